This design comes from an exercise in tuning for small area, a short achievable clock period and few clock cycles per item on the open sky130 flow, not from production work.
At most, simulation tests tie the RTL to the original design; equivalence was not proved.
Order is by start time. A run may have started before the one above it ended, and the first run may already hold edits.
Some runs may be left out. An edit can pass the tests and still lose a function that they never use.
For runs 5, 6, 8, 10, 13, 16, 18 and 26, only the layout was checked, not whether the RTL still works.

**design/flow/run.sh**
```bash
#!/bin/bash
# synth_recipe.tcl (not shown) runs the flow's synth.tcl, then flattens the netlist and writes it again
# the make line also repeats each setting of config.mk as NAME=value (left out here)
make -C /OpenROAD-flow-scripts/flow DESIGN_CONFIG=/design/flow/config.mk WORK_HOME=/design/flow/orfs CLKGATE_MAP_FILE= SYNTH_SCRIPT=/design/flow/synth_recipe.tcl finish
```
**design/flow/config.mk**
```make
export PLATFORM = sky130hd
export DESIGN_NAME = pv_perturb_observe_mppt
export DESIGN_NICKNAME = pv_perturb_observe_mppt
export VERILOG_FILES = /design/flow/design.v
export SDC_FILE = /design/flow/constraint.sdc
export NUM_CORES = 4
export LEC_CHECK = 0
export CAP_MARGIN = 20
export CORE_MARGIN = 2
export CORE_UTILIZATION = 40
export SLEW_MARGIN = 20
```
**design/flow/constraint.sdc**
```tcl
create_clock -name core_clock -period 11.5 [get_ports {clk}]
set_input_delay 2.3000 -clock core_clock [delete_from_list [all_inputs] [get_ports {clk}]]
set_output_delay 2.3000 -clock core_clock [all_outputs]
set_load 0.01 [all_outputs]
```
**design/flow/design.v**
```verilog
package pvpo_pkg;
	localparam int unsigned VOLT_W  = 15;
	localparam int unsigned CNT_W   = 16;
	localparam int unsigned POWER_W = 2 * VOLT_W;
	localparam int unsigned CFG_IDX_W  = 3;
	localparam int unsigned CFG_DATA_W = 16;
	localparam logic [7:0]         SEED_NUM     = 8'd218;
	localparam logic [POWER_W-1:0] MIN_POWER_UP = POWER_W'(120000);
	localparam logic [VOLT_W-1:0]  REF_MAX      = '1;
	localparam logic [VOLT_W-1:0] RST_LOW_LIMIT   = '0;
	localparam logic [CNT_W-1:0]  RST_INTERVAL    = CNT_W'(25);
	localparam logic [VOLT_W-1:0] RST_STEP        = VOLT_W'(10);
	localparam logic [VOLT_W-1:0] RST_CURRENT_MIN = '0;
	localparam logic [CNT_W-1:0]  RST_FILTER      = CNT_W'(250);
	typedef enum logic [1:0] {
		ACT_INIT    = 2'd0,
		ACT_TICK    = 2'd1,
		ACT_DISTURB = 2'd2
	} action_t;
	typedef enum logic [CFG_IDX_W-1:0] {
		CFG_LOW_LIMIT   = 3'd0,
		CFG_INTERVAL    = 3'd1,
		CFG_STEP        = 3'd2,
		CFG_CURRENT_MIN = 3'd3,
		CFG_FILTER      = 3'd4
	} cfg_idx_t;
	typedef struct packed {
		logic [VOLT_W-1:0] low_voltage_limit;
		logic [CNT_W-1:0]  tick_interval;
		logic [VOLT_W-1:0] voltage_step;
		logic [VOLT_W-1:0] current_min_limit;
		logic [CNT_W-1:0]  disturb_filter;
	} cfg_t;
	typedef struct packed {
		logic [CNT_W-1:0]   tick_count;
		logic [VOLT_W-1:0]  reference_voltage;
		logic [CNT_W-1:0]   previous_voltage;
		logic [POWER_W-1:0] previous_power;
		logic [CNT_W-1:0]   stall_count;
	} state_t;
	typedef struct packed {
		logic [1:0]        action;
		logic [VOLT_W-1:0] pv_voltage;
		logic [VOLT_W-1:0] pv_current;
		logic [VOLT_W-1:0] charge_current;
		logic              pause;
	} item_t;
	typedef struct packed {
		logic [VOLT_W-1:0] voltage_ref;
		logic              evaluated;
		logic              forced_pulldown;
	} res_t;
endpackage
import pvpo_pkg::*;
module pvpo_core (
	input  pvpo_pkg::cfg_t   cfg,
	input  pvpo_pkg::state_t state,
	input  pvpo_pkg::item_t  item,
	output pvpo_pkg::state_t state_next,
	output pvpo_pkg::res_t   res
);
	logic [VOLT_W+7:0]         seed_prod;
	logic [VOLT_W-1:0]         seed_raw;
	logic [VOLT_W-1:0]         seed_ref;
	logic [POWER_W-1:0]        power;
	logic signed [VOLT_W+2:0]  ref_ext;
	logic signed [VOLT_W+2:0]  step_ext;
	logic signed [VOLT_W+2:0]  next_ref;
	logic [VOLT_W-1:0]         limited_ref;
	logic                      go_up;
	logic                      go_hold;
	logic [CNT_W-1:0]          tick_inc;
	logic [CNT_W-1:0]          volt_plus_step;
	logic                      stall;
	logic [CNT_W-1:0]          stall_new;
	assign seed_prod = (VOLT_W+8)'(item.pv_voltage) * (VOLT_W+8)'(SEED_NUM);
	assign seed_raw  = seed_prod[VOLT_W+7:8];
	assign seed_ref  = (seed_raw < cfg.low_voltage_limit) ? cfg.low_voltage_limit : seed_raw;
	assign power          = POWER_W'(item.pv_voltage) * POWER_W'(item.pv_current);
	assign tick_inc       = state.tick_count + CNT_W'(1);
	assign volt_plus_step = CNT_W'(item.pv_voltage) + CNT_W'(cfg.voltage_step);
	always_comb begin
		go_up   = 1'b0;
		go_hold = 1'b0;
		if (state.reference_voltage <= cfg.low_voltage_limit) begin
			go_up   = (power >= MIN_POWER_UP);
			go_hold = !go_up;
		end else if (power < state.previous_power) begin
			go_up = (CNT_W'(item.pv_voltage) < state.previous_voltage);
		end else begin
			go_up = !(CNT_W'(item.pv_voltage) <= state.previous_voltage);
		end
	end
	assign ref_ext  = $signed((VOLT_W+3)'(state.reference_voltage));
	assign step_ext = $signed((VOLT_W+3)'(cfg.voltage_step));
	always_comb begin
		if (go_hold) begin
			next_ref = ref_ext;
		end else if (go_up) begin
			next_ref = ref_ext + step_ext;
		end else begin
			next_ref = ref_ext - step_ext;
		end
		if (next_ref < $signed((VOLT_W+3)'(cfg.low_voltage_limit))) begin
			limited_ref = cfg.low_voltage_limit;
		end else if (next_ref > $signed((VOLT_W+3)'(REF_MAX))) begin
			limited_ref = REF_MAX;
		end else begin
			limited_ref = next_ref[VOLT_W-1:0];
		end
	end
	assign stall = (CNT_W'(state.reference_voltage) > volt_plus_step)
		&& (item.charge_current < cfg.current_min_limit);
	assign stall_new = stall ? (state.stall_count + CNT_W'(1)) : '0;
	always_comb begin
		state_next          = state;
		res.evaluated       = 1'b0;
		res.forced_pulldown = 1'b0;
		case (item.action)
			ACT_INIT: begin
				state_next.reference_voltage = seed_ref;
				state_next.previous_voltage  = CNT_W'(seed_ref);
				state_next.previous_power    = '0;
			end
			ACT_TICK: begin
				if (item.pause) begin
					state_next.tick_count        = '0;
					state_next.reference_voltage = item.pv_voltage;
					state_next.previous_power    = '0;
					state_next.previous_voltage  = volt_plus_step;
				end else if (tick_inc >= cfg.tick_interval) begin
					state_next.tick_count        = '0;
					state_next.reference_voltage = limited_ref;
					state_next.previous_voltage  = CNT_W'(item.pv_voltage);
					state_next.previous_power    = power;
					res.evaluated                = 1'b1;
				end else begin
					state_next.tick_count = tick_inc;
				end
			end
			ACT_DISTURB: begin
				if (stall_new >= cfg.disturb_filter) begin
					state_next.stall_count       = '0;
					state_next.reference_voltage = seed_ref;
					res.forced_pulldown          = 1'b1;
				end else begin
					state_next.stall_count = stall_new;
				end
			end
			default: begin
				state_next = state;
			end
		endcase
		res.voltage_ref = state_next.reference_voltage;
	end
endmodule
import pvpo_pkg::*;
module pv_perturb_observe_mppt (
	input  logic        clk,
	input  logic        arst_n,
	input  logic        sample_valid,
	output logic        sample_ready,
	input  logic [1:0]  sample_action,
	input  logic [14:0] sample_pv_voltage,
	input  logic [14:0] sample_pv_current,
	input  logic [14:0] sample_charge_current,
	input  logic        sample_pause,
	output logic        result_valid,
	input  logic        result_ready,
	output logic [14:0] result_voltage_ref,
	output logic        result_evaluated,
	output logic        result_forced_pulldown,
	input  logic        cfg_valid,
	output logic        cfg_ready,
	input  logic [2:0]  cfg_index,
	input  logic [15:0] cfg_data
);
	pvpo_pkg::cfg_t   cfg_q;
	pvpo_pkg::state_t state_q;
	pvpo_pkg::state_t state_next;
	pvpo_pkg::item_t  item_s1;
	logic   valid_s1;
	pvpo_pkg::res_t   res_next;
	pvpo_pkg::res_t   res_q;
	logic   res_valid_q;
	logic   advance;
	logic   take;
	assign advance      = valid_s1 && (!res_valid_q || result_ready);
	assign sample_ready = !valid_s1 || advance;
	assign take         = sample_valid && sample_ready;
	assign cfg_ready    = 1'b1;
	pvpo_core u_core (
		.cfg        (cfg_q),
		.state      (state_q),
		.item       (item_s1),
		.state_next (state_next),
		.res        (res_next)
	);
	always_ff @(posedge clk or negedge arst_n) begin
		if (!arst_n) begin
			cfg_q.low_voltage_limit <= RST_LOW_LIMIT;
			cfg_q.tick_interval     <= RST_INTERVAL;
			cfg_q.voltage_step      <= RST_STEP;
			cfg_q.current_min_limit <= RST_CURRENT_MIN;
			cfg_q.disturb_filter    <= RST_FILTER;
		end else if (cfg_valid) begin
			case (cfg_index)
				CFG_LOW_LIMIT:   cfg_q.low_voltage_limit <= cfg_data[VOLT_W-1:0];
				CFG_INTERVAL:    cfg_q.tick_interval     <= cfg_data[CNT_W-1:0];
				CFG_STEP:        cfg_q.voltage_step      <= cfg_data[VOLT_W-1:0];
				CFG_CURRENT_MIN: cfg_q.current_min_limit <= cfg_data[VOLT_W-1:0];
				CFG_FILTER:      cfg_q.disturb_filter    <= cfg_data[CNT_W-1:0];
				default: begin
				end
			endcase
		end
	end
	always_ff @(posedge clk or negedge arst_n) begin
		if (!arst_n) begin
			valid_s1 <= 1'b0;
		end else if (sample_ready) begin
			valid_s1 <= sample_valid;
		end
	end
	always_ff @(posedge clk) begin
		if (take) begin
			item_s1.action         <= sample_action;
			item_s1.pv_voltage     <= sample_pv_voltage;
			item_s1.pv_current     <= sample_pv_current;
			item_s1.charge_current <= sample_charge_current;
			item_s1.pause          <= sample_pause;
		end
	end
	always_ff @(posedge clk or negedge arst_n) begin
		if (!arst_n) begin
			state_q <= '0;
		end else if (advance) begin
			state_q <= state_next;
		end
	end
	always_ff @(posedge clk or negedge arst_n) begin
		if (!arst_n) begin
			res_valid_q <= 1'b0;
		end else if (advance) begin
			res_valid_q <= 1'b1;
		end else if (result_ready) begin
			res_valid_q <= 1'b0;
		end
	end
	always_ff @(posedge clk) begin
		if (advance) begin
			res_q <= res_next;
		end
	end
	assign result_valid           = res_valid_q;
	assign result_voltage_ref     = res_q.voltage_ref;
	assign result_evaluated       = res_q.evaluated;
	assign result_forced_pulldown = res_q.forced_pulldown;
endmodule
```
==> results of run 1 <==
## state kept, by name, summed over array words and instances, names as in the netlist
register and cells:
state_q 93, cfg_q 77, item_s1 48, res_q 17, res_valid_q 1, valid_s1 1
## per-stage QoR
stage	cell area (sq um)	TNS [ns]	util (%)	hold WS (ns)
floorplan	26300	0	-	0.4444
finish	29690	0	45.41	0.4804
global route	29690	-0.05252	45.40	0.5196
global placement	28310	0	43.29	0.4586
CTS	29290	0	44.79	0.4819
detailed placement	28310	0	43.29	0.4666
## per-layer routing
layer / track usage, % / vias up / share of wire (%)
met5: 0 / - / 0
met4: 8.667 / 0 / 3.9
met3: 2.768 / 138 / 5.1
met2: 40.88 / 679 / 47
met1: 32.95 / 10893 / 44
li1: - / 10315 / -
## final timing paths
| check | to | cells past startpoint |
|---|---|---|
| min in group asynchronous | state_q[18] | 1 |
| max reg2reg | res_q[7] | 44 |
| max in group asynchronous | state_q[9] | 3 |
| min reg2reg | state_q[16] | 2 |
| min | state_q[16] | 2 |
| max | res_q[7] | 44 |
## cell families (layout without fill, tap and decap cells)
kind of cell	count (synthesis)	after routing	synth area share, %
XOR/XNOR	67	67	2.231
adder cells (fa/ha/maj)	540	540	31.48
multiplexers	46	46	1.879
other	1	3	0.01426
AO/OA/AOI/OAI	670	670	16.56
AND/OR/NAND/NOR	880	880	16.42
buffers and inverters	518	640	7.573
flip-flops	237	237	23.84
## repair_timing
item / CTS / global route
endpoints found under the setup margin: 0 / 30
setup buffers: 0 / 27
gates resized for setup: 0 / 36
## worst max-delay path, delay by kind of cell, from the launching register on
kind                     cells  cell delay, ns
adder cells (fa/ha/maj)      9            3.99
AO/OA/AOI/OAI               20            3.54
AND/OR/NAND/NOR              8            2.13
buffers and inverters        7            0.72
flip-flops                   1            0.39
## layout make-up
type | count | area [sq um]
antenna | 2 | 5.005
clock buffer | 37 | 798.3
clock inverter | 21 | 182.7
fill | 6388 | 35700
inverter | 402 | 1509
multi-input combinational | 2204 | 18240
sequential | 237 | 6270
tap | 864 | 1081
timing repair buffer | 180 | 1608
## placed cells by master (no fill, tap or decap), drive strengths merged, types with 89 or more instances in the layout
cell type	n
inv	406
ha	337
nand2	306
o21ai	206
fa	203
dfrtp	161
nor2	155
a21oi	152
and2	147
buf	90
clkdlybuf4s50	89
## Yosys cell counts (30+ instances only)
cell type / number / area (sq um)
dfrtp_1: 161 / 4029
a211oi_1: 30 / 225.2
nor2_1: 153 / 574.3
a21o_1: 50 / 375.4
a21oi_1: 148 / 740.7
fa_1: 203 / 4064
inv_1: 401 / 1505
and2_1: 147 / 919.6
o21ai_0: 201 / 1006
edfxtp_1: 65 / 1952
ha_1: 337 / 4217
nor3_1: 54 / 270.3
clkbuf_1: 87 / 326.6
nand2_1: 306 / 1149
xnor2_1: 38 / 332.8
nand3_1: 50 / 250.2
o211ai_1: 33 / 247.7
==> results.cfg, run 1 <==
[clocking]
clkTransAtPathRegs_ns = 0.06
cts_num_sinks = 237
cts_tree = done
root_buffer = clkbuf_16
htree_levels = 1
ctsHoldBuffers = 0
clk_latency_ns = 0.61
cts_buffers = 31
clock_path_buffers = 3

[drt]
vias = 22025
route.detailed.drc = 0
detail_route.wl_per_cell_um = 21.04
first_pass_iters = 5
drt-total-wl_um = 83030
ant_nets = 0
drtIter0Drc = 1657
viasPerCell = 5.580

[yosys]
syn_inst = 2959
synth_edf_count = 65
ys_seq_area_share_pct = 23.84
async_flop_share_pct = 72.57
ys_types = 91
synth_area_per_cell_sq_um = 8.889
ys.flop_type = dfrtp_1
yosys_register_bits = 237
syn-num-nets = 3571
yosysWarnings = 2
synth_area_sq_um = 26300

[setup_path]
worstSetupPathType = flip-flop to flip-flop
start_kind = flip-flop
worstReg2RegStart = item_s1[21]
cp_slowest_cell = fa_1
endpoint_kind = flip-flop
max_stage_delay_ns = 0.56
critPathArrivalTime_ns = 11.33
cp.required_ns = 11.83
ff2ff_setup_slack_ns = 0.51
startpoint = item_s1[21]
path_max_fanout = 14
critPathMostFrequentCell = fa_1

[layout]
instances_no_fill = 3947
drive_gt1_share_pct = 8.212
area_growth_pct = 12.89
fin_nets = 3668

[floorplanning]
io_pins = 92
coreArea_sq_um = 65390
rows = 94
die-width_um = 260.4
initial_utilization_pct = 40.22
fp.dieH_um = 260.4
dieArea_sq_um = 67820

[status]
status = timing/DRC/antenna clean

[sta]
fin_crit_ns = 10.99
clock_skew_ns = 0.01123
hold_viol_final = 0
setup_violations = 0
slew-limit-headroom_pct = 24.02
worst_slew_pin_slew_ns = 1.111
drv_slew = 0
fin_ws_ns = 0.5052
fmax_ghz = 0.09095
fin_crit_sh_pct = 95.61

[hold_path]
hold_path_class = flip-flop to flip-flop
min_from = state_q[16]

[global_routing]
antenna_found_initial = 3
grt_pass1_vias = 22288
grt_use_total_pct = 24.51
gr-total-overflow = 0
grt_pass1_wl_um = 129200
grt_max_degree = 65

[placed_design]
pre_cts_ws_ns = 0.1623
dp_hpwl_um = 65080
numPortBuffers = 90
gp_congestion = 0.9479
dp.cells = 3859

[run]
cap_violations = 0
Testbench counts, summed over its fixed seeds: cycles 12,099, items 12,083.
Power of run 1 is left out: the tool's default activity adds up to more than one toggle a clock period on the data nets, which glitch-free logic cannot reach.
==> run 2, diff against run 1 <==
==> design/flow/design.v (replaced) <==
package pvpo_pkg;
	localparam int unsigned VOLT_W  = 15;
	localparam int unsigned CNT_W   = 16;
	localparam int unsigned POWER_W = 2 * VOLT_W;
	localparam logic [VOLT_W-1:0]  SEED_NUM     = VOLT_W'(218);
	localparam logic [POWER_W-1:0] MIN_POWER_UP = POWER_W'(120000);
	localparam logic [VOLT_W-1:0] RST_LOW_LIMIT   = '0;
	localparam logic [CNT_W-1:0]  RST_INTERVAL    = CNT_W'(25);
	localparam logic [VOLT_W-1:0] RST_STEP        = VOLT_W'(10);
	localparam logic [VOLT_W-1:0] RST_CURRENT_MIN = '0;
	localparam logic [CNT_W-1:0]  RST_FILTER      = CNT_W'(250);
endpackage
import pvpo_pkg::*;
module pvpo_core (
	input  logic [VOLT_W-1:0]  low_limit,
	input  logic [VOLT_W-1:0]  step,
	input  logic [CNT_W-1:0]   filter,
	input  logic [VOLT_W-1:0]  ref_q,
	input  logic [CNT_W-1:0]   stall_q,
	input  logic               do_seed,      
	input  logic               do_pause,     
	input  logic               do_eval,      
	input  logic               do_disturb,   
	input  logic               pge,          
	input  logic               up_trend,     
	input  logic               chg_low,      
	input  logic [VOLT_W-1:0]  seed,
	input  logic [VOLT_W-1:0]  volt,
	input  logic [CNT_W-1:0]   volt_step,    
	output logic               ref_we,
	output logic [VOLT_W-1:0]  ref_d,
	output logic               stall_we,
	output logic [CNT_W-1:0]   stall_d,
	output logic               forced
);
	logic              at_low;
	logic              go_up;
	logic [CNT_W-1:0]  up_sum;
	logic [CNT_W:0]    dn_diff;
	logic [VOLT_W-1:0] up_ref;
	logic [VOLT_W-1:0] dn_ref;
	logic [VOLT_W-1:0] eval_ref;
	logic              stall;
	logic [CNT_W-1:0]  stall_new;
	assign at_low  = (ref_q <= low_limit);
	assign go_up   = at_low ? pge : up_trend;
	assign up_sum  = CNT_W'(ref_q) + CNT_W'(step);
	assign dn_diff = (CNT_W+1)'(ref_q) - (CNT_W+1)'(step);
	always_comb begin
		if (up_sum < CNT_W'(low_limit))
			up_ref = low_limit;
		else if (up_sum[CNT_W-1])
			up_ref = '1;
		else
			up_ref = up_sum[VOLT_W-1:0];
		if (dn_diff[CNT_W] || (dn_diff[VOLT_W-1:0] < low_limit))
			dn_ref = low_limit;
		else
			dn_ref = dn_diff[VOLT_W-1:0];
		if (at_low && !pge)
			eval_ref = low_limit;
		else if (go_up)
			eval_ref = up_ref;
		else
			eval_ref = dn_ref;
	end
	assign stall     = (CNT_W'(ref_q) > volt_step) && chg_low;
	assign stall_new = stall ? (stall_q + CNT_W'(1)) : '0;
	assign forced    = do_disturb && (stall_new >= filter);
	assign stall_we  = do_disturb;
	assign stall_d   = forced ? '0 : stall_new;
	assign ref_we = do_seed || do_pause || do_eval || forced;
	always_comb begin
		if (do_eval)
			ref_d = eval_ref;
		else if (do_pause)
			ref_d = volt;
		else
			ref_d = seed;
	end
endmodule
import pvpo_pkg::*;
module pv_perturb_observe_mppt (
	input  logic        clk,
	input  logic        arst_n,
	input  logic        sample_valid,
	output logic        sample_ready,
	input  logic [1:0]  sample_action,
	input  logic [14:0] sample_pv_voltage,
	input  logic [14:0] sample_pv_current,
	input  logic [14:0] sample_charge_current,
	input  logic        sample_pause,
	output logic        result_valid,
	input  logic        result_ready,
	output logic [14:0] result_voltage_ref,
	output logic        result_evaluated,
	output logic        result_forced_pulldown,
	input  logic        cfg_valid,
	output logic        cfg_ready,
	input  logic [2:0]  cfg_index,
	input  logic [15:0] cfg_data
);
	logic [VOLT_W-1:0] low_limit;
	logic [CNT_W-1:0]  interval;
	logic [VOLT_W-1:0] step;
	logic [VOLT_W-1:0] cur_min;
	logic [CNT_W-1:0]  filter;
	assign cfg_ready = 1'b1;
	always_ff @(posedge clk or negedge arst_n) begin
		if (!arst_n) begin
			low_limit <= RST_LOW_LIMIT;
			interval  <= RST_INTERVAL;
			step      <= RST_STEP;
			cur_min   <= RST_CURRENT_MIN;
			filter    <= RST_FILTER;
		end else if (cfg_valid) begin
			case (cfg_index)
				3'd0: low_limit <= cfg_data[VOLT_W-1:0];
				3'd1: interval  <= cfg_data[CNT_W-1:0];
				3'd2: step      <= cfg_data[VOLT_W-1:0];
				3'd3: cur_min   <= cfg_data[VOLT_W-1:0];
				3'd4: filter    <= cfg_data[CNT_W-1:0];
				default: begin
				end
			endcase
		end
	end
	logic              hv_q;    
	logic              en_q;    
	logic              en;
	assign en           = en_q;
	assign sample_ready = en_q;
	logic              s1_valid;
	logic [1:0]        s1_act;
	logic              s1_pause;
	logic              s1_chg;
	logic [VOLT_W-1:0] s1_v;
	logic [VOLT_W-1:0] s1_b;
	always_ff @(posedge clk or negedge arst_n) begin
		if (!arst_n)
			s1_valid <= 1'b0;
		else if (en)
			s1_valid <= sample_valid;
	end
	always_ff @(posedge clk) begin
		if (en) begin
			s1_act   <= sample_action;
			s1_pause <= sample_pause;
			s1_chg   <= (sample_charge_current < cur_min);
			s1_v     <= sample_pv_voltage;
			s1_b     <= sample_action[0] ? sample_pv_current : SEED_NUM;
		end
	end
	logic                s2_valid;
	logic [1:0]          s2_act;
	logic                s2_pause;
	logic                s2_chg;
	logic [VOLT_W-1:0]   s2_v;
	logic [POWER_W-1:0]  s2_p;
	always_ff @(posedge clk or negedge arst_n) begin
		if (!arst_n)
			s2_valid <= 1'b0;
		else if (en)
			s2_valid <= s1_valid;
	end
	always_ff @(posedge clk) begin
		if (en) begin
			s2_act   <= s1_act;
			s2_pause <= s1_pause;
			s2_chg   <= s1_chg;
			s2_v     <= s1_v;
			s2_p     <= POWER_W'(s1_v) * POWER_W'(s1_b);
		end
	end
	logic [CNT_W-1:0]   tick_q;
	logic [VOLT_W-1:0]  ref_q;
	logic [CNT_W-1:0]   prev_v_q;
	logic [POWER_W-1:0] prev_p_q;
	logic               prev_p_zero_q;
	logic [CNT_W-1:0]   stall_q;
	logic               go;
	logic               is_init, is_tick, is_dist;
	logic               do_pause, do_eval;
	logic [CNT_W-1:0]   tick_inc;
	logic [VOLT_W-1:0]  seed_raw;
	logic [VOLT_W-1:0]  seed;
	logic [CNT_W-1:0]   volt_step;
	logic               pge;
	logic               pfell;
	logic               up_trend;
	logic               ref_we;
	logic [VOLT_W-1:0]  ref_d;
	logic               stall_we;
	logic [CNT_W-1:0]   stall_d;
	logic               forced;
	assign go       = en && s2_valid;
	assign is_init  = (s2_act == 2'd0);
	assign is_tick  = (s2_act == 2'd1);
	assign is_dist  = (s2_act == 2'd2);
	assign tick_inc = tick_q + CNT_W'(1);
	assign do_pause = is_tick && s2_pause;
	assign do_eval  = is_tick && !s2_pause && (tick_inc >= interval);
	assign seed_raw  = s2_p[VOLT_W+7:8];
	assign seed      = (seed_raw < low_limit) ? low_limit : seed_raw;
	assign volt_step = CNT_W'(s2_v) + CNT_W'(step);
	assign pge       = (s2_p >= MIN_POWER_UP);
	assign pfell     = !prev_p_zero_q && (s2_p < prev_p_q);
	assign up_trend  = pfell ? (CNT_W'(s2_v) < prev_v_q) : (CNT_W'(s2_v) > prev_v_q);
	pvpo_core u_core (
		.low_limit  (low_limit),
		.step       (step),
		.filter     (filter),
		.ref_q      (ref_q),
		.stall_q    (stall_q),
		.do_seed    (is_init),
		.do_pause   (do_pause),
		.do_eval    (do_eval),
		.do_disturb (is_dist),
		.pge        (pge),
		.up_trend   (up_trend),
		.chg_low    (s2_chg),
		.seed       (seed),
		.volt       (s2_v),
		.volt_step  (volt_step),
		.ref_we     (ref_we),
		.ref_d      (ref_d),
		.stall_we   (stall_we),
		.stall_d    (stall_d),
		.forced     (forced)
	);
	always_ff @(posedge clk or negedge arst_n) begin
		if (!arst_n) begin
			tick_q        <= '0;
			ref_q         <= '0;
			prev_v_q      <= '0;
			prev_p_zero_q <= 1'b1;
			stall_q       <= '0;
		end else if (go) begin
			if (is_tick)
				tick_q <= (s2_pause || do_eval) ? '0 : tick_inc;
			if (ref_we)
				ref_q <= ref_d;
			if (is_init)
				prev_v_q <= CNT_W'(seed);
			else if (do_pause)
				prev_v_q <= volt_step;
			else if (do_eval)
				prev_v_q <= CNT_W'(s2_v);
			if (is_init || do_pause)
				prev_p_zero_q <= 1'b1;
			else if (do_eval)
				prev_p_zero_q <= 1'b0;
			if (stall_we)
				stall_q <= stall_d;
		end
	end
	always_ff @(posedge clk) begin
		if (go && do_eval)
			prev_p_q <= s2_p;
	end
	logic [VOLT_W+1:0] res_new;
	logic [VOLT_W+1:0] head_q;
	logic [VOLT_W+1:0] skid_q;
	logic              take;
	assign res_new = {(ref_we ? ref_d : ref_q), do_eval, forced};
	assign take    = hv_q && result_ready;
	always_ff @(posedge clk or negedge arst_n) begin
		if (!arst_n) begin
			hv_q <= 1'b0;
			en_q <= 1'b1;
		end else begin
			if (!hv_q)
				hv_q <= go;
			else if (take && en_q)
				hv_q <= go;
			en_q <= en_q ? !(hv_q && !take && go) : take;
		end
	end
	always_ff @(posedge clk) begin
		if (!en_q) begin
			if (take)
				head_q <= skid_q;
		end else if (go && (!hv_q || take)) begin
			head_q <= res_new;
		end
		if (en_q && go && hv_q && !take)
			skid_q <= res_new;
	end
	assign result_valid           = hv_q;
	assign result_voltage_ref     = head_q[VOLT_W+1:2];
	assign result_evaluated       = head_q[1];
	assign result_forced_pulldown = head_q[0];
endmodule
==> run 2 against run 1 <==
Global-route usage is 2.6 points lower. Largest cell class unchanged. Final area is 6.1% lower. Count of clock-buffer cells in the layout is 11 higher. Critical path depth is 14 lower. Fmax is 46% higher. Sequential share of layout area is 7.8 points higher. Non-clock buffer count is 73 lower. Die area is 5.2% lower. Sequential cell count is 55 higher. Worst hold slack worse by 0.057 ns. Register-to-register slack better by 3.5 ns. First-iteration DRC count is 18% lower.
==> results.cfg, run 2 <==
[sta]
finalSetupTns_ns = 0
clock_skew_ns = 0.02900
fmax_ghz = 0.1331
fin_crit_ns = 7.515
rsz0062_at_grt = false
drv_slew = 0
hold_viol_final = 0
fin_crit_sh_pct = 65.35
slew-limit-headroom_pct = 32.84
setup_violations = 0
worst_slew_pin_slew_ns = 1.007

[layout]
top_regs = prev_p_q x30, s2_p x30
n_fill_cell = 5843
drive_gt1_share_pct = 4.893
fin_nets = 3173
fin_util_pct = 45.27
final_common_cell = inv_1
area_growth_pct = 11.90
stdcell_area_sq_um = 27890
n_antenna_cell = 0
layout_common_cells = inv_1, ha_1, nand2_1, fa_1, edfxtp_1

[setup_path]
max_stage_delay_ns = 0.61
cp.required_ns = 11.89
critPathArrivalTime_ns = 7.90
worstSetupPathType = flip-flop to flip-flop
path_max_fanout = 16
endpoint_kind = flip-flop
start_kind = flip-flop
cp_slowest_cell = dfstp_2

[floorplanning]
die-width_um = 253.6
io_pins = 92
fp.dieH_um = 253.6
rows = 91
coreArea_sq_um = 61600
initial_utilization_pct = 40.46
dieArea_sq_um = 64320

[drt]
ant_nets = 0
drt-total-wl_um = 68770
drtIter0Drc = 1366
detail_route.wl_per_cell_um = 19.68
viasPerCell = 5.369
first_pass_iters = 7
route.detailed.drc = 0
vias = 18759

[yosys]
syn-num-nets = 3121
ys_seq_area_share_pct = 32.34
ys_types = 80
synth_top_area_cell = edfxtp_1
yosysMostFrequentCell = inv_1
synth_area_sq_um = 24920
yosys_register_bits = 292
ys.flop_type = edfxtp_1
synth_area_per_cell_sq_um = 9.674
yosysWarnings = 2
syn_inst = 2576
synthTopCellsByArea = edfxtp_1, ha_1, fa_1, dfrtp_1, inv_1
synth_edf_count = 147
synth_top_area_share_pct = 17.71
synth_common_cells = inv_1, ha_1, nand2_1
async_flop_share_pct = 49.66

[placed_design]
placed_area_sq_um = 26660
dp_hpwl_um = 53410
numPortBuffers = 90
gp_congestion = 0.9494

[clocking]
cts_buffers = 37
clock_path_buffers = 3
cts_tree = done
cts_resized = 0
cts_num_sinks = 292
clk_latency_ns = 0.57
ctsHoldBuffers = 0
htree_levels = 2
root_buffer = clkbuf_16
clkTransAtPathRegs_ns = 0.06
cts_setup_buffers = 0

[status]
status = timing/DRC/antenna clean

[global_routing]
grt_pass1_vias = 19209
grt_use_total_pct = 21.90
antenna_found_initial = 0
grt_pass1_wl_um = 108400
gr-total-overflow = 0
grt_max_degree = 89

[run]
cap_violations = 0

[hold_path]
hold_path_class = flip-flop to flip-flop
-- run 2: layout make-up --
| type | count | area (sq um) | share of cell area (%) |
|---|---|---|---|
| repair buffers | 107 | 1030 | 3.693 |
| multi-input cells | 1862 | 15290 | 54.81 |
| flip-flops and latches | 292 | 8063 | 28.91 |
| well taps | 837 | 1047 | 3.755 |
| clock inverters | 20 | 252.7 | 0.9063 |
| inverters | 328 | 1231 | 4.415 |
| clock buffers | 48 | 977.2 | 3.504 |
-- run 2: worst paths after layout --
check / startpoint / cells past startpoint / slack, ns / to
min in group asynchronous: arst_n / 1 / 1.81 / cur_min[4]
worst min register to register: s1_act[0] / 0 / 0.42 / s2_act[0]
worst max register to register: step[1] / 30 / 3.98 / head_q[3]
worst min-delay path: s1_act[0] / 0 / 0.42 / s2_act[0]
max in group asynchronous: arst_n / 2 / 8.24 / low_limit[8]
worst max-delay path: step[1] / 30 / 3.98 / head_q[3]
-- run 2: logic make-up after synthesis --
| kind of cell | share of synthesized area, % |
|---|---|
| simple gates | 13.75 |
| fa+ha+maj | 28.87 |
| other cells | 0.01505 |
| mux | 1.772 |
| buf+inv | 6.401 |
| xor+xnor | 3.128 |
| flops | 32.34 |
| compound gates | 13.73 |
-- run 2: stage by stage --
| stage | cells | hold slack, ns | setup slack (ns) |
|---|---|---|---|
| after floorplan | 2576 | 0.4003 | 4.806 |
| after global placement | 3426 | 0.4250 | 4.191 |
| after detailed placement | 3426 | 0.4289 | 4.040 |
| after CTS | 3494 | 0.4373 | 4.026 |
| after global routing | 3494 | 0.4477 | 3.310 |
| final | 3494 | 0.4230 | 3.985 |
-- run 2: routing by layer --
layer  global-route usage [%]  share of wire (%)  vias to the layer above
li1                         -                  -                     8899
met1                    28.75                 44                     9263
met2                    35.59                 46                      469
met3                    3.902                5.5                      128
met4                    9.248                4.6                        0
met5                        0                  0                        -
-- run 2: worst max-delay path, delay by kind of cell, from the launching register on --
kind                       cells  cell delay (ns)
buffers and inverters          2             0.49
adders and majority gates      3             0.84
AOI/OAI and AO/OA             18             3.77
xor gates and xnor gates       1             0.23
and+or+nand+nor                6             1.36
DFF                            1             0.61
Testbench counts for the RTL of run 2, summed over its fixed seeds: cycles 12,107, items 12,083.
Power of run 2 is left out for the same reason.
==> run 3, diff against run 2 <==
==> design/flow/flow/run.sh (new file) <==
#!/bin/bash
# Standard ORFS layout, with the timing repair steps aiming for extra setup slack.
# The clock period and all constraints stay the design's; only the repair target changes.
set -euo pipefail
MARGIN=$(cat flow/margin.txt)
bash standard.sh SETUP_SLACK_MARGIN=$MARGIN finish > flow_standard.log 2>&1
==> design/flow/flow/margin.txt (new file) <==
7.5
==> design/flow/standard.sh (new file) <==
#!/bin/bash
# synth_recipe.tcl (not shown) runs the flow's synth.tcl, then flattens the netlist and writes it again
# the make line also repeats each setting of config.mk as NAME=value (left out here)
make -C /OpenROAD-flow-scripts/flow DESIGN_CONFIG=/design/flow/config.mk WORK_HOME=/design/flow/orfs CLKGATE_MAP_FILE= SYNTH_SCRIPT=/design/flow/synth_recipe.tcl "${@:-finish}"
removed: design/flow/run.sh
==> run 3 against run 2 <==
Worst hold slack got worse by 0.019 ns. Area after synthesis unchanged. Count of clock-buffer cells in the layout decreased by 3. Final cell count increased by 4.3%. Die area unchanged. Sequential share of layout area decreased by 2.2 points. First-iteration DRC count increased by 8.6%. Synthesized cell count unchanged. Fmax increased by 17%.
==> results.cfg, run 3 <==
[status]
status = timing/DRC/antenna clean

[sta]
finalSetupTns_ns = 0
fin_crit_ns = 6.434
setup_violations = 0
drv_slew = 0
fin_crit_sh_pct = 55.95
clock_skew_ns = 0.03093
slew-limit-headroom_pct = 35.24
hold_viol_final = 0
fin_hold_ws_ns = 0.4045
rsz0062_at_grt = true
fmax_ghz = 0.1554
worst_slew_pin_slew_ns = 0.9714

[clocking]
htree_levels = 2
cts_tree = done
clock_path_buffers = 3
cts_num_sinks = 292
clk_latency_ns = 0.57
cts_buffers = 37
root_buffer = clkbuf_16
clkTransAtPathRegs_ns = 0.06

[layout]
fin_nets = 3323
layout_common_cells = inv_1, nand2_1, ha_1, fa_1, edfxtp_1
n_antenna_cell = 0
stdcell_area_sq_um = 30160
drive_gt1_share_pct = 14.26
final_common_cell = inv_1
top_regs = prev_p_q x30, s2_p x30
area_growth_pct = 21.02

[setup_path]
critPathArrivalTime_ns = 6.74
start_kind = flip-flop
worstSetupPathType = flip-flop to flip-flop
endpoint_kind = flip-flop
path_max_fanout = 7
ff2ff_setup_slack_ns = 5.07
cp.required_ns = 11.81

[floorplanning]
fp.dieH_um = 253.6
io_pins = 92
coreArea_sq_um = 61600
die-width_um = 253.6
initial_utilization_pct = 40.46
rows = 91
dieArea_sq_um = 64320

[yosys]
yosys_register_bits = 292
ys.flop_type = edfxtp_1
synth_common_cells = inv_1, ha_1, nand2_1
syn_inst = 2576
synth_area_sq_um = 24920
synth_top_area_share_pct = 17.71
async_flop_share_pct = 49.66
synth_area_per_cell_sq_um = 9.674
yosysMostFrequentCell = inv_1
yosysWarnings = 2
synth_edf_count = 147
ys_seq_area_share_pct = 32.34
ys_types = 80
synthTopCellsByArea = edfxtp_1, ha_1, fa_1, dfrtp_1, inv_1
syn-num-nets = 3121
synth_top_area_cell = edfxtp_1

[hold_path]
hold_path_class = flip-flop to flip-flop

[placed_design]
numPortBuffers = 90
dp_hpwl_um = 53480
placed_area_sq_um = 26930
gp_congestion = 0.9755

[drt]
ant_nets = 0
detail_route.wl_per_cell_um = 20.25
route.detailed.drc = 0
viasPerCell = 5.347
drt-total-wl_um = 73750
vias = 19478
first_pass_iters = 6
drtIter0Drc = 1484

[global_routing]
gr-total-overflow = 0
antenna_found_initial = 1
grt_pass1_vias = 20110
grt_max_degree = 81
grt_use_total_pct = 23.17
grt_pass1_wl_um = 114700

[run]
cap_violations = 0
run 3: cell counts after synthesis:
Identical to the previous run, type by type.
run 3: logic make-up (layout without fill, tap and decap cells):
group                    after synthesis  in the layout  synth area share (%)
buffers and inverters                422            651                 6.401
AND/OR/NAND/NOR                      724            725                 13.75
AO/OA/AOI/OAI                        534            534                 13.73
XOR/XNOR                              89             89                 3.128
multiplexers                          41             41                 1.772
other                                  1              1               0.01505
adder cells (fa/ha/maj)              473            473                 28.87
flip-flops                           292            292                 32.34
run 3: area by class of cell:
type | instances | area (sq um)
fillers | 5685 | 31440
clock inverters | 22 | 274.0
repair buffers | 256 | 2451
flip-flops and latches | 292 | 8064
well taps | 837 | 1047
clock buffers | 45 | 975.9
multi-input cells | 1863 | 16110
inverters | 328 | 1234
run 3: final timing paths:
path                            from          end  cells after the start
hold / removal             s1_act[1]    s2_act[1]                      0
min in group asynchronous     arst_n  cur_min[14]                      1
hold reg to reg            s1_act[1]    s2_act[1]                      0
setup / recovery             s1_v[7]     s2_p[26]                     18
max in group asynchronous     arst_n    tick_q[0]                      2
setup reg to reg             s1_v[7]     s2_p[26]                     18
run 3: routing by layer:
layer / global-route usage, % / vias to the layer above / share of wire [%]
met1: 30.29 / 9690 / 44
li1: - / 9202 / -
met4: 8.014 / 0 / 3.9
met3: 2.970 / 123 / 4.4
met5: 0 / - / 0
met2: 39.53 / 463 / 48
run 3: worst max-delay path: stages (launching register included):
cell	delay (ns)
edfxtp_1	0.59
nand2_1	0.15
fa_1	0.55
inv_1	0.06
fa_1	0.57
fa_1	0.44
fa_1	0.51
fa_1	0.43
fa_1	0.56
ha_4	0.23
and3_4	0.20
a221oi_4	0.30
o22ai_2	0.12
o41a_1	0.35
a41o_1	0.24
or4_4	0.44
a31oi_4	0.22
o21ai_1	0.11
xnor2_1	0.13
run 3: repair_timing:
item                                    in CTS  in global routing
setup buffers                              128                 17
hold endpoints to repair                     0                  0
gates cloned                                 3                  2
pin swaps                                   72                 29
endpoints found under the setup margin      91                151
hold buffers                                 0                  0
gates resized for setup                     83                 51
run 3: through the flow:
| step | cells | setup slack, ns | utilization [%] |
|---|---|---|---|
| 6_report | 3643 | 5.066 | 48.96 |
| 5_1_grt | 3643 | 4.878 | 48.96 |
| 4_1_cts | 3623 | 5.073 | 48.29 |
| 3_5_place_dp | 3425 | 4.439 | 43.71 |
| 3_3_place_gp | 3425 | 4.554 | 43.71 |
| 2_1_floorplan | 2576 | 5.247 | - |
Power of run 3 is left out for the same reason.
==> run 4, diff against run 3 <==
==> design/flow/run.sh (new file) <==
#!/bin/bash
# synth_recipe.tcl (not shown) runs the flow's synth.tcl, then flattens the netlist and writes it again
# the make line also repeats each setting of config.mk as NAME=value (left out here)
make -C /OpenROAD-flow-scripts/flow DESIGN_CONFIG=/design/flow/config.mk WORK_HOME=/design/flow/orfs CLKGATE_MAP_FILE= SYNTH_SCRIPT=/design/flow/synth_recipe.tcl finish
--- a/design/flow/config.mk
+++ b/design/flow/config.mk
@@ -10,2 +10,3 @@
 export CORE_UTILIZATION = 40
+export SETUP_SLACK_MARGIN = 5
 export SLEW_MARGIN = 20
removed: design/flow/flow/run.sh
removed: design/flow/flow/margin.txt
removed: design/flow/standard.sh
==> run 4 against run 3 <==
Count of clock-buffer cells in the layout grew 4. Area after synthesis did not move. Critical endpoint unchanged. Worst hold slack better by 0.018 ns. Still clean.
==> results.cfg, run 4 <==
[floorplanning]
dieArea_sq_um = 64320
die-width_um = 253.6
rows = 91
io_pins = 92
initial_utilization_pct = 40.46
fp.dieH_um = 253.6
coreArea_sq_um = 61600

[setup_path]
worstReg2RegStart = s1_v[8]
path_max_fanout = 3
cp-endpoint = s2_p[26]
ff2ff_setup_slack_ns = 5.05
worstSetupPathType = flip-flop to flip-flop
cp.required_ns = 11.81
r2r-end = s2_p[26]
start_kind = flip-flop
startpoint = s1_v[8]
critPathArrivalTime_ns = 6.75
reg2reg_depth = 20
endpoint_kind = flip-flop

[sta]
fin_crit_ns = 6.448
slew-limit-headroom_pct = 31.31
clock_skew_ns = 0.02950
worst_slew_pin_slew_ns = 1.030
rsz0062_at_grt = true
finalSetupTns_ns = 0
fin_hold_ws_ns = 0.4221
drv_slew = 0
setup_violations = 0
fmax_ghz = 0.1551
hold_viol_final = 0
fin_crit_sh_pct = 56.07

[clocking]
clock_path_buffers = 3
clk_latency_ns = 0.57
clkTransAtPathRegs_ns = 0.06
cts_tree = done
htree_levels = 2
cts_num_sinks = 292
root_buffer = clkbuf_16
cts_buffers = 37
ctsHoldBuffers = 0

[layout]
fin_util_pct = 47.27
area_growth_pct = 16.83
layout_common_cells = inv_1, ha_1, nand2_1, fa_1, edfxtp_1
fin_nets = 3284
drive_gt1_share_pct = 10.26
stdcell_area_sq_um = 29120
final_common_cell = inv_1
n_antenna_cell = 0
top_regs = prev_p_q x30, s2_p x30

[global_routing]
grtUsageMet1_pct = 29.91
antenna_found_initial = 0
grt_max_degree = 80
met3_usage_pct = 2.919
gr-total-overflow = 0
grt.busiest_layer = met2
grtUsageMet2_pct = 38.77
grt_pass1_wl_um = 111900
grt_use_total_pct = 22.65
grt_pass1_vias = 19756

[yosys]
yosysMostFrequentCell = inv_1
syn_inst = 2576
synth_area_sq_um = 24920
synth_area_per_cell_sq_um = 9.674
synthTopCellsByArea = edfxtp_1, ha_1, fa_1, dfrtp_1, inv_1
yosys_register_bits = 292
ys.flop_type = edfxtp_1
yosysWarnings = 2
synth_top_area_cell = edfxtp_1
synth_top_area_share_pct = 17.71
synth_edf_count = 147
ys_seq_area_share_pct = 32.34
synth_common_cells = inv_1, ha_1, nand2_1
ys_types = 80
syn-num-nets = 3121
async_flop_share_pct = 49.66

[drt]
route.detailed.drc = 0
vias = 19365
first_pass_iters = 6
detail_route.wl_per_cell_um = 20.08
viasPerCell = 5.372
ant_nets = 0
drt-total-wl_um = 72390
drtIter0Drc = 1586

[placed_design]
placed_area_sq_um = 26710
numPortBuffers = 90
dp_hpwl_um = 54380
gp_congestion = 0.9286

[hold_path]
hold_path_class = flip-flop to flip-flop

[status]
status = timing/DRC/antenna clean

[run]
cap_violations = 0
==> run 4: cell count changes in the layout (fill, tap and decap cells not counted), moves of 12 or more <==
cell   delta
ha_4     -12
buf_6    -22
ha_1     +13
buf_4    -13
==> run 4: cell type report <==
| class | instances | area, sq um |
|---|---|---|
| sequential | 292 | 8063 |
| timing repair buffer | 218 | 2018 |
| multi-input combinational | 1862 | 15540 |
| inverter | 328 | 1231 |
| fill | 5723 | 32480 |
| tap | 837 | 1047 |
| clock inverter | 19 | 195.2 |
| clock buffer | 49 | 1021 |
==> run 4: cells by family (layout without fill, tap and decap cells) <==
| family | Yosys count | count (layout) | share of synthesized area, % |
|---|---|---|---|
| simple gates | 724 | 724 | 13.75 |
| flops | 292 | 292 | 32.34 |
| buf+inv | 422 | 614 | 6.401 |
| other cells | 1 | 1 | 0.01505 |
| mux | 41 | 41 | 1.772 |
| fa+ha+maj | 473 | 473 | 28.87 |
| xor+xnor | 89 | 89 | 3.128 |
| compound gates | 534 | 534 | 13.73 |
==> run 4: through the flow <==
step           std cells  setup slack (ns)
6_report            3605             5.052
5_1_grt             3605             4.874
4_1_cts             3577             4.995
3_5_place_dp        3431             4.117
3_3_place_gp        3431             4.287
2_1_floorplan       2576             5.002
==> run 4: worst min-delay path by stage <==
stage,startpoint,to,cells after the start
global route,s1_pause,s2_pause,0
finish,s1_pause,s2_pause,0
CTS,s1_act[0],s2_act[0],0
floorplan,s1_act[0],s2_act[0],0
detailed placement,s1_act[0],s2_act[0],0
global placement,s1_act[0],s2_act[0],0
==> run 4: worst max-delay path, stage by stage, from the launching register on <==
cell	delay (ns)
edfxtp_1	0.49
buf_6	0.18
and2_4	0.14
fa_1	0.55
fa_1	0.43
fa_1	0.51
inv_1	0.05
fa_1	0.46
fa_1	0.56
inv_2	0.04
fa_1	0.55
ha_4	0.21
and3_4	0.16
a221oi_4	0.30
o22ai_2	0.12
o41a_1	0.35
a41o_1	0.22
or4_4	0.44
a31oi_4	0.22
o21ai_2	0.09
xnor2_1	0.12
==> run 4: repair_timing <==
| item | in CTS | in global routing |
|---|---|---|
| pin swaps | 25 | 21 |
| endpoints found under the setup margin | 66 | 67 |
| setup buffers | 78 | 27 |
| cloned | 0 | 1 |
| gates resized for setup | 37 | 29 |
| endpoints found under the hold margin | 0 | 0 |
==> run 4: metal layers <==
metal	share of wire, %	wire (um)
met1	43	31380
met2	48	35010
met3	5.3	3816
met4	3.0	2180
met5	0	0
Power of run 4 is left out for the same reason.
==> run 5, diff against run 4 <==
--- a/design/flow/design.v
+++ b/design/flow/design.v
@@ -43,3 +43,5 @@
 	logic              stall;
-	logic [CNT_W-1:0]  stall_new;
+	logic [CNT_W-1:0]  stall_inc;
+	logic              trip_inc;
+	logic              trip_zero;
 	assign at_low  = (ref_q <= low_limit);
@@ -67,6 +69,8 @@
 	assign stall     = (CNT_W'(ref_q) > volt_step) && chg_low;
-	assign stall_new = stall ? (stall_q + CNT_W'(1)) : '0;
-	assign forced    = do_disturb && (stall_new >= filter);
+	assign stall_inc = stall_q + CNT_W'(1);
+	assign trip_inc  = (stall_inc >= filter);
+	assign trip_zero = (filter == '0);
+	assign forced    = do_disturb && (stall ? trip_inc : trip_zero);
 	assign stall_we  = do_disturb;
-	assign stall_d   = forced ? '0 : stall_new;
+	assign stall_d   = (forced || !stall) ? '0 : stall_inc;
 	assign ref_we = do_seed || do_pause || do_eval || forced;
@@ -81,2 +85,378 @@
 endmodule
+module pvpo_mul_tree (
+	input  logic [14:0] a,
+	input  logic [14:0] b,
+	output logic [29:0] row_a,
+	output logic [29:0] row_b
+);
+	logic [14:0] pp [15];
+	logic t1, t2, t3, t4, t5, t6, t7, t8, t9, t10, t11, t12, t13, t14, t15, t16, t17, t18, t19, t20, t21, t22, t23, t24, t25, t26, t27, t28, t29, t30, t31, t32, t33, t34, t35, t36, t37, t38, t39, t40, t41, t42, t43, t44, t45, t46, t47, t48, t49, t50, t51, t52, t53, t54, t55, t56, t57, t58, t59, t60, t61, t62, t63, t64, t65, t66, t67, t68, t69, t70, t71, t72, t73, t74, t75, t76, t77, t78, t79, t80, t81, t82, t83, t84, t85, t86, t87, t88, t89, t90, t91, t92, t93, t94, t95, t96, t97, t98, t99, t100, t101, t102, t103, t104, t105, t106, t107, t108, t109, t110, t111, t112, t113, t114, t115, t116, t117, t118, t119, t120, t121, t122, t123, t124, t125, t126, t127, t128, t129, t130, t131, t132, t133, t134, t135, t136, t137, t138, t139, t140, t141, t142, t143, t144, t145, t146, t147, t148, t149, t150, t151, t152, t153, t154, t155, t156, t157, t158, t159, t160, t161, t162, t163, t164, t165, t166, t167, t168, t169, t170, t171, t172, t173, t174, t175, t176, t177, t178, t179, t180, t181, t182, t183, t184, t185, t186, t187, t188, t189, t190, t191, t192, t193, t194, t195, t196, t197, t198, t199, t200, t201, t202, t203, t204, t205, t206, t207, t208, t209, t210, t211, t212, t213, t214, t215, t216, t217, t218, t219, t220, t221, t222, t223, t224, t225, t226, t227, t228, t229, t230, t231, t232, t233, t234, t235, t236, t237, t238, t239, t240, t241, t242, t243, t244, t245, t246, t247, t248, t249, t250, t251, t252, t253, t254, t255, t256, t257, t258, t259, t260, t261, t262, t263, t264, t265, t266, t267, t268, t269, t270, t271, t272, t273, t274, t275, t276, t277, t278, t279, t280, t281, t282, t283, t284, t285, t286, t287, t288, t289, t290, t291, t292, t293, t294, t295, t296, t297, t298, t299, t300, t301, t302, t303, t304, t305, t306, t307, t308, t309, t310, t311, t312, t313, t314, t315, t316, t317, t318, t319, t320, t321, t322, t323, t324, t325, t326, t327, t328, t329, t330, t331, t332, t333, t334, t335, t336, t337, t338, t339, t340, t341, t342, t343, t344, t345, t346, t347, t348, t349, t350, t351, t352, t353, t354, t355, t356, t357, t358, t359, t360, t361, t362, t363, t364;
+	always_comb for (int i = 0; i < 15; i++) pp[i] = b & {15{a[i]}};
+	assign t1 = pp[0][13] ^ pp[1][12];
+	assign t2 = pp[0][13] & pp[1][12];
+	assign t3 = pp[0][14] ^ pp[1][13] ^ pp[2][12];
+	assign t4 = (pp[0][14] & pp[1][13]) | (pp[0][14] & pp[2][12]) | (pp[1][13] & pp[2][12]);
+	assign t5 = pp[3][11] ^ pp[4][10];
+	assign t6 = pp[3][11] & pp[4][10];
+	assign t7 = pp[1][14] ^ pp[2][13] ^ pp[3][12];
+	assign t8 = (pp[1][14] & pp[2][13]) | (pp[1][14] & pp[3][12]) | (pp[2][13] & pp[3][12]);
+	assign t9 = pp[4][11] ^ pp[5][10];
+	assign t10 = pp[4][11] & pp[5][10];
+	assign t11 = pp[2][14] ^ pp[3][13] ^ pp[4][12];
+	assign t12 = (pp[2][14] & pp[3][13]) | (pp[2][14] & pp[4][12]) | (pp[3][13] & pp[4][12]);
+	assign t13 = pp[0][9] ^ pp[1][8];
+	assign t14 = pp[0][9] & pp[1][8];
+	assign t15 = pp[0][10] ^ pp[1][9] ^ pp[2][8];
+	assign t16 = (pp[0][10] & pp[1][9]) | (pp[0][10] & pp[2][8]) | (pp[1][9] & pp[2][8]);
+	assign t17 = pp[3][7] ^ pp[4][6];
+	assign t18 = pp[3][7] & pp[4][6];
+	assign t19 = pp[0][11] ^ pp[1][10] ^ pp[2][9];
+	assign t20 = (pp[0][11] & pp[1][10]) | (pp[0][11] & pp[2][9]) | (pp[1][10] & pp[2][9]);
+	assign t21 = pp[3][8] ^ pp[4][7] ^ pp[5][6];
+	assign t22 = (pp[3][8] & pp[4][7]) | (pp[3][8] & pp[5][6]) | (pp[4][7] & pp[5][6]);
+	assign t23 = pp[6][5] ^ pp[7][4];
+	assign t24 = pp[6][5] & pp[7][4];
+	assign t25 = pp[0][12] ^ pp[1][11] ^ pp[2][10];
+	assign t26 = (pp[0][12] & pp[1][11]) | (pp[0][12] & pp[2][10]) | (pp[1][11] & pp[2][10]);
+	assign t27 = pp[3][9] ^ pp[4][8] ^ pp[5][7];
+	assign t28 = (pp[3][9] & pp[4][8]) | (pp[3][9] & pp[5][7]) | (pp[4][8] & pp[5][7]);
+	assign t29 = pp[6][6] ^ pp[7][5] ^ pp[8][4];
+	assign t30 = (pp[6][6] & pp[7][5]) | (pp[6][6] & pp[8][4]) | (pp[7][5] & pp[8][4]);
+	assign t31 = pp[9][3] ^ pp[10][2];
+	assign t32 = pp[9][3] & pp[10][2];
+	assign t33 = pp[2][11] ^ pp[3][10] ^ pp[4][9];
+	assign t34 = (pp[2][11] & pp[3][10]) | (pp[2][11] & pp[4][9]) | (pp[3][10] & pp[4][9]);
+	assign t35 = pp[5][8] ^ pp[6][7] ^ pp[7][6];
+	assign t36 = (pp[5][8] & pp[6][7]) | (pp[5][8] & pp[7][6]) | (pp[6][7] & pp[7][6]);
+	assign t37 = pp[8][5] ^ pp[9][4] ^ pp[10][3];
+	assign t38 = (pp[8][5] & pp[9][4]) | (pp[8][5] & pp[10][3]) | (pp[9][4] & pp[10][3]);
+	assign t39 = pp[11][2] ^ pp[12][1] ^ pp[13][0];
+	assign t40 = (pp[11][2] & pp[12][1]) | (pp[11][2] & pp[13][0]) | (pp[12][1] & pp[13][0]);
+	assign t41 = pp[5][9] ^ pp[6][8] ^ pp[7][7];
+	assign t42 = (pp[5][9] & pp[6][8]) | (pp[5][9] & pp[7][7]) | (pp[6][8] & pp[7][7]);
+	assign t43 = pp[8][6] ^ pp[9][5] ^ pp[10][4];
+	assign t44 = (pp[8][6] & pp[9][5]) | (pp[8][6] & pp[10][4]) | (pp[9][5] & pp[10][4]);
+	assign t45 = pp[11][3] ^ pp[12][2] ^ pp[13][1];
+	assign t46 = (pp[11][3] & pp[12][2]) | (pp[11][3] & pp[13][1]) | (pp[12][2] & pp[13][1]);
+	assign t47 = pp[14][0] ^ t2 ^ t3;
+	assign t48 = (pp[14][0] & t2) | (pp[14][0] & t3) | (t2 & t3);
+	assign t49 = pp[6][9] ^ pp[7][8] ^ pp[8][7];
+	assign t50 = (pp[6][9] & pp[7][8]) | (pp[6][9] & pp[8][7]) | (pp[7][8] & pp[8][7]);
+	assign t51 = pp[9][6] ^ pp[10][5] ^ pp[11][4];
+	assign t52 = (pp[9][6] & pp[10][5]) | (pp[9][6] & pp[11][4]) | (pp[10][5] & pp[11][4]);
+	assign t53 = pp[12][3] ^ pp[13][2] ^ pp[14][1];
+	assign t54 = (pp[12][3] & pp[13][2]) | (pp[12][3] & pp[14][1]) | (pp[13][2] & pp[14][1]);
+	assign t55 = t4 ^ t6 ^ t7;
+	assign t56 = (t4 & t6) | (t4 & t7) | (t6 & t7);
+	assign t57 = pp[5][11] ^ pp[6][10] ^ pp[7][9];
+	assign t58 = (pp[5][11] & pp[6][10]) | (pp[5][11] & pp[7][9]) | (pp[6][10] & pp[7][9]);
+	assign t59 = pp[8][8] ^ pp[9][7] ^ pp[10][6];
+	assign t60 = (pp[8][8] & pp[9][7]) | (pp[8][8] & pp[10][6]) | (pp[9][7] & pp[10][6]);
+	assign t61 = pp[11][5] ^ pp[12][4] ^ pp[13][3];
+	assign t62 = (pp[11][5] & pp[12][4]) | (pp[11][5] & pp[13][3]) | (pp[12][4] & pp[13][3]);
+	assign t63 = pp[14][2] ^ t8 ^ t10;
+	assign t64 = (pp[14][2] & t8) | (pp[14][2] & t10) | (t8 & t10);
+	assign t65 = pp[3][14] ^ pp[4][13] ^ pp[5][12];
+	assign t66 = (pp[3][14] & pp[4][13]) | (pp[3][14] & pp[5][12]) | (pp[4][13] & pp[5][12]);
+	assign t67 = pp[6][11] ^ pp[7][10] ^ pp[8][9];
+	assign t68 = (pp[6][11] & pp[7][10]) | (pp[6][11] & pp[8][9]) | (pp[7][10] & pp[8][9]);
+	assign t69 = pp[9][8] ^ pp[10][7] ^ pp[11][6];
+	assign t70 = (pp[9][8] & pp[10][7]) | (pp[9][8] & pp[11][6]) | (pp[10][7] & pp[11][6]);
+	assign t71 = pp[12][5] ^ pp[13][4] ^ pp[14][3];
+	assign t72 = (pp[12][5] & pp[13][4]) | (pp[12][5] & pp[14][3]) | (pp[13][4] & pp[14][3]);
+	assign t73 = pp[4][14] ^ pp[5][13] ^ pp[6][12];
+	assign t74 = (pp[4][14] & pp[5][13]) | (pp[4][14] & pp[6][12]) | (pp[5][13] & pp[6][12]);
+	assign t75 = pp[7][11] ^ pp[8][10] ^ pp[9][9];
+	assign t76 = (pp[7][11] & pp[8][10]) | (pp[7][11] & pp[9][9]) | (pp[8][10] & pp[9][9]);
+	assign t77 = pp[10][8] ^ pp[11][7] ^ pp[12][6];
+	assign t78 = (pp[10][8] & pp[11][7]) | (pp[10][8] & pp[12][6]) | (pp[11][7] & pp[12][6]);
+	assign t79 = pp[5][14] ^ pp[6][13] ^ pp[7][12];
+	assign t80 = (pp[5][14] & pp[6][13]) | (pp[5][14] & pp[7][12]) | (pp[6][13] & pp[7][12]);
+	assign t81 = pp[8][11] ^ pp[9][10] ^ pp[10][9];
+	assign t82 = (pp[8][11] & pp[9][10]) | (pp[8][11] & pp[10][9]) | (pp[9][10] & pp[10][9]);
+	assign t83 = pp[6][14] ^ pp[7][13] ^ pp[8][12];
+	assign t84 = (pp[6][14] & pp[7][13]) | (pp[6][14] & pp[8][12]) | (pp[7][13] & pp[8][12]);
+	assign t85 = pp[0][6] ^ pp[1][5];
+	assign t86 = pp[0][6] & pp[1][5];
+	assign t87 = pp[0][7] ^ pp[1][6] ^ pp[2][5];
+	assign t88 = (pp[0][7] & pp[1][6]) | (pp[0][7] & pp[2][5]) | (pp[1][6] & pp[2][5]);
+	assign t89 = pp[3][4] ^ pp[4][3];
+	assign t90 = pp[3][4] & pp[4][3];
+	assign t91 = pp[0][8] ^ pp[1][7] ^ pp[2][6];
+	assign t92 = (pp[0][8] & pp[1][7]) | (pp[0][8] & pp[2][6]) | (pp[1][7] & pp[2][6]);
+	assign t93 = pp[3][5] ^ pp[4][4] ^ pp[5][3];
+	assign t94 = (pp[3][5] & pp[4][4]) | (pp[3][5] & pp[5][3]) | (pp[4][4] & pp[5][3]);
+	assign t95 = pp[6][2] ^ pp[7][1];
+	assign t96 = pp[6][2] & pp[7][1];
+	assign t97 = pp[2][7] ^ pp[3][6] ^ pp[4][5];
+	assign t98 = (pp[2][7] & pp[3][6]) | (pp[2][7] & pp[4][5]) | (pp[3][6] & pp[4][5]);
+	assign t99 = pp[5][4] ^ pp[6][3] ^ pp[7][2];
+	assign t100 = (pp[5][4] & pp[6][3]) | (pp[5][4] & pp[7][2]) | (pp[6][3] & pp[7][2]);
+	assign t101 = pp[8][1] ^ pp[9][0] ^ t13;
+	assign t102 = (pp[8][1] & pp[9][0]) | (pp[8][1] & t13) | (pp[9][0] & t13);
+	assign t103 = pp[5][5] ^ pp[6][4] ^ pp[7][3];
+	assign t104 = (pp[5][5] & pp[6][4]) | (pp[5][5] & pp[7][3]) | (pp[6][4] & pp[7][3]);
+	assign t105 = pp[8][2] ^ pp[9][1] ^ pp[10][0];
+	assign t106 = (pp[8][2] & pp[9][1]) | (pp[8][2] & pp[10][0]) | (pp[9][1] & pp[10][0]);
+	assign t107 = t14 ^ t15 ^ t17;
+	assign t108 = (t14 & t15) | (t14 & t17) | (t15 & t17);
+	assign t109 = pp[8][3] ^ pp[9][2] ^ pp[10][1];
+	assign t110 = (pp[8][3] & pp[9][2]) | (pp[8][3] & pp[10][1]) | (pp[9][2] & pp[10][1]);
+	assign t111 = pp[11][0] ^ t16 ^ t18;
+	assign t112 = (pp[11][0] & t16) | (pp[11][0] & t18) | (t16 & t18);
+	assign t113 = t19 ^ t21 ^ t23;
+	assign t114 = (t19 & t21) | (t19 & t23) | (t21 & t23);
+	assign t115 = pp[11][1] ^ pp[12][0] ^ t20;
+	assign t116 = (pp[11][1] & pp[12][0]) | (pp[11][1] & t20) | (pp[12][0] & t20);
+	assign t117 = t22 ^ t24 ^ t25;
+	assign t118 = (t22 & t24) | (t22 & t25) | (t24 & t25);
+	assign t119 = t27 ^ t29 ^ t31;
+	assign t120 = (t27 & t29) | (t27 & t31) | (t29 & t31);
+	assign t121 = t1 ^ t26 ^ t28;
+	assign t122 = (t1 & t26) | (t1 & t28) | (t26 & t28);
+	assign t123 = t30 ^ t32 ^ t33;
+	assign t124 = (t30 & t32) | (t30 & t33) | (t32 & t33);
+	assign t125 = t35 ^ t37 ^ t39;
+	assign t126 = (t35 & t37) | (t35 & t39) | (t37 & t39);
+	assign t127 = t5 ^ t34 ^ t36;
+	assign t128 = (t5 & t34) | (t5 & t36) | (t34 & t36);
+	assign t129 = t38 ^ t40 ^ t41;
+	assign t130 = (t38 & t40) | (t38 & t41) | (t40 & t41);
+	assign t131 = t43 ^ t45 ^ t47;
+	assign t132 = (t43 & t45) | (t43 & t47) | (t45 & t47);
+	assign t133 = t9 ^ t42 ^ t44;
+	assign t134 = (t9 & t42) | (t9 & t44) | (t42 & t44);
+	assign t135 = t46 ^ t48 ^ t49;
+	assign t136 = (t46 & t48) | (t46 & t49) | (t48 & t49);
+	assign t137 = t51 ^ t53 ^ t55;
+	assign t138 = (t51 & t53) | (t51 & t55) | (t53 & t55);
+	assign t139 = t11 ^ t50 ^ t52;
+	assign t140 = (t11 & t50) | (t11 & t52) | (t50 & t52);
+	assign t141 = t54 ^ t56 ^ t57;
+	assign t142 = (t54 & t56) | (t54 & t57) | (t56 & t57);
+	assign t143 = t59 ^ t61 ^ t63;
+	assign t144 = (t59 & t61) | (t59 & t63) | (t61 & t63);
+	assign t145 = t12 ^ t58 ^ t60;
+	assign t146 = (t12 & t58) | (t12 & t60) | (t58 & t60);
+	assign t147 = t62 ^ t64 ^ t65;
+	assign t148 = (t62 & t64) | (t62 & t65) | (t64 & t65);
+	assign t149 = t67 ^ t69 ^ t71;
+	assign t150 = (t67 & t69) | (t67 & t71) | (t69 & t71);
+	assign t151 = pp[13][5] ^ pp[14][4] ^ t66;
+	assign t152 = (pp[13][5] & pp[14][4]) | (pp[13][5] & t66) | (pp[14][4] & t66);
+	assign t153 = t68 ^ t70 ^ t72;
+	assign t154 = (t68 & t70) | (t68 & t72) | (t70 & t72);
+	assign t155 = t73 ^ t75 ^ t77;
+	assign t156 = (t73 & t75) | (t73 & t77) | (t75 & t77);
+	assign t157 = pp[11][8] ^ pp[12][7] ^ pp[13][6];
+	assign t158 = (pp[11][8] & pp[12][7]) | (pp[11][8] & pp[13][6]) | (pp[12][7] & pp[13][6]);
+	assign t159 = pp[14][5] ^ t74 ^ t76;
+	assign t160 = (pp[14][5] & t74) | (pp[14][5] & t76) | (t74 & t76);
+	assign t161 = t78 ^ t79 ^ t81;
+	assign t162 = (t78 & t79) | (t78 & t81) | (t79 & t81);
+	assign t163 = pp[9][11] ^ pp[10][10] ^ pp[11][9];
+	assign t164 = (pp[9][11] & pp[10][10]) | (pp[9][11] & pp[11][9]) | (pp[10][10] & pp[11][9]);
+	assign t165 = pp[12][8] ^ pp[13][7] ^ pp[14][6];
+	assign t166 = (pp[12][8] & pp[13][7]) | (pp[12][8] & pp[14][6]) | (pp[13][7] & pp[14][6]);
+	assign t167 = t80 ^ t82 ^ t83;
+	assign t168 = (t80 & t82) | (t80 & t83) | (t82 & t83);
+	assign t169 = pp[7][14] ^ pp[8][13] ^ pp[9][12];
+	assign t170 = (pp[7][14] & pp[8][13]) | (pp[7][14] & pp[9][12]) | (pp[8][13] & pp[9][12]);
+	assign t171 = pp[10][11] ^ pp[11][10] ^ pp[12][9];
+	assign t172 = (pp[10][11] & pp[11][10]) | (pp[10][11] & pp[12][9]) | (pp[11][10] & pp[12][9]);
+	assign t173 = pp[13][8] ^ pp[14][7] ^ t84;
+	assign t174 = (pp[13][8] & pp[14][7]) | (pp[13][8] & t84) | (pp[14][7] & t84);
+	assign t175 = pp[8][14] ^ pp[9][13] ^ pp[10][12];
+	assign t176 = (pp[8][14] & pp[9][13]) | (pp[8][14] & pp[10][12]) | (pp[9][13] & pp[10][12]);
+	assign t177 = pp[11][11] ^ pp[12][10] ^ pp[13][9];
+	assign t178 = (pp[11][11] & pp[12][10]) | (pp[11][11] & pp[13][9]) | (pp[12][10] & pp[13][9]);
+	assign t179 = pp[9][14] ^ pp[10][13] ^ pp[11][12];
+	assign t180 = (pp[9][14] & pp[10][13]) | (pp[9][14] & pp[11][12]) | (pp[10][13] & pp[11][12]);
+	assign t181 = pp[0][4] ^ pp[1][3];
+	assign t182 = pp[0][4] & pp[1][3];
+	assign t183 = pp[0][5] ^ pp[1][4] ^ pp[2][3];
+	assign t184 = (pp[0][5] & pp[1][4]) | (pp[0][5] & pp[2][3]) | (pp[1][4] & pp[2][3]);
+	assign t185 = pp[3][2] ^ pp[4][1];
+	assign t186 = pp[3][2] & pp[4][1];
+	assign t187 = pp[2][4] ^ pp[3][3] ^ pp[4][2];
+	assign t188 = (pp[2][4] & pp[3][3]) | (pp[2][4] & pp[4][2]) | (pp[3][3] & pp[4][2]);
+	assign t189 = pp[5][1] ^ pp[6][0] ^ t85;
+	assign t190 = (pp[5][1] & pp[6][0]) | (pp[5][1] & t85) | (pp[6][0] & t85);
+	assign t191 = pp[5][2] ^ pp[6][1] ^ pp[7][0];
+	assign t192 = (pp[5][2] & pp[6][1]) | (pp[5][2] & pp[7][0]) | (pp[6][1] & pp[7][0]);
+	assign t193 = t86 ^ t87 ^ t89;
+	assign t194 = (t86 & t87) | (t86 & t89) | (t87 & t89);
+	assign t195 = pp[8][0] ^ t88 ^ t90;
+	assign t196 = (pp[8][0] & t88) | (pp[8][0] & t90) | (t88 & t90);
+	assign t197 = t91 ^ t93 ^ t95;
+	assign t198 = (t91 & t93) | (t91 & t95) | (t93 & t95);
+	assign t199 = t92 ^ t94 ^ t96;
+	assign t200 = (t92 & t94) | (t92 & t96) | (t94 & t96);
+	assign t201 = t97 ^ t99 ^ t101;
+	assign t202 = (t97 & t99) | (t97 & t101) | (t99 & t101);
+	assign t203 = t98 ^ t100 ^ t102;
+	assign t204 = (t98 & t100) | (t98 & t102) | (t100 & t102);
+	assign t205 = t103 ^ t105 ^ t107;
+	assign t206 = (t103 & t105) | (t103 & t107) | (t105 & t107);
+	assign t207 = t104 ^ t106 ^ t108;
+	assign t208 = (t104 & t106) | (t104 & t108) | (t106 & t108);
+	assign t209 = t109 ^ t111 ^ t113;
+	assign t210 = (t109 & t111) | (t109 & t113) | (t111 & t113);
+	assign t211 = t110 ^ t112 ^ t114;
+	assign t212 = (t110 & t112) | (t110 & t114) | (t112 & t114);
+	assign t213 = t115 ^ t117 ^ t119;
+	assign t214 = (t115 & t117) | (t115 & t119) | (t117 & t119);
+	assign t215 = t116 ^ t118 ^ t120;
+	assign t216 = (t116 & t118) | (t116 & t120) | (t118 & t120);
+	assign t217 = t121 ^ t123 ^ t125;
+	assign t218 = (t121 & t123) | (t121 & t125) | (t123 & t125);
+	assign t219 = t122 ^ t124 ^ t126;
+	assign t220 = (t122 & t124) | (t122 & t126) | (t124 & t126);
+	assign t221 = t127 ^ t129 ^ t131;
+	assign t222 = (t127 & t129) | (t127 & t131) | (t129 & t131);
+	assign t223 = t128 ^ t130 ^ t132;
+	assign t224 = (t128 & t130) | (t128 & t132) | (t130 & t132);
+	assign t225 = t133 ^ t135 ^ t137;
+	assign t226 = (t133 & t135) | (t133 & t137) | (t135 & t137);
+	assign t227 = t134 ^ t136 ^ t138;
+	assign t228 = (t134 & t136) | (t134 & t138) | (t136 & t138);
+	assign t229 = t139 ^ t141 ^ t143;
+	assign t230 = (t139 & t141) | (t139 & t143) | (t141 & t143);
+	assign t231 = t140 ^ t142 ^ t144;
+	assign t232 = (t140 & t142) | (t140 & t144) | (t142 & t144);
+	assign t233 = t145 ^ t147 ^ t149;
+	assign t234 = (t145 & t147) | (t145 & t149) | (t147 & t149);
+	assign t235 = t146 ^ t148 ^ t150;
+	assign t236 = (t146 & t148) | (t146 & t150) | (t148 & t150);
+	assign t237 = t151 ^ t153 ^ t155;
+	assign t238 = (t151 & t153) | (t151 & t155) | (t153 & t155);
+	assign t239 = t152 ^ t154 ^ t156;
+	assign t240 = (t152 & t154) | (t152 & t156) | (t154 & t156);
+	assign t241 = t157 ^ t159 ^ t161;
+	assign t242 = (t157 & t159) | (t157 & t161) | (t159 & t161);
+	assign t243 = t158 ^ t160 ^ t162;
+	assign t244 = (t158 & t160) | (t158 & t162) | (t160 & t162);
+	assign t245 = t163 ^ t165 ^ t167;
+	assign t246 = (t163 & t165) | (t163 & t167) | (t165 & t167);
+	assign t247 = t164 ^ t166 ^ t168;
+	assign t248 = (t164 & t166) | (t164 & t168) | (t166 & t168);
+	assign t249 = t169 ^ t171 ^ t173;
+	assign t250 = (t169 & t171) | (t169 & t173) | (t171 & t173);
+	assign t251 = pp[14][8] ^ t170 ^ t172;
+	assign t252 = (pp[14][8] & t170) | (pp[14][8] & t172) | (t170 & t172);
+	assign t253 = t174 ^ t175 ^ t177;
+	assign t254 = (t174 & t175) | (t174 & t177) | (t175 & t177);
+	assign t255 = pp[12][11] ^ pp[13][10] ^ pp[14][9];
+	assign t256 = (pp[12][11] & pp[13][10]) | (pp[12][11] & pp[14][9]) | (pp[13][10] & pp[14][9]);
+	assign t257 = t176 ^ t178 ^ t179;
+	assign t258 = (t176 & t178) | (t176 & t179) | (t178 & t179);
+	assign t259 = pp[10][14] ^ pp[11][13] ^ pp[12][12];
+	assign t260 = (pp[10][14] & pp[11][13]) | (pp[10][14] & pp[12][12]) | (pp[11][13] & pp[12][12]);
+	assign t261 = pp[13][11] ^ pp[14][10] ^ t180;
+	assign t262 = (pp[13][11] & pp[14][10]) | (pp[13][11] & t180) | (pp[14][10] & t180);
+	assign t263 = pp[11][14] ^ pp[12][13] ^ pp[13][12];
+	assign t264 = (pp[11][14] & pp[12][13]) | (pp[11][14] & pp[13][12]) | (pp[12][13] & pp[13][12]);
+	assign t265 = pp[0][3] ^ pp[1][2];
+	assign t266 = pp[0][3] & pp[1][2];
+	assign t267 = pp[2][2] ^ pp[3][1] ^ pp[4][0];
+	assign t268 = (pp[2][2] & pp[3][1]) | (pp[2][2] & pp[4][0]) | (pp[3][1] & pp[4][0]);
+	assign t269 = pp[5][0] ^ t182 ^ t183;
+	assign t270 = (pp[5][0] & t182) | (pp[5][0] & t183) | (t182 & t183);
+	assign t271 = t184 ^ t186 ^ t187;
+	assign t272 = (t184 & t186) | (t184 & t187) | (t186 & t187);
+	assign t273 = t188 ^ t190 ^ t191;
+	assign t274 = (t188 & t190) | (t188 & t191) | (t190 & t191);
+	assign t275 = t192 ^ t194 ^ t195;
+	assign t276 = (t192 & t194) | (t192 & t195) | (t194 & t195);
+	assign t277 = t196 ^ t198 ^ t199;
+	assign t278 = (t196 & t198) | (t196 & t199) | (t198 & t199);
+	assign t279 = t200 ^ t202 ^ t203;
+	assign t280 = (t200 & t202) | (t200 & t203) | (t202 & t203);
+	assign t281 = t204 ^ t206 ^ t207;
+	assign t282 = (t204 & t206) | (t204 & t207) | (t206 & t207);
+	assign t283 = t208 ^ t210 ^ t211;
+	assign t284 = (t208 & t210) | (t208 & t211) | (t210 & t211);
+	assign t285 = t212 ^ t214 ^ t215;
+	assign t286 = (t212 & t214) | (t212 & t215) | (t214 & t215);
+	assign t287 = t216 ^ t218 ^ t219;
+	assign t288 = (t216 & t218) | (t216 & t219) | (t218 & t219);
+	assign t289 = t220 ^ t222 ^ t223;
+	assign t290 = (t220 & t222) | (t220 & t223) | (t222 & t223);
+	assign t291 = t224 ^ t226 ^ t227;
+	assign t292 = (t224 & t226) | (t224 & t227) | (t226 & t227);
+	assign t293 = t228 ^ t230 ^ t231;
+	assign t294 = (t228 & t230) | (t228 & t231) | (t230 & t231);
+	assign t295 = t232 ^ t234 ^ t235;
+	assign t296 = (t232 & t234) | (t232 & t235) | (t234 & t235);
+	assign t297 = t236 ^ t238 ^ t239;
+	assign t298 = (t236 & t238) | (t236 & t239) | (t238 & t239);
+	assign t299 = t240 ^ t242 ^ t243;
+	assign t300 = (t240 & t242) | (t240 & t243) | (t242 & t243);
+	assign t301 = t244 ^ t246 ^ t247;
+	assign t302 = (t244 & t246) | (t244 & t247) | (t246 & t247);
+	assign t303 = t248 ^ t250 ^ t251;
+	assign t304 = (t248 & t250) | (t248 & t251) | (t250 & t251);
+	assign t305 = t252 ^ t254 ^ t255;
+	assign t306 = (t252 & t254) | (t252 & t255) | (t254 & t255);
+	assign t307 = t256 ^ t258 ^ t259;
+	assign t308 = (t256 & t258) | (t256 & t259) | (t258 & t259);
+	assign t309 = pp[14][11] ^ t260 ^ t262;
+	assign t310 = (pp[14][11] & t260) | (pp[14][11] & t262) | (t260 & t262);
+	assign t311 = pp[12][14] ^ pp[13][13] ^ pp[14][12];
+	assign t312 = (pp[12][14] & pp[13][13]) | (pp[12][14] & pp[14][12]) | (pp[13][13] & pp[14][12]);
+	assign t313 = pp[0][2] ^ pp[1][1];
+	assign t314 = pp[0][2] & pp[1][1];
+	assign t315 = pp[2][1] ^ pp[3][0] ^ t265;
+	assign t316 = (pp[2][1] & pp[3][0]) | (pp[2][1] & t265) | (pp[3][0] & t265);
+	assign t317 = t181 ^ t266 ^ t267;
+	assign t318 = (t181 & t266) | (t181 & t267) | (t266 & t267);
+	assign t319 = t185 ^ t268 ^ t269;
+	assign t320 = (t185 & t268) | (t185 & t269) | (t268 & t269);
+	assign t321 = t189 ^ t270 ^ t271;
+	assign t322 = (t189 & t270) | (t189 & t271) | (t270 & t271);
+	assign t323 = t193 ^ t272 ^ t273;
+	assign t324 = (t193 & t272) | (t193 & t273) | (t272 & t273);
+	assign t325 = t197 ^ t274 ^ t275;
+	assign t326 = (t197 & t274) | (t197 & t275) | (t274 & t275);
+	assign t327 = t201 ^ t276 ^ t277;
+	assign t328 = (t201 & t276) | (t201 & t277) | (t276 & t277);
+	assign t329 = t205 ^ t278 ^ t279;
+	assign t330 = (t205 & t278) | (t205 & t279) | (t278 & t279);
+	assign t331 = t209 ^ t280 ^ t281;
+	assign t332 = (t209 & t280) | (t209 & t281) | (t280 & t281);
+	assign t333 = t213 ^ t282 ^ t283;
+	assign t334 = (t213 & t282) | (t213 & t283) | (t282 & t283);
+	assign t335 = t217 ^ t284 ^ t285;
+	assign t336 = (t217 & t284) | (t217 & t285) | (t284 & t285);
+	assign t337 = t221 ^ t286 ^ t287;
+	assign t338 = (t221 & t286) | (t221 & t287) | (t286 & t287);
+	assign t339 = t225 ^ t288 ^ t289;
+	assign t340 = (t225 & t288) | (t225 & t289) | (t288 & t289);
+	assign t341 = t229 ^ t290 ^ t291;
+	assign t342 = (t229 & t290) | (t229 & t291) | (t290 & t291);
+	assign t343 = t233 ^ t292 ^ t293;
+	assign t344 = (t233 & t292) | (t233 & t293) | (t292 & t293);
+	assign t345 = t237 ^ t294 ^ t295;
+	assign t346 = (t237 & t294) | (t237 & t295) | (t294 & t295);
+	assign t347 = t241 ^ t296 ^ t297;
+	assign t348 = (t241 & t296) | (t241 & t297) | (t296 & t297);
+	assign t349 = t245 ^ t298 ^ t299;
+	assign t350 = (t245 & t298) | (t245 & t299) | (t298 & t299);
+	assign t351 = t249 ^ t300 ^ t301;
+	assign t352 = (t249 & t300) | (t249 & t301) | (t300 & t301);
+	assign t353 = t253 ^ t302 ^ t303;
+	assign t354 = (t253 & t302) | (t253 & t303) | (t302 & t303);
+	assign t355 = t257 ^ t304 ^ t305;
+	assign t356 = (t257 & t304) | (t257 & t305) | (t304 & t305);
+	assign t357 = t261 ^ t306 ^ t307;
+	assign t358 = (t261 & t306) | (t261 & t307) | (t306 & t307);
+	assign t359 = t263 ^ t308 ^ t309;
+	assign t360 = (t263 & t308) | (t263 & t309) | (t308 & t309);
+	assign t361 = t264 ^ t310 ^ t311;
+	assign t362 = (t264 & t310) | (t264 & t311) | (t310 & t311);
+	assign t363 = pp[13][14] ^ pp[14][13] ^ t312;
+	assign t364 = (pp[13][14] & pp[14][13]) | (pp[13][14] & t312) | (pp[14][13] & t312);
+	assign row_a = {1'b0, pp[14][14], t362, t360, t358, t356, t354, t352, t350, t348, t346, t344, t342, t340, t338, t336, t334, t332, t330, t328, t326, t324, t322, t320, t318, t316, t314, pp[2][0], pp[0][1], pp[0][0]};
+	assign row_b = {1'b0, t364, t363, t361, t359, t357, t355, t353, t351, t349, t347, t345, t343, t341, t339, t337, t335, t333, t331, t329, t327, t325, t323, t321, t319, t317, t315, t313, pp[1][0], 1'b0};
+endmodule
 import pvpo_pkg::*;
@@ -129,4 +509,2 @@
 	logic              en_q;    
-	logic              en;
-	assign en           = en_q;
 	assign sample_ready = en_q;
@@ -141,3 +519,3 @@
 			s1_valid <= 1'b0;
-		else if (en)
+		else if (en_q)
 			s1_valid <= sample_valid;
@@ -145,3 +523,3 @@
 	always_ff @(posedge clk) begin
-		if (en) begin
+		if (en_q) begin
 			s1_act   <= sample_action;
@@ -153,8 +531,32 @@
 	end
+	logic [POWER_W-1:0] row_a;
+	logic [POWER_W-1:0] row_b;
+	logic [CNT_W-1:0]   tick_q;
+	logic [CNT_W-1:0]   tick_inc;
+	logic               s1_tick;
+	logic               s1_eval;
+	pvpo_mul_tree u_mul (
+		.a     (s1_v),
+		.b     (s1_b),
+		.row_a (row_a),
+		.row_b (row_b)
+	);
+	assign s1_tick  = (s1_act == 2'd1);
+	assign tick_inc = tick_q + CNT_W'(1);
+	assign s1_eval  = s1_tick && !s1_pause && (tick_inc >= interval);
+	always_ff @(posedge clk or negedge arst_n) begin
+		if (!arst_n)
+			tick_q <= '0;
+		else if (en_q && s1_valid && s1_tick)
+			tick_q <= (s1_pause || s1_eval) ? '0 : tick_inc;
+	end
 	logic                s2_valid;
-	logic [1:0]          s2_act;
+	logic                s2_init;
 	logic                s2_pause;
+	logic                s2_eval;
+	logic                s2_dist;
 	logic                s2_chg;
 	logic [VOLT_W-1:0]   s2_v;
-	logic [POWER_W-1:0]  s2_p;
+	logic [POWER_W-1:0]  s2_ra;
+	logic [POWER_W-1:0]  s2_rb;
 	always_ff @(posedge clk or negedge arst_n) begin
@@ -162,3 +564,3 @@
 			s2_valid <= 1'b0;
-		else if (en)
+		else if (en_q)
 			s2_valid <= s1_valid;
@@ -166,11 +568,13 @@
 	always_ff @(posedge clk) begin
-		if (en) begin
-			s2_act   <= s1_act;
-			s2_pause <= s1_pause;
+		if (en_q) begin
+			s2_init  <= (s1_act == 2'd0);
+			s2_pause <= s1_tick && s1_pause;
+			s2_eval  <= s1_eval;
+			s2_dist  <= (s1_act == 2'd2);
 			s2_chg   <= s1_chg;
 			s2_v     <= s1_v;
-			s2_p     <= POWER_W'(s1_v) * POWER_W'(s1_b);
+			s2_ra    <= row_a;
+			s2_rb    <= row_b;
 		end
 	end
-	logic [CNT_W-1:0]   tick_q;
 	logic [VOLT_W-1:0]  ref_q;
@@ -181,5 +585,4 @@
 	logic               go;
-	logic               is_init, is_tick, is_dist;
-	logic               do_pause, do_eval;
-	logic [CNT_W-1:0]   tick_inc;
+	logic [POWER_W-1:0] power;
+	logic [POWER_W:0]   fall_sum;
 	logic [VOLT_W-1:0]  seed_raw;
@@ -189,2 +592,4 @@
 	logic               pfell;
+	logic               v_gt;
+	logic               v_eq;
 	logic               up_trend;
@@ -195,15 +600,13 @@
 	logic               forced;
-	assign go       = en && s2_valid;
-	assign is_init  = (s2_act == 2'd0);
-	assign is_tick  = (s2_act == 2'd1);
-	assign is_dist  = (s2_act == 2'd2);
-	assign tick_inc = tick_q + CNT_W'(1);
-	assign do_pause = is_tick && s2_pause;
-	assign do_eval  = is_tick && !s2_pause && (tick_inc >= interval);
-	assign seed_raw  = s2_p[VOLT_W+7:8];
+	assign go    = en_q && s2_valid;
+	assign power = s2_ra + s2_rb;
+	assign fall_sum = {1'b0, s2_ra} + {1'b0, s2_rb} + {1'b0, ~prev_p_q} + (POWER_W+1)'(1);
+	assign pfell    = !prev_p_zero_q && !fall_sum[POWER_W];
+	assign pge      = (power >= MIN_POWER_UP);
+	assign seed_raw  = power[VOLT_W+7:8];
 	assign seed      = (seed_raw < low_limit) ? low_limit : seed_raw;
 	assign volt_step = CNT_W'(s2_v) + CNT_W'(step);
-	assign pge       = (s2_p >= MIN_POWER_UP);
-	assign pfell     = !prev_p_zero_q && (s2_p < prev_p_q);
-	assign up_trend  = pfell ? (CNT_W'(s2_v) < prev_v_q) : (CNT_W'(s2_v) > prev_v_q);
+	assign v_gt      = (CNT_W'(s2_v) > prev_v_q);
+	assign v_eq      = (CNT_W'(s2_v) == prev_v_q);
+	assign up_trend  = pfell ? !(v_gt || v_eq) : v_gt;
 	pvpo_core u_core (
@@ -214,6 +617,6 @@
 		.stall_q    (stall_q),
-		.do_seed    (is_init),
-		.do_pause   (do_pause),
-		.do_eval    (do_eval),
-		.do_disturb (is_dist),
+		.do_seed    (s2_init),
+		.do_pause   (s2_pause),
+		.do_eval    (s2_eval),
+		.do_disturb (s2_dist),
 		.pge        (pge),
@@ -232,3 +635,2 @@
 		if (!arst_n) begin
-			tick_q        <= '0;
 			ref_q         <= '0;
@@ -238,15 +640,13 @@
 		end else if (go) begin
-			if (is_tick)
-				tick_q <= (s2_pause || do_eval) ? '0 : tick_inc;
 			if (ref_we)
 				ref_q <= ref_d;
-			if (is_init)
+			if (s2_init)
 				prev_v_q <= CNT_W'(seed);
-			else if (do_pause)
+			else if (s2_pause)
 				prev_v_q <= volt_step;
-			else if (do_eval)
+			else if (s2_eval)
 				prev_v_q <= CNT_W'(s2_v);
-			if (is_init || do_pause)
+			if (s2_init || s2_pause)
 				prev_p_zero_q <= 1'b1;
-			else if (do_eval)
+			else if (s2_eval)
 				prev_p_zero_q <= 1'b0;
@@ -257,4 +657,4 @@
 	always_ff @(posedge clk) begin
-		if (go && do_eval)
-			prev_p_q <= s2_p;
+		if (go && s2_eval)
+			prev_p_q <= power;
 	end
@@ -264,3 +664,3 @@
 	logic              take;
-	assign res_new = {(ref_we ? ref_d : ref_q), do_eval, forced};
+	assign res_new = {(ref_we ? ref_d : ref_q), s2_eval, forced};
 	assign take    = hv_q && result_ready;
==> design/flow/flow/run.sh (new file) <==
#!/bin/bash
# Standard ORFS layout, with the timing repair steps aiming for extra setup slack.
# The clock period and all constraints stay the design's; only the repair target changes.
set -euo pipefail
MARGIN=$(cat flow/margin.txt)
bash standard.sh SETUP_SLACK_MARGIN=$MARGIN finish > flow_standard.log 2>&1
==> design/flow/flow/margin.txt (new file) <==
8
==> design/flow/standard.sh (new file) <==
#!/bin/bash
# synth_recipe.tcl (not shown) runs the flow's synth.tcl, then flattens the netlist and writes it again
# the make line also repeats each setting of config.mk as NAME=value (left out here)
make -C /OpenROAD-flow-scripts/flow DESIGN_CONFIG=/design/flow/config.mk WORK_HOME=/design/flow/orfs CLKGATE_MAP_FILE= SYNTH_SCRIPT=/design/flow/synth_recipe.tcl "${@:-finish}"
--- a/design/flow/config.mk
+++ b/design/flow/config.mk
@@ -10,3 +10,2 @@
 export CORE_UTILIZATION = 40
-export SETUP_SLACK_MARGIN = 5
 export SLEW_MARGIN = 20
removed: design/flow/run.sh
==> run 5 against run 4 <==
Die area increased by 8.2%. Sequential cell count increased by 28. Synthesized cell count rose by 8.7%. Via count is 11% higher. Still clean. Setup slack gained 1.7 ns. Final area up 16%. Non-clock buffer count rose by 86. Worst hold slack better by 0.025 ns. Clock skew increased by 0.022 ns. Fmax up 35%. Global-route usage rose by 0.40 points.
==> results.cfg, run 5 <==
[floorplanning]
die-width_um = 263.8
initial_utilization_pct = 40.27
dieArea_sq_um = 69590
io_pins = 92
fp.dieH_um = 263.8
rows = 95
coreArea_sq_um = 67040

[clocking]
cts_tree = done
ctsHoldBuffers = 0
clock_path_buffers = 3
cts_buffers = 43
cts_num_sinks = 320
clkTransAtPathRegs_ns = 0.06
root_buffer = clkbuf_16
htree_levels = 2
clk_latency_ns = 0.59

[yosys]
synth_top_area_cell = edfxtp_1
synth_top_area_share_pct = 19.47
ys_types = 87
synthMuxAreaShare_pct = 1.363
yosysWarnings = 4
synth_area_per_cell_sq_um = 9.645
async_flop_share_pct = 45.31
yosys.area_share.simple_pct = 15.28
ys.flop_type = edfxtp_1
syn-num-nets = 3321
synth-xor-area-share_pct = 2.758
yosys_register_bits = 320
synth_comb_area_leader = adder cells
synth_common_cells = inv_1, ha_1, nand2_1
synthTopCellsByArea = edfxtp_1, fa_1, dfrtp_1, ha_1, inv_1
ys_seq_area_share_pct = 32.97
synth_area_sq_um = 27000
synth_compound_area_share_pct = 13.93
synth_fa_ha_area_share_pct = 26.42
yosysMostFrequentCell = inv_1
synth_edf_count = 175
syn_inst = 2799

[drt]
ant_nets = 0
viasPerCell = 5.448
route.detailed.drc = 0
drtIter0Drc = 1502
first_pass_iters = 5
drt-total-wl_um = 82880
detail_route.wl_per_cell_um = 20.91
vias = 21590

[layout]
top_regs = prev_p_q x30, s2_ra x29, s2_rb x28
fin_nets = 3578
drive_gt1_share_pct = 22.78
largest-register = prev_p_q
final_common_cell = inv_1
layout_common_cells = inv_1, nand2_1, ha_1, and2_1, edfxtp_1
n_antenna_cell = 0
n_fill_cell = 6065
area_growth_pct = 24.99
largest_register_ffs = 30

[sta]
worst_slew_pin_slew_ns = 1.159
rsz0062_at_grt = true
drv_slew = 0
fin_crit_sh_pct = 41.63
fin_crit_ns = 4.787
hold_viol_final = 0
setup_violations = 0
fmax_ghz = 0.2089
clock_skew_ns = 0.05149
slew-limit-headroom_pct = 22.26
finalSetupTns_ns = 0

[setup_path]
critPathArrivalTime_ns = 5.28
cp.required_ns = 11.99
worstSetupPathType = flip-flop to flip-flop
endpoint_kind = flip-flop
path_max_fanout = 6
start_kind = flip-flop
ff2ff_setup_slack_ns = 6.71

[placed_design]
dp_hpwl_um = 58960
numPortBuffers = 90
gp_congestion = 0.9148

[global_routing]
antenna_found_initial = 0
grt_max_degree = 93
grt_use_total_pct = 23.05
grt_pass1_vias = 21905
gr-total-overflow = 0
grt_pass1_wl_um = 124700

[run]
cap_violations = 0

[status]
status = timing/DRC/antenna clean

[hold_path]
hold_path_class = flip-flop to flip-flop
==> run 5: cell count changes in the layout (fill, tap and decap cells not counted), moves of 33 or more <==
cell / change
nand2_1: -66
ha_1: -75
nand2b_1: +34
and2_1: +69
inv_1: +53
buf_6: +33
fa_2: +56
inv_2: +40
a21oi_1: -41
o21ai_1: -39
buf_4: +40
==> run 5: layout make-up <==
| type | instances | area [sq um] | area share, % |
|---|---|---|---|
| Clock buffer | 45 | 1084 | 3.211 |
| Clock inverter | 34 | 350.3 | 1.038 |
| Inverter | 422 | 1587 | 4.702 |
| Multi-Input combinational cell | 1965 | 17850 | 52.91 |
| Sequential cell | 320 | 8910 | 26.40 |
| Tap cell | 873 | 1092 | 3.237 |
| Timing Repair Buffer | 304 | 2868 | 8.498 |
==> run 5: metrics by stage <==
step	hold slack (ns)	std cells	utilization (%)	setup WS [ns]	cell area [sq um]
2_1_floorplan	0.4003	2799	-	7.142	27330
3_3_place_gp	0.4404	3682	43.29	5.783	29020
3_5_place_dp	0.4385	3682	43.29	5.728	29020
4_1_cts	0.4643	3905	48.26	6.820	32350
5_1_grt	0.4757	3963	50.34	6.617	33740
6_report	0.4469	3963	50.34	6.713	33740
==> run 5: what timing repair did <==
action | CTS | global route
gates resized for setup | 282 | 214
setup buffers | 141 | 48
gates cloned | 3 | 10
setup endpoints to repair | 151 | 132
pin swaps | 104 | 134
==> run 5: layer usage <==
metal / track usage [%] / routed length [um] / vias up
met3: 3.309 / 4701 / 175
li1: - / - / 10016
met2: 39.20 / 39750 / 663
met5: 0 / 0 / -
met1: 30.11 / 35360 / 10736
met4: 7.924 / 3062 / 0
==> run 5: path summary, 6_finish.rpt <==
| path | start | end | cells after the start |
|---|---|---|---|
| max | s2_v[0] | ref_q[10] | 27 |
| min | s2_ra[0] | prev_p_q[0] | 0 |
| max reg2reg | s2_v[0] | ref_q[10] | 27 |
| min reg2reg | s2_ra[0] | prev_p_q[0] | 0 |
| max in group asynchronous | arst_n | step[2] | 2 |
| min in group asynchronous | arst_n | cur_min[9] | 1 |
==> run 5: worst max-delay path, cell delays in order (launching register included) <==
cell,delay [ns]
edfxtp_1,0.41
ha_4,0.17
inv_2,0.04
fa_2,0.40
nor2b_2,0.13
o21ai_2,0.07
a21oi_2,0.17
o21ai_2,0.09
a21oi_2,0.19
o21ai_2,0.10
a21oi_2,0.19
nor2_1,0.08
xor2_1,0.17
ha_2,0.35
o21a_1,0.13
o21a_1,0.12
o21ai_2,0.05
a41oi_2,0.17
nand3_2,0.14
mux2i_4,0.26
buf_6,0.18
buf_6,0.10
buf_6,0.10
buf_8,0.13
a21oi_4,0.28
buf_12,0.19
nor2_2,0.04
a31oi_1,0.21
==> run 5: cell families (layout without fill, tap and decap cells) <==
| group | after synthesis | after routing |
|---|---|---|
| adder cells (fa/ha/maj) | 450 | 450 |
| buffers and inverters | 517 | 805 |
| XOR/XNOR | 85 | 85 |
| multiplexers | 33 | 33 |
| flip-flops | 320 | 320 |
| AND/OR/NAND/NOR | 826 | 828 |
| other | 1 | 1 |
| AO/OA/AOI/OAI | 567 | 568 |
Power of run 5 is left out for the same reason.
==> run 6, diff against run 5 <==
--- a/design/flow/design.v
+++ b/design/flow/design.v
@@ -43,5 +43,3 @@
 	logic              stall;
-	logic [CNT_W-1:0]  stall_inc;
-	logic              trip_inc;
-	logic              trip_zero;
+	logic [CNT_W-1:0]  stall_new;
 	assign at_low  = (ref_q <= low_limit);
@@ -69,8 +67,6 @@
 	assign stall     = (CNT_W'(ref_q) > volt_step) && chg_low;
-	assign stall_inc = stall_q + CNT_W'(1);
-	assign trip_inc  = (stall_inc >= filter);
-	assign trip_zero = (filter == '0);
-	assign forced    = do_disturb && (stall ? trip_inc : trip_zero);
+	assign stall_new = stall ? (stall_q + CNT_W'(1)) : '0;
+	assign forced    = do_disturb && (stall_new >= filter);
 	assign stall_we  = do_disturb;
-	assign stall_d   = (forced || !stall) ? '0 : stall_inc;
+	assign stall_d   = forced ? '0 : stall_new;
 	assign ref_we = do_seed || do_pause || do_eval || forced;
@@ -85,9 +81,9 @@
 endmodule
-module pvpo_mul_tree (
+module pvpo_mul (
 	input  logic [14:0] a,
 	input  logic [14:0] b,
-	output logic [29:0] row_a,
-	output logic [29:0] row_b
+	output logic [29:0] p
 );
 	logic [14:0] pp [15];
+	logic [29:0] row_a, row_b;
 	logic t1, t2, t3, t4, t5, t6, t7, t8, t9, t10, t11, t12, t13, t14, t15, t16, t17, t18, t19, t20, t21, t22, t23, t24, t25, t26, t27, t28, t29, t30, t31, t32, t33, t34, t35, t36, t37, t38, t39, t40, t41, t42, t43, t44, t45, t46, t47, t48, t49, t50, t51, t52, t53, t54, t55, t56, t57, t58, t59, t60, t61, t62, t63, t64, t65, t66, t67, t68, t69, t70, t71, t72, t73, t74, t75, t76, t77, t78, t79, t80, t81, t82, t83, t84, t85, t86, t87, t88, t89, t90, t91, t92, t93, t94, t95, t96, t97, t98, t99, t100, t101, t102, t103, t104, t105, t106, t107, t108, t109, t110, t111, t112, t113, t114, t115, t116, t117, t118, t119, t120, t121, t122, t123, t124, t125, t126, t127, t128, t129, t130, t131, t132, t133, t134, t135, t136, t137, t138, t139, t140, t141, t142, t143, t144, t145, t146, t147, t148, t149, t150, t151, t152, t153, t154, t155, t156, t157, t158, t159, t160, t161, t162, t163, t164, t165, t166, t167, t168, t169, t170, t171, t172, t173, t174, t175, t176, t177, t178, t179, t180, t181, t182, t183, t184, t185, t186, t187, t188, t189, t190, t191, t192, t193, t194, t195, t196, t197, t198, t199, t200, t201, t202, t203, t204, t205, t206, t207, t208, t209, t210, t211, t212, t213, t214, t215, t216, t217, t218, t219, t220, t221, t222, t223, t224, t225, t226, t227, t228, t229, t230, t231, t232, t233, t234, t235, t236, t237, t238, t239, t240, t241, t242, t243, t244, t245, t246, t247, t248, t249, t250, t251, t252, t253, t254, t255, t256, t257, t258, t259, t260, t261, t262, t263, t264, t265, t266, t267, t268, t269, t270, t271, t272, t273, t274, t275, t276, t277, t278, t279, t280, t281, t282, t283, t284, t285, t286, t287, t288, t289, t290, t291, t292, t293, t294, t295, t296, t297, t298, t299, t300, t301, t302, t303, t304, t305, t306, t307, t308, t309, t310, t311, t312, t313, t314, t315, t316, t317, t318, t319, t320, t321, t322, t323, t324, t325, t326, t327, t328, t329, t330, t331, t332, t333, t334, t335, t336, t337, t338, t339, t340, t341, t342, t343, t344, t345, t346, t347, t348, t349, t350, t351, t352, t353, t354, t355, t356, t357, t358, t359, t360, t361, t362, t363, t364;
@@ -460,2 +456,3 @@
 	assign row_b = {1'b0, t364, t363, t361, t359, t357, t355, t353, t351, t349, t347, t345, t343, t341, t339, t337, t335, t333, t331, t329, t327, t325, t323, t321, t319, t317, t315, t313, pp[1][0], 1'b0};
+	assign p = row_a + row_b;
 endmodule
@@ -509,2 +506,4 @@
 	logic              en_q;    
+	logic              en;
+	assign en           = en_q;
 	assign sample_ready = en_q;
@@ -519,3 +518,3 @@
 			s1_valid <= 1'b0;
-		else if (en_q)
+		else if (en)
 			s1_valid <= sample_valid;
@@ -523,3 +522,3 @@
 	always_ff @(posedge clk) begin
-		if (en_q) begin
+		if (en) begin
 			s1_act   <= sample_action;
@@ -531,32 +530,14 @@
 	end
-	logic [POWER_W-1:0] row_a;
-	logic [POWER_W-1:0] row_b;
-	logic [CNT_W-1:0]   tick_q;
-	logic [CNT_W-1:0]   tick_inc;
-	logic               s1_tick;
-	logic               s1_eval;
-	pvpo_mul_tree u_mul (
-		.a     (s1_v),
-		.b     (s1_b),
-		.row_a (row_a),
-		.row_b (row_b)
-	);
-	assign s1_tick  = (s1_act == 2'd1);
-	assign tick_inc = tick_q + CNT_W'(1);
-	assign s1_eval  = s1_tick && !s1_pause && (tick_inc >= interval);
-	always_ff @(posedge clk or negedge arst_n) begin
-		if (!arst_n)
-			tick_q <= '0;
-		else if (en_q && s1_valid && s1_tick)
-			tick_q <= (s1_pause || s1_eval) ? '0 : tick_inc;
-	end
 	logic                s2_valid;
-	logic                s2_init;
+	logic [1:0]          s2_act;
 	logic                s2_pause;
-	logic                s2_eval;
-	logic                s2_dist;
 	logic                s2_chg;
 	logic [VOLT_W-1:0]   s2_v;
-	logic [POWER_W-1:0]  s2_ra;
-	logic [POWER_W-1:0]  s2_rb;
+	logic [POWER_W-1:0]  s2_p;
+	logic [POWER_W-1:0]  product;
+	pvpo_mul u_mul (
+		.a (s1_v),
+		.b (s1_b),
+		.p (product)
+	);
 	always_ff @(posedge clk or negedge arst_n) begin
@@ -564,3 +545,3 @@
 			s2_valid <= 1'b0;
-		else if (en_q)
+		else if (en)
 			s2_valid <= s1_valid;
@@ -568,13 +549,11 @@
 	always_ff @(posedge clk) begin
-		if (en_q) begin
-			s2_init  <= (s1_act == 2'd0);
-			s2_pause <= s1_tick && s1_pause;
-			s2_eval  <= s1_eval;
-			s2_dist  <= (s1_act == 2'd2);
+		if (en) begin
+			s2_act   <= s1_act;
+			s2_pause <= s1_pause;
 			s2_chg   <= s1_chg;
 			s2_v     <= s1_v;
-			s2_ra    <= row_a;
-			s2_rb    <= row_b;
+			s2_p     <= product;
 		end
 	end
+	logic [CNT_W-1:0]   tick_q;
 	logic [VOLT_W-1:0]  ref_q;
@@ -585,4 +564,5 @@
 	logic               go;
-	logic [POWER_W-1:0] power;
-	logic [POWER_W:0]   fall_sum;
+	logic               is_init, is_tick, is_dist;
+	logic               do_pause, do_eval;
+	logic [CNT_W-1:0]   tick_inc;
 	logic [VOLT_W-1:0]  seed_raw;
@@ -592,5 +572,4 @@
 	logic               pfell;
-	logic               v_gt;
-	logic               v_eq;
 	logic               up_trend;
+	logic [CNT_W:0]     trend_sum;
 	logic               ref_we;
@@ -600,13 +579,16 @@
 	logic               forced;
-	assign go    = en_q && s2_valid;
-	assign power = s2_ra + s2_rb;
-	assign fall_sum = {1'b0, s2_ra} + {1'b0, s2_rb} + {1'b0, ~prev_p_q} + (POWER_W+1)'(1);
-	assign pfell    = !prev_p_zero_q && !fall_sum[POWER_W];
-	assign pge      = (power >= MIN_POWER_UP);
-	assign seed_raw  = power[VOLT_W+7:8];
+	assign go       = en && s2_valid;
+	assign is_init  = (s2_act == 2'd0);
+	assign is_tick  = (s2_act == 2'd1);
+	assign is_dist  = (s2_act == 2'd2);
+	assign tick_inc = tick_q + CNT_W'(1);
+	assign do_pause = is_tick && s2_pause;
+	assign do_eval  = is_tick && !s2_pause && (tick_inc >= interval);
+	assign seed_raw  = s2_p[VOLT_W+7:8];
 	assign seed      = (seed_raw < low_limit) ? low_limit : seed_raw;
 	assign volt_step = CNT_W'(s2_v) + CNT_W'(step);
-	assign v_gt      = (CNT_W'(s2_v) > prev_v_q);
-	assign v_eq      = (CNT_W'(s2_v) == prev_v_q);
-	assign up_trend  = pfell ? !(v_gt || v_eq) : v_gt;
+	assign pge       = (s2_p >= MIN_POWER_UP);
+	assign pfell     = !prev_p_zero_q && (s2_p < prev_p_q);
+	assign trend_sum = {1'b0, CNT_W'(s2_v)} + {1'b0, ~prev_v_q} + (CNT_W+1)'(pfell);
+	assign up_trend  = trend_sum[CNT_W] ^ pfell;
 	pvpo_core u_core (
@@ -617,6 +599,6 @@
 		.stall_q    (stall_q),
-		.do_seed    (s2_init),
-		.do_pause   (s2_pause),
-		.do_eval    (s2_eval),
-		.do_disturb (s2_dist),
+		.do_seed    (is_init),
+		.do_pause   (do_pause),
+		.do_eval    (do_eval),
+		.do_disturb (is_dist),
 		.pge        (pge),
@@ -635,2 +617,3 @@
 		if (!arst_n) begin
+			tick_q        <= '0;
 			ref_q         <= '0;
@@ -640,13 +623,15 @@
 		end else if (go) begin
+			if (is_tick)
+				tick_q <= (s2_pause || do_eval) ? '0 : tick_inc;
 			if (ref_we)
 				ref_q <= ref_d;
-			if (s2_init)
+			if (is_init)
 				prev_v_q <= CNT_W'(seed);
-			else if (s2_pause)
+			else if (do_pause)
 				prev_v_q <= volt_step;
-			else if (s2_eval)
+			else if (do_eval)
 				prev_v_q <= CNT_W'(s2_v);
-			if (s2_init || s2_pause)
+			if (is_init || do_pause)
 				prev_p_zero_q <= 1'b1;
-			else if (s2_eval)
+			else if (do_eval)
 				prev_p_zero_q <= 1'b0;
@@ -657,4 +642,4 @@
 	always_ff @(posedge clk) begin
-		if (go && s2_eval)
-			prev_p_q <= power;
+		if (go && do_eval)
+			prev_p_q <= s2_p;
 	end
@@ -664,3 +649,3 @@
 	logic              take;
-	assign res_new = {(ref_we ? ref_d : ref_q), s2_eval, forced};
+	assign res_new = {(ref_we ? ref_d : ref_q), do_eval, forced};
 	assign take    = hv_q && result_ready;
==> design/flow/run.sh (new file) <==
#!/bin/bash
# synth_recipe.tcl (not shown) runs the flow's synth.tcl, then flattens the netlist and writes it again
# the make line also repeats each setting of config.mk as NAME=value (left out here)
make -C /OpenROAD-flow-scripts/flow DESIGN_CONFIG=/design/flow/config.mk WORK_HOME=/design/flow/orfs CLKGATE_MAP_FILE= SYNTH_SCRIPT=/design/flow/synth_recipe.tcl finish
--- a/design/flow/config.mk
+++ b/design/flow/config.mk
@@ -10,2 +10,3 @@
 export CORE_UTILIZATION = 40
+export SETUP_SLACK_MARGIN = 5
 export SLEW_MARGIN = 20
removed: design/flow/flow/run.sh
removed: design/flow/flow/margin.txt
removed: design/flow/standard.sh
==> run 6 against run 5 <==
Count of clock-buffer cells in the layout decreased by 4. Worst hold slack worse by 0.028 ns. First-iteration DRC count decreased by 1.2%. Synthesized cell count decreased by 6.8%. Die area decreased by 7.1%. Core utilization down 3.7 points. Global-route usage is 0.59 points higher. Sequential cell count down 28. Non-clock buffer count down 140. Final cell count fell by 9.5%. Setup slack got worse by 1.8 ns. Register-to-register slack worse by 1.8 ns. Critical endpoint is now head_q[6].
==> results.cfg, run 6 <==
[sta]
hold_viol_final = 0
fmax_ghz = 0.1516
rsz0062_at_grt = true
clock_skew_ns = 0.03502
fin_crit_sh_pct = 57.36
worst_slew_pin_slew_ns = 1.099
drv_slew = 0
fin_hold_ws_ns = 0.4188
finalSetupTns_ns = 0
setup_violations = 0
fin_crit_ns = 6.596
slew-limit-headroom_pct = 26.57

[yosys]
synthTopCellsByArea = edfxtp_1, fa_1, dfrtp_1, ha_1, inv_1
synth_area_sq_um = 25040
yosys_register_bits = 292
ys_types = 84
synth_top_area_cell = edfxtp_1
yosysMostFrequentCell = inv_1
ys_seq_area_share_pct = 32.18
synth_common_cells = inv_1, ha_1, nand2_1
synth_top_area_share_pct = 17.63
synth_area_per_cell_sq_um = 9.595
ys.flop_type = edfxtp_1
async_flop_share_pct = 49.66
yosysWarnings = 4
synth_edf_count = 147
syn-num-nets = 3105
syn_inst = 2610

[setup_path]
cp_top_family = compound AO/OA/AOI/OAI gates
start_kind = flip-flop
path_depth = 31
worstReg2RegStart = s2_v[0]
startpoint = s2_v[0]
reg2reg_depth = 31
cp_slowest_cell = or3_4
endpoint_kind = flip-flop
cp-endpoint = head_q[6]
path_max_fanout = 8
path_buf_inv = 3
r2r-end = head_q[6]
max_stage_delay_ns = 0.44
worstSetupPathType = flip-flop to flip-flop
ff2ff_setup_slack_ns = 4.90
critPathMostFrequentCell = a21oi_2
critPathArrivalTime_ns = 6.92
cp.required_ns = 11.83

[layout]
area_growth_pct = 15.18
top_regs = prev_p_q x30, s2_p x30
n_antenna_cell = 0
n_fill_cell = 5831
layout_common_cells = inv_1, ha_1, nand2_1, and2_1, fa_1
fin_util_pct = 46.66
fin_nets = 3217
drive_gt1_share_pct = 9.815
final_common_cell = inv_1

[floorplanning]
coreArea_sq_um = 61830
fp.dieH_um = 254.2
dieArea_sq_um = 64630
initial_utilization_pct = 40.51
rows = 91
die-width_um = 254.2
io_pins = 92

[clocking]
cts_tree = done
cts_buffers = 37
htree_levels = 2
cts_num_sinks = 292
ctsHoldBuffers = 0
root_buffer = clkbuf_16
clk_latency_ns = 0.58
clkTransAtPathRegs_ns = 0.06
clock_path_buffers = 3

[global_routing]
grt_max_degree = 82
grtUsageMet1_pct = 29.49
grt_pass1_vias = 20364
antenna_found_initial = 1
grtUsageMet2_pct = 41.13
gr-total-overflow = 0
grt_use_total_pct = 23.63
met3_usage_pct = 3.225
grt.busiest_layer = met2
grt_pass1_wl_um = 116700

[status]
status = timing/DRC/antenna clean

[drt]
first_pass_iters = 6
ant_nets = 0
detail_route.wl_per_cell_um = 20.92
route.detailed.drc = 0
drtIter0Drc = 1484
viasPerCell = 5.461
drt-total-wl_um = 75070
vias = 19593

[placed_design]
gp_congestion = 0.9561
dp_hpwl_um = 55690
numPortBuffers = 90

[run]
cap_violations = 0

[hold_path]
hold_path_class = flip-flop to flip-flop
## run 6: cell types whose count changed after synthesis, moves of 14 or more
cell      previous run  this run
inv_1              420       342
nor2_1             161       108
a21oi_1            110       145
and2_1             204       172
a31oi_1             46        15
edfxtp_1           175       147
fa_1               200       172
nor3_1              28        52
and3_1               9        29
mux2_2              22        39
a22o_1              17         2
o21ai_0            157       172
o211ai_1            29        15
## run 6: worst min path at each step
stage / startpoint / to / slack, ns / cells past startpoint
floorplan: s1_act[0] / s2_act[0] / 0.40 / 0
global placement: s1_act[0] / s2_act[0] / 0.41 / 0
CTS: s1_act[0] / s2_act[0] / 0.42 / 0
global route: s1_act[0] / s2_act[0] / 0.43 / 0
detailed placement: s1_act[0] / s2_act[0] / 0.40 / 0
finish: s1_act[0] / s2_act[0] / 0.42 / 0
## run 6: final cells by class
type                            count  area, sq um  share of cell area, %
Multi-Input combinational cell   1885        15690                  54.40
Sequential cell                   292         8063                  27.95
Timing Repair Buffer              164         1525                  5.288
Inverter                          342         1284                  4.450
Tap cell                          837         1047                  3.631
Clock buffer                       41        940.9                  3.262
Clock inverter                     27        294.0                  1.019
## run 6: stage by stage
| step | instance area, sq um | cells | setup WS (ns) |
|---|---|---|---|
| CTS | 28430 | 3560 | 4.977 |
| global placement | 26810 | 3466 | 3.848 |
| global route | 28850 | 3588 | 4.723 |
| floorplan | 25050 | 2610 | 5.010 |
| detailed placement | 26810 | 3466 | 3.742 |
| finish | 28850 | 3588 | 4.904 |
## run 6: metal layers
metal / share of wire (%) / up-vias / routed length (um)
li1: - / 9178 / -
met1: 42 / 9694 / 31420
met2: 49 / 541 / 36530
met3: 5.4 / 180 / 4031
met4: 4.1 / 0 / 3093
met5: 0 / - / 0
## run 6: what timing repair did
action	in CTS	in global routing
gates resized for setup	40	46
setup buffers	24	28
gates cloned	2	0
setup endpoints to repair	62	64
pin swaps	26	32
## run 6: logic make-up (layout without fill, tap and decap cells)
group                      count (synthesis)  after routing  share of synthesized area [%]
xor gates and xnor gates                  72             72                          2.518
buffers and inverters                    434            574                          6.620
and+or+nand+nor                          772            773                          15.66
other                                      1              1                        0.01497
adders and majority gates                423            423                          26.29
AOI/OAI and AO/OA                        560            560                          14.28
DFF                                      292            292                          32.18
muxes                                     56             56                          2.433
Power of run 6 is left out for the same reason.
==> run 7, diff against run 6 <==
--- a/design/flow/design.v
+++ b/design/flow/design.v
@@ -26,4 +26,3 @@
 	input  logic               chg_low,      
-	input  logic [VOLT_W-1:0]  seed,
-	input  logic [VOLT_W-1:0]  volt,
+	input  logic [VOLT_W-1:0]  load,         
 	input  logic [CNT_W-1:0]   volt_step,    
@@ -43,3 +42,5 @@
 	logic              stall;
-	logic [CNT_W-1:0]  stall_new;
+	logic [CNT_W-1:0]  stall_inc;
+	logic              trip_inc;
+	logic              trip_zero;
 	assign at_low  = (ref_q <= low_limit);
@@ -67,6 +68,8 @@
 	assign stall     = (CNT_W'(ref_q) > volt_step) && chg_low;
-	assign stall_new = stall ? (stall_q + CNT_W'(1)) : '0;
-	assign forced    = do_disturb && (stall_new >= filter);
+	assign stall_inc = stall_q + CNT_W'(1);
+	assign trip_inc  = (stall_inc >= filter);
+	assign trip_zero = (filter == '0);
+	assign forced    = do_disturb && (stall ? trip_inc : trip_zero);
 	assign stall_we  = do_disturb;
-	assign stall_d   = forced ? '0 : stall_new;
+	assign stall_d   = (forced || !stall) ? '0 : stall_inc;
 	assign ref_we = do_seed || do_pause || do_eval || forced;
@@ -75,15 +78,13 @@
 			ref_d = eval_ref;
-		else if (do_pause)
-			ref_d = volt;
 		else
-			ref_d = seed;
+			ref_d = load;
 	end
 endmodule
-module pvpo_mul (
+module pvpo_mul_tree (
 	input  logic [14:0] a,
 	input  logic [14:0] b,
-	output logic [29:0] p
+	output logic [29:0] row_a,
+	output logic [29:0] row_b
 );
 	logic [14:0] pp [15];
-	logic [29:0] row_a, row_b;
 	logic t1, t2, t3, t4, t5, t6, t7, t8, t9, t10, t11, t12, t13, t14, t15, t16, t17, t18, t19, t20, t21, t22, t23, t24, t25, t26, t27, t28, t29, t30, t31, t32, t33, t34, t35, t36, t37, t38, t39, t40, t41, t42, t43, t44, t45, t46, t47, t48, t49, t50, t51, t52, t53, t54, t55, t56, t57, t58, t59, t60, t61, t62, t63, t64, t65, t66, t67, t68, t69, t70, t71, t72, t73, t74, t75, t76, t77, t78, t79, t80, t81, t82, t83, t84, t85, t86, t87, t88, t89, t90, t91, t92, t93, t94, t95, t96, t97, t98, t99, t100, t101, t102, t103, t104, t105, t106, t107, t108, t109, t110, t111, t112, t113, t114, t115, t116, t117, t118, t119, t120, t121, t122, t123, t124, t125, t126, t127, t128, t129, t130, t131, t132, t133, t134, t135, t136, t137, t138, t139, t140, t141, t142, t143, t144, t145, t146, t147, t148, t149, t150, t151, t152, t153, t154, t155, t156, t157, t158, t159, t160, t161, t162, t163, t164, t165, t166, t167, t168, t169, t170, t171, t172, t173, t174, t175, t176, t177, t178, t179, t180, t181, t182, t183, t184, t185, t186, t187, t188, t189, t190, t191, t192, t193, t194, t195, t196, t197, t198, t199, t200, t201, t202, t203, t204, t205, t206, t207, t208, t209, t210, t211, t212, t213, t214, t215, t216, t217, t218, t219, t220, t221, t222, t223, t224, t225, t226, t227, t228, t229, t230, t231, t232, t233, t234, t235, t236, t237, t238, t239, t240, t241, t242, t243, t244, t245, t246, t247, t248, t249, t250, t251, t252, t253, t254, t255, t256, t257, t258, t259, t260, t261, t262, t263, t264, t265, t266, t267, t268, t269, t270, t271, t272, t273, t274, t275, t276, t277, t278, t279, t280, t281, t282, t283, t284, t285, t286, t287, t288, t289, t290, t291, t292, t293, t294, t295, t296, t297, t298, t299, t300, t301, t302, t303, t304, t305, t306, t307, t308, t309, t310, t311, t312, t313, t314, t315, t316, t317, t318, t319, t320, t321, t322, t323, t324, t325, t326, t327, t328, t329, t330, t331, t332, t333, t334, t335, t336, t337, t338, t339, t340, t341, t342, t343, t344, t345, t346, t347, t348, t349, t350, t351, t352, t353, t354, t355, t356, t357, t358, t359, t360, t361, t362, t363, t364;
@@ -456,3 +457,2 @@
 	assign row_b = {1'b0, t364, t363, t361, t359, t357, t355, t353, t351, t349, t347, t345, t343, t341, t339, t337, t335, t333, t331, t329, t327, t325, t323, t321, t319, t317, t315, t313, pp[1][0], 1'b0};
-	assign p = row_a + row_b;
 endmodule
@@ -506,4 +506,2 @@
 	logic              en_q;    
-	logic              en;
-	assign en           = en_q;
 	assign sample_ready = en_q;
@@ -518,3 +516,3 @@
 			s1_valid <= 1'b0;
-		else if (en)
+		else if (en_q)
 			s1_valid <= sample_valid;
@@ -522,3 +520,3 @@
 	always_ff @(posedge clk) begin
-		if (en) begin
+		if (en_q) begin
 			s1_act   <= sample_action;
@@ -530,14 +528,32 @@
 	end
+	logic [POWER_W-1:0] row_a;
+	logic [POWER_W-1:0] row_b;
+	logic [CNT_W-1:0]   tick_q;
+	logic [CNT_W-1:0]   tick_inc;
+	logic               s1_tick;
+	logic               s1_eval;
+	pvpo_mul_tree u_mul (
+		.a     (s1_v),
+		.b     (s1_b),
+		.row_a (row_a),
+		.row_b (row_b)
+	);
+	assign s1_tick  = (s1_act == 2'd1);
+	assign tick_inc = tick_q + CNT_W'(1);
+	assign s1_eval  = s1_tick && !s1_pause && (tick_inc >= interval);
+	always_ff @(posedge clk or negedge arst_n) begin
+		if (!arst_n)
+			tick_q <= '0;
+		else if (en_q && s1_valid && s1_tick)
+			tick_q <= (s1_pause || s1_eval) ? '0 : tick_inc;
+	end
 	logic                s2_valid;
-	logic [1:0]          s2_act;
+	logic                s2_init;
 	logic                s2_pause;
+	logic                s2_eval;
+	logic                s2_dist;
 	logic                s2_chg;
 	logic [VOLT_W-1:0]   s2_v;
-	logic [POWER_W-1:0]  s2_p;
-	logic [POWER_W-1:0]  product;
-	pvpo_mul u_mul (
-		.a (s1_v),
-		.b (s1_b),
-		.p (product)
-	);
+	logic [POWER_W-1:0]  s2_ra;
+	logic [POWER_W-1:0]  s2_rb;
 	always_ff @(posedge clk or negedge arst_n) begin
@@ -545,3 +561,3 @@
 			s2_valid <= 1'b0;
-		else if (en)
+		else if (en_q)
 			s2_valid <= s1_valid;
@@ -549,12 +565,13 @@
 	always_ff @(posedge clk) begin
-		if (en) begin
-			s2_act   <= s1_act;
-			s2_pause <= s1_pause;
+		if (en_q) begin
+			s2_init  <= (s1_act == 2'd0);
+			s2_pause <= s1_tick && s1_pause;
+			s2_eval  <= s1_eval;
+			s2_dist  <= (s1_act == 2'd2);
 			s2_chg   <= s1_chg;
 			s2_v     <= s1_v;
-			s2_p     <= product;
+			s2_ra    <= row_a;
+			s2_rb    <= row_b;
 		end
 	end
-	logic [CNT_W-1:0]   tick_q;
-	logic [VOLT_W-1:0]  ref_q;
 	logic [CNT_W-1:0]   prev_v_q;
@@ -562,7 +579,5 @@
 	logic               prev_p_zero_q;
-	logic [CNT_W-1:0]   stall_q;
-	logic               go;
-	logic               is_init, is_tick, is_dist;
-	logic               do_pause, do_eval;
-	logic [CNT_W-1:0]   tick_inc;
+	logic               go2;
+	logic [POWER_W-1:0] power;
+	logic [POWER_W:0]   fall_sum;
 	logic [VOLT_W-1:0]  seed_raw;
@@ -570,6 +585,67 @@
 	logic [CNT_W-1:0]   volt_step;
-	logic               pge;
 	logic               pfell;
-	logic               up_trend;
-	logic [CNT_W:0]     trend_sum;
+	logic               v_gt;
+	logic               v_eq;
+	assign go2   = en_q && s2_valid;
+	assign power = s2_ra + s2_rb;
+	assign fall_sum = {1'b0, s2_ra} + {1'b0, s2_rb} + {1'b0, ~prev_p_q} + (POWER_W+1)'(1);
+	assign pfell    = !prev_p_zero_q && !fall_sum[POWER_W];
+	assign seed_raw  = power[VOLT_W+7:8];
+	assign seed      = (seed_raw < low_limit) ? low_limit : seed_raw;
+	assign volt_step = CNT_W'(s2_v) + CNT_W'(step);
+	assign v_gt      = (CNT_W'(s2_v) > prev_v_q);
+	assign v_eq      = (CNT_W'(s2_v) == prev_v_q);
+	always_ff @(posedge clk or negedge arst_n) begin
+		if (!arst_n) begin
+			prev_v_q      <= '0;
+			prev_p_zero_q <= 1'b1;
+		end else if (go2) begin
+			if (s2_init)
+				prev_v_q <= CNT_W'(seed);
+			else if (s2_pause)
+				prev_v_q <= volt_step;
+			else if (s2_eval)
+				prev_v_q <= CNT_W'(s2_v);
+			if (s2_init || s2_pause)
+				prev_p_zero_q <= 1'b1;
+			else if (s2_eval)
+				prev_p_zero_q <= 1'b0;
+		end
+	end
+	always_ff @(posedge clk) begin
+		if (go2 && s2_eval)
+			prev_p_q <= power;
+	end
+	logic                s3_valid;
+	logic                s3_init;
+	logic                s3_pause;
+	logic                s3_eval;
+	logic                s3_dist;
+	logic                s3_chg;
+	logic                s3_pge;
+	logic                s3_up;
+	logic [VOLT_W-1:0]   s3_load;    
+	logic [CNT_W-1:0]    s3_vstep;   
+	always_ff @(posedge clk or negedge arst_n) begin
+		if (!arst_n)
+			s3_valid <= 1'b0;
+		else if (en_q)
+			s3_valid <= s2_valid;
+	end
+	always_ff @(posedge clk) begin
+		if (en_q) begin
+			s3_init  <= s2_init;
+			s3_pause <= s2_pause;
+			s3_eval  <= s2_eval;
+			s3_dist  <= s2_dist;
+			s3_chg   <= s2_chg;
+			s3_pge   <= (power >= MIN_POWER_UP);
+			s3_up    <= pfell ? !(v_gt || v_eq) : v_gt;
+			s3_load  <= s2_pause ? s2_v : seed;
+			s3_vstep <= volt_step;
+		end
+	end
+	logic [VOLT_W-1:0]  ref_q;
+	logic [CNT_W-1:0]   stall_q;
+	logic               go;
 	logic               ref_we;
@@ -579,16 +655,3 @@
 	logic               forced;
-	assign go       = en && s2_valid;
-	assign is_init  = (s2_act == 2'd0);
-	assign is_tick  = (s2_act == 2'd1);
-	assign is_dist  = (s2_act == 2'd2);
-	assign tick_inc = tick_q + CNT_W'(1);
-	assign do_pause = is_tick && s2_pause;
-	assign do_eval  = is_tick && !s2_pause && (tick_inc >= interval);
-	assign seed_raw  = s2_p[VOLT_W+7:8];
-	assign seed      = (seed_raw < low_limit) ? low_limit : seed_raw;
-	assign volt_step = CNT_W'(s2_v) + CNT_W'(step);
-	assign pge       = (s2_p >= MIN_POWER_UP);
-	assign pfell     = !prev_p_zero_q && (s2_p < prev_p_q);
-	assign trend_sum = {1'b0, CNT_W'(s2_v)} + {1'b0, ~prev_v_q} + (CNT_W+1)'(pfell);
-	assign up_trend  = trend_sum[CNT_W] ^ pfell;
+	assign go = en_q && s3_valid;
 	pvpo_core u_core (
@@ -599,12 +662,11 @@
 		.stall_q    (stall_q),
-		.do_seed    (is_init),
-		.do_pause   (do_pause),
-		.do_eval    (do_eval),
-		.do_disturb (is_dist),
-		.pge        (pge),
-		.up_trend   (up_trend),
-		.chg_low    (s2_chg),
-		.seed       (seed),
-		.volt       (s2_v),
-		.volt_step  (volt_step),
+		.do_seed    (s3_init),
+		.do_pause   (s3_pause),
+		.do_eval    (s3_eval),
+		.do_disturb (s3_dist),
+		.pge        (s3_pge),
+		.up_trend   (s3_up),
+		.chg_low    (s3_chg),
+		.load       (s3_load),
+		.volt_step  (s3_vstep),
 		.ref_we     (ref_we),
@@ -617,22 +679,7 @@
 		if (!arst_n) begin
-			tick_q        <= '0;
-			ref_q         <= '0;
-			prev_v_q      <= '0;
-			prev_p_zero_q <= 1'b1;
-			stall_q       <= '0;
+			ref_q   <= '0;
+			stall_q <= '0;
 		end else if (go) begin
-			if (is_tick)
-				tick_q <= (s2_pause || do_eval) ? '0 : tick_inc;
 			if (ref_we)
 				ref_q <= ref_d;
-			if (is_init)
-				prev_v_q <= CNT_W'(seed);
-			else if (do_pause)
-				prev_v_q <= volt_step;
-			else if (do_eval)
-				prev_v_q <= CNT_W'(s2_v);
-			if (is_init || do_pause)
-				prev_p_zero_q <= 1'b1;
-			else if (do_eval)
-				prev_p_zero_q <= 1'b0;
 			if (stall_we)
@@ -641,6 +688,2 @@
 	end
-	always_ff @(posedge clk) begin
-		if (go && do_eval)
-			prev_p_q <= s2_p;
-	end
 	logic [VOLT_W+1:0] res_new;
@@ -649,3 +692,3 @@
 	logic              take;
-	assign res_new = {(ref_we ? ref_d : ref_q), do_eval, forced};
+	assign res_new = {(ref_we ? ref_d : ref_q), s3_eval, forced};
 	assign take    = hv_q && result_ready;
==> design/flow/flow/run.sh (new file) <==
#!/bin/bash
# Standard ORFS layout, with the timing repair steps aiming for extra setup slack.
# The clock period and all constraints stay the design's; only the repair target changes.
set -euo pipefail
MARGIN=$(cat flow/margin.txt)
bash standard.sh SETUP_SLACK_MARGIN=$MARGIN finish > flow_standard.log 2>&1
==> design/flow/flow/margin.txt (new file) <==
8
==> design/flow/standard.sh (new file) <==
#!/bin/bash
# synth_recipe.tcl (not shown) runs the flow's synth.tcl, then flattens the netlist and writes it again
# the make line also repeats each setting of config.mk as NAME=value (left out here)
make -C /OpenROAD-flow-scripts/flow DESIGN_CONFIG=/design/flow/config.mk WORK_HOME=/design/flow/orfs CLKGATE_MAP_FILE= SYNTH_SCRIPT=/design/flow/synth_recipe.tcl "${@:-finish}"
--- a/design/flow/config.mk
+++ b/design/flow/config.mk
@@ -10,3 +10,2 @@
 export CORE_UTILIZATION = 40
-export SETUP_SLACK_MARGIN = 5
 export SLEW_MARGIN = 20
removed: design/flow/run.sh
==> run 7 against run 6 <==
Still clean on timing, DRC and antenna. Die area is 14% higher. Fmax is 41% higher. Final cell count increased by 14%. Count of clock-buffer cells in the layout is 19 higher. Core utilization up 3.5 points. Final area is 22% higher. First-iteration DRC count decreased by 3.8%. Critical path type unchanged. Largest cell class unchanged.
==> results.cfg, run 7 <==
[status]
status = timing/DRC/antenna clean

[layout]
stdcell_area_sq_um = 35240
area_growth_pct = 23.50
final_common_cell = inv_1
n_fill_cell = 6257
n_antenna_cell = 0
top_regs = prev_p_q x30, s2_ra x29, s2_rb x28
fin_util_pct = 50.15
largest_register_ffs = 30
fin_nets = 3642
layout_common_cells = inv_1, nand2_1, ha_1, edfxtp_1, buf_4
largest-register = prev_p_q
drive_gt1_share_pct = 23.05

[sta]
fmax_ghz = 0.2144
clock_skew_ns = 0.02879
fin_crit_ns = 4.664
hold_viol_final = 0
setup_violations = 0
slew-limit-headroom_pct = 35.51
drv_slew = 0
rsz0062_at_grt = true
fin_crit_sh_pct = 40.56
finalSetupTns_ns = 0
worst_slew_pin_slew_ns = 0.9674

[floorplanning]
dieArea_sq_um = 73490
coreArea_sq_um = 70270
io_pins = 92
die-width_um = 271.1
fp.dieH_um = 271.1
rows = 97
initial_utilization_pct = 40.61

[drt]
route.detailed.drc = 0
first_pass_iters = 8
viasPerCell = 5.421
vias = 22220
ant_nets = 0
detail_route.wl_per_cell_um = 20.25
drtIter0Drc = 1427
drt-total-wl_um = 83020

[yosys]
synthTopCellsByArea = edfxtp_1, fa_1, dfrtp_1, ha_1, inv_1
ys_seq_area_share_pct = 35.27
yosys_register_bits = 359
synth_area_sq_um = 28540
synth_edf_count = 213
yosysMostFrequentCell = inv_1
synth_common_cells = inv_1, nand2_1, ha_1
synth_top_area_cell = edfxtp_1
synth_top_area_share_pct = 22.41
ys.flop_type = edfxtp_1
syn-num-nets = 3398
yosysWarnings = 4
ys_types = 85
synth_area_per_cell_sq_um = 9.922
syn_inst = 2876
async_flop_share_pct = 40.67

[run]
cap_violations = 0

[placed_design]
gp_congestion = 0.9378
numPortBuffers = 90
placed_area_sq_um = 30790
dp_hpwl_um = 59600

[setup_path]
cp.required_ns = 11.82
reg2reg_depth = 19
endpoint_kind = flip-flop
r2r-end = skid_q[13]
worstReg2RegStart = step[5]
startpoint = step[5]
path_max_fanout = 6
ff2ff_setup_slack_ns = 6.84
critPathArrivalTime_ns = 4.99
start_kind = flip-flop
worstSetupPathType = flip-flop to flip-flop

[clocking]
clkTransAtPathRegs_ns = 0.07
root_buffer = clkbuf_16
cts_tree = done
htree_levels = 2
cts_buffers = 47
cts_num_sinks = 359
clock_path_buffers = 3
clk_latency_ns = 0.60

[hold_path]
whs_endpoint = s3_dist
min_path_cells = 0
min_from = s2_dist
hold_path_class = flip-flop to flip-flop

[global_routing]
antenna_found_initial = 1
grt_pass1_vias = 23141
grt_use_total_pct = 22.72
grt_pass1_wl_um = 131300
grt_max_degree = 89
gr-total-overflow = 0
-- run 7: metrics by stage --
stage	hold slack, ns	worst slack, ns	instances
after CTS	0.4207	6.980	4071
final	0.4200	6.836	4099
after floorplan	0.4003	7.152	2876
after global routing	0.4284	6.752	4099
after detailed placement	0.4072	6.170	3825
after global placement	0.4107	6.305	3825
-- run 7: layout make-up --
type	count	area [sq um]	share of cell area, %
Sequential cell	359	10090	28.62
Clock inverter	28	352.8	1.001
Multi-Input combinational cell	2002	18240	51.76
Timing Repair Buffer	298	2561	7.268
Clock buffer	60	1276	3.621
Inverter	412	1546	4.388
Tap cell	940	1176	3.337
-- run 7: worst max-delay path, cell delays in order (launching register included) --
cell      delay [ns]
dfrtp_1         0.40
inv_2           0.10
ha_4            0.20
or4_4           0.53
or4_4           0.44
a21oi_4         0.22
nor4b_4         0.08
o21ba_2         0.21
or2_4           0.24
ha_4            0.27
o211ai_1        0.10
o21bai_1        0.20
a21oi_2         0.09
a31oi_4         0.23
or2_4           0.24
buf_4           0.14
mux2i_2         0.22
a21o_1          0.16
o2111a_2        0.25
o31ai_1         0.08
-- run 7: cells by family (layout without fill, tap and decap cells) --
| family | after synthesis | in the layout | synth area share (%) |
|---|---|---|---|
| adders and majority gates | 450 | 450 | 24.99 |
| xor gates and xnor gates | 81 | 81 | 2.486 |
| other | 1 | 1 | 0.01314 |
| DFF | 359 | 359 | 35.27 |
| AOI/OAI and AO/OA | 594 | 594 | 13.30 |
| buffers and inverters | 516 | 798 | 6.858 |
| and+or+nand+nor | 810 | 811 | 14.58 |
| muxes | 65 | 65 | 2.495 |
-- run 7: layer usage --
layer,vias up,wire length (um),GRT usage [%]
met2,700,37830,36.82
met5,-,0,0
met4,0,3943,9.688
met3,212,4655,2.849
met1,10976,36600,30.70
li1,10332,-,-
-- run 7: how the worst max path moves through the flow --
stage,to,cells past startpoint
final,skid_q[13],19
after global routing,head_q[14],18
after CTS,skid_q[14],17
after detailed placement,ref_q[9],16
after global placement,ref_q[9],16
after floorplan,head_q[14],19
-- run 7: what timing repair did --
item / in CTS / in global routing
cloned: 2 / 0
setup endpoints to repair: 182 / 122
pin swaps: 138 / 86
setup buffers: 156 / 28
hold buffers: 0 / 0
gates resized for setup: 350 / 109
Testbench counts for the RTL of run 7, summed over its fixed seeds: cycles 12,115, items 12,083.
Power of run 7 is not shown: the default activity estimate is doubtful for this run.
==> run 8, diff against run 7 <==
--- a/design/flow/design.v
+++ b/design/flow/design.v
@@ -38,5 +38,7 @@
 	logic [CNT_W:0]    dn_diff;
-	logic [VOLT_W-1:0] up_ref;
-	logic [VOLT_W-1:0] dn_ref;
-	logic [VOLT_W-1:0] eval_ref;
+	logic [CNT_W:0]    up_low_sum;
+	logic [CNT_W+1:0]  dn_low_sum;
+	logic              up_below;
+	logic              dn_below;
+	logic              sel_low, sel_max, sel_up, sel_dn, sel_load;
 	logic              stall;
@@ -49,20 +51,16 @@
 	assign dn_diff = (CNT_W+1)'(ref_q) - (CNT_W+1)'(step);
-	always_comb begin
-		if (up_sum < CNT_W'(low_limit))
-			up_ref = low_limit;
-		else if (up_sum[CNT_W-1])
-			up_ref = '1;
-		else
-			up_ref = up_sum[VOLT_W-1:0];
-		if (dn_diff[CNT_W] || (dn_diff[VOLT_W-1:0] < low_limit))
-			dn_ref = low_limit;
-		else
-			dn_ref = dn_diff[VOLT_W-1:0];
-		if (at_low && !pge)
-			eval_ref = low_limit;
-		else if (go_up)
-			eval_ref = up_ref;
-		else
-			eval_ref = dn_ref;
-	end
+	assign up_low_sum = (CNT_W+1)'(ref_q) + (CNT_W+1)'(step) + {1'b0, 1'b1, ~low_limit} + (CNT_W+1)'(1);
+	assign up_below   = !up_low_sum[CNT_W];
+	assign dn_low_sum = (CNT_W+2)'(ref_q) + {2'b00, 1'b1, ~step} + {2'b00, 1'b1, ~low_limit} + (CNT_W+2)'(2);
+	assign dn_below   = !dn_low_sum[CNT_W+1];
+	assign sel_low  = do_eval && ((at_low && !pge) || (go_up ? up_below : dn_below));
+	assign sel_max  = do_eval && !(at_low && !pge) && go_up && !up_below && up_sum[CNT_W-1];
+	assign sel_up   = do_eval && !(at_low && !pge) && go_up && !up_below && !up_sum[CNT_W-1];
+	assign sel_dn   = do_eval && !(at_low && !pge) && !go_up && !dn_below;
+	assign sel_load = !do_eval;
+	assign ref_d = ({VOLT_W{sel_low}}  & low_limit)
+	             | ({VOLT_W{sel_max}})
+	             | ({VOLT_W{sel_up}}   & up_sum[VOLT_W-1:0])
+	             | ({VOLT_W{sel_dn}}   & dn_diff[VOLT_W-1:0])
+	             | ({VOLT_W{sel_load}} & load);
 	assign stall     = (CNT_W'(ref_q) > volt_step) && chg_low;
@@ -75,8 +73,2 @@
 	assign ref_we = do_seed || do_pause || do_eval || forced;
-	always_comb begin
-		if (do_eval)
-			ref_d = eval_ref;
-		else
-			ref_d = load;
-	end
 endmodule
@@ -582,2 +574,3 @@
 	logic [POWER_W:0]   fall_sum;
+	logic [POWER_W:0]   seed_sum;
 	logic [VOLT_W-1:0]  seed_raw;
@@ -592,4 +585,5 @@
 	assign pfell    = !prev_p_zero_q && !fall_sum[POWER_W];
+	assign seed_sum  = {1'b0, s2_ra} + {1'b0, s2_rb} + {1'b0, ~{7'd0, low_limit, 8'd0}} + (POWER_W+1)'(1);
 	assign seed_raw  = power[VOLT_W+7:8];
-	assign seed      = (seed_raw < low_limit) ? low_limit : seed_raw;
+	assign seed      = seed_sum[POWER_W] ? seed_raw : low_limit;
 	assign volt_step = CNT_W'(s2_v) + CNT_W'(step);
==> design/flow/flow/margin.txt (replaced) <==
7
==> run 8 against run 7 <==
Highest routed layer unchanged. Critical path type unchanged. Routed wire length grew 4.4%. Core utilization shrank 1.8 points. Clock skew decreased by 0.0059 ns. Final cell count fell by 1.4%. Final area is 1.9% lower. Setup slack got worse by 0.23 ns. Critical path depth increased by 4. Synthesized cell count grew 0.87%. Critical endpoint is now head_q[12]. Area after synthesis grew 1.1%. First-iteration DRC count grew 14%. Still clean on timing, DRC and antenna. Fmax down 4.8%.
==> results.cfg, run 8 <==
[yosys]
synthTopCellsByArea = edfxtp_1, fa_1, ha_1, dfrtp_1, inv_1
async_flop_share_pct = 40.67
synth_compound_area_share_pct = 13.99
synth_area_sq_um = 28860
ys_seq_area_share_pct = 34.87
yosysWarnings = 3
synth-xor-area-share_pct = 2.852
yosys.area_share.simple_pct = 15.87
ys.flop_type = edfxtp_1
syn_inst = 2901
synthMuxAreaShare_pct = 2.206
yosys_register_bits = 359
synth_edf_count = 213
synth_comb_area_leader = adder cells
ys_types = 101
yosysMostFrequentCell = inv_1
synth_top_area_share_pct = 22.16
synth_top_area_cell = edfxtp_1
synth_area_per_cell_sq_um = 9.950
syn-num-nets = 3413
synth_fa_ha_area_share_pct = 23.57
synth_common_cells = inv_1, ha_1, nand2_1

[drt]
first_pass_iters = 8
vias = 22555
drtIter0Drc = 1624
route.detailed.drc = 0
ant_nets = 0
detail_route.wl_per_cell_um = 21.45
drt-total-wl_um = 86700
viasPerCell = 5.582

[layout]
area_growth_pct = 19.80
largest_register_ffs = 30
largest-register = prev_p_q
n_antenna_cell = 0
layout_common_cells = inv_1, ha_1, nand2_1, edfxtp_1, and2_1
fin_nets = 3567
top_regs = prev_p_q x30, s2_ra x29, s2_rb x28
final_common_cell = inv_1
drive_gt1_share_pct = 16.53

[clocking]
cts_num_sinks = 359
cts_buffers = 44
root_buffer = clkbuf_16
clk_latency_ns = 0.61
clkTransAtPathRegs_ns = 0.06
ctsHoldBuffers = 0
cts_tree = done
clock_path_buffers = 3
htree_levels = 2

[global_routing]
grt.busiest_layer = met2
gr-total-overflow = 0
grt_pass1_vias = 23129
grt_pass1_wl_um = 132600
grt_max_degree = 79
grtUsageMet2_pct = 39.93
met3_usage_pct = 2.935
grt_use_total_pct = 22.82
antenna_found_initial = 1
grtUsageMet1_pct = 28.95

[hold_path]
whs_endpoint = s2_chg
hold_path_class = flip-flop to flip-flop
min_from = s1_chg
min_path_cells = 0

[sta]
hold_viol_final = 0
rsz0062_at_grt = true
fmax_ghz = 0.2042
finalSetupTns_ns = 0
fin_crit_sh_pct = 42.59
slew-limit-headroom_pct = 26.30
worst_slew_pin_slew_ns = 1.103
drv_slew = 0
clock_skew_ns = 0.02293
setup_violations = 0
fin_crit_ns = 4.898

[setup_path]
endpoint_kind = flip-flop
critPathArrivalTime_ns = 5.25
path_max_fanout = 7
path_buf_inv = 3
cp.required_ns = 11.85
r2r-end = head_q[12]
cp_slowest_cell = dfrtp_1
critPathMostFrequentCell = a21o_1
crit_chain = inv_2, ha_4, nand2_4, o211ai_1, a21oi_2, a21boi_2, o21ai_2, a21oi_1, o21bai_1, xnor2_1, ha_1, ha_4, a21o_1, a21o_1, a21o_1, a41o_1, o311a_4, buf_12, a21oi_4, buf_6, a31o_4, o31a_1, mux2_4
cp_top_family = compound AO/OA/AOI/OAI gates
reg2reg_depth = 23
start_kind = flip-flop
worstSetupPathType = flip-flop to flip-flop
worstReg2RegStart = step[7]
max_stage_delay_ns = 0.39
ff2ff_setup_slack_ns = 6.60

[status]
status = timing/DRC/antenna clean

[placed_design]
gp_congestion = 0.9422
numPortBuffers = 90
dp_hpwl_um = 62930

[floorplanning]
coreArea_sq_um = 71490
fp.dieH_um = 272.6
initial_utilization_pct = 40.38
dieArea_sq_um = 74320
io_pins = 92
die-width_um = 272.6
rows = 98

[run]
cap_violations = 0
-- run 8: logic make-up (layout without fill, tap and decap cells) --
family / Yosys count / count (layout)
multiplexers: 57 / 57
XOR/XNOR: 94 / 94
AO/OA/AOI/OAI: 598 / 598
adder cells (fa/ha/maj): 440 / 440
buffers and inverters: 483 / 673
other: 1 / 1
flip-flops: 359 / 359
AND/OR/NAND/NOR: 869 / 869
-- run 8: stage by stage --
| stage | hold WS (ns) | util, % | setup slack (ns) | std cells | instance area, sq um |
|---|---|---|---|---|---|
| finish | 0.4314 | 48.37 | 6.602 | 4041 | 34580 |
| floorplan | 0.4003 | - | 6.949 | 2901 | 28940 |
| detailed placement | 0.4172 | 42.84 | 5.900 | 3840 | 30630 |
| CTS | 0.4322 | 46.66 | 6.657 | 3975 | 33350 |
| global route | 0.4322 | 48.37 | 6.368 | 4041 | 34580 |
| global placement | 0.4058 | 42.84 | 5.963 | 3840 | 30630 |
-- run 8: worst max path at each step --
| stage | start | endpoint | slack (ns) | depth (start not counted) |
|---|---|---|---|---|
| global placement | ref_q[4] | head_q[13] | 5.96 | 21 |
| finish | step[7] | head_q[12] | 6.60 | 23 |
| global route | step[5] | head_q[12] | 6.37 | 23 |
| CTS | step[0] | head_q[6] | 6.66 | 23 |
| floorplan | step[0] | head_q[13] | 6.95 | 24 |
| detailed placement | ref_q[1] | head_q[13] | 5.90 | 22 |
-- run 8: worst register-to-register path, stage by stage (launching register included) --
cell and delay [ns]:
dfrtp_1 0.39, inv_2 0.07, ha_4 0.34, nand2_4 0.07
o211ai_1 0.29, a21oi_2 0.11, a21boi_2 0.17, o21ai_2 0.17
a21oi_1 0.09, o21bai_1 0.24, xnor2_1 0.12, ha_1 0.34
ha_4 0.29, a21o_1 0.10, a21o_1 0.10, a21o_1 0.14
a41o_1 0.12, o311a_4 0.28, buf_12 0.13, a21oi_4 0.05
buf_6 0.18, a31o_4 0.23, o31a_1 0.36, mux2_4 0.28
-- run 8: area by class of cell --
type                    instances  area, sq um
clock buffers                  57         1261
repair buffers                228         2216
multi-input cells            2059        18260
flip-flops and latches        359        10080
clock inverters                25        200.2
well taps                     950         1189
inverters                     363         1371
fillers                      6515        36910
-- run 8: timing repair --
item                       4_1_cts  5_1_grt
setup endpoints to repair       77       85
gates cloned                     1        7
setup buffers                   52       59
pin swaps                       76       95
gates resized for setup        147      133
-- run 8: per-layer routing --
layer	vias to the layer above	share of wire, %
li1	10388	-
met1	11300	42
met4	0	3.7
met5	-	0
met3	185	5.1
met2	682	49
Power of run 8 is left out: the tool's default activity adds up to more than one toggle a clock period on the data nets, which glitch-free logic cannot reach.
==> run 9, diff against run 8 <==
==> design/flow/design.v: back to that of run 7 <==
==> run 9 against run 8 <==
Via count is 5.2% lower. Clock skew rose by 0.0024 ns. Fmax is 7.9% higher. Critical path type unchanged. Highest routed layer unchanged.
==> results.cfg, run 9 <==
[yosys]
syn_inst = 2876
synthTopCellsByArea = edfxtp_1, fa_1, dfrtp_1, ha_1, inv_1
yosys_register_bits = 359
synth_top_area_share_pct = 22.41
async_flop_share_pct = 40.67
synth_area_sq_um = 28540
synth_area_per_cell_sq_um = 9.922
synth_edf_count = 213
synth_common_cells = inv_1, nand2_1, ha_1
ys_seq_area_share_pct = 35.27
yosysMostFrequentCell = inv_1
synth_top_area_cell = edfxtp_1
syn-num-nets = 3398
ys_types = 85
yosysWarnings = 4
ys.flop_type = edfxtp_1

[floorplanning]
fp.dieH_um = 271.1
io_pins = 92
die-width_um = 271.1
coreArea_sq_um = 70270
initial_utilization_pct = 40.61
rows = 97
dieArea_sq_um = 73490

[drt]
detail_route.wl_per_cell_um = 20.02
vias = 21382
drtIter0Drc = 1544
viasPerCell = 5.386
ant_nets = 0
drt-total-wl_um = 79480
first_pass_iters = 5
route.detailed.drc = 0

[sta]
clock_skew_ns = 0.02537
worst_slew_pin_slew_ns = 0.8682
fin_crit_ns = 4.538
setup_violations = 0
fmax_ghz = 0.2203
finalSetupTns_ns = 0
slew-limit-headroom_pct = 40.63
fin_crit_sh_pct = 39.46
rsz0062_at_grt = true
hold_viol_final = 0
drv_slew = 0

[clocking]
ctsHoldBuffers = 0
root_buffer = clkbuf_16
htree_levels = 2
clock_path_buffers = 3
cts_num_sinks = 359
clkTransAtPathRegs_ns = 0.06
clk_latency_ns = 0.60
cts_buffers = 45
cts_tree = done

[setup_path]
endpoint_kind = flip-flop
start_kind = flip-flop
worstSetupPathType = flip-flop to flip-flop
crit_chain = ha_4, or4_4, or4_4, a21oi_4, nor4b_4, o21ba_2, or2_4, ha_4, o211ai_1, o21bai_1, a21oi_2, a31oi_4, or2_4, buf_4, nand3_4, o221ai_4, o211ai_2, mux2_2
r2r-end = head_q[11]
path_max_fanout = 6
max_stage_delay_ns = 0.51
ff2ff_setup_slack_ns = 6.96
startpoint = ref_q[7]
critPathArrivalTime_ns = 4.89
cp-endpoint = head_q[11]
cp.required_ns = 11.85
worstReg2RegStart = ref_q[7]
cp_slowest_cell = or4_4
reg2reg_depth = 18

[placed_design]
numPortBuffers = 90
dp_hpwl_um = 59070
gp_congestion = 0.9507

[global_routing]
gr-total-overflow = 0
grt_max_degree = 84
grt_pass1_wl_um = 123900
grt_pass1_vias = 21791
grt_use_total_pct = 21.51
antenna_found_initial = 0

[status]
status = timing/DRC/antenna clean

[hold_path]
hold_path_class = flip-flop to flip-flop

[layout]
drive_gt1_share_pct = 12.38
layout_common_cells = inv_1, nand2_1, ha_1, edfxtp_1, fa_1
largest_register_ffs = 30
area_growth_pct = 16.71
final_common_cell = inv_1
fin_nets = 3515
largest-register = prev_p_q
top_regs = prev_p_q x30, s2_ra x29, s2_rb x28
n_antenna_cell = 0

[run]
cap_violations = 0
## run 9: cell types whose count changed in the layout (fill, tap and decap cells not counted), moves of 20 or more
cell and delta:
inv_1 +58, nand2_1 +36, fa_1 +28, nor2_1 -28, buf_4 -27, nor3_1 -25, o21ai_1 +23, and3_1 -20
## run 9: repair_timing
action,CTS,global route
setup buffers,31,27
pin swaps,32,75
hold endpoints to repair,0,0
setup endpoints to repair,76,85
gates cloned,2,0
gates resized for setup,76,107
## run 9: metrics by stage
stage               utilization [%]  area, sq um  cells  hold WS [ns]  setup WS [ns]
floorplan                         -        28610   2876        0.4003          7.057
detailed placement            43.44        30530   3826        0.4153          6.269
finish                        47.39        33300   3970        0.4295          6.962
CTS                           46.43        32630   3943        0.4306          6.991
global route                  47.39        33300   3970        0.4536          6.758
global placement              43.44        30530   3826        0.4212          6.360
## run 9: logic make-up (layout without fill, tap and decap cells)
group	Yosys count	after routing	share of synthesized area (%)
flops	359	359	35.27
xor+xnor	81	81	2.486
buf+inv	516	669	6.858
fa+ha+maj	450	450	24.99
compound gates	594	594	13.30
mux	65	65	2.495
simple gates	810	811	14.58
other cells	1	1	0.01314
## run 9: cell type report
class	instances	area (sq um)
Fill cell	6350	36970
Multi-Input combinational cell	2002	17420
Sequential cell	359	10080
Timing Repair Buffer	173	1562
Inverter	412	1546
Tap cell	940	1176
Clock buffer	51	1159
Clock inverter	33	365.4
## run 9: metal layers
layer	share of wire [%]	global-route usage [%]	wire (um)
met3	5.5	2.680	4398
met2	46	34.77	36810
met4	2.7	6.883	2166
met1	45	30.03	36100
met5	0	0	0
## run 9: worst min-delay path by stage
stage / startpoint / to / slack [ns] / depth (start not counted)
2_1_floorplan: s1_chg / s2_chg / 0.40 / 0
3_3_place_gp: s2_dist / s3_dist / 0.42 / 0
3_5_place_dp: s1_chg / s2_chg / 0.42 / 0
4_1_cts: s2_dist / s3_dist / 0.43 / 0
5_1_grt: s2_dist / s3_dist / 0.45 / 0
6_report: s2_dist / s3_dist / 0.43 / 0
## run 9: worst max-delay path, delay by kind of cell (launching register included)
family	cells	cell delay (ns)
multiplexers	1	0.28
buffers and inverters	1	0.14
adder cells (fa/ha/maj)	2	0.55
AND/OR/NAND/NOR	6	1.59
AO/OA/AOI/OAI	8	1.26
flip-flops	1	0.46
Testbench counts for the RTL of run 9, summed over its fixed seeds: cycles 12,115, items 12,083.
Power of run 9 is not shown: the default activity estimate is doubtful for this run.
==> run 10, diff against run 9 <==
--- a/design/flow/design.v
+++ b/design/flow/design.v
@@ -16,3 +16,5 @@
 	input  logic [VOLT_W-1:0]  step,
-	input  logic [CNT_W-1:0]   filter,
+	input  logic [CNT_W:0]     low_minus_step,   
+	input  logic [CNT_W-1:0]   low_plus_step,    
+	input  logic [CNT_W:0]     filter_minus_1,   
 	input  logic [VOLT_W-1:0]  ref_q,
@@ -35,48 +37,38 @@
 	logic              at_low;
+	logic              hold_low;
 	logic              go_up;
 	logic [CNT_W-1:0]  up_sum;
-	logic [CNT_W:0]    dn_diff;
-	logic [VOLT_W-1:0] up_ref;
-	logic [VOLT_W-1:0] dn_ref;
-	logic [VOLT_W-1:0] eval_ref;
+	logic [VOLT_W-1:0] dn_diff;
+	logic              up_below;    
+	logic              up_over;     
+	logic              dn_below;    
+	logic              sel_low, sel_max, sel_up, sel_dn, sel_load;
 	logic              stall;
-	logic [CNT_W-1:0]  stall_inc;
 	logic              trip_inc;
 	logic              trip_zero;
-	assign at_low  = (ref_q <= low_limit);
-	assign go_up   = at_low ? pge : up_trend;
-	assign up_sum  = CNT_W'(ref_q) + CNT_W'(step);
-	assign dn_diff = (CNT_W+1)'(ref_q) - (CNT_W+1)'(step);
-	always_comb begin
-		if (up_sum < CNT_W'(low_limit))
-			up_ref = low_limit;
-		else if (up_sum[CNT_W-1])
-			up_ref = '1;
-		else
-			up_ref = up_sum[VOLT_W-1:0];
-		if (dn_diff[CNT_W] || (dn_diff[VOLT_W-1:0] < low_limit))
-			dn_ref = low_limit;
-		else
-			dn_ref = dn_diff[VOLT_W-1:0];
-		if (at_low && !pge)
-			eval_ref = low_limit;
-		else if (go_up)
-			eval_ref = up_ref;
-		else
-			eval_ref = dn_ref;
-	end
+	assign at_low   = (ref_q <= low_limit);
+	assign hold_low = at_low && !pge;
+	assign go_up    = at_low ? pge : up_trend;
+	assign up_sum   = CNT_W'(ref_q) + CNT_W'(step);
+	assign dn_diff  = ref_q - step;
+	assign up_below = ($signed({2'b00, ref_q}) < $signed(low_minus_step));
+	assign up_over  = (ref_q > ~step);
+	assign dn_below = ({1'b0, ref_q} < low_plus_step);
+	assign sel_low  = do_eval && (hold_low || (go_up ? up_below : dn_below));
+	assign sel_max  = do_eval && !hold_low && go_up && !up_below && up_over;
+	assign sel_up   = do_eval && !hold_low && go_up && !up_below && !up_over;
+	assign sel_dn   = do_eval && !hold_low && !go_up && !dn_below;
+	assign sel_load = !do_eval;
+	assign ref_d = ({VOLT_W{sel_low}}  & low_limit)
+	             | ({VOLT_W{sel_max}})
+	             | ({VOLT_W{sel_up}}   & up_sum[VOLT_W-1:0])
+	             | ({VOLT_W{sel_dn}}   & dn_diff)
+	             | ({VOLT_W{sel_load}} & load);
 	assign stall     = (CNT_W'(ref_q) > volt_step) && chg_low;
-	assign stall_inc = stall_q + CNT_W'(1);
-	assign trip_inc  = (stall_inc >= filter);
-	assign trip_zero = (filter == '0);
+	assign trip_inc  = ($signed({1'b0, stall_q}) >= $signed(filter_minus_1));
+	assign trip_zero = filter_minus_1[CNT_W];
 	assign forced    = do_disturb && (stall ? trip_inc : trip_zero);
 	assign stall_we  = do_disturb;
-	assign stall_d   = (forced || !stall) ? '0 : stall_inc;
+	assign stall_d   = (forced || !stall) ? '0 : (stall_q + CNT_W'(1));
 	assign ref_we = do_seed || do_pause || do_eval || forced;
-	always_comb begin
-		if (do_eval)
-			ref_d = eval_ref;
-		else
-			ref_d = load;
-	end
 endmodule
@@ -485,2 +477,10 @@
 	assign cfg_ready = 1'b1;
+	logic [CNT_W:0]    low_minus_step;
+	logic [CNT_W-1:0]  low_plus_step;
+	logic [CNT_W:0]    filter_minus_1;
+	always_ff @(posedge clk) begin
+		low_minus_step <= {2'b00, low_limit} - {2'b00, step};
+		low_plus_step  <= {1'b0, low_limit} + {1'b0, step};
+		filter_minus_1 <= {1'b0, filter} - (CNT_W+1)'(1);
+	end
 	always_ff @(posedge clk or negedge arst_n) begin
@@ -582,2 +582,3 @@
 	logic [POWER_W:0]   fall_sum;
+	logic [POWER_W:0]   seed_sum;
 	logic [VOLT_W-1:0]  seed_raw;
@@ -592,4 +593,5 @@
 	assign pfell    = !prev_p_zero_q && !fall_sum[POWER_W];
+	assign seed_sum  = {1'b0, s2_ra} + {1'b0, s2_rb} + {1'b0, ~{7'd0, low_limit, 8'd0}} + (POWER_W+1)'(1);
 	assign seed_raw  = power[VOLT_W+7:8];
-	assign seed      = (seed_raw < low_limit) ? low_limit : seed_raw;
+	assign seed      = seed_sum[POWER_W] ? seed_raw : low_limit;
 	assign volt_step = CNT_W'(s2_v) + CNT_W'(step);
@@ -659,3 +661,5 @@
 		.step       (step),
-		.filter     (filter),
+		.low_minus_step (low_minus_step),
+		.low_plus_step  (low_plus_step),
+		.filter_minus_1 (filter_minus_1),
 		.ref_q      (ref_q),
==> design/flow/flow/run.sh (replaced) <==
#!/bin/bash
# Standard ORFS layout (standard.sh), with extra make settings read from
# flow/knobs.txt: the timing repair aims for extra setup slack and the port buffers use a
# plain buffer cell. The clock period and all constraints stay the design's.
set -euo pipefail
mapfile -t KNOBS < <(grep -v '^#' flow/knobs.txt | grep .)
bash standard.sh "${KNOBS[@]}" finish > flow_standard.log 2>&1
==> design/flow/flow/knobs.txt (new file) <==
SETUP_SLACK_MARGIN=7
BUFFER_PORTS_ARGS=-buffer_cell sky130_fd_sc_hd__buf_2
removed: design/flow/flow/margin.txt
==> run 10 against run 9 <==
Still clean on timing, DRC and antenna. Fmax down 21%. Critical path depth up 4. Register-to-register slack worse by 1.2 ns. Via count up 0.73%. Core utilization down 2.2 points. Critical endpoint is now s3_load[8].
==> results.cfg, run 10 <==
[drt]
viasPerCell = 5.409
detail_route.wl_per_cell_um = 19.62
drtIter0Drc = 1680
first_pass_iters = 25
vias = 21538
route.detailed.drc = 0
drt-total-wl_um = 78110
ant_nets = 0

[yosys]
syn-num-nets = 3417
yosys_register_bits = 407
ys_types = 83
yosysWarnings = 3
synth_area_sq_um = 29540
synth_area_per_cell_sq_um = 10.21
yosysMostFrequentCell = inv_1
synth_top_area_share_pct = 21.65
synth_top_area_cell = edfxtp_1
async_flop_share_pct = 35.87
synth_common_cells = inv_1, ha_1, edfxtp_1
syn_inst = 2894
synthTopCellsByArea = edfxtp_1, fa_1, ha_1, dfrtp_1, inv_1
ys_seq_area_share_pct = 37.33
ys.flop_type = edfxtp_1
synth_edf_count = 213

[sta]
finalSetupTns_ns = 0
worst_slew_pin_slew_ns = 1.122
clock_skew_ns = 0.02398
setup_violations = 0
rsz0062_at_grt = true
fin_crit_sh_pct = 50.14
drv_slew = 0
fmax_ghz = 0.1734
hold_viol_final = 0
fin_crit_ns = 5.766
slew-limit-headroom_pct = 24.89

[layout]
largest-register = prev_p_q
n_fill_cell = 6846
final_common_cell = inv_1
layout_common_cells = inv_1, ha_1, edfxtp_1, nand2_1, and2_1
fin_nets = 3508
drive_gt1_share_pct = 11.05
top_regs = prev_p_q x30, s2_ra x29, s2_rb x28
area_growth_pct = 11.79
largest_register_ffs = 30
n_antenna_cell = 0

[setup_path]
critPathArrivalTime_ns = 6.10
cp.required_ns = 11.84
path_max_fanout = 6
worstSetupPathType = flip-flop to flip-flop
start_kind = flip-flop
endpoint_kind = flip-flop

[clocking]
clock_path_buffers = 3
clkTransAtPathRegs_ns = 0.06
cts_num_sinks = 407
cts_tree = done
clk_latency_ns = 0.60
cts_buffers = 47
htree_levels = 2
root_buffer = clkbuf_16

[floorplanning]
fp.dieH_um = 275.8
io_pins = 92
coreArea_sq_um = 73080
die-width_um = 275.8
initial_utilization_pct = 40.42
rows = 99
dieArea_sq_um = 76040

[hold_path]
hold_path_class = flip-flop to flip-flop

[global_routing]
antenna_found_initial = 0
grt_max_degree = 78
grt_pass1_vias = 22378
grt_pass1_wl_um = 124000
gr-total-overflow = 0
grt_use_total_pct = 20.89

[placed_design]
numPortBuffers = 90
dp_hpwl_um = 59030
gp_congestion = 1.008

[run]
cap_violations = 0

[status]
status = timing/DRC/antenna clean
## run 10: changes by cell type after synthesis, sizes merged, moves of 16 or more
cell,before,now
nor3,18,41
ha,250,277
dfxtp,0,48
xor2,27,49
o21ai,193,159
nand3,60,41
a31oi,30,14
fa,200,174
nand2,253,208
## run 10: through the flow
step / setup WS, ns / hold slack (ns) / utilization (%) / std cells / area (sq um)
floorplan: 5.853 / 0.4003 / - / 2894 / 29580
global placement: 5.243 / 0.4040 / 42.46 / 3871 / 31030
detailed placement: 5.139 / 0.4099 / 42.47 / 3871 / 31040
CTS: 5.729 / 0.4222 / 45.06 / 3977 / 32930
global route: 5.526 / 0.4292 / 45.18 / 3982 / 33020
finish: 5.734 / 0.4212 / 45.18 / 3982 / 33020
## run 10: worst paths after layout
check                         start          end  slack [ns]  depth (start not counted)
max                        s2_ra[1]   s3_load[8]        5.73                         22
min                          s2_chg       s3_chg        0.42                          0
max reg2reg                s2_ra[1]   s3_load[8]        5.73                         22
min reg2reg                  s2_chg       s3_chg        0.42                          0
max in group asynchronous    arst_n  interval[3]        8.39                          3
min in group asynchronous    arst_n     ref_q[3]        1.77                          1
## run 10: metal layers
layer	global-route usage, %	vias up	part of all wire, %	wire [um]
met2	35.64	597	48	37670
met3	2.505	137	4.7	3645
met5	0	-	0	0
li1	-	10115	-	-
met1	27.58	10689	44	34520
met4	6.876	0	2.9	2273
## run 10: cell families after synthesis
logic type                 after synthesis  synth area share (%)
AOI/OAI and AO/OA                      578                 13.01
xor gates and xnor gates               115                 3.410
adders and majority gates              453                 23.59
buffers and inverters                  492                 6.290
DFF                                    407                 37.33
muxes                                   87                 3.194
other                                    1               0.01269
and+or+nand+nor                        761                 13.16
## run 10: critical path: stages (launching register included)
cell       delay [ns]
edfxtp_1         0.37
ha_2             0.21
fa_2             0.35
a21o_1           0.18
a311o_1          0.33
a2111oi_4        0.34
o21bai_1         0.13
a21oi_2          0.21
o311ai_2         0.15
a21oi_2          0.20
xnor2_2          0.14
ha_1             0.27
and3_4           0.16
a221o_1          0.33
a21oi_2          0.18
o2111ai_2        0.14
o21ai_2          0.19
maj3_2           0.23
o311ai_4         0.11
a2111oi_4        0.47
buf_6            0.22
mux2_4           0.32
mux2_2           0.26
## run 10: final cells by class
| class | count | area [sq um] | share of cell area, % |
|---|---|---|---|
| clock inverters | 25 | 269.0 | 0.8146 |
| inverters | 405 | 1520 | 4.604 |
| multi-input cells | 1995 | 16930 | 51.26 |
| repair buffers | 129 | 780.7 | 2.364 |
| well taps | 959 | 1200 | 3.634 |
| flip-flops and latches | 407 | 11030 | 33.40 |
| clock buffers | 62 | 1295 | 3.922 |
## run 10: timing repair
action	in CTS	in global routing
setup endpoints to repair	31	32
cloned	1	0
setup buffers	18	4
hold buffers	0	0
pin swaps	28	11
resized for setup	32	9
hold endpoints to repair	0	0
Power of run 10 is not shown: the default activity estimate is doubtful for this run.
==> run 11, diff against run 10 <==
==> design/flow/design.v: back to that of run 7 <==
==> run 11 against run 10 <==
Count of clock-buffer cells in the layout grew 8. Critical path depth fell by 3. Final area up 0.14%. Global-route usage grew 0.77 points. First-iteration DRC count fell by 8.6%. Critical path type unchanged. Still clean. Fmax is 24% higher.
==> results.cfg, run 11 <==
[status]
status = timing/DRC/antenna clean

[layout]
layout_common_cells = inv_1, nand2_1, ha_1, edfxtp_1, fa_1
instances_no_fill = 3991
n_antenna_cell = 0
largest-register = prev_p_q
final_common_cell = inv_1
fin_nets = 3537
area_growth_pct = 15.88
n_fill_cell = 6506
top_regs = prev_p_q x30, s2_ra x29, s2_rb x28
largest_register_ffs = 30
drive_gt1_share_pct = 16.03

[setup_path]
ff2ff_setup_slack_ns = 6.83
cp.required_ns = 11.82
endpoint_kind = flip-flop
worstSetupPathType = flip-flop to flip-flop
path_max_fanout = 6
cp_slowest_cell = or4_4
max_stage_delay_ns = 0.53
path_buf_inv = 2
critPathArrivalTime_ns = 4.99
crit_chain = ha_4, or4_4, or4_4, a21oi_4, nor4b_4, o21ba_2, or2_4, ha_4, o211ai_1, o21bai_1, a21oi_2, a31oi_4, or2_4, buf_4, buf_6, mux2i_1, a21oi_1, a21oi_2, o221ai_1
start_kind = flip-flop
cp_top_family = simple AND/OR/NAND/NOR gates

[clocking]
cts_tree = done
cts_num_sinks = 359
clk_latency_ns = 0.60
clkTransAtPathRegs_ns = 0.06
htree_levels = 2
cts_buffers = 44
clock_path_buffers = 3
root_buffer = clkbuf_16
ctsHoldBuffers = 0

[yosys]
yosysWarnings = 4
syn-num-nets = 3398
yosysMostFrequentCell = inv_1
ys.flop_type = edfxtp_1
synth_area_sq_um = 28540
ys_seq_area_share_pct = 35.27
synth_common_cells = inv_1, nand2_1, ha_1
syn_inst = 2876
ys_types = 85
synthTopCellsByArea = edfxtp_1, fa_1, dfrtp_1, ha_1, inv_1
async_flop_share_pct = 40.67
synth_top_area_cell = edfxtp_1
yosys_register_bits = 359
synth_area_per_cell_sq_um = 9.922
synth_edf_count = 213
synth_top_area_share_pct = 22.41

[drt]
wl_met1_um = 35980
drtIter0Drc = 1535
detail_route.wl_per_cell_um = 20.25
route.detailed.drc = 0
top_layer = met4
ant_nets = 0
vias = 21721
wl_met2_um = 37710
drt-total-wl_um = 80810
viasPerCell = 5.442
first_pass_iters = 5
wl_met3_um = 4427

[placed_design]
dp_hpwl_um = 59350
gp_congestion = 0.9632
numPortBuffers = 90
dp.cells = 3825
pre_cts_ws_ns = 6.166

[sta]
finalSetupTns_ns = 0
setup_violations = 0
fmax_ghz = 0.2143
slew-limit-headroom_pct = 24.19
fin_crit_sh_pct = 40.57
fin_ws_ns = 6.834
drv_slew = 0
clock_skew_ns = 0.03267
fin_crit_ns = 4.666
hold_viol_final = 0
rsz0062_at_grt = true
worst_slew_pin_slew_ns = 1.133

[global_routing]
antenna_found_initial = 1
gr-total-overflow = 0
grt_pass1_vias = 22212
grt_use_total_pct = 21.65
grt_pass1_wl_um = 125700
grt_max_degree = 100

[floorplanning]
initial_utilization_pct = 40.61
dieArea_sq_um = 73490
die-width_um = 271.1
fp.dieH_um = 271.1
io_pins = 92
coreArea_sq_um = 70270
rows = 97

[run]
cap_violations = 0

[hold_path]
hold_path_class = flip-flop to flip-flop
-- run 11: area by class of cell --
| type | count | area, sq um | area share, % |
|---|---|---|---|
| Multi-Input combinational cell | 2003 | 17500 | 52.91 |
| Tap cell | 940 | 1176 | 3.557 |
| Timing Repair Buffer | 195 | 1310 | 3.962 |
| Clock inverter | 12 | 167.7 | 0.5070 |
| Clock buffer | 70 | 1290 | 3.901 |
| Inverter | 412 | 1546 | 4.677 |
| Sequential cell | 359 | 10080 | 30.49 |
-- run 11: worst paths after layout --
| path | start | end | depth (start not counted) |
|---|---|---|---|
| max | ref_q[8] | head_q[10] | 19 |
| min | s2_chg | s3_chg | 0 |
| max reg2reg | ref_q[8] | head_q[10] | 19 |
| min reg2reg | s2_chg | s3_chg | 0 |
| max in group asynchronous | arst_n | prev_v_q[9] | 2 |
| min in group asynchronous | arst_n | stall_q[11] | 1 |
-- run 11: logic make-up (layout without fill, tap and decap cells) --
logic type / after synthesis / after routing / synth area share (%)
AOI/OAI and AO/OA: 594 / 594 / 13.30
xor gates and xnor gates: 81 / 81 / 2.486
adders and majority gates: 450 / 450 / 24.99
buffers and inverters: 516 / 689 / 6.858
DFF: 359 / 359 / 35.27
muxes: 65 / 65 / 2.495
other: 1 / 1 / 0.01314
and+or+nand+nor: 810 / 812 / 14.58
-- run 11: per-layer routing --
layer / track usage, % / vias up
met3: 2.920 / 157
li1: - / 10094
met5: 0 / -
met2: 35.76 / 671
met1: 29.51 / 10799
met4: 6.781 / 0
-- run 11: timing repair --
item                                    in CTS  in global routing
hold endpoints to repair                     0                  0
endpoints found under the setup margin      75                 76
pin swaps                                   23                 91
cloned                                       2                  1
gates resized for setup                     78                124
setup buffers                               28                 53
-- run 11: through the flow --
step           util [%]  area (sq um)  hold WS (ns)
2_1_floorplan         -         28610        0.4003
3_3_place_gp      42.77         30060        0.4069
3_5_place_dp      42.79         30070        0.4062
4_1_cts           45.65         32080        0.4201
5_1_grt           47.06         33070        0.4377
6_report          47.06         33070        0.4257
-- run 11: worst register-to-register path: cells and delay by family (launching register included) --
family / cells / cell delay (ns)
adder cells (fa/ha/maj): 2 / 0.51
buffers and inverters: 2 / 0.21
flip-flops: 1 / 0.44
multiplexers: 1 / 0.20
AND/OR/NAND/NOR: 5 / 1.53
AO/OA/AOI/OAI: 9 / 1.51
Testbench counts for the RTL of run 11, summed over its fixed seeds: cycles 12,115, items 12,083.
Power of run 11 is not shown: the default activity estimate is doubtful for this run.
==> run 12, diff against run 11 <==
==> design/flow/flow/knobs.txt (replaced) <==
SETUP_SLACK_MARGIN=6
BUFFER_PORTS_ARGS=-buffer_cell sky130_fd_sc_hd__buf_2
==> run 12 against run 11 <==
Register-to-register slack lost 0.65 ns. Count of clock-buffer cells in the layout shrank 16. Sequential share of layout area grew 1.3 points. Final cell count shrank 2.1%. Critical path type unchanged. Critical path depth shrank 2. Routed wire length shrank 2.7%. Die area is the same. Setup slack lost 0.65 ns. Synthesized cell count is the same.
==> results.cfg, run 12 <==
[global_routing]
grt_max_degree = 158
antenna_found_initial = 0
gr-total-overflow = 0
grt_use_total_pct = 21.47
grt_pass1_wl_um = 123600
grt_pass1_vias = 21631

[sta]
fmax_ghz = 0.1881
fin_crit_ns = 5.317
fin_crit_sh_pct = 46.23
finalSetupTns_ns = 0
rsz0062_at_grt = true
drv_slew = 0
clock_skew_ns = 0.02892
slew-limit-headroom_pct = 29.01
worst_slew_pin_slew_ns = 1.064
hold_viol_final = 0
setup_violations = 0

[setup_path]
r2r-end = head_q[10]
cp.required_ns = 11.83
worstSetupPathType = flip-flop to flip-flop
worstReg2RegStart = ref_q[8]
reg2reg_depth = 17
path_max_fanout = 12
ff2ff_setup_slack_ns = 6.18
critPathArrivalTime_ns = 5.65
endpoint_kind = flip-flop
start_kind = flip-flop

[run]
cap_violations = 0

[floorplanning]
die-width_um = 271.1
coreArea_sq_um = 70270
rows = 97
initial_utilization_pct = 40.61
fp.dieH_um = 271.1
io_pins = 92
dieArea_sq_um = 73490

[yosys]
syn_inst = 2876
synth_common_cells = inv_1, nand2_1, ha_1
synth_edf_count = 213
syn-num-nets = 3398
synth_area_sq_um = 28540
synth_top_area_share_pct = 22.41
ys.flop_type = edfxtp_1
synth_top_area_cell = edfxtp_1
synth_area_per_cell_sq_um = 9.922
yosysWarnings = 4
yosys_register_bits = 359
ys_seq_area_share_pct = 35.27
ys_types = 85
yosysMostFrequentCell = inv_1
synthTopCellsByArea = edfxtp_1, fa_1, dfrtp_1, ha_1, inv_1
async_flop_share_pct = 40.67

[placed_design]
gp_congestion = 0.9718
numPortBuffers = 90
dp_hpwl_um = 60240

[drt]
route.detailed.drc = 0
drtIter0Drc = 1664
vias = 21080
viasPerCell = 5.394
drt-total-wl_um = 78590
first_pass_iters = 5
ant_nets = 0
detail_route.wl_per_cell_um = 20.11

[hold_path]
whs_endpoint = s2_chg
min_from = s1_chg
hold_path_class = flip-flop to flip-flop
min_path_cells = 0

[layout]
final_common_cell = inv_1
largest-register = prev_p_q
top_regs = prev_p_q x30, s2_ra x29, s2_rb x28
layout_common_cells = inv_1, nand2_1, ha_1, edfxtp_1, fa_1
n_antenna_cell = 0
largest_register_ffs = 30
fin_nets = 3454
drive_gt1_share_pct = 9.973
area_growth_pct = 11.14

[clocking]
htree_levels = 2
clkTransAtPathRegs_ns = 0.06
clk_latency_ns = 0.60
cts_num_sinks = 359
ctsHoldBuffers = 0
cts_buffers = 46
clock_path_buffers = 3
root_buffer = clkbuf_16
cts_tree = done

[status]
status = timing/DRC/antenna clean
[run 12: cell types whose count changed in the layout (fill, tap and decap cells not counted), moves of 13 or more]
cell | previous run | this run
buf_4 | 94 | 21
ha_1 | 229 | 250
o21ai_0 | 153 | 173
o21ai_1 | 34 | 18
a21oi_1 | 114 | 129
clkbuf_1 | 18 | 3
ha_4 | 14 | 0
a21oi_2 | 16 | 3
[run 12: stage by stage]
stage	hold slack, ns	instances	utilization [%]	cell area [sq um]	setup slack (ns)
6_report	0.4166	3908	45.13	31720	6.183
5_1_grt	0.4388	3908	45.13	31720	5.963
4_1_cts	0.4227	3906	45.06	31670	6.167
3_5_place_dp	0.4045	3822	42.69	30000	5.992
3_3_place_gp	0.4080	3822	42.69	30000	6.054
2_1_floorplan	0.4003	2876	-	28540	6.603
[run 12: final cells by class]
| type | instances | area (sq um) |
|---|---|---|
| inverter | 412 | 1546 |
| clock inverter | 30 | 409.1 |
| clock buffer | 54 | 1242 |
| sequential | 359 | 10070 |
| fill | 6591 | 38560 |
| timing repair buffer | 112 | 634.4 |
| tap | 940 | 1176 |
| multi-input combinational | 2001 | 16640 |
[run 12: critical path, cell delays in order (launching register included)]
cell and delay [ns]:
dfrtp_1 0.50, ha_1 0.45, or4_1 0.56, or4_1 0.50, a21oi_2 0.20, nor4b_2 0.11, o21ba_2 0.23, or2_2 0.29
ha_1 0.30, o211ai_1 0.11, o21bai_1 0.15, a21oi_1 0.08, a31oi_1 0.35, or2_4 0.34, mux2i_1 0.21, a21oi_1 0.08
a21oi_1 0.38, o221ai_1 0.18
[run 12: how the worst max path moves through the flow]
| stage | depth (start not counted) | startpoint | end | slack, ns |
|---|---|---|---|---|
| after floorplan | 19 | ref_q[8] | head_q[14] | 6.60 |
| after global placement | 17 | ref_q[8] | skid_q[14] | 6.05 |
| after detailed placement | 17 | ref_q[8] | skid_q[14] | 5.99 |
| after CTS | 17 | ref_q[8] | head_q[14] | 6.17 |
| after global routing | 17 | ref_q[8] | skid_q[12] | 5.96 |
| final | 17 | ref_q[8] | head_q[10] | 6.18 |
[run 12: layer usage]
layer	share of wire [%]	wire (um)	track usage, %
met1	45	35530	29.06
met2	46	36180	35.30
met3	4.9	3841	2.583
met4	3.9	3038	8.068
met5	0	0	0
[run 12: kinds of logic after synthesis]
family | Yosys count | synth area share (%)
compound gates | 594 | 13.30
buf+inv | 516 | 6.858
xor+xnor | 81 | 2.486
mux | 65 | 2.495
flops | 359 | 35.27
simple gates | 810 | 14.58
fa+ha+maj | 450 | 24.99
other cells | 1 | 0.01314
[run 12: what timing repair did]
action,4_1_cts,5_1_grt
pin swaps,0,2
endpoints found under the setup margin,3,46
resized for setup,2,6
gates cloned,0,0
setup buffers,0,2
Power of run 12 is not shown: the default activity estimate is doubtful for this run.
==> run 13, diff against run 12 <==
--- a/design/flow/design.v
+++ b/design/flow/design.v
@@ -16,3 +16,5 @@
 	input  logic [VOLT_W-1:0]  step,
-	input  logic [CNT_W-1:0]   filter,
+	input  logic [CNT_W:0]     low_minus_step,   
+	input  logic [CNT_W-1:0]   low_plus_step,    
+	input  logic [CNT_W:0]     filter_minus_1,   
 	input  logic [VOLT_W-1:0]  ref_q,
@@ -35,48 +37,38 @@
 	logic              at_low;
+	logic              hold_low;
 	logic              go_up;
 	logic [CNT_W-1:0]  up_sum;
-	logic [CNT_W:0]    dn_diff;
-	logic [VOLT_W-1:0] up_ref;
-	logic [VOLT_W-1:0] dn_ref;
-	logic [VOLT_W-1:0] eval_ref;
+	logic [VOLT_W-1:0] dn_diff;
+	logic              up_below;    
+	logic              up_over;     
+	logic              dn_below;    
+	logic              sel_low, sel_max, sel_up, sel_dn, sel_load;
 	logic              stall;
-	logic [CNT_W-1:0]  stall_inc;
 	logic              trip_inc;
 	logic              trip_zero;
-	assign at_low  = (ref_q <= low_limit);
-	assign go_up   = at_low ? pge : up_trend;
-	assign up_sum  = CNT_W'(ref_q) + CNT_W'(step);
-	assign dn_diff = (CNT_W+1)'(ref_q) - (CNT_W+1)'(step);
-	always_comb begin
-		if (up_sum < CNT_W'(low_limit))
-			up_ref = low_limit;
-		else if (up_sum[CNT_W-1])
-			up_ref = '1;
-		else
-			up_ref = up_sum[VOLT_W-1:0];
-		if (dn_diff[CNT_W] || (dn_diff[VOLT_W-1:0] < low_limit))
-			dn_ref = low_limit;
-		else
-			dn_ref = dn_diff[VOLT_W-1:0];
-		if (at_low && !pge)
-			eval_ref = low_limit;
-		else if (go_up)
-			eval_ref = up_ref;
-		else
-			eval_ref = dn_ref;
-	end
+	assign at_low   = (ref_q <= low_limit);
+	assign hold_low = at_low && !pge;
+	assign go_up    = at_low ? pge : up_trend;
+	assign up_sum   = CNT_W'(ref_q) + CNT_W'(step);
+	assign dn_diff  = ref_q - step;
+	assign up_below = ($signed({2'b00, ref_q}) < $signed(low_minus_step));
+	assign up_over  = (ref_q > ~step);
+	assign dn_below = ({1'b0, ref_q} < low_plus_step);
+	assign sel_low  = do_eval && (hold_low || (go_up ? up_below : dn_below));
+	assign sel_max  = do_eval && !hold_low && go_up && !up_below && up_over;
+	assign sel_up   = do_eval && !hold_low && go_up && !up_below && !up_over;
+	assign sel_dn   = do_eval && !hold_low && !go_up && !dn_below;
+	assign sel_load = !do_eval;
+	assign ref_d = ({VOLT_W{sel_low}}  & low_limit)
+	             | ({VOLT_W{sel_max}})
+	             | ({VOLT_W{sel_up}}   & up_sum[VOLT_W-1:0])
+	             | ({VOLT_W{sel_dn}}   & dn_diff)
+	             | ({VOLT_W{sel_load}} & load);
 	assign stall     = (CNT_W'(ref_q) > volt_step) && chg_low;
-	assign stall_inc = stall_q + CNT_W'(1);
-	assign trip_inc  = (stall_inc >= filter);
-	assign trip_zero = (filter == '0);
+	assign trip_inc  = ($signed({1'b0, stall_q}) >= $signed(filter_minus_1));
+	assign trip_zero = filter_minus_1[CNT_W];
 	assign forced    = do_disturb && (stall ? trip_inc : trip_zero);
 	assign stall_we  = do_disturb;
-	assign stall_d   = (forced || !stall) ? '0 : stall_inc;
+	assign stall_d   = (forced || !stall) ? '0 : (stall_q + CNT_W'(1));
 	assign ref_we = do_seed || do_pause || do_eval || forced;
-	always_comb begin
-		if (do_eval)
-			ref_d = eval_ref;
-		else
-			ref_d = load;
-	end
 endmodule
@@ -485,2 +477,10 @@
 	assign cfg_ready = 1'b1;
+	logic [CNT_W:0]    low_minus_step;
+	logic [CNT_W-1:0]  low_plus_step;
+	logic [CNT_W:0]    filter_minus_1;
+	always_ff @(posedge clk) begin
+		low_minus_step <= {2'b00, low_limit} - {2'b00, step};
+		low_plus_step  <= {1'b0, low_limit} + {1'b0, step};
+		filter_minus_1 <= {1'b0, filter} - (CNT_W+1)'(1);
+	end
 	always_ff @(posedge clk or negedge arst_n) begin
@@ -581,3 +581,7 @@
 	logic [POWER_W-1:0] power;
+	logic [POWER_W-1:0] fall_s, fall_c;
 	logic [POWER_W:0]   fall_sum;
+	logic [POWER_W-1:0] low_row;
+	logic [POWER_W-1:0] seed_s, seed_c;
+	logic [POWER_W:0]   seed_sum;
 	logic [VOLT_W-1:0]  seed_raw;
@@ -590,6 +594,12 @@
 	assign power = s2_ra + s2_rb;
-	assign fall_sum = {1'b0, s2_ra} + {1'b0, s2_rb} + {1'b0, ~prev_p_q} + (POWER_W+1)'(1);
+	assign fall_s   = s2_ra ^ s2_rb ^ ~prev_p_q;
+	assign fall_c   = (s2_ra & s2_rb) | (s2_ra & ~prev_p_q) | (s2_rb & ~prev_p_q);
+	assign fall_sum = {1'b0, fall_s} + {fall_c, 1'b1};
 	assign pfell    = !prev_p_zero_q && !fall_sum[POWER_W];
+	assign low_row   = ~{7'd0, low_limit, 8'd0};
+	assign seed_s    = s2_ra ^ s2_rb ^ low_row;
+	assign seed_c    = (s2_ra & s2_rb) | (s2_ra & low_row) | (s2_rb & low_row);
+	assign seed_sum  = {1'b0, seed_s} + {seed_c, 1'b1};
 	assign seed_raw  = power[VOLT_W+7:8];
-	assign seed      = (seed_raw < low_limit) ? low_limit : seed_raw;
+	assign seed      = seed_sum[POWER_W] ? seed_raw : low_limit;
 	assign volt_step = CNT_W'(s2_v) + CNT_W'(step);
@@ -659,3 +669,5 @@
 		.step       (step),
-		.filter     (filter),
+		.low_minus_step (low_minus_step),
+		.low_plus_step  (low_plus_step),
+		.filter_minus_1 (filter_minus_1),
 		.ref_q      (ref_q),
==> design/flow/flow/knobs.txt (replaced) <==
SETUP_SLACK_MARGIN=7
BUFFER_PORTS_ARGS=-buffer_cell sky130_fd_sc_hd__buf_2
==> run 13 against run 12 <==
Area after synthesis is 9.2% higher. Worst hold slack improved by 0.039 ns. Sequential share of layout area rose by 0.36 points. Core utilization fell by 0.72 points. Fmax grew 28%. Non-clock buffer count fell by 7. Critical path type unchanged. Critical path depth decreased by 5. Clock skew increased by 0.0077 ns. Highest routed layer unchanged. First-iteration DRC count down 24%. Largest cell class unchanged. Sequential cell count up 48. Routed wire length decreased by 4.5%.
==> results.cfg, run 13 <==
[sta]
fin_ws_ns = 7.341
setup_violations = 0
finalSetupTns_ns = 0
slew-limit-headroom_pct = 24.57
rsz0062_at_grt = false
fin_hold_ws_ns = 0.4552
drv_slew = 0
worst_slew_pin_slew_ns = 1.123
fmax_ghz = 0.2405
fin_crit_ns = 4.159
fin_crit_sh_pct = 36.16
hold_viol_final = 0
clock_skew_ns = 0.03663

[hold_path]
whs_endpoint = s2_chg
min_from = s1_chg
hold_path_class = flip-flop to flip-flop
min_path_cells = 0

[yosys]
ys_types = 98
synth_area_per_cell_sq_um = 10.17
synth_edf_count = 213
async_flop_share_pct = 35.87
ys.flop_type = edfxtp_1
ys_seq_area_share_pct = 35.37
yosysMostFrequentCell = inv_1
yosysWarnings = 3
synth_top_area_cell = edfxtp_1
yosys_register_bits = 407
syn_inst = 3064
syn-num-nets = 3662
synthTopCellsByArea = edfxtp_1, fa_1, ha_1, dfrtp_1, inv_1
synth_common_cells = inv_1, ha_1, nand2_1
synth_area_sq_um = 31170
synth_top_area_share_pct = 20.52

[floorplanning]
rows = 102
die-width_um = 283.2
fp.dieH_um = 283.2
io_pins = 92
initial_utilization_pct = 40.31
coreArea_sq_um = 77340
dieArea_sq_um = 80180

[setup_path]
max_stage_delay_ns = 0.85
cp_slowest_cell = nor4_4
worstReg2RegStart = step[13]
start_kind = flip-flop
r2r-end = head_q[13]
crit_chain = inv_1, ha_1, or4b_1, and4bb_1, nor3_1, o21ai_1, nand2_1, nor4_4, a221oi_1, o21ai_0, mux2_2, mux2_2
path_max_fanout = 18
critPathMostFrequentCell = mux2_2
worstSetupPathType = flip-flop to flip-flop
reg2reg_depth = 12
cp.required_ns = 11.97
ff2ff_setup_slack_ns = 7.34
endpoint_kind = flip-flop
startpoint = step[13]
critPathArrivalTime_ns = 4.63

[layout]
largest-register = prev_p_q
fin_nets = 3731
layout_common_cells = inv_1, ha_1, nand2_1, fa_1, edfxtp_1
n_antenna_cell = 0
area_growth_pct = 10.18
drive_gt1_share_pct = 9.830
final_common_cell = inv_1
stdcell_area_sq_um = 34350
top_regs = prev_p_q x30, s2_ra x29, s2_rb x28
largest_register_ffs = 30

[drt]
vias = 21318
ant_nets = 0
drtIter0Drc = 1271
detail_route.wl_per_cell_um = 17.81
first_pass_iters = 8
viasPerCell = 5.059
drt-total-wl_um = 75060
route.detailed.drc = 0

[global_routing]
grt_pass1_wl_um = 120700
gr-total-overflow = 0
grt_use_total_pct = 18.95
grt_max_degree = 86
grt_pass1_vias = 21578
antenna_found_initial = 0

[run]
cap_violations = 0

[placed_design]
gp_congestion = 0.9318
pre_cts_ws_ns = 7.337
numPortBuffers = 90
dp_hpwl_um = 57870
placed_area_sq_um = 32720

[clocking]
cts_num_sinks = 407
clkTransAtPathRegs_ns = 0.06
ctsHoldBuffers = 0
cts_tree = done
clock_path_buffers = 3
cts_resized = 0
cts_setup_buffers = 0
htree_levels = 2
root_buffer = clkbuf_16
cts_buffers = 49
clk_latency_ns = 0.61

[status]
status = timing/DRC/antenna clean
run 13: cell types whose count changed after synthesis, moves of 20 or more:
cell,previous run,this run
inv_1,411,529
ha_1,250,309
o21ai_0,174,124
dfxtp_1,0,48
mux2_2,49,81
and2_1,192,167
nand2_1,253,233
run 13: through the flow:
stage | cells | utilization, %
floorplan | 3064 | -
global placement | 4122 | 42.30
detailed placement | 4122 | 42.30
CTS | 4214 | 44.40
global route | 4214 | 44.41
finish | 4214 | 44.41
run 13: layout make-up:
cell class	count	area [sq um]
Clock buffer	67	1388
Clock inverter	25	235.2
Fill cell	7406	42990
Inverter	532	1997
Multi-Input combinational cell	2038	17830
Sequential cell	407	11030
Tap cell	1040	1301
Timing Repair Buffer	105	569.3
run 13: per-layer routing:
layer  track usage [%]  routed length (um)  vias up
met4             5.595                2069        0
met3             2.182                3003      114
met5                 0                   0        -
met1             26.66               35730    10317
li1                  -                   -    10449
met2             30.77               34250      438
run 13: how the worst max path moves through the flow:
stage | to | slack (ns) | depth (start not counted)
floorplan | s1_chg | 7.60 | 10
global placement | head_q[16] | 7.36 | 11
detailed placement | head_q[15] | 7.34 | 11
CTS | prev_v_q[14] | 7.31 | 14
global route | head_q[13] | 7.07 | 12
finish | head_q[13] | 7.34 | 12
run 13: cells by family (layout without fill, tap and decap cells):
logic type	after synthesis	count (layout)	share of synthesized area [%]
other	1	1	0.01203
AO/OA/AOI/OAI	542	542	11.67
adder cells (fa/ha/maj)	526	526	26.34
flip-flops	407	407	35.37
buffers and inverters	619	729	7.534
AND/OR/NAND/NOR	759	759	12.46
multiplexers	96	96	3.408
XOR/XNOR	114	114	3.203
run 13: worst max-delay path: cells and delay by family, from the launching register on:
family | cells | cell delay, ns
adder cells (fa/ha/maj) | 1 | 0.43
buffers and inverters | 1 | 0.15
AO/OA/AOI/OAI | 3 | 0.59
flip-flops | 1 | 0.47
multiplexers | 2 | 0.37
AND/OR/NAND/NOR | 5 | 2.01
Power of run 13 is not shown: the default activity estimate is doubtful for this run.
==> run 14, diff against run 13 <==
--- a/design/flow/design.v
+++ b/design/flow/design.v
@@ -18,5 +18,5 @@
 	input  logic [CNT_W-1:0]   low_plus_step,    
-	input  logic [CNT_W:0]     filter_minus_1,   
+	input  logic [CNT_W-1:0]   filter,
 	input  logic [VOLT_W-1:0]  ref_q,
-	input  logic [CNT_W-1:0]   stall_q,
+	input  logic [CNT_W-1:0]   stall1_q,         
 	input  logic               do_seed,      
@@ -33,3 +33,3 @@
 	output logic               stall_we,
-	output logic [CNT_W-1:0]   stall_d,
+	output logic [CNT_W-1:0]   stall1_d,
 	output logic               forced
@@ -67,7 +67,7 @@
 	assign stall     = (CNT_W'(ref_q) > volt_step) && chg_low;
-	assign trip_inc  = ($signed({1'b0, stall_q}) >= $signed(filter_minus_1));
-	assign trip_zero = filter_minus_1[CNT_W];
+	assign trip_inc  = (stall1_q >= filter);
+	assign trip_zero = (filter == '0);
 	assign forced    = do_disturb && (stall ? trip_inc : trip_zero);
 	assign stall_we  = do_disturb;
-	assign stall_d   = (forced || !stall) ? '0 : (stall_q + CNT_W'(1));
+	assign stall1_d  = (forced || !stall) ? CNT_W'(1) : (stall1_q + CNT_W'(1));
 	assign ref_we = do_seed || do_pause || do_eval || forced;
@@ -479,3 +479,2 @@
 	logic [CNT_W-1:0]  low_plus_step;
-	logic [CNT_W:0]    filter_minus_1;
 	always_ff @(posedge clk) begin
@@ -483,3 +482,2 @@
 		low_plus_step  <= {1'b0, low_limit} + {1'b0, step};
-		filter_minus_1 <= {1'b0, filter} - (CNT_W+1)'(1);
 	end
@@ -530,4 +528,3 @@
 	logic [POWER_W-1:0] row_b;
-	logic [CNT_W-1:0]   tick_q;
-	logic [CNT_W-1:0]   tick_inc;
+	logic [CNT_W-1:0]   tick1_q;    
 	logic               s1_tick;
@@ -541,9 +538,8 @@
 	assign s1_tick  = (s1_act == 2'd1);
-	assign tick_inc = tick_q + CNT_W'(1);
-	assign s1_eval  = s1_tick && !s1_pause && (tick_inc >= interval);
+	assign s1_eval  = s1_tick && !s1_pause && (tick1_q >= interval);
 	always_ff @(posedge clk or negedge arst_n) begin
 		if (!arst_n)
-			tick_q <= '0;
+			tick1_q <= CNT_W'(1);
 		else if (en_q && s1_valid && s1_tick)
-			tick_q <= (s1_pause || s1_eval) ? '0 : tick_inc;
+			tick1_q <= (s1_pause || s1_eval) ? CNT_W'(1) : (tick1_q + CNT_W'(1));
 	end
@@ -576,3 +572,2 @@
 	end
-	logic [CNT_W-1:0]   prev_v_q;
 	logic [POWER_W-1:0] prev_p_q;
@@ -583,11 +578,3 @@
 	logic [POWER_W:0]   fall_sum;
-	logic [POWER_W-1:0] low_row;
-	logic [POWER_W-1:0] seed_s, seed_c;
-	logic [POWER_W:0]   seed_sum;
-	logic [VOLT_W-1:0]  seed_raw;
-	logic [VOLT_W-1:0]  seed;
-	logic [CNT_W-1:0]   volt_step;
 	logic               pfell;
-	logic               v_gt;
-	logic               v_eq;
 	assign go2   = en_q && s2_valid;
@@ -598,22 +585,6 @@
 	assign pfell    = !prev_p_zero_q && !fall_sum[POWER_W];
-	assign low_row   = ~{7'd0, low_limit, 8'd0};
-	assign seed_s    = s2_ra ^ s2_rb ^ low_row;
-	assign seed_c    = (s2_ra & s2_rb) | (s2_ra & low_row) | (s2_rb & low_row);
-	assign seed_sum  = {1'b0, seed_s} + {seed_c, 1'b1};
-	assign seed_raw  = power[VOLT_W+7:8];
-	assign seed      = seed_sum[POWER_W] ? seed_raw : low_limit;
-	assign volt_step = CNT_W'(s2_v) + CNT_W'(step);
-	assign v_gt      = (CNT_W'(s2_v) > prev_v_q);
-	assign v_eq      = (CNT_W'(s2_v) == prev_v_q);
 	always_ff @(posedge clk or negedge arst_n) begin
-		if (!arst_n) begin
-			prev_v_q      <= '0;
+		if (!arst_n)
 			prev_p_zero_q <= 1'b1;
-		end else if (go2) begin
-			if (s2_init)
-				prev_v_q <= CNT_W'(seed);
-			else if (s2_pause)
-				prev_v_q <= volt_step;
-			else if (s2_eval)
-				prev_v_q <= CNT_W'(s2_v);
+		else if (go2) begin
 			if (s2_init || s2_pause)
@@ -635,5 +606,6 @@
 	logic                s3_pge;
-	logic                s3_up;
-	logic [VOLT_W-1:0]   s3_load;    
-	logic [CNT_W-1:0]    s3_vstep;   
+	logic                s3_fell;
+	logic [VOLT_W-1:0]   s3_v;
+	logic [VOLT_W-1:0]   s3_seed_raw;   
+	logic [CNT_W-1:0]    s3_vstep;      
 	always_ff @(posedge clk or negedge arst_n) begin
@@ -646,11 +618,12 @@
 		if (en_q) begin
-			s3_init  <= s2_init;
-			s3_pause <= s2_pause;
-			s3_eval  <= s2_eval;
-			s3_dist  <= s2_dist;
-			s3_chg   <= s2_chg;
-			s3_pge   <= (power >= MIN_POWER_UP);
-			s3_up    <= pfell ? !(v_gt || v_eq) : v_gt;
-			s3_load  <= s2_pause ? s2_v : seed;
-			s3_vstep <= volt_step;
+			s3_init     <= s2_init;
+			s3_pause    <= s2_pause;
+			s3_eval     <= s2_eval;
+			s3_dist     <= s2_dist;
+			s3_chg      <= s2_chg;
+			s3_pge      <= (power >= MIN_POWER_UP);
+			s3_fell     <= pfell;
+			s3_v        <= s2_v;
+			s3_seed_raw <= power[VOLT_W+7:8];
+			s3_vstep    <= CNT_W'(s2_v) + CNT_W'(step);
 		end
@@ -658,4 +631,9 @@
 	logic [VOLT_W-1:0]  ref_q;
-	logic [CNT_W-1:0]   stall_q;
+	logic [CNT_W-1:0]   stall1_q;    
+	logic [CNT_W-1:0]   prev_v_q;
 	logic               go;
+	logic [VOLT_W-1:0]  seed;
+	logic               v_gt;
+	logic               v_eq;
+	logic               up_trend;
 	logic               ref_we;
@@ -663,27 +641,31 @@
 	logic               stall_we;
-	logic [CNT_W-1:0]   stall_d;
+	logic [CNT_W-1:0]   stall1_d;
 	logic               forced;
-	assign go = en_q && s3_valid;
+	assign go       = en_q && s3_valid;
+	assign seed     = (s3_seed_raw < low_limit) ? low_limit : s3_seed_raw;
+	assign v_gt     = (CNT_W'(s3_v) > prev_v_q);
+	assign v_eq     = (CNT_W'(s3_v) == prev_v_q);
+	assign up_trend = s3_fell ? !(v_gt || v_eq) : v_gt;
 	pvpo_core u_core (
-		.low_limit  (low_limit),
-		.step       (step),
+		.low_limit      (low_limit),
+		.step           (step),
 		.low_minus_step (low_minus_step),
 		.low_plus_step  (low_plus_step),
-		.filter_minus_1 (filter_minus_1),
-		.ref_q      (ref_q),
-		.stall_q    (stall_q),
-		.do_seed    (s3_init),
-		.do_pause   (s3_pause),
-		.do_eval    (s3_eval),
-		.do_disturb (s3_dist),
-		.pge        (s3_pge),
-		.up_trend   (s3_up),
-		.chg_low    (s3_chg),
-		.load       (s3_load),
-		.volt_step  (s3_vstep),
-		.ref_we     (ref_we),
-		.ref_d      (ref_d),
-		.stall_we   (stall_we),
-		.stall_d    (stall_d),
-		.forced     (forced)
+		.filter         (filter),
+		.ref_q          (ref_q),
+		.stall1_q       (stall1_q),
+		.do_seed        (s3_init),
+		.do_pause       (s3_pause),
+		.do_eval        (s3_eval),
+		.do_disturb     (s3_dist),
+		.pge            (s3_pge),
+		.up_trend       (up_trend),
+		.chg_low        (s3_chg),
+		.load           (s3_pause ? s3_v : seed),
+		.volt_step      (s3_vstep),
+		.ref_we         (ref_we),
+		.ref_d          (ref_d),
+		.stall_we       (stall_we),
+		.stall1_d       (stall1_d),
+		.forced         (forced)
 	);
@@ -691,4 +673,5 @@
 		if (!arst_n) begin
-			ref_q   <= '0;
-			stall_q <= '0;
+			ref_q    <= '0;
+			stall1_q <= CNT_W'(1);
+			prev_v_q <= '0;
 		end else if (go) begin
@@ -697,3 +680,9 @@
 			if (stall_we)
-				stall_q <= stall_d;
+				stall1_q <= stall1_d;
+			if (s3_init)
+				prev_v_q <= CNT_W'(seed);
+			else if (s3_pause)
+				prev_v_q <= s3_vstep;
+			else if (s3_eval)
+				prev_v_q <= CNT_W'(s3_v);
 		end
--- a/design/flow/config.mk
+++ b/design/flow/config.mk
@@ -9,3 +9,4 @@
 export CORE_MARGIN = 2
-export CORE_UTILIZATION = 40
+export CORE_UTILIZATION = 60
+export PLACE_DENSITY = 0.7
 export SLEW_MARGIN = 20
==> run 14 against run 13 <==
Sequential cell count is 2 lower. Die area is 34% lower. Global-route usage is 12 points higher. Routed wire length is 5.7% higher. Area after synthesis is 2.3% lower. Non-clock buffer count is 2 higher. Fmax is 0.37% lower. Synthesized cell count is 0.78% lower. Setup slack worse by 0.015 ns. Count of clock-buffer cells in the layout is 8 lower. Sequential share of layout area is 1.6 points higher. Critical path depth is 1 lower. Largest cell class unchanged. Highest routed layer unchanged.
==> results.cfg, run 14 <==
[status]
status = timing/DRC/antenna clean

[layout]
regArea_sq_um = 11140
layout_common_cells = inv_1, ha_1, edfxtp_1, nand2_1, fa_1
stdcell_area_sq_um = 33050
fin_nets = 3658
top_regs = prev_p_q x30, s2_ra x29, s2_rb x28
area_growth_pct = 8.543
largest-register = prev_p_q
multi_input_area_sq_um = 17190
instances_no_fill = 3812
largest_register_ffs = 30
n_fill_cell = 3969
final_common_cell = inv_1
drive_gt1_share_pct = 8.509

[global_routing]
grt_max_degree = 82
antenna_found_initial = 1
grt_pass1_vias = 23125
grt_pass1_wl_um = 125700
grt_use_total_pct = 30.70
gr-total-overflow = 0

[yosys]
synth_edf_count = 228
ys_seq_area_share_pct = 36.58
ys_types = 91
synth_top_area_cell = edfxtp_1
synth_area_per_cell_sq_um = 10.02
synth_area_sq_um = 30450
yosys_register_bits = 405
ys.flop_type = edfxtp_1
synth_top_area_share_pct = 22.49
yosys.area_share.simple_pct = 14.15
synthMuxAreaShare_pct = 1.660
synth_common_cells = inv_1, ha_1, edfxtp_1
syn_inst = 3040
syn-num-nets = 3596
synth-xor-area-share_pct = 2.445
synth_comb_area_leader = adder cells
synthTopCellsByArea = edfxtp_1, fa_1, ha_1, dfrtp_1, inv_1
async_flop_share_pct = 36.05
synth_compound_area_share_pct = 13.26
synth_fa_ha_area_share_pct = 24.87
yosysMostFrequentCell = inv_1
yosysWarnings = 3

[sta]
hold_viol_final = 0
fin_ws_ns = 7.326
fin_crit_ns = 4.174
finalSetupTns_ns = 0
clock_skew_ns = 0.01946
slew-limit-headroom_pct = 29.56
fmax_ghz = 0.2396
worst_slew_pin_slew_ns = 1.057
setup_violations = 0
rsz0062_at_grt = false
fin_crit_sh_pct = 36.30
drv_slew = 0

[setup_path]
max_stage_delay_ns = 0.82
worstSetupPathType = flip-flop to flip-flop
path_buf_inv = 1
cp_slowest_cell = dfrtp_1
endpoint_kind = flip-flop
critPathArrivalTime_ns = 4.63
crit_chain = ha_1, nor2b_1, o21bai_1, a31oi_1, o311a_1, o211ai_1, o21ai_1, o21a_1, buf_4, nor2_1, mux2_2
cp.required_ns = 11.95
start_kind = flip-flop
cp_top_family = compound AO/OA/AOI/OAI gates
path_max_fanout = 24

[placed_design]
dp_hpwl_um = 60930
gp_congestion = 0.9457
dp.cells = 3726
numPortBuffers = 90
pre_cts_ws_ns = 7.243
placed_area_sq_um = 31530

[drt]
vias = 22383
viasPerCell = 5.872
drtIter0Drc = 1681
ant_nets = 0
detail_route.wl_per_cell_um = 20.80
route.detailed.drc = 0
first_pass_iters = 5
drt-total-wl_um = 79300

[clocking]
cts_num_sinks = 405
cts_resized = 0
cts_tree = done
cts_setup_buffers = 0
clk_latency_ns = 0.58
htree_levels = 2
root_buffer = clkbuf_16
clkTransAtPathRegs_ns = 0.06
cts_buffers = 46
clock_path_buffers = 3
ctsHoldBuffers = 0

[floorplanning]
io_pins = 92
die-width_um = 229.3
rows = 82
dieArea_sq_um = 52570
initial_utilization_pct = 60.69
coreArea_sq_um = 50170
fp.dieH_um = 229.3

[hold_path]
hold_path_class = flip-flop to flip-flop

[run]
cap_violations = 0
run 14: changes by cell type in the layout (fill, tap and decap cells not counted), sizes merged, moves of 18 or more:
cell   change
ha        -27
mux2      -45
and2      +33
xnor2     -21
nor2      +18
inv       -62
nand3     +30
o21ai     +66
run 14: layout make-up:
class	count	share of cell area, %
Timing Repair Buffer	107	1.768
Clock buffer	59	3.721
Multi-Input combinational cell	2070	52.02
Sequential cell	405	33.72
Clock inverter	25	0.8518
Tap cell	672	2.544
Inverter	472	5.361
Antenna cell	2	0.01514
run 14: path summary, 6_finish.rpt:
check	from	end	slack [ns]	depth (start not counted)
setup / recovery	ref_q[1]	ref_q[8]	7.33	11
hold / removal	s2_dist	s3_dist	0.42	0
setup reg to reg	ref_q[1]	ref_q[8]	7.33	11
hold reg to reg	s2_dist	s3_dist	0.42	0
max in group asynchronous	arst_n	tick1_q[13]	8.24	2
min in group asynchronous	arst_n	ref_q[4]	1.80	1
run 14: cells by family (layout without fill, tap and decap cells):
| logic type | after synthesis | in the layout |
|---|---|---|
| flops | 405 | 405 |
| mux | 46 | 46 |
| buf+inv | 565 | 663 |
| simple gates | 842 | 842 |
| other cells | 1 | 3 |
| xor+xnor | 85 | 85 |
| compound gates | 612 | 612 |
| fa+ha+maj | 484 | 484 |
run 14: metrics by stage:
step	hold slack (ns)	utilization [%]
finish	0.4207	65.88
global route	0.4220	65.87
CTS	0.4223	65.86
detailed placement	0.4084	62.85
global placement	0.4099	62.85
floorplan	0.4003	-
run 14: layer usage:
metal	global-route usage, %	vias up	part of all wire [%]
met4	11.75	0	3.8
met2	54.46	734	50
met1	38.69	10990	41
met5	0	-	0
li1	-	10494	-
met3	3.299	165	5.2
Testbench counts for the RTL of run 14, summed over its fixed seeds: cycles 12,115, items 12,083.
Power of run 14 is not shown: the default activity estimate is doubtful for this run.
==> run 15, diff against run 14 <==
--- a/design/flow/config.mk
+++ b/design/flow/config.mk
@@ -9,4 +9,3 @@
 export CORE_MARGIN = 2
-export CORE_UTILIZATION = 60
-export PLACE_DENSITY = 0.7
+export CORE_UTILIZATION = 40
 export SLEW_MARGIN = 20
==> run 15 against run 14 <==
Register-to-register slack better by 0.05 ns. Sequential share of layout area is 0.50 points lower. Area after synthesis stayed put. Synthesized cell count stayed put. Setup slack better by 0.052 ns. Final area is 1.5% higher. Still clean on timing, DRC and antenna. Critical path type unchanged.
==> results.cfg, run 15 <==
[sta]
clock_skew_ns = 0.03362
rsz0062_at_grt = false
drv_slew = 0
finalSetupTns_ns = 0
fin_crit_sh_pct = 35.84
fmax_ghz = 0.2426
worst_slew_pin_slew_ns = 1.049
hold_viol_final = 0
slew-limit-headroom_pct = 30.05
fin_crit_ns = 4.122
fin_ws_ns = 7.378
setup_violations = 0

[drt]
wl_met2_um = 38090
wl_met1_um = 36170
top_layer = met4
drtIter0Drc = 1390
detail_route.wl_per_cell_um = 19.46
drt-total-wl_um = 80290
vias = 21865
viasPerCell = 5.298
wl_met3_um = 3377
route.detailed.drc = 0
first_pass_iters = 8
ant_nets = 0

[yosys]
async_flop_share_pct = 36.05
synth_area_sq_um = 30450
synth_compound_area_share_pct = 13.26
yosysMostFrequentCell = inv_1
synth_fa_ha_area_share_pct = 24.87
ys.flop_type = edfxtp_1
synthMuxAreaShare_pct = 1.660
synthTopCellsByArea = edfxtp_1, fa_1, ha_1, dfrtp_1, inv_1
yosysWarnings = 3
yosys_register_bits = 405
synth_top_area_share_pct = 22.49
synth_comb_area_leader = adder cells
syn-num-nets = 3596
synth_area_per_cell_sq_um = 10.02
synth_edf_count = 228
synth-xor-area-share_pct = 2.445
ys_seq_area_share_pct = 36.58
syn_inst = 3040
synth_top_area_cell = edfxtp_1
synth_common_cells = inv_1, ha_1, edfxtp_1
yosys.area_share.simple_pct = 14.15
ys_types = 91

[placed_design]
numPortBuffers = 90
gp_congestion = 0.9364
dp.cells = 4036
pre_cts_ws_ns = 7.193
dp_hpwl_um = 61100

[layout]
layout_common_cells = inv_1, ha_1, edfxtp_1, nand2_1, fa_1
largest-register = prev_p_q
drive_gt1_share_pct = 8.796
instances_no_fill = 4127
final_common_cell = inv_1
fin_nets = 3665
top_regs = prev_p_q x30, s2_ra x29, s2_rb x28
area_growth_pct = 10.17
largest_register_ffs = 30
n_antenna_cell = 0

[floorplanning]
fp.dieH_um = 279.9
dieArea_sq_um = 78350
rows = 101
coreArea_sq_um = 75700
initial_utilization_pct = 40.23
die-width_um = 279.9
io_pins = 92

[global_routing]
gr-total-overflow = 0
grt_pass1_wl_um = 126800
grt_max_degree = 77
antenna_found_initial = 1
grt_use_total_pct = 20.80
grt_pass1_vias = 22191

[setup_path]
worstSetupPathType = flip-flop to flip-flop
start_kind = flip-flop
endpoint_kind = flip-flop
critPathArrivalTime_ns = 4.45
cp.required_ns = 11.83
path_max_fanout = 21

[clocking]
clkTransAtPathRegs_ns = 0.06
cts_tree = done
clk_latency_ns = 0.62
root_buffer = clkbuf_16
cts_num_sinks = 405
cts_buffers = 49
htree_levels = 2
clock_path_buffers = 3

[run]
cap_violations = 0

[status]
status = timing/DRC/antenna clean

[hold_path]
hold_path_class = flip-flop to flip-flop
run 15: cell counts after synthesis:
Identical to the previous run, type by type.
run 15: per-layer routing:
metal	GRT usage [%]	vias to the layer above
met5	0	-
met1	27.71	10732
li1	-	10502
met3	2.485	140
met2	34.98	491
met4	7.322	0
run 15: path summary, 6_finish.rpt:
path | from | to | slack (ns) | cells past startpoint
hold reg to reg | s2_dist | s3_dist | 0.43 | 0
setup reg to reg | low_limit[5] | head_q[7] | 7.38 | 10
min in group asynchronous | arst_n | stall1_q[14] | 1.73 | 1
hold / removal | s2_dist | s3_dist | 0.43 | 0
setup / recovery | low_limit[5] | head_q[7] | 7.38 | 10
max in group asynchronous | arst_n | prev_v_q[6] | 8.27 | 2
run 15: kinds of logic (layout without fill, tap and decap cells):
logic type               Yosys count  count (layout)
other                              1               1
multiplexers                      46              46
XOR/XNOR                          85              85
AO/OA/AOI/OAI                    612             612
buffers and inverters            565             674
flip-flops                       405             405
adder cells (fa/ha/maj)          484             484
AND/OR/NAND/NOR                  842             842
run 15: area by class of cell:
class / count / area, sq um
clock buffers: 72 / 1414
clock inverters: 19 / 181.4
fillers: 7212 / 42150
inverters: 472 / 1772
multi-input cells: 2070 / 17200
flip-flops and latches: 405 / 11140
well taps: 978 / 1224
repair buffers: 111 / 614.3
run 15: repair_timing:
action                                  4_1_cts  5_1_grt
endpoints found under the setup margin        0        8
hold endpoints to repair                      0        0
setup buffers                                 0        0
resized for setup                             0        1
hold buffers                                  0        0
run 15: worst max-delay path, stage by stage (launching register included):
cell and delay, ns:
dfrtp_1 0.51, inv_1 0.14, ha_1 0.32, o2111ai_1 0.09, o21ai_0 0.36, a311o_1 0.81
and2_1 0.49, mux2i_1 0.30, a211oi_1 0.12, a211oi_1 0.55, o21ai_0 0.17
run 15: metrics by stage:
stage | util [%] | area (sq um) | hold WS [ns]
after CTS | 44.31 | 33540 | 0.4403
after global placement | 42.21 | 31950 | 0.4368
final | 44.32 | 33550 | 0.4256
after detailed placement | 42.21 | 31950 | 0.4268
after global routing | 44.32 | 33550 | 0.4631
after floorplan | - | 30450 | 0.4003
Power of run 15 is not shown: the default activity estimate is doubtful for this run.
==> run 16, diff against run 15 <==
--- a/design/flow/design.v
+++ b/design/flow/design.v
@@ -502,5 +502,8 @@
 	end
-	logic              hv_q;    
-	logic              en_q;    
+	logic              hv_q;     
+	logic              en_q;     
+	logic              hold_q;   
+	logic              adv;      
 	assign sample_ready = en_q;
+	assign adv          = !hold_q;
 	logic              s1_valid;
@@ -514,3 +517,3 @@
 			s1_valid <= 1'b0;
-		else if (en_q)
+		else if (adv)
 			s1_valid <= sample_valid;
@@ -518,3 +521,3 @@
 	always_ff @(posedge clk) begin
-		if (en_q) begin
+		if (adv) begin
 			s1_act   <= sample_action;
@@ -542,3 +545,3 @@
 			tick1_q <= CNT_W'(1);
-		else if (en_q && s1_valid && s1_tick)
+		else if (adv && s1_valid && s1_tick)
 			tick1_q <= (s1_pause || s1_eval) ? CNT_W'(1) : (tick1_q + CNT_W'(1));
@@ -547,2 +550,3 @@
 	logic                s2_init;
+	logic                s2_tick;
 	logic                s2_pause;
@@ -557,3 +561,3 @@
 			s2_valid <= 1'b0;
-		else if (en_q)
+		else if (adv)
 			s2_valid <= s1_valid;
@@ -561,4 +565,5 @@
 	always_ff @(posedge clk) begin
-		if (en_q) begin
+		if (adv) begin
 			s2_init  <= (s1_act == 2'd0);
+			s2_tick  <= s1_tick;
 			s2_pause <= s1_tick && s1_pause;
@@ -579,3 +584,3 @@
 	logic               pfell;
-	assign go2   = en_q && s2_valid;
+	assign go2   = adv && s2_valid;
 	assign power = s2_ra + s2_rb;
@@ -607,4 +612,4 @@
 	logic                s3_fell;
-	logic [VOLT_W-1:0]   s3_v;
-	logic [VOLT_W-1:0]   s3_seed_raw;   
+	logic                s3_tick;
+	logic [VOLT_W-1:0]   s3_x;          
 	logic [CNT_W-1:0]    s3_vstep;      
@@ -613,3 +618,3 @@
 			s3_valid <= 1'b0;
-		else if (en_q)
+		else if (adv)
 			s3_valid <= s2_valid;
@@ -617,3 +622,3 @@
 	always_ff @(posedge clk) begin
-		if (en_q) begin
+		if (adv) begin
 			s3_init     <= s2_init;
@@ -625,4 +630,4 @@
 			s3_fell     <= pfell;
-			s3_v        <= s2_v;
-			s3_seed_raw <= power[VOLT_W+7:8];
+			s3_tick     <= s2_tick;
+			s3_x        <= s2_tick ? s2_v : power[VOLT_W+7:8];
 			s3_vstep    <= CNT_W'(s2_v) + CNT_W'(step);
@@ -643,6 +648,6 @@
 	logic               forced;
-	assign go       = en_q && s3_valid;
-	assign seed     = (s3_seed_raw < low_limit) ? low_limit : s3_seed_raw;
-	assign v_gt     = (CNT_W'(s3_v) > prev_v_q);
-	assign v_eq     = (CNT_W'(s3_v) == prev_v_q);
+	assign go       = adv && s3_valid;
+	assign seed     = (s3_x < low_limit) ? low_limit : s3_x;
+	assign v_gt     = (CNT_W'(s3_x) > prev_v_q);
+	assign v_eq     = (CNT_W'(s3_x) == prev_v_q);
 	assign up_trend = s3_fell ? !(v_gt || v_eq) : v_gt;
@@ -663,3 +668,3 @@
 		.chg_low        (s3_chg),
-		.load           (s3_pause ? s3_v : seed),
+		.load           (s3_tick ? s3_x : seed),
 		.volt_step      (s3_vstep),
@@ -686,3 +691,3 @@
 			else if (s3_eval)
-				prev_v_q <= CNT_W'(s3_v);
+				prev_v_q <= CNT_W'(s3_x);
 		end
@@ -697,4 +702,5 @@
 		if (!arst_n) begin
-			hv_q <= 1'b0;
-			en_q <= 1'b1;
+			hv_q   <= 1'b0;
+			en_q   <= 1'b1;
+			hold_q <= 1'b0;
 		end else begin
@@ -702,5 +708,6 @@
 				hv_q <= go;
-			else if (take && en_q)
+			else if (take && adv)
 				hv_q <= go;
-			en_q <= en_q ? !(hv_q && !take && go) : take;
+			en_q   <= adv ? !(hv_q && !take && go) : take;
+			hold_q <= adv ? (hv_q && !take && go) : !take;
 		end
@@ -708,3 +715,3 @@
 	always_ff @(posedge clk) begin
-		if (!en_q) begin
+		if (!adv) begin
 			if (take)
@@ -714,3 +721,3 @@
 		end
-		if (en_q && go && hv_q && !take)
+		if (adv && go && hv_q && !take)
 			skid_q <= res_new;
==> run 16 against run 15 <==
Via count is 3.7% lower. Synthesized cell count shrank 1.4%. Worst hold slack worse by 0.0033 ns. Area after synthesis fell by 1.5%. Final area down 1.7%.
==> results.cfg, run 16 <==
[sta]
slew-limit-headroom_pct = 25.00
worst_slew_pin_slew_ns = 1.118
hold_viol_final = 0
fin_crit_sh_pct = 35.49
rsz0062_at_grt = false
fin_crit_ns = 4.081
clock_skew_ns = 0.05428
finalSetupTns_ns = 0
drv_slew = 0
fmax_ghz = 0.2450
setup_violations = 0

[yosys]
yosysMostFrequentCell = inv_1
synth_area_sq_um = 29980
yosysWarnings = 3
ys_types = 84
synthTopCellsByArea = edfxtp_1, fa_1, ha_1, dfrtp_1, inv_1
ys.flop_type = edfxtp_1
yosys_register_bits = 393
synth_edf_count = 215
syn_inst = 2997
synth_common_cells = inv_1, ha_1, nand2_1
synth_area_per_cell_sq_um = 10.00
async_flop_share_pct = 37.40
syn-num-nets = 3553
ys_seq_area_share_pct = 35.93
synth_top_area_cell = edfxtp_1
synth_top_area_share_pct = 21.53

[drt]
first_pass_iters = 5
vias = 21052
route.detailed.drc = 0
ant_nets = 0
drt-total-wl_um = 76770
drtIter0Drc = 1282
detail_route.wl_per_cell_um = 18.89
viasPerCell = 5.181

[global_routing]
grt_use_total_pct = 20.16
gr-total-overflow = 0
grt_pass1_vias = 21494
antenna_found_initial = 1
grt_pass1_wl_um = 121400
grt_max_degree = 88

[floorplanning]
dieArea_sq_um = 77160
coreArea_sq_um = 74320
io_pins = 92
die-width_um = 277.8
rows = 100
initial_utilization_pct = 40.34
fp.dieH_um = 277.8

[placed_design]
dp_hpwl_um = 58300
numPortBuffers = 90
dp.cells = 3975
gp_congestion = 0.9372

[setup_path]
endpoint_kind = flip-flop
worstSetupPathType = flip-flop to flip-flop
path_max_fanout = 15
start_kind = flip-flop
critPathArrivalTime_ns = 4.42
cp.required_ns = 11.84

[clocking]
ctsHoldBuffers = 0
clk_latency_ns = 0.63
clock_path_buffers = 3
cts_buffers = 47
root_buffer = clkbuf_16
cts_resized = 0
cts_setup_buffers = 0
cts_num_sinks = 393
htree_levels = 2
cts_tree = done
clkTransAtPathRegs_ns = 0.06

[layout]
largest_register_ffs = 30
multi_input_area_sq_um = 17090
instances_no_fill = 4063
n_antenna_cell = 0
layout_common_cells = inv_1, ha_1, nand2_1, edfxtp_1, fa_1
area_growth_pct = 10.01
n_fill_cell = 7189
final_common_cell = inv_1
regArea_sq_um = 10770
top_regs = prev_p_q x30, s2_ra x29, s2_rb x28
fin_util_pct = 44.38
fin_nets = 3611
drive_gt1_share_pct = 9.147
largest-register = prev_p_q

[hold_path]
hold_path_class = flip-flop to flip-flop

[run]
cap_violations = 0

[status]
status = timing/DRC/antenna clean
==> run 16: cell count changes in the layout (fill, tap and decap cells not counted), moves of 8 or more <==
cell / change
o211ai_1: +14
o21a_1: -8
mux2_2: +23
nand2_1: +30
xnor2_1: +8
o21ai_0: -33
nor2_1: -20
a211oi_1: -10
inv_1: +10
edfxtp_1: -13
o22ai_1: +15
buf_4: -11
nand3_1: -36
==> run 16: final timing paths <==
path	slack, ns	start	cells past startpoint	to
min in group asynchronous	1.77	arst_n	1	ref_q[11]
max in group asynchronous	8.34	arst_n	2	tick1_q[10]
hold / removal	0.42	s2_chg	0	s3_chg
setup / recovery	7.42	low_limit[1]	11	head_q[4]
setup reg to reg	7.42	low_limit[1]	11	head_q[4]
hold reg to reg	0.42	s2_chg	0	s3_chg
==> run 16: per-stage QoR <==
step	worst slack (ns)	hold WS, ns	area, sq um
after floorplan	7.689	0.4003	29990
after global placement	7.415	0.4043	31400
after detailed placement	7.316	0.4110	31420
after CTS	7.286	0.4228	32970
after global routing	7.185	0.4248	32980
final	7.419	0.4223	32980
==> run 16: layout make-up <==
class,count,area share [%]
clock buffer,63,3.968
clock inverter,25,0.7587
inverter,482,5.500
multi-input combinational,2031,51.82
sequential,393,32.66
tap,969,3.676
timing repair buffer,100,1.612
==> run 16: cell families after synthesis <==
family,synth area share (%)
other cells,0.01251
flops,35.93
xor+xnor,2.629
mux,2.842
fa+ha+maj,25.25
compound gates,12.12
buf+inv,7.244
simple gates,13.97
==> run 16: per-layer routing <==
layer | wire length (um) | share of wire (%) | global-route usage (%)
met1 | 34810 | 45 | 26.63
met2 | 36260 | 47 | 34.11
met3 | 2982 | 3.9 | 2.409
met4 | 2711 | 3.5 | 7.179
met5 | 0 | 0 | 0
==> run 16: critical path, stage by stage (launching register included) <==
cell and delay [ns]:
dfrtp_1 0.46, inv_1 0.22, ha_1 0.33, nand2_1 0.04, o21ai_0 0.23, a41oi_1 0.16
o41ai_1 0.39, or3_1 0.77, mux2i_1 0.40, o22ai_1 0.15, a211oi_1 0.48, a221oi_1 0.15
Power of run 16 is not shown: the default activity estimate is doubtful for this run.
==> run 17, diff against run 16 <==
==> design/flow/design.v: back to that of run 14 <==
==> design/flow/flow/knobs.txt (replaced) <==
SETUP_SLACK_MARGIN=8
BUFFER_PORTS_ARGS=-buffer_cell sky130_fd_sc_hd__buf_2
==> run 17 against run 16 <==
Critical path depth did not move. Clock skew fell by 0.025 ns. Non-clock buffer count rose by 144. Via count rose by 7.8%. Sequential share of layout area fell by 1.4 points. Worst hold slack got worse by 0.0087 ns. Global-route usage rose by 1.2 points. Setup slack improved by 0.20 ns. Critical path type unchanged. Critical endpoint is now s2_rb[15]. Largest cell class unchanged. Highest routed layer unchanged.
==> results.cfg, run 17 <==
[yosys]
ys_seq_area_share_pct = 36.58
synthTopCellsByArea = edfxtp_1, fa_1, ha_1, dfrtp_1, inv_1
synth_top_area_cell = edfxtp_1
synth_top_area_share_pct = 22.49
synth_area_per_cell_sq_um = 10.02
synth_edf_count = 228
ys.flop_type = edfxtp_1
syn_inst = 3040
synth_common_cells = inv_1, ha_1, edfxtp_1
yosysWarnings = 3
async_flop_share_pct = 36.05
ys_types = 91
syn-num-nets = 3596
yosys_register_bits = 405
synth_area_sq_um = 30450
yosysMostFrequentCell = inv_1

[sta]
rsz0062_at_grt = true
drv_slew = 0
fin_crit_sh_pct = 33.77
fin_crit_ns = 3.883
setup_violations = 0
worst_slew_pin_slew_ns = 1.074
finalSetupTns_ns = 0
hold_viol_final = 0
slew-limit-headroom_pct = 28.41
clock_skew_ns = 0.02959
fmax_ghz = 0.2575

[clocking]
htree_levels = 2
root_buffer = clkbuf_16
cts_tree = done
cts_num_sinks = 405
clkTransAtPathRegs_ns = 0.06
cts_buffers = 50
ctsHoldBuffers = 0
clock_path_buffers = 3
clk_latency_ns = 0.62

[placed_design]
gp_congestion = 1.014
dp_hpwl_um = 60510
numPortBuffers = 90

[layout]
largest_register_ffs = 30
final_common_cell = inv_1
regArea_sq_um = 11170
top_regs = prev_p_q x30, s2_ra x29, s2_rb x28
multi_input_area_sq_um = 18000
layout_common_cells = inv_1, ha_1, edfxtp_1, nand2_1, o21ai_0
n_fill_cell = 7026
fin_nets = 3801
n_antenna_cell = 0
area_growth_pct = 17.39
drive_gt1_share_pct = 18.95
largest-register = prev_p_q

[setup_path]
endpoint_kind = flip-flop
cp.required_ns = 11.85
path_buf_inv = 4
critPathArrivalTime_ns = 4.23
crit_chain = and2_1, fa_1, inv_1, fa_1, fa_2, inv_1, fa_2, inv_2, fa_1, inv_1, fa_2
start_kind = flip-flop
cp_top_family = adder cells
worstSetupPathType = flip-flop to flip-flop
max_stage_delay_ns = 0.54
path_max_fanout = 5
cp_slowest_cell = fa_2

[run]
cap_violations = 0

[drt]
route.detailed.drc = 0
drt-total-wl_um = 84220
ant_nets = 0
viasPerCell = 5.323
drtIter0Drc = 1700
detail_route.wl_per_cell_um = 19.75
first_pass_iters = 5
vias = 22704

[global_routing]
grt_use_total_pct = 21.36
antenna_found_initial = 1
grt_pass1_vias = 22579
gr-total-overflow = 0
grt_pass1_wl_um = 129100
grt_max_degree = 84

[floorplanning]
dieArea_sq_um = 78350
coreArea_sq_um = 75700
fp.dieH_um = 279.9
initial_utilization_pct = 40.23
rows = 101
io_pins = 92
die-width_um = 279.9

[hold_path]
hold_path_class = flip-flop to flip-flop

[status]
status = timing/DRC/antenna clean
run 17: cell types whose count changed in the layout (fill, tap and decap cells not counted), sizes merged, moves of 9 or more:
cell / delta
a211oi: +10
o211ai: -13
nor2: +18
o21ai: +34
o21a: +9
inv: -10
edfxtp: +13
nand3: +36
nand2: -29
mux2: -24
buf: +143
o22ai: -15
run 17: worst reg2reg max path: stages (launching register included):
cell,delay [ns]
edfxtp_1,0.52
and2_1,0.24
fa_1,0.48
inv_1,0.05
fa_1,0.47
fa_2,0.54
inv_1,0.05
fa_2,0.33
inv_2,0.06
fa_1,0.39
inv_1,0.08
fa_2,0.42
run 17: routing by layer:
layer / track usage (%) / vias to the layer above / routed length (um)
met3: 2.369 / 134 / 4050
met1: 29.09 / 11154 / 37540
met5: 0 / - / 0
met2: 35.52 / 617 / 39960
met4: 7.089 / 0 / 2668
li1: - / 10799 / -
run 17: final timing paths:
| kind | cells after the start | start | to | slack [ns] |
|---|---|---|---|---|
| worst max register to register | 11 | s1_b[12] | s2_rb[15] | 7.62 |
| worst min-delay path | 0 | s2_dist | s3_dist | 0.41 |
| max in group asynchronous | 2 | arst_n | low_limit[1] | 8.56 |
| min in group asynchronous | 1 | arst_n | stall1_q[13] | 1.72 |
| worst min register to register | 0 | s2_dist | s3_dist | 0.41 |
| worst max-delay path | 11 | s1_b[12] | s2_rb[15] | 7.62 |
run 17: cells by family (layout without fill, tap and decap cells):
family | after synthesis | in the layout | synth area share [%]
xor gates and xnor gates | 85 | 85 | 2.445
other | 1 | 1 | 0.01232
and+or+nand+nor | 842 | 843 | 14.15
AOI/OAI and AO/OA | 612 | 613 | 13.26
buffers and inverters | 565 | 810 | 7.018
muxes | 46 | 46 | 1.660
DFF | 405 | 405 | 36.58
adders and majority gates | 484 | 484 | 24.87
run 17: through the flow:
stage | worst slack (ns) | cells | area [sq um] | hold slack [ns] | util [%]
floorplan | 7.604 | 3040 | 30540 | 0.4003 | -
finish | 7.617 | 4265 | 35740 | 0.4136 | 47.22
CTS | 7.585 | 4222 | 34790 | 0.4108 | 45.96
global route | 7.515 | 4265 | 35740 | 0.4273 | 47.22
global placement | 7.382 | 4035 | 31980 | 0.4121 | 42.25
detailed placement | 7.348 | 4035 | 31980 | 0.4135 | 42.25
run 17: timing repair:
item                                    4_1_cts  5_1_grt
pin swaps                                    15       60
cloned                                        1        2
resized for setup                            86      176
endpoints found under the setup margin       82      138
endpoints found under the hold margin         0        0
setup buffers                                92       41
run 17: layout make-up:
type / instances / area share, %
repair buffers: 244 / 5.170
flip-flops and latches: 405 / 31.25
well taps: 978 / 3.424
inverters: 472 / 4.967
clock buffers: 60 / 3.777
clock inverters: 34 / 1.057
multi-input cells: 2072 / 50.36
Testbench counts for the RTL of run 17, summed over its fixed seeds: cycles 12,115, items 12,083.
Power of run 17 is not shown: the default activity estimate is doubtful for this run.
==> run 18, diff against run 17 <==
==> design/flow/design.v: back to that of run 16 <==
==> design/flow/flow/knobs.txt (replaced) <==
SETUP_SLACK_MARGIN=7
BUFFER_PORTS_ARGS=-buffer_cell sky130_fd_sc_hd__buf_2
--- a/design/flow/config.mk
+++ b/design/flow/config.mk
@@ -10,2 +10,3 @@
 export CORE_UTILIZATION = 40
+export CTS_BUF_LIST = sky130_fd_sc_hd__clkbuf_4 sky130_fd_sc_hd__clkbuf_8
 export SLEW_MARGIN = 20
==> run 18 against run 17 <==
Critical path depth did not move. Still clean. Critical path type unchanged. Synthesized cell count fell by 1.4%. Routed wire length fell by 8.3%. Setup slack got worse by 0.26 ns.
==> results.cfg, run 18 <==
[yosys]
async_flop_share_pct = 37.40
synthTopCellsByArea = edfxtp_1, fa_1, ha_1, dfrtp_1, inv_1
yosys_register_bits = 393
yosysMostFrequentCell = inv_1
ys_types = 84
ys.flop_type = edfxtp_1
yosysWarnings = 3
ys_seq_area_share_pct = 35.93
synth_top_area_cell = edfxtp_1
synth_common_cells = inv_1, ha_1, nand2_1
synth_top_area_share_pct = 21.53
syn-num-nets = 3553
synth_area_per_cell_sq_um = 10.00
syn_inst = 2997
synth_edf_count = 215
synth_area_sq_um = 29980

[status]
status = timing/DRC/antenna clean

[layout]
regArea_sq_um = 10770
drive_gt1_share_pct = 10.61
fin_util_pct = 44.35
area_growth_pct = 9.940
fin_nets = 3638
n_fill_cell = 7229
final_common_cell = inv_1
top_regs = prev_p_q x30, s2_ra x29, s2_rb x28
largest-register = prev_p_q
n_antenna_cell = 0
largest_register_ffs = 30
layout_common_cells = inv_1, ha_1, nand2_1, edfxtp_1, fa_1
multi_input_area_sq_um = 17090
instances_no_fill = 4107

[setup_path]
max_stage_delay_ns = 0.77
cp_slowest_cell = or3_1
path_max_fanout = 15
critPathArrivalTime_ns = 4.52
r2r-end = head_q[4]
path_buf_inv = 1
worstSetupPathType = flip-flop to flip-flop
endpoint_kind = flip-flop
start_kind = flip-flop
ff2ff_setup_slack_ns = 7.36
reg2reg_depth = 11
cp_top_family = compound AO/OA/AOI/OAI gates
cp.required_ns = 11.87
worstReg2RegStart = low_limit[1]
crit_chain = inv_1, ha_1, nand2_1, o21ai_0, a41oi_1, o41ai_1, or3_1, mux2i_1, o22ai_1, a211oi_1, a221oi_1

[drt]
vias = 21222
detail_route.wl_per_cell_um = 18.81
first_pass_iters = 5
drtIter0Drc = 1269
ant_nets = 0
viasPerCell = 5.167
drt-total-wl_um = 77250
route.detailed.drc = 0

[floorplanning]
die-width_um = 277.8
rows = 100
initial_utilization_pct = 40.34
io_pins = 92
fp.dieH_um = 277.8
coreArea_sq_um = 74320
dieArea_sq_um = 77160

[placed_design]
numPortBuffers = 90
pre_cts_ws_ns = 7.316
dp.cells = 3975
dp_hpwl_um = 58300
gp_congestion = 0.9372

[global_routing]
grt_max_degree = 88
antenna_found_initial = 0
grt_pass1_wl_um = 122100
grt_pass1_vias = 21833
gr-total-overflow = 0
grt_use_total_pct = 20.37

[clocking]
cts_setup_buffers = 0
cts_buffers = 74
clkTransAtPathRegs_ns = 0.06
root_buffer = clkbuf_8
clk_latency_ns = 0.69
cts_resized = 0
ctsHoldBuffers = 0
cts_tree = done
clock_path_buffers = 3
cts_num_sinks = 393
htree_levels = 3

[sta]
fin_crit_sh_pct = 36.03
rsz0062_at_grt = false
fin_ws_ns = 7.356
drv_slew = 0
setup_violations = 0
fin_crit_ns = 4.144
slew-limit-headroom_pct = 25.37
fmax_ghz = 0.2413
clock_skew_ns = 0.05512
finalSetupTns_ns = 0
hold_viol_final = 0
worst_slew_pin_slew_ns = 1.119

[run]
cap_violations = 0

[hold_path]
whs_endpoint = s3_chg
min_from = s2_chg
hold_path_class = flip-flop to flip-flop
min_path_cells = 0
-- run 18: cell count changes in the layout (fill, tap and decap cells not counted), moves of 21 or more --
cell / delta
buf_4: -114
clkbuf_8: +86
clkbuf_16: -52
fa_1: +49
fa_2: -49
inv_1: +44
nand2_1: +37
nand3_1: -35
inv_2: -33
o21ai_0: -25
mux2_2: +23
dfrtp_1: +22
dfrtp_2: -21
-- run 18: worst max-delay path by stage --
stage | end | slack, ns | cells past startpoint | from
final | head_q[4] | 7.36 | 11 | low_limit[1]
after global routing | head_q[4] | 7.11 | 11 | low_limit[1]
after CTS | skid_q[12] | 7.27 | 10 | ref_q[2]
after detailed placement | skid_q[12] | 7.32 | 10 | ref_q[2]
after global placement | head_q[16] | 7.41 | 10 | step[5]
after floorplan | s1_chg | 7.69 | 9 | sample_charge_current[1]
-- run 18: cell families (layout without fill, tap and decap cells) --
family,after synthesis,after routing,synth area share [%]
compound gates,559,559,12.12
simple gates,821,821,13.97
other cells,1,1,0.01251
fa+ha+maj,484,484,25.25
flops,393,393,35.93
buf+inv,573,714,7.244
mux,76,76,2.842
xor+xnor,90,90,2.629
-- run 18: metrics by stage --
stage	hold WS (ns)	instance area, sq um
3_3_place_gp	0.4043	31400
3_5_place_dp	0.4110	31420
2_1_floorplan	0.4003	29990
6_report	0.4196	32960
5_1_grt	0.4232	32960
4_1_cts	0.4208	32950
-- run 18: per-layer routing --
layer / share of wire, % / vias to the layer above / global-route usage [%]
li1: - / 10337 / -
met1: 45 / 10256 / 26.45
met2: 47 / 468 / 34.12
met3: 3.9 / 161 / 2.864
met4: 4.3 / 0 / 8.482
met5: 0 / - / 0
-- run 18: final cells by class --
cell class	count	share of cell area (%)
clock buffers	103	4.054
clock inverters	29	0.6149
repair buffers	100	1.613
flip-flops and latches	393	32.68
inverters	482	5.504
well taps	969	3.678
multi-input cells	2031	51.85
Power of run 18 is not shown: the default activity estimate is doubtful for this run.
==> run 19, diff against run 18 <==
--- a/design/flow/design.v
+++ b/design/flow/design.v
@@ -473,5 +473,11 @@
 	logic [CNT_W-1:0]  interval;
+	logic [CNT_W-1:0]  interval_n;
 	logic [VOLT_W-1:0] step;
 	logic [VOLT_W-1:0] cur_min;
+	logic [VOLT_W-1:0] cur_min_n;
 	logic [CNT_W-1:0]  filter;
+	logic [CNT_W-1:0]  filter_n;
+	assign interval = ~interval_n;
+	assign cur_min  = ~cur_min_n;
+	assign filter   = ~filter_n;
 	assign cfg_ready = 1'b1;
@@ -479,5 +485,9 @@
 	logic [CNT_W-1:0]  low_plus_step;
+	logic [CNT_W:0]    low_minus_step_n;    
+	logic [CNT_W-1:0]  low_plus_step_n;
+	assign low_minus_step = ~low_minus_step_n;
+	assign low_plus_step  = ~low_plus_step_n;
 	always_ff @(posedge clk) begin
-		low_minus_step <= {2'b00, low_limit} - {2'b00, step};
-		low_plus_step  <= {1'b0, low_limit} + {1'b0, step};
+		low_minus_step_n <= ~({2'b00, low_limit} - {2'b00, step});
+		low_plus_step_n  <= ~({1'b0, low_limit} + {1'b0, step});
 	end
@@ -486,6 +496,6 @@
 			low_limit <= RST_LOW_LIMIT;
-			interval  <= RST_INTERVAL;
+			interval_n <= ~RST_INTERVAL;
 			step      <= RST_STEP;
-			cur_min   <= RST_CURRENT_MIN;
-			filter    <= RST_FILTER;
+			cur_min_n  <= ~RST_CURRENT_MIN;
+			filter_n   <= ~RST_FILTER;
 		end else if (cfg_valid) begin
@@ -493,6 +503,6 @@
 				3'd0: low_limit <= cfg_data[VOLT_W-1:0];
-				3'd1: interval  <= cfg_data[CNT_W-1:0];
+				3'd1: interval_n <= ~cfg_data[CNT_W-1:0];
 				3'd2: step      <= cfg_data[VOLT_W-1:0];
-				3'd3: cur_min   <= cfg_data[VOLT_W-1:0];
-				3'd4: filter    <= cfg_data[CNT_W-1:0];
+				3'd3: cur_min_n  <= ~cfg_data[VOLT_W-1:0];
+				3'd4: filter_n   <= ~cfg_data[CNT_W-1:0];
 				default: begin
@@ -577,3 +587,3 @@
 	end
-	logic [POWER_W-1:0] prev_p_q;
+	logic [POWER_W-1:0] prev_p_n_q;    
 	logic               prev_p_zero_q;
@@ -586,4 +596,4 @@
 	assign power = s2_ra + s2_rb;
-	assign fall_s   = s2_ra ^ s2_rb ^ ~prev_p_q;
-	assign fall_c   = (s2_ra & s2_rb) | (s2_ra & ~prev_p_q) | (s2_rb & ~prev_p_q);
+	assign fall_s   = s2_ra ^ s2_rb ^ prev_p_n_q;
+	assign fall_c   = (s2_ra & s2_rb) | (s2_ra & prev_p_n_q) | (s2_rb & prev_p_n_q);
 	assign fall_sum = {1'b0, fall_s} + {fall_c, 1'b1};
@@ -602,3 +612,3 @@
 		if (go2 && s2_eval)
-			prev_p_q <= power;
+			prev_p_n_q <= ~power;
 	end
--- a/design/flow/config.mk
+++ b/design/flow/config.mk
@@ -10,3 +10,2 @@
 export CORE_UTILIZATION = 40
-export CTS_BUF_LIST = sky130_fd_sc_hd__clkbuf_4 sky130_fd_sc_hd__clkbuf_8
 export SLEW_MARGIN = 20
==> run 19 against run 18 <==
Final cell count fell by 6.3%. Setup slack got worse by 0.16 ns. Final area fell by 2.6%. Fmax fell by 3.8%. Clock skew fell by 0.0019 ns. Critical path depth rose by 3. Core utilization rose by 0.39 points. Register-to-register slack got worse by 0.16 ns. Worst hold slack improved by 0.020 ns. Sequential cell count did not move. Routed wire length rose by 3.9%. Critical path type unchanged. Critical endpoint is now head_q[14].
==> results.cfg, run 19 <==
[clocking]
clkTransAtPathRegs_ns = 0.06
cts_buffers = 48
htree_levels = 2
cts_num_sinks = 393
clock_path_buffers = 3
ctsHoldBuffers = 0
clk_latency_ns = 0.63
cts_resized = 0
cts_tree = done
root_buffer = clkbuf_16
cts_setup_buffers = 0

[setup_path]
cp.required_ns = 11.86
cp_top_family = compound AO/OA/AOI/OAI gates
ff2ff_setup_slack_ns = 7.19
reg2reg_depth = 14
endpoint_kind = flip-flop
start_kind = flip-flop
path_max_fanout = 32
r2r-end = head_q[14]
worstReg2RegStart = low_limit[12]
critPathArrivalTime_ns = 4.67
path_buf_inv = 3
crit_chain = inv_1, ha_1, a21o_1, a21o_1, a21oi_1, o221ai_2, buf_4, nor2_1, buf_4, mux2i_1, nor2_1, a2111o_1, mux2_4, mux2_4
max_stage_delay_ns = 0.58
worstSetupPathType = flip-flop to flip-flop
cp_slowest_cell = dfrtp_1

[sta]
fin_crit_ns = 4.308
worst_slew_pin_slew_ns = 1.073
rsz0062_at_grt = false
hold_viol_final = 0
slew-limit-headroom_pct = 28.44
drv_slew = 0
fin_crit_sh_pct = 37.46
clock_skew_ns = 0.05321
fmax_ghz = 0.2321
finalSetupTns_ns = 0
setup_violations = 0

[yosys]
syn-num-nets = 3356
synth-xor-area-share_pct = 2.534
synth_top_area_cell = edfxtp_1
ys_types = 79
async_flop_share_pct = 37.40
synth_common_cells = inv_1, ha_1, nand2_1
yosys_register_bits = 393
yosysMostFrequentCell = inv_1
synth_comb_area_leader = adder cells
synth_area_per_cell_sq_um = 10.37
synth_top_area_share_pct = 22.24
yosys.area_share.simple_pct = 14.25
synth_edf_count = 215
synth_area_sq_um = 29040
synth_fa_ha_area_share_pct = 26.08
ys.flop_type = edfxtp_1
ys_seq_area_share_pct = 37.23
synth_compound_area_share_pct = 13.35
syn_inst = 2800
yosysWarnings = 3
synthMuxAreaShare_pct = 1.508
synthTopCellsByArea = edfxtp_1, fa_1, ha_1, dfrtp_1, and2_1

[global_routing]
grt.busiest_layer = met2
grt_use_total_pct = 21.88
grt_max_degree = 89
grt_pass1_vias = 22081
antenna_found_initial = 0
met3_usage_pct = 2.614
grtUsageMet2_pct = 36.28
grtUsageMet1_pct = 29.30
grt_pass1_wl_um = 126900
gr-total-overflow = 0

[drt]
vias = 20842
first_pass_iters = 5
detail_route.wl_per_cell_um = 20.84
ant_nets = 0
viasPerCell = 5.414
drtIter0Drc = 1503
drt-total-wl_um = 80240
route.detailed.drc = 0

[layout]
area_growth_pct = 10.54
layout_common_cells = inv_1, ha_1, nand2_1, edfxtp_1, and2_1
top_regs = prev_p_n_q x30, s2_ra x29, s2_rb x28
largest-register = prev_p_n_q
largest_register_ffs = 30
n_fill_cell = 6772
final_common_cell = inv_1
drive_gt1_share_pct = 9.759
fin_nets = 3417
n_antenna_cell = 0

[placed_design]
dp_hpwl_um = 61470
numPortBuffers = 90
gp_congestion = 1.026

[floorplanning]
coreArea_sq_um = 71730
io_pins = 92
initial_utilization_pct = 40.48
die-width_um = 273.4
rows = 98
dieArea_sq_um = 74760
fp.dieH_um = 273.4

[hold_path]
min_path_cells = 0
min_from = s1_chg
whs_endpoint = s2_chg
hold_path_class = flip-flop to flip-flop

[run]
cap_violations = 0

[status]
status = timing/DRC/antenna clean
run 19: changes by cell type after synthesis, moves of 15 or more:
cell and change:
dfstp_2 +29, inv_1 -187, a21oi_1 +17, o21a_1 +21, dfrtp_1 -29, o21ai_0 +38, mux2_2 -38, a31oi_1 -21
nor3_1 -17, o22ai_1 -15
run 19: worst max path at each step:
stage / from / end / cells past startpoint
final: low_limit[12] / head_q[14] / 14
after floorplan: sample_charge_current[1] / s1_chg / 11
after global placement: low_limit[12] / head_q[14] / 14
after global routing: low_limit[10] / head_q[3] / 11
after detailed placement: low_limit[12] / head_q[14] / 14
after CTS: low_limit[12] / head_q[14] / 14
run 19: cell type report:
class	instances	area (sq um)	share of cell area [%]
Clock inverter	23	315.3	0.9823
Clock buffer	66	1350	4.206
Tap cell	950	1189	3.703
Multi-Input combinational cell	2021	16770	52.25
Timing Repair Buffer	103	554.3	1.727
Sequential cell	393	10810	33.68
Inverter	294	1109	3.454
run 19: cell families after synthesis:
group / Yosys count
xor gates and xnor gates: 84
AOI/OAI and AO/OA: 604
buffers and inverters: 386
other: 1
DFF: 393
adders and majority gates: 484
muxes: 40
and+or+nand+nor: 808
run 19: worst register-to-register path, delay by kind of cell, from the launching register on:
family / cells / cell delay [ns]
flops: 1 / 0.58
mux: 3 / 0.95
simple gates: 2 / 0.28
buf+inv: 3 / 0.75
compound gates: 5 / 1.11
fa+ha+maj: 1 / 0.36
run 19: per-stage QoR:
step,worst slack (ns),instance area [sq um],util [%],instances,hold WS [ns]
2_1_floorplan,7.578,29040,-,2800,0.4003
3_3_place_gp,7.268,30430,42.42,3761,0.4187
3_5_place_dp,7.249,30430,42.42,3761,0.4161
4_1_cts,7.191,32100,44.74,3850,0.4433
5_1_grt,7.086,32100,44.75,3850,0.4481
6_report,7.192,32100,44.75,3850,0.4393
run 19: per-layer routing:
layer | part of all wire [%] | vias to the layer above
li1 | - | 9796
met1 | 44 | 10338
met2 | 47 | 567
met3 | 5.0 | 141
met4 | 3.8 | 0
met5 | 0 | -
Testbench counts for the RTL of run 19, summed over its fixed seeds: cycles 12,115, items 12,083.
Power of run 19 is not shown: the default activity estimate is doubtful for this run.
==> run 20, diff against run 19 <==
==> design/flow/flow/knobs.txt (replaced) <==
SETUP_SLACK_MARGIN=7.5
BUFFER_PORTS_ARGS=-buffer_cell sky130_fd_sc_hd__buf_2
==> run 20 against run 19 <==
Still clean on timing, DRC and antenna. Critical path depth is 3 lower. Fmax is 11% higher. Global-route usage is 0.19 points higher. Non-clock buffer count is 21 higher. Core utilization is 0.35 points higher. Critical endpoint is now s2_rb[15].
==> results.cfg, run 20 <==
[sta]
fin_hold_ws_ns = 0.4388
setup_violations = 0
clock_skew_ns = 0.05047
fin_crit_sh_pct = 33.78
fin_ws_ns = 7.616
drv_slew = 0
fin_crit_ns = 3.884
finalSetupTns_ns = 0
rsz0062_at_grt = false
worst_slew_pin_slew_ns = 1.059
slew-limit-headroom_pct = 29.39
hold_viol_final = 0
fmax_ghz = 0.2574

[layout]
instances_no_fill = 3871
largest_register_ffs = 30
top_regs = prev_p_n_q x30, s2_ra x29, s2_rb x28
n_fill_cell = 6766
layout_common_cells = inv_1, ha_1, nand2_1, edfxtp_1, and2_1
area_growth_pct = 11.42
final_common_cell = inv_1
regArea_sq_um = 10820
drive_gt1_share_pct = 11.13
largest-register = prev_p_n_q
multi_input_area_sq_um = 16850
fin_nets = 3438
n_antenna_cell = 0

[setup_path]
start_kind = flip-flop
cp_top_family = adder cells
max_stage_delay_ns = 0.52
cp_slowest_cell = fa_1
critPathArrivalTime_ns = 4.20
cp.required_ns = 11.82
critPathMostFrequentCell = fa_1
crit_chain = and2_4, fa_1, inv_1, fa_1, fa_1, inv_1, fa_1, inv_1, fa_1, inv_1, fa_1
ff2ff_setup_slack_ns = 7.62
endpoint_kind = flip-flop
worstSetupPathType = flip-flop to flip-flop
path_buf_inv = 4
path_max_fanout = 5

[drt]
detail_route.wl_per_cell_um = 20.96
first_pass_iters = 5
vias = 20952
ant_nets = 0
drtIter0Drc = 1595
route.detailed.drc = 0
drt-total-wl_um = 81120
viasPerCell = 5.413

[yosys]
ys_seq_area_share_pct = 37.23
ys.flop_type = edfxtp_1
yosys_register_bits = 393
async_flop_share_pct = 37.40
synth_top_area_share_pct = 22.24
yosysWarnings = 3
synth_common_cells = inv_1, ha_1, nand2_1
synth_top_area_cell = edfxtp_1
ys_types = 79
syn-num-nets = 3356
synth_edf_count = 215
yosysMostFrequentCell = inv_1
synthTopCellsByArea = edfxtp_1, fa_1, ha_1, dfrtp_1, and2_1
synth_area_per_cell_sq_um = 10.37
syn_inst = 2800
synth_area_sq_um = 29040

[clocking]
clock_path_buffers = 3
htree_levels = 2
cts_num_sinks = 393
cts_tree = done
ctsHoldBuffers = 0
clk_latency_ns = 0.63
clkTransAtPathRegs_ns = 0.06
root_buffer = clkbuf_16
cts_buffers = 48

[placed_design]
numPortBuffers = 90
gp_congestion = 1.026
dp.cells = 3761
dp_hpwl_um = 61470
pre_cts_ws_ns = 7.249

[floorplanning]
dieArea_sq_um = 74760
rows = 98
io_pins = 92
fp.dieH_um = 273.4
die-width_um = 273.4
coreArea_sq_um = 71730
initial_utilization_pct = 40.48

[global_routing]
grt_use_total_pct = 22.07
grt_pass1_vias = 22099
antenna_found_initial = 0
gr-total-overflow = 0
grt_pass1_wl_um = 127800
grt_max_degree = 89

[run]
cap_violations = 0

[status]
status = timing/DRC/antenna clean

[hold_path]
hold_path_class = flip-flop to flip-flop
-- run 20: changes by cell type in the layout (fill, tap and decap cells not counted), sizes merged --
| cell | previous run | this run |
|---|---|---|
| buf | 103 | 124 |
-- run 20: through the flow --
stage,cell area (sq um),utilization [%]
floorplan,29040,-
global placement,30430,42.42
detailed placement,30430,42.42
CTS,32210,44.91
global route,32350,45.10
finish,32350,45.10
-- run 20: kinds of logic after synthesis --
logic type / after synthesis / synth area share (%)
AO/OA/AOI/OAI: 604 / 13.35
other: 1 / 0.01292
adder cells (fa/ha/maj): 484 / 26.08
XOR/XNOR: 84 / 2.534
AND/OR/NAND/NOR: 808 / 14.25
buffers and inverters: 386 / 5.037
multiplexers: 40 / 1.508
flip-flops: 393 / 37.23
-- run 20: what timing repair did --
| item | 4_1_cts | 5_1_grt |
|---|---|---|
| hold endpoints to repair | 0 | 0 |
| resized for setup | 7 | 25 |
| setup endpoints to repair | 18 | 28 |
| setup buffers | 11 | 10 |
| pin swaps | 0 | 1 |
-- run 20: path summary, 6_finish.rpt --
check | from | to | cells after the start
worst min-delay path | s1_chg | s2_chg | 0
max in group asynchronous | arst_n | low_limit[12] | 2
worst max register to register | s1_b[14] | s2_rb[15] | 11
worst max-delay path | s1_b[14] | s2_rb[15] | 11
min in group asynchronous | arst_n | ref_q[6] | 1
worst min register to register | s1_chg | s2_chg | 0
-- run 20: routing by layer --
layer  vias to the layer above  track usage (%)  routed length [um]
met5                         -                0                   0
met4                         0            8.384                3137
met3                       141            2.658                3867
met2                       589            36.80               37970
met1                     10381            29.40               36140
li1                       9841                -                   -
-- run 20: cell type report --
cell class | instances | share of cell area, %
Multi-Input combinational cell | 2021 | 52.08
Sequential cell | 393 | 33.44
Clock buffer | 66 | 4.173
Tap cell | 950 | 3.674
Inverter | 294 | 3.427
Timing Repair Buffer | 124 | 2.224
Clock inverter | 23 | 0.9746
Power of run 20 is not shown: the default activity estimate is doubtful for this run.
==> run 21, diff against run 20 <==
==> design/flow/flow/knobs.txt (replaced) <==
SETUP_SLACK_MARGIN=8
BUFFER_PORTS_ARGS=-buffer_cell sky130_fd_sc_hd__buf_2
==> run 21 against run 20 <==
Final cell count increased by 3.0%. Sequential share of layout area down 1.8 points. Setup slack better by 0.0043 ns. Area after synthesis stayed put. Fmax increased by 0.11%. Non-clock buffer count rose by 115.
==> results.cfg, run 21 <==
[global_routing]
grt_max_degree = 84
grt_pass1_vias = 22507
antenna_found_initial = 0
grt_pass1_wl_um = 125000
gr-total-overflow = 0
grt_use_total_pct = 21.38

[floorplanning]
dieArea_sq_um = 74760
rows = 98
fp.dieH_um = 273.4
coreArea_sq_um = 71730
die-width_um = 273.4
initial_utilization_pct = 40.48
io_pins = 92

[layout]
largest_register_ffs = 30
multi_input_area_sq_um = 17560
n_fill_cell = 6589
regArea_sq_um = 10840
n_antenna_cell = 0
instances_no_fill = 3988
area_growth_pct = 17.97
largest-register = prev_p_n_q
drive_gt1_share_pct = 21.33
layout_common_cells = ha_1, inv_1, nand2_1, edfxtp_1, and2_1
fin_nets = 3555
stdcell_area_sq_um = 34250
final_common_cell = ha_1
top_regs = prev_p_n_q x30, s2_ra x29, s2_rb x28

[yosys]
ys_seq_area_share_pct = 37.23
synth_area_sq_um = 29040
yosysWarnings = 3
synth_top_area_cell = edfxtp_1
syn_inst = 2800
synth_top_area_share_pct = 22.24
synthTopCellsByArea = edfxtp_1, fa_1, ha_1, dfrtp_1, and2_1
yosysMostFrequentCell = inv_1
synth_common_cells = inv_1, ha_1, nand2_1
synth_edf_count = 215
yosys_register_bits = 393
synth_area_per_cell_sq_um = 10.37
async_flop_share_pct = 37.40
ys_types = 79
syn-num-nets = 3356
ys.flop_type = edfxtp_1

[drt]
drt-total-wl_um = 80080
vias = 21359
viasPerCell = 5.356
first_pass_iters = 6
ant_nets = 0
drtIter0Drc = 1617
route.detailed.drc = 0
detail_route.wl_per_cell_um = 20.08

[clocking]
cts_num_sinks = 393
clkTransAtPathRegs_ns = 0.06
ctsHoldBuffers = 0
root_buffer = clkbuf_16
clk_latency_ns = 0.61
htree_levels = 2
clock_path_buffers = 3
cts_tree = done
cts_buffers = 47

[sta]
fin_ws_ns = 7.620
fmax_ghz = 0.2577
finalSetupTns_ns = 0
drv_slew = 0
hold_viol_final = 0
worst_slew_pin_slew_ns = 1.066
slew-limit-headroom_pct = 28.95
fin_crit_sh_pct = 33.74
clock_skew_ns = 0.05224
fin_crit_ns = 3.880
setup_violations = 0
rsz0062_at_grt = true

[setup_path]
worstReg2RegStart = s1_v[2]
reg2reg_depth = 11
cp.required_ns = 11.82
endpoint_kind = flip-flop
r2r-end = s2_rb[16]
start_kind = flip-flop
path_max_fanout = 3
ff2ff_setup_slack_ns = 7.62
critPathArrivalTime_ns = 4.20
worstSetupPathType = flip-flop to flip-flop

[placed_design]
placed_area_sq_um = 30470
numPortBuffers = 90
gp_congestion = 1.010
pre_cts_ws_ns = 7.384
dp.cells = 3761
dp_hpwl_um = 58910

[hold_path]
min_from = s2_dist
min_path_cells = 0
whs_endpoint = s3_dist
hold_path_class = flip-flop to flip-flop

[status]
status = timing/DRC/antenna clean

[run]
cap_violations = 0
[run 21: cell counts after synthesis]
Identical to the previous run, type by type.
[run 21: routing by layer]
| layer | global-route usage [%] | vias up | part of all wire (%) |
|---|---|---|---|
| met5 | 0 | - | 0 |
| met3 | 2.526 | 176 | 4.3 |
| met1 | 27.75 | 10596 | 43 |
| met4 | 9.218 | 0 | 4.3 |
| li1 | - | 10078 | - |
| met2 | 36.04 | 509 | 48 |
[run 21: what timing repair did]
| item | in CTS | in global routing |
|---|---|---|
| cloned | 2 | 2 |
| endpoints found under the setup margin | 83 | 86 |
| pin swaps | 70 | 93 |
| gates resized for setup | 176 | 119 |
| setup buffers | 103 | 31 |
[run 21: stage by stage]
stage          hold WS (ns)  utilization, %
6_report             0.4289           47.75
3_5_place_dp         0.4121           42.48
3_3_place_gp         0.4102           42.48
2_1_floorplan        0.4003               -
5_1_grt              0.4398           47.75
4_1_cts              0.4277           46.77
[run 21: cell type report]
| type | instances | share of cell area (%) |
|---|---|---|
| clock buffers | 52 | 3.518 |
| clock inverters | 36 | 1.490 |
| inverters | 294 | 3.258 |
| multi-input cells | 2024 | 51.26 |
| flip-flops and latches | 393 | 31.66 |
| well taps | 950 | 3.470 |
| repair buffers | 239 | 5.344 |
[run 21: kinds of logic after synthesis]
family	count (synthesis)	share of synthesized area [%]
AND/OR/NAND/NOR	808	14.25
AO/OA/AOI/OAI	604	13.35
adder cells (fa/ha/maj)	484	26.08
flip-flops	393	37.23
buffers and inverters	386	5.037
XOR/XNOR	84	2.534
multiplexers	40	1.508
other	1	0.01292
[run 21: worst max-delay path: stages (launching register included)]
cell and delay (ns):
edfxtp_1 0.50, buf_6 0.18, nand2_4 0.05, fa_2 0.58
fa_2 0.43, fa_2 0.54, inv_2 0.04, fa_2 0.33
inv_2 0.07, fa_2 0.42, inv_2 0.07, fa_2 0.42
[run 21: worst max path at each step]
stage,start,endpoint,slack [ns]
6_report,s1_v[2],s2_rb[16],7.62
3_5_place_dp,s3_x[13],head_q[14],7.38
2_1_floorplan,sample_charge_current[1],s1_chg,7.63
4_1_cts,s1_v[1],s2_rb[15],7.60
5_1_grt,s1_b[14],s2_rb[15],7.55
3_3_place_gp,s3_x[13],head_q[14],7.38
Power of run 21 is not shown: the default activity estimate is doubtful for this run.
==> run 22, diff against run 21 <==
==> design/flow/flow/knobs.txt (replaced) <==
SETUP_SLACK_MARGIN=7.5
BUFFER_PORTS_ARGS=-buffer_cell sky130_fd_sc_hd__buf_2
--- a/design/flow/config.mk
+++ b/design/flow/config.mk
@@ -9,3 +9,3 @@
 export CORE_MARGIN = 2
-export CORE_UTILIZATION = 40
+export CORE_UTILIZATION = 55
 export SLEW_MARGIN = 20
==> run 22 against run 21 <==
Sequential share of layout area up 2.2 points. Non-clock buffer count decreased by 114. Setup slack worse by 0.064 ns. Worst hold slack better by 0.015 ns. Global-route usage increased by 6.6 points. Core utilization grew 13 points. Clock skew shrank 0.034 ns. Synthesized cell count is the same. Register-to-register slack got worse by 0.06 ns. Fmax is 1.6% lower. Area after synthesis unchanged. Final cell count down 9.7%. Critical path type unchanged. Critical endpoint is now head_q[14].
==> results.cfg, run 22 <==
[sta]
fin_crit_sh_pct = 34.29
drv_slew = 0
fin_crit_ns = 3.944
clock_skew_ns = 0.01776
worst_slew_pin_slew_ns = 1.045
finalSetupTns_ns = 0
fin_hold_ws_ns = 0.4441
fmax_ghz = 0.2536
rsz0062_at_grt = true
slew-limit-headroom_pct = 30.37
hold_viol_final = 0
setup_violations = 0

[yosys]
yosys_register_bits = 393
synth_top_area_share_pct = 22.24
synth_area_sq_um = 29040
syn-num-nets = 3356
yosysMostFrequentCell = inv_1
synth_common_cells = inv_1, ha_1, nand2_1
yosysWarnings = 3
ys_types = 79
synth_edf_count = 215
synthTopCellsByArea = edfxtp_1, fa_1, ha_1, dfrtp_1, and2_1
synth_area_per_cell_sq_um = 10.37
async_flop_share_pct = 37.40
synth_top_area_cell = edfxtp_1
syn_inst = 2800
ys.flop_type = edfxtp_1
ys_seq_area_share_pct = 37.23

[layout]
fin_nets = 3436
layout_common_cells = inv_1, ha_1, nand2_1, edfxtp_1, and2_1
final_common_cell = inv_1
largest_register_ffs = 30
n_antenna_cell = 0
n_fill_cell = 4402
area_growth_pct = 10.01
stdcell_area_sq_um = 31940
top_regs = prev_p_n_q x30, s2_ra x29, s2_rb x28
largest-register = prev_p_n_q
drive_gt1_share_pct = 10.70

[setup_path]
crit_chain = clkinvlp_4, ha_1, nor3_1, nand4_1, o211ai_1, nand2_1, or2_2, o211a_1, a2111o_1, mux2_4, mux2_4
cp-endpoint = head_q[14]
critPathMostFrequentCell = mux2_4
cp.required_ns = 11.83
start_kind = flip-flop
ff2ff_setup_slack_ns = 7.56
path_max_fanout = 6
startpoint = step[1]
reg2reg_depth = 11
endpoint_kind = flip-flop
max_stage_delay_ns = 0.66
critPathArrivalTime_ns = 4.27
worstSetupPathType = flip-flop to flip-flop
cp_slowest_cell = dfstp_2
worstReg2RegStart = step[1]
r2r-end = head_q[14]

[drt]
first_pass_iters = 7
route.detailed.drc = 0
vias = 20702
drtIter0Drc = 1046
ant_nets = 0
detail_route.wl_per_cell_um = 20.78
viasPerCell = 5.746
drt-total-wl_um = 74860

[floorplanning]
die-width_um = 233.8
dieArea_sq_um = 54650
coreArea_sq_um = 52340
rows = 84
initial_utilization_pct = 55.47
fp.dieH_um = 233.8
io_pins = 92

[global_routing]
grt_pass1_wl_um = 117300
grt_use_total_pct = 27.96
gr-total-overflow = 0
grt_max_degree = 92
antenna_found_initial = 0
grt_pass1_vias = 21115

[run]
cap_violations = 0

[clocking]
cts_tree = done
htree_levels = 2
clock_path_buffers = 3
cts_num_sinks = 393
ctsHoldBuffers = 0
cts_buffers = 45
root_buffer = clkbuf_16
clkTransAtPathRegs_ns = 0.06
clk_latency_ns = 0.57

[hold_path]
hold_path_class = flip-flop to flip-flop

[placed_design]
numPortBuffers = 90
gp_congestion = 0.9744
placed_area_sq_um = 30090
dp_hpwl_um = 56730

[status]
status = timing/DRC/antenna clean
-- run 22: cell counts after synthesis --
No cell type changed its count.
-- run 22: how the worst min path moves through the flow --
stage	from	end	depth (start not counted)
finish	s2_eval	s3_eval	0
global route	s2_eval	s3_eval	0
CTS	s2_eval	s3_eval	0
detailed placement	s2_init	s3_init	0
global placement	s2_eval	s3_eval	0
floorplan	s1_chg	s2_chg	0
-- run 22: repair_timing --
action | CTS | global route
pin swaps | 0 | 3
setup endpoints to repair | 18 | 20
setup buffers | 12 | 12
resized for setup | 5 | 12
endpoints found under the hold margin | 0 | 0
-- run 22: logic make-up (layout without fill, tap and decap cells) --
| kind of cell | Yosys count | in the layout | share of synthesized area, % |
|---|---|---|---|
| AOI/OAI and AO/OA | 604 | 604 | 13.35 |
| adders and majority gates | 484 | 484 | 26.08 |
| other | 1 | 1 | 0.01292 |
| and+or+nand+nor | 808 | 808 | 14.25 |
| muxes | 40 | 40 | 1.508 |
| xor gates and xnor gates | 84 | 84 | 2.534 |
| DFF | 393 | 393 | 37.23 |
| buffers and inverters | 386 | 501 | 5.037 |
-- run 22: cell type report --
cell class | count | area (sq um) | area share (%)
multi-input combinational | 2021 | 16830 | 52.69
sequential | 393 | 10810 | 33.85
clock buffer | 59 | 1271 | 3.980
inverter | 294 | 1112 | 3.482
tap | 688 | 860.8 | 2.695
timing repair buffer | 125 | 744.5 | 2.331
clock inverter | 23 | 312.8 | 0.9793
-- run 22: layer usage --
metal  global-route usage, %  vias up  wire (um)
met2                   48.61      500      36640
li1                        -     9850          -
met4                   10.09        0       2558
met3                   2.797      126       3148
met5                       0        -          0
met1                   36.43    10226      32520
-- run 22: worst max-delay path: cells and delay by family, from the launching register on --
family                   cells  cell delay, ns
adder cells (fa/ha/maj)      1            0.38
AND/OR/NAND/NOR              4            1.08
buffers and inverters        1            0.22
multiplexers                 2            0.58
AO/OA/AOI/OAI                3            0.78
flip-flops                   1            0.66
-- run 22: metrics by stage --
stage / utilization, % / instances / setup slack, ns
floorplan: - / 2800 / 7.578
finish: 61.03 / 3603 / 7.556
global route: 61.03 / 3603 / 7.435
detailed placement: 57.49 / 3497 / 7.299
global placement: 57.49 / 3497 / 7.291
CTS: 60.74 / 3591 / 7.503
Power of run 22 is not shown: the default activity estimate is doubtful for this run.
==> run 23, diff against run 22 <==
--- a/design/flow/config.mk
+++ b/design/flow/config.mk
@@ -9,3 +9,6 @@
 export CORE_MARGIN = 2
-export CORE_UTILIZATION = 55
+export CORE_UTILIZATION = 40
+export CTS_BUF_LIST = sky130_fd_sc_hd__clkbuf_16
+export CTS_CLUSTER_DIAMETER = 80
+export CTS_CLUSTER_SIZE = 25
 export SLEW_MARGIN = 20
==> run 23 against run 22 <==
Clock skew up 0.017 ns. First-iteration DRC count up 46%. Critical path depth up 1. Routed wire length up 7.0%. Via count up 0.99%. Count of clock-buffer cells in the layout down 31. Largest cell class unchanged. Final cell count up 6.5%. Final area down 0.78%. Synthesized cell count unchanged. Global-route usage down 6.3 points.
==> results.cfg, run 23 <==
[hold_path]
hold_path_class = flip-flop to flip-flop
min_from = s1_chg
whs_endpoint = s2_chg
min_path_cells = 0

[sta]
hold_viol_final = 0
fin_crit_ns = 3.920
fin_crit_sh_pct = 34.09
clock_skew_ns = 0.03520
drv_slew = 0
slew-limit-headroom_pct = 28.87
rsz0062_at_grt = false
fmax_ghz = 0.2551
fin_ws_ns = 7.580
finalSetupTns_ns = 0
setup_violations = 0
worst_slew_pin_slew_ns = 1.067

[yosys]
synthTopCellsByArea = edfxtp_1, fa_1, ha_1, dfrtp_1, and2_1
synth_common_cells = inv_1, ha_1, nand2_1
synth_edf_count = 215
ys_seq_area_share_pct = 37.23
synth_top_area_share_pct = 22.24
ys.flop_type = edfxtp_1
ys_types = 79
synth_area_sq_um = 29040
yosysMostFrequentCell = inv_1
syn-num-nets = 3356
yosysWarnings = 3
syn_inst = 2800
yosys_register_bits = 393
synth_top_area_cell = edfxtp_1
synth_area_per_cell_sq_um = 10.37
async_flop_share_pct = 37.40

[drt]
ant_nets = 0
drt-total-wl_um = 80070
first_pass_iters = 5
route.detailed.drc = 0
vias = 20907
drtIter0Drc = 1530
viasPerCell = 5.447
detail_route.wl_per_cell_um = 20.86

[setup_path]
critPathMostFrequentCell = mux2_4
ff2ff_setup_slack_ns = 7.58
endpoint_kind = flip-flop
worstSetupPathType = flip-flop to flip-flop
reg2reg_depth = 12
path_max_fanout = 16
r2r-end = head_q[14]
worstReg2RegStart = s3_x[13]
max_stage_delay_ns = 0.53
cp_slowest_cell = edfxtp_1
cp_top_family = compound AO/OA/AOI/OAI gates
cp.required_ns = 11.87
start_kind = flip-flop
path_buf_inv = 1
critPathArrivalTime_ns = 4.29
crit_chain = ha_1, nand4b_4, or3_4, a211o_1, a31o_1, a21oi_4, nor4_4, buf_4, nor4b_1, a2111o_1, mux2_4, mux2_4

[global_routing]
gr-total-overflow = 0
grt_use_total_pct = 21.70
grt_pass1_vias = 21924
grt_max_degree = 89
grt_pass1_wl_um = 126400
antenna_found_initial = 0

[layout]
fin_nets = 3421
layout_common_cells = inv_1, ha_1, nand2_1, edfxtp_1, and2_1
n_fill_cell = 6845
top_regs = prev_p_n_q x30, s2_ra x29, s2_rb x28
drive_gt1_share_pct = 10.29
largest-register = prev_p_n_q
largest_register_ffs = 30
final_common_cell = inv_1
area_growth_pct = 9.157

[floorplanning]
io_pins = 92
rows = 98
initial_utilization_pct = 40.48
coreArea_sq_um = 71730
dieArea_sq_um = 74760
die-width_um = 273.4
fp.dieH_um = 273.4

[clocking]
clkTransAtPathRegs_ns = 0.10
htree_levels = 1
root_buffer = clkbuf_16
cts_num_sinks = 393
cts_buffers = 28
clock_path_buffers = 3
cts_tree = done
clk_latency_ns = 0.61

[run]
cap_violations = 0

[placed_design]
gp_congestion = 1.026
pre_cts_ws_ns = 7.249
dp_hpwl_um = 61470
numPortBuffers = 90

[status]
status = timing/DRC/antenna clean
## run 23: cell counts after synthesis
No cell type changed its count.
## run 23: through the flow
step | cells | instance area, sq um | hold slack (ns) | utilization [%]
2_1_floorplan | 2800 | 29040 | 0.4003 | -
3_3_place_gp | 3761 | 30430 | 0.4187 | 42.42
3_5_place_dp | 3761 | 30430 | 0.4161 | 42.42
4_1_cts | 3823 | 31530 | 0.4537 | 43.95
5_1_grt | 3837 | 31690 | 0.4651 | 44.18
6_report | 3838 | 31690 | 0.4501 | 44.18
## run 23: worst register-to-register path, stage by stage (launching register included)
cell and delay (ns):
edfxtp_1 0.53, ha_1 0.40, nand4b_4 0.12, or3_4 0.41
a211o_1 0.26, a31o_1 0.26, a21oi_4 0.23, nor4_4 0.07
buf_4 0.23, nor4b_1 0.19, a2111o_1 0.45, mux2_4 0.29
mux2_4 0.25
## run 23: layout make-up
| cell class | instances | area (sq um) | share of cell area, % |
|---|---|---|---|
| Antenna cell | 1 | 2.502 | 0.007895 |
| Clock buffer | 28 | 700.7 | 2.211 |
| Clock inverter | 24 | 287.8 | 0.9080 |
| Inverter | 294 | 1109 | 3.498 |
| Multi-Input combinational cell | 2021 | 16840 | 53.14 |
| Sequential cell | 393 | 10820 | 34.14 |
| Tap cell | 950 | 1189 | 3.750 |
| Timing Repair Buffer | 127 | 742.0 | 2.341 |
## run 23: kinds of logic (layout without fill, tap and decap cells)
family	count (synthesis)	in the layout	synth area share, %
mux	40	40	1.508
compound gates	604	604	13.35
fa+ha+maj	484	484	26.08
other cells	1	2	0.01292
flops	393	393	37.23
xor+xnor	84	84	2.534
buf+inv	386	473	5.037
simple gates	808	808	14.25
## run 23: timing repair
action | CTS | global route
endpoints found under the setup margin | 17 | 32
setup buffers | 10 | 14
gates resized for setup | 7 | 23
hold buffers | 0 | 0
pin swaps | 0 | 1
## run 23: worst max-delay path by stage
| stage | start | depth (start not counted) | to | slack [ns] |
|---|---|---|---|---|
| 2_1_floorplan | sample_charge_current[1] | 11 | s1_chg | 7.58 |
| 4_1_cts | low_limit[8] | 14 | head_q[14] | 7.46 |
| 3_5_place_dp | low_limit[12] | 14 | head_q[14] | 7.25 |
| 6_report | s3_x[13] | 12 | head_q[14] | 7.58 |
| 3_3_place_gp | low_limit[12] | 14 | head_q[14] | 7.27 |
| 5_1_grt | low_limit[8] | 14 | head_q[14] | 7.49 |
## run 23: layer usage
| layer | track usage, % | wire [um] | vias up |
|---|---|---|---|
| met3 | 2.333 | 3721 | 141 |
| met5 | 0 | 0 | - |
| met4 | 7.808 | 3147 | 0 |
| met2 | 36.26 | 37530 | 577 |
| met1 | 29.20 | 35670 | 10395 |
| li1 | - | - | 9794 |
Power of run 23 is not shown: the default activity estimate is doubtful for this run.
==> run 24, diff against run 23 <==
--- a/design/flow/config.mk
+++ b/design/flow/config.mk
@@ -10,5 +10,5 @@
 export CORE_UTILIZATION = 40
-export CTS_BUF_LIST = sky130_fd_sc_hd__clkbuf_16
-export CTS_CLUSTER_DIAMETER = 80
-export CTS_CLUSTER_SIZE = 25
+export CTS_BUF_LIST = sky130_fd_sc_hd__clkbuf_8 sky130_fd_sc_hd__clkbuf_16
+export CTS_CLUSTER_DIAMETER = 100
+export CTS_CLUSTER_SIZE = 30
 export SLEW_MARGIN = 20
==> run 24 against run 23 <==
Final area is 0.89% lower. Register-to-register slack better by 0.03 ns. Setup slack improved by 0.029 ns. Routed wire length decreased by 0.26%. Global-route usage down 0.067 points.
==> results.cfg, run 24 <==
[yosys]
yosys.area_share.simple_pct = 14.25
yosysMostFrequentCell = inv_1
synth_fa_ha_area_share_pct = 26.08
ys_seq_area_share_pct = 37.23
async_flop_share_pct = 37.40
yosys_register_bits = 393
synth-xor-area-share_pct = 2.534
yosysWarnings = 3
synth_area_per_cell_sq_um = 10.37
synth_top_area_share_pct = 22.24
ys_types = 79
syn-num-nets = 3356
syn_inst = 2800
synth_compound_area_share_pct = 13.35
ys.flop_type = edfxtp_1
synth_comb_area_leader = adder cells
synth_common_cells = inv_1, ha_1, nand2_1
synth_top_area_cell = edfxtp_1
synth_area_sq_um = 29040
synthTopCellsByArea = edfxtp_1, fa_1, ha_1, dfrtp_1, and2_1
synth_edf_count = 215
synthMuxAreaShare_pct = 1.508

[drt]
drt-total-wl_um = 79860
route.detailed.drc = 0
ant_nets = 0
vias = 20939
viasPerCell = 5.474
first_pass_iters = 5
drtIter0Drc = 1566
detail_route.wl_per_cell_um = 20.88

[global_routing]
grt_pass1_vias = 21776
grt_use_total_pct = 21.63
grt_pass1_wl_um = 125900
antenna_found_initial = 0
grt_max_degree = 89
gr-total-overflow = 0

[layout]
regArea_sq_um = 10820
n_fill_cell = 6842
largest-register = prev_p_n_q
fin_nets = 3414
top_regs = prev_p_n_q x30, s2_ra x29, s2_rb x28
area_growth_pct = 8.183
final_common_cell = inv_1
multi_input_area_sq_um = 16850
drive_gt1_share_pct = 9.958
largest_register_ffs = 30
layout_common_cells = inv_1, ha_1, nand2_1, edfxtp_1, and2_1

[floorplanning]
fp.dieH_um = 273.4
coreArea_sq_um = 71730
dieArea_sq_um = 74760
die-width_um = 273.4
rows = 98
io_pins = 92
initial_utilization_pct = 40.48

[sta]
slew-limit-headroom_pct = 29.49
rsz0062_at_grt = false
setup_violations = 0
drv_slew = 0
fin_crit_sh_pct = 33.84
worst_slew_pin_slew_ns = 1.058
hold_viol_final = 0
fmax_ghz = 0.2570
clock_skew_ns = 0.02695
finalSetupTns_ns = 0
fin_crit_ns = 3.892

[clocking]
cts_buffers = 20
clk_latency_ns = 0.58
clock_path_buffers = 3
ctsHoldBuffers = 0
cts_tree = done
cts_num_sinks = 393
htree_levels = 1
clkTransAtPathRegs_ns = 0.11
root_buffer = clkbuf_16

[status]
status = timing/DRC/antenna clean

[hold_path]
hold_path_class = flip-flop to flip-flop

[setup_path]
start_kind = flip-flop
endpoint_kind = flip-flop
critPathArrivalTime_ns = 4.21
worstSetupPathType = flip-flop to flip-flop
cp.required_ns = 11.82
path_max_fanout = 32

[placed_design]
numPortBuffers = 90
dp_hpwl_um = 61470
gp_congestion = 1.026

[run]
cap_violations = 0
-- run 24: routing by layer --
metal / global-route usage, % / vias up / part of all wire [%]
met5: 0 / - / 0
met4: 7.161 / 0 / 3.7
met3: 2.237 / 119 / 4.8
met2: 36.39 / 616 / 47
met1: 29.22 / 10432 / 44
li1: - / 9772 / -
-- run 24: worst paths after layout --
path / from / endpoint / slack [ns] / depth (start not counted)
worst max-delay path: low_limit[8] / head_q[14] / 7.61 / 14
worst min-delay path: s2_eval / s3_eval / 0.45 / 0
worst max register to register: low_limit[8] / head_q[14] / 7.61 / 14
worst min register to register: s2_eval / s3_eval / 0.45 / 0
max in group asynchronous: arst_n / step[4] / 8.20 / 2
min in group asynchronous: arst_n / ref_q[6] / 1.81 / 1
-- run 24: stage by stage --
| step | utilization (%) | setup WS (ns) | hold slack, ns | cells | cell area [sq um] |
|---|---|---|---|---|---|
| 3_5_place_dp | 42.42 | 7.249 | 0.4161 | 3761 | 30430 |
| 5_1_grt | 43.78 | 7.492 | 0.4688 | 3822 | 31400 |
| 4_1_cts | 43.53 | 7.482 | 0.4568 | 3807 | 31230 |
| 3_3_place_gp | 42.42 | 7.268 | 0.4187 | 3761 | 30430 |
| 6_report | 43.79 | 7.608 | 0.4528 | 3825 | 31410 |
| 2_1_floorplan | - | 7.578 | 0.4003 | 2800 | 29040 |
-- run 24: final cells by class --
| type | count | share of cell area, % |
|---|---|---|
| inverter | 294 | 3.529 |
| clock inverter | 15 | 0.5059 |
| antenna | 3 | 0.02390 |
| clock buffer | 21 | 1.673 |
| tap | 950 | 3.784 |
| timing repair buffer | 128 | 2.386 |
| sequential | 393 | 34.46 |
| multi-input combinational | 2021 | 53.64 |
-- run 24: logic make-up (layout without fill, tap and decap cells) --
kind of cell | count (synthesis) | in the layout
compound gates | 604 | 604
xor+xnor | 84 | 84
fa+ha+maj | 484 | 484
buf+inv | 386 | 458
flops | 393 | 393
mux | 40 | 40
other cells | 1 | 4
simple gates | 808 | 808
-- run 24: timing repair --
action,CTS,global route
pin swaps,0,1
endpoints found under the setup margin,18,33
setup buffers,10,15
resized for setup,8,27
-- run 24: critical path: stages (launching register included) --
cell and delay (ns):
dfrtp_2 0.45, inv_2 0.08, ha_1 0.33, a21o_1 0.18
a21o_1 0.16, a221oi_1 0.34, o221ai_2 0.14, buf_6 0.20
nor2_1 0.15, buf_6 0.21, mux2i_4 0.31, nor2_1 0.11
a2111o_1 0.41, mux2_4 0.28, mux2_4 0.25
Power of run 24 is not shown: the default activity estimate is doubtful for this run.
==> run 25, diff against run 24 <==
==> design/flow/flow/knobs.txt (replaced) <==
SETUP_SLACK_MARGIN=7.5
BUFFER_PORTS_ARGS=-buffer_cell sky130_fd_sc_hd__buf_1
==> run 25 against run 24 <==
Die area is the same. Synthesized cell count is the same. Worst hold slack lost 0.0070 ns. Non-clock buffer count is 11 higher. Sequential share of layout area shrank 0.15 points. Setup slack got worse by 0.049 ns. Routed wire length is 2.4% lower. Register-to-register slack worse by 0.05 ns. Core utilization increased by 0.17 points. Final cell count rose by 0.37%.
==> results.cfg, run 25 <==
[clocking]
cts_tree = done
clkTransAtPathRegs_ns = 0.11
clk_latency_ns = 0.60
ctsHoldBuffers = 0
clock_path_buffers = 3
cts_buffers = 23
root_buffer = clkbuf_16
cts_num_sinks = 393
htree_levels = 1

[floorplanning]
io_pins = 92
die-width_um = 273.4
fp.dieH_um = 273.4
dieArea_sq_um = 74760
rows = 98
initial_utilization_pct = 40.48
coreArea_sq_um = 71730

[yosys]
synth_area_sq_um = 29040
synth_edf_count = 215
synthTopCellsByArea = edfxtp_1, fa_1, ha_1, dfrtp_1, and2_1
synth_comb_area_leader = adder cells
synthMuxAreaShare_pct = 1.508
yosys.area_share.simple_pct = 14.25
syn-num-nets = 3356
ys_types = 79
yosysMostFrequentCell = inv_1
synth_compound_area_share_pct = 13.35
async_flop_share_pct = 37.40
ys_seq_area_share_pct = 37.23
synth_top_area_share_pct = 22.24
synth_top_area_cell = edfxtp_1
synth_common_cells = inv_1, ha_1, nand2_1
synth_area_per_cell_sq_um = 10.37
ys.flop_type = edfxtp_1
yosys_register_bits = 393
synth_fa_ha_area_share_pct = 26.08
yosysWarnings = 3
syn_inst = 2800
synth-xor-area-share_pct = 2.534

[placed_design]
gp_congestion = 0.9833
numPortBuffers = 90
placed_area_sq_um = 30320
dp_hpwl_um = 60360
pre_cts_ws_ns = 7.161

[drt]
viasPerCell = 5.396
vias = 20716
first_pass_iters = 7
route.detailed.drc = 0
ant_nets = 0
drt-total-wl_um = 77940
drtIter0Drc = 1480
detail_route.wl_per_cell_um = 20.30

[status]
status = timing/DRC/antenna clean

[sta]
setup_violations = 0
fmax_ghz = 0.2538
fin_crit_sh_pct = 34.26
hold_viol_final = 0
slew-limit-headroom_pct = 31.65
finalSetupTns_ns = 0
clock_skew_ns = 0.03295
worst_slew_pin_slew_ns = 1.025
fin_ws_ns = 7.560
drv_slew = 0
fin_crit_ns = 3.940
rsz0062_at_grt = true

[setup_path]
cp_slowest_cell = o31ai_1
crit_chain = ha_1, inv_1, a21oi_1, o31ai_1, a221o_1, xnor2_1, o211a_1, a2111o_1, mux2_4, mux2_4
endpoint_kind = flip-flop
worstSetupPathType = flip-flop to flip-flop
path_max_fanout = 9
cp.required_ns = 11.85
r2r-end = head_q[14]
ff2ff_setup_slack_ns = 7.56
critPathMostFrequentCell = mux2_4
max_stage_delay_ns = 0.68
critPathArrivalTime_ns = 4.29
reg2reg_depth = 10
start_kind = flip-flop
worstReg2RegStart = ref_q[8]

[global_routing]
gr-total-overflow = 0
grt_use_total_pct = 20.95
grt_pass1_wl_um = 122100
grt_pass1_vias = 21445
grt_max_degree = 82
antenna_found_initial = 0

[layout]
layout_common_cells = inv_1, ha_1, nand2_1, edfxtp_1, and2_1
final_common_cell = inv_1
drive_gt1_share_pct = 7.407
area_growth_pct = 8.606
stdcell_area_sq_um = 31530
top_regs = prev_p_n_q x30, s2_ra x29, s2_rb x28
n_antenna_cell = 0
largest_register_ffs = 30
fin_nets = 3428
largest-register = prev_p_n_q
n_fill_cell = 6835

[run]
cap_violations = 0

[hold_path]
hold_path_class = flip-flop to flip-flop
whs_endpoint = s3_chg
min_from = s2_chg
min_path_cells = 0
run 25: worst max-delay path: cells and delay by family (launching register included):
family	cells	cell delay, ns
xor gates and xnor gates	1	0.12
muxes	2	0.54
AOI/OAI and AO/OA	5	1.75
adders and majority gates	1	0.43
DFF	1	0.66
buffers and inverters	1	0.22
run 25: cell type report:
| type | count | area (sq um) | share of cell area, % |
|---|---|---|---|
| multi-input cells | 2021 | 16840 | 53.39 |
| flip-flops and latches | 393 | 10820 | 34.30 |
| well taps | 950 | 1189 | 3.769 |
| inverters | 294 | 1112 | 3.527 |
| repair buffers | 139 | 733.2 | 2.325 |
| clock buffers | 24 | 589.3 | 1.869 |
| clock inverters | 18 | 257.7 | 0.8174 |
run 25: cells by family (layout without fill, tap and decap cells):
group           after synthesis  count (layout)
compound gates              604             604
xor+xnor                     84              84
fa+ha+maj                   484             484
buf+inv                     386             475
flops                       393             393
mux                          40              40
other cells                   1               1
simple gates                808             808
run 25: metrics by stage:
step                std cells  hold WS [ns]  utilization [%]
floorplan                2800        0.4003                -
global placement         3762        0.4191            42.27
detailed placement       3762        0.4157            42.27
CTS                      3814        0.4469            43.58
global route             3839        0.4549            43.96
finish                   3839        0.4458            43.96
run 25: repair_timing:
action,in CTS,in global routing
setup buffers,10,25
endpoints found under the setup margin,10,47
pin swaps,0,3
hold endpoints to repair,0,0
gates resized for setup,4,22
run 25: worst max path at each step:
stage / from / end / slack (ns) / cells past startpoint
floorplan: sample_charge_current[1] / s1_chg / 7.58 / 11
global placement: arst_n / interval_n[4] / 7.22 / 3
detailed placement: arst_n / interval_n[4] / 7.16 / 3
CTS: low_limit[8] / head_q[14] / 7.50 / 14
global route: ref_q[8] / head_q[14] / 7.50 / 10
finish: ref_q[8] / head_q[14] / 7.56 / 10
run 25: metal layers:
layer	GRT usage, %	wire length, um
met4	7.578	3075
met3	1.991	3212
met1	27.69	34250
met5	0	0
met2	35.78	37400
Power of run 25 is not shown: the default activity estimate is doubtful for this run.
==> run 26, diff against run 25 <==
--- a/design/flow/design.v
+++ b/design/flow/design.v
@@ -705,4 +705,7 @@
 	logic [VOLT_W+1:0] res_new;
-	logic [VOLT_W+1:0] head_q;
-	logic [VOLT_W+1:0] skid_q;
+	logic [VOLT_W+1:0] ent0_q;
+	logic [VOLT_W+1:0] ent1_q;
+	logic [VOLT_W+1:0] head;
+	logic              wr_q;
+	logic              rd_q;
 	logic              take;
@@ -724,16 +727,24 @@
 	end
-	always_ff @(posedge clk) begin
-		if (!adv) begin
+	always_ff @(posedge clk or negedge arst_n) begin
+		if (!arst_n) begin
+			wr_q <= 1'b0;
+			rd_q <= 1'b0;
+		end else begin
+			if (go)
+				wr_q <= !wr_q;
 			if (take)
-				head_q <= skid_q;
-		end else if (go && (!hv_q || take)) begin
-			head_q <= res_new;
+				rd_q <= !rd_q;
 		end
-		if (adv && go && hv_q && !take)
-			skid_q <= res_new;
 	end
+	always_ff @(posedge clk) begin
+		if (go && !wr_q)
+			ent0_q <= res_new;
+		if (go && wr_q)
+			ent1_q <= res_new;
+	end
+	assign head                   = rd_q ? ent1_q : ent0_q;
 	assign result_valid           = hv_q;
-	assign result_voltage_ref     = head_q[VOLT_W+1:2];
-	assign result_evaluated       = head_q[1];
-	assign result_forced_pulldown = head_q[0];
+	assign result_voltage_ref     = head[VOLT_W+1:2];
+	assign result_evaluated       = head[1];
+	assign result_forced_pulldown = head[0];
 endmodule
==> design/flow/flow/knobs.txt (replaced) <==
SETUP_SLACK_MARGIN=7.5
BUFFER_PORTS_ARGS=-buffer_cell sky130_fd_sc_hd__buf_2
==> run 26 against run 25 <==
Clock skew fell by 0.0014 ns. Setup slack got worse by 0.074 ns. Via count rose by 2.3%. Global-route usage fell by 0.58 points. Non-clock buffer count fell by 11. Register-to-register slack improved by 0.06 ns. Synthesized cell count rose by 2.0%. Largest cell class unchanged. Critical path depth fell by 7. Final area rose by 1.1%.
==> results.cfg, run 26 <==
[layout]
area_growth_pct = 8.106
drive_gt1_share_pct = 10.27
instances_no_fill = 3881
top_regs = prev_p_n_q x30, s2_ra x29, s2_rb x28
largest-register = prev_p_n_q
layout_common_cells = inv_1, ha_1, nand2_1, edfxtp_1, o21ai_0
fin_nets = 3462
largest_register_ffs = 30
n_fill_cell = 6882
multi_input_area_sq_um = 17170
fin_util_pct = 43.71
regArea_sq_um = 10870
final_common_cell = inv_1
n_antenna_cell = 0

[clocking]
clkTransAtPathRegs_ns = 0.11
clk_latency_ns = 0.59
clock_path_buffers = 3
cts_num_sinks = 395
htree_levels = 1
cts_buffers = 22
root_buffer = clkbuf_16
cts_tree = done

[setup_path]
path_buf_inv = 2
startpoint = rd_q
cp_slowest_cell = dfrtp_4
cp_top_family = flip-flops
worstReg2RegStart = step[1]
critPathArrivalTime_ns = 1.71
endpoint_kind = primary output
crit_chain = buf_12, mux2_2, buf_2
start_kind = flip-flop
max_stage_delay_ns = 0.51
worstSetupPathType = flip-flop to primary output
cp.required_ns = 9.20
path_max_fanout = 9

[drt]
viasPerCell = 5.460
route.detailed.drc = 0
detail_route.wl_per_cell_um = 19.87
drt-total-wl_um = 77110
first_pass_iters = 5
ant_nets = 0
drtIter0Drc = 1516
vias = 21192

[floorplanning]
io_pins = 92
coreArea_sq_um = 72960
initial_utilization_pct = 40.43
rows = 99
die-width_um = 275.6
fp.dieH_um = 275.6
dieArea_sq_um = 75930

[sta]
fmax_ghz = 0.2491
finalSetupTns_ns = 0
hold_viol_final = 0
worst_slew_pin_slew_ns = 1.135
fin_crit_ns = 4.014
drv_slew = 0
clock_skew_ns = 0.03159
setup_violations = 0
fin_ws_ns = 7.486
fin_crit_sh_pct = 34.91
rsz0062_at_grt = true
slew-limit-headroom_pct = 24.29

[yosys]
synth_common_cells = inv_1, ha_1, nand2_1
syn_inst = 2857
synth_area_per_cell_sq_um = 10.32
yosysMostFrequentCell = inv_1
synth_edf_count = 215
synth_top_area_cell = edfxtp_1
synthTopCellsByArea = edfxtp_1, fa_1, ha_1, dfrtp_1, and2_1
syn-num-nets = 3413
yosysWarnings = 3
synth_top_area_share_pct = 21.89
async_flop_share_pct = 37.72
synth_area_sq_um = 29500
ys_types = 93
yosys_register_bits = 395
ys.flop_type = edfxtp_1
ys_seq_area_share_pct = 36.82

[global_routing]
grt_pass1_wl_um = 120500
grt_max_degree = 82
grt_use_total_pct = 20.37
gr-total-overflow = 0
grt_pass1_vias = 21774
antenna_found_initial = 0

[placed_design]
numPortBuffers = 90
pre_cts_ws_ns = 7.354
gp_congestion = 0.9207
dp_hpwl_um = 58510
dp.cells = 3817

[hold_path]
hold_path_class = flip-flop to flip-flop
min_from = s2_dist

[status]
status = timing/DRC/antenna clean

[run]
cap_violations = 0
-- run 26: changes by cell type after synthesis, moves of 7 or more --
| cell | before | now |
|---|---|---|
| nor2_1 | 121 | 103 |
| mux2_2 | 21 | 37 |
| o32a_1 | 1 | 17 |
| nand2_1 | 251 | 265 |
| a31oi_1 | 7 | 17 |
| a21o_1 | 50 | 59 |
| a22o_1 | 9 | 0 |
| or3_1 | 7 | 16 |
| a31o_2 | 10 | 2 |
| o21a_1 | 32 | 24 |
| xnor2_1 | 52 | 44 |
| nand2b_1 | 29 | 22 |
| o22a_1 | 14 | 7 |
-- run 26: final cells by class --
| type | count | share of cell area (%) |
|---|---|---|
| Clock buffer | 23 | 1.805 |
| Clock inverter | 17 | 0.6238 |
| Inverter | 295 | 3.496 |
| Multi-Input combinational cell | 2064 | 53.83 |
| Sequential cell | 395 | 34.07 |
| Tap cell | 959 | 3.763 |
| Timing Repair Buffer | 128 | 2.413 |
-- run 26: what timing repair did --
item,4_1_cts,5_1_grt
cloned,0,0
setup buffers,13,9
gates resized for setup,6,15
setup endpoints to repair,47,46
hold buffers,0,0
pin swaps,0,7
-- run 26: worst paths after layout --
kind,endpoint,slack [ns],cells after the start
max,result_voltage_ref[0],7.49,3
min,s3_dist,0.45,0
max reg2reg,ent1_q[15],7.62,11
min reg2reg,s3_dist,0.45,0
max in group asynchronous,tick1_q[6],8.28,2
min in group asynchronous,ref_q[6],1.71,1
-- run 26: per-stage QoR --
step,area (sq um),hold slack [ns]
2_1_floorplan,29500,0.4003
6_report,31890,0.4459
5_1_grt,31890,0.4637
4_1_cts,31750,0.4476
3_5_place_dp,30850,0.4247
3_3_place_gp,30840,0.4088
-- run 26: worst reg2reg max path: stages (launching register included) --
cell	delay, ns
dfstp_2	0.64
clkinvlp_4	0.22
ha_1	0.39
nand2b_1	0.16
a21oi_1	0.24
o21ai_0	0.15
nand3_1	0.20
a21o_1	0.26
a2111oi_0	0.13
o41ai_1	0.52
o221ai_1	0.29
o32a_1	0.42
-- run 26: layer usage --
metal | routed length [um] | GRT usage (%)
met4 | 2280 | 5.960
met2 | 37490 | 35.44
met3 | 2855 | 2.088
met1 | 34480 | 26.84
met5 | 0 | 0
-- run 26: cells by family (layout without fill, tap and decap cells) --
kind of cell    after synthesis  in the layout  synth area share, %
simple gates                820            820                14.21
xor+xnor                     75             75                2.227
compound gates              636            636                14.10
buf+inv                     398            463                5.175
mux                          48             48                1.786
flops                       395            395                36.82
other cells                   1              1              0.01271
fa+ha+maj                   484            484                25.67
Power of run 26 is not shown: the default activity estimate is doubtful for this run.
==> run 27, diff against run 26 <==
--- a/design/flow/design.v
+++ b/design/flow/design.v
@@ -705,7 +705,4 @@
 	logic [VOLT_W+1:0] res_new;
-	logic [VOLT_W+1:0] ent0_q;
-	logic [VOLT_W+1:0] ent1_q;
-	logic [VOLT_W+1:0] head;
-	logic              wr_q;
-	logic              rd_q;
+	logic [VOLT_W+1:0] head_q;
+	logic [VOLT_W+1:0] skid_q;
 	logic              take;
@@ -727,24 +724,16 @@
 	end
-	always_ff @(posedge clk or negedge arst_n) begin
-		if (!arst_n) begin
-			wr_q <= 1'b0;
-			rd_q <= 1'b0;
-		end else begin
-			if (go)
-				wr_q <= !wr_q;
+	always_ff @(posedge clk) begin
+		if (!adv) begin
 			if (take)
-				rd_q <= !rd_q;
+				head_q <= skid_q;
+		end else if (go && (!hv_q || take)) begin
+			head_q <= res_new;
 		end
+		if (adv && go && hv_q && !take)
+			skid_q <= res_new;
 	end
-	always_ff @(posedge clk) begin
-		if (go && !wr_q)
-			ent0_q <= res_new;
-		if (go && wr_q)
-			ent1_q <= res_new;
-	end
-	assign head                   = rd_q ? ent1_q : ent0_q;
 	assign result_valid           = hv_q;
-	assign result_voltage_ref     = head[VOLT_W+1:2];
-	assign result_evaluated       = head[1];
-	assign result_forced_pulldown = head[0];
+	assign result_voltage_ref     = head_q[VOLT_W+1:2];
+	assign result_evaluated       = head_q[1];
+	assign result_forced_pulldown = head_q[0];
 endmodule
==> design/flow/flow/knobs.txt (replaced) <==
SETUP_SLACK_MARGIN=7.7
BUFFER_PORTS_ARGS=-buffer_cell sky130_fd_sc_hd__buf_2
==> run 27 against run 26 <==
Register-to-register slack improved by 0.07 ns. Sequential share of layout area decreased by 0.29 points. Routed wire length up 4.2%. Core utilization is 1.0 points higher. First-iteration DRC count fell by 5.1%. Final area is 0.57% higher. Setup slack better by 0.21 ns. Area after synthesis decreased by 1.6%. Non-clock buffer count rose by 53. Final cell count did not move. Critical endpoint is now head_q[14]. Largest cell class unchanged.
==> results.cfg, run 27 <==
[status]
status = timing/DRC/antenna clean

[floorplanning]
dieArea_sq_um = 74760
die-width_um = 273.4
rows = 98
initial_utilization_pct = 40.48
io_pins = 92
fp.dieH_um = 273.4
coreArea_sq_um = 71730

[yosys]
synthTopCellsByArea = edfxtp_1, fa_1, ha_1, dfrtp_1, and2_1
synth_area_per_cell_sq_um = 10.37
syn-num-nets = 3356
yosys_register_bits = 393
synth_common_cells = inv_1, ha_1, nand2_1
synth_fa_ha_area_share_pct = 26.08
ys.flop_type = edfxtp_1
synth_top_area_cell = edfxtp_1
synthMuxAreaShare_pct = 1.508
synth_compound_area_share_pct = 13.35
synth_comb_area_leader = adder cells
syn_inst = 2800
async_flop_share_pct = 37.40
yosysWarnings = 3
yosysMostFrequentCell = inv_1
ys_types = 79
synth-xor-area-share_pct = 2.534
ys_seq_area_share_pct = 37.23
synth_top_area_share_pct = 22.24
synth_area_sq_um = 29040
yosys.area_share.simple_pct = 14.25
synth_edf_count = 215

[setup_path]
endpoint_kind = flip-flop
path_max_fanout = 16
critPathArrivalTime_ns = 4.14
worstSetupPathType = flip-flop to flip-flop
ff2ff_setup_slack_ns = 7.69
start_kind = flip-flop
cp.required_ns = 11.84

[layout]
regArea_sq_um = 10830
top_regs = prev_p_n_q x30, s2_ra x29, s2_rb x28
largest-register = prev_p_n_q
n_fill_cell = 6757
largest_register_ffs = 30
stdcell_area_sq_um = 32070
area_growth_pct = 10.45
fin_nets = 3470
instances_no_fill = 3881
final_common_cell = inv_1
drive_gt1_share_pct = 12.73
multi_input_area_sq_um = 16920
layout_common_cells = inv_1, ha_1, nand2_1, edfxtp_1, and2_1

[sta]
finalSetupTns_ns = 0
fmax_ghz = 0.2628
setup_violations = 0
fin_crit_sh_pct = 33.09
hold_viol_final = 0
clock_skew_ns = 0.05353
fin_crit_ns = 3.806
rsz0062_at_grt = true
worst_slew_pin_slew_ns = 1.051
drv_slew = 0
slew-limit-headroom_pct = 29.94

[placed_design]
dp_hpwl_um = 60710
gp_congestion = 1.003
dp.cells = 3762
placed_area_sq_um = 30450
numPortBuffers = 90

[clocking]
cts_tree = done
clk_latency_ns = 0.61
cts_num_sinks = 393
clkTransAtPathRegs_ns = 0.12
ctsHoldBuffers = 0
cts_buffers = 22
clock_path_buffers = 3
root_buffer = clkbuf_16
htree_levels = 1

[drt]
first_pass_iters = 5
drtIter0Drc = 1438
vias = 21152
drt-total-wl_um = 80350
viasPerCell = 5.450
detail_route.wl_per_cell_um = 20.70
ant_nets = 0
route.detailed.drc = 0

[global_routing]
antenna_found_initial = 0
grt_pass1_wl_um = 124300
grt_max_degree = 90
grt_use_total_pct = 21.42
gr-total-overflow = 0
grt_pass1_vias = 21456

[hold_path]
hold_path_class = flip-flop to flip-flop

[run]
cap_violations = 0
[run 27: cell count changes after synthesis, sizes merged, moves of 11 or more]
cell / change
nand2: -14
o32a: -16
mux2: -13
a31oi: -11
nor2: +18
[run 27: kinds of logic after synthesis]
family,Yosys count
adder cells (fa/ha/maj),484
multiplexers,40
other,1
flip-flops,393
AO/OA/AOI/OAI,604
buffers and inverters,386
AND/OR/NAND/NOR,808
XOR/XNOR,84
[run 27: path summary, 6_finish.rpt]
path                       startpoint           end  cells past startpoint
setup / recovery             s3_x[12]    head_q[14]                     12
hold / removal                 s2_chg        s3_chg                      0
setup reg to reg             s3_x[12]    head_q[14]                     12
hold reg to reg                s2_chg        s3_chg                      0
max in group asynchronous      arst_n  low_limit[4]                      2
min in group asynchronous      arst_n      ref_q[4]                      1
[run 27: cell type report]
| type | count | share of cell area (%) |
|---|---|---|
| Multi-Input combinational cell | 2022 | 52.76 |
| Sequential cell | 393 | 33.78 |
| Timing Repair Buffer | 181 | 3.808 |
| Tap cell | 950 | 3.706 |
| Inverter | 294 | 3.480 |
| Clock buffer | 23 | 1.760 |
| Clock inverter | 17 | 0.6945 |
| Antenna cell | 1 | 0.007803 |
[run 27: critical path, cell delays in order, from the launching register on]
cell	delay [ns]
edfxtp_1	0.46
ha_1	0.35
nand4b_4	0.10
or3_4	0.42
a211o_1	0.26
a31o_1	0.25
a21oi_4	0.24
nor4_4	0.07
buf_4	0.23
nor4b_1	0.18
a2111o_1	0.43
mux2_4	0.28
mux2_4	0.25
[run 27: per-layer routing]
layer	GRT usage [%]	wire [um]	share of wire, %
met5	0	0	0
met4	9.275	4023	5.0
met3	1.956	3705	4.6
met2	35.42	37610	47
met1	28.77	35010	44
[run 27: per-stage QoR]
stage	hold WS [ns]	worst slack (ns)	util [%]
after global placement	0.4130	7.144	42.45
after floorplan	0.4003	7.630	-
after global routing	0.4724	7.614	44.70
after detailed placement	0.4149	7.188	42.45
after CTS	0.4356	7.673	44.06
final	0.4284	7.694	44.71
[run 27: timing repair]
action                     in CTS  in global routing
resized for setup              26                 41
pin swaps                       1                 11
setup endpoints to repair      62                 51
setup buffers                  36                 41
cloned                          0                  1
Testbench counts for the RTL of run 27, summed over its fixed seeds: cycles 12,115, items 12,083.
Power of run 27 is not shown: the default activity estimate is doubtful for this run.

==> separate check: timing with driven ports <==
The flow's constraints put no driver on any port. The routed layouts listed below were extracted and timed again, unchanged, in two steps. Step 1, drivers: a clkbuf_16 drives clk and a buf_2 each remaining input, both assumed. Step 2, shift: input delay + t, output delay - t, t = (earliest + latest rising clock arrival at the registers) / 2. This alone moves slack from input paths to output paths. Three values: ideal, step 1, step 2; two values: the first two.
run	t (ns)	setup WS [ns]	worst setup path at the end	pins driven straight from the clock port
run 1	0.666	0.505 / 0.505 / 0.505	register to register	1
run 2	0.615	3.985 / 3.985 / 3.985	register to register	1
run 3	0.617	5.066 / 5.066 / 5.066	register to register	1
run 4	0.619	5.052 / 5.052 / 5.052	register to register	1
run 5	0.625	6.713 / 6.713 / 6.713	register to register	1
run 6	0.617	4.904 / 4.904 / 4.904	register to register	1
run 7	0.647	6.836 / 6.836 / 6.836	register to register	1
run 8	0.664	6.602 / 6.602 / 6.602	register to register	1
run 9	0.649	6.962 / 6.962 / 6.891	input to register	1
run 10	0.654	5.734 / 5.734 / 5.734	register to register	1
run 11	0.649	6.834 / 6.834 / 6.834	register to register	1
run 12	0.648	6.183 / 6.183 / 6.183	register to register	1
run 13	0.647	7.341 / 7.341 / 7.341	register to register	1
run 14	0.637	7.326 / 7.326 / 7.274	input to register	1
run 15	0.662	7.378 / 7.378 / 7.249	input to register	1
run 16	0.659	7.419 / 7.419 / 7.419	register to register	1
run 17	0.670	7.617 / 7.617 / 7.494	input to register	1
run 18	0.715	7.356 / 7.356 / 7.356	register to register	1
run 19	0.658	7.192 / 7.192 / 7.192	register to register	1
run 20	0.663	7.616 / 7.616 / 7.280	input to register	1
run 21	0.643	7.620 / 7.620 / 7.466	input to register	1
run 22	0.626	7.556 / 7.556 / 7.295	input to register	1
run 23	0.656	7.580 / 7.580 / 7.294	input to register	1
run 24	0.625	7.608 / 7.608 / 7.298	input to register	1
run 25	0.644	7.560 / 7.560 / 7.330	input to register	1
run 26	0.634	7.486 / 7.426 / 7.336	input to register	1
run 27	0.638	7.694 / 7.694 / 7.439	input to register	1
After both steps every run listed still meets setup and hold. The setup slack of run 20, which loses most, moves by 0.000 ns with the drivers and by -0.336 ns with both steps.
